Context: an optimization exercise on an open-source flow, tuned for small area, a short achievable clock period and few clock cycles per item. The choices shown serve that exercise and are no tape-out recipe.
At most, simulation tests tie the RTL to the original design; equivalence was not proved.
Order is by start time. A run may have started before the one above it ended, and the first run may already hold edits.
Not every run is shown, and edits may drop behaviour that the tests do not exercise.
Only the layout flow was run in runs 4 to 12, 14 and 15; the RTL was not checked for function there.

==> flow/design.v <==
module series_eval_engine #(
    parameter int WIDTH = 16,
    parameter int TERMS = 4
) (
    input  logic             clk,
    input  logic             rst,
    input  logic             start,
    input  logic [WIDTH-1:0] x,
    input  logic             coef_wr,
    input  logic [2:0]       coef_addr,
    input  logic [WIDTH-1:0] coef_data,
    output logic             busy,
    output logic             done,
    output logic [WIDTH-1:0] result,
    output logic             ovf
);
    localparam int KW = (TERMS > 1) ? $clog2(TERMS) : 1;
    typedef enum logic [1:0] {
        IDLE = 2'd0,
        SQR  = 2'd1,
        ACC  = 2'd2,
        DONE = 2'd3
    } state_t;
    state_t                  state_q, state_d;
    logic signed [WIDTH-1:0] xr_q, xr_d;
    logic signed [WIDTH-1:0] x2_q, x2_d;
    logic signed [WIDTH-1:0] pw_q, pw_d;
    logic signed [WIDTH-1:0] acc_q, acc_d;
    logic signed [WIDTH-1:0] result_q, result_d;
    logic                    ovf_q, ovf_d;
    logic [KW-1:0]           k_q, k_d;
    logic signed [WIDTH-1:0] c_q [TERMS];
    logic signed [WIDTH-1:0] c_d [TERMS];
    logic signed [WIDTH-1:0] term;
    logic signed [WIDTH:0]   sum_w;
    logic                    sum_ovf;
    logic signed [WIDTH-1:0] acc_step;
    logic                    last_term;
    function automatic logic signed [WIDTH-1:0] fx_mul(
        input logic signed [WIDTH-1:0] a,
        input logic signed [WIDTH-1:0] b
    );
        logic signed [2*WIDTH-1:0] p;
        p = a * b;
        p = p >>> (WIDTH - 1);
        fx_mul = p[WIDTH-1:0];
    endfunction
    always_comb begin
        term      = fx_mul(c_q[k_q], pw_q);
        if (k_q[0]) begin
            sum_w = {acc_q[WIDTH-1], acc_q} - {term[WIDTH-1], term};
        end else begin
            sum_w = {acc_q[WIDTH-1], acc_q} + {term[WIDTH-1], term};
        end
        sum_ovf   = sum_w[WIDTH] ^ sum_w[WIDTH-1];
        last_term = (k_q == KW'(TERMS - 1));
        acc_step = sum_w[WIDTH-1:0];
    end
    always_comb begin
        state_d  = state_q;
        xr_d     = xr_q;
        x2_d     = x2_q;
        pw_d     = pw_q;
        acc_d    = acc_q;
        result_d = result_q;
        ovf_d    = ovf_q;
        k_d      = k_q;
        case (state_q)
            IDLE: begin
                if (start) begin
                    xr_d    = x;
                    acc_d   = '0;
                    ovf_d   = 1'b0;
                    k_d     = '0;
                    state_d = SQR;
                end
            end
            SQR: begin
                x2_d    = fx_mul(xr_q, xr_q);
                pw_d    = xr_q;
                state_d = ACC;
            end
            ACC: begin
                acc_d = acc_step;
                if (sum_ovf) begin
                    ovf_d = 1'b1;
                end
                pw_d = fx_mul(pw_q, x2_q);
                k_d  = k_q + 1'b1;
                if (last_term) begin
                    result_d = acc_step;
                    state_d  = DONE;
                end
            end
            DONE: begin
                state_d = IDLE;
            end
            default: state_d = IDLE;
        endcase
    end
    always_comb begin
        for (int i = 0; i < TERMS; i++) begin
            c_d[i] = c_q[i];
            if (coef_wr && (state_q == IDLE) && (int'(coef_addr) == i)) begin
                c_d[i] = coef_data;
            end
        end
    end
    always_ff @(posedge clk or posedge rst) begin
        if (rst) begin
            state_q  <= IDLE;
            xr_q     <= '0;
            x2_q     <= '0;
            pw_q     <= '0;
            acc_q    <= '0;
            result_q <= '0;
            ovf_q    <= 1'b0;
            k_q      <= '0;
            for (int i = 0; i < TERMS; i++) begin
                c_q[i] <= '0;
            end
        end else begin
            state_q  <= state_d;
            xr_q     <= xr_d;
            x2_q     <= x2_d;
            pw_q     <= pw_d;
            acc_q    <= acc_d;
            result_q <= result_d;
            ovf_q    <= ovf_d;
            k_q      <= k_d;
            for (int i = 0; i < TERMS; i++) begin
                c_q[i] <= c_d[i];
            end
        end
    end
    assign busy   = (state_q != IDLE);
    assign done   = (state_q == DONE);
    assign result = result_q;
    assign ovf    = ovf_q;
endmodule
==> flow/run.sh <==
#!/bin/bash
# synth_recipe.tcl (not shown) runs the flow's synth.tcl, then flattens the netlist and writes it again
# the make line also repeats each setting of config.mk as NAME=value (left out here)
make -C /OpenROAD-flow-scripts/flow DESIGN_CONFIG=/design/flow/config.mk WORK_HOME=/design/flow/orfs CLKGATE_MAP_FILE= SYNTH_SCRIPT=/design/flow/synth_recipe.tcl finish
==> flow/config.mk <==
export PLATFORM = sky130hd
export DESIGN_NAME = series_eval_engine
export DESIGN_NICKNAME = series_eval_engine
export VERILOG_FILES = /design/flow/design.v
export SDC_FILE = /design/flow/constraint.sdc
export NUM_CORES = 4
export LEC_CHECK = 0
export CAP_MARGIN = 20
export CORE_MARGIN = 2
export CORE_UTILIZATION = 40
export SLEW_MARGIN = 20
==> flow/constraint.sdc <==
create_clock -name core_clock -period 11.0 [get_ports {clk}]
set_input_delay 2.2000 -clock core_clock [delete_from_list [all_inputs] [get_ports {clk}]]
set_output_delay 2.2000 -clock core_clock [all_outputs]
set_load 0.01 [all_outputs]
==> metrics.md, run 1 <==
| Metric | Value |
|---|---|
| Status | `finished clean` |
| Die Wd | `296.7 um` |
| CP Capture Type | `register` |
| CTS tree | `built` |
| Cell Rows | `107` |
| Routed WL | `79650 um` |
| Synth top area share | `43.40%` |
| DP Area | `0.03617 mm2` |
| Max FO, Critical Path | `18` |
| Grt total ovfl | `0` |
| Clock slew at reported path FFs | `0.07 ns` |
| Top-count cell post-synth | `inv_1` |
| Initial antenna violation count | `0` |
| Crit path from | `k_q[0]` |
| Register area share after synthesis | `10.88%` |
| Asr flop ratio synth | `100.0%` |
| Clk_skew | `0.01780 ns` |
| CTS Hold Bufs | `0` |
| Cell count after synthesis | `3574` |
| Startpoint types | `register` |
| Synth Register Bits | `149` |
| Layout Area Growth over Synthesis | `7.233%` |
| DP HPWL | `64740 um` |
| GRT Util Overall | `19.11%` |
| Initial Util | `40.31%` |
| TritonCTS Buffers | `17` |
| Via density per instance | `4.928` |
| Reg-to-Reg Start | `k_q[0]` |
| WP data arrival | `10.68 ns` |
| Worst EP required | `11.38 ns` |
| Starting DRC count in detailed routing | `1321` |
| Syn Area/Cell | `9.589 um2` |
| RSZ-0062 raised after global routing | `false` |
| Clock latency (worst-skew pair) | `0.46 ns` |
| Setup WS post-layout | `0.6985 ns` |
| H-Tree Depth | `4` |
| Post-CTS Setup Inserts | `0` |
| Count of final setup violators | `0` |
| Fin. max-slew vios | `0` |
| CTS sink cnt | `149` |
| Final period utilization | `93.65%` |
| Final hold viol count | `0` |
| First-pass DRT Iterations | `5` |
| Yosys synthesis warning count | `3` |
| Reg2Reg Setup Slack | `0.70 ns` |
| Die area | `0.08803 mm2` |
| Top post-synthesis cells by count | `899 x inv_1, 743 x fa_1, 403 x nand2_1, 263 x ha_1, 261 x and2_1` |
| Ys flop type | `dfrtp_1` |
| Die height | `296.7 um` |
| First-pass GRT wire length | `134600 um` |
| Yosys cell types | `74` |
| Slowest stage delay, CP | `0.68 ns` |
| Io pins | `58` |
| Largest net degree at the start of global routing | `81` |
| RD Place Congestion | `0.8661` |
| N_diodes | `0` |
| Final Instance Area | `0.03675 mm2` |
| Worst-Margin Slew | `1.153 ns` |
| Largest area contributor in the netlist | `fa_1` |
| Pre-CTS setup slack | `0.6954 ns` |
| Worst hold start | `acc_q[0]` |
| Setup_tns | `0 ns` |
| Worst-case clock buffer depth | `2` |
| PortBufs | `57` |
| Post-synth EDFFs | `0` |
| Root Driver | `clkbuf_16` |
| Hold Path Class | `reg2reg` |
| Crit Path Class | `reg2reg` |
| Fill count | `8291` |
| Max_cap viols | `0` |
| Synth top area cells | `fa_1 43%, dfrtp_1 11%, inv_1 9.8%, ha_1 9.6%, and2_1 4.8%` |
| CORE AREA | `0.08501 mm2` |
| Max Freq | `97.07 MHz` |
| Rel. slew slack | `23.12%` |
| Nets | `4610` |
| # DRC | `0` |
| Vias in the first global route | `25210` |
| Tmin final | `10.30 ns` |
| Post-Syn Area | `0.03427 mm2` |
| Fraction of layout cells with a size suffix above 1 | `6.067%` |
| Final Non-Filler Cells | `4721` |
| Slowest CP cell | `ha_1` |
| Placed Instances | `4690` |
| Remaining antenna violation count | `0` |
| Vias | `23260` |
| Post-DR wirelength/cell | `16.87 um` |
==> critical path, delay by kind of cell, from the launching register on <==
| family | cells | cell delay (ns) |
|---|---|---|
| AO/OA/AOI/OAI | 8 | 1.60 |
| adder cells (fa/ha/maj) | 10 | 4.47 |
| multiplexers | 1 | 0.20 |
| buffers and inverters | 5 | 0.64 |
| flip-flops | 1 | 0.35 |
| AND/OR/NAND/NOR | 9 | 1.68 |
| XOR/XNOR | 4 | 1.26 |
==> metrics by stage <==
| step | utilization (%) | hold slack [ns] |
|---|---|---|
| 2_1_floorplan | - | 0.4485 |
| 3_3_place_gp | 42.55 | 0.4645 |
| 3_5_place_dp | 42.55 | 0.4757 |
| 4_1_cts | 43.21 | 0.4976 |
| 5_1_grt | 43.23 | 0.5183 |
| 6_report | 43.23 | 0.4918 |
==> final cells by class <==
| type | instances | area, um2 | share of cell area, % |
|---|---|---|---|
| multi-input combinational | 2381 | 26620 | 72.45 |
| tap | 1144 | 1431 | 3.895 |
| clock buffer | 17 | 425.4 | 1.158 |
| timing repair buffer | 116 | 1017 | 2.768 |
| clock inverter | 14 | 140.1 | 0.3813 |
| inverter | 900 | 3383 | 9.206 |
| sequential | 149 | 3729 | 10.15 |
==> layer usage <==
metal | track usage, % | wire (um)
met1 | 27.13 | 36550
met5 | 0 | 0
met4 | 4.448 | 1516
met2 | 31.65 | 38030
met3 | 1.836 | 3553
==> path summary, 6_finish.rpt <==
path | end | cells after the start
setup / recovery | ovf_q | 37
hold / removal | acc_q[0] | 2
setup reg to reg | ovf_q | 37
hold reg to reg | acc_q[0] | 2
max in group asynchronous | acc_q[12] | 3
min in group asynchronous | c_q[1][5] | 2
==> registers in the layout, indices dropped and copies added (netlist names) <==
name      count
c_q          64
acc_q        16
pw_q         16
result_q     16
x2_q         16
xr_q         16
k_q           2
state_q       2
ovf_q         1
==> kinds of logic (layout without fill, tap and decap cells) <==
family	count (synthesis)	in the layout	synth area share, %
buf+inv	1044	1047	11.49
fa+ha+maj	1006	1006	53.00
simple gates	880	880	12.46
compound gates	265	265	5.433
flops	149	149	10.88
mux	118	118	3.786
xor+xnor	112	112	2.943
==> cell usage in the layout, fill, tap and decap left out, drive strengths merged, types with 4 or more instances in the layout <==
cell           Yosys  layout
inv              900     908
fa               743     743
nand2            404     404
ha               263     263
and2             261     261
dfrtp            149     149
mux2              93      93
nor2              86      86
xnor2             78      78
a21oi             71      71
buf                8      59
clkdlybuf4s50      0      57
o21ai             56      56
xor2              32      32
nand2b            29      29
mux2i             25      25
a21o              22      22
nand3             20      20
clkbuf           136      17
nor3              16      16
a211oi            15      15
a222oi            14      14
nor2b             12      12
o21a              12      12
a22o              12      12
and3              12      12
a31oi             12      12
nand4              9       9
or2                8       8
or3                7       7
o31ai              7       7
a22oi              6       6
clkinv             0       6
a31o               5       5
o31a               4       4
a211o              4       4
and4               4       4
==> repair_timing <==
action,CTS,global route
endpoints found under the hold margin,0,0
gates resized for setup,0,1
endpoints found under the setup margin,0,1
Testbench counts, summed over its fixed seeds: cycles 10,880, items 1,536.
Power of run 1 is left out: the tool's default activity adds up to more than one toggle a clock period on the data nets, which glitch-free logic cannot reach.
## Run 2: large edit since run 1, in outline
flow/design.v: 140 -> 3424 lines; modules unchanged: 0
  series_eval_engine: edited, 140 -> 108 lines
  sev_fa: new, 4 lines
  sev_fa1: new, 4 lines
  sev_gp: new, 4 lines
  sev_pgc: new, 4 lines
  sev_gc: new, 3 lines
  sev_sq16: new, 541 lines, not shown
  sev_mul16: new, 863 lines, not shown
  sev_macadd16: new, 924 lines, not shown
  sev_macsub16: new, 969 lines, shown in part
==> module series_eval_engine as of run 2 <==
module series_eval_engine #(
    parameter int WIDTH = 16,
    parameter int TERMS = 4
) (
    input  logic             clk,
    input  logic             rst,
    input  logic             start,
    input  logic [WIDTH-1:0] x,
    input  logic             coef_wr,
    input  logic [2:0]       coef_addr,
    input  logic [WIDTH-1:0] coef_data,
    output logic             busy,
    output logic             done,
    output logic [WIDTH-1:0] result,
    output logic             ovf
);
    logic        busy_q;
    logic        v0_q, v1_q, v2_q, v3_q, v4_q, done_q;
    logic [15:0] c0_q, c1_q, c2_q, c3_q;
    logic        w1v_q, w2v_q, w3v_q, w4v_q;
    logic [1:0]  w1a_q, w2a_q, w3a_q;
    logic [15:0] w1d_q, w2d_q, w3d_q, w4d_q;
    logic [15:0] x0_q;
    logic [15:0] x1_q, x2s1_q, acc1_q;
    logic [15:0] x3_q, x2s2_q, acc2_q;
    logic [15:0] x5_q, x2s3_q, acc3_q;
    logic        ovf3_q;
    logic [15:0] x7_q, acc4_q;
    logic        ovf4_q;
    logic [15:0] result_q;
    logic        ovf_q;
    logic        take;
    logic [15:0] x2_d, acc1_d, x3_d, x5_d, acc3_d, x7_d, acc4_d, acc5_d;
    logic        ov3, ov4, ov5;
    assign take = ~busy_q;
    sev_sq16     u_sq  (.x(x0_q), .y(x2_d));
    sev_mul16    u_t0  (.a(c0_q), .b(x0_q), .y(acc1_d));
    sev_mul16    u_p3  (.a(x1_q), .b(x2s1_q), .y(x3_d));
    sev_mul16    u_p5  (.a(x3_q), .b(x2s2_q), .y(x5_d));
    sev_macsub16 u_t1  (.acc(acc2_q), .a(c1_q), .b(x3_q), .y(acc3_d), .ov(ov3));
    sev_mul16    u_p7  (.a(x5_q), .b(x2s3_q), .y(x7_d));
    sev_macadd16 u_t2  (.acc(acc3_q), .a(c2_q), .b(x5_q), .y(acc4_d), .ov(ov4));
    sev_macsub16 u_t3  (.acc(acc4_q), .a(c3_q), .b(x7_q), .y(acc5_d), .ov(ov5));
    always_ff @(posedge clk or posedge rst) begin
        if (rst) begin
            busy_q <= 1'b1;
            v0_q   <= 1'b0;
            v1_q   <= 1'b0;
            v2_q   <= 1'b0;
            v3_q   <= 1'b0;
            v4_q   <= 1'b0;
            done_q <= 1'b0;
            c0_q   <= '0;
            c1_q   <= '0;
            c2_q   <= '0;
            c3_q   <= '0;
            w1v_q  <= 1'b0;
            w2v_q  <= 1'b0;
            w3v_q  <= 1'b0;
            w4v_q  <= 1'b0;
        end else begin
            busy_q <= 1'b0;
            v0_q   <= start & take;
            v1_q   <= v0_q;
            v2_q   <= v1_q;
            v3_q   <= v2_q;
            v4_q   <= v3_q;
            done_q <= v4_q;
            if (coef_wr && take && coef_addr == 3'd0) c0_q <= coef_data;
            w1v_q  <= coef_wr & take & (coef_addr[2] == 1'b0) & (coef_addr[1:0] != 2'd0);
            w2v_q  <= w1v_q;
            w3v_q  <= w2v_q & (w2a_q != 2'd1);
            w4v_q  <= w3v_q & (w3a_q == 2'd3);
            if (w2v_q && w2a_q == 2'd1) c1_q <= w2d_q;
            if (w3v_q && w3a_q == 2'd2) c2_q <= w3d_q;
            if (w4v_q) c3_q <= w4d_q;
        end
    end
    always_ff @(posedge clk) begin
        w1a_q    <= coef_addr[1:0];
        w1d_q    <= coef_data;
        w2a_q    <= w1a_q;
        w2d_q    <= w1d_q;
        w3a_q    <= w2a_q;
        w3d_q    <= w2d_q;
        w4d_q    <= w3d_q;
        x0_q     <= x;
        x1_q     <= x0_q;
        x2s1_q   <= x2_d;
        acc1_q   <= acc1_d;
        x3_q     <= x3_d;
        x2s2_q   <= x2s1_q;
        acc2_q   <= acc1_q;
        x5_q     <= x5_d;
        x2s3_q   <= x2s2_q;
        acc3_q   <= acc3_d;
        ovf3_q   <= ov3;
        x7_q     <= x7_d;
        acc4_q   <= acc4_d;
        ovf4_q   <= ovf3_q | ov4;
        result_q <= acc5_d;
        ovf_q    <= ovf4_q | ov5;
    end
    assign busy   = busy_q;
    assign done   = done_q;
    assign result = result_q;
    assign ovf    = ovf_q;
endmodule
==> module sev_fa as of run 2 <==
module sev_fa (input wire a, input wire b, input wire c, output wire s, output wire co);
    assign s = a ^ b ^ c;
    assign co = (a & b) | (a & c) | (b & c);
endmodule
==> module sev_fa1 as of run 2 <==
module sev_fa1 (input wire a, input wire b, output wire s, output wire co);
    assign s = ~(a ^ b);
    assign co = a | b;
endmodule
==> module sev_gp as of run 2 <==
module sev_gp (input wire a, input wire b, output wire g, output wire p);
    assign g = a & b;
    assign p = a ^ b;
endmodule
==> module sev_pgc as of run 2 <==
module sev_pgc (input wire gh, input wire ph, input wire gl, input wire pl, output wire g, output wire p);
    assign g = gh | (ph & gl);
    assign p = ph & pl;
endmodule
==> module sev_gc as of run 2 <==
module sev_gc (input wire gh, input wire ph, input wire gl, output wire g);
    assign g = gh | (ph & gl);
endmodule
==> module sev_macsub16 as of run 2, first 122 of 969 lines <==
module sev_macsub16 (acc, a, b, y, ov);
    input wire [15:0] acc;
    input wire [15:0] a;
    input wire [15:0] b;
    output wire [15:0] y;
    output wire ov;
    wire w1;
    wire w2;
    wire w3;
    wire w4;
    wire w5;
    wire w6;
    wire w7;
    wire w8;
    wire w9;
    wire w10;
    wire w11;
    wire w12;
    wire w13;
    wire w14;
    wire w15;
    wire w16;
    wire w17;
    wire w18;
    wire w19;
    wire w20;
    wire w21;
    wire w22;
    wire w23;
    wire w24;
    wire w25;
    wire w26;
    wire w27;
    wire w28;
    wire w29;
    wire w30;
    wire w31;
    wire w32;
    wire w33;
    wire w34;
    wire w35;
    wire w36;
    wire w37;
    wire w38;
    wire w39;
    wire w40;
    wire w41;
    wire w42;
    wire w43;
    wire w44;
    wire w45;
    wire w46;
    wire w47;
    wire w48;
    wire w49;
    wire w50;
    wire w51;
    wire w52;
    wire w53;
    wire w54;
    wire w55;
    wire w56;
    wire w57;
    wire w58;
    wire w59;
    wire w60;
    wire w61;
    wire w62;
    wire w63;
    wire w64;
    wire w65;
    wire w66;
    wire w67;
    wire w68;
    wire w69;
    wire w70;
    wire w71;
    wire w72;
    wire w73;
    wire w74;
    wire w75;
    wire w76;
    wire w77;
    wire w78;
    wire w79;
    wire w80;
    wire w81;
    wire w82;
    wire w83;
    wire w84;
    wire w85;
    wire w86;
    wire w87;
    wire w88;
    wire w89;
    wire w90;
    wire w91;
    wire w92;
    wire w93;
    wire w94;
    wire w95;
    wire w96;
    wire w97;
    wire w98;
    wire w99;
    wire w100;
    wire w101;
    wire w102;
    wire w103;
    wire w104;
    wire w105;
    wire w106;
    wire w107;
    wire w108;
    wire w109;
    wire w110;
    wire w111;
    wire w112;
    wire w113;
    wire w114;
    wire w115;
    wire w116;
--- a/flow/config.mk
+++ b/flow/config.mk
@@ -9,3 +9,4 @@
 export CORE_MARGIN = 2
 export CORE_UTILIZATION = 40
 export SLEW_MARGIN = 20
+export SYNTH_HIERARCHICAL = 1
==> run 2 against run 1 <==
Net effect: synthesized area is 82% higher; clock-buffer cell count is 40 higher; sequential share of layout area increased by 1.3 points; core utilization down 0.80 points; critical path depth fell by 16; synthesized cell count rose by 51%; fmax rose by 58%; sequential cell count rose by 207; highest routed layer unchanged.
==> metrics.md, run 2 <==
| Metric | Value |
|---|---|
| Status | `finished clean` |
| WHS Path Cells | `0 (-2)` |
| First-pass DRT Iterations | `5 (unchanged)` |
| Cell count after synthesis | `5380 (+51%)` |
| Reg-to-Reg Start | `x7_q[11]` |
| Die Wd | `398.6 um (+34%)` |
| Routed WL | `151200 um (+90%)` |
| Post-Syn Area | `0.06227 mm2 (+82%)` |
| Max FO, Critical Path | `17 (-1)` |
| Clock latency (worst-skew pair) | `0.67 ns (+0.21 ns)` |
| Tmin final | `6.521 ns (-3.780 ns)` |
| Clock slew at reported path FFs | `0.06 ns (about the same)` |
| Initial Util | `40.33% (about the same)` |
| Count of final setup violators | `0 (unchanged)` |
| CP Capture Type | `register` |
| Hold Path Class | `reg2reg` |
| Hold endpoint | `acc2_q[9]` |
| Fraction of layout cells with a size suffix above 1 | `11.42% (+5.4 points)` |
| Die area | `0.1589 mm2 (+80%)` |
| Reg2reg path depth | `21 (-43%)` |
| Clk_skew | `0.09014 ns (+0.07233 ns)` |
| Vias | `37850 (+63%)` |
| Via density per instance | `5.141 (+4.3%)` |
| Fill count | `14510 (+75%)` |
| Yosys synthesis warning count | `7 (+4)` |
| Setup_tns | `0 ns (unchanged)` |
| Io pins | `58 (unchanged)` |
| Worst hold start | `acc1_q[9]` |
| Worst EP required | `11.55 ns (+0.17 ns)` |
| Nets | `7209 (+56%)` |
| Max_cap viols | `0 (unchanged)` |
| RSZ-0062 raised after global routing | `false` |
| Crit Path Class | `reg2reg` |
| WP data arrival | `7.07 ns (-3.61 ns)` |
| First-pass GRT wire length | `249100 um (+85%)` |
| Startpoint types | `register` |
| Starting DRC count in detailed routing | `2124 (+61%)` |
| Worst-case clock buffer depth | `3 (+1)` |
| Reg2Reg Setup Slack | `4.48 ns (+3.78 ns)` |
| DP HPWL | `111800 um (+73%)` |
| Cell Rows | `144 (+35%)` |
| # DRC | `0 (unchanged)` |
| Layout Utilization | `42.42% (-0.80 points)` |
| CORE AREA | `0.1544 mm2 (+82%)` |
| Final hold viol count | `0 (unchanged)` |
| Root Driver | `clkbuf_16` |
| Vias in the first global route | `44070 (+75%)` |
| Post-CTS resize count | `0 (unchanged)` |
| Most common cell after layout, fill and taps aside | `fa_1` |
| CTS Hold Bufs | `0 (unchanged)` |
| Most frequent cells in the layout | `1500 x fa_1, 1142 x and2_1, 617 x nand2_1` |
| TritonCTS Buffers | `47 (+30)` |
| Max Freq | `153.3 MHz (+58%)` |
| Layout Area Growth over Synthesis | `5.192%` |
| Largest net degree at the start of global routing | `42 (-48%)` |
| Fin. max-slew vios | `0 (unchanged)` |
| Worst r2r dst | `ovf_q` |
| CTS tree | `built` |
| Post-DR wirelength/cell | `20.53 um (+22%)` |
| H-Tree Depth | `2 (-2)` |
| CTS sink cnt | `356 (+140%)` |
| RD Place Congestion | `0.8674 (+0.15%)` |
| Die height | `398.6 um (+34%)` |
| Remaining antenna violation count | `0 (unchanged)` |
| Worst-Margin Slew | `0.9288 ns (-0.2244 ns)` |
| Syn Area/Cell | `11.57 um2 (+21%)` |
| GRT Util Overall | `19.93% (+0.82 points)` |
| Final period utilization | `59.29% (-34 points)` |
| Post-CTS Setup Inserts | `0 (unchanged)` |
| Grt total ovfl | `0 (unchanged)` |
| PortBufs | `57 (unchanged)` |
| Initial antenna violation count | `0 (unchanged)` |
| Rel. slew slack | `38.00% (+15 points)` |
==> run 2: cell types whose count changed in the layout (fill, tap and decap cells not counted), moves of 84 or more <==
cell,delta
inv_1,-802
nor2_1,-84
ha_1,+133
and2_2,+362
xor2_1,+97
fa_1,+757
dfxtp_1,+281
nand2_1,+214
and2_1,+881
a21o_1,+339
==> run 2: worst max-delay path: stages, from the launching register on <==
cell and delay [ns]:
dfxtp_1 0.77, nand2_1 0.12, ha_1 0.33, fa_1 0.53
fa_1 0.44, fa_1 0.39, fa_1 0.52, fa_1 0.43
ha_1 0.30, and2_1 0.17, and2_1 0.16, and2_1 0.16
a21o_1 0.20, a21o_1 0.20, a21o_1 0.24, a21o_1 0.30
a21o_1 0.22, a21o_1 0.17, xnor2_1 0.18, xnor2_1 0.16
xnor2_1 0.09, or2_2 0.30
==> run 2: cell type report <==
class / count / area [um2] / area share (%)
Multi-Input combinational cell: 4638 / 52240 / 79.75
Inverter: 97 / 365.4 / 0.5577
Clock inverter: 31 / 396.6 / 0.6055
Timing Repair Buffer: 135 / 1156 / 1.765
Tap cell: 2044 / 2557 / 3.904
Clock buffer: 57 / 1274 / 1.944
Antenna cell: 4 / 10.01 / 0.01528
Sequential cell: 356 / 7503 / 11.45
==> run 2: metal layers <==
layer,global-route usage (%),wire length [um],vias up
met5,0,0,-
met2,34.02,74440,952
met1,26.65,65700,20200
met3,2.857,7402,204
li1,-,-,16490
met4,5.007,3630,0
==> run 2: worst max path at each step <==
stage,start,endpoint,slack [ns],cells after the start
6_report,x7_q[11],ovf_q,4.48,21
3_5_place_dp,x7_q[11],ovf_q,4.49,21
4_1_cts,x7_q[11],ovf_q,4.47,21
3_3_place_gp,x7_q[11],ovf_q,4.61,21
5_1_grt,x7_q[11],ovf_q,4.14,21
2_1_floorplan,c3_q[2],ovf_q,4.92,23
==> run 2: through the flow <==
step	setup slack, ns	cells	hold slack (ns)	area, um2
after detailed placement	4.487	7270	0.3121	63830
after floorplan	4.915	5392	0.3096	62320
after CTS	4.466	7358	0.3263	65500
after global placement	4.609	7270	0.3105	63830
after global routing	4.136	7358	0.3319	65500
final	4.479	7362	0.3259	65510
Testbench counts for the RTL of run 2, summed over its fixed seeds: cycles 1,712, items 1,536.
Power of run 2 is left out for the same reason.
==> inputs of run 3 (changes only) <==
--- a/flow/config.mk
+++ b/flow/config.mk
@@ -9,4 +9,3 @@
 export CORE_MARGIN = 2
 export CORE_UTILIZATION = 40
 export SLEW_MARGIN = 20
-export SYNTH_HIERARCHICAL = 1
==> run 3 against run 2 <==
Net effect: core utilization grew 0.53 points; clock-buffer cell count fell by 7; cell count up 20%; still clean; setup slack lost 1.3 ns; fmax is 17% lower.
==> metrics.md, run 3 <==
| Metric | Value |
|---|---|
| Cell mode on critical path | `fa_1` |
| Fin. max-slew vios | `0 (unchanged)` |
| Yosys cell types | `64` |
| RSZ-0062 raised after global routing | `false` |
| Remaining antenna violation count | `0 (unchanged)` |
| Yosys synthesis warning count | `1 (-6)` |
| Post-DR wirelength/cell | `17.89 um (-13%)` |
| Vias in the first global route | `48090 (+9.1%)` |
| Slowest stage delay, CP | `0.77 ns (about the same)` |
| Synth top area cells | `fa_1 47%, and2_1 12%, inv_1 9.9%, dfxtp_1 8.7%, ha_1 6.8%` |
| Max Freq | `127.7 MHz (-17%)` |
| Cell count after synthesis | `6747 (+25%)` |
| Setup_tns | `0 ns (unchanged)` |
| Nets | `8565 (+19%)` |
| Layout Area Growth over Synthesis | `6.672%` |
| Die height | `405.8 um (+1.8%)` |
| PortBufs | `57 (unchanged)` |
| Cell Rows | `147 (+2.1%)` |
| Largest net degree at the start of global routing | `41 (-2.4%)` |
| Count of final setup violators | `0 (unchanged)` |
| Vias | `42700 (+13%)` |
| Syn Area/Cell | `9.572 um2 (-17%)` |
| Clock slew at reported path FFs | `0.07 ns (about the same)` |
| Bufs and invs on worst path | `2 (+2)` |
| Critical path depth | `26 (+24%)` |
| RD Place Congestion | `0.8481 (-2.2%)` |
| Worst-case clock buffer depth | `3 (unchanged)` |
| Initial antenna violation count | `2 (+2)` |
| Max FO, Critical Path | `18 (+1)` |
| GRT Util Overall | `20.19% (+0.26 points)` |
| CTS sink cnt | `356 (unchanged)` |
| WP data arrival | `8.35 ns (+1.28 ns)` |
| Rel. slew slack | `23.21% (-15 points)` |
| Die area | `0.1647 mm2 (+3.7%)` |
| TritonCTS Buffers | `41 (-13%)` |
| CORE AREA | `0.1604 mm2 (+3.9%)` |
| Clk_skew | `0.04628 ns (-0.04385 ns)` |
| Routed WL | `158100 um (+4.6%)` |
| Synth Register Bits | `356` |
| Initial Util | `40.27% (-0.061 points)` |
| Post-synth EDFFs | `0` |
| Final period utilization | `71.20% (+12 points)` |
| Top-count cell post-synth | `inv_1` |
| Most frequent cells in the layout | `1706 x inv_1, 1529 x fa_1, 1211 x and2_1` |
| Reg2reg path depth | `26 (+24%)` |
| Ys flop type | `dfxtp_1` |
| Clock latency (worst-skew pair) | `0.63 ns (-0.04 ns)` |
| Post-CTS resize count | `0 (unchanged)` |
| CTS tree | `built` |
| Post-Syn Area | `0.06458 mm2 (+3.7%)` |
| Worst-Margin Slew | `1.150 ns (+0.2215 ns)` |
| Asr flop ratio synth | `21.07%` |
| Top post-synthesis cells by count | `1707 x inv_1, 1529 x fa_1, 1211 x and2_1, 715 x nand2_1, 350 x ha_1` |
| Final hold viol count | `0 (unchanged)` |
| CTS Hold Bufs | `0 (unchanged)` |
| First-pass DRT Iterations | `5 (unchanged)` |
| Post-CTS Setup Inserts | `0 (unchanged)` |
| Register area share after synthesis | `11.62%` |
| Synth top area share | `47.39%` |
| # DRC | `0 (unchanged)` |
| WHS Path Cells | `0 (unchanged)` |
| Die Wd | `405.8 um (+1.8%)` |
| Grt total ovfl | `0 (unchanged)` |
| Io pins | `58 (unchanged)` |
| Crit Path Class | `reg2reg` |
| Fill count | `15640 (+7.8%)` |
| Startpoint types | `register` |
| Family with the most delay on the worst path | `adder cells` |
| Largest area contributor in the netlist | `fa_1` |
| CP Capture Type | `register` |
| First-pass GRT wire length | `262300 um (+5.3%)` |
| Most common cell after layout, fill and taps aside | `inv_1` |
| Fraction of layout cells with a size suffix above 1 | `3.803% (-7.6 points)` |
| Status | `finished clean` |
| Hold Path Class | `reg2reg` |
| Slowest CP cell | `dfrtp_1` |
| Via density per instance | `4.829 (-6.1%)` |
| Root Driver | `clkbuf_16` |
| Starting DRC count in detailed routing | `1910 (-10%)` |
| H-Tree Depth | `2 (unchanged)` |
| Worst EP required | `11.51 ns (-0.04 ns)` |
| Max_cap viols | `0 (unchanged)` |
| Tmin final | `7.832 ns (+1.310 ns)` |
| DP HPWL | `119000 um (+6.4%)` |
-- run 3: metal layers --
layer / vias to the layer above / GRT usage [%] / share of wire (%)
met5: - / 0 / 0
met3: 212 / 2.374 / 5.1
met1: 22410 / 27.34 / 44
met4: 0 / 5.165 / 2.4
li1: 19060 / - / -
met2: 1008 / 34.40 / 49
-- run 3: worst reg2reg max path: stages, from the launching register on --
cell and delay [ns]:
dfrtp_1 0.77, and2_1 0.24, fa_1 0.42, inv_1 0.08, fa_1 0.45, fa_1 0.40, fa_1 0.46, fa_1 0.49
inv_1 0.04, ha_1 0.29, a21o_1 0.18, a21o_1 0.17, a21oi_1 0.13, o21ai_1 0.18, fa_1 0.47, a211oi_1 0.34
o21ai_1 0.15, nand2_1 0.13, o211ai_1 0.20, or3_1 0.38, a221oi_2 0.31, o21ba_1 0.18, fa_1 0.45, xor2_1 0.19
xnor2_1 0.13, or3_1 0.30, a21o_1 0.19
-- run 3: path summary, 6_finish.rpt --
| kind | slack [ns] | start | to |
|---|---|---|---|
| max reg2reg | 3.17 | c2_q[5] | ovf4_q |
| max | 3.17 | c2_q[5] | ovf4_q |
| min reg2reg | 0.32 | w1d_q[6] | w2d_q[6] |
| max in group asynchronous | 8.35 | rst | c2_q[2] |
| min | 0.32 | w1d_q[6] | w2d_q[6] |
| min in group asynchronous | 2.03 | rst | v1_q |
-- run 3: cell type report --
cell class / count / area (um2) / share of cell area (%)
multi-input cells: 4391 / 49570 / 71.96
flip-flops and latches: 356 / 7508 / 10.90
inverters: 1707 / 6409 / 9.302
well taps: 2160 / 2703 / 3.923
repair buffers: 150 / 1289 / 1.871
clock buffers: 50 / 1120 / 1.625
clock inverters: 25 / 286.5 / 0.4159
diodes: 2 / 5.005 / 0.007265
-- run 3: cell families after synthesis --
kind of cell             after synthesis  share of synthesized area (%)
AO/OA/AOI/OAI                        278                          3.003
XOR/XNOR                             101                          1.370
adder cells (fa/ha/maj)             1879                          54.17
buffers and inverters               2000                          11.62
flip-flops                           356                          11.62
multiplexers                          64                          1.116
other                                  1                       0.005806
AND/OR/NAND/NOR                     2068                          17.09
-- run 3: stage by stage --
stage	util, %	instance area, um2	instances	setup slack (ns)	hold WS [ns]
after floorplan	-	64580	6747	3.901	0.3096
after global placement	42.06	67450	8763	3.228	0.3111
after detailed placement	42.08	67480	8764	3.223	0.3121
after CTS	42.95	68890	8839	3.173	0.3227
after global routing	42.95	68890	8839	2.803	0.3289
final	42.96	68890	8841	3.168	0.3246
Power of run 3 is left out for the same reason.
==> inputs of run 4 (changes only) <==
--- a/flow/design.v
+++ b/flow/design.v
@@ -37,10 +37,10 @@
     sev_mul16    u_t0  (.a(c0_q), .b(x0_q), .y(acc1_d));
     sev_mul16    u_p3  (.a(x1_q), .b(x2s1_q), .y(x3_d));
     sev_mul16    u_p5  (.a(x3_q), .b(x2s2_q), .y(x5_d));
-    sev_macsub16 u_t1  (.acc(acc2_q), .a(c1_q), .b(x3_q), .y(acc3_d), .ov(ov3));
+    sev_macsub16 u_t1  (.acc(acc2_q), .a(c1_q), .b(x3_q), .ovi(1'b0), .y(acc3_d), .ov(ov3));
     sev_mul16    u_p7  (.a(x5_q), .b(x2s3_q), .y(x7_d));
-    sev_macadd16 u_t2  (.acc(acc3_q), .a(c2_q), .b(x5_q), .y(acc4_d), .ov(ov4));
-    sev_macsub16 u_t3  (.acc(acc4_q), .a(c3_q), .b(x7_q), .y(acc5_d), .ov(ov5));
+    sev_macadd16 u_t2  (.acc(acc3_q), .a(c2_q), .b(x5_q), .ovi(ovf3_q), .y(acc4_d), .ov(ov4));
+    sev_macsub16 u_t3  (.acc(acc4_q), .a(c3_q), .b(x7_q), .ovi(ovf4_q), .y(acc5_d), .ov(ov5));
     always_ff @(posedge clk or posedge rst) begin
         if (rst) begin
             busy_q <= 1'b1;
@@ -97,9 +97,9 @@
         ovf3_q   <= ov3;
         x7_q     <= x7_d;
         acc4_q   <= acc4_d;
-        ovf4_q   <= ovf3_q | ov4;
+        ovf4_q   <= ov4;
         result_q <= acc5_d;
-        ovf_q    <= ovf4_q | ov5;
+        ovf_q    <= ov5;
     end
     assign busy   = busy_q;
     assign done   = done_q;
@@ -122,6 +122,19 @@
     assign g = gh | (ph & gl);
     assign p = ph & pl;
 endmodule
+module sev_bsel (input wire one, input wire two, input wire neg, input wire a, input wire am, output wire r);
+    assign r = ((one & a) | (two & am)) ^ neg;
+endmodule
+module sev_bseln (input wire one, input wire two, input wire neg, input wire a, input wire am, output wire r);
+    assign r = ~(((one & a) | (two & am)) ^ neg);
+endmodule
+module sev_benc (input wire b1, input wire b0, input wire bm, output wire one, output wire two);
+    assign one = b0 ^ bm;
+    assign two = (b1 & ~b0 & ~bm) | (~b1 & b0 & bm);
+endmodule
+module sev_mx2 (input wire s, input wire a, input wire b, output wire y);
+    assign y = s ? a : b;
+endmodule
 module sev_gc (input wire gh, input wire ph, input wire gl, output wire g);
     assign g = gh | (ph & gl);
 endmodule
@@ -468,7 +481,28 @@
     wire w338;
     wire w339;
     wire w340;
-    wire [30:15] rs;
+    wire w341;
+    wire w342;
+    wire w343;
+    wire w344;
+    wire w345;
+    wire w346;
+    wire w347;
+    wire w348;
+    wire w349;
+    wire w350;
+    wire w351;
+    wire w352;
+    wire w353;
+    wire w354;
+    wire w355;
+    wire w356;
+    wire w357;
+    wire w358;
+    wire w359;
+    wire w360;
+    wire w361;
+    wire [30:15] rs, rp, rc, rg;
     sev_gp u1 (.a(1'b1), .b(~(x[0] & x[15])), .g(w2), .p(w1));
     sev_gp u2 (.a(x[0] & x[11]), .b(x[1] & x[10]), .g(w4), .p(w3));
     sev_gp u3 (.a(x[0] & x[12]), .b(x[1] & x[11]), .g(w6), .p(w5));
@@ -603,67 +637,148 @@
     sev_gp u132 (.a(w206), .b(w207), .g(w263), .p(w264));
     sev_gp u133 (.a(w208), .b(w209), .g(w265), .p(w266));
     sev_gp u134 (.a(w210), .b(w211), .g(w267), .p(w268));
-    sev_pgc u135 (.gh(w235), .ph(w236), .gl(w233), .pl(w234), .g(w269), .p(w270));
-    sev_pgc u136 (.gh(w231), .ph(w232), .gl(w229), .pl(w230), .g(w271), .p(w272));
-    sev_pgc u137 (.gh(w269), .ph(w270), .gl(w271), .pl(w272), .g(w273), .p(w274));
-    sev_pgc u138 (.gh(w227), .ph(w228), .gl(w225), .pl(w226), .g(w275), .p(w276));
-    sev_pgc u139 (.gh(w223), .ph(w224), .gl(w221), .pl(w222), .g(w277), .p(w278));
-    sev_pgc u140 (.gh(w275), .ph(w276), .gl(w277), .pl(w278), .g(w279), .p(w280));
-    sev_pgc u141 (.gh(w273), .ph(w274), .gl(w279), .pl(w280), .g(w281), .p(w282));
-    sev_pgc u142 (.gh(w219), .ph(w220), .gl(w217), .pl(w218), .g(w283), .p(w284));
-    assign w285 = w216 & x[0] & x[2];
-    sev_pgc u143 (.gh(w283), .ph(w284), .gl(w215), .pl(w285), .g(w286), .p(w287));
-    sev_gc u144 (.gh(w286), .ph(w287), .gl(w213), .g(w289));
-    sev_gc u145 (.gh(w281), .ph(w282), .gl(w289), .g(w290));
-    sev_gc u146 (.gh(w237), .ph(w238), .gl(w290), .g(w291));
-    sev_pgc u147 (.gh(w241), .ph(w242), .gl(w239), .pl(w240), .g(w292), .p(w293));
-    sev_pgc u148 (.gh(w245), .ph(w246), .gl(w243), .pl(w244), .g(w294), .p(w295));
-    sev_pgc u149 (.gh(w249), .ph(w250), .gl(w247), .pl(w248), .g(w296), .p(w297));
-    sev_pgc u150 (.gh(w253), .ph(w254), .gl(w251), .pl(w252), .g(w298), .p(w299));
-    sev_pgc u151 (.gh(w257), .ph(w258), .gl(w255), .pl(w256), .g(w300), .p(w301));
-    sev_pgc u152 (.gh(w261), .ph(w262), .gl(w259), .pl(w260), .g(w302), .p(w303));
-    sev_pgc u153 (.gh(w265), .ph(w266), .gl(w263), .pl(w264), .g(w304), .p(w305));
-    sev_gc u154 (.gh(w239), .ph(w240), .gl(w291), .g(w306));
-    sev_gc u155 (.gh(w292), .ph(w293), .gl(w291), .g(w307));
-    sev_pgc u156 (.gh(w247), .ph(w248), .gl(w294), .pl(w295), .g(w308), .p(w309));
-    sev_pgc u157 (.gh(w296), .ph(w297), .gl(w294), .pl(w295), .g(w310), .p(w311));
-    sev_pgc u158 (.gh(w255), .ph(w256), .gl(w298), .pl(w299), .g(w312), .p(w313));
-    sev_pgc u159 (.gh(w300), .ph(w301), .gl(w298), .pl(w299), .g(w314), .p(w315));
-    sev_pgc u160 (.gh(w263), .ph(w264), .gl(w302), .pl(w303), .g(w316), .p(w317));
-    sev_pgc u161 (.gh(w304), .ph(w305), .gl(w302), .pl(w303), .g(w318), .p(w319));
-    sev_gc u162 (.gh(w243), .ph(w244), .gl(w307), .g(w320));
-    sev_gc u163 (.gh(w294), .ph(w295), .gl(w307), .g(w321));
-    sev_gc u164 (.gh(w308), .ph(w309), .gl(w307), .g(w322));
-    sev_gc u165 (.gh(w310), .ph(w311), .gl(w307), .g(w323));
-    sev_pgc u166 (.gh(w259), .ph(w260), .gl(w314), .pl(w315), .g(w324), .p(w325));
-    sev_pgc u167 (.gh(w302), .ph(w303), .gl(w314), .pl(w315), .g(w326), .p(w327));
-    sev_pgc u168 (.gh(w316), .ph(w317), .gl(w314), .pl(w315), .g(w328), .p(w329));
-    sev_pgc u169 (.gh(w318), .ph(w319), .gl(w314), .pl(w315), .g(w330), .p(w331));
-    sev_gc u170 (.gh(w251), .ph(w252), .gl(w323), .g(w332));
-    sev_gc u171 (.gh(w298), .ph(w299), .gl(w323), .g(w333));
-    sev_gc u172 (.gh(w312), .ph(w313), .gl(w323), .g(w334));
-    sev_gc u173 (.gh(w314), .ph(w315), .gl(w323), .g(w335));
-    sev_gc u174 (.gh(w324), .ph(w325), .gl(w323), .g(w336));
-    sev_gc u175 (.gh(w326), .ph(w327), .gl(w323), .g(w337));
-    sev_gc u176 (.gh(w328), .ph(w329), .gl(w323), .g(w338));
-    sev_gc u177 (.gh(w330), .ph(w331), .gl(w323), .g(w339));
-    sev_gc u178 (.gh(w267), .ph(w268), .gl(w339), .g(w340));
-    assign rs[15] = (w238 ^ w290);
-    assign rs[16] = (w240 ^ w291);
-    assign rs[17] = (w242 ^ w306);
-    assign rs[18] = (w244 ^ w307);
-    assign rs[19] = (w246 ^ w320);
-    assign rs[20] = (w248 ^ w321);
-    assign rs[21] = (w250 ^ w322);
-    assign rs[22] = (w252 ^ w323);
-    assign rs[23] = (w254 ^ w332);
-    assign rs[24] = (w256 ^ w333);
-    assign rs[25] = (w258 ^ w334);
-    assign rs[26] = (w260 ^ w335);
-    assign rs[27] = (w262 ^ w336);
-    assign rs[28] = (w264 ^ w337);
-    assign rs[29] = (w266 ^ w338);
-    assign rs[30] = (w268 ^ w339);
+    assign w269 = w234 & w232;
+    sev_gc u135 (.gh(w233), .ph(w234), .gl(w231), .g(w270));
+    assign w271 = w236 & w269;
+    sev_gc u136 (.gh(w235), .ph(w236), .gl(w270), .g(w272));
+    assign w273 = w230 & w228;
+    sev_gc u137 (.gh(w229), .ph(w230), .gl(w227), .g(w274));
+    assign w275 = w226 & w224;
+    sev_gc u138 (.gh(w225), .ph(w226), .gl(w223), .g(w276));
+    assign w277 = w273 & w275;
+    sev_gc u139 (.gh(w274), .ph(w273), .gl(w276), .g(w278));
+    assign w279 = w271 & w277;
+    sev_gc u140 (.gh(w272), .ph(w271), .gl(w278), .g(w280));
+    assign w281 = w222 & w220;
+    sev_gc u141 (.gh(w221), .ph(w222), .gl(w219), .g(w282));
+    assign w283 = w218 & w216;
+    sev_gc u142 (.gh(w217), .ph(w218), .gl(w215), .g(w284));
+    assign w285 = w281 & w283;
+    sev_gc u143 (.gh(w282), .ph(w281), .gl(w284), .g(w286));
+    assign w287 = x[0] & x[2] & w214;
+    assign w288 = x[0] & x[2] & w213;
+    sev_gc u144 (.gh(w286), .ph(w285), .gl(w288), .g(w289));
+    sev_gc u145 (.gh(w280), .ph(w279), .gl(w289), .g(w290));
+    assign w291 = w238 & w236;
+    sev_gc u146 (.gh(w237), .ph(w238), .gl(w235), .g(w292));
+    assign w293 = w291 & w269;
+    sev_gc u147 (.gh(w292), .ph(w291), .gl(w270), .g(w294));
+    assign w295 = w293 & w277;
+    sev_gc u148 (.gh(w294), .ph(w293), .gl(w278), .g(w296));
+    sev_gc u149 (.gh(w296), .ph(w295), .gl(w289), .g(w297));
+    sev_gc u150 (.gh(w239), .ph(w240), .gl(w297), .g(w298));
+    assign w299 = w242 & w240;
+    sev_gc u151 (.gh(w241), .ph(w242), .gl(w239), .g(w300));
+    sev_gc u152 (.gh(w300), .ph(w299), .gl(w297), .g(w301));
+    assign w302 = w244 & w299;
+    sev_gc u153 (.gh(w243), .ph(w244), .gl(w300), .g(w303));
+    sev_gc u154 (.gh(w303), .ph(w302), .gl(w297), .g(w304));
+    assign w305 = w246 & w244;
+    sev_gc u155 (.gh(w245), .ph(w246), .gl(w243), .g(w306));
+    assign w307 = w305 & w299;
+    sev_gc u156 (.gh(w306), .ph(w305), .gl(w300), .g(w308));
+    sev_gc u157 (.gh(w308), .ph(w307), .gl(w297), .g(w309));
+    assign w310 = w248 & w307;
+    sev_gc u158 (.gh(w247), .ph(w248), .gl(w308), .g(w311));
+    sev_gc u159 (.gh(w311), .ph(w310), .gl(w297), .g(w312));
+    assign w313 = w250 & w248;
+    sev_gc u160 (.gh(w249), .ph(w250), .gl(w247), .g(w314));
+    assign w315 = w313 & w307;
+    sev_gc u161 (.gh(w314), .ph(w313), .gl(w308), .g(w316));
+    sev_gc u162 (.gh(w316), .ph(w315), .gl(w297), .g(w317));
+    assign w318 = w252 & w313;
+    sev_gc u163 (.gh(w251), .ph(w252), .gl(w314), .g(w319));
+    assign w320 = w318 & w307;
+    sev_gc u164 (.gh(w319), .ph(w318), .gl(w308), .g(w321));
+    sev_gc u165 (.gh(w321), .ph(w320), .gl(w297), .g(w322));
+    assign w323 = w254 & w252;
+    sev_gc u166 (.gh(w253), .ph(w254), .gl(w251), .g(w324));
+    assign w325 = w323 & w313;
+    sev_gc u167 (.gh(w324), .ph(w323), .gl(w314), .g(w326));
+    assign w327 = w325 & w307;
+    sev_gc u168 (.gh(w326), .ph(w325), .gl(w308), .g(w328));
+    sev_gc u169 (.gh(w328), .ph(w327), .gl(w297), .g(w329));
+    assign w330 = w256 & w327;
+    sev_gc u170 (.gh(w255), .ph(w256), .gl(w328), .g(w331));
+    sev_gc u171 (.gh(w331), .ph(w330), .gl(w297), .g(w332));
+    assign w333 = w258 & w256;
+    sev_gc u172 (.gh(w257), .ph(w258), .gl(w255), .g(w334));
+    assign w335 = w333 & w327;
+    sev_gc u173 (.gh(w334), .ph(w333), .gl(w328), .g(w336));
+    sev_gc u174 (.gh(w336), .ph(w335), .gl(w297), .g(w337));
+    assign w338 = w260 & w333;
+    sev_gc u175 (.gh(w259), .ph(w260), .gl(w334), .g(w339));
+    assign w340 = w338 & w327;
+    sev_gc u176 (.gh(w339), .ph(w338), .gl(w328), .g(w341));
+    sev_gc u177 (.gh(w341), .ph(w340), .gl(w297), .g(w342));
+    assign w343 = w262 & w260;
+    sev_gc u178 (.gh(w261), .ph(w262), .gl(w259), .g(w344));
+    assign w345 = w343 & w333;
+    sev_gc u179 (.gh(w344), .ph(w343), .gl(w334), .g(w346));
+    assign w347 = w345 & w327;
+    sev_gc u180 (.gh(w346), .ph(w345), .gl(w328), .g(w348));
+    sev_gc u181 (.gh(w348), .ph(w347), .gl(w297), .g(w349));
+    assign w350 = w264 & w345;
+    sev_gc u182 (.gh(w263), .ph(w264), .gl(w346), .g(w351));
+    assign w352 = w350 & w327;
+    sev_gc u183 (.gh(w351), .ph(w350), .gl(w328), .g(w353));
+    sev_gc u184 (.gh(w353), .ph(w352), .gl(w297), .g(w354));
+    assign w355 = w266 & w264;
+    sev_gc u185 (.gh(w265), .ph(w266), .gl(w263), .g(w356));
+    assign w357 = w355 & w345;
+    sev_gc u186 (.gh(w356), .ph(w355), .gl(w346), .g(w358));
+    assign w359 = w357 & w327;
+    sev_gc u187 (.gh(w358), .ph(w357), .gl(w328), .g(w360));
+    sev_gc u188 (.gh(w360), .ph(w359), .gl(w297), .g(w361));
+    assign rp[15] = w238;
+    assign rc[15] = w290;
+    assign rg[15] = w237;
+    assign rp[16] = w240;
+    assign rc[16] = w297;
+    assign rg[16] = w239;
+    assign rp[17] = w242;
+    assign rc[17] = w298;
+    assign rg[17] = w241;
+    assign rp[18] = w244;
+    assign rc[18] = w301;
+    assign rg[18] = w243;
+    assign rp[19] = w246;
+    assign rc[19] = w304;
+    assign rg[19] = w245;
+    assign rp[20] = w248;
+    assign rc[20] = w309;
+    assign rg[20] = w247;
+    assign rp[21] = w250;
+    assign rc[21] = w312;
+    assign rg[21] = w249;
+    assign rp[22] = w252;
+    assign rc[22] = w317;
+    assign rg[22] = w251;
+    assign rp[23] = w254;
+    assign rc[23] = w322;
+    assign rg[23] = w253;
+    assign rp[24] = w256;
+    assign rc[24] = w329;
+    assign rg[24] = w255;
+    assign rp[25] = w258;
+    assign rc[25] = w332;
+    assign rg[25] = w257;
+    assign rp[26] = w260;
+    assign rc[26] = w337;
+    assign rg[26] = w259;
+    assign rp[27] = w262;
+    assign rc[27] = w342;
+    assign rg[27] = w261;
+    assign rp[28] = w264;
+    assign rc[28] = w349;
+    assign rg[28] = w263;
+    assign rp[29] = w266;
+    assign rc[29] = w354;
+    assign rg[29] = w265;
+    assign rp[30] = w268;
+    assign rc[30] = w361;
+    assign rg[30] = w267;
+    assign rs = rp ^ rc;
     assign y = rs[30:15];
 endmodule
 module sev_mul16 (a, b, y);
@@ -1224,7 +1339,27 @@
     wire w552;
     wire w553;
     wire w554;
-    wire [30:15] rs;
+    wire w555;
+    wire w556;
+    wire w557;
+    wire w558;
+    wire w559;
+    wire w560;
+    wire w561;
+    wire w562;
+    wire w563;
+    wire w564;
+    wire w565;
+    wire w566;
+    wire w567;
+    wire w568;
+    wire w569;
+    wire w570;
+    wire w571;
+    wire w572;
+    wire w573;
+    wire w574;
+    wire [30:15] rs, rp, rc, rg;
     sev_gp u1 (.a(a[0] & b[13]), .b(a[1] & b[12]), .g(w2), .p(w1));
     sev_fa u2 (.a(a[0] & b[14]), .b(a[1] & b[13]), .c(a[2] & b[12]), .s(w3), .co(w4));
     sev_gp u3 (.a(a[3] & b[11]), .b(a[4] & b[10]), .g(w6), .p(w5));
@@ -1465,74 +1600,156 @@
     sev_gp u238 (.a(w416), .b(w417), .g(w475), .p(w476));
     sev_gp u239 (.a(w418), .b(w419), .g(w477), .p(w478));
     sev_gp u240 (.a(w420), .b(a[15] & b[15]), .g(w479), .p(w480));
-    sev_pgc u241 (.gh(w447), .ph(w448), .gl(w445), .pl(w446), .g(w481), .p(w482));
-    sev_pgc u242 (.gh(w443), .ph(w444), .gl(w441), .pl(w442), .g(w483), .p(w484));
-    sev_pgc u243 (.gh(w481), .ph(w482), .gl(w483), .pl(w484), .g(w485), .p(w486));
-    sev_pgc u244 (.gh(w439), .ph(w440), .gl(w437), .pl(w438), .g(w487), .p(w488));
-    sev_pgc u245 (.gh(w435), .ph(w436), .gl(w433), .pl(w434), .g(w489), .p(w490));
-    sev_pgc u246 (.gh(w487), .ph(w488), .gl(w489), .pl(w490), .g(w491), .p(w492));
-    sev_pgc u247 (.gh(w485), .ph(w486), .gl(w491), .pl(w492), .g(w493), .p(w494));
-    sev_pgc u248 (.gh(w431), .ph(w432), .gl(w429), .pl(w430), .g(w495), .p(w496));
-    sev_pgc u249 (.gh(w427), .ph(w428), .gl(w425), .pl(w426), .g(w497), .p(w498));
-    sev_pgc u250 (.gh(w495), .ph(w496), .gl(w497), .pl(w498), .g(w499), .p(w500));
-    sev_pgc u251 (.gh(w423), .ph(w424), .gl(w421), .pl(w422), .g(w501), .p(w502));
-    sev_gc u252 (.gh(w499), .ph(w500), .gl(w501), .g(w503));
-    sev_gc u253 (.gh(w493), .ph(w494), .gl(w503), .g(w504));
-    sev_gc u254 (.gh(w449), .ph(w450), .gl(w504), .g(w505));
-    sev_pgc u255 (.gh(w453), .ph(w454), .gl(w451), .pl(w452), .g(w506), .p(w507));
-    sev_pgc u256 (.gh(w457), .ph(w458), .gl(w455), .pl(w456), .g(w508), .p(w509));
-    sev_pgc u257 (.gh(w461), .ph(w462), .gl(w459), .pl(w460), .g(w510), .p(w511));
-    sev_pgc u258 (.gh(w465), .ph(w466), .gl(w463), .pl(w464), .g(w512), .p(w513));
-    sev_pgc u259 (.gh(w469), .ph(w470), .gl(w467), .pl(w468), .g(w514), .p(w515));
-    sev_pgc u260 (.gh(w473), .ph(w474), .gl(w471), .pl(w472), .g(w516), .p(w517));
-    sev_pgc u261 (.gh(w477), .ph(w478), .gl(w475), .pl(w476), .g(w518), .p(w519));
-    sev_gc u262 (.gh(w451), .ph(w452), .gl(w505), .g(w520));
-    sev_gc u263 (.gh(w506), .ph(w507), .gl(w505), .g(w521));
-    sev_pgc u264 (.gh(w459), .ph(w460), .gl(w508), .pl(w509), .g(w522), .p(w523));
-    sev_pgc u265 (.gh(w510), .ph(w511), .gl(w508), .pl(w509), .g(w524), .p(w525));
-    sev_pgc u266 (.gh(w467), .ph(w468), .gl(w512), .pl(w513), .g(w526), .p(w527));
-    sev_pgc u267 (.gh(w514), .ph(w515), .gl(w512), .pl(w513), .g(w528), .p(w529));
-    sev_pgc u268 (.gh(w475), .ph(w476), .gl(w516), .pl(w517), .g(w530), .p(w531));
-    sev_pgc u269 (.gh(w518), .ph(w519), .gl(w516), .pl(w517), .g(w532), .p(w533));
-    sev_gc u270 (.gh(w455), .ph(w456), .gl(w521), .g(w534));
-    sev_gc u271 (.gh(w508), .ph(w509), .gl(w521), .g(w535));
-    sev_gc u272 (.gh(w522), .ph(w523), .gl(w521), .g(w536));
-    sev_gc u273 (.gh(w524), .ph(w525), .gl(w521), .g(w537));
-    sev_pgc u274 (.gh(w471), .ph(w472), .gl(w528), .pl(w529), .g(w538), .p(w539));
-    sev_pgc u275 (.gh(w516), .ph(w517), .gl(w528), .pl(w529), .g(w540), .p(w541));
-    sev_pgc u276 (.gh(w530), .ph(w531), .gl(w528), .pl(w529), .g(w542), .p(w543));
-    sev_pgc u277 (.gh(w532), .ph(w533), .gl(w528), .pl(w529), .g(w544), .p(w545));
-    sev_gc u278 (.gh(w463), .ph(w464), .gl(w537), .g(w546));
-    sev_gc u279 (.gh(w512), .ph(w513), .gl(w537), .g(w547));
-    sev_gc u280 (.gh(w526), .ph(w527), .gl(w537), .g(w548));
-    sev_gc u281 (.gh(w528), .ph(w529), .gl(w537), .g(w549));
-    sev_gc u282 (.gh(w538), .ph(w539), .gl(w537), .g(w550));
-    sev_gc u283 (.gh(w540), .ph(w541), .gl(w537), .g(w551));
-    sev_gc u284 (.gh(w542), .ph(w543), .gl(w537), .g(w552));
-    sev_gc u285 (.gh(w544), .ph(w545), .gl(w537), .g(w553));
-    sev_gc u286 (.gh(w479), .ph(w480), .gl(w553), .g(w554));
-    assign rs[15] = (w450 ^ w504);
-    assign rs[16] = (w452 ^ w505);
-    assign rs[17] = (w454 ^ w520);
-    assign rs[18] = (w456 ^ w521);
-    assign rs[19] = (w458 ^ w534);
-    assign rs[20] = (w460 ^ w535);
-    assign rs[21] = (w462 ^ w536);
-    assign rs[22] = (w464 ^ w537);
-    assign rs[23] = (w466 ^ w546);
-    assign rs[24] = (w468 ^ w547);
-    assign rs[25] = (w470 ^ w548);
-    assign rs[26] = (w472 ^ w549);
-    assign rs[27] = (w474 ^ w550);
-    assign rs[28] = (w476 ^ w551);
-    assign rs[29] = (w478 ^ w552);
-    assign rs[30] = (w480 ^ w553);
+    assign w481 = w446 & w444;
+    sev_gc u241 (.gh(w445), .ph(w446), .gl(w443), .g(w482));
+    assign w483 = w448 & w481;
+    sev_gc u242 (.gh(w447), .ph(w448), .gl(w482), .g(w484));
+    assign w485 = w442 & w440;
+    sev_gc u243 (.gh(w441), .ph(w442), .gl(w439), .g(w486));
+    assign w487 = w438 & w436;
+    sev_gc u244 (.gh(w437), .ph(w438), .gl(w435), .g(w488));
+    assign w489 = w485 & w487;
+    sev_gc u245 (.gh(w486), .ph(w485), .gl(w488), .g(w490));
+    assign w491 = w483 & w489;
+    sev_gc u246 (.gh(w484), .ph(w483), .gl(w490), .g(w492));
+    assign w493 = w434 & w432;
+    sev_gc u247 (.gh(w433), .ph(w434), .gl(w431), .g(w494));
+    assign w495 = w430 & w428;
+    sev_gc u248 (.gh(w429), .ph(w430), .gl(w427), .g(w496));
+    assign w497 = w493 & w495;
+    sev_gc u249 (.gh(w494), .ph(w493), .gl(w496), .g(w498));
+    assign w499 = w426 & w424;
+    sev_gc u250 (.gh(w425), .ph(w426), .gl(w423), .g(w500));
+    sev_gc u251 (.gh(w500), .ph(w499), .gl(w421), .g(w501));
+    sev_gc u252 (.gh(w498), .ph(w497), .gl(w501), .g(w502));
+    sev_gc u253 (.gh(w492), .ph(w491), .gl(w502), .g(w503));
+    assign w504 = w450 & w448;
+    sev_gc u254 (.gh(w449), .ph(w450), .gl(w447), .g(w505));
+    assign w506 = w504 & w481;
+    sev_gc u255 (.gh(w505), .ph(w504), .gl(w482), .g(w507));
+    assign w508 = w506 & w489;
+    sev_gc u256 (.gh(w507), .ph(w506), .gl(w490), .g(w509));
+    sev_gc u257 (.gh(w509), .ph(w508), .gl(w502), .g(w510));
+    sev_gc u258 (.gh(w451), .ph(w452), .gl(w510), .g(w511));
+    assign w512 = w454 & w452;
+    sev_gc u259 (.gh(w453), .ph(w454), .gl(w451), .g(w513));
+    sev_gc u260 (.gh(w513), .ph(w512), .gl(w510), .g(w514));
+    assign w515 = w456 & w512;
+    sev_gc u261 (.gh(w455), .ph(w456), .gl(w513), .g(w516));
+    sev_gc u262 (.gh(w516), .ph(w515), .gl(w510), .g(w517));
+    assign w518 = w458 & w456;
+    sev_gc u263 (.gh(w457), .ph(w458), .gl(w455), .g(w519));
+    assign w520 = w518 & w512;
+    sev_gc u264 (.gh(w519), .ph(w518), .gl(w513), .g(w521));
+    sev_gc u265 (.gh(w521), .ph(w520), .gl(w510), .g(w522));
+    assign w523 = w460 & w520;
+    sev_gc u266 (.gh(w459), .ph(w460), .gl(w521), .g(w524));
+    sev_gc u267 (.gh(w524), .ph(w523), .gl(w510), .g(w525));
+    assign w526 = w462 & w460;
+    sev_gc u268 (.gh(w461), .ph(w462), .gl(w459), .g(w527));
+    assign w528 = w526 & w520;
+    sev_gc u269 (.gh(w527), .ph(w526), .gl(w521), .g(w529));
+    sev_gc u270 (.gh(w529), .ph(w528), .gl(w510), .g(w530));
+    assign w531 = w464 & w526;
+    sev_gc u271 (.gh(w463), .ph(w464), .gl(w527), .g(w532));
+    assign w533 = w531 & w520;
+    sev_gc u272 (.gh(w532), .ph(w531), .gl(w521), .g(w534));
+    sev_gc u273 (.gh(w534), .ph(w533), .gl(w510), .g(w535));
+    assign w536 = w466 & w464;
+    sev_gc u274 (.gh(w465), .ph(w466), .gl(w463), .g(w537));
+    assign w538 = w536 & w526;
+    sev_gc u275 (.gh(w537), .ph(w536), .gl(w527), .g(w539));
+    assign w540 = w538 & w520;
+    sev_gc u276 (.gh(w539), .ph(w538), .gl(w521), .g(w541));
+    sev_gc u277 (.gh(w541), .ph(w540), .gl(w510), .g(w542));
+    assign w543 = w468 & w540;
+    sev_gc u278 (.gh(w467), .ph(w468), .gl(w541), .g(w544));
+    sev_gc u279 (.gh(w544), .ph(w543), .gl(w510), .g(w545));
+    assign w546 = w470 & w468;
+    sev_gc u280 (.gh(w469), .ph(w470), .gl(w467), .g(w547));
+    assign w548 = w546 & w540;
+    sev_gc u281 (.gh(w547), .ph(w546), .gl(w541), .g(w549));
+    sev_gc u282 (.gh(w549), .ph(w548), .gl(w510), .g(w550));
+    assign w551 = w472 & w546;
+    sev_gc u283 (.gh(w471), .ph(w472), .gl(w547), .g(w552));
+    assign w553 = w551 & w540;
+    sev_gc u284 (.gh(w552), .ph(w551), .gl(w541), .g(w554));
+    sev_gc u285 (.gh(w554), .ph(w553), .gl(w510), .g(w555));
+    assign w556 = w474 & w472;
+    sev_gc u286 (.gh(w473), .ph(w474), .gl(w471), .g(w557));
+    assign w558 = w556 & w546;
+    sev_gc u287 (.gh(w557), .ph(w556), .gl(w547), .g(w559));
+    assign w560 = w558 & w540;
+    sev_gc u288 (.gh(w559), .ph(w558), .gl(w541), .g(w561));
+    sev_gc u289 (.gh(w561), .ph(w560), .gl(w510), .g(w562));
+    assign w563 = w476 & w558;
+    sev_gc u290 (.gh(w475), .ph(w476), .gl(w559), .g(w564));
+    assign w565 = w563 & w540;
+    sev_gc u291 (.gh(w564), .ph(w563), .gl(w541), .g(w566));
+    sev_gc u292 (.gh(w566), .ph(w565), .gl(w510), .g(w567));
+    assign w568 = w478 & w476;
+    sev_gc u293 (.gh(w477), .ph(w478), .gl(w475), .g(w569));
+    assign w570 = w568 & w558;
+    sev_gc u294 (.gh(w569), .ph(w568), .gl(w559), .g(w571));
+    assign w572 = w570 & w540;
+    sev_gc u295 (.gh(w571), .ph(w570), .gl(w541), .g(w573));
+    sev_gc u296 (.gh(w573), .ph(w572), .gl(w510), .g(w574));
+    assign rp[15] = w450;
+    assign rc[15] = w503;
+    assign rg[15] = w449;
+    assign rp[16] = w452;
+    assign rc[16] = w510;
+    assign rg[16] = w451;
+    assign rp[17] = w454;
+    assign rc[17] = w511;
+    assign rg[17] = w453;
+    assign rp[18] = w456;
+    assign rc[18] = w514;
+    assign rg[18] = w455;
+    assign rp[19] = w458;
+    assign rc[19] = w517;
+    assign rg[19] = w457;
+    assign rp[20] = w460;
+    assign rc[20] = w522;
+    assign rg[20] = w459;
+    assign rp[21] = w462;
+    assign rc[21] = w525;
+    assign rg[21] = w461;
+    assign rp[22] = w464;
+    assign rc[22] = w530;
+    assign rg[22] = w463;
+    assign rp[23] = w466;
+    assign rc[23] = w535;
+    assign rg[23] = w465;
+    assign rp[24] = w468;
+    assign rc[24] = w542;
+    assign rg[24] = w467;
+    assign rp[25] = w470;
+    assign rc[25] = w545;
+    assign rg[25] = w469;
+    assign rp[26] = w472;
+    assign rc[26] = w550;
+    assign rg[26] = w471;
+    assign rp[27] = w474;
+    assign rc[27] = w555;
+    assign rg[27] = w473;
+    assign rp[28] = w476;
+    assign rc[28] = w562;
+    assign rg[28] = w475;
+    assign rp[29] = w478;
+    assign rc[29] = w567;
+    assign rg[29] = w477;
+    assign rp[30] = w480;
+    assign rc[30] = w574;
+    assign rg[30] = w479;
+    assign rs = rp ^ rc;
     assign y = rs[30:15];
 endmodule
-module sev_macadd16 (acc, a, b, y, ov);
+module sev_macadd16 (acc, a, b, ovi, y, ov);
     input wire [15:0] acc;
     input wire [15:0] a;
     input wire [15:0] b;
+    input wire ovi;
     output wire [15:0] y;
     output wire ov;
     wire w1;
@@ -2126,7 +2343,31 @@
     wire w589;
     wire w590;
     wire w591;
-    wire [31:15] rs;
+    wire w592;
+    wire w593;
+    wire w594;
+    wire w595;
+    wire w596;
+    wire w597;
+    wire w598;
+    wire w599;
+    wire w600;
+    wire w601;
+    wire w602;
+    wire w603;
+    wire w604;
+    wire w605;
+    wire w606;
+    wire w607;
+    wire w608;
+    wire w609;
+    wire w610;
+    wire w611;
+    wire w612;
+    wire w613;
+    wire w614;
+    wire w615;
+    wire [31:15] rs, rp, rc, rg;
     sev_gp u1 (.a(a[0] & b[13]), .b(a[1] & b[12]), .g(w2), .p(w1));
     sev_fa u2 (.a(a[0] & b[14]), .b(a[1] & b[13]), .c(a[2] & b[12]), .s(w3), .co(w4));
     sev_gp u3 (.a(a[3] & b[11]), .b(a[4] & b[10]), .g(w6), .p(w5));
@@ -2384,79 +2625,169 @@
     sev_gp u255 (.a(w448), .b(w449), .g(w509), .p(w510));
     sev_gp u256 (.a(w450), .b(w451), .g(w511), .p(w512));
     sev_gp u257 (.a(w452), .b(w394), .g(w513), .p(w514));
-    sev_pgc u258 (.gh(w479), .ph(w480), .gl(w477), .pl(w478), .g(w515), .p(w516));
-    sev_pgc u259 (.gh(w475), .ph(w476), .gl(w473), .pl(w474), .g(w517), .p(w518));
-    sev_pgc u260 (.gh(w515), .ph(w516), .gl(w517), .pl(w518), .g(w519), .p(w520));
-    sev_pgc u261 (.gh(w471), .ph(w472), .gl(w469), .pl(w470), .g(w521), .p(w522));
-    sev_pgc u262 (.gh(w467), .ph(w468), .gl(w465), .pl(w466), .g(w523), .p(w524));
-    sev_pgc u263 (.gh(w521), .ph(w522), .gl(w523), .pl(w524), .g(w525), .p(w526));
-    sev_pgc u264 (.gh(w519), .ph(w520), .gl(w525), .pl(w526), .g(w527), .p(w528));
-    sev_pgc u265 (.gh(w463), .ph(w464), .gl(w461), .pl(w462), .g(w529), .p(w530));
-    sev_pgc u266 (.gh(w459), .ph(w460), .gl(w457), .pl(w458), .g(w531), .p(w532));
-    sev_pgc u267 (.gh(w529), .ph(w530), .gl(w531), .pl(w532), .g(w533), .p(w534));
-    sev_pgc u268 (.gh(w455), .ph(w456), .gl(w453), .pl(w454), .g(w535), .p(w536));
-    sev_gc u269 (.gh(w533), .ph(w534), .gl(w535), .g(w537));
-    sev_gc u270 (.gh(w527), .ph(w528), .gl(w537), .g(w538));
-    sev_gc u271 (.gh(w481), .ph(w482), .gl(w538), .g(w539));
-    sev_pgc u272 (.gh(w485), .ph(w486), .gl(w483), .pl(w484), .g(w540), .p(w541));
-    sev_pgc u273 (.gh(w489), .ph(w490), .gl(w487), .pl(w488), .g(w542), .p(w543));
-    sev_pgc u274 (.gh(w493), .ph(w494), .gl(w491), .pl(w492), .g(w544), .p(w545));
-    sev_pgc u275 (.gh(w497), .ph(w498), .gl(w495), .pl(w496), .g(w546), .p(w547));
-    sev_pgc u276 (.gh(w501), .ph(w502), .gl(w499), .pl(w500), .g(w548), .p(w549));
-    sev_pgc u277 (.gh(w505), .ph(w506), .gl(w503), .pl(w504), .g(w550), .p(w551));
-    sev_pgc u278 (.gh(w509), .ph(w510), .gl(w507), .pl(w508), .g(w552), .p(w553));
-    sev_pgc u279 (.gh(w513), .ph(w514), .gl(w511), .pl(w512), .g(w554), .p(w555));
-    sev_gc u280 (.gh(w483), .ph(w484), .gl(w539), .g(w556));
-    sev_gc u281 (.gh(w540), .ph(w541), .gl(w539), .g(w557));
-    sev_pgc u282 (.gh(w491), .ph(w492), .gl(w542), .pl(w543), .g(w558), .p(w559));
-    sev_pgc u283 (.gh(w544), .ph(w545), .gl(w542), .pl(w543), .g(w560), .p(w561));
-    sev_pgc u284 (.gh(w499), .ph(w500), .gl(w546), .pl(w547), .g(w562), .p(w563));
-    sev_pgc u285 (.gh(w548), .ph(w549), .gl(w546), .pl(w547), .g(w564), .p(w565));
-    sev_pgc u286 (.gh(w507), .ph(w508), .gl(w550), .pl(w551), .g(w566), .p(w567));
-    sev_pgc u287 (.gh(w552), .ph(w553), .gl(w550), .pl(w551), .g(w568), .p(w569));
-    sev_gc u288 (.gh(w487), .ph(w488), .gl(w557), .g(w570));
-    sev_gc u289 (.gh(w542), .ph(w543), .gl(w557), .g(w571));
-    sev_gc u290 (.gh(w558), .ph(w559), .gl(w557), .g(w572));
-    sev_gc u291 (.gh(w560), .ph(w561), .gl(w557), .g(w573));
-    sev_pgc u292 (.gh(w503), .ph(w504), .gl(w564), .pl(w565), .g(w574), .p(w575));
-    sev_pgc u293 (.gh(w550), .ph(w551), .gl(w564), .pl(w565), .g(w576), .p(w577));
-    sev_pgc u294 (.gh(w566), .ph(w567), .gl(w564), .pl(w565), .g(w578), .p(w579));
-    sev_pgc u295 (.gh(w568), .ph(w569), .gl(w564), .pl(w565), .g(w580), .p(w581));
-    sev_gc u296 (.gh(w495), .ph(w496), .gl(w573), .g(w582));
-    sev_gc u297 (.gh(w546), .ph(w547), .gl(w573), .g(w583));
-    sev_gc u298 (.gh(w562), .ph(w563), .gl(w573), .g(w584));
-    sev_gc u299 (.gh(w564), .ph(w565), .gl(w573), .g(w585));
-    sev_gc u300 (.gh(w574), .ph(w575), .gl(w573), .g(w586));
-    sev_gc u301 (.gh(w576), .ph(w577), .gl(w573), .g(w587));
-    sev_gc u302 (.gh(w578), .ph(w579), .gl(w573), .g(w588));
-    sev_gc u303 (.gh(w580), .ph(w581), .gl(w573), .g(w589));
-    sev_gc u304 (.gh(w511), .ph(w512), .gl(w589), .g(w590));
-    sev_gc u305 (.gh(w554), .ph(w555), .gl(w589), .g(w591));
-    assign rs[15] = (w482 ^ w538);
-    assign rs[16] = (w484 ^ w539);
-    assign rs[17] = (w486 ^ w556);
-    assign rs[18] = (w488 ^ w557);
-    assign rs[19] = (w490 ^ w570);
-    assign rs[20] = (w492 ^ w571);
-    assign rs[21] = (w494 ^ w572);
-    assign rs[22] = (w496 ^ w573);
-    assign rs[23] = (w498 ^ w582);
-    assign rs[24] = (w500 ^ w583);
-    assign rs[25] = (w502 ^ w584);
-    assign rs[26] = (w504 ^ w585);
-    assign rs[27] = (w506 ^ w586);
-    assign rs[28] = (w508 ^ w587);
-    assign rs[29] = (w510 ^ w588);
-    assign rs[30] = (w512 ^ w589);
-    assign rs[31] = (w514 ^ w590);
+    assign w515 = w478 & w476;
+    sev_gc u258 (.gh(w477), .ph(w478), .gl(w475), .g(w516));
+    assign w517 = w480 & w515;
+    sev_gc u259 (.gh(w479), .ph(w480), .gl(w516), .g(w518));
+    assign w519 = w474 & w472;
+    sev_gc u260 (.gh(w473), .ph(w474), .gl(w471), .g(w520));
+    assign w521 = w470 & w468;
+    sev_gc u261 (.gh(w469), .ph(w470), .gl(w467), .g(w522));
+    assign w523 = w519 & w521;
+    sev_gc u262 (.gh(w520), .ph(w519), .gl(w522), .g(w524));
+    assign w525 = w517 & w523;
+    sev_gc u263 (.gh(w518), .ph(w517), .gl(w524), .g(w526));
+    assign w527 = w466 & w464;
+    sev_gc u264 (.gh(w465), .ph(w466), .gl(w463), .g(w528));
+    assign w529 = w462 & w460;
+    sev_gc u265 (.gh(w461), .ph(w462), .gl(w459), .g(w530));
+    assign w531 = w527 & w529;
+    sev_gc u266 (.gh(w528), .ph(w527), .gl(w530), .g(w532));
+    assign w533 = w458 & w456;
+    sev_gc u267 (.gh(w457), .ph(w458), .gl(w455), .g(w534));
+    sev_gc u268 (.gh(w534), .ph(w533), .gl(w453), .g(w535));
+    sev_gc u269 (.gh(w532), .ph(w531), .gl(w535), .g(w536));
+    sev_gc u270 (.gh(w526), .ph(w525), .gl(w536), .g(w537));
+    assign w538 = w482 & w480;
+    sev_gc u271 (.gh(w481), .ph(w482), .gl(w479), .g(w539));
+    assign w540 = w538 & w515;
+    sev_gc u272 (.gh(w539), .ph(w538), .gl(w516), .g(w541));
+    assign w542 = w540 & w523;
+    sev_gc u273 (.gh(w541), .ph(w540), .gl(w524), .g(w543));
+    sev_gc u274 (.gh(w543), .ph(w542), .gl(w536), .g(w544));
+    sev_gc u275 (.gh(w483), .ph(w484), .gl(w544), .g(w545));
+    assign w546 = w486 & w484;
+    sev_gc u276 (.gh(w485), .ph(w486), .gl(w483), .g(w547));
+    sev_gc u277 (.gh(w547), .ph(w546), .gl(w544), .g(w548));
+    assign w549 = w488 & w546;
+    sev_gc u278 (.gh(w487), .ph(w488), .gl(w547), .g(w550));
+    sev_gc u279 (.gh(w550), .ph(w549), .gl(w544), .g(w551));
+    assign w552 = w490 & w488;
+    sev_gc u280 (.gh(w489), .ph(w490), .gl(w487), .g(w553));
+    assign w554 = w552 & w546;
+    sev_gc u281 (.gh(w553), .ph(w552), .gl(w547), .g(w555));
+    sev_gc u282 (.gh(w555), .ph(w554), .gl(w544), .g(w556));
+    assign w557 = w492 & w554;
+    sev_gc u283 (.gh(w491), .ph(w492), .gl(w555), .g(w558));
+    sev_gc u284 (.gh(w558), .ph(w557), .gl(w544), .g(w559));
+    assign w560 = w494 & w492;
+    sev_gc u285 (.gh(w493), .ph(w494), .gl(w491), .g(w561));
+    assign w562 = w560 & w554;
+    sev_gc u286 (.gh(w561), .ph(w560), .gl(w555), .g(w563));
+    sev_gc u287 (.gh(w563), .ph(w562), .gl(w544), .g(w564));
+    assign w565 = w496 & w560;
+    sev_gc u288 (.gh(w495), .ph(w496), .gl(w561), .g(w566));
+    assign w567 = w565 & w554;
+    sev_gc u289 (.gh(w566), .ph(w565), .gl(w555), .g(w568));
+    sev_gc u290 (.gh(w568), .ph(w567), .gl(w544), .g(w569));
+    assign w570 = w498 & w496;
+    sev_gc u291 (.gh(w497), .ph(w498), .gl(w495), .g(w571));
+    assign w572 = w570 & w560;
+    sev_gc u292 (.gh(w571), .ph(w570), .gl(w561), .g(w573));
+    assign w574 = w572 & w554;
+    sev_gc u293 (.gh(w573), .ph(w572), .gl(w555), .g(w575));
+    sev_gc u294 (.gh(w575), .ph(w574), .gl(w544), .g(w576));
+    assign w577 = w500 & w574;
+    sev_gc u295 (.gh(w499), .ph(w500), .gl(w575), .g(w578));
+    sev_gc u296 (.gh(w578), .ph(w577), .gl(w544), .g(w579));
+    assign w580 = w502 & w500;
+    sev_gc u297 (.gh(w501), .ph(w502), .gl(w499), .g(w581));
+    assign w582 = w580 & w574;
+    sev_gc u298 (.gh(w581), .ph(w580), .gl(w575), .g(w583));
+    sev_gc u299 (.gh(w583), .ph(w582), .gl(w544), .g(w584));
+    assign w585 = w504 & w580;
+    sev_gc u300 (.gh(w503), .ph(w504), .gl(w581), .g(w586));
+    assign w587 = w585 & w574;
+    sev_gc u301 (.gh(w586), .ph(w585), .gl(w575), .g(w588));
+    sev_gc u302 (.gh(w588), .ph(w587), .gl(w544), .g(w589));
+    assign w590 = w506 & w504;
+    sev_gc u303 (.gh(w505), .ph(w506), .gl(w503), .g(w591));
+    assign w592 = w590 & w580;
+    sev_gc u304 (.gh(w591), .ph(w590), .gl(w581), .g(w593));
+    assign w594 = w592 & w574;
+    sev_gc u305 (.gh(w593), .ph(w592), .gl(w575), .g(w595));
+    sev_gc u306 (.gh(w595), .ph(w594), .gl(w544), .g(w596));
+    assign w597 = w508 & w592;
+    sev_gc u307 (.gh(w507), .ph(w508), .gl(w593), .g(w598));
+    assign w599 = w597 & w574;
+    sev_gc u308 (.gh(w598), .ph(w597), .gl(w575), .g(w600));
+    sev_gc u309 (.gh(w600), .ph(w599), .gl(w544), .g(w601));
+    assign w602 = w510 & w508;
+    sev_gc u310 (.gh(w509), .ph(w510), .gl(w507), .g(w603));
+    assign w604 = w602 & w592;
+    sev_gc u311 (.gh(w603), .ph(w602), .gl(w593), .g(w605));
+    assign w606 = w604 & w574;
+    sev_gc u312 (.gh(w605), .ph(w604), .gl(w575), .g(w607));
+    sev_gc u313 (.gh(w607), .ph(w606), .gl(w544), .g(w608));
+    assign w609 = w512 & w602;
+    sev_gc u314 (.gh(w511), .ph(w512), .gl(w603), .g(w610));
+    assign w611 = w609 & w592;
+    sev_gc u315 (.gh(w610), .ph(w609), .gl(w593), .g(w612));
+    assign w613 = w611 & w574;
+    sev_gc u316 (.gh(w612), .ph(w611), .gl(w575), .g(w614));
+    sev_gc u317 (.gh(w614), .ph(w613), .gl(w544), .g(w615));
+    assign rp[15] = w482;
+    assign rc[15] = w537;
+    assign rg[15] = w481;
+    assign rp[16] = w484;
+    assign rc[16] = w544;
+    assign rg[16] = w483;
+    assign rp[17] = w486;
+    assign rc[17] = w545;
+    assign rg[17] = w485;
+    assign rp[18] = w488;
+    assign rc[18] = w548;
+    assign rg[18] = w487;
+    assign rp[19] = w490;
+    assign rc[19] = w551;
+    assign rg[19] = w489;
+    assign rp[20] = w492;
+    assign rc[20] = w556;
+    assign rg[20] = w491;
+    assign rp[21] = w494;
+    assign rc[21] = w559;
+    assign rg[21] = w493;
+    assign rp[22] = w496;
+    assign rc[22] = w564;
+    assign rg[22] = w495;
+    assign rp[23] = w498;
+    assign rc[23] = w569;
+    assign rg[23] = w497;
+    assign rp[24] = w500;
+    assign rc[24] = w576;
+    assign rg[24] = w499;
+    assign rp[25] = w502;
+    assign rc[25] = w579;
+    assign rg[25] = w501;
+    assign rp[26] = w504;
+    assign rc[26] = w584;
+    assign rg[26] = w503;
+    assign rp[27] = w506;
+    assign rc[27] = w589;
+    assign rg[27] = w505;
+    assign rp[28] = w508;
+    assign rc[28] = w596;
+    assign rg[28] = w507;
+    assign rp[29] = w510;
+    assign rc[29] = w601;
+    assign rg[29] = w509;
+    assign rp[30] = w512;
+    assign rc[30] = w608;
+    assign rg[30] = w511;
+    assign rp[31] = w514;
+    assign rc[31] = w615;
+    assign rg[31] = w513;
+    assign rs = rp ^ rc;
     wire special = (a == 16'h8000) & (b == 16'h8000);
     assign y = rs[30:15];
-    assign ov = rs[31] ^ rs[30] ^ special;
+    wire k1 = rp[31] ^ rp[30] ^ special;
+    sev_mx2 u_ovm (.s(rc[30]), .a(ovi | (k1 ^ (~rp[30] & ~rg[30]))), .b(ovi | (k1 ^ (~rp[30] & rg[30]))), .y(ov));
 endmodule
-module sev_macsub16 (acc, a, b, y, ov);
+module sev_macsub16 (acc, a, b, ovi, y, ov);
     input wire [15:0] acc;
     input wire [15:0] a;
     input wire [15:0] b;
+    input wire ovi;
     output wire [15:0] y;
     output wire ov;
     wire w1;
@@ -3080,7 +3411,31 @@
     wire w619;
     wire w620;
     wire w621;
-    wire [31:15] rs;
+    wire w622;
+    wire w623;
+    wire w624;
+    wire w625;
+    wire w626;
+    wire w627;
+    wire w628;
+    wire w629;
+    wire w630;
+    wire w631;
+    wire w632;
+    wire w633;
+    wire w634;
+    wire w635;
+    wire w636;
+    wire w637;
+    wire w638;
+    wire w639;
+    wire w640;
+    wire w641;
+    wire w642;
+    wire w643;
+    wire w644;
+    wire w645;
+    wire [31:15] rs, rp, rc, rg;
     sev_gp u1 (.a(1'b1), .b(~(a[0] & b[12])), .g(w2), .p(w1));
     sev_fa1 u2 (.a(~(a[0] & b[13])), .b(~(a[1] & b[12])), .s(w3), .co(w4));
     sev_gp u3 (.a(~(a[2] & b[11])), .b(~(a[3] & b[10])), .g(w6), .p(w5));
@@ -3353,72 +3708,161 @@
     sev_gp u270 (.a(w478), .b(w479), .g(w539), .p(w540));
     sev_gp u271 (.a(w480), .b(w481), .g(w541), .p(w542));
     sev_gp u272 (.a(w482), .b(w422), .g(w543), .p(w544));
-    sev_pgc u273 (.gh(w509), .ph(w510), .gl(w507), .pl(w508), .g(w545), .p(w546));
-    sev_pgc u274 (.gh(w505), .ph(w506), .gl(w503), .pl(w504), .g(w547), .p(w548));
-    sev_pgc u275 (.gh(w545), .ph(w546), .gl(w547), .pl(w548), .g(w549), .p(w550));
-    sev_pgc u276 (.gh(w501), .ph(w502), .gl(w499), .pl(w500), .g(w551), .p(w552));
-    sev_pgc u277 (.gh(w497), .ph(w498), .gl(w495), .pl(w496), .g(w553), .p(w554));
-    sev_pgc u278 (.gh(w551), .ph(w552), .gl(w553), .pl(w554), .g(w555), .p(w556));
-    sev_pgc u279 (.gh(w549), .ph(w550), .gl(w555), .pl(w556), .g(w557), .p(w558));
-    sev_pgc u280 (.gh(w493), .ph(w494), .gl(w491), .pl(w492), .g(w559), .p(w560));
-    sev_pgc u281 (.gh(w489), .ph(w490), .gl(w487), .pl(w488), .g(w561), .p(w562));
-    sev_pgc u282 (.gh(w559), .ph(w560), .gl(w561), .pl(w562), .g(w563), .p(w564));
-    sev_pgc u283 (.gh(w485), .ph(w486), .gl(w483), .pl(w484), .g(w565), .p(w566));
-    sev_gc u284 (.gh(w563), .ph(w564), .gl(w565), .g(w567));
-    sev_gc u285 (.gh(w557), .ph(w558), .gl(w567), .g(w568));
-    sev_gc u286 (.gh(w511), .ph(w512), .gl(w568), .g(w569));
-    sev_pgc u287 (.gh(w515), .ph(w516), .gl(w513), .pl(w514), .g(w570), .p(w571));
-    sev_pgc u288 (.gh(w519), .ph(w520), .gl(w517), .pl(w518), .g(w572), .p(w573));
-    sev_pgc u289 (.gh(w523), .ph(w524), .gl(w521), .pl(w522), .g(w574), .p(w575));
-    sev_pgc u290 (.gh(w527), .ph(w528), .gl(w525), .pl(w526), .g(w576), .p(w577));
-    sev_pgc u291 (.gh(w531), .ph(w532), .gl(w529), .pl(w530), .g(w578), .p(w579));
-    sev_pgc u292 (.gh(w535), .ph(w536), .gl(w533), .pl(w534), .g(w580), .p(w581));
-    sev_pgc u293 (.gh(w539), .ph(w540), .gl(w537), .pl(w538), .g(w582), .p(w583));
-    sev_pgc u294 (.gh(w543), .ph(w544), .gl(w541), .pl(w542), .g(w584), .p(w585));
-    sev_gc u295 (.gh(w513), .ph(w514), .gl(w569), .g(w586));
-    sev_gc u296 (.gh(w570), .ph(w571), .gl(w569), .g(w587));
-    sev_pgc u297 (.gh(w521), .ph(w522), .gl(w572), .pl(w573), .g(w588), .p(w589));
-    sev_pgc u298 (.gh(w574), .ph(w575), .gl(w572), .pl(w573), .g(w590), .p(w591));
-    sev_pgc u299 (.gh(w529), .ph(w530), .gl(w576), .pl(w577), .g(w592), .p(w593));
-    sev_pgc u300 (.gh(w578), .ph(w579), .gl(w576), .pl(w577), .g(w594), .p(w595));
-    sev_pgc u301 (.gh(w537), .ph(w538), .gl(w580), .pl(w581), .g(w596), .p(w597));
-    sev_pgc u302 (.gh(w582), .ph(w583), .gl(w580), .pl(w581), .g(w598), .p(w599));
-    sev_gc u303 (.gh(w517), .ph(w518), .gl(w587), .g(w600));
-    sev_gc u304 (.gh(w572), .ph(w573), .gl(w587), .g(w601));
-    sev_gc u305 (.gh(w588), .ph(w589), .gl(w587), .g(w602));
-    sev_gc u306 (.gh(w590), .ph(w591), .gl(w587), .g(w603));
-    sev_pgc u307 (.gh(w533), .ph(w534), .gl(w594), .pl(w595), .g(w604), .p(w605));
-    sev_pgc u308 (.gh(w580), .ph(w581), .gl(w594), .pl(w595), .g(w606), .p(w607));
-    sev_pgc u309 (.gh(w596), .ph(w597), .gl(w594), .pl(w595), .g(w608), .p(w609));
-    sev_pgc u310 (.gh(w598), .ph(w599), .gl(w594), .pl(w595), .g(w610), .p(w611));
-    sev_gc u311 (.gh(w525), .ph(w526), .gl(w603), .g(w612));
-    sev_gc u312 (.gh(w576), .ph(w577), .gl(w603), .g(w613));
-    sev_gc u313 (.gh(w592), .ph(w593), .gl(w603), .g(w614));
-    sev_gc u314 (.gh(w594), .ph(w595), .gl(w603), .g(w615));
-    sev_gc u315 (.gh(w604), .ph(w605), .gl(w603), .g(w616));
-    sev_gc u316 (.gh(w606), .ph(w607), .gl(w603), .g(w617));
-    sev_gc u317 (.gh(w608), .ph(w609), .gl(w603), .g(w618));
-    sev_gc u318 (.gh(w610), .ph(w611), .gl(w603), .g(w619));
-    sev_gc u319 (.gh(w541), .ph(w542), .gl(w619), .g(w620));
-    sev_gc u320 (.gh(w584), .ph(w585), .gl(w619), .g(w621));
-    assign rs[15] = (w512 ^ w568);
-    assign rs[16] = (w514 ^ w569);
-    assign rs[17] = (w516 ^ w586);
-    assign rs[18] = (w518 ^ w587);
-    assign rs[19] = (w520 ^ w600);
-    assign rs[20] = (w522 ^ w601);
-    assign rs[21] = (w524 ^ w602);
-    assign rs[22] = (w526 ^ w603);
-    assign rs[23] = (w528 ^ w612);
-    assign rs[24] = (w530 ^ w613);
-    assign rs[25] = (w532 ^ w614);
-    assign rs[26] = (w534 ^ w615);
-    assign rs[27] = (w536 ^ w616);
-    assign rs[28] = (w538 ^ w617);
-    assign rs[29] = (w540 ^ w618);
-    assign rs[30] = (w542 ^ w619);
-    assign rs[31] = (w544 ^ w620);
+    assign w545 = w508 & w506;
+    sev_gc u273 (.gh(w507), .ph(w508), .gl(w505), .g(w546));
+    assign w547 = w510 & w545;
+    sev_gc u274 (.gh(w509), .ph(w510), .gl(w546), .g(w548));
+    assign w549 = w504 & w502;
+    sev_gc u275 (.gh(w503), .ph(w504), .gl(w501), .g(w550));
+    assign w551 = w500 & w498;
+    sev_gc u276 (.gh(w499), .ph(w500), .gl(w497), .g(w552));
+    assign w553 = w549 & w551;
+    sev_gc u277 (.gh(w550), .ph(w549), .gl(w552), .g(w554));
+    assign w555 = w547 & w553;
+    sev_gc u278 (.gh(w548), .ph(w547), .gl(w554), .g(w556));
+    assign w557 = w496 & w494;
+    sev_gc u279 (.gh(w495), .ph(w496), .gl(w493), .g(w558));
+    assign w559 = w492 & w490;
+    sev_gc u280 (.gh(w491), .ph(w492), .gl(w489), .g(w560));
+    assign w561 = w557 & w559;
+    sev_gc u281 (.gh(w558), .ph(w557), .gl(w560), .g(w562));
+    assign w563 = w488 & w486;
+    sev_gc u282 (.gh(w487), .ph(w488), .gl(w485), .g(w564));
+    sev_gc u283 (.gh(w564), .ph(w563), .gl(w483), .g(w565));
+    sev_gc u284 (.gh(w562), .ph(w561), .gl(w565), .g(w566));
+    sev_gc u285 (.gh(w556), .ph(w555), .gl(w566), .g(w567));
+    assign w568 = w512 & w510;
+    sev_gc u286 (.gh(w511), .ph(w512), .gl(w509), .g(w569));
+    assign w570 = w568 & w545;
+    sev_gc u287 (.gh(w569), .ph(w568), .gl(w546), .g(w571));
+    assign w572 = w570 & w553;
+    sev_gc u288 (.gh(w571), .ph(w570), .gl(w554), .g(w573));
+    sev_gc u289 (.gh(w573), .ph(w572), .gl(w566), .g(w574));
+    sev_gc u290 (.gh(w513), .ph(w514), .gl(w574), .g(w575));
+    assign w576 = w516 & w514;
+    sev_gc u291 (.gh(w515), .ph(w516), .gl(w513), .g(w577));
+    sev_gc u292 (.gh(w577), .ph(w576), .gl(w574), .g(w578));
+    assign w579 = w518 & w576;
+    sev_gc u293 (.gh(w517), .ph(w518), .gl(w577), .g(w580));
+    sev_gc u294 (.gh(w580), .ph(w579), .gl(w574), .g(w581));
+    assign w582 = w520 & w518;
+    sev_gc u295 (.gh(w519), .ph(w520), .gl(w517), .g(w583));
+    assign w584 = w582 & w576;
+    sev_gc u296 (.gh(w583), .ph(w582), .gl(w577), .g(w585));
+    sev_gc u297 (.gh(w585), .ph(w584), .gl(w574), .g(w586));
+    assign w587 = w522 & w584;
+    sev_gc u298 (.gh(w521), .ph(w522), .gl(w585), .g(w588));
+    sev_gc u299 (.gh(w588), .ph(w587), .gl(w574), .g(w589));
+    assign w590 = w524 & w522;
+    sev_gc u300 (.gh(w523), .ph(w524), .gl(w521), .g(w591));
+    assign w592 = w590 & w584;
+    sev_gc u301 (.gh(w591), .ph(w590), .gl(w585), .g(w593));
+    sev_gc u302 (.gh(w593), .ph(w592), .gl(w574), .g(w594));
+    assign w595 = w526 & w590;
+    sev_gc u303 (.gh(w525), .ph(w526), .gl(w591), .g(w596));
+    assign w597 = w595 & w584;
+    sev_gc u304 (.gh(w596), .ph(w595), .gl(w585), .g(w598));
+    sev_gc u305 (.gh(w598), .ph(w597), .gl(w574), .g(w599));
+    assign w600 = w528 & w526;
+    sev_gc u306 (.gh(w527), .ph(w528), .gl(w525), .g(w601));
+    assign w602 = w600 & w590;
+    sev_gc u307 (.gh(w601), .ph(w600), .gl(w591), .g(w603));
+    assign w604 = w602 & w584;
+    sev_gc u308 (.gh(w603), .ph(w602), .gl(w585), .g(w605));
+    sev_gc u309 (.gh(w605), .ph(w604), .gl(w574), .g(w606));
+    assign w607 = w530 & w604;
+    sev_gc u310 (.gh(w529), .ph(w530), .gl(w605), .g(w608));
+    sev_gc u311 (.gh(w608), .ph(w607), .gl(w574), .g(w609));
+    assign w610 = w532 & w530;
+    sev_gc u312 (.gh(w531), .ph(w532), .gl(w529), .g(w611));
+    assign w612 = w610 & w604;
+    sev_gc u313 (.gh(w611), .ph(w610), .gl(w605), .g(w613));
+    sev_gc u314 (.gh(w613), .ph(w612), .gl(w574), .g(w614));
+    assign w615 = w534 & w610;
+    sev_gc u315 (.gh(w533), .ph(w534), .gl(w611), .g(w616));
+    assign w617 = w615 & w604;
+    sev_gc u316 (.gh(w616), .ph(w615), .gl(w605), .g(w618));
+    sev_gc u317 (.gh(w618), .ph(w617), .gl(w574), .g(w619));
+    assign w620 = w536 & w534;
+    sev_gc u318 (.gh(w535), .ph(w536), .gl(w533), .g(w621));
+    assign w622 = w620 & w610;
+    sev_gc u319 (.gh(w621), .ph(w620), .gl(w611), .g(w623));
+    assign w624 = w622 & w604;
+    sev_gc u320 (.gh(w623), .ph(w622), .gl(w605), .g(w625));
+    sev_gc u321 (.gh(w625), .ph(w624), .gl(w574), .g(w626));
+    assign w627 = w538 & w622;
+    sev_gc u322 (.gh(w537), .ph(w538), .gl(w623), .g(w628));
+    assign w629 = w627 & w604;
+    sev_gc u323 (.gh(w628), .ph(w627), .gl(w605), .g(w630));
+    sev_gc u324 (.gh(w630), .ph(w629), .gl(w574), .g(w631));
+    assign w632 = w540 & w538;
+    sev_gc u325 (.gh(w539), .ph(w540), .gl(w537), .g(w633));
+    assign w634 = w632 & w622;
+    sev_gc u326 (.gh(w633), .ph(w632), .gl(w623), .g(w635));
+    assign w636 = w634 & w604;
+    sev_gc u327 (.gh(w635), .ph(w634), .gl(w605), .g(w637));
+    sev_gc u328 (.gh(w637), .ph(w636), .gl(w574), .g(w638));
+    assign w639 = w542 & w632;
+    sev_gc u329 (.gh(w541), .ph(w542), .gl(w633), .g(w640));
+    assign w641 = w639 & w622;
+    sev_gc u330 (.gh(w640), .ph(w639), .gl(w623), .g(w642));
+    assign w643 = w641 & w604;
+    sev_gc u331 (.gh(w642), .ph(w641), .gl(w605), .g(w644));
+    sev_gc u332 (.gh(w644), .ph(w643), .gl(w574), .g(w645));
+    assign rp[15] = w512;
+    assign rc[15] = w567;
+    assign rg[15] = w511;
+    assign rp[16] = w514;
+    assign rc[16] = w574;
+    assign rg[16] = w513;
+    assign rp[17] = w516;
+    assign rc[17] = w575;
+    assign rg[17] = w515;
+    assign rp[18] = w518;
+    assign rc[18] = w578;
+    assign rg[18] = w517;
+    assign rp[19] = w520;
+    assign rc[19] = w581;
+    assign rg[19] = w519;
+    assign rp[20] = w522;
+    assign rc[20] = w586;
+    assign rg[20] = w521;
+    assign rp[21] = w524;
+    assign rc[21] = w589;
+    assign rg[21] = w523;
+    assign rp[22] = w526;
+    assign rc[22] = w594;
+    assign rg[22] = w525;
+    assign rp[23] = w528;
+    assign rc[23] = w599;
+    assign rg[23] = w527;
+    assign rp[24] = w530;
+    assign rc[24] = w606;
+    assign rg[24] = w529;
+    assign rp[25] = w532;
+    assign rc[25] = w609;
+    assign rg[25] = w531;
+    assign rp[26] = w534;
+    assign rc[26] = w614;
+    assign rg[26] = w533;
+    assign rp[27] = w536;
+    assign rc[27] = w619;
+    assign rg[27] = w535;
+    assign rp[28] = w538;
+    assign rc[28] = w626;
+    assign rg[28] = w537;
+    assign rp[29] = w540;
+    assign rc[29] = w631;
+    assign rg[29] = w539;
+    assign rp[30] = w542;
+    assign rc[30] = w638;
+    assign rg[30] = w541;
+    assign rp[31] = w544;
+    assign rc[31] = w645;
+    assign rg[31] = w543;
+    assign rs = rp ^ rc;
     wire special = (a == 16'h8000) & (b == 16'h8000);
     assign y = rs[30:15];
-    assign ov = rs[31] ^ rs[30] ^ special;
+    wire k1 = rp[31] ^ rp[30] ^ special;
+    sev_mx2 u_ovm (.s(rc[30]), .a(ovi | (k1 ^ (~rp[30] & ~rg[30]))), .b(ovi | (k1 ^ (~rp[30] & rg[30]))), .y(ov));
 endmodule
--- a/flow/config.mk
+++ b/flow/config.mk
@@ -8,4 +8,6 @@
 export CAP_MARGIN = 20
 export CORE_MARGIN = 2
 export CORE_UTILIZATION = 40
+export SETUP_SLACK_MARGIN = 5
 export SLEW_MARGIN = 20
+export SYNTH_HIERARCHICAL = 1
==> run 4 against run 3 <==
Net effect: critical path depth decreased by 12; via count decreased by 6.8%; synthesized area decreased by 3.3%; first-iteration DRC count increased by 18%; cell area decreased by 3.5%; core utilization increased by 0.065 points; wire length decreased by 0.46%.
==> metrics.md, run 4 <==
| Metric | Value |
|---|---|
| Status | `finished clean` |
| WHS Path Cells | `0 (unchanged)` |
| Die area | `0.1592 mm2 (-3.3%)` |
| CORE AREA | `0.1546 mm2 (-3.6%)` |
| Tmin final | `5.696 ns (-2.136 ns)` |
| Register Area | `0.007505 mm2 (about the same)` |
| Global Route met2 Usage | `35.38% (+0.99 points)` |
| Initial Util | `40.38% (+0.12 points)` |
| CTS sink cnt | `356 (unchanged)` |
| Reg-to-Reg Start | `c2_q[3]` |
| Cell Rows | `144 (-2.0%)` |
| Initial antenna violation count | `4 (+2)` |
| Largest net degree at the start of global routing | `58 (+41%)` |
| Remaining antenna violation count | `0 (unchanged)` |
| Met1 Track Usage GR | `27.64% (+0.30 points)` |
| Post-CTS resize count | `0 (unchanged)` |
| Placed Instances | `7477 (-15%)` |
| Ys flop type | `dfxtp_1` |
| Max FO, Critical Path | `18 (unchanged)` |
| Cell count after synthesis | `5599 (-17%)` |
| Root Driver | `clkbuf_16` |
| Largest area contributor in the netlist | `fa_1` |
| RSZ-0062 raised after global routing | `false` |
| Grt total ovfl | `0 (unchanged)` |
| Count of final setup violators | `0 (unchanged)` |
| Worst EP required | `11.53 ns (+0.02 ns)` |
| Worst hold start | `acc1_q[15]` |
| TritonCTS Buffers | `47 (+15%)` |
| Max_cap viols | `0 (unchanged)` |
| Top post-synthesis cells by count | `1500 x fa_1, 1378 x and2_1, 631 x nand2_1, 446 x a21o_1, 395 x ha_1` |
| Starting DRC count in detailed routing | `2262 (+18%)` |
| Vias | `39810 (-6.8%)` |
| First-pass DRT Iterations | `5 (unchanged)` |
| Post-CTS Setup Inserts | `0 (unchanged)` |
| Routed WL | `157400 um (-0.46%)` |
| Final hold viol count | `0 (unchanged)` |
| Final period utilization | `51.78% (-19 points)` |
| Crit Path Class | `reg2reg` |
| GRT Max-Usage Layer | `met2` |
| Clock latency (worst-skew pair) | `0.65 ns (+0.02 ns)` |
| CTS Hold Bufs | `0 (unchanged)` |
| Via density per instance | `5.260 (+8.9%)` |
| Post-synth EDFFs | `0 (unchanged)` |
| Yosys cell types | `49 (-23%)` |
| Fin. max-slew vios | `0 (unchanged)` |
| Fill count | `14690 (-6.1%)` |
| CP Capture Type | `register` |
| Synth top area share | `48.10% (+0.71 points)` |
| PortBufs | `57 (unchanged)` |
| Vias in the first global route | `46240 (-3.8%)` |
| # DRC | `0 (unchanged)` |
| Setup_tns | `0 ns (unchanged)` |
| Hold Path Class | `reg2reg` |
| Die Wd | `399.1 um (-1.7%)` |
| Io pins | `58 (unchanged)` |
| Yosys synthesis warning count | `7 (+6)` |
| Final Non-Filler Cells | `7568 (-14%)` |
| Register area share after synthesis | `12.02% (+0.40 points)` |
| Worst r2r dst | `ovf4_q` |
| Worst-Margin Slew | `0.9683 ns (-0.1820 ns)` |
| Top-count cell post-synth | `fa_1` |
| Nets | `7416 (-13%)` |
| Post-DR wirelength/cell | `20.80 um (+16%)` |
| GRT Util Overall | `20.74% (+0.55 points)` |
| DP HPWL | `115300 um (-3.1%)` |
| Startpoint types | `register` |
| Max Freq | `175.6 MHz (+37%)` |
| RD Place Congestion | `0.8167 (-3.7%)` |
| WP data arrival | `6.22 ns (-2.13 ns)` |
| Rel. slew slack | `35.36% (+12 points)` |
| Most common cell after layout, fill and taps aside | `fa_1` |
| Met3 Use GR | `3.018% (+0.64 points)` |
| Clock slew at reported path FFs | `0.06 ns (about the same)` |
| Syn Area/Cell | `11.15 um2 (+16%)` |
| Fraction of layout cells with a size suffix above 1 | `5.198% (+1.4 points)` |
| Asr flop ratio synth | `21.07% (unchanged)` |
| Reg2Reg Setup Slack | `5.30 ns (+2.14 ns)` |
| Die height | `399.1 um (-1.7%)` |
| Post-Syn Area | `0.06243 mm2 (-3.3%)` |
| First-pass GRT wire length | `259100 um (-1.2%)` |
| Hold slack | `0.3230 ns (-0.001615 ns)` |
| H-Tree Depth | `2 (unchanged)` |
| Synth Register Bits | `356 (unchanged)` |
| Layout Area Growth over Synthesis | `6.530%` |
| Most frequent cells in the layout | `1500 x fa_1, 1378 x and2_1, 631 x nand2_1` |
| Hold endpoint | `acc2_q[15]` |
| Multi-input gate area | `0.05314 mm2 (+7.2%)` |
| Synth top area cells | `fa_1 48%, and2_1 14%, dfxtp_1 9.0%, ha_1 7.9%, a21o_1 5.4%` |
| Clk_skew | `0.07209 ns (+0.02581 ns)` |
| Worst-case clock buffer depth | `3 (unchanged)` |
| CTS tree | `built` |
| Reg2reg path depth | `14 (-46%)` |
[run 4: cell types whose count changed after synthesis, sizes merged, moves of 47 or more]
cell	delta
xnor2	-60
a21oi	-73
and2	+178
xor2	+93
buf	+47
inv	-1559
and3	+57
nand2	-84
a21o	+395
[run 4: kinds of logic after synthesis]
| kind of cell | count (synthesis) | share of synthesized area (%) |
|---|---|---|
| AO/OA/AOI/OAI | 459 | 5.484 |
| XOR/XNOR | 134 | 1.880 |
| adder cells (fa/ha/maj) | 1895 | 56.02 |
| buffers and inverters | 451 | 2.936 |
| flip-flops | 356 | 12.02 |
| multiplexers | 67 | 1.287 |
| other | 5 | 0.03007 |
| AND/OR/NAND/NOR | 2232 | 20.35 |
[run 4: worst max-delay path, stage by stage (launching register included)]
cell,delay (ns)
dfrtp_1,0.87
and2_1,0.26
fa_1,0.45
fa_1,0.52
fa_1,0.43
fa_1,0.39
fa_1,0.51
fa_1,0.41
ha_1,0.35
a21o_1,0.23
a21o_1,0.24
a21o_1,0.26
a21o_1,0.18
a21o_1,0.18
mux2_4,0.29
[run 4: area by class of cell]
class                      count  area share [%]
antenna                        3         0.01129
sequential                   356           11.28
multi-input combinational   4805           79.91
tap                         2044           3.846
inverter                     148          0.8372
timing repair buffer         124           1.614
clock buffer                  60           2.009
clock inverter                28          0.4929
[run 4: worst max path at each step]
| stage | startpoint | slack, ns | cells past startpoint | end |
|---|---|---|---|---|
| floorplan | x3_q[14] | 5.58 | 16 | ovf3_q |
| finish | c2_q[3] | 5.30 | 14 | ovf4_q |
| global route | c3_q[2] | 5.06 | 14 | ovf_q |
| CTS | x3_q[2] | 5.36 | 14 | ovf3_q |
| global placement | x7_q[14] | 5.37 | 14 | ovf_q |
| detailed placement | x3_q[2] | 5.29 | 14 | ovf3_q |
[run 4: per-stage QoR]
step / area, um2 / util [%] / worst slack, ns
floorplan: 62480 / - / 5.576
global placement: 64830 / 41.94 / 5.374
detailed placement: 64830 / 41.94 / 5.288
CTS: 66500 / 43.02 / 5.356
global route: 66500 / 43.02 / 5.056
finish: 66510 / 43.02 / 5.304
[run 4: per-layer routing]
layer | part of all wire, % | up-vias | routed length [um]
li1 | - | 17360 | -
met1 | 43 | 21130 | 68330
met2 | 49 | 1082 | 76980
met3 | 5.2 | 238 | 8139
met4 | 2.5 | 0 | 3974
met5 | 0 | - | 0
[run 4: per-module statistics from Yosys (local to each module, per instance), excerpt]
module / flip-flops and latches / copies in the design / area [um2]
sev_gc: 0 / 446 / 7.507
sev_mx2: 0 / 3 / 15.01
sev_fa: 0 / 1500 / 20.02
sev_sq16: 0 / 1 / 1200
sev_fa1: 0 / 23 / 27.53
sev_gp: 0 / 372 / 12.51
sev_macsub16: 0 / 2 / 1823
Power of run 4 is left out for the same reason.
==> inputs of run 5 (changes only) <==
--- a/flow/config.mk
+++ b/flow/config.mk
@@ -8,6 +8,5 @@
 export CAP_MARGIN = 20
 export CORE_MARGIN = 2
 export CORE_UTILIZATION = 40
-export SETUP_SLACK_MARGIN = 5
 export SLEW_MARGIN = 20
 export SYNTH_HIERARCHICAL = 1
==> run 5 against run 4 <==
Net effect: clock-buffer cell count unchanged; first-iteration DRC count unchanged; hold slack is the same; non-clock buffer count is the same; cell area unchanged; setup slack unchanged; sequential cell count did not move; global-route usage unchanged; via count unchanged; critical path depth unchanged.
==> metrics.md, run 5 <==
| Metric | Value |
|---|---|
| Status | `finished clean` |
| Hold slack | `0.3230 ns (unchanged)` |
| Asr flop ratio synth | `21.07% (unchanged)` |
| CTS sink cnt | `356 (unchanged)` |
| Synth top area share | `48.10% (unchanged)` |
| PortBufs | `57 (unchanged)` |
| Hold Path Class | `reg2reg` |
| Top post-synthesis cells by count | `1500 x fa_1, 1378 x and2_1, 631 x nand2_1, 446 x a21o_1, 395 x ha_1` |
| Vias | `39810 (unchanged)` |
| GRT Util Overall | `20.74% (unchanged)` |
| Fill count | `14690 (unchanged)` |
| Largest area contributor in the netlist | `fa_1` |
| Top-count cell post-synth | `fa_1` |
| Cell count after synthesis | `5599 (unchanged)` |
| Final hold viol count | `0 (unchanged)` |
| # DRC | `0 (unchanged)` |
| Most common cell after layout, fill and taps aside | `fa_1` |
| Die height | `399.1 um (unchanged)` |
| Ys flop type | `dfxtp_1` |
| Post-CTS Setup Inserts | `0 (unchanged)` |
| Startpoint types | `register` |
| First-pass GRT wire length | `259100 um (unchanged)` |
| Max Freq | `175.6 MHz (unchanged)` |
| WP data arrival | `6.22 ns (about the same)` |
| First-pass DRT Iterations | `5 (unchanged)` |
| Final Instance Area | `0.06651 mm2 (unchanged)` |
| Fin. max-slew vios | `0 (unchanged)` |
| Setup_tns | `0 ns (unchanged)` |
| DP HPWL | `115300 um (unchanged)` |
| Die area | `0.1592 mm2 (unchanged)` |
| Clock slew at reported path FFs | `0.06 ns (about the same)` |
| Register area share after synthesis | `12.02% (unchanged)` |
| Via density per instance | `5.260 (unchanged)` |
| Root Driver | `clkbuf_16` |
| Crit Path Class | `reg2reg` |
| Vias in the first global route | `46240 (unchanged)` |
| Initial antenna violation count | `4 (unchanged)` |
| Fraction of layout cells with a size suffix above 1 | `5.198% (unchanged)` |
| Clock latency (worst-skew pair) | `0.65 ns (about the same)` |
| Largest net degree at the start of global routing | `58 (unchanged)` |
| Initial Util | `40.38% (unchanged)` |
| Setup WS post-layout | `5.304 ns (unchanged)` |
| Starting DRC count in detailed routing | `2262 (unchanged)` |
| DP Area | `0.06483 mm2 (unchanged)` |
| Grt total ovfl | `0 (unchanged)` |
| CORE AREA | `0.1546 mm2 (unchanged)` |
| Final period utilization | `51.78% (unchanged)` |
| Most frequent cells in the layout | `1500 x fa_1, 1378 x and2_1, 631 x nand2_1` |
| Nets | `7416 (unchanged)` |
| Crit path from | `c2_q[3]` |
| Layout Area Growth over Synthesis | `6.530% (unchanged)` |
| Io pins | `58 (unchanged)` |
| Remaining antenna violation count | `0 (unchanged)` |
| RSZ-0062 raised after global routing | `false` |
| Post-Syn Area | `0.06243 mm2 (unchanged)` |
| Syn Area/Cell | `11.15 um2 (unchanged)` |
| Synth Register Bits | `356 (unchanged)` |
| Count of final setup violators | `0 (unchanged)` |
| Rel. slew slack | `35.36% (unchanged)` |
| Worst-Margin Slew | `0.9683 ns (unchanged)` |
| Max FO, Critical Path | `18 (unchanged)` |
| Yosys synthesis warning count | `7 (unchanged)` |
| Tmin final | `5.696 ns (unchanged)` |
| Die Wd | `399.1 um (unchanged)` |
| Reg-to-Reg Start | `c2_q[3]` |
| CP Capture Type | `register` |
| Routed WL | `157400 um (unchanged)` |
| Synth top area cells | `fa_1 48%, and2_1 14%, dfxtp_1 9.0%, ha_1 7.9%, a21o_1 5.4%` |
| CTS tree | `built` |
| Worst EP required | `11.53 ns (about the same)` |
| Worst-case clock buffer depth | `3 (unchanged)` |
| TritonCTS Buffers | `47 (unchanged)` |
| Max_cap viols | `0 (unchanged)` |
| Cell Rows | `144 (unchanged)` |
| Worst hold start | `acc1_q[15]` |
| Post-synth EDFFs | `0 (unchanged)` |
| Post-CTS resize count | `0 (unchanged)` |
| CTS Hold Bufs | `0 (unchanged)` |
| RD Place Congestion | `0.8167 (unchanged)` |
| Clk_skew | `0.07209 ns (unchanged)` |
| Yosys cell types | `49 (unchanged)` |
| H-Tree Depth | `2 (unchanged)` |
| Pre-CTS setup slack | `5.288 ns (unchanged)` |
| Post-DR wirelength/cell | `20.80 um (unchanged)` |
[run 5: cell counts after synthesis]
No cell type changed its count.
[run 5: final timing paths]
path                       cells past startpoint  slack (ns)         end
setup / recovery                              14        5.30      ovf4_q
hold / removal                                 0        0.32  acc2_q[15]
setup reg to reg                              14        5.30      ovf4_q
hold reg to reg                                0        0.32  acc2_q[15]
max in group asynchronous                      3        7.84     c0_q[1]
min in group asynchronous                      2        1.85        v3_q
[run 5: modules after synthesis, one instance, submodules excluded]
module              flops+latches  cells inside  times used
sev_sq16                        0           196           1
sev_mx2                         0             1           3
series_eval_engine            356           438           1
sev_fa1                         0             5          23
sev_macadd16                    0           363           1
sev_gc                          0             1         446
sev_macsub16                    0           389           2
sev_fa                          0             1        1500
sev_gp                          0             1         372
sev_mul16                       0           347           4
[run 5: kinds of logic (layout without fill, tap and decap cells)]
logic type / count (synthesis) / after routing / share of synthesized area, %
xor+xnor: 134 / 134 / 1.880
buf+inv: 451 / 360 / 2.936
flops: 356 / 356 / 12.02
simple gates: 2232 / 2232 / 20.35
fa+ha+maj: 1895 / 1895 / 56.02
compound gates: 459 / 459 / 5.484
other cells: 5 / 21 / 0.03007
mux: 67 / 67 / 1.287
[run 5: metal layers]
metal | share of wire, % | vias to the layer above | GRT usage, %
met2 | 49 | 1082 | 35.38
met1 | 43 | 21130 | 27.64
met5 | 0 | - | 0
li1 | - | 17360 | -
met3 | 5.2 | 238 | 3.018
met4 | 2.5 | 0 | 5.465
[run 5: area by class of cell]
type	count	area, um2	area share, %
Tap cell	2044	2557	3.846
Timing Repair Buffer	124	1074	1.614
Antenna cell	3	7.507	0.01129
Inverter	148	556.8	0.8372
Multi-Input combinational cell	4805	53140	79.91
Clock buffer	60	1336	2.009
Clock inverter	28	327.8	0.4929
Sequential cell	356	7505	11.28
[run 5: critical path: stages (launching register included)]
cell	delay, ns
dfrtp_1	0.87
and2_1	0.26
fa_1	0.45
fa_1	0.52
fa_1	0.43
fa_1	0.39
fa_1	0.51
fa_1	0.41
ha_1	0.35
a21o_1	0.23
a21o_1	0.24
a21o_1	0.26
a21o_1	0.18
a21o_1	0.18
mux2_4	0.29
[run 5: per-stage QoR]
| stage | instances | util (%) |
|---|---|---|
| 2_1_floorplan | 5612 | - |
| 3_3_place_gp | 7477 | 41.94 |
| 3_5_place_dp | 7477 | 41.94 |
| 4_1_cts | 7565 | 43.02 |
| 5_1_grt | 7566 | 43.02 |
| 6_report | 7568 | 43.02 |
Power of run 5 is left out for the same reason.
## Run 6: large edit since run 5, in outline
flow/design.v: 3868 -> 3839 lines; modules unchanged: 10
  series_eval_engine: edited, 108 -> 115 lines
  sev_benc16: new, 18 lines
  sev_bmul16: new, 944 lines, not shown
  sev_bmacadd16: new, 1018 lines, not shown
  sev_bmacsub16: new, 1069 lines, shown in part
  removed: sev_mul16, sev_macadd16, sev_macsub16
==> module series_eval_engine as of run 6 <==
module series_eval_engine #(
    parameter int WIDTH = 16,
    parameter int TERMS = 4
) (
    input  logic             clk,
    input  logic             rst,
    input  logic             start,
    input  logic [WIDTH-1:0] x,
    input  logic             coef_wr,
    input  logic [2:0]       coef_addr,
    input  logic [WIDTH-1:0] coef_data,
    output logic             busy,
    output logic             done,
    output logic [WIDTH-1:0] result,
    output logic             ovf
);
    logic        busy_q;
    logic        v0_q, v1_q, v2_q, v3_q, v4_q, done_q;
    logic [23:0] c0_q, c1_q, c2_q, c3_q;     
    logic        w1v_q, w2v_q, w3v_q, w4v_q;
    logic [1:0]  w1a_q, w2a_q, w3a_q;
    logic [15:0] w1d_q, w2d_q, w3d_q, w4d_q;
    logic [15:0] x0_q;
    logic [15:0] x1_q, acc1_q;
    logic [15:0] x3_q, acc2_q;
    logic [15:0] x5_q, acc3_q;
    logic [23:0] x2s1_q, x2s2_q, x2s3_q;     
    logic        ovf3_q;
    logic [15:0] x7_q, acc4_q;
    logic        ovf4_q;
    logic [15:0] result_q;
    logic        ovf_q;
    logic        take;
    logic [23:0] x2e_d, c0e_d, c1e_d, c2e_d, c3e_d;
    logic [15:0] x2_d, acc1_d, x3_d, x5_d, acc3_d, x7_d, acc4_d, acc5_d;
    logic        ov3, ov4, ov5;
    assign take = ~busy_q;
    sev_sq16      u_sq  (.x(x0_q), .y(x2_d));
    sev_benc16    u_ex2 (.b(x2_d), .be(x2e_d));
    sev_bmul16    u_t0  (.a(x0_q), .be(c0_q), .y(acc1_d));
    sev_bmul16    u_p3  (.a(x1_q), .be(x2s1_q), .y(x3_d));
    sev_bmul16    u_p5  (.a(x3_q), .be(x2s2_q), .y(x5_d));
    sev_bmacsub16 u_t1  (.acc(acc2_q), .a(x3_q), .be(c1_q), .ovi(1'b0), .y(acc3_d), .ov(ov3));
    sev_bmul16    u_p7  (.a(x5_q), .be(x2s3_q), .y(x7_d));
    sev_bmacadd16 u_t2  (.acc(acc3_q), .a(x5_q), .be(c2_q), .ovi(ovf3_q), .y(acc4_d), .ov(ov4));
    sev_bmacsub16 u_t3  (.acc(acc4_q), .a(x7_q), .be(c3_q), .ovi(ovf4_q), .y(acc5_d), .ov(ov5));
    sev_benc16    u_ec0 (.b(coef_data), .be(c0e_d));
    sev_benc16    u_ec1 (.b(w2d_q), .be(c1e_d));
    sev_benc16    u_ec2 (.b(w3d_q), .be(c2e_d));
    sev_benc16    u_ec3 (.b(w4d_q), .be(c3e_d));
    always_ff @(posedge clk or posedge rst) begin
        if (rst) begin
            busy_q <= 1'b1;
            v0_q   <= 1'b0;
            v1_q   <= 1'b0;
            v2_q   <= 1'b0;
            v3_q   <= 1'b0;
            v4_q   <= 1'b0;
            done_q <= 1'b0;
            c0_q   <= '0;
            c1_q   <= '0;
            c2_q   <= '0;
            c3_q   <= '0;
            w1v_q  <= 1'b0;
            w2v_q  <= 1'b0;
            w3v_q  <= 1'b0;
            w4v_q  <= 1'b0;
        end else begin
            busy_q <= 1'b0;
            v0_q   <= start & take;
            v1_q   <= v0_q;
            v2_q   <= v1_q;
            v3_q   <= v2_q;
            v4_q   <= v3_q;
            done_q <= v4_q;
            if (coef_wr && take && coef_addr == 3'd0) c0_q <= c0e_d;
            w1v_q  <= coef_wr & take & (coef_addr[2] == 1'b0) & (coef_addr[1:0] != 2'd0);
            w2v_q  <= w1v_q;
            w3v_q  <= w2v_q & (w2a_q != 2'd1);
            w4v_q  <= w3v_q & (w3a_q == 2'd3);
            if (w2v_q && w2a_q == 2'd1) c1_q <= c1e_d;
            if (w3v_q && w3a_q == 2'd2) c2_q <= c2e_d;
            if (w4v_q) c3_q <= c3e_d;
        end
    end
    always_ff @(posedge clk) begin
        w1a_q    <= coef_addr[1:0];
        w1d_q    <= coef_data;
        w2a_q    <= w1a_q;
        w2d_q    <= w1d_q;
        w3a_q    <= w2a_q;
        w3d_q    <= w2d_q;
        w4d_q    <= w3d_q;
        x0_q     <= x;
        x1_q     <= x0_q;
        x2s1_q   <= x2e_d;
        acc1_q   <= acc1_d;
        x3_q     <= x3_d;
        x2s2_q   <= x2s1_q;
        acc2_q   <= acc1_q;
        x5_q     <= x5_d;
        x2s3_q   <= x2s2_q;
        acc3_q   <= acc3_d;
        ovf3_q   <= ov3;
        x7_q     <= x7_d;
        acc4_q   <= acc4_d;
        ovf4_q   <= ov4;
        result_q <= acc5_d;
        ovf_q    <= ov5;
    end
    assign busy   = busy_q;
    assign done   = done_q;
    assign result = result_q;
    assign ovf    = ovf_q;
endmodule
==> module sev_benc16 as of run 6 <==
module sev_benc16 (input wire [15:0] b, output wire [23:0] be);
    sev_benc u0 (.b1(b[1]), .b0(b[0]), .bm(1'b0), .one(be[0]), .two(be[1]));
    assign be[2] = b[1];
    sev_benc u1 (.b1(b[3]), .b0(b[2]), .bm(b[1]), .one(be[3]), .two(be[4]));
    assign be[5] = b[3];
    sev_benc u2 (.b1(b[5]), .b0(b[4]), .bm(b[3]), .one(be[6]), .two(be[7]));
    assign be[8] = b[5];
    sev_benc u3 (.b1(b[7]), .b0(b[6]), .bm(b[5]), .one(be[9]), .two(be[10]));
    assign be[11] = b[7];
    sev_benc u4 (.b1(b[9]), .b0(b[8]), .bm(b[7]), .one(be[12]), .two(be[13]));
    assign be[14] = b[9];
    sev_benc u5 (.b1(b[11]), .b0(b[10]), .bm(b[9]), .one(be[15]), .two(be[16]));
    assign be[17] = b[11];
    sev_benc u6 (.b1(b[13]), .b0(b[12]), .bm(b[11]), .one(be[18]), .two(be[19]));
    assign be[20] = b[13];
    sev_benc u7 (.b1(b[15]), .b0(b[14]), .bm(b[13]), .one(be[21]), .two(be[22]));
    assign be[23] = b[15];
endmodule
==> module sev_bmacsub16 as of run 6, first 121 of 1069 lines <==
module sev_bmacsub16 (acc, a, be, ovi, y, ov);
    input wire [15:0] acc;
    input wire [15:0] a;
    input wire [23:0] be;
    input wire ovi;
    output wire [15:0] y;
    output wire ov;
    wire w1;
    wire w2;
    wire w3;
    wire w4;
    wire w5;
    wire w6;
    wire w7;
    wire w8;
    wire w9;
    wire w10;
    wire w11;
    wire w12;
    wire w13;
    wire w14;
    wire w15;
    wire w16;
    wire w17;
    wire w18;
    wire w19;
    wire w20;
    wire w21;
    wire w22;
    wire w23;
    wire w24;
    wire w25;
    wire w26;
    wire w27;
    wire w28;
    wire w29;
    wire w30;
    wire w31;
    wire w32;
    wire w33;
    wire w34;
    wire w35;
    wire w36;
    wire w37;
    wire w38;
    wire w39;
    wire w40;
    wire w41;
    wire w42;
    wire w43;
    wire w44;
    wire w45;
    wire w46;
    wire w47;
    wire w48;
    wire w49;
    wire w50;
    wire w51;
    wire w52;
    wire w53;
    wire w54;
    wire w55;
    wire w56;
    wire w57;
    wire w58;
    wire w59;
    wire w60;
    wire w61;
    wire w62;
    wire w63;
    wire w64;
    wire w65;
    wire w66;
    wire w67;
    wire w68;
    wire w69;
    wire w70;
    wire w71;
    wire w72;
    wire w73;
    wire w74;
    wire w75;
    wire w76;
    wire w77;
    wire w78;
    wire w79;
    wire w80;
    wire w81;
    wire w82;
    wire w83;
    wire w84;
    wire w85;
    wire w86;
    wire w87;
    wire w88;
    wire w89;
    wire w90;
    wire w91;
    wire w92;
    wire w93;
    wire w94;
    wire w95;
    wire w96;
    wire w97;
    wire w98;
    wire w99;
    wire w100;
    wire w101;
    wire w102;
    wire w103;
    wire w104;
    wire w105;
    wire w106;
    wire w107;
    wire w108;
    wire w109;
    wire w110;
    wire w111;
    wire w112;
    wire w113;
    wire w114;
--- a/flow/config.mk
+++ b/flow/config.mk
@@ -7,6 +7,6 @@
 export LEC_CHECK = 0
 export CAP_MARGIN = 20
 export CORE_MARGIN = 2
-export CORE_UTILIZATION = 40
+export CORE_UTILIZATION = 65
 export SLEW_MARGIN = 20
 export SYNTH_HIERARCHICAL = 1
==> run 6 against run 5 <==
Net effect: still clean on timing, DRC and antenna; first-iteration DRC count increased by 8.3%; hold slack worse by 0.012 ns; cell count is 11% lower; synthesized cell count shrank 7.9%; sequential cell count up 56; setup slack better by 0.30 ns; critical endpoint is now ovf_q.
==> metrics.md, run 6 <==
| Metric | Value |
|---|---|
| Tmin final | `5.391 ns (-0.3045 ns)` |
| Most common cell after layout, fill and taps aside | `a22oi_2` |
| H-Tree Depth | `2 (unchanged)` |
| Io pins | `58 (unchanged)` |
| Top-count cell post-synth | `a22oi_2` |
| Syn Area/Cell | `11.93 um2 (+7.0%)` |
| Top post-synthesis cells by count | `952 x a22oi_2, 749 x fa_1, 662 x xnor2_1, 464 x ha_1, 464 x xor2_1` |
| Vias | `42210 (+6.0%)` |
| RD Place Congestion | `0.8449 (+3.5%)` |
| RSZ-0062 raised after global routing | `false` |
| Crit Path Class | `reg2reg` |
| Post-DR wirelength/cell | `22.83 um (+9.7%)` |
| Initial antenna violation count | `4 (unchanged)` |
| Fraction of layout cells with a size suffix above 1 | `26.79% (+22 points)` |
| Global Route met2 Usage | `55.83% (+20 points)` |
| Max_cap viols | `0 (unchanged)` |
| Rel. slew slack | `19.91% (-15 points)` |
| Register area share after synthesis | `14.28% (+2.3 points)` |
| Post-CTS resize count | `0 (unchanged)` |
| Asr flop ratio synth | `25.97% (+4.9 points)` |
| Status | `finished clean` |
| Final hold viol count | `0 (unchanged)` |
| Cell count after synthesis | `5155 (-7.9%)` |
| Worst-Margin Slew | `1.200 ns (+0.2314 ns)` |
| N_diodes | `0 (-3)` |
| Ys flop type | `dfxtp_1` |
| GRT Max-Usage Layer | `met2` |
| Worst EP required | `11.54 ns (about the same)` |
| Synth Register Bits | `412 (+16%)` |
| Starting DRC count in detailed routing | `2449 (+8.3%)` |
| Via density per instance | `6.233 (+18%)` |
| CTS Hold Bufs | `0 (unchanged)` |
| Hold Path Class | `reg2reg` |
| GRT Util Overall | `32.31% (+12 points)` |
| Cell Rows | `112 (-22%)` |
| Worst-case clock buffer depth | `3 (unchanged)` |
| Root Driver | `clkbuf_16` |
| Nets | `6730 (-9.3%)` |
| Max FO, Critical Path | `19 (+1)` |
| Clock latency (worst-skew pair) | `0.66 ns (about the same)` |
| Largest area contributor in the netlist | `fa_1` |
| Met3 Use GR | `4.000% (+0.98 points)` |
| Vias in the first global route | `45120 (-2.4%)` |
| Count of final setup violators | `0 (unchanged)` |
| Post-Syn Area | `0.06150 mm2 (-1.5%)` |
| Final period utilization | `49.01% (-2.8 points)` |
| PortBufs | `57 (unchanged)` |
| Fin. max-slew vios | `0 (unchanged)` |
| Die height | `311.6 um (-22%)` |
| Remaining antenna violation count | `0 (unchanged)` |
| First-pass DRT Iterations | `7 (+2)` |
| Met1 Track Usage GR | `42.78% (+15 points)` |
| Most frequent cells in the layout | `952 x a22oi_2, 749 x fa_1, 662 x xnor2_1` |
| Post-CTS Setup Inserts | `0 (unchanged)` |
| Hold slack | `0.3114 ns (-0.01159 ns)` |
| Largest net degree at the start of global routing | `72 (+24%)` |
| CTS sink cnt | `412 (+16%)` |
| Max Freq | `185.5 MHz (+5.6%)` |
| DP HPWL | `108100 um (-6.2%)` |
| First-pass GRT wire length | `252500 um (-2.5%)` |
| CORE AREA | `0.09361 mm2 (-39%)` |
| Clk_skew | `0.04107 ns (-0.03102 ns)` |
| WP data arrival | `5.93 ns (-0.29 ns)` |
| Synth top area cells | `fa_1 24%, a22oi_2 19%, dfxtp_1 9.9%, ha_1 9.4%, xnor2_1 9.4%` |
| Die area | `0.09709 mm2 (-39%)` |
| Initial Util | `65.70% (+25 points)` |
| Die Wd | `311.6 um (-22%)` |
| Clock slew at reported path FFs | `0.06 ns (about the same)` |
| Post-synth EDFFs | `0 (unchanged)` |
| Startpoint types | `register` |
| CP Capture Type | `register` |
| # DRC | `0 (unchanged)` |
| Routed WL | `154600 um (-1.8%)` |
| Layout Area Growth over Synthesis | `8.360%` |
| Yosys cell types | `51 (+4.1%)` |
| CTS tree | `built` |
| Setup_tns | `0 ns (unchanged)` |
| TritonCTS Buffers | `48 (+2.1%)` |
| Grt total ovfl | `0 (unchanged)` |
| Synth top area share | `24.38% (-24 points)` |
| Yosys synthesis warning count | `7 (unchanged)` |
==> run 6: cell count changes after synthesis, sizes merged, moves of 240 or more <==
cell | previous run | this run
xnor2 | 6 | 662
a22oi | 0 | 952
xor2 | 128 | 464
clkbuf | 256 | 16
and2 | 1389 | 210
fa | 1500 | 749
nand2 | 631 | 74
==> run 6: area by class of cell <==
| class | instances | area, um2 |
|---|---|---|
| clock buffers | 61 | 1320 |
| clock inverters | 29 | 322.8 |
| fillers | 7204 | 26970 |
| inverters | 228 | 858.3 |
| multi-input cells | 4550 | 51790 |
| flip-flops and latches | 412 | 8835 |
| well taps | 1254 | 1569 |
| repair buffers | 238 | 1942 |
==> run 6: cells by family after synthesis <==
| logic type | count (synthesis) | share of synthesized area (%) |
|---|---|---|
| simple gates | 535 | 5.880 |
| other cells | 21 | 0.1282 |
| compound gates | 1453 | 25.77 |
| flops | 412 | 14.28 |
| mux | 99 | 1.953 |
| xor+xnor | 1126 | 16.04 |
| buf+inv | 296 | 2.126 |
| fa+ha+maj | 1213 | 33.82 |
==> run 6: final timing paths <==
kind	from	end	slack, ns	cells past startpoint
min in group asynchronous	rst	c3_q[23]	1.92	2
setup reg to reg	c3_q[0]	ovf_q	5.61	16
hold reg to reg	w1a_q[0]	w2a_q[0]	0.31	0
setup / recovery	c3_q[0]	ovf_q	5.61	16
hold / removal	w1a_q[0]	w2a_q[0]	0.31	0
max in group asynchronous	rst	c2_q[10]	7.86	4
==> run 6: critical path, cell delays in order, from the launching register on <==
cell and delay, ns:
dfrtp_1 0.99, a22oi_2 0.19, xnor2_1 0.20, inv_1 0.06
ha_1 0.27, inv_1 0.04, fa_1 0.45, fa_1 0.39
fa_1 0.51, fa_1 0.42, ha_1 0.35, a21o_1 0.23
a21o_1 0.23, a21o_1 0.27, a21o_1 0.19, a21o_1 0.18
mux2_4 0.30
==> run 6: per-layer routing <==
metal / wire length [um] / vias up
li1: - / 19030
met1: 67070 / 21820
met2: 76150 / 1103
met3: 7264 / 259
met4: 4095 / 2
met5: 13 / -
==> run 6: per-module statistics from Yosys (local to each module, per instance) <==
module              cells  area (um2)
sev_bmul16             63       442.9
sev_fa                  1       20.02
sev_bseln               2       21.27
sev_gp                  1       12.51
sev_gc                  1       7.507
sev_benc                4       31.28
sev_fa1                 5       27.53
sev_bmacadd16          78       594.3
sev_sq16              196        1200
sev_bsel                2       21.27
sev_bmacsub16          85       611.8
sev_benc16              9       63.81
series_eval_engine    530       10100
sev_mx2                 1       15.01
==> run 6: metrics by stage <==
step           area [um2]  util [%]  setup WS (ns)  cells
6_report            66640     71.19          5.609   6772
4_1_cts             66620     71.16          5.643   6771
3_3_place_gp        64970     69.40          5.689   6681
3_5_place_dp        64970     69.41          5.632   6681
5_1_grt             66640     71.19          5.369   6772
2_1_floorplan       61890         -          5.150   5258
Power of run 6 is left out for the same reason.
==> inputs of run 7 (changes only) <==
==> flow/flow/run.sh (new file) <==
#!/bin/bash
set -euo pipefail
export SETUP_SLACK_MARGIN=7
bash standard.sh > standard_flow.log 2>&1
==> flow/standard.sh (new file) <==
#!/bin/bash
# synth_recipe.tcl (not shown) runs the flow's synth.tcl, then flattens the netlist and writes it again
# the make line also repeats each setting of config.mk as NAME=value (left out here)
make -C /OpenROAD-flow-scripts/flow DESIGN_CONFIG=/design/flow/config.mk WORK_HOME=/design/flow/orfs CLKGATE_MAP_FILE= SYNTH_SCRIPT=/design/flow/synth_recipe.tcl "${@:-finish}"
removed: flow/run.sh
==> run 7 against run 6 <==
Net effect: die area unchanged; still clean; highest routed layer unchanged; hold slack got worse by 0.0049 ns; largest cell class unchanged; global-route usage up 8.6 points.
==> metrics.md, run 7 <==
| Metric | Value |
|---|---|
| Max Freq | `208.9 MHz (+13%)` |
| Worst EP required | `11.54 ns (about the same)` |
| Synth Register Bits | `412 (unchanged)` |
| Most frequent cells in the layout | `952 x a22oi_2, 636 x buf_4, 629 x fa_1` |
| CORE AREA | `0.09361 mm2 (unchanged)` |
| Starting DRC count in detailed routing | `4341 (+77%)` |
| Synth top area share | `24.38% (unchanged)` |
| DP HPWL | `108000 um (-0.13%)` |
| Via density per instance | `6.585 (+5.7%)` |
| PortBufs | `57 (unchanged)` |
| Yosys cell types | `51 (unchanged)` |
| Routed WL | `206800 um (+34%)` |
| Register area share after synthesis | `14.28% (unchanged)` |
| Cell count after synthesis | `5155 (unchanged)` |
| Die area | `0.09709 mm2 (unchanged)` |
| Crit path cell chain | `buf_6, a22oi_2, xor2_1, fa_1, fa_1, fa_1, fa_1, ha_4, and3_1, and2_1, a21o_4, a21o_1, a21o_1, mux2_4` |
| Layout Area Growth over Synthesis | `26.30%` |
| Ys flop type | `dfxtp_1` |
| Cell mode on critical path | `fa_1` |
| Most common cell after layout, fill and taps aside | `a22oi_2` |
| Vias | `49200 (+17%)` |
| Largest area contributor in the netlist | `fa_1` |
| Worst-case clock buffer depth | `3 (unchanged)` |
| Fill count | `5213 (-28%)` |
| Rel. slew slack | `27.94% (+8.0 points)` |
| Fraction of layout cells with a size suffix above 1 | `44.51% (+18 points)` |
| Grt total ovfl | `0 (unchanged)` |
| Initial Util | `65.70% (unchanged)` |
| GRT Util Overall | `40.89% (+8.6 points)` |
| Largest net degree at the start of global routing | `56 (-22%)` |
| # DRC | `0 (unchanged)` |
| Family with the most delay on the worst path | `adder cells` |
| Status | `finished clean` |
| Initial antenna violation count | `3 (-1)` |
| CP Capture Type | `register` |
| Setup_tns | `0 ns (unchanged)` |
| Yosys synthesis warning count | `7 (unchanged)` |
| Bufs and invs on worst path | `1 (-1)` |
| Worst-Margin Slew | `1.081 ns (-0.1189 ns)` |
| Clock latency (worst-skew pair) | `0.69 ns (+0.03 ns)` |
| Post-DR wirelength/cell | `27.67 um (+21%)` |
| Top-count cell post-synth | `a22oi_2` |
| CTS sink cnt | `412 (unchanged)` |
| Top post-synthesis cells by count | `952 x a22oi_2, 749 x fa_1, 662 x xnor2_1, 464 x ha_1, 464 x xor2_1` |
| Io pins | `58 (unchanged)` |
| WP data arrival | `5.33 ns (-0.60 ns)` |
| First-pass DRT Iterations | `6 (-1)` |
| CTS tree | `built` |
| Root Driver | `clkbuf_16` |
| Die height | `311.6 um (unchanged)` |
| Nets | `7426 (+10%)` |
| Asr flop ratio synth | `25.97% (unchanged)` |
| Synth top area cells | `fa_1 24%, a22oi_2 19%, dfxtp_1 9.9%, ha_1 9.4%, xnor2_1 9.4%` |
| Fin. max-slew vios | `0 (unchanged)` |
| Max FO, Critical Path | `7 (-12)` |
| Remaining antenna violation count | `0 (unchanged)` |
| Slowest CP cell | `fa_1` |
| RSZ-0062 raised after global routing | `true` |
| Die Wd | `311.6 um (unchanged)` |
| Crit Path Class | `reg2reg` |
| Post-synth EDFFs | `0 (unchanged)` |
| Vias in the first global route | `51290 (+14%)` |
| Clk_skew | `0.05768 ns (+0.01661 ns)` |
| Final period utilization | `43.51% (-5.5 points)` |
| Tmin final | `4.786 ns (-0.6049 ns)` |
| Startpoint types | `register` |
| H-Tree Depth | `2 (unchanged)` |
| Cell Rows | `112 (unchanged)` |
| Post-Syn Area | `0.06150 mm2 (unchanged)` |
| RD Place Congestion | `0.8511 (+0.73%)` |
| First-pass GRT wire length | `306800 um (+22%)` |
| Hold Path Class | `reg2reg` |
| Clock slew at reported path FFs | `0.06 ns (about the same)` |
| Slowest stage delay, CP | `0.57 ns (-0.42 ns)` |
| Final hold viol count | `0 (unchanged)` |
| TritonCTS Buffers | `51 (+6.3%)` |
| Count of final setup violators | `0 (unchanged)` |
| Max_cap viols | `0 (unchanged)` |
| Syn Area/Cell | `11.93 um2 (unchanged)` |
[run 7: worst paths after layout]
kind                                start        end  depth (start not counted)  slack [ns]
min in group asynchronous             rst      w3v_q                          3        2.12
max in group asynchronous             rst    c1_q[1]                          4        7.47
worst min register to register  acc1_q[2]  acc2_q[2]                          0        0.31
worst max register to register   x3_q[11]     ovf3_q                         14        6.21
worst max-delay path             x3_q[11]     ovf3_q                         14        6.21
worst min-delay path            acc1_q[2]  acc2_q[2]                          0        0.31
[run 7: modules after synthesis, one instance, submodules excluded, a selection]
module	times used	cell area, um2
sev_fa1	39	27.53
sev_bseln	296	21.27
sev_bmacadd16	1	594.3
sev_sq16	1	1200
series_eval_engine	1	10100
sev_bmul16	4	442.9
sev_bsel	656	21.27
sev_mx2	3	15.01
sev_benc	40	31.28
sev_fa	749	20.02
sev_benc16	5	63.81
[run 7: worst register-to-register path, stage by stage, from the launching register on]
cell	delay [ns]
dfxtp_4	0.43
buf_6	0.20
a22oi_2	0.20
xor2_1	0.27
fa_1	0.51
fa_1	0.50
fa_1	0.48
fa_1	0.57
ha_4	0.24
and3_1	0.21
and2_1	0.18
a21o_4	0.24
a21o_1	0.16
a21o_1	0.19
mux2_4	0.30
[run 7: kinds of logic (layout without fill, tap and decap cells)]
logic type	after synthesis	count (layout)	synth area share, %
buffers and inverters	296	1247	2.126
and+or+nand+nor	535	536	5.880
other	21	125	0.1282
muxes	99	99	1.953
DFF	412	412	14.28
AOI/OAI and AO/OA	1453	1460	25.77
xor gates and xnor gates	1126	1126	16.04
adders and majority gates	1213	1213	33.82
[run 7: repair_timing]
item / in CTS / in global routing
hold buffers: 0 / 0
pin swaps: 163 / 171
gates cloned: 7 / 1
gates resized for setup: 428 / 156
setup buffers: 660 / 201
setup endpoints to repair: 138 / 139
[run 7: cell type report]
class / count / area, um2 / share of cell area (%)
timing repair buffer: 923 / 9305 / 11.98
multi-input combinational: 4558 / 54440 / 70.09
inverter: 228 / 859.6 / 1.107
clock buffer: 66 / 1456 / 1.875
tap: 1254 / 1569 / 2.020
sequential: 412 / 9692 / 12.48
antenna: 1 / 2.502 / 0.003222
clock inverter: 30 / 347.8 / 0.4478
[run 7: metal layers]
| layer | wire length [um] | track usage (%) | vias up |
|---|---|---|---|
| li1 | - | - | 20450 |
| met1 | 75790 | 49.46 | 24930 |
| met2 | 97490 | 66.89 | 2836 |
| met3 | 17180 | 7.500 | 985 |
| met4 | 16260 | 27.15 | 4 |
| met5 | 30 | 0 | - |
[run 7: through the flow]
step / util [%] / instances / setup WS [ns] / hold WS [ns] / instance area, um2
after global placement: 69.37 / 6506 / 5.928 / 0.3099 / 64940
final: 82.98 / 7472 / 6.214 / 0.3065 / 77670
after CTS: 80.35 / 7269 / 6.345 / 0.3062 / 75210
after global routing: 82.97 / 7471 / 6.151 / 0.3049 / 77670
after detailed placement: 69.37 / 6506 / 5.934 / 0.3121 / 64940
after floorplan: - / 5258 / 6.281 / 0.3096 / 63330
Power of run 7 is left out for the same reason.
## Run 8: large edit since run 7, in outline
flow/design.v: 3839 -> 4015 lines; modules unchanged: 10
  series_eval_engine: edited, 115 -> 199 lines
  sev_sq16_t: new, 403 lines, not shown
  sev_sq16_c: new, 261 lines, not shown
  sev_bmul16_t: new, 704 lines, not shown
  sev_bmul16_c: new, 261 lines, not shown
  sev_bmacadd16_t: new, 757 lines, not shown
  sev_bmacadd16_c: new, 286 lines, not shown
  sev_bmacsub16_t: new, 808 lines, shown in part
  sev_bmacsub16_c: new, 286 lines, not shown
  removed: sev_sq16, sev_bmul16, sev_bmacadd16, sev_bmacsub16
==> module series_eval_engine as of run 8 <==
module series_eval_engine #(
    parameter int WIDTH = 16,
    parameter int TERMS = 4
) (
    input  logic             clk,
    input  logic             rst,
    input  logic             start,
    input  logic [WIDTH-1:0] x,
    input  logic             coef_wr,
    input  logic [2:0]       coef_addr,
    input  logic [WIDTH-1:0] coef_data,
    output logic             busy,
    output logic             done,
    output logic [WIDTH-1:0] result,
    output logic             ovf
);
    localparam int NSQ  = 46;
    localparam int NMUL = 46;
    localparam int NADD = 48;
    localparam int NSUB = 48;
    logic        busy_q;
    logic        v0_q, v1a_q, v1_q, v2a_q, v2_q, v3a_q, v3_q, v4a_q, v4_q, v5a_q, done_q;
    logic [23:0] c0_q, c1_q, c2_q, c3_q;     
    logic        w1v_q, w2v_q, w3v_q, w4v_q, w5v_q, w6v_q, w7v_q, w8v_q;
    logic [1:0]  w1a_q, w2a_q, w3a_q, w4a_q, w5a_q, w6a_q;
    logic [15:0] w1d_q, w2d_q, w3d_q, w4d_q, w5d_q, w6d_q, w7d_q, w8d_q;
    logic [15:0]     x0_q;
    logic [NSQ-1:0]  sqcs_q;   logic sqci_q;
    logic [NMUL-1:0] t0cs_q;   logic t0ci_q;
    logic [15:0]     x1a_q;
    logic [23:0]     x2e1_q;
    logic [15:0]     x1_q, acc1_q;
    logic [NMUL-1:0] p3cs_q;   logic p3ci_q;
    logic [23:0]     x2e2a_q;
    logic [15:0]     acc2a_q;
    logic [15:0]     x3_q, acc2_q;
    logic [23:0]     x2e2_q;
    logic [NMUL-1:0] p5cs_q;   logic p5ci_q;
    logic [NSUB-1:0] t1cs_q;   logic t1ci_q, t1sp_q;
    logic [23:0]     x2e3a_q;
    logic [15:0]     x5_q, acc3_q;
    logic [23:0]     x2e3_q;
    logic            ovf3_q;
    logic [NMUL-1:0] p7cs_q;   logic p7ci_q;
    logic [NADD-1:0] t2cs_q;   logic t2ci_q, t2sp_q;
    logic            ovf4a_q;
    logic [15:0]     x7_q, acc4_q;
    logic            ovf4_q;
    logic [NSUB-1:0] t3cs_q;   logic t3ci_q, t3sp_q;
    logic            ovf5a_q;
    logic [15:0]     result_q;
    logic            ovf_q;
    logic            take;
    logic [NSQ-1:0]  sqcs_d;   logic sqci_d;
    logic [NMUL-1:0] t0cs_d, p3cs_d, p5cs_d, p7cs_d;
    logic            t0ci_d, p3ci_d, p5ci_d, p7ci_d;
    logic [NSUB-1:0] t1cs_d, t3cs_d;
    logic [NADD-1:0] t2cs_d;
    logic            t1ci_d, t1sp_d, t2ci_d, t2sp_d, t3ci_d, t3sp_d;
    logic [15:0]     x2_d, acc1_d, x3_d, x5_d, x7_d, acc3_d, acc4_d, acc5_d;
    logic            ov3, ov4, ov5;
    logic [23:0]     x2e_d, c0e_d, c1e_d, c2e_d, c3e_d;
    assign take = ~busy_q;
    sev_sq16_t      u_sq_t (.x(x0_q), .cs(sqcs_d), .ci(sqci_d));
    sev_bmul16_t    u_t0_t (.a(x0_q), .be(c0_q), .cs(t0cs_d), .ci(t0ci_d));
    sev_bmul16_t    u_p3_t (.a(x1_q), .be(x2e1_q), .cs(p3cs_d), .ci(p3ci_d));
    sev_bmul16_t    u_p5_t (.a(x3_q), .be(x2e2_q), .cs(p5cs_d), .ci(p5ci_d));
    sev_bmacsub16_t u_t1_t (.acc(acc2_q), .a(x3_q), .be(c1_q), .sp(t1sp_d), .cs(t1cs_d), .ci(t1ci_d));
    sev_bmul16_t    u_p7_t (.a(x5_q), .be(x2e3_q), .cs(p7cs_d), .ci(p7ci_d));
    sev_bmacadd16_t u_t2_t (.acc(acc3_q), .a(x5_q), .be(c2_q), .sp(t2sp_d), .cs(t2cs_d), .ci(t2ci_d));
    sev_bmacsub16_t u_t3_t (.acc(acc4_q), .a(x7_q), .be(c3_q), .sp(t3sp_d), .cs(t3cs_d), .ci(t3ci_d));
    sev_sq16_c      u_sq_c (.cs(sqcs_q), .ci(sqci_q), .y(x2_d));
    sev_benc16      u_ex2  (.b(x2_d), .be(x2e_d));
    sev_bmul16_c    u_t0_c (.cs(t0cs_q), .ci(t0ci_q), .y(acc1_d));
    sev_bmul16_c    u_p3_c (.cs(p3cs_q), .ci(p3ci_q), .y(x3_d));
    sev_bmul16_c    u_p5_c (.cs(p5cs_q), .ci(p5ci_q), .y(x5_d));
    sev_bmacsub16_c u_t1_c (.cs(t1cs_q), .ci(t1ci_q), .sp(t1sp_q), .ovi(1'b0), .y(acc3_d), .ov(ov3));
    sev_bmul16_c    u_p7_c (.cs(p7cs_q), .ci(p7ci_q), .y(x7_d));
    sev_bmacadd16_c u_t2_c (.cs(t2cs_q), .ci(t2ci_q), .sp(t2sp_q), .ovi(ovf4a_q), .y(acc4_d), .ov(ov4));
    sev_bmacsub16_c u_t3_c (.cs(t3cs_q), .ci(t3ci_q), .sp(t3sp_q), .ovi(ovf5a_q), .y(acc5_d), .ov(ov5));
    sev_benc16      u_ec0  (.b(coef_data), .be(c0e_d));
    sev_benc16      u_ec1  (.b(w4d_q), .be(c1e_d));
    sev_benc16      u_ec2  (.b(w6d_q), .be(c2e_d));
    sev_benc16      u_ec3  (.b(w8d_q), .be(c3e_d));
    always_ff @(posedge clk or posedge rst) begin
        if (rst) begin
            busy_q <= 1'b1;
            v0_q   <= 1'b0;
            v1a_q  <= 1'b0;
            v1_q   <= 1'b0;
            v2a_q  <= 1'b0;
            v2_q   <= 1'b0;
            v3a_q  <= 1'b0;
            v3_q   <= 1'b0;
            v4a_q  <= 1'b0;
            v4_q   <= 1'b0;
            v5a_q  <= 1'b0;
            done_q <= 1'b0;
            c0_q   <= '0;
            c1_q   <= '0;
            c2_q   <= '0;
            c3_q   <= '0;
            w1v_q  <= 1'b0;
            w2v_q  <= 1'b0;
            w3v_q  <= 1'b0;
            w4v_q  <= 1'b0;
            w5v_q  <= 1'b0;
            w6v_q  <= 1'b0;
            w7v_q  <= 1'b0;
            w8v_q  <= 1'b0;
        end else begin
            busy_q <= 1'b0;
            v0_q   <= start & take;
            v1a_q  <= v0_q;
            v1_q   <= v1a_q;
            v2a_q  <= v1_q;
            v2_q   <= v2a_q;
            v3a_q  <= v2_q;
            v3_q   <= v3a_q;
            v4a_q  <= v3_q;
            v4_q   <= v4a_q;
            v5a_q  <= v4_q;
            done_q <= v5a_q;
            if (coef_wr && take && coef_addr == 3'd0) c0_q <= c0e_d;
            w1v_q  <= coef_wr & take & (coef_addr[2] == 1'b0) & (coef_addr[1:0] != 2'd0);
            w2v_q  <= w1v_q;
            w3v_q  <= w2v_q;
            w4v_q  <= w3v_q;
            w5v_q  <= w4v_q & (w4a_q != 2'd1);
            w6v_q  <= w5v_q;
            w7v_q  <= w6v_q & (w6a_q == 2'd3);
            w8v_q  <= w7v_q;
            if (w4v_q && w4a_q == 2'd1) c1_q <= c1e_d;
            if (w6v_q && w6a_q == 2'd2) c2_q <= c2e_d;
            if (w8v_q) c3_q <= c3e_d;
        end
    end
    always_ff @(posedge clk) begin
        w1a_q    <= coef_addr[1:0];
        w1d_q    <= coef_data;
        w2a_q    <= w1a_q;
        w2d_q    <= w1d_q;
        w3a_q    <= w2a_q;
        w3d_q    <= w2d_q;
        w4a_q    <= w3a_q;
        w4d_q    <= w3d_q;
        w5a_q    <= w4a_q;
        w5d_q    <= w4d_q;
        w6a_q    <= w5a_q;
        w6d_q    <= w5d_q;
        w7d_q    <= w6d_q;
        w8d_q    <= w7d_q;
        x0_q     <= x;
        sqcs_q   <= sqcs_d;
        sqci_q   <= sqci_d;
        t0cs_q   <= t0cs_d;
        t0ci_q   <= t0ci_d;
        x1a_q    <= x0_q;
        x2e1_q   <= x2e_d;
        acc1_q   <= acc1_d;
        x1_q     <= x1a_q;
        p3cs_q   <= p3cs_d;
        p3ci_q   <= p3ci_d;
        x2e2a_q  <= x2e1_q;
        acc2a_q  <= acc1_q;
        x3_q     <= x3_d;
        x2e2_q   <= x2e2a_q;
        acc2_q   <= acc2a_q;
        p5cs_q   <= p5cs_d;
        p5ci_q   <= p5ci_d;
        t1cs_q   <= t1cs_d;
        t1ci_q   <= t1ci_d;
        t1sp_q   <= t1sp_d;
        x2e3a_q  <= x2e2_q;
        x5_q     <= x5_d;
        acc3_q   <= acc3_d;
        ovf3_q   <= ov3;
        x2e3_q   <= x2e3a_q;
        p7cs_q   <= p7cs_d;
        p7ci_q   <= p7ci_d;
        t2cs_q   <= t2cs_d;
        t2ci_q   <= t2ci_d;
        t2sp_q   <= t2sp_d;
        ovf4a_q  <= ovf3_q;
        x7_q     <= x7_d;
        acc4_q   <= acc4_d;
        ovf4_q   <= ov4;
        t3cs_q   <= t3cs_d;
        t3ci_q   <= t3ci_d;
        t3sp_q   <= t3sp_d;
        ovf5a_q  <= ovf4_q;
        result_q <= acc5_d;
        ovf_q    <= ov5;
    end
    assign busy   = busy_q;
    assign done   = done_q;
    assign result = result_q;
    assign ovf    = ovf_q;
endmodule
==> module sev_bmacsub16_t as of run 8, first 121 of 808 lines <==
module sev_bmacsub16_t (acc, a, be, sp, cs, ci);
    input wire [15:0] acc;
    input wire [15:0] a;
    input wire [23:0] be;
    output wire sp;
    output wire [47:0] cs;
    output wire ci;
    wire w1;
    wire w2;
    wire w3;
    wire w4;
    wire w5;
    wire w6;
    wire w7;
    wire w8;
    wire w9;
    wire w10;
    wire w11;
    wire w12;
    wire w13;
    wire w14;
    wire w15;
    wire w16;
    wire w17;
    wire w18;
    wire w19;
    wire w20;
    wire w21;
    wire w22;
    wire w23;
    wire w24;
    wire w25;
    wire w26;
    wire w27;
    wire w28;
    wire w29;
    wire w30;
    wire w31;
    wire w32;
    wire w33;
    wire w34;
    wire w35;
    wire w36;
    wire w37;
    wire w38;
    wire w39;
    wire w40;
    wire w41;
    wire w42;
    wire w43;
    wire w44;
    wire w45;
    wire w46;
    wire w47;
    wire w48;
    wire w49;
    wire w50;
    wire w51;
    wire w52;
    wire w53;
    wire w54;
    wire w55;
    wire w56;
    wire w57;
    wire w58;
    wire w59;
    wire w60;
    wire w61;
    wire w62;
    wire w63;
    wire w64;
    wire w65;
    wire w66;
    wire w67;
    wire w68;
    wire w69;
    wire w70;
    wire w71;
    wire w72;
    wire w73;
    wire w74;
    wire w75;
    wire w76;
    wire w77;
    wire w78;
    wire w79;
    wire w80;
    wire w81;
    wire w82;
    wire w83;
    wire w84;
    wire w85;
    wire w86;
    wire w87;
    wire w88;
    wire w89;
    wire w90;
    wire w91;
    wire w92;
    wire w93;
    wire w94;
    wire w95;
    wire w96;
    wire w97;
    wire w98;
    wire w99;
    wire w100;
    wire w101;
    wire w102;
    wire w103;
    wire w104;
    wire w105;
    wire w106;
    wire w107;
    wire w108;
    wire w109;
    wire w110;
    wire w111;
    wire w112;
    wire w113;
    wire w114;
removed: flow/flow/run.sh
removed: flow/standard.sh
==> flow/run.sh (new file) <==
#!/bin/bash
# synth_recipe.tcl (not shown) runs the flow's synth.tcl, then flattens the netlist and writes it again
# the make line also repeats each setting of config.mk as NAME=value (left out here)
make -C /OpenROAD-flow-scripts/flow DESIGN_CONFIG=/design/flow/config.mk WORK_HOME=/design/flow/orfs CLKGATE_MAP_FILE= SYNTH_SCRIPT=/design/flow/synth_recipe.tcl finish
==> run 8 against run 7 <==
Net effect: critical path depth shrank 13; cell area is 1.8% higher; synthesized area increased by 21%; non-clock buffer count down 683; hold slack improved by 0.0041 ns; sequential share of layout area is 13 points higher; sequential cell count up 546; setup slack better by 0.83 ns; critical endpoint is now busy; largest cell class unchanged.
==> metrics.md, run 8 <==
| Metric | Value |
|---|---|
| Via density per instance | `5.925 (-10%)` |
| Root Driver | `clkbuf_16` |
| First-pass DRT Iterations | `5 (-1)` |
| Vias in the first global route | `47860 (-6.7%)` |
| Synth top area cells | `dfxtp_1 23%, fa_1 20%, a22oi_2 16%, ha_1 7.8%, xnor2_1 7.8%` |
| Largest area contributor in the netlist | `dfxtp_1` |
| H-Tree Depth | `3 (+1)` |
| RSZ-0062 raised after global routing | `false` |
| PortBufs | `57 (unchanged)` |
| Initial Util | `65.77% (+0.069 points)` |
| Post-CTS resize count | `0 (-100%)` |
| Crit Path Class | `reg2out` |
| Rel. slew slack | `20.56% (-7.4 points)` |
| Slowest CP cell | `dfstp_2` |
| Largest family of logic cells by synthesized area | `adder cells` |
| Die area | `0.1169 mm2 (+20%)` |
| Post-synth EDFFs | `0 (unchanged)` |
| Final hold viol count | `0 (unchanged)` |
| Remaining antenna violation count | `0 (unchanged)` |
| Cell Rows | `123 (+9.8%)` |
| Register area share after synthesis | `26.63% (+12 points)` |
| Layout Area Growth over Synthesis | `6.562%` |
| Compound-Gate Fraction of Synth Area | `20.73% (-5.0 points)` |
| Hold Path Class | `reg2reg` |
| Clock slew at reported path FFs | `0.06 ns (about the same)` |
| Vias | `44540 (-9.5%)` |
| Syn Area/Cell | `12.55 um2 (+5.2%)` |
| Multiplexer area fraction after synthesis | `1.619% (-0.33 points)` |
| GRT Util Overall | `28.42% (-12 points)` |
| CORE AREA | `0.1128 mm2 (+21%)` |
| Startpoint types | `register` |
| Post-DR wirelength/cell | `21.68 um (-22%)` |
| Asr flop ratio synth | `12.11% (-14 points)` |
| Bufs and invs on worst path | `1 (unchanged)` |
| Ys flop type | `dfxtp_1` |
| WP data arrival | `1.76 ns (-3.57 ns)` |
| CP Capture Type | `output pin` |
| Family with the most delay on the worst path | `flip-flops` |
| Yosys synthesis warning count | `7 (unchanged)` |
| CTS tree | `built` |
| Largest net degree at the start of global routing | `71 (+27%)` |
| Cell count after synthesis | `5910 (+15%)` |
| Routed WL | `163000 um (-21%)` |
| Final period utilization | `35.99% (-7.5 points)` |
| Adder-Cell Fraction of Synth Area | `28.04% (-5.8 points)` |
| Nets | `7175 (-3.4%)` |
| Count of final setup violators | `0 (unchanged)` |
| First-pass GRT wire length | `265400 um (-14%)` |
| XOR/XNOR Fraction of Synth Area | `13.32% (-2.7 points)` |
| Top post-synthesis cells by count | `952 x a22oi_2, 842 x dfxtp_1, 749 x fa_1, 659 x xnor2_1` |
| Yosys cell types | `45 (-12%)` |
| Clock latency (worst-skew pair) | `0.71 ns (+0.02 ns)` |
| Synth Register Bits | `958 (+130%)` |
| Worst EP required | `8.80 ns (-2.74 ns)` |
| Top-count cell post-synth | `a22oi_2` |
| # DRC | `0 (unchanged)` |
| Post-CTS Setup Inserts | `0 (-100%)` |
| Max FO, Critical Path | `3 (-4)` |
| Fraction of layout cells with a size suffix above 1 | `25.88% (-19 points)` |
| Status | `finished clean` |
| Io pins | `58 (unchanged)` |
| Synth top area share | `22.72% (-1.7 points)` |
| Placed Instances | `7313 (+12%)` |
| Fin. max-slew vios | `0 (unchanged)` |
| CTS Hold Bufs | `0 (unchanged)` |
| Worst-Margin Slew | `1.192 ns (+0.1108 ns)` |
| Max Freq | `252.6 MHz (+21%)` |
| Worst-case clock buffer depth | `3 (unchanged)` |
| Die height | `341.8 um (+9.7%)` |
| Most common cell after layout, fill and taps aside | `a22oi_2` |
| Die Wd | `341.8 um (+9.7%)` |
| Max_cap viols | `0 (unchanged)` |
| Pre-CTS setup slack | `6.931 ns (+0.9973 ns)` |
| Initial antenna violation count | `1 (-2)` |
| Largest regs | `t1cs_q: 48 flops, t2cs_q: 48 flops, t3cs_q: 48 flops` |
| Post-synthesis simple-gate area fraction | `4.113% (-1.8 points)` |
| Grt total ovfl | `0 (unchanged)` |
| CTS sink cnt | `958 (+130%)` |
| Slowest stage delay, CP | `0.55 ns (-0.02 ns)` |
| RD Place Congestion | `0.8313 (-2.3%)` |
| Crit path cell chain | `clkdlybuf4s50_1` |
| DP HPWL | `109800 um (+1.7%)` |
| TritonCTS Buffers | `105 (+110%)` |
| Clk_skew | `0.03108 ns (-0.02660 ns)` |
| Tmin final | `3.959 ns (-0.8275 ns)` |
| Setup_tns | `0 ns (unchanged)` |
| Most frequent cells in the layout | `952 x a22oi_2, 808 x dfxtp_1, 749 x fa_1` |
| Setup WS post-layout | `7.041 ns (+0.8275 ns)` |
| Starting DRC count in detailed routing | `2550 (-41%)` |
| Post-Syn Area | `0.07419 mm2 (+21%)` |
| Final Non-Filler Cells | `7517 (+0.60%)` |
## run 8: per-module statistics from Yosys (local to each module, per instance), a selection
module | cell area, um2 | cells
sev_bmacsub16_c | 357.8 | 49
sev_bmacadd16_c | 357.8 | 49
sev_sq16_t | 1277 | 185
sev_gp | 12.51 | 1
sev_bmacadd16_t | 485.5 | 68
sev_bmul16_t | 381.6 | 52
sev_bmacsub16_t | 508.0 | 74
series_eval_engine | 21070 | 1076
## run 8: final timing paths
kind	startpoint	end	slack, ns	cells after the start
max in group asynchronous	rst	c2_q[14]	7.75	3
max	busy_q	busy	7.04	1
min reg2reg	w3d_q[11]	w4d_q[11]	0.31	0
min	w3d_q[11]	w4d_q[11]	0.31	0
max reg2reg	x7_q[4]	t3ci_q	7.37	9
min in group asynchronous	rst	done_q	2.03	2
## run 8: final cells by class
cell class | instances | area [um2]
diodes | 1 | 2.502
flip-flops and latches | 958 | 19810
inverters | 185 | 696.9
fillers | 8221 | 33750
clock buffers | 133 | 2905
clock inverters | 67 | 1008
multi-input cells | 4433 | 50790
well taps | 1500 | 1877
repair buffers | 240 | 1972
## run 8: logic make-up after synthesis
kind of cell               count (synthesis)
buffers and inverters                    624
adders and majority gates               1213
AOI/OAI and AO/OA                       1388
xor gates and xnor gates                1126
other                                     21
DFF                                      958
muxes                                     99
and+or+nand+nor                          481
## run 8: stage by stage
step           utilization, %  area, um2  hold slack (ns)
2_1_floorplan               -      74580           0.3096
3_3_place_gp            66.56      75080           0.3098
3_5_place_dp            66.56      75080           0.3121
4_1_cts                 70.03      79000           0.3007
5_1_grt                 70.08      79060           0.3066
6_report                70.08      79060           0.3107
## run 8: per-layer routing
layer	share of wire [%]	global-route usage, %
met1	44	37.32
met2	50	49.15
met3	4.2	3.789
met4	2.4	8.150
met5	0.0080	0
Power of run 8 is left out for the same reason.
==> inputs of run 9 (changes only) <==
==> flow/design.v: back to that of run 6 <==
--- a/flow/config.mk
+++ b/flow/config.mk
@@ -5,8 +5,8 @@
 export SDC_FILE = /design/flow/constraint.sdc
 export NUM_CORES = 4
 export LEC_CHECK = 0
-export CAP_MARGIN = 20
+export CAP_MARGIN = 50
 export CORE_MARGIN = 2
 export CORE_UTILIZATION = 65
-export SLEW_MARGIN = 20
+export SLEW_MARGIN = 75
 export SYNTH_HIERARCHICAL = 1
==> run 9 against run 8 <==
Net effect: still clean; sequential cell count decreased by 546; critical path depth is 17 higher; register-to-register slack got worse by 1.5 ns; hold slack improved by 0.015 ns; die area is 17% lower; synthesized area shrank 17%; critical path type is now reg2reg; critical endpoint is now ovf3_q; largest cell class unchanged.
==> metrics.md, run 9 <==
| Metric | Value |
|---|---|
| Setup WS post-layout | `5.892 ns (-1.149 ns)` |
| Slowest stage delay, CP | `0.51 ns (-0.04 ns)` |
| Yosys synthesis warning count | `7 (unchanged)` |
| Initial Util | `65.70% (-0.069 points)` |
| Initial antenna violation count | `4 (+3)` |
| Tmin final | `5.108 ns (+1.149 ns)` |
| Max FO, Critical Path | `25 (+22)` |
| CTS tree | `built` |
| Clock latency (worst-skew pair) | `0.64 ns (-0.07 ns)` |
| Most common cell after layout, fill and taps aside | `a22oi_2` |
| Largest area contributor in the netlist | `fa_1` |
| Vias in the first global route | `46070 (-3.8%)` |
| H-Tree Depth | `2 (-1)` |
| Via density per instance | `6.263 (+5.7%)` |
| Family with the most delay on the worst path | `adder cells` |
| First-pass GRT wire length | `256500 um (-3.3%)` |
| Post-CTS Setup Inserts | `0 (unchanged)` |
| Synth top area share | `24.38% (+1.7 points)` |
| Setup_tns | `0 ns (unchanged)` |
| Hold Path Class | `reg2reg` |
| Grt total ovfl | `0 (unchanged)` |
| Layout Utilization | `73.28% (+3.2 points)` |
| Crit path cell chain | `buf_8, buf_12, a22oi_2, xnor2_1, inv_1, ha_1, inv_1, fa_1, fa_1, fa_1, fa_1, ha_1, a21o_1, a21o_1, a21o_1, a21o_1, a21o_1, mux2_4` |
| Vias | `42760 (-4.0%)` |
| RD Place Congestion | `0.8449 (+1.6%)` |
| Slowest CP cell | `fa_1` |
| Die Wd | `311.6 um (-8.8%)` |
| DP HPWL | `111400 um (+1.5%)` |
| Root Driver | `clkbuf_16` |
| CP Capture Type | `register` |
| Crit Path Class | `reg2reg` |
| Top-count cell post-synth | `a22oi_2` |
| Worst EP required | `11.53 ns (+2.73 ns)` |
| Post-synth EDFFs | `0 (unchanged)` |
| Cell mode on critical path | `a21o_1` |
| RSZ-0062 raised after global routing | `false` |
| CORE AREA | `0.09361 mm2 (-17%)` |
| Asr flop ratio synth | `25.97% (+14 points)` |
| Fraction of layout cells with a size suffix above 1 | `29.34% (+3.5 points)` |
| Post-Syn Area | `0.06150 mm2 (-17%)` |
| Clock slew at reported path FFs | `0.07 ns (about the same)` |
| Final hold viol count | `0 (unchanged)` |
| Io pins | `58 (unchanged)` |
| WP data arrival | `5.64 ns (+3.88 ns)` |
| Status | `finished clean` |
| Cell Rows | `112 (-8.9%)` |
| Cell count after synthesis | `5155 (-13%)` |
| Startpoint types | `register` |
| Synth Register Bits | `412 (-57%)` |
| # DRC | `0 (unchanged)` |
| CTS sink cnt | `412 (-57%)` |
| Pre-CTS setup slack | `5.926 ns (-1.005 ns)` |
| Syn Area/Cell | `11.93 um2 (-5.0%)` |
| Nets | `6785 (-5.4%)` |
| Top post-synthesis cells by count | `952 x a22oi_2, 749 x fa_1, 662 x xnor2_1, 464 x ha_1, 464 x xor2_1` |
| Bufs and invs on worst path | `4 (+3)` |
| Layout Area Growth over Synthesis | `11.53%` |
| Fill count | `6841 (-17%)` |
| Largest net degree at the start of global routing | `42 (-41%)` |
| Register area share after synthesis | `14.28% (-12 points)` |
| First-pass DRT Iterations | `5 (unchanged)` |
| Yosys cell types | `51 (+13%)` |
| Post-CTS resize count | `0 (unchanged)` |
| CTS Hold Bufs | `0 (unchanged)` |
| Routed WL | `157400 um (-3.4%)` |
| Most frequent cells in the layout | `952 x a22oi_2, 749 x fa_1, 662 x xnor2_1` |
| Final period utilization | `46.44% (+10 points)` |
| Synth top area cells | `fa_1 24%, a22oi_2 19%, dfxtp_1 9.9%, ha_1 9.4%, xnor2_1 9.4%` |
| Ys flop type | `dfxtp_1` |
| TritonCTS Buffers | `48 (-54%)` |
| Max_cap viols | `0 (unchanged)` |
| Post-DR wirelength/cell | `23.05 um (+6.3%)` |
| Clk_skew | `0.03383 ns (+0.002752 ns)` |
| Die area | `0.09709 mm2 (-17%)` |
| Fin. max-slew vios | `0 (unchanged)` |
| Die height | `311.6 um (-8.8%)` |
| Starting DRC count in detailed routing | `2514 (-1.4%)` |
| Max Freq | `195.8 MHz (-22%)` |
| Count of final setup violators | `0 (unchanged)` |
| Worst-case clock buffer depth | `3 (unchanged)` |
| PortBufs | `57 (unchanged)` |
| Remaining antenna violation count | `0 (unchanged)` |
| GRT Util Overall | `32.78% (+4.4 points)` |
[run 9: path summary, 6_finish.rpt]
kind | start | end | slack (ns) | cells past startpoint
max | x3_q[15] | ovf3_q | 5.89 | 18
min | w1d_q[4] | w2d_q[4] | 0.33 | 0
max reg2reg | x3_q[15] | ovf3_q | 5.89 | 18
min reg2reg | w1d_q[4] | w2d_q[4] | 0.33 | 0
max in group asynchronous | rst | c0_q[6] | 8.06 | 6
min in group asynchronous | rst | w4v_q | 1.93 | 2
[run 9: stage by stage]
step	area, um2	hold slack (ns)	instances
floorplan	61890	0.3096	5258
global placement	64970	0.3108	6681
detailed placement	66350	0.3121	6714
CTS	67990	0.3232	6804
global route	68590	0.3266	6827
finish	68590	0.3252	6828
[run 9: layout make-up]
type	instances	area (um2)	share of cell area [%]
clock buffer	62	1358	1.979
sequential	412	9119	13.29
inverter	228	863.3	1.259
clock inverter	28	276.5	0.4031
tap	1254	1569	2.287
multi-input combinational	4550	52000	75.81
timing repair buffer	293	3402	4.960
antenna	1	2.502	0.003648
[run 9: metal layers]
layer	wire length (um)	global-route usage, %	part of all wire [%]	up-vias
met1	66700	42.85	42	22050
met5	27	0	0.017	-
met3	8024	4.419	5.1	294
met4	5006	11.18	3.2	4
met2	77610	56.03	49	1259
li1	-	-	-	19150
[run 9: cell families after synthesis]
| family | share of synthesized area [%] |
|---|---|
| compound gates | 25.77 |
| fa+ha+maj | 33.82 |
| xor+xnor | 16.04 |
| simple gates | 5.880 |
| flops | 14.28 |
| buf+inv | 2.126 |
| mux | 1.953 |
| other cells | 0.1282 |
[run 9: modules after synthesis (local to each module, per instance), a selection]
module              area, um2  times used  flip-flops and latches  cells
sev_fa                  20.02         749                       0      1
sev_gc                  7.507         448                       0      1
sev_bseln               21.27         296                       0      2
sev_benc                31.28          40                       0      4
series_eval_engine      10100           1                     412    530
sev_sq16                 1200           1                       0    196
sev_mx2                 15.01           3                       0      1
sev_gp                  12.51         425                       0      1
sev_bmacsub16           611.8           2                       0     85
Power of run 9 is left out for the same reason.
==> inputs of run 10 (changes only) <==
==> flow/design.v: back to that of run 8 <==
==> flow/flow/run.sh (new file) <==
#!/bin/bash
# The standard layout, except that the port buffers are buf_4 cells
# (buffer_ports otherwise picks a slow delay buffer, which then sets the
# period through the output paths).
set -euo pipefail
export BUFFER_PORTS_ARGS="-buffer_cell sky130_fd_sc_hd__buf_4"
bash standard.sh > standard_flow.log 2>&1
==> flow/standard.sh (new file) <==
#!/bin/bash
# synth_recipe.tcl (not shown) runs the flow's synth.tcl, then flattens the netlist and writes it again
# the make line also repeats each setting of config.mk as NAME=value (left out here)
make -C /OpenROAD-flow-scripts/flow DESIGN_CONFIG=/design/flow/config.mk WORK_HOME=/design/flow/orfs CLKGATE_MAP_FILE= SYNTH_SCRIPT=/design/flow/synth_recipe.tcl "${@:-finish}"
--- a/flow/config.mk
+++ b/flow/config.mk
@@ -5,8 +5,8 @@
 export SDC_FILE = /design/flow/constraint.sdc
 export NUM_CORES = 4
 export LEC_CHECK = 0
-export CAP_MARGIN = 50
+export CAP_MARGIN = 20
 export CORE_MARGIN = 2
 export CORE_UTILIZATION = 65
-export SLEW_MARGIN = 75
+export SLEW_MARGIN = 20
 export SYNTH_HIERARCHICAL = 1
removed: flow/run.sh
==> run 10 against run 9 <==
Net effect: synthesized cell count rose by 15%; global-route usage shrank 3.5 points; hold slack worse by 0.0078 ns; still clean; non-clock buffer count fell by 63; fmax is 38% higher; cell area rose by 14%; setup slack gained 1.4 ns; wire length grew 5.8%; largest cell class unchanged; critical path depth fell by 11; clock-buffer cell count increased by 78.
==> metrics.md, run 10 <==
| Metric | Value |
|---|---|
| Status | `finished clean` |
| Multi-input gate area | `0.05079 mm2 (-2.3%)` |
| Largest net degree at the start of global routing | `77 (+83%)` |
| Die area | `0.1169 mm2 (+20%)` |
| Vias | `44570 (+4.2%)` |
| Max Freq | `270.8 MHz (+38%)` |
| Largest area contributor in the netlist | `dfxtp_1` |
| Register Area | `0.01981 mm2 (+120%)` |
| Synth top area cells | `dfxtp_1 23%, fa_1 20%, a22oi_2 16%, ha_1 7.8%, xnor2_1 7.8%` |
| Syn Area/Cell | `12.55 um2 (+5.2%)` |
| Post-synth EDFFs | `0 (unchanged)` |
| PortBufs | `57 (unchanged)` |
| Top-count cell post-synth | `a22oi_2` |
| Top post-synthesis cells by count | `952 x a22oi_2, 842 x dfxtp_1, 749 x fa_1, 659 x xnor2_1` |
| Root Driver | `clkbuf_16` |
| CTS Hold Bufs | `0 (unchanged)` |
| Synth top area share | `22.72% (-1.7 points)` |
| CORE AREA | `0.1128 mm2 (+21%)` |
| Hold Path Class | `reg2reg` |
| GRT Util Overall | `29.27% (-3.5 points)` |
| First-pass DRT Iterations | `6 (+1)` |
| Yosys cell types | `45 (-12%)` |
| RSZ-0062 raised after global routing | `false` |
| Initial Util | `65.77% (+0.069 points)` |
| Slowest CP cell | `dfxtp_2` |
| Clk_skew | `0.03286 ns (-0.0009642 ns)` |
| # DRC | `0 (unchanged)` |
| DP HPWL | `112300 um (+0.76%)` |
| Asr flop ratio synth | `12.11% (-14 points)` |
| TritonCTS Buffers | `103 (+110%)` |
| Max FO, Critical Path | `33 (+32%)` |
| Io pins | `58 (unchanged)` |
| Routed WL | `166500 um (+5.8%)` |
| Placed Instances | `7305 (+8.8%)` |
| H-Tree Depth | `3 (+1)` |
| Die height | `341.8 um (+9.7%)` |
| Clock latency (worst-skew pair) | `0.71 ns (+0.07 ns)` |
| Final period utilization | `33.57% (-13 points)` |
| WP data arrival | `4.26 ns (-1.38 ns)` |
| Post-DR wirelength/cell | `22.21 um (-3.7%)` |
| Grt total ovfl | `0 (unchanged)` |
| Crit path cell chain | `a22oi_2, xor2_1, ha_1, fa_1, fa_1, fa_1, fa_1` |
| Clock slew at reported path FFs | `0.06 ns (about the same)` |
| First-pass GRT wire length | `271500 um (+5.8%)` |
| Worst-case clock buffer depth | `3 (unchanged)` |
| Largest regs | `t1cs_q: 48 flops, t2cs_q: 48 flops, t3cs_q: 48 flops` |
| Ys flop type | `dfxtp_1` |
| Most frequent cells in the layout | `952 x a22oi_2, 806 x dfxtp_1, 749 x fa_1` |
| CTS tree | `built` |
| Fill count | `8317 (+22%)` |
| Die Wd | `341.8 um (+9.7%)` |
| Register area share after synthesis | `26.63% (+12 points)` |
| Reg2Reg Setup Slack | `7.31 ns (+1.42 ns)` |
| Via density per instance | `5.942 (-5.1%)` |
| Most common cell after layout, fill and taps aside | `a22oi_2` |
| Rel. slew slack | `21.69%` |
| Cell mode on critical path | `fa_1` |
| CP Capture Type | `register` |
| Layout Area Growth over Synthesis | `5.854%` |
| Post-CTS Setup Inserts | `0 (unchanged)` |
| Fraction of layout cells with a size suffix above 1 | `26.50% (-2.8 points)` |
| Synth Register Bits | `958 (+130%)` |
| Post-CTS resize count | `0 (unchanged)` |
| DP Area | `0.07491 mm2 (+13%)` |
| Crit Path Class | `reg2reg` |
| Nets | `7163 (+5.6%)` |
| Final Instance Area | `0.07853 mm2 (+14%)` |
| Count of final setup violators | `0 (unchanged)` |
| Tmin final | `3.693 ns (-1.415 ns)` |
| Yosys synthesis warning count | `7 (unchanged)` |
| RD Place Congestion | `0.8390 (-0.70%)` |
| Setup_tns | `0 ns (unchanged)` |
| Remaining antenna violation count | `0 (unchanged)` |
| Worst EP required | `11.57 ns (+0.04 ns)` |
| Fin. max-slew vios | `0 (unchanged)` |
| Bufs and invs on worst path | `0 (-4)` |
| Family with the most delay on the worst path | `adder cells` |
| Initial antenna violation count | `1 (-3)` |
| Vias in the first global route | `48580 (+5.4%)` |
| Final Non-Filler Cells | `7500 (+9.8%)` |
| Startpoint types | `register` |
| Cell count after synthesis | `5910 (+15%)` |
| Starting DRC count in detailed routing | `2540 (+1.0%)` |
| Max_cap viols | `0 (unchanged)` |
| Cell Rows | `123 (+9.8%)` |
| Slowest stage delay, CP | `1.04 ns (+0.53 ns)` |
| N_diodes | `0 (-1)` |
| CTS sink cnt | `958 (+130%)` |
| Worst-Margin Slew | `1.175 ns` |
| Post-Syn Area | `0.07419 mm2 (+21%)` |
| Final hold viol count | `0 (unchanged)` |
[run 10: cell types whose count changed in the layout (fill, tap and decap cells not counted), sizes merged, moves of 9 or more]
cell / delta
nand2: -14
a21o: -56
clkbuf: +73
clkinv: +11
dfrtp: +9
nor2: -19
inv: -41
nor3b: -13
clkdlybuf4s50: -52
dfxtp: +537
nor4: -15
[run 10: cells by family after synthesis]
kind of cell / share of synthesized area (%)
other: 0.1063
AO/OA/AOI/OAI: 20.73
flip-flops: 26.63
multiplexers: 1.619
adder cells (fa/ha/maj): 28.04
AND/OR/NAND/NOR: 4.113
buffers and inverters: 5.441
XOR/XNOR: 13.32
[run 10: through the flow]
| stage | hold WS, ns | worst slack (ns) | util (%) |
|---|---|---|---|
| 3_3_place_gp | 0.3102 | 7.199 | 66.37 |
| 2_1_floorplan | 0.3096 | 5.729 | - |
| 6_report | 0.3174 | 7.307 | 69.62 |
| 4_1_cts | 0.3188 | 7.343 | 69.59 |
| 5_1_grt | 0.3131 | 7.222 | 69.62 |
| 3_5_place_dp | 0.3121 | 7.158 | 66.41 |
[run 10: cell type report]
cell class                      instances  share of cell area (%)
Multi-Input combinational cell       4433                   64.67
Sequential cell                       958                   25.23
Clock buffer                          140                   3.676
Tap cell                             1500                   2.390
Timing Repair Buffer                  230                   2.248
Clock inverter                         54                  0.9034
Inverter                              185                  0.8874
[run 10: worst paths after layout]
kind	from	to	depth (start not counted)
min	w5d_q[15]	w6d_q[15]	0
min in group asynchronous	rst	v3_q	2
min reg2reg	w5d_q[15]	w6d_q[15]	0
max in group asynchronous	rst	c2_q[9]	3
max reg2reg	x3_q[14]	t1cs_q[17]	7
max	x3_q[14]	t1cs_q[17]	7
[run 10: modules after synthesis, one instance, submodules excluded, excerpt]
module              area [um2]  times used
sev_bsel                 21.27         656
series_eval_engine       21070           1
sev_bseln                21.27         296
sev_gc                   7.507         392
sev_bmul16_c             309.0           4
sev_benc                 31.28          40
sev_sq16_c               309.0           1
sev_bmacadd16_t          485.5           1
sev_bmacsub16_c          357.8           2
sev_bmul16_t             381.6           4
sev_mx2                  15.01           3
sev_gp                   12.51         425
sev_fa                   20.02         749
sev_bmacsub16_t          508.0           2
[run 10: routing by layer]
metal / wire length, um / track usage [%]
met1: 71750 / 38.44
met2: 83190 / 50.81
met3: 7565 / 3.489
met4: 4019 / 8.673
met5: 16 / 0
Power of run 10 is left out for the same reason.
==> inputs of run 11 (changes only) <==
--- a/flow/config.mk
+++ b/flow/config.mk
@@ -5,8 +5,8 @@
 export SDC_FILE = /design/flow/constraint.sdc
 export NUM_CORES = 4
 export LEC_CHECK = 0
-export CAP_MARGIN = 20
+export CAP_MARGIN = 50
 export CORE_MARGIN = 2
 export CORE_UTILIZATION = 65
-export SLEW_MARGIN = 20
+export SLEW_MARGIN = 75
 export SYNTH_HIERARCHICAL = 1
==> run 11 against run 10 <==
Net effect: wire length grew 0.83%; synthesized cell count unchanged; via count increased by 0.67%; critical path type is now reg2out; clock-buffer cell count rose by 1; global-route usage is 0.094 points higher; clock skew decreased by 0.00097 ns; still clean on timing, DRC and antenna; fmax increased by 3.6%; largest cell class unchanged; highest routed layer unchanged; register-to-register slack improved by 0.34 ns; core utilization up 2.2 points; setup slack improved by 0.13 ns; sequential share of layout area fell by 0.34 points; sequential cell count unchanged.
==> metrics.md, run 11 <==
| Metric | Value |
|---|---|
| Status | `finished clean` |
| CTS sink cnt | `958 (unchanged)` |
| Fill count | `7958 (-4.3%)` |
| Synth Register Bits | `958 (unchanged)` |
| Bufs and invs on worst path | `1 (+1)` |
| Nets | `7233 (+0.98%)` |
| Max_cap viols | `0 (unchanged)` |
| Family with the most delay on the worst path | `flip-flops` |
| Synth top area share | `22.72% (unchanged)` |
| Initial antenna violation count | `2 (+1)` |
| RD Place Congestion | `0.8390 (unchanged)` |
| Layout Area Growth over Synthesis | `9.136%` |
| Synth top area cells | `dfxtp_1 23%, fa_1 20%, a22oi_2 16%, ha_1 7.8%, xnor2_1 7.8%` |
| Critical path depth | `1 (-6)` |
| Startpoint types | `register` |
| Post-CTS Setup Inserts | `0 (unchanged)` |
| Via density per instance | `5.924 (-0.31%)` |
| Largest area contributor in the netlist | `dfxtp_1` |
| Pre-CTS setup slack | `7.593 ns (+0.4355 ns)` |
| Crit path from | `busy_q` |
| Crit Path Class | `reg2out` |
| H-Tree Depth | `3 (unchanged)` |
| Reg2reg path depth | `11 (+4)` |
| Slowest stage delay, CP | `0.55 ns (-0.49 ns)` |
| Hold slack | `0.3042 ns (-0.01318 ns)` |
| Die height | `341.8 um (unchanged)` |
| Final hold viol count | `0 (unchanged)` |
| Post-synth EDFFs | `0 (unchanged)` |
| Syn Area/Cell | `12.55 um2 (unchanged)` |
| # DRC | `0 (unchanged)` |
| Count of final setup violators | `0 (unchanged)` |
| Layout Utilization | `71.78% (+2.2 points)` |
| Asr flop ratio synth | `12.11% (unchanged)` |
| Grt total ovfl | `0 (unchanged)` |
| Slowest CP cell | `dfstp_2` |
| Largest net degree at the start of global routing | `42 (-45%)` |
| Reg-to-Reg Start | `x3_q[15]` |
| Worst hold start | `w5d_q[15]` |
| Yosys synthesis warning count | `7 (unchanged)` |
| CP Capture Type | `output pin` |
| Vias in the first global route | `48720 (+0.30%)` |
| Most common cell after layout, fill and taps aside | `a22oi_2` |
| Worst-case clock buffer depth | `3 (unchanged)` |
| Remaining antenna violation count | `0 (unchanged)` |
| Setup_tns | `0 ns (unchanged)` |
| DP HPWL | `116700 um (+3.9%)` |
| Clock slew at reported path FFs | `0.06 ns (about the same)` |
| Setup WS post-layout | `7.436 ns (+0.1290 ns)` |
| Most frequent cells in the layout | `952 x a22oi_2, 764 x dfxtp_1, 749 x fa_1` |
| Reg2Reg Setup Slack | `7.65 ns (+0.34 ns)` |
| Hold Path Class | `reg2reg` |
| CTS Hold Bufs | `0 (unchanged)` |
| Fin. max-slew vios | `0 (unchanged)` |
| Ys flop type | `dfxtp_1` |
| Cell Rows | `123 (unchanged)` |
| Worst setup path endpoint | `busy` |
| Worst EP required | `8.80 ns (-2.77 ns)` |
| Cell count after synthesis | `5910 (unchanged)` |
| Clk_skew | `0.03189 ns (-0.0009739 ns)` |
| Starting DRC count in detailed routing | `2640 (+3.9%)` |
| Initial Util | `65.77% (unchanged)` |
| Largest regs | `t1cs_q: 48 flops, t2cs_q: 48 flops, t3cs_q: 48 flops` |
| Top post-synthesis cells by count | `952 x a22oi_2, 842 x dfxtp_1, 749 x fa_1, 659 x xnor2_1` |
| Clock latency (worst-skew pair) | `0.71 ns (about the same)` |
| Max Freq | `280.6 MHz (+3.6%)` |
| TritonCTS Buffers | `105 (+1.9%)` |
| First-pass DRT Iterations | `5 (-1)` |
| Post-CTS resize count | `0 (unchanged)` |
| Yosys cell types | `45 (unchanged)` |
| WP data arrival | `1.36 ns (-2.90 ns)` |
| Final period utilization | `32.40% (-1.2 points)` |
| Fraction of layout cells with a size suffix above 1 | `29.46% (+3.0 points)` |
| Post-Syn Area | `0.07419 mm2 (unchanged)` |
| Worst r2r dst | `t1cs_q[19]` |
| Root Driver | `clkbuf_16` |
| RSZ-0062 raised after global routing | `false` |
| Crit path cell chain | `buf_4` |
| Io pins | `58 (unchanged)` |
| Die Wd | `341.8 um (unchanged)` |
| Register area share after synthesis | `26.63% (unchanged)` |
| Top-count cell post-synth | `a22oi_2` |
| Post-DR wirelength/cell | `22.17 um (-0.16%)` |
| Vias | `44870 (+0.67%)` |
| PortBufs | `57 (unchanged)` |
| Max FO, Critical Path | `3 (-91%)` |
| CTS tree | `built` |
| CORE AREA | `0.1128 mm2 (unchanged)` |
| Routed WL | `167900 um (+0.83%)` |
| First-pass GRT wire length | `273000 um (+0.56%)` |
| GRT Util Overall | `29.37% (+0.094 points)` |
| Tmin final | `3.564 ns (-0.1290 ns)` |
| Die area | `0.1169 mm2 (unchanged)` |
## run 11: cell count changes in the layout (fill, tap and decap cells not counted), moves of 43 or more
cell and change:
buf_4 -80, buf_6 +47, buf_8 +65, dfrtp_1 -51, dfrtp_4 +45, dfxtp_4 +43
## run 11: modules after synthesis, one instance, submodules excluded, a selection
module	copies in the design	flip-flops and latches
sev_bmacadd16_t	1	0
sev_bseln	296	0
sev_sq16_t	1	0
sev_bmacadd16_c	1	0
sev_benc	40	0
sev_benc16	5	0
sev_bmacsub16_t	2	0
sev_bmul16_t	4	0
## run 11: metal layers
| layer | wire length (um) | track usage, % |
|---|---|---|
| met5 | 12 | 0.08170 |
| met4 | 4719 | 9.169 |
| met3 | 7233 | 3.761 |
| met2 | 84490 | 50.72 |
| met1 | 71460 | 38.41 |
## run 11: layout make-up
cell class,count,area (um2),area share (%)
diodes,1,2.502,0.003091
clock buffers,141,3028,3.740
clock inverters,58,721.9,0.8916
inverters,185,706.9,0.8731
multi-input cells,4433,51050,63.05
flip-flops and latches,958,20150,24.88
well taps,1500,1877,2.318
repair buffers,298,3431,4.237
## run 11: through the flow
stage / cells / area [um2]
after global placement: 7303 / 74870
after floorplan: 6015 / 74580
after CTS: 7548 / 80340
after detailed placement: 7349 / 76590
final: 7574 / 80970
after global routing: 7573 / 80970
## run 11: how the worst min path moves through the flow
stage | depth (start not counted) | slack, ns | end
after floorplan | 0 | 0.31 | acc2_q[0]
final | 0 | 0.30 | w6d_q[15]
after global routing | 0 | 0.32 | w6a_q[1]
after detailed placement | 0 | 0.31 | x1_q[14]
after CTS | 0 | 0.31 | w2d_q[3]
after global placement | 0 | 0.31 | acc2a_q[9]
## run 11: cell families after synthesis
family | synth area share [%]
AND/OR/NAND/NOR | 4.113
adder cells (fa/ha/maj) | 28.04
flip-flops | 26.63
multiplexers | 1.619
XOR/XNOR | 13.32
AO/OA/AOI/OAI | 20.73
buffers and inverters | 5.441
other | 0.1063
Power of run 11 is left out for the same reason.
## Run 12: large edit since run 11, in outline
flow/design.v: 4015 -> 4590 lines; modules unchanged: 10
  series_eval_engine: edited, 199 -> 196 lines
  sev_inv: new, 3 lines
  sev_nand2: new, 3 lines
  sev_nor2: new, 3 lines
  sev_aoi: new, 3 lines
  sev_oai: new, 3 lines
  sev_sq16_t: edited, 403 -> 360 lines, not shown
  sev_sq16_c: edited, 261 -> 442 lines, not shown
  sev_bmul16_t: edited, 704 -> 659 lines, not shown
  sev_bmul16_c: edited, 261 -> 439 lines, not shown
  sev_bmacadd16_t: edited, 757 -> 711 lines, not shown
  sev_bmacadd16_c: edited, 286 -> 478 lines, shown in part
  sev_bmacsub16_t: edited, 808 -> 762 lines, not shown
  sev_bmacsub16_c: edited, 286 -> 478 lines, not shown
==> module series_eval_engine as of run 12 <==
module series_eval_engine #(
    parameter int WIDTH = 16,
    parameter int TERMS = 4
) (
    input  logic             clk,
    input  logic             rst,
    input  logic             start,
    input  logic [WIDTH-1:0] x,
    input  logic             coef_wr,
    input  logic [2:0]       coef_addr,
    input  logic [WIDTH-1:0] coef_data,
    output logic             busy,
    output logic             done,
    output logic [WIDTH-1:0] result,
    output logic             ovf
);
    localparam int NSQ  = 68;
    localparam int NMUL = 67;
    localparam int NADD = 71;
    localparam int NSUB = 71;
    logic        rdy_q;
    logic        v0_q, v1a_q, v1_q, v2a_q, v2_q, v3a_q, v3_q, v4a_q, v4_q, v5a_q, done_q;
    logic [23:0] c0_q, c1_q, c2_q, c3_q;     
    logic        w1v_q, w2v_q, w3v_q, w4v_q, w5v_q, w6v_q, w7v_q, w8v_q;
    logic [1:0]  w1a_q, w2a_q, w3a_q, w4a_q, w5a_q, w6a_q;
    logic [15:0] w1d_q, w2d_q, w3d_q, w4d_q, w5d_q, w6d_q, w7d_q, w8d_q;
    logic [15:0]     x0_q;
    logic [NSQ-1:0]  sqcs_q;   logic sqci_q;
    logic [15:0]     x1a_q;
    logic [23:0]     x2e1_q;
    logic [15:0]     x1_q;
    logic [NMUL-1:0] t0cs_q;   logic t0ci_q;
    logic [NMUL-1:0] p3cs_q;   logic p3ci_q;
    logic [23:0]     x2e2a_q;
    logic [15:0]     x3_q, acc2_q;
    logic [23:0]     x2e2_q;
    logic [NMUL-1:0] p5cs_q;   logic p5ci_q;
    logic [NSUB-1:0] t1cs_q;   logic t1ci_q, t1sp_q;
    logic [23:0]     x2e3a_q;
    logic [15:0]     x5_q, acc3_q;
    logic [23:0]     x2e3_q;
    logic            ovf3_q;
    logic [NMUL-1:0] p7cs_q;   logic p7ci_q;
    logic [NADD-1:0] t2cs_q;   logic t2ci_q, t2sp_q;
    logic            ovf4a_q;
    logic [15:0]     x7_q, acc4_q;
    logic            ovf4_q;
    logic [NSUB-1:0] t3cs_q;   logic t3ci_q, t3sp_q;
    logic            ovf5a_q;
    logic [15:0]     result_q;
    logic            ovf_q;
    logic            take;
    logic [NSQ-1:0]  sqcs_d;   logic sqci_d;
    logic [NMUL-1:0] t0cs_d, p3cs_d, p5cs_d, p7cs_d;
    logic            t0ci_d, p3ci_d, p5ci_d, p7ci_d;
    logic [NSUB-1:0] t1cs_d, t3cs_d;
    logic [NADD-1:0] t2cs_d;
    logic            t1ci_d, t1sp_d, t2ci_d, t2sp_d, t3ci_d, t3sp_d;
    logic [15:0]     x2_d, acc2_d, x3_d, x5_d, x7_d, acc3_d, acc4_d, acc5_d;
    logic            ov3, ov4, ov5;
    logic [23:0]     x2e_d, c0e_d, c1e_d, c2e_d, c3e_d;
    assign take = rdy_q;
    sev_sq16_t      u_sq_t (.x(x0_q), .cs(sqcs_d), .ci(sqci_d));
    sev_bmul16_t    u_t0_t (.a(x1_q), .be(c0_q), .cs(t0cs_d), .ci(t0ci_d));
    sev_bmul16_t    u_p3_t (.a(x1_q), .be(x2e1_q), .cs(p3cs_d), .ci(p3ci_d));
    sev_bmul16_t    u_p5_t (.a(x3_q), .be(x2e2_q), .cs(p5cs_d), .ci(p5ci_d));
    sev_bmacsub16_t u_t1_t (.acc(acc2_q), .a(x3_q), .be(c1_q), .sp(t1sp_d), .cs(t1cs_d), .ci(t1ci_d));
    sev_bmul16_t    u_p7_t (.a(x5_q), .be(x2e3_q), .cs(p7cs_d), .ci(p7ci_d));
    sev_bmacadd16_t u_t2_t (.acc(acc3_q), .a(x5_q), .be(c2_q), .sp(t2sp_d), .cs(t2cs_d), .ci(t2ci_d));
    sev_bmacsub16_t u_t3_t (.acc(acc4_q), .a(x7_q), .be(c3_q), .sp(t3sp_d), .cs(t3cs_d), .ci(t3ci_d));
    sev_sq16_c      u_sq_c (.cs(sqcs_q), .ci(sqci_q), .y(x2_d));
    sev_benc16      u_ex2  (.b(x2_d), .be(x2e_d));
    sev_bmul16_c    u_t0_c (.cs(t0cs_q), .ci(t0ci_q), .y(acc2_d));
    sev_bmul16_c    u_p3_c (.cs(p3cs_q), .ci(p3ci_q), .y(x3_d));
    sev_bmul16_c    u_p5_c (.cs(p5cs_q), .ci(p5ci_q), .y(x5_d));
    sev_bmacsub16_c u_t1_c (.cs(t1cs_q), .ci(t1ci_q), .sp(t1sp_q), .ovi(1'b0), .y(acc3_d), .ov(ov3));
    sev_bmul16_c    u_p7_c (.cs(p7cs_q), .ci(p7ci_q), .y(x7_d));
    sev_bmacadd16_c u_t2_c (.cs(t2cs_q), .ci(t2ci_q), .sp(t2sp_q), .ovi(ovf4a_q), .y(acc4_d), .ov(ov4));
    sev_bmacsub16_c u_t3_c (.cs(t3cs_q), .ci(t3ci_q), .sp(t3sp_q), .ovi(ovf5a_q), .y(acc5_d), .ov(ov5));
    sev_benc16      u_ec0  (.b(w2d_q), .be(c0e_d));
    sev_benc16      u_ec1  (.b(w4d_q), .be(c1e_d));
    sev_benc16      u_ec2  (.b(w6d_q), .be(c2e_d));
    sev_benc16      u_ec3  (.b(w8d_q), .be(c3e_d));
    always_ff @(posedge clk or posedge rst) begin
        if (rst) begin
            rdy_q  <= 1'b0;
            v0_q   <= 1'b0;
            v1a_q  <= 1'b0;
            v1_q   <= 1'b0;
            v2a_q  <= 1'b0;
            v2_q   <= 1'b0;
            v3a_q  <= 1'b0;
            v3_q   <= 1'b0;
            v4a_q  <= 1'b0;
            v4_q   <= 1'b0;
            v5a_q  <= 1'b0;
            done_q <= 1'b0;
            c0_q   <= '0;
            c1_q   <= '0;
            c2_q   <= '0;
            c3_q   <= '0;
            w1v_q  <= 1'b0;
            w2v_q  <= 1'b0;
            w3v_q  <= 1'b0;
            w4v_q  <= 1'b0;
            w5v_q  <= 1'b0;
            w6v_q  <= 1'b0;
            w7v_q  <= 1'b0;
            w8v_q  <= 1'b0;
        end else begin
            rdy_q  <= 1'b1;
            v0_q   <= start & take;
            v1a_q  <= v0_q;
            v1_q   <= v1a_q;
            v2a_q  <= v1_q;
            v2_q   <= v2a_q;
            v3a_q  <= v2_q;
            v3_q   <= v3a_q;
            v4a_q  <= v3_q;
            v4_q   <= v4a_q;
            v5a_q  <= v4_q;
            done_q <= v5a_q;
            w1v_q  <= coef_wr & take & (coef_addr[2] == 1'b0);
            w2v_q  <= w1v_q;
            w3v_q  <= w2v_q & (w2a_q != 2'd0);
            w4v_q  <= w3v_q;
            w5v_q  <= w4v_q & (w4a_q != 2'd1);
            w6v_q  <= w5v_q;
            w7v_q  <= w6v_q & (w6a_q == 2'd3);
            w8v_q  <= w7v_q;
            if (w2v_q && w2a_q == 2'd0) c0_q <= c0e_d;
            if (w4v_q && w4a_q == 2'd1) c1_q <= c1e_d;
            if (w6v_q && w6a_q == 2'd2) c2_q <= c2e_d;
            if (w8v_q) c3_q <= c3e_d;
        end
    end
    always_ff @(posedge clk) begin
        w1a_q    <= coef_addr[1:0];
        w1d_q    <= coef_data;
        w2a_q    <= w1a_q;
        w2d_q    <= w1d_q;
        w3a_q    <= w2a_q;
        w3d_q    <= w2d_q;
        w4a_q    <= w3a_q;
        w4d_q    <= w3d_q;
        w5a_q    <= w4a_q;
        w5d_q    <= w4d_q;
        w6a_q    <= w5a_q;
        w6d_q    <= w5d_q;
        w7d_q    <= w6d_q;
        w8d_q    <= w7d_q;
        x0_q     <= x;
        sqcs_q   <= sqcs_d;
        sqci_q   <= sqci_d;
        x1a_q    <= x0_q;
        x2e1_q   <= x2e_d;
        x1_q     <= x1a_q;
        p3cs_q   <= p3cs_d;
        p3ci_q   <= p3ci_d;
        t0cs_q   <= t0cs_d;
        t0ci_q   <= t0ci_d;
        x2e2a_q  <= x2e1_q;
        x3_q     <= x3_d;
        x2e2_q   <= x2e2a_q;
        acc2_q   <= acc2_d;
        p5cs_q   <= p5cs_d;
        p5ci_q   <= p5ci_d;
        t1cs_q   <= t1cs_d;
        t1ci_q   <= t1ci_d;
        t1sp_q   <= t1sp_d;
        x2e3a_q  <= x2e2_q;
        x5_q     <= x5_d;
        acc3_q   <= acc3_d;
        ovf3_q   <= ov3;
        x2e3_q   <= x2e3a_q;
        p7cs_q   <= p7cs_d;
        p7ci_q   <= p7ci_d;
        t2cs_q   <= t2cs_d;
        t2ci_q   <= t2ci_d;
        t2sp_q   <= t2sp_d;
        ovf4a_q  <= ovf3_q;
        x7_q     <= x7_d;
        acc4_q   <= acc4_d;
        ovf4_q   <= ov4;
        t3cs_q   <= t3cs_d;
        t3ci_q   <= t3ci_d;
        t3sp_q   <= t3sp_d;
        ovf5a_q  <= ovf4_q;
        result_q <= acc5_d;
        ovf_q    <= ov5;
    end
    assign busy   = ~rdy_q;
    assign done   = done_q;
    assign result = result_q;
    assign ovf    = ovf_q;
endmodule
==> module sev_inv as of run 12 <==
module sev_inv (input wire a, output wire y);
    assign y = ~a;
endmodule
==> module sev_nand2 as of run 12 <==
module sev_nand2 (input wire a, input wire b, output wire y);
    assign y = ~(a & b);
endmodule
==> module sev_nor2 as of run 12 <==
module sev_nor2 (input wire a, input wire b, output wire y);
    assign y = ~(a | b);
endmodule
==> module sev_aoi as of run 12 <==
module sev_aoi (input wire gh, input wire ph, input wire gl, output wire g);
    assign g = ~(gh | (ph & gl));
endmodule
==> module sev_oai as of run 12 <==
module sev_oai (input wire gh, input wire ph, input wire gl, output wire g);
    assign g = ~(gh & (ph | gl));
endmodule
==> module sev_bmacadd16_c, changes in run 12, first 107 of 510 lines <==
@@ -1,5 +1,5 @@
 module sev_bmacadd16_c (cs, ci, sp, ovi, y, ov);
-    input wire [47:0] cs;
+    input wire [70:0] cs;
     input wire ci;
     input wire sp;
     input wire ovi;
@@ -128,159 +128,351 @@
     wire w121;
     wire w122;
     wire w123;
+    wire w124;
+    wire w125;
+    wire w126;
+    wire w127;
+    wire w128;
+    wire w129;
+    wire w130;
+    wire w131;
+    wire w132;
+    wire w133;
+    wire w134;
+    wire w135;
+    wire w136;
+    wire w137;
+    wire w138;
+    wire w139;
+    wire w140;
+    wire w141;
+    wire w142;
+    wire w143;
+    wire w144;
+    wire w145;
+    wire w146;
+    wire w147;
+    wire w148;
+    wire w149;
+    wire w150;
+    wire w151;
+    wire w152;
+    wire w153;
+    wire w154;
+    wire w155;
+    wire w156;
+    wire w157;
+    wire w158;
+    wire w159;
+    wire w160;
+    wire w161;
+    wire w162;
+    wire w163;
+    wire w164;
+    wire w165;
+    wire w166;
+    wire w167;
+    wire w168;
+    wire w169;
+    wire w170;
+    wire w171;
+    wire w172;
+    wire w173;
+    wire w174;
+    wire w175;
+    wire w176;
+    wire w177;
+    wire w178;
+    wire w179;
+    wire w180;
+    wire w181;
+    wire w182;
+    wire w183;
+    wire w184;
+    wire w185;
+    wire w186;
+    wire w187;
+    wire w188;
+    wire w189;
+    wire w190;
+    wire w191;
+    wire w192;
+    wire w193;
+    wire w194;
+    wire w195;
+    wire w196;
+    wire w197;
+    wire w198;
+    wire w199;
+    wire w200;
+    wire w201;
+    wire w202;
+    wire w203;
+    wire w204;
+    wire w205;
+    wire w206;
+    wire w207;
+    wire w208;
+    wire w209;
+    wire w210;
+    wire w211;
+    wire w212;
+    wire w213;
+    wire w214;
+    wire w215;
+    wire w216;
+    wire w217;
+    wire w218;
+    wire w219;
==> run 12 against run 11 <==
Net effect: wire length increased by 5.5%; clock-buffer cell count increased by 9; critical path depth grew 1; via count grew 5.9%; cell area increased by 7.9%; sequential share of layout area up 1.4 points; die area up 8.7%; setup slack better by 0.067 ns; critical endpoint unchanged.
==> metrics.md, run 12 <==
| Metric | Value |
|---|---|
| CP Capture Type | `output pin` |
| Max_cap viols | `0 (unchanged)` |
| Die area | `0.1270 mm2 (+8.7%)` |
| CORE AREA | `0.1235 mm2 (+9.5%)` |
| Layout Area Growth over Synthesis | `8.278%` |
| Slowest stage delay, CP | `0.40 ns (-0.15 ns)` |
| N_diodes | `0 (-1)` |
| CTS Hold Bufs | `0 (unchanged)` |
| DP Area | `0.08261 mm2 (+7.9%)` |
| Vias in the first global route | `51690 (+6.1%)` |
| Reg2Reg Setup Slack | `7.61 ns (-0.04 ns)` |
| Clock latency (worst-skew pair) | `0.76 ns (+0.05 ns)` |
| Post-CTS resize count | `0 (unchanged)` |
| WP data arrival | `1.30 ns (-0.06 ns)` |
| RD Place Congestion | `0.8436 (+0.55%)` |
| Yosys cell types | `39 (-13%)` |
| H-Tree Depth | `3 (unchanged)` |
| Max FO, Critical Path | `3 (unchanged)` |
| Status | `finished clean` |
| First-pass DRT Iterations | `7 (+2)` |
| Worst-case clock buffer depth | `3 (unchanged)` |
| Clk_skew | `0.03540 ns (+0.003514 ns)` |
| Io pins | `58 (unchanged)` |
| Crit path cell chain | `inv_1, buf_4` |
| Asr flop ratio synth | `10.54% (-1.6 points)` |
| Synth top area cells | `dfxtp_1 24%, fa_1 19%, a22oi_2 15%, ha_1 10%, xnor2_1 7.9%` |
| Slowest CP cell | `dfrtp_1` |
| Synth Register Bits | `1101 (+15%)` |
| Largest regs | `t1cs_q: 71 flops, t2cs_q: 71 flops, t3cs_q: 71 flops` |
| Post-Syn Area | `0.08071 mm2 (+8.8%)` |
| Startpoint types | `register` |
| Count of final setup violators | `0 (unchanged)` |
| Bufs and invs on worst path | `2 (+1)` |
| Setup_tns | `0 ns (unchanged)` |
| Layout Utilization | `70.78% (-1.0 points)` |
| Post-synth EDFFs | `0 (unchanged)` |
| First-pass GRT wire length | `287800 um (+5.4%)` |
| Largest net degree at the start of global routing | `54 (+29%)` |
| Ys flop type | `dfxtp_1` |
| Post-CTS Setup Inserts | `0 (unchanged)` |
| Fraction of layout cells with a size suffix above 1 | `31.47% (+2.0 points)` |
| DP HPWL | `126200 um (+8.2%)` |
| Clock slew at reported path FFs | `0.06 ns (about the same)` |
| Hold slack | `0.3100 ns (+0.005823 ns)` |
| Register area share after synthesis | `28.03% (+1.4 points)` |
| Hold Path Class | `reg2reg` |
| Syn Area/Cell | `12.20 um2 (-2.8%)` |
| Family with the most delay on the worst path | `flip-flops` |
| Worst EP required | `8.80 ns (about the same)` |
| Root Driver | `clkbuf_16` |
| Crit Path Class | `reg2out` |
| TritonCTS Buffers | `117 (+11%)` |
| Final Instance Area | `0.08739 mm2 (+7.9%)` |
| RSZ-0062 raised after global routing | `false` |
| Final hold viol count | `0 (unchanged)` |
| GRT Util Overall | `28.55% (-0.81 points)` |
| Initial Util | `65.36% (-0.40 points)` |
| Largest area contributor in the netlist | `dfxtp_1` |
| Post-DR wirelength/cell | `21.36 um (-3.7%)` |
| Fin. max-slew vios | `0 (unchanged)` |
| CTS tree | `built` |
| Tmin final | `3.497 ns (-0.06664 ns)` |
| Final period utilization | `31.79% (-0.61 points)` |
| Top post-synthesis cells by count | `985 x dfxtp_1, 952 x a22oi_2, 754 x fa_1, 731 x xnor2_1, 644 x ha_1` |
| Vias | `47500 (+5.9%)` |
| Remaining antenna violation count | `0 (unchanged)` |
| Synth top area share | `24.43% (+1.7 points)` |
| Initial antenna violation count | `1 (-1)` |
| Routed WL | `177200 um (+5.5%)` |
| Yosys synthesis warning count | `7 (unchanged)` |
| CTS sink cnt | `1101 (+15%)` |
| Via density per instance | `5.724 (-3.4%)` |
| PortBufs | `57 (unchanged)` |
| Top-count cell post-synth | `dfxtp_1` |
| Die height | `356.4 um (+4.3%)` |
| Nets | `7993 (+11%)` |
| Grt total ovfl | `0 (unchanged)` |
| # DRC | `0 (unchanged)` |
| Cell count after synthesis | `6616 (+12%)` |
| Most frequent cells in the layout | `952 x a22oi_2, 884 x dfxtp_1, 754 x fa_1` |
| Starting DRC count in detailed routing | `2665 (+0.95%)` |
| Most common cell after layout, fill and taps aside | `a22oi_2` |
| Max Freq | `285.9 MHz (+1.9%)` |
| Die Wd | `356.4 um (+4.3%)` |
| Cell Rows | `129 (+4.9%)` |
==> run 12: changes by cell type after synthesis, moves of 64 or more <==
cell     change
a21o_1     -392
a21oi_2    +247
inv_1      +194
ha_1       +180
buf_4      +175
nand2_1    +159
o21ai_1    +144
dfxtp_1    +143
and2_1     -101
xnor2_1     +72
xor2_1      -72
nor2_1      +68
and3_1      -64
==> run 12: cell type report <==
type	count	area [um2]
clock buffer	150	3266
multi-input combinational	4634	52850
fill	8844	36080
sequential	1101	22940
inverter	379	1435
tap	1637	2048
timing repair buffer	323	3801
clock inverter	74	1044
==> run 12: worst reg2reg max path, delay by kind of cell, from the launching register on <==
family	cells	cell delay [ns]
AO/OA/AOI/OAI	5	0.99
adder cells (fa/ha/maj)	3	1.27
flip-flops	1	0.31
XOR/XNOR	1	0.31
AND/OR/NAND/NOR	2	0.17
buffers and inverters	2	0.27
==> run 12: path summary, 6_finish.rpt <==
kind / depth (start not counted) / to / startpoint
min in group asynchronous: 2 / v4_q / rst
max in group asynchronous: 4 / c0_q[4] / rst
worst min register to register: 0 / x2e3_q[22] / x2e3a_q[22]
worst max-delay path: 2 / busy / rdy_q
worst max register to register: 13 / x2e1_q[19] / sqcs_q[4]
worst min-delay path: 0 / x2e3_q[22] / x2e3a_q[22]
==> run 12: through the flow <==
| step | std cells | setup slack, ns |
|---|---|---|
| finish | 8298 | 7.503 |
| global route | 8298 | 7.362 |
| CTS | 8278 | 7.434 |
| detailed placement | 8054 | 7.780 |
| global placement | 7989 | 7.162 |
| floorplan | 6726 | 5.728 |
==> run 12: per-module statistics from Yosys (local to each module, per instance), a selection <==
module           flops+latches  copies in the design  cells
sev_benc                     0                    40      4
sev_bmacadd16_c              0                     1     24
sev_bmacsub16_t              0                     2     95
sev_bmul16_c                 0                     4     16
sev_bsel                     0                   656      2
sev_bseln                    0                   296      2
sev_gp                       0                   605      1
sev_inv                      0                   193      1
sev_nand2                    0                   160      1
sev_sq16_c                   0                     1     16
==> run 12: per-layer routing <==
layer  up-vias  GRT usage [%]  routed length [um]
met3       330          3.668                7811
met1     24090          37.16               76430
met5         -              0                  11
li1      21970              -                   -
met4         2          10.33                5372
met2      1110          48.84               87600
==> run 12: logic make-up after synthesis <==
| logic type | share of synthesized area, % |
|---|---|
| adders and majority gates | 28.69 |
| buffers and inverters | 7.540 |
| AOI/OAI and AO/OA | 18.99 |
| other | 0.1070 |
| DFF | 28.03 |
| xor gates and xnor gates | 12.25 |
| and+or+nand+nor | 3.006 |
| muxes | 1.395 |
Power of run 12 is left out for the same reason.
==> run 13: too many edits to list; what changed since run 12 <==
flow/design.v: 4590 -> 4219 lines; modules unchanged: 15
  series_eval_engine: edited, 196 -> 196 lines
  sev_sq16_t: edited, 360 -> 407 lines
  sev_sq16_c: edited, 442 -> 307 lines, not shown
  sev_bmul16_t: edited, 659 -> 704 lines, not shown
  sev_bmul16_c: edited, 439 -> 307 lines, not shown
  sev_bmacadd16_t: edited, 711 -> 757 lines, not shown
  sev_bmacadd16_c: edited, 478 -> 334 lines, shown in part
  sev_bmacsub16_t: edited, 762 -> 808 lines, not shown
  sev_bmacsub16_c: edited, 478 -> 334 lines, not shown
==> module series_eval_engine, changes in run 13 <==
@@ -14,10 +14,10 @@
     output logic [WIDTH-1:0] result,
     output logic             ovf
 );
-    localparam int NSQ  = 68;
-    localparam int NMUL = 67;
-    localparam int NADD = 71;
-    localparam int NSUB = 71;
+    localparam int NSQ  = 46;
+    localparam int NMUL = 46;
+    localparam int NADD = 48;
+    localparam int NSUB = 48;
     logic        rdy_q;
     logic        v0_q, v1a_q, v1_q, v2a_q, v2_q, v3a_q, v3_q, v4a_q, v4_q, v5a_q, done_q;
     logic [23:0] c0_q, c1_q, c2_q, c3_q;     
==> module sev_sq16_t, changes in run 13 <==
@@ -1,6 +1,6 @@
 module sev_sq16_t (x, cs, ci);
     input wire [15:0] x;
-    output wire [67:0] cs;
+    output wire [45:0] cs;
     output wire ci;
     wire w1;
     wire w2;
@@ -189,6 +189,52 @@
     wire w185;
     wire w186;
     wire w187;
+    wire w188;
+    wire w189;
+    wire w190;
+    wire w191;
+    wire w192;
+    wire w193;
+    wire w194;
+    wire w195;
+    wire w196;
+    wire w197;
+    wire w198;
+    wire w199;
+    wire w200;
+    wire w201;
+    wire w202;
+    wire w203;
+    wire w204;
+    wire w205;
+    wire w206;
+    wire w207;
+    wire w208;
+    wire w209;
+    wire w210;
+    wire w211;
+    wire w212;
+    wire w213;
+    wire w214;
+    wire w215;
+    wire w216;
+    wire w217;
+    wire w218;
+    wire w219;
+    wire w220;
+    wire w221;
+    wire w222;
+    wire w223;
+    wire w224;
+    wire w225;
+    wire w226;
+    wire w227;
+    wire w228;
+    wire w229;
+    wire w230;
+    wire w231;
+    wire w232;
+    wire w233;
     sev_gp u1 (.a(1'b1), .b(~(x[0] & x[15])), .g(w2), .p(w1));
     sev_gp u2 (.a(x[0] & x[11]), .b(x[1] & x[10]), .g(w4), .p(w3));
     sev_gp u3 (.a(x[0] & x[12]), .b(x[1] & x[11]), .g(w6), .p(w5));
@@ -272,89 +318,90 @@
     sev_gp u81 (.a(x[0] & x[4]), .b(x[1] & x[3]), .g(w162), .p(w161));
     sev_fa u82 (.a(x[2] & x[3]), .b(x[3]), .c(w113), .s(w163), .co(w164));
     sev_fa u83 (.a(x[2] & x[4]), .b(w114), .c(w115), .s(w165), .co(w166));
-    sev_gp u84 (.a(x[0] & x[1]), .b(x[1]), .g(w167), .p(w168));
-    sev_gp u85 (.a(w159), .b(x[2]), .g(w169), .p(w170));
-    sev_gp u86 (.a(w160), .b(w161), .g(w171), .p(w172));
-    sev_gp u87 (.a(w162), .b(w163), .g(w173), .p(w174));
-    sev_gp u88 (.a(w164), .b(w165), .g(w175), .p(w176));
-    sev_nand2 u89 (.a(w176), .b(w174), .y(w177));
-    sev_aoi u90 (.gh(w175), .ph(w176), .gl(w173), .g(w178));
-    sev_nand2 u91 (.a(w172), .b(w170), .y(w179));
-    sev_aoi u92 (.gh(w171), .ph(w172), .gl(w169), .g(w180));
-    sev_nor2 u93 (.a(w177), .b(w179), .y(w181));
-    sev_oai u94 (.gh(w178), .ph(w177), .gl(w180), .g(w182));
-    sev_nand2 u95 (.a(x[0] & x[2]), .b(w168), .y(w183));
-    sev_aoi u96 (.gh(1'b0), .ph(x[0] & x[2]), .gl(w167), .g(w184));
-    sev_inv u97 (.a(1'b0), .y(w185));
-    sev_oai u98 (.gh(w184), .ph(w183), .gl(w185), .g(w186));
-    sev_aoi u99 (.gh(w182), .ph(w181), .gl(w186), .g(w187));
+    sev_fa u84 (.a(w116), .b(w45), .c(w117), .s(w167), .co(w168));
+    sev_fa u85 (.a(w47), .b(w118), .c(w119), .s(w169), .co(w170));
+    sev_fa u86 (.a(w49), .b(w120), .c(w121), .s(w171), .co(w172));
+    sev_fa u87 (.a(w53), .b(w122), .c(w123), .s(w173), .co(w174));
+    sev_fa u88 (.a(w59), .b(w124), .c(w125), .s(w175), .co(w176));
+    sev_fa u89 (.a(w63), .b(w126), .c(w127), .s(w177), .co(w178));
+    sev_fa u90 (.a(w67), .b(w128), .c(w129), .s(w179), .co(w180));
+    sev_fa u91 (.a(w71), .b(w130), .c(w131), .s(w181), .co(w182));
+    sev_fa u92 (.a(w75), .b(w132), .c(w133), .s(w183), .co(w184));
+    sev_fa u93 (.a(w79), .b(w134), .c(w135), .s(w185), .co(w186));
+    sev_fa u94 (.a(w83), .b(w136), .c(w137), .s(w187), .co(w188));
+    sev_fa u95 (.a(w87), .b(w138), .c(w139), .s(w189), .co(w190));
+    sev_fa u96 (.a(w91), .b(w140), .c(w141), .s(w191), .co(w192));
+    sev_fa u97 (.a(w95), .b(w142), .c(w143), .s(w193), .co(w194));
+    sev_fa u98 (.a(w96), .b(w145), .c(w144), .s(w195), .co(w196));
+    sev_fa u99 (.a(w100), .b(w147), .c(w146), .s(w197), .co(w198));
+    sev_fa u100 (.a(w105), .b(w148), .c(w149), .s(w199), .co(w200));
+    sev_fa u101 (.a(w106), .b(w151), .c(w150), .s(w201), .co(w202));
+    sev_fa u102 (.a(w111), .b(w152), .c(w153), .s(w203), .co(w204));
+    sev_fa u103 (.a(w112), .b(w155), .c(w154), .s(w205), .co(w206));
+    sev_fa u104 (.a(x[14]), .b(w156), .c(w157), .s(w207), .co(w208));
+    sev_gp u105 (.a(~(x[13] & x[15])), .b(w158), .g(w210), .p(w209));
+    sev_gp u106 (.a(~(x[14] & x[15])), .b(x[15]), .g(w212), .p(w211));
+    sev_gp u107 (.a(x[0] & x[1]), .b(x[1]), .g(w213), .p(w214));
+    sev_gp u108 (.a(w159), .b(x[2]), .g(w215), .p(w216));
+    sev_gp u109 (.a(w160), .b(w161), .g(w217), .p(w218));
+    sev_gp u110 (.a(w162), .b(w163), .g(w219), .p(w220));
+    sev_gp u111 (.a(w164), .b(w165), .g(w221), .p(w222));
+    sev_nand2 u112 (.a(w222), .b(w220), .y(w223));
+    sev_aoi u113 (.gh(w221), .ph(w222), .gl(w219), .g(w224));
+    sev_nand2 u114 (.a(w218), .b(w216), .y(w225));
+    sev_aoi u115 (.gh(w217), .ph(w218), .gl(w215), .g(w226));
+    sev_nor2 u116 (.a(w223), .b(w225), .y(w227));
+    sev_oai u117 (.gh(w224), .ph(w223), .gl(w226), .g(w228));
+    sev_nand2 u118 (.a(x[0] & x[2]), .b(w214), .y(w229));
+    sev_aoi u119 (.gh(1'b0), .ph(x[0] & x[2]), .gl(w213), .g(w230));
+    sev_inv u120 (.a(1'b0), .y(w231));
+    sev_oai u121 (.gh(w230), .ph(w229), .gl(w231), .g(w232));
+    sev_aoi u122 (.gh(w228), .ph(w227), .gl(w232), .g(w233));
     assign cs[0] = w166;
-    assign cs[1] = w116;
-    assign cs[2] = w45;
-    assign cs[3] = w117;
-    assign cs[4] = w47;
-    assign cs[5] = w118;
-    assign cs[6] = w119;
-    assign cs[7] = w49;
-    assign cs[8] = w120;
-    assign cs[9] = w121;
-    assign cs[10] = w53;
-    assign cs[11] = w122;
-    assign cs[12] = w123;
-    assign cs[13] = w59;
-    assign cs[14] = w124;
-    assign cs[15] = w125;
-    assign cs[16] = w63;
-    assign cs[17] = w126;
-    assign cs[18] = w127;
-    assign cs[19] = w67;
-    assign cs[20] = w128;
-    assign cs[21] = w129;
-    assign cs[22] = w71;
-    assign cs[23] = w130;
-    assign cs[24] = w131;
-    assign cs[25] = w75;
-    assign cs[26] = w132;
-    assign cs[27] = w133;
-    assign cs[28] = w79;
-    assign cs[29] = w134;
-    assign cs[30] = w135;
-    assign cs[31] = w83;
-    assign cs[32] = w136;
-    assign cs[33] = w137;
-    assign cs[34] = w87;
-    assign cs[35] = w138;
-    assign cs[36] = w139;
-    assign cs[37] = w91;
-    assign cs[38] = w140;
-    assign cs[39] = w141;
-    assign cs[40] = w95;
-    assign cs[41] = w142;
-    assign cs[42] = w143;
-    assign cs[43] = w96;
-    assign cs[44] = w145;
-    assign cs[45] = w144;
-    assign cs[46] = w100;
-    assign cs[47] = w147;
-    assign cs[48] = w146;
-    assign cs[49] = w105;
-    assign cs[50] = w148;
-    assign cs[51] = w149;
-    assign cs[52] = w106;
-    assign cs[53] = w151;
-    assign cs[54] = w150;
-    assign cs[55] = w111;
-    assign cs[56] = w152;
-    assign cs[57] = w153;
-    assign cs[58] = w112;
-    assign cs[59] = w155;
-    assign cs[60] = w154;
-    assign cs[61] = x[14];
-    assign cs[62] = w156;
-    assign cs[63] = w157;
-    assign cs[64] = ~(x[13] & x[15]);
-    assign cs[65] = w158;
-    assign cs[66] = ~(x[14] & x[15]);
-    assign cs[67] = x[15];
-    assign ci = ~w187;
+    assign cs[1] = w167;
+    assign cs[2] = w168;
+    assign cs[3] = w169;
+    assign cs[4] = w170;
+    assign cs[5] = w171;
+    assign cs[6] = w172;
+    assign cs[7] = w173;
+    assign cs[8] = w174;
+    assign cs[9] = w175;
+    assign cs[10] = w176;
+    assign cs[11] = w177;
+    assign cs[12] = w178;
+    assign cs[13] = w179;
+    assign cs[14] = w180;
+    assign cs[15] = w181;
+    assign cs[16] = w182;
+    assign cs[17] = w183;
+    assign cs[18] = w184;
+    assign cs[19] = w185;
+    assign cs[20] = w186;
+    assign cs[21] = w187;
+    assign cs[22] = w188;
+    assign cs[23] = w189;
+    assign cs[24] = w190;
+    assign cs[25] = w191;
+    assign cs[26] = w192;
+    assign cs[27] = w193;
+    assign cs[28] = w194;
+    assign cs[29] = w195;
+    assign cs[30] = w196;
+    assign cs[31] = w197;
+    assign cs[32] = w198;
+    assign cs[33] = w199;
+    assign cs[34] = w200;
+    assign cs[35] = w201;
+    assign cs[36] = w202;
+    assign cs[37] = w203;
+    assign cs[38] = w204;
+    assign cs[39] = w205;
+    assign cs[40] = w206;
+    assign cs[41] = w207;
+    assign cs[42] = w208;
+    assign cs[43] = w209;
+    assign cs[44] = w210;
+    assign cs[45] = w211;
+    assign ci = ~w233;
 endmodule
==> module sev_bmacadd16_c as of run 13, first 122 of 334 lines <==
module sev_bmacadd16_c (cs, ci, sp, ovi, y, ov);
    input wire [47:0] cs;
    input wire ci;
    input wire sp;
    input wire ovi;
    output wire [15:0] y;
    output wire ov;
    wire w1;
    wire w2;
    wire w3;
    wire w4;
    wire w5;
    wire w6;
    wire w7;
    wire w8;
    wire w9;
    wire w10;
    wire w11;
    wire w12;
    wire w13;
    wire w14;
    wire w15;
    wire w16;
    wire w17;
    wire w18;
    wire w19;
    wire w20;
    wire w21;
    wire w22;
    wire w23;
    wire w24;
    wire w25;
    wire w26;
    wire w27;
    wire w28;
    wire w29;
    wire w30;
    wire w31;
    wire w32;
    wire w33;
    wire w34;
    wire w35;
    wire w36;
    wire w37;
    wire w38;
    wire w39;
    wire w40;
    wire w41;
    wire w42;
    wire w43;
    wire w44;
    wire w45;
    wire w46;
    wire w47;
    wire w48;
    wire w49;
    wire w50;
    wire w51;
    wire w52;
    wire w53;
    wire w54;
    wire w55;
    wire w56;
    wire w57;
    wire w58;
    wire w59;
    wire w60;
    wire w61;
    wire w62;
    wire w63;
    wire w64;
    wire w65;
    wire w66;
    wire w67;
    wire w68;
    wire w69;
    wire w70;
    wire w71;
    wire w72;
    wire w73;
    wire w74;
    wire w75;
    wire w76;
    wire w77;
    wire w78;
    wire w79;
    wire w80;
    wire w81;
    wire w82;
    wire w83;
    wire w84;
    wire w85;
    wire w86;
    wire w87;
    wire w88;
    wire w89;
    wire w90;
    wire w91;
    wire w92;
    wire w93;
    wire w94;
    wire w95;
    wire w96;
    wire w97;
    wire w98;
    wire w99;
    wire w100;
    wire w101;
    wire w102;
    wire w103;
    wire w104;
    wire w105;
    wire w106;
    wire w107;
    wire w108;
    wire w109;
    wire w110;
    wire w111;
    wire w112;
    wire w113;
    wire w114;
    wire w115;
--- a/flow/config.mk
+++ b/flow/config.mk
@@ -5,8 +5,8 @@
 export SDC_FILE = /design/flow/constraint.sdc
 export NUM_CORES = 4
 export LEC_CHECK = 0
-export CAP_MARGIN = 50
+export CAP_MARGIN = 20
 export CORE_MARGIN = 2
 export CORE_UTILIZATION = 65
-export SLEW_MARGIN = 75
+export SLEW_MARGIN = 20
 export SYNTH_HIERARCHICAL = 1
==> run 13 against run 12 <==
Net effect: clock skew decreased by 0.0018 ns; fmax fell by 2.7%; first-iteration DRC count rose by 1.2%; synthesized cell count fell by 8.1%; critical endpoint is now t3cs_q[23].
==> metrics.md, run 13 <==
| Metric | Value |
|---|---|
| Synth top area share | `22.03% (-2.4 points)` |
| Status | `finished clean` |
| DP HPWL | `110900 um (-12%)` |
| Max FO, Critical Path | `17 (+14)` |
| Die area | `0.1159 mm2 (-8.7%)` |
| Nets | `7333 (-8.3%)` |
| CTS Hold Bufs | `0 (unchanged)` |
| Post-Syn Area | `0.07359 mm2 (-8.8%)` |
| Post-CTS resize count | `0 (unchanged)` |
| Starting DRC count in detailed routing | `2697 (+1.2%)` |
| WP data arrival | `4.16 ns (+2.86 ns)` |
| Post-DR wirelength/cell | `21.53 um (+0.79%)` |
| Ys flop type | `dfxtp_1` |
| Yosys synthesis warning count | `7 (unchanged)` |
| Most frequent cells in the layout | `952 x a22oi_2, 758 x dfxtp_1, 749 x fa_1` |
| Clock slew at reported path FFs | `0.06 ns (about the same)` |
| Initial antenna violation count | `1 (unchanged)` |
| Synth Register Bits | `926 (-16%)` |
| RD Place Congestion | `0.8423 (-0.15%)` |
| CTS sink cnt | `926 (-16%)` |
| Via density per instance | `5.838 (+2.0%)` |
| Reg2Reg Setup Slack | `7.40 ns (-0.21 ns)` |
| Setup WS post-layout | `7.404 ns (-0.09879 ns)` |
| Io pins | `58 (unchanged)` |
| Clk_skew | `0.03363 ns (-0.001775 ns)` |
| TritonCTS Buffers | `101 (-14%)` |
| CORE AREA | `0.1123 mm2 (-9.0%)` |
| Startpoint types | `register` |
| Count of final setup violators | `0 (unchanged)` |
| H-Tree Depth | `3 (unchanged)` |
| Asr flop ratio synth | `12.53% (+2.0 points)` |
| Worst-case clock buffer depth | `3 (unchanged)` |
| Top post-synthesis cells by count | `952 x a22oi_2, 810 x dfxtp_1, 749 x fa_1, 731 x xnor2_1, 464 x ha_1` |
| CTS tree | `built` |
| Reg2reg path depth | `6 (-7)` |
| Clock latency (worst-skew pair) | `0.70 ns (-0.06 ns)` |
| Post-CTS Setup Inserts | `0 (unchanged)` |
| First-pass DRT Iterations | `5 (-2)` |
| Cell Rows | `123 (-4.7%)` |
| Rel. slew slack | `20.74%` |
| Worst EP required | `11.56 ns (+2.76 ns)` |
| Grt total ovfl | `0 (unchanged)` |
| Fin. max-slew vios | `0 (unchanged)` |
| Most common cell after layout, fill and taps aside | `a22oi_2` |
| Cell count after synthesis | `6083 (-8.1%)` |
| First-pass GRT wire length | `269200 um (-6.4%)` |
| Routed WL | `165100 um (-6.9%)` |
| Root Driver | `clkbuf_16` |
| Final period utilization | `32.69% (+0.90 points)` |
| Fraction of layout cells with a size suffix above 1 | `29.85% (-1.6 points)` |
| Crit path from | `x7_q[8]` |
| Pre-CTS setup slack | `7.231 ns (-0.5497 ns)` |
| Max Freq | `278.1 MHz (-2.7%)` |
| # DRC | `0 (unchanged)` |
| Die Wd | `340.5 um (-4.5%)` |
| CP Capture Type | `register` |
| PortBufs | `57 (unchanged)` |
| Largest area contributor in the netlist | `dfxtp_1` |
| Reg-to-Reg Start | `x7_q[8]` |
| Top-count cell post-synth | `a22oi_2` |
| Register area share after synthesis | `25.98% (-2.1 points)` |
| Largest regs | `t1cs_q: 48 flops, t2cs_q: 48 flops, t3cs_q: 48 flops` |
| Initial Util | `65.51% (+0.14 points)` |
| Die height | `340.5 um (-4.5%)` |
| Max_cap viols | `0 (unchanged)` |
| Worst-Margin Slew | `1.189 ns` |
| Crit Path Class | `reg2reg` |
| Setup_tns | `0 ns (unchanged)` |
| Largest net degree at the start of global routing | `70 (+30%)` |
| Remaining antenna violation count | `0 (unchanged)` |
| Syn Area/Cell | `12.10 um2 (-0.83%)` |
| RSZ-0062 raised after global routing | `false` |
| Worst r2r dst | `t3cs_q[23]` |
| N_diodes | `0 (unchanged)` |
| Worst setup path endpoint | `t3cs_q[23]` |
| Synth top area cells | `dfxtp_1 22%, fa_1 20%, a22oi_2 16%, xnor2_1 8.7%, ha_1 7.9%` |
| GRT Util Overall | `29.14% (+0.58 points)` |
| Yosys cell types | `39 (unchanged)` |
| Post-synth EDFFs | `0 (unchanged)` |
| Vias in the first global route | `48010 (-7.1%)` |
| Layout Area Growth over Synthesis | `5.561%` |
| Final hold viol count | `0 (unchanged)` |
| Hold Path Class | `reg2reg` |
| Vias | `44760 (-5.8%)` |
| Tmin final | `3.596 ns (+0.09879 ns)` |
run 13: stage by stage:
stage	cell area [um2]	util, %	std cells	hold slack, ns
2_1_floorplan	74010	-	6193	0.3096
4_1_cts	77680	69.14	7668	0.3150
3_3_place_gp	74260	66.10	7478	0.3097
5_1_grt	77690	69.15	7668	0.3171
6_report	77690	69.15	7668	0.3144
3_5_place_dp	74270	66.10	7478	0.3120
run 13: modules after synthesis (local to each module, per instance), a selection:
module	cells	area, um2	times used
sev_fa1	5	27.53	39
sev_oai	1	5.005	144
sev_bmacsub16_t	72	491.7	2
sev_sq16_c	16	140.1	1
sev_gp	1	12.51	425
sev_fa	1	20.02	749
sev_nor2	1	3.754	72
sev_mx2	1	15.01	3
sev_benc16	9	63.81	5
sev_nand2	1	3.754	160
run 13: routing by layer:
metal | vias to the layer above | wire [um] | share of wire (%) | GRT usage [%]
met2 | 1237 | 81140 | 49 | 49.31
met4 | 2 | 4913 | 3.0 | 10.17
met3 | 298 | 8021 | 4.9 | 3.871
li1 | 20480 | - | - | -
met1 | 22750 | 70970 | 43 | 38.51
met5 | - | 12 | 0.0073 | 0
run 13: how the worst min path moves through the flow:
stage	start	cells after the start	slack (ns)	end
finish	x2e2a_q[0]	0	0.31	x2e2_q[0]
global route	x2e2a_q[0]	0	0.32	x2e2_q[0]
CTS	x2e2a_q[0]	0	0.31	x2e2_q[0]
detailed placement	x1a_q[12]	0	0.31	x1_q[12]
global placement	w1d_q[11]	0	0.31	w2d_q[11]
floorplan	ovf3_q	0	0.31	ovf4a_q
run 13: logic make-up after synthesis:
logic type	synth area share [%]
compound gates	20.92
other cells	0.1173
fa+ha+maj	28.26
xor+xnor	13.43
flops	25.98
buf+inv	6.464
mux	1.530
simple gates	3.297
run 13: final cells by class:
cell class,instances,area (um2)
Multi-Input combinational cell,4457,50130
Fill cell,8466,34660
Sequential cell,926,19190
Clock buffer,122,2718
Tap cell,1500,1877
Timing Repair Buffer,224,1682
Inverter,371,1395
Clock inverter,68,693.2
run 13: critical path: stages, from the launching register on:
cell	delay, ns
dfxtp_1	1.08
a22oi_2	0.20
xor2_1	0.22
fa_1	0.48
fa_1	0.56
fa_1	0.45
fa_1	0.46
Testbench counts for the RTL of run 13, summed over its fixed seeds: cycles 1,752, items 1,536.
Power of run 13 is left out for the same reason.
==> run 14: too many edits to list; what changed since run 13 <==
flow/design.v: 4219 -> 5044 lines; modules unchanged: 21
  sev_ao22: new, 3 lines
  sev_xor2: new, 3 lines
  sev_xnor2: new, 3 lines
  sev_bmul16_t: edited, 704 -> 976 lines, not shown
  sev_bmacadd16_t: edited, 757 -> 1029 lines, not shown
  sev_bmacsub16_t: edited, 808 -> 1080 lines, shown in part
==> module sev_ao22 as of run 14 <==
module sev_ao22 (input wire one, input wire two, input wire a, input wire am, output wire m);
    assign m = (one & a) | (two & am);
endmodule
==> module sev_xor2 as of run 14 <==
module sev_xor2 (input wire a, input wire b, output wire y);
    assign y = a ^ b;
endmodule
==> module sev_xnor2 as of run 14 <==
module sev_xnor2 (input wire a, input wire b, output wire y);
    assign y = ~(a ^ b);
endmodule
==> module sev_bmacsub16_t, changes in run 14, first 36 of 1012 lines <==
@@ -321,440 +321,712 @@
     wire w314;
     wire w315;
     wire bo_r0_0;
-    sev_bseln u1 (.one(be[0]), .two(be[1]), .neg(be[2]), .a(a[0]), .am(1'b0), .r(bo_r0_0));
+    wire bo_m0_0;
+    sev_ao22 u1 (.one(be[0]), .two(be[1]), .a(a[0]), .am(1'b0), .m(bo_m0_0));
+    sev_xnor2 u2 (.a(bo_m0_0), .b(be[2]), .y(bo_r0_0));
     wire bo_r0_1;
-    sev_bseln u2 (.one(be[0]), .two(be[1]), .neg(be[2]), .a(a[1]), .am(a[0]), .r(bo_r0_1));
+    wire bo_m0_1;
+    sev_ao22 u3 (.one(be[0]), .two(be[1]), .a(a[1]), .am(a[0]), .m(bo_m0_1));
+    sev_xnor2 u4 (.a(bo_m0_1), .b(be[2]), .y(bo_r0_1));
     wire bo_r0_2;
-    sev_bseln u3 (.one(be[0]), .two(be[1]), .neg(be[2]), .a(a[2]), .am(a[1]), .r(bo_r0_2));
+    wire bo_m0_2;
+    sev_ao22 u5 (.one(be[0]), .two(be[1]), .a(a[2]), .am(a[1]), .m(bo_m0_2));
+    sev_xnor2 u6 (.a(bo_m0_2), .b(be[2]), .y(bo_r0_2));
     wire bo_r0_3;
-    sev_bseln u4 (.one(be[0]), .two(be[1]), .neg(be[2]), .a(a[3]), .am(a[2]), .r(bo_r0_3));
+    wire bo_m0_3;
+    sev_ao22 u7 (.one(be[0]), .two(be[1]), .a(a[3]), .am(a[2]), .m(bo_m0_3));
+    sev_xnor2 u8 (.a(bo_m0_3), .b(be[2]), .y(bo_r0_3));
     wire bo_r0_4;
-    sev_bseln u5 (.one(be[0]), .two(be[1]), .neg(be[2]), .a(a[4]), .am(a[3]), .r(bo_r0_4));
+    wire bo_m0_4;
+    sev_ao22 u9 (.one(be[0]), .two(be[1]), .a(a[4]), .am(a[3]), .m(bo_m0_4));
+    sev_xnor2 u10 (.a(bo_m0_4), .b(be[2]), .y(bo_r0_4));
     wire bo_r0_5;
-    sev_bseln u6 (.one(be[0]), .two(be[1]), .neg(be[2]), .a(a[5]), .am(a[4]), .r(bo_r0_5));
+    wire bo_m0_5;
+    sev_ao22 u11 (.one(be[0]), .two(be[1]), .a(a[5]), .am(a[4]), .m(bo_m0_5));
+    sev_xnor2 u12 (.a(bo_m0_5), .b(be[2]), .y(bo_r0_5));
     wire bo_r0_6;
-    sev_bseln u7 (.one(be[0]), .two(be[1]), .neg(be[2]), .a(a[6]), .am(a[5]), .r(bo_r0_6));
+    wire bo_m0_6;
--- a/flow/config.mk
+++ b/flow/config.mk
@@ -5,8 +5,8 @@
 export SDC_FILE = /design/flow/constraint.sdc
 export NUM_CORES = 4
 export LEC_CHECK = 0
-export CAP_MARGIN = 20
+export CAP_MARGIN = 50
 export CORE_MARGIN = 2
 export CORE_UTILIZATION = 65
-export SLEW_MARGIN = 20
+export SLEW_MARGIN = 75
 export SYNTH_HIERARCHICAL = 1
==> run 14 against run 13 <==
Net effect: critical path depth shrank 4; die area down 4.8%; cell count is 1.6% lower; highest routed layer unchanged; critical endpoint is now busy; still clean; largest cell class unchanged.
==> metrics.md, run 14 <==
| Metric | Value |
|---|---|
| Post-DR wirelength/cell | `21.59 um (+0.32%)` |
| Die area | `0.1104 mm2 (-4.8%)` |
| Top-count cell post-synth | `a22o_1` |
| Starting DRC count in detailed routing | `3030 (+12%)` |
| Family with the most delay on the worst path | `flip-flops` |
| Max Freq | `289.0 MHz (+3.9%)` |
| Final hold viol count | `0 (unchanged)` |
| Crit Path Class | `reg2out` |
| TritonCTS Buffers | `100 (-0.99%)` |
| Die Wd | `332.2 um (-2.4%)` |
| Status | `finished clean` |
| Final Non-Filler Cells | `7549 (-1.6%)` |
| Io pins | `58 (unchanged)` |
| Syn Area/Cell | `11.51 um2 (-4.9%)` |
| RSZ-0062 raised after global routing | `false` |
| Largest net degree at the start of global routing | `50 (-29%)` |
| CP Capture Type | `output pin` |
| Vias | `45000 (+0.54%)` |
| DP HPWL | `109300 um (-1.5%)` |
| Nets | `7309 (-0.33%)` |
| Cell count after synthesis | `6083 (unchanged)` |
| Max FO, Critical Path | `3 (-14)` |
| Startpoint types | `register` |
| CTS Hold Bufs | `0 (unchanged)` |
| Hold Path Class | `reg2reg` |
| CTS sink cnt | `926 (unchanged)` |
| Synth top area cells | `dfxtp_1 23%, fa_1 21%, a22o_1 12%, xor2_1 9.4%, ha_1 8.3%` |
| Crit path cell chain | `inv_1, buf_4` |
| Largest area contributor in the netlist | `dfxtp_1` |
| Top post-synthesis cells by count | `952 x a22o_1, 810 x dfxtp_1, 752 x xor2_1, 749 x fa_1, 464 x ha_1` |
| Register area share after synthesis | `27.30% (+1.3 points)` |
| Slowest CP cell | `dfrtp_1` |
| Placed Instances | `7340 (-1.8%)` |
| Initial antenna violation count | `1 (unchanged)` |
| Layout Area Growth over Synthesis | `7.786%` |
| Routed WL | `163000 um (-1.2%)` |
| Ys flop type | `dfxtp_1` |
| Most frequent cells in the layout | `952 x a22o_1, 749 x fa_1, 744 x xor2_1` |
| Largest regs | `t1cs_q: 48 flops, t2cs_q: 48 flops, t3cs_q: 48 flops` |
| Yosys cell types | `39 (unchanged)` |
| Via density per instance | `5.962 (+2.1%)` |
| Max_cap viols | `0 (unchanged)` |
| Die height | `332.2 um (-2.4%)` |
| Synth Register Bits | `926 (unchanged)` |
| First-pass DRT Iterations | `7 (+2)` |
| Clk_skew | `0.02760 ns (-0.006034 ns)` |
| Root Driver | `clkbuf_16` |
| First-pass GRT wire length | `262800 um (-2.4%)` |
| Slowest stage delay, CP | `0.39 ns (-0.69 ns)` |
| Remaining antenna violation count | `0 (unchanged)` |
| Setup_tns | `0 ns (unchanged)` |
| RD Place Congestion | `0.8234 (-2.2%)` |
| Fin. max-slew vios | `0 (unchanged)` |
| Worst-case clock buffer depth | `3 (unchanged)` |
| Asr flop ratio synth | `12.53% (unchanged)` |
| Yosys synthesis warning count | `7 (unchanged)` |
| Count of final setup violators | `0 (unchanged)` |
| CTS tree | `built` |
| Reg2Reg Setup Slack | `7.71 ns (+0.31 ns)` |
| H-Tree Depth | `3 (unchanged)` |
| Most common cell after layout, fill and taps aside | `a22o_1` |
| Fraction of layout cells with a size suffix above 1 | `16.60% (-13 points)` |
| Fill count | `7838 (-7.4%)` |
| GRT Util Overall | `29.77% (+0.63 points)` |
| Grt total ovfl | `0 (unchanged)` |
| Cell Rows | `120 (-2.4%)` |
| WP data arrival | `1.26 ns (-2.90 ns)` |
| Clock slew at reported path FFs | `0.06 ns (about the same)` |
| Bufs and invs on worst path | `2 (+2)` |
| # DRC | `0 (unchanged)` |
| PortBufs | `57 (unchanged)` |
| Worst EP required | `8.80 ns (-2.76 ns)` |
| Vias in the first global route | `47600 (-0.86%)` |
| Final period utilization | `31.45% (-1.2 points)` |
| Initial Util | `65.50% (about the same)` |
| Clock latency (worst-skew pair) | `0.71 ns (about the same)` |
| Post-CTS Setup Inserts | `0 (unchanged)` |
| Post-CTS resize count | `0 (unchanged)` |
| CORE AREA | `0.1069 mm2 (-4.8%)` |
| Post-synth EDFFs | `0 (unchanged)` |
| Post-Syn Area | `0.07002 mm2 (-4.9%)` |
| Tmin final | `3.460 ns (-0.1364 ns)` |
| Setup WS post-layout | `7.540 ns (+0.1364 ns)` |
| Synth top area share | `23.16% (+1.1 points)` |
| Pre-CTS setup slack | `7.751 ns (+0.5203 ns)` |
run 14: worst paths after layout:
path	start	end	depth (start not counted)
setup reg to reg	c3_q[2]	t3cs_q[19]	9
hold / removal	w7d_q[8]	w8d_q[8]	0
setup / recovery	rdy_q	busy	2
hold reg to reg	w7d_q[8]	w8d_q[8]	0
max in group asynchronous	rst	c2_q[5]	4
min in group asynchronous	rst	c1_q[23]	2
run 14: cell type report:
cell class              count  area, um2  area share (%)
flip-flops and latches    926      19710           26.11
clock inverters            57      730.7          0.9682
multi-input cells        4457      47000           62.27
repair buffers            201       2062           2.732
inverters                 371       1405           1.862
clock buffers             133       2809           3.722
diodes                      1      2.502        0.003316
well taps                1403       1755           2.326
run 14: metal layers:
layer / GRT usage [%] / share of wire [%] / wire length, um
met3: 3.976 / 5.9 / 9538
met2: 50.87 / 49 / 80000
met5: 0 / 0.0080 / 13
met1: 38.46 / 42 / 68010
met4: 11.61 / 3.4 / 5463
run 14: metrics by stage:
stage	cell area, um2	util, %	hold slack [ns]
floorplan	70430	-	0.3096
global placement	69980	65.47	0.3101
detailed placement	71430	66.82	0.3118
CTS	74970	70.13	0.3153
global route	75470	70.60	0.3138
finish	75470	70.60	0.3178
run 14: kinds of logic after synthesis:
| family | synth area share, % |
|---|---|
| multiplexers | 1.608 |
| AND/OR/NAND/NOR | 3.465 |
| buffers and inverters | 6.794 |
| flip-flops | 27.30 |
| XOR/XNOR | 14.12 |
| adder cells (fa/ha/maj) | 29.71 |
| AO/OA/AOI/OAI | 16.88 |
| other | 0.1233 |
run 14: Yosys stat by module (local to each module, per instance), excerpt:
module	cells inside	flip-flops and latches
sev_bmacadd16_t	64	0
sev_inv	1	0
sev_benc16	9	0
sev_benc	4	0
sev_fa	1	0
sev_bmacadd16_c	24	0
sev_nand2	1	0
sev_ao22	1	0
sev_sq16_t	185	0
sev_bmul16_c	16	0
Power of run 14 is left out for the same reason.
==> inputs of run 15 (changes only) <==
--- a/flow/design.v
+++ b/flow/design.v
@@ -20,25 +20,25 @@
     localparam int NSUB = 48;
     logic        rdy_q;
     logic        v0_q, v1a_q, v1_q, v2a_q, v2_q, v3a_q, v3_q, v4a_q, v4_q, v5a_q, done_q;
-    logic [23:0] c0_q, c1_q, c2_q, c3_q;     
+    logic [15:0] c0_q, c1_q, c2_q, c3_q;
     logic        w1v_q, w2v_q, w3v_q, w4v_q, w5v_q, w6v_q, w7v_q, w8v_q;
     logic [1:0]  w1a_q, w2a_q, w3a_q, w4a_q, w5a_q, w6a_q;
     logic [15:0] w1d_q, w2d_q, w3d_q, w4d_q, w5d_q, w6d_q, w7d_q, w8d_q;
     logic [15:0]     x0_q;
     logic [NSQ-1:0]  sqcs_q;   logic sqci_q;
     logic [15:0]     x1a_q;
-    logic [23:0]     x2e1_q;
+    logic [15:0]     x2s1_q;
     logic [15:0]     x1_q;
     logic [NMUL-1:0] t0cs_q;   logic t0ci_q;
     logic [NMUL-1:0] p3cs_q;   logic p3ci_q;
-    logic [23:0]     x2e2a_q;
+    logic [15:0]     x2s2a_q;
     logic [15:0]     x3_q, acc2_q;
-    logic [23:0]     x2e2_q;
+    logic [15:0]     x2s2_q;
     logic [NMUL-1:0] p5cs_q;   logic p5ci_q;
     logic [NSUB-1:0] t1cs_q;   logic t1ci_q, t1sp_q;
-    logic [23:0]     x2e3a_q;
+    logic [15:0]     x2s3a_q;
     logic [15:0]     x5_q, acc3_q;
-    logic [23:0]     x2e3_q;
+    logic [15:0]     x2s3_q;
     logic            ovf3_q;
     logic [NMUL-1:0] p7cs_q;   logic p7ci_q;
     logic [NADD-1:0] t2cs_q;   logic t2ci_q, t2sp_q;
@@ -58,18 +58,17 @@
     logic            t1ci_d, t1sp_d, t2ci_d, t2sp_d, t3ci_d, t3sp_d;
     logic [15:0]     x2_d, acc2_d, x3_d, x5_d, x7_d, acc3_d, acc4_d, acc5_d;
     logic            ov3, ov4, ov5;
-    logic [23:0]     x2e_d, c0e_d, c1e_d, c2e_d, c3e_d;
+    logic [23:0]     c0e, c1e, c2e, c3e, x2e1, x2e2, x2e3;
     assign take = rdy_q;
     sev_sq16_t      u_sq_t (.x(x0_q), .cs(sqcs_d), .ci(sqci_d));
-    sev_bmul16_t    u_t0_t (.a(x1_q), .be(c0_q), .cs(t0cs_d), .ci(t0ci_d));
-    sev_bmul16_t    u_p3_t (.a(x1_q), .be(x2e1_q), .cs(p3cs_d), .ci(p3ci_d));
-    sev_bmul16_t    u_p5_t (.a(x3_q), .be(x2e2_q), .cs(p5cs_d), .ci(p5ci_d));
-    sev_bmacsub16_t u_t1_t (.acc(acc2_q), .a(x3_q), .be(c1_q), .sp(t1sp_d), .cs(t1cs_d), .ci(t1ci_d));
-    sev_bmul16_t    u_p7_t (.a(x5_q), .be(x2e3_q), .cs(p7cs_d), .ci(p7ci_d));
-    sev_bmacadd16_t u_t2_t (.acc(acc3_q), .a(x5_q), .be(c2_q), .sp(t2sp_d), .cs(t2cs_d), .ci(t2ci_d));
-    sev_bmacsub16_t u_t3_t (.acc(acc4_q), .a(x7_q), .be(c3_q), .sp(t3sp_d), .cs(t3cs_d), .ci(t3ci_d));
+    sev_bmul16_t    u_t0_t (.a(x1_q), .be(c0e), .cs(t0cs_d), .ci(t0ci_d));
+    sev_bmul16_t    u_p3_t (.a(x1_q), .be(x2e1), .cs(p3cs_d), .ci(p3ci_d));
+    sev_bmul16_t    u_p5_t (.a(x3_q), .be(x2e2), .cs(p5cs_d), .ci(p5ci_d));
+    sev_bmacsub16_t u_t1_t (.acc(acc2_q), .a(x3_q), .be(c1e), .sp(t1sp_d), .cs(t1cs_d), .ci(t1ci_d));
+    sev_bmul16_t    u_p7_t (.a(x5_q), .be(x2e3), .cs(p7cs_d), .ci(p7ci_d));
+    sev_bmacadd16_t u_t2_t (.acc(acc3_q), .a(x5_q), .be(c2e), .sp(t2sp_d), .cs(t2cs_d), .ci(t2ci_d));
+    sev_bmacsub16_t u_t3_t (.acc(acc4_q), .a(x7_q), .be(c3e), .sp(t3sp_d), .cs(t3cs_d), .ci(t3ci_d));
     sev_sq16_c      u_sq_c (.cs(sqcs_q), .ci(sqci_q), .y(x2_d));
-    sev_benc16      u_ex2  (.b(x2_d), .be(x2e_d));
     sev_bmul16_c    u_t0_c (.cs(t0cs_q), .ci(t0ci_q), .y(acc2_d));
     sev_bmul16_c    u_p3_c (.cs(p3cs_q), .ci(p3ci_q), .y(x3_d));
     sev_bmul16_c    u_p5_c (.cs(p5cs_q), .ci(p5ci_q), .y(x5_d));
@@ -77,10 +76,13 @@
     sev_bmul16_c    u_p7_c (.cs(p7cs_q), .ci(p7ci_q), .y(x7_d));
     sev_bmacadd16_c u_t2_c (.cs(t2cs_q), .ci(t2ci_q), .sp(t2sp_q), .ovi(ovf4a_q), .y(acc4_d), .ov(ov4));
     sev_bmacsub16_c u_t3_c (.cs(t3cs_q), .ci(t3ci_q), .sp(t3sp_q), .ovi(ovf5a_q), .y(acc5_d), .ov(ov5));
-    sev_benc16      u_ec0  (.b(w2d_q), .be(c0e_d));
-    sev_benc16      u_ec1  (.b(w4d_q), .be(c1e_d));
-    sev_benc16      u_ec2  (.b(w6d_q), .be(c2e_d));
-    sev_benc16      u_ec3  (.b(w8d_q), .be(c3e_d));
+    sev_benc16      u_ec0  (.b(c0_q), .be(c0e));
+    sev_benc16      u_ec1  (.b(c1_q), .be(c1e));
+    sev_benc16      u_ec2  (.b(c2_q), .be(c2e));
+    sev_benc16      u_ec3  (.b(c3_q), .be(c3e));
+    sev_benc16      u_ex1  (.b(x2s1_q), .be(x2e1));
+    sev_benc16      u_ex2  (.b(x2s2_q), .be(x2e2));
+    sev_benc16      u_ex3  (.b(x2s3_q), .be(x2e3));
     always_ff @(posedge clk or posedge rst) begin
         if (rst) begin
             rdy_q  <= 1'b0;
@@ -128,10 +130,10 @@
             w6v_q  <= w5v_q;
             w7v_q  <= w6v_q & (w6a_q == 2'd3);
             w8v_q  <= w7v_q;
-            if (w2v_q && w2a_q == 2'd0) c0_q <= c0e_d;
-            if (w4v_q && w4a_q == 2'd1) c1_q <= c1e_d;
-            if (w6v_q && w6a_q == 2'd2) c2_q <= c2e_d;
-            if (w8v_q) c3_q <= c3e_d;
+            if (w2v_q && w2a_q == 2'd0) c0_q <= w2d_q;
+            if (w4v_q && w4a_q == 2'd1) c1_q <= w4d_q;
+            if (w6v_q && w6a_q == 2'd2) c2_q <= w6d_q;
+            if (w8v_q) c3_q <= w8d_q;
         end
     end
     always_ff @(posedge clk) begin
@@ -153,26 +155,26 @@
         sqcs_q   <= sqcs_d;
         sqci_q   <= sqci_d;
         x1a_q    <= x0_q;
-        x2e1_q   <= x2e_d;
+        x2s1_q   <= x2_d;
         x1_q     <= x1a_q;
         p3cs_q   <= p3cs_d;
         p3ci_q   <= p3ci_d;
         t0cs_q   <= t0cs_d;
         t0ci_q   <= t0ci_d;
-        x2e2a_q  <= x2e1_q;
+        x2s2a_q  <= x2s1_q;
         x3_q     <= x3_d;
-        x2e2_q   <= x2e2a_q;
+        x2s2_q   <= x2s2a_q;
         acc2_q   <= acc2_d;
         p5cs_q   <= p5cs_d;
         p5ci_q   <= p5ci_d;
         t1cs_q   <= t1cs_d;
         t1ci_q   <= t1ci_d;
         t1sp_q   <= t1sp_d;
-        x2e3a_q  <= x2e2_q;
+        x2s3a_q  <= x2s2_q;
         x5_q     <= x5_d;
         acc3_q   <= acc3_d;
         ovf3_q   <= ov3;
-        x2e3_q   <= x2e3a_q;
+        x2s3_q   <= x2s3a_q;
         p7cs_q   <= p7cs_d;
         p7ci_q   <= p7ci_d;
         t2cs_q   <= t2cs_d;
@@ -213,6 +215,13 @@
 module sev_bsel (input wire one, input wire two, input wire neg, input wire a, input wire am, output wire r);
     assign r = ((one & a) | (two & am)) ^ neg;
 endmodule
+module sev_and2 (input wire a, input wire b, output wire y);
+    assign y = a & b;
+endmodule
+module sev_benc0 (input wire b1, input wire b0, output wire one, output wire two);
+    assign one = b0;
+    assign two = b1 & ~b0;
+endmodule
 module sev_ao22 (input wire one, input wire two, input wire a, input wire am, output wire m);
     assign m = (one & a) | (two & am);
 endmodule
@@ -251,7 +260,7 @@
     assign g = gh | (ph & gl);
 endmodule
 module sev_benc16 (input wire [15:0] b, output wire [23:0] be);
-    sev_benc u0 (.b1(b[1]), .b0(b[0]), .bm(1'b0), .one(be[0]), .two(be[1]));
+    sev_benc0 u0 (.b1(b[1]), .b0(b[0]), .one(be[0]), .two(be[1]));
     assign be[2] = b[1];
     sev_benc u1 (.b1(b[3]), .b0(b[2]), .bm(b[1]), .one(be[3]), .two(be[4]));
     assign be[5] = b[3];
@@ -504,8 +513,8 @@
     wire w230;
     wire w231;
     wire w232;
-    wire w233;
-    sev_gp u1 (.a(1'b1), .b(~(x[0] & x[15])), .g(w2), .p(w1));
+    sev_inv u1 (.a(~(x[0] & x[15])), .y(w1));
+    assign w2 = ~(x[0] & x[15]);
     sev_gp u2 (.a(x[0] & x[11]), .b(x[1] & x[10]), .g(w4), .p(w3));
     sev_gp u3 (.a(x[0] & x[12]), .b(x[1] & x[11]), .g(w6), .p(w5));
     sev_fa u4 (.a(x[0] & x[13]), .b(x[1] & x[12]), .c(x[2] & x[11]), .s(w7), .co(w8));
@@ -515,9 +524,9 @@
     sev_fa u8 (.a(x[1] & x[14]), .b(x[2] & x[13]), .c(x[3] & x[12]), .s(w15), .co(w16));
     sev_fa u9 (.a(x[4] & x[11]), .b(x[5] & x[10]), .c(x[6] & x[9]), .s(w17), .co(w18));
     sev_gp u10 (.a(x[7] & x[8]), .b(x[8]), .g(w20), .p(w19));
-    sev_fa u11 (.a(~(x[1] & x[15])), .b(x[2] & x[14]), .c(x[3] & x[13]), .s(w21), .co(w22));
-    sev_fa u12 (.a(x[4] & x[12]), .b(x[5] & x[11]), .c(x[6] & x[10]), .s(w23), .co(w24));
-    sev_gp u13 (.a(x[7] & x[9]), .b(w2), .g(w26), .p(w25));
+    sev_fa u11 (.a(w2), .b(~(x[1] & x[15])), .c(x[2] & x[14]), .s(w21), .co(w22));
+    sev_fa u12 (.a(x[3] & x[13]), .b(x[4] & x[12]), .c(x[5] & x[11]), .s(w23), .co(w24));
+    sev_gp u13 (.a(x[6] & x[10]), .b(x[7] & x[9]), .g(w26), .p(w25));
     sev_fa u14 (.a(~(x[2] & x[15])), .b(x[3] & x[14]), .c(x[4] & x[13]), .s(w27), .co(w28));
     sev_fa u15 (.a(x[5] & x[12]), .b(x[6] & x[11]), .c(x[7] & x[10]), .s(w29), .co(w30));
     sev_gp u16 (.a(x[8] & x[9]), .b(x[9]), .g(w32), .p(w31));
@@ -541,12 +550,12 @@
     sev_fa u34 (.a(w6), .b(w9), .c(w7), .s(w67), .co(w68));
     sev_fa u35 (.a(x[5] & x[9]), .b(x[6] & x[8]), .c(w10), .s(w69), .co(w70));
     sev_fa u36 (.a(w13), .b(w8), .c(w11), .s(w71), .co(w72));
-    sev_fa u37 (.a(w14), .b(w19), .c(w1), .s(w73), .co(w74));
+    sev_fa u37 (.a(w1), .b(w14), .c(w19), .s(w73), .co(w74));
     sev_fa u38 (.a(w12), .b(w15), .c(w17), .s(w75), .co(w76));
-    sev_fa u39 (.a(w20), .b(w16), .c(w18), .s(w77), .co(w78));
-    sev_fa u40 (.a(w25), .b(w21), .c(w23), .s(w79), .co(w80));
-    sev_fa u41 (.a(w31), .b(w22), .c(w24), .s(w81), .co(w82));
-    sev_fa u42 (.a(w26), .b(w27), .c(w29), .s(w83), .co(w84));
+    sev_fa u39 (.a(w20), .b(w25), .c(w16), .s(w77), .co(w78));
+    sev_fa u40 (.a(w18), .b(w21), .c(w23), .s(w79), .co(w80));
+    sev_fa u41 (.a(w26), .b(w31), .c(w22), .s(w81), .co(w82));
+    sev_fa u42 (.a(w24), .b(w27), .c(w29), .s(w83), .co(w84));
     sev_fa u43 (.a(x[8] & x[10]), .b(w32), .c(w35), .s(w85), .co(w86));
     sev_fa u44 (.a(w28), .b(w30), .c(w33), .s(w87), .co(w88));
     sev_fa u45 (.a(x[9] & x[10]), .b(x[10]), .c(w36), .s(w89), .co(w90));
@@ -623,10 +632,9 @@
     sev_nor2 u116 (.a(w223), .b(w225), .y(w227));
     sev_oai u117 (.gh(w224), .ph(w223), .gl(w226), .g(w228));
     sev_nand2 u118 (.a(x[0] & x[2]), .b(w214), .y(w229));
-    sev_aoi u119 (.gh(1'b0), .ph(x[0] & x[2]), .gl(w213), .g(w230));
-    sev_inv u120 (.a(1'b0), .y(w231));
-    sev_oai u121 (.gh(w230), .ph(w229), .gl(w231), .g(w232));
-    sev_aoi u122 (.gh(w228), .ph(w227), .gl(w232), .g(w233));
+    sev_nand2 u119 (.a(x[0] & x[2]), .b(w213), .y(w230));
+    sev_inv u120 (.a(w230), .y(w231));
+    sev_aoi u121 (.gh(w228), .ph(w227), .gl(w231), .g(w232));
     assign cs[0] = w166;
     assign cs[1] = w167;
     assign cs[2] = w168;
@@ -673,7 +681,7 @@
     assign cs[43] = w209;
     assign cs[44] = w210;
     assign cs[45] = w211;
-    assign ci = ~w233;
+    assign ci = ~w232;
 endmodule
 module sev_sq16_c (cs, ci, y);
     input wire [45:0] cs;
@@ -1238,7 +1246,7 @@
     wire w249;
     wire bo_r0_0;
     wire bo_m0_0;
-    sev_ao22 u1 (.one(be[0]), .two(be[1]), .a(a[0]), .am(1'b0), .m(bo_m0_0));
+    sev_and2 u1 (.a(be[0]), .b(a[0]), .y(bo_m0_0));
     sev_xor2 u2 (.a(bo_m0_0), .b(be[2]), .y(bo_r0_0));
     wire bo_r0_1;
     wire bo_m0_1;
@@ -1306,7 +1314,7 @@
     sev_xnor2 u34 (.a(bo_m0_16), .b(be[2]), .y(bo_r0_16));
     wire bo_r1_0;
     wire bo_m1_0;
-    sev_ao22 u35 (.one(be[3]), .two(be[4]), .a(a[0]), .am(1'b0), .m(bo_m1_0));
+    sev_and2 u35 (.a(be[3]), .b(a[0]), .y(bo_m1_0));
     sev_xor2 u36 (.a(bo_m1_0), .b(be[5]), .y(bo_r1_0));
     wire bo_r1_1;
     wire bo_m1_1;
@@ -1374,7 +1382,7 @@
     sev_xnor2 u68 (.a(bo_m1_16), .b(be[5]), .y(bo_r1_16));
     wire bo_r2_0;
     wire bo_m2_0;
-    sev_ao22 u69 (.one(be[6]), .two(be[7]), .a(a[0]), .am(1'b0), .m(bo_m2_0));
+    sev_and2 u69 (.a(be[6]), .b(a[0]), .y(bo_m2_0));
     sev_xor2 u70 (.a(bo_m2_0), .b(be[8]), .y(bo_r2_0));
     wire bo_r2_1;
     wire bo_m2_1;
@@ -1442,7 +1450,7 @@
     sev_xnor2 u102 (.a(bo_m2_16), .b(be[8]), .y(bo_r2_16));
     wire bo_r3_0;
     wire bo_m3_0;
-    sev_ao22 u103 (.one(be[9]), .two(be[10]), .a(a[0]), .am(1'b0), .m(bo_m3_0));
+    sev_and2 u103 (.a(be[9]), .b(a[0]), .y(bo_m3_0));
     sev_xor2 u104 (.a(bo_m3_0), .b(be[11]), .y(bo_r3_0));
     wire bo_r3_1;
     wire bo_m3_1;
@@ -1510,7 +1518,7 @@
     sev_xnor2 u136 (.a(bo_m3_16), .b(be[11]), .y(bo_r3_16));
     wire bo_r4_0;
     wire bo_m4_0;
-    sev_ao22 u137 (.one(be[12]), .two(be[13]), .a(a[0]), .am(1'b0), .m(bo_m4_0));
+    sev_and2 u137 (.a(be[12]), .b(a[0]), .y(bo_m4_0));
     sev_xor2 u138 (.a(bo_m4_0), .b(be[14]), .y(bo_r4_0));
     wire bo_r4_1;
     wire bo_m4_1;
@@ -1578,7 +1586,7 @@
     sev_xnor2 u170 (.a(bo_m4_16), .b(be[14]), .y(bo_r4_16));
     wire bo_r5_0;
     wire bo_m5_0;
-    sev_ao22 u171 (.one(be[15]), .two(be[16]), .a(a[0]), .am(1'b0), .m(bo_m5_0));
+    sev_and2 u171 (.a(be[15]), .b(a[0]), .y(bo_m5_0));
     sev_xor2 u172 (.a(bo_m5_0), .b(be[17]), .y(bo_r5_0));
     wire bo_r5_1;
     wire bo_m5_1;
@@ -1646,7 +1654,7 @@
     sev_xnor2 u204 (.a(bo_m5_16), .b(be[17]), .y(bo_r5_16));
     wire bo_r6_0;
     wire bo_m6_0;
-    sev_ao22 u205 (.one(be[18]), .two(be[19]), .a(a[0]), .am(1'b0), .m(bo_m6_0));
+    sev_and2 u205 (.a(be[18]), .b(a[0]), .y(bo_m6_0));
     sev_xor2 u206 (.a(bo_m6_0), .b(be[20]), .y(bo_r6_0));
     wire bo_r6_1;
     wire bo_m6_1;
@@ -1714,7 +1722,7 @@
     sev_xnor2 u238 (.a(bo_m6_16), .b(be[20]), .y(bo_r6_16));
     wire bo_r7_0;
     wire bo_m7_0;
-    sev_ao22 u239 (.one(be[21]), .two(be[22]), .a(a[0]), .am(1'b0), .m(bo_m7_0));
+    sev_and2 u239 (.a(be[21]), .b(a[0]), .y(bo_m7_0));
     sev_xor2 u240 (.a(bo_m7_0), .b(be[23]), .y(bo_r7_0));
     wire bo_r7_1;
     wire bo_m7_1;
@@ -1803,7 +1811,8 @@
     sev_fa1 u293 (.a(bo_r2_15), .b(bo_r3_13), .s(w41), .co(w42));
     sev_gp u294 (.a(bo_r4_11), .b(bo_r5_9), .g(w44), .p(w43));
     sev_fa u295 (.a(bo_r2_16), .b(bo_r3_14), .c(bo_r4_12), .s(w45), .co(w46));
-    sev_gp u296 (.a(1'b1), .b(bo_r3_15), .g(w48), .p(w47));
+    sev_inv u296 (.a(bo_r3_15), .y(w47));
+    assign w48 = bo_r3_15;
     sev_gp u297 (.a(be[11]), .b(bo_r0_6), .g(w50), .p(w49));
     sev_gp u298 (.a(bo_r0_7), .b(bo_r1_5), .g(w52), .p(w51));
     sev_fa u299 (.a(be[14]), .b(bo_r0_8), .c(bo_r1_6), .s(w53), .co(w54));
@@ -1834,12 +1843,13 @@
     sev_fa u324 (.a(w44), .b(w42), .c(w45), .s(w103), .co(w104));
     sev_fa u325 (.a(bo_r4_13), .b(bo_r5_11), .c(bo_r6_9), .s(w105), .co(w106));
     sev_fa u326 (.a(bo_r7_7), .b(w47), .c(w46), .s(w107), .co(w108));
-    sev_fa u327 (.a(bo_r3_16), .b(bo_r4_14), .c(bo_r5_12), .s(w109), .co(w110));
-    sev_fa u328 (.a(bo_r6_10), .b(bo_r7_8), .c(w48), .s(w111), .co(w112));
+    sev_fa u327 (.a(w48), .b(bo_r3_16), .c(bo_r4_14), .s(w109), .co(w110));
+    sev_fa u328 (.a(bo_r5_12), .b(bo_r6_10), .c(bo_r7_8), .s(w111), .co(w112));
     sev_fa1 u329 (.a(bo_r4_15), .b(bo_r5_13), .s(w113), .co(w114));
     sev_gp u330 (.a(bo_r6_11), .b(bo_r7_9), .g(w116), .p(w115));
     sev_fa u331 (.a(bo_r4_16), .b(bo_r5_14), .c(bo_r6_12), .s(w117), .co(w118));
-    sev_gp u332 (.a(1'b1), .b(bo_r5_15), .g(w120), .p(w119));
+    sev_inv u332 (.a(bo_r5_15), .y(w119));
+    assign w120 = bo_r5_15;
     sev_gp u333 (.a(be[8]), .b(bo_r0_4), .g(w122), .p(w121));
     sev_gp u334 (.a(bo_r0_5), .b(bo_r1_3), .g(w124), .p(w123));
     sev_fa u335 (.a(bo_r1_4), .b(bo_r2_2), .c(bo_r3_0), .s(w125), .co(w126));
@@ -1862,8 +1872,9 @@
     sev_fa u352 (.a(w115), .b(w113), .c(w110), .s(w159), .co(w160));
     sev_fa u353 (.a(bo_r7_10), .b(w116), .c(w114), .s(w161), .co(w162));
     sev_fa u354 (.a(bo_r6_13), .b(bo_r7_11), .c(w119), .s(w163), .co(w164));
-    sev_fa u355 (.a(bo_r5_16), .b(bo_r6_14), .c(bo_r7_12), .s(w165), .co(w166));
-    sev_gp u356 (.a(1'b1), .b(bo_r6_15), .g(w168), .p(w167));
+    sev_fa u355 (.a(w120), .b(bo_r5_16), .c(bo_r6_14), .s(w165), .co(w166));
+    sev_inv u356 (.a(bo_r6_15), .y(w167));
+    assign w168 = bo_r6_15;
     sev_gp u357 (.a(be[5]), .b(bo_r0_2), .g(w170), .p(w169));
     sev_gp u358 (.a(bo_r0_3), .b(bo_r1_1), .g(w172), .p(w171));
     sev_fa u359 (.a(bo_r1_2), .b(bo_r2_0), .c(w121), .s(w173), .co(w174));
@@ -1887,11 +1898,12 @@
     sev_fa u377 (.a(w108), .b(w157), .c(w156), .s(w209), .co(w210));
     sev_fa u378 (.a(w112), .b(w159), .c(w158), .s(w211), .co(w212));
     sev_fa u379 (.a(w117), .b(w161), .c(w160), .s(w213), .co(w214));
-    sev_fa u380 (.a(w118), .b(w162), .c(w163), .s(w215), .co(w216));
-    sev_fa u381 (.a(w120), .b(w165), .c(w164), .s(w217), .co(w218));
+    sev_fa u380 (.a(w118), .b(w163), .c(w162), .s(w215), .co(w216));
+    sev_fa u381 (.a(bo_r7_12), .b(w164), .c(w165), .s(w217), .co(w218));
     sev_fa u382 (.a(bo_r7_13), .b(w167), .c(w166), .s(w219), .co(w220));
-    sev_fa u383 (.a(bo_r6_16), .b(bo_r7_14), .c(w168), .s(w221), .co(w222));
-    sev_gp u384 (.a(1'b1), .b(bo_r7_15), .g(w224), .p(w223));
+    sev_fa u383 (.a(w168), .b(bo_r6_16), .c(bo_r7_14), .s(w221), .co(w222));
+    sev_inv u384 (.a(bo_r7_15), .y(w223));
+    assign w224 = bo_r7_15;
     sev_gp u385 (.a(be[2]), .b(bo_r0_0), .g(w225), .p(w226));
     sev_gp u386 (.a(w169), .b(bo_r1_0), .g(w227), .p(w228));
     sev_gp u387 (.a(w170), .b(w171), .g(w229), .p(w230));
@@ -1907,7 +1919,7 @@
     sev_oai u397 (.gh(w240), .ph(w239), .gl(w242), .g(w244));
     sev_nand2 u398 (.a(w230), .b(w228), .y(w245));
     sev_aoi u399 (.gh(w229), .ph(w230), .gl(w227), .g(w246));
-    sev_aoi u400 (.gh(1'b0), .ph(bo_r0_1), .gl(w225), .g(w247));
+    sev_nand2 u400 (.a(bo_r0_1), .b(w225), .y(w247));
     sev_oai u401 (.gh(w246), .ph(w245), .gl(w247), .g(w248));
     sev_aoi u402 (.gh(w244), .ph(w243), .gl(w248), .g(w249));
     assign cs[0] = w180;
@@ -2555,7 +2567,7 @@
     wire w281;
     wire bo_r0_0;
     wire bo_m0_0;
-    sev_ao22 u1 (.one(be[0]), .two(be[1]), .a(a[0]), .am(1'b0), .m(bo_m0_0));
+    sev_and2 u1 (.a(be[0]), .b(a[0]), .y(bo_m0_0));
     sev_xor2 u2 (.a(bo_m0_0), .b(be[2]), .y(bo_r0_0));
     wire bo_r0_1;
     wire bo_m0_1;
@@ -2623,7 +2635,7 @@
     sev_xnor2 u34 (.a(bo_m0_16), .b(be[2]), .y(bo_r0_16));
     wire bo_r1_0;
     wire bo_m1_0;
-    sev_ao22 u35 (.one(be[3]), .two(be[4]), .a(a[0]), .am(1'b0), .m(bo_m1_0));
+    sev_and2 u35 (.a(be[3]), .b(a[0]), .y(bo_m1_0));
     sev_xor2 u36 (.a(bo_m1_0), .b(be[5]), .y(bo_r1_0));
     wire bo_r1_1;
     wire bo_m1_1;
@@ -2691,7 +2703,7 @@
     sev_xnor2 u68 (.a(bo_m1_16), .b(be[5]), .y(bo_r1_16));
     wire bo_r2_0;
     wire bo_m2_0;
-    sev_ao22 u69 (.one(be[6]), .two(be[7]), .a(a[0]), .am(1'b0), .m(bo_m2_0));
+    sev_and2 u69 (.a(be[6]), .b(a[0]), .y(bo_m2_0));
     sev_xor2 u70 (.a(bo_m2_0), .b(be[8]), .y(bo_r2_0));
     wire bo_r2_1;
     wire bo_m2_1;
@@ -2759,7 +2771,7 @@
     sev_xnor2 u102 (.a(bo_m2_16), .b(be[8]), .y(bo_r2_16));
     wire bo_r3_0;
     wire bo_m3_0;
-    sev_ao22 u103 (.one(be[9]), .two(be[10]), .a(a[0]), .am(1'b0), .m(bo_m3_0));
+    sev_and2 u103 (.a(be[9]), .b(a[0]), .y(bo_m3_0));
     sev_xor2 u104 (.a(bo_m3_0), .b(be[11]), .y(bo_r3_0));
     wire bo_r3_1;
     wire bo_m3_1;
@@ -2827,7 +2839,7 @@
     sev_xnor2 u136 (.a(bo_m3_16), .b(be[11]), .y(bo_r3_16));
     wire bo_r4_0;
     wire bo_m4_0;
-    sev_ao22 u137 (.one(be[12]), .two(be[13]), .a(a[0]), .am(1'b0), .m(bo_m4_0));
+    sev_and2 u137 (.a(be[12]), .b(a[0]), .y(bo_m4_0));
     sev_xor2 u138 (.a(bo_m4_0), .b(be[14]), .y(bo_r4_0));
     wire bo_r4_1;
     wire bo_m4_1;
@@ -2895,7 +2907,7 @@
     sev_xnor2 u170 (.a(bo_m4_16), .b(be[14]), .y(bo_r4_16));
     wire bo_r5_0;
     wire bo_m5_0;
-    sev_ao22 u171 (.one(be[15]), .two(be[16]), .a(a[0]), .am(1'b0), .m(bo_m5_0));
+    sev_and2 u171 (.a(be[15]), .b(a[0]), .y(bo_m5_0));
     sev_xor2 u172 (.a(bo_m5_0), .b(be[17]), .y(bo_r5_0));
     wire bo_r5_1;
     wire bo_m5_1;
@@ -2963,7 +2975,7 @@
     sev_xnor2 u204 (.a(bo_m5_16), .b(be[17]), .y(bo_r5_16));
     wire bo_r6_0;
     wire bo_m6_0;
-    sev_ao22 u205 (.one(be[18]), .two(be[19]), .a(a[0]), .am(1'b0), .m(bo_m6_0));
+    sev_and2 u205 (.a(be[18]), .b(a[0]), .y(bo_m6_0));
     sev_xor2 u206 (.a(bo_m6_0), .b(be[20]), .y(bo_r6_0));
     wire bo_r6_1;
     wire bo_m6_1;
@@ -3031,7 +3043,7 @@
     sev_xnor2 u238 (.a(bo_m6_16), .b(be[20]), .y(bo_r6_16));
     wire bo_r7_0;
     wire bo_m7_0;
-    sev_ao22 u239 (.one(be[21]), .two(be[22]), .a(a[0]), .am(1'b0), .m(bo_m7_0));
+    sev_and2 u239 (.a(be[21]), .b(a[0]), .y(bo_m7_0));
     sev_xor2 u240 (.a(bo_m7_0), .b(be[23]), .y(bo_r7_0));
     wire bo_r7_1;
     wire bo_m7_1;
@@ -3097,8 +3109,10 @@
     wire bo_m7_16;
     sev_ao22 u271 (.one(be[21]), .two(be[22]), .a(a[15]), .am(a[15]), .m(bo_m7_16));
     sev_xnor2 u272 (.a(bo_m7_16), .b(be[23]), .y(bo_r7_16));
-    sev_gp u273 (.a(1'b1), .b(acc[1]), .g(w2), .p(w1));
-    sev_gp u274 (.a(1'b1), .b(acc[2]), .g(w4), .p(w3));
+    sev_inv u273 (.a(acc[1]), .y(w1));
+    assign w2 = acc[1];
+    sev_inv u274 (.a(acc[2]), .y(w3));
+    assign w4 = acc[2];
     sev_gp u275 (.a(be[17]), .b(bo_r0_10), .g(w6), .p(w5));
     sev_gp u276 (.a(bo_r0_11), .b(bo_r1_9), .g(w8), .p(w7));
     sev_fa u277 (.a(be[20]), .b(bo_r0_12), .c(bo_r1_10), .s(w9), .co(w10));
@@ -3117,7 +3131,7 @@
     sev_fa u290 (.a(w2), .b(w3), .c(bo_r1_15), .s(w35), .co(w36));
     sev_fa u291 (.a(bo_r2_13), .b(bo_r3_11), .c(bo_r4_9), .s(w37), .co(w38));
     sev_fa u292 (.a(bo_r5_7), .b(bo_r6_5), .c(bo_r7_3), .s(w39), .co(w40));
-    sev_fa u293 (.a(acc[3]), .b(w4), .c(bo_r1_16), .s(w41), .co(w42));
+    sev_fa u293 (.a(w4), .b(acc[3]), .c(bo_r1_16), .s(w41), .co(w42));
     sev_fa u294 (.a(bo_r2_14), .b(bo_r3_12), .c(bo_r4_10), .s(w43), .co(w44));
     sev_fa u295 (.a(bo_r5_8), .b(bo_r6_6), .c(bo_r7_4), .s(w45), .co(w46));
     sev_fa1 u296 (.a(acc[4]), .b(bo_r2_15), .s(w47), .co(w48));
@@ -3128,7 +3142,8 @@
     sev_fa1 u301 (.a(acc[6]), .b(bo_r3_15), .s(w57), .co(w58));
     sev_gp u302 (.a(bo_r4_13), .b(bo_r5_11), .g(w60), .p(w59));
     sev_fa u303 (.a(acc[7]), .b(bo_r3_16), .c(bo_r4_14), .s(w61), .co(w62));
-    sev_gp u304 (.a(1'b1), .b(acc[8]), .g(w64), .p(w63));
+    sev_inv u304 (.a(acc[8]), .y(w63));
+    assign w64 = acc[8];
     sev_gp u305 (.a(be[11]), .b(bo_r0_6), .g(w66), .p(w65));
     sev_gp u306 (.a(bo_r0_7), .b(bo_r1_5), .g(w68), .p(w67));
     sev_fa u307 (.a(be[14]), .b(bo_r0_8), .c(bo_r1_6), .s(w69), .co(w70));
@@ -3163,12 +3178,13 @@
     sev_fa u336 (.a(w60), .b(w58), .c(w61), .s(w127), .co(w128));
     sev_fa u337 (.a(w63), .b(bo_r4_15), .c(bo_r5_13), .s(w129), .co(w130));
     sev_fa u338 (.a(bo_r6_11), .b(bo_r7_9), .c(w62), .s(w131), .co(w132));
-    sev_fa u339 (.a(acc[9]), .b(w64), .c(bo_r4_16), .s(w133), .co(w134));
+    sev_fa u339 (.a(w64), .b(acc[9]), .c(bo_r4_16), .s(w133), .co(w134));
     sev_fa u340 (.a(bo_r5_14), .b(bo_r6_12), .c(bo_r7_10), .s(w135), .co(w136));
     sev_fa1 u341 (.a(acc[10]), .b(bo_r5_15), .s(w137), .co(w138));
     sev_gp u342 (.a(bo_r6_13), .b(bo_r7_11), .g(w140), .p(w139));
     sev_fa u343 (.a(acc[11]), .b(bo_r5_16), .c(bo_r6_14), .s(w141), .co(w142));
-    sev_gp u344 (.a(1'b1), .b(acc[12]), .g(w144), .p(w143));
+    sev_inv u344 (.a(acc[12]), .y(w143));
+    assign w144 = acc[12];
     sev_gp u345 (.a(be[8]), .b(bo_r0_4), .g(w146), .p(w145));
     sev_gp u346 (.a(bo_r0_5), .b(bo_r1_3), .g(w148), .p(w147));
     sev_fa u347 (.a(bo_r1_4), .b(bo_r2_2), .c(bo_r3_0), .s(w149), .co(w150));
@@ -3193,9 +3209,11 @@
     sev_fa u366 (.a(w139), .b(w137), .c(w134), .s(w187), .co(w188));
     sev_fa u367 (.a(bo_r7_12), .b(w140), .c(w138), .s(w189), .co(w190));
     sev_fa u368 (.a(w143), .b(bo_r6_15), .c(bo_r7_13), .s(w191), .co(w192));
-    sev_fa u369 (.a(acc[13]), .b(w144), .c(bo_r6_16), .s(w193), .co(w194));
-    sev_gp u370 (.a(1'b1), .b(acc[14]), .g(w196), .p(w195));
-    sev_gp u371 (.a(1'b1), .b(~(acc[15])), .g(w198), .p(w197));
+    sev_fa u369 (.a(w144), .b(acc[13]), .c(bo_r6_16), .s(w193), .co(w194));
+    sev_inv u370 (.a(acc[14]), .y(w195));
+    assign w196 = acc[14];
+    sev_inv u371 (.a(~(acc[15])), .y(w197));
+    assign w198 = ~(acc[15]);
     sev_gp u372 (.a(be[5]), .b(bo_r0_2), .g(w200), .p(w199));
     sev_gp u373 (.a(bo_r0_3), .b(bo_r1_1), .g(w202), .p(w201));
     sev_fa u374 (.a(bo_r1_2), .b(bo_r2_0), .c(w145), .s(w203), .co(w204));
@@ -3240,7 +3258,7 @@
     sev_oai u413 (.gh(w272), .ph(w271), .gl(w274), .g(w276));
     sev_nand2 u414 (.a(w262), .b(w260), .y(w277));
     sev_aoi u415 (.gh(w261), .ph(w262), .gl(w259), .g(w278));
-    sev_aoi u416 (.gh(1'b0), .ph(bo_r0_1), .gl(w257), .g(w279));
+    sev_nand2 u416 (.a(bo_r0_1), .b(w257), .y(w279));
     sev_oai u417 (.gh(w278), .ph(w277), .gl(w279), .g(w280));
     sev_aoi u418 (.gh(w276), .ph(w275), .gl(w280), .g(w281));
     assign cs[0] = w210;
@@ -3952,7 +3970,7 @@
     wire w315;
     wire bo_r0_0;
     wire bo_m0_0;
-    sev_ao22 u1 (.one(be[0]), .two(be[1]), .a(a[0]), .am(1'b0), .m(bo_m0_0));
+    sev_and2 u1 (.a(be[0]), .b(a[0]), .y(bo_m0_0));
     sev_xnor2 u2 (.a(bo_m0_0), .b(be[2]), .y(bo_r0_0));
     wire bo_r0_1;
     wire bo_m0_1;
@@ -4020,7 +4038,7 @@
     sev_xor2 u34 (.a(bo_m0_16), .b(be[2]), .y(bo_r0_16));
     wire bo_r1_0;
     wire bo_m1_0;
-    sev_ao22 u35 (.one(be[3]), .two(be[4]), .a(a[0]), .am(1'b0), .m(bo_m1_0));
+    sev_and2 u35 (.a(be[3]), .b(a[0]), .y(bo_m1_0));
     sev_xnor2 u36 (.a(bo_m1_0), .b(be[5]), .y(bo_r1_0));
     wire bo_r1_1;
     wire bo_m1_1;
@@ -4088,7 +4106,7 @@
     sev_xor2 u68 (.a(bo_m1_16), .b(be[5]), .y(bo_r1_16));
     wire bo_r2_0;
     wire bo_m2_0;
-    sev_ao22 u69 (.one(be[6]), .two(be[7]), .a(a[0]), .am(1'b0), .m(bo_m2_0));
+    sev_and2 u69 (.a(be[6]), .b(a[0]), .y(bo_m2_0));
     sev_xnor2 u70 (.a(bo_m2_0), .b(be[8]), .y(bo_r2_0));
     wire bo_r2_1;
     wire bo_m2_1;
@@ -4156,7 +4174,7 @@
     sev_xor2 u102 (.a(bo_m2_16), .b(be[8]), .y(bo_r2_16));
     wire bo_r3_0;
     wire bo_m3_0;
-    sev_ao22 u103 (.one(be[9]), .two(be[10]), .a(a[0]), .am(1'b0), .m(bo_m3_0));
+    sev_and2 u103 (.a(be[9]), .b(a[0]), .y(bo_m3_0));
     sev_xnor2 u104 (.a(bo_m3_0), .b(be[11]), .y(bo_r3_0));
     wire bo_r3_1;
     wire bo_m3_1;
@@ -4224,7 +4242,7 @@
     sev_xor2 u136 (.a(bo_m3_16), .b(be[11]), .y(bo_r3_16));
     wire bo_r4_0;
     wire bo_m4_0;
-    sev_ao22 u137 (.one(be[12]), .two(be[13]), .a(a[0]), .am(1'b0), .m(bo_m4_0));
+    sev_and2 u137 (.a(be[12]), .b(a[0]), .y(bo_m4_0));
     sev_xnor2 u138 (.a(bo_m4_0), .b(be[14]), .y(bo_r4_0));
     wire bo_r4_1;
     wire bo_m4_1;
@@ -4292,7 +4310,7 @@
     sev_xor2 u170 (.a(bo_m4_16), .b(be[14]), .y(bo_r4_16));
     wire bo_r5_0;
     wire bo_m5_0;
-    sev_ao22 u171 (.one(be[15]), .two(be[16]), .a(a[0]), .am(1'b0), .m(bo_m5_0));
+    sev_and2 u171 (.a(be[15]), .b(a[0]), .y(bo_m5_0));
     sev_xnor2 u172 (.a(bo_m5_0), .b(be[17]), .y(bo_r5_0));
     wire bo_r5_1;
     wire bo_m5_1;
@@ -4360,7 +4378,7 @@
     sev_xor2 u204 (.a(bo_m5_16), .b(be[17]), .y(bo_r5_16));
     wire bo_r6_0;
     wire bo_m6_0;
-    sev_ao22 u205 (.one(be[18]), .two(be[19]), .a(a[0]), .am(1'b0), .m(bo_m6_0));
+    sev_and2 u205 (.a(be[18]), .b(a[0]), .y(bo_m6_0));
     sev_xnor2 u206 (.a(bo_m6_0), .b(be[20]), .y(bo_r6_0));
     wire bo_r6_1;
     wire bo_m6_1;
@@ -4428,7 +4446,7 @@
     sev_xor2 u238 (.a(bo_m6_16), .b(be[20]), .y(bo_r6_16));
     wire bo_r7_0;
     wire bo_m7_0;
-    sev_ao22 u239 (.one(be[21]), .two(be[22]), .a(a[0]), .am(1'b0), .m(bo_m7_0));
+    sev_and2 u239 (.a(be[21]), .b(a[0]), .y(bo_m7_0));
     sev_xnor2 u240 (.a(bo_m7_0), .b(be[23]), .y(bo_r7_0));
     wire bo_r7_1;
     wire bo_m7_1;
@@ -4494,12 +4512,16 @@
     wire bo_m7_16;
     sev_ao22 u271 (.one(be[21]), .two(be[22]), .a(a[15]), .am(a[15]), .m(bo_m7_16));
     sev_xor2 u272 (.a(bo_m7_16), .b(be[23]), .y(bo_r7_16));
-    sev_gp u273 (.a(1'b1), .b(~be[23]), .g(w2), .p(w1));
+    sev_inv u273 (.a(~be[23]), .y(w1));
+    assign w2 = ~be[23];
     sev_gp u274 (.a(acc[0]), .b(bo_r0_15), .g(w4), .p(w3));
     sev_fa1 u275 (.a(acc[1]), .b(bo_r0_16), .s(w5), .co(w6));
-    sev_gp u276 (.a(1'b1), .b(acc[2]), .g(w8), .p(w7));
-    sev_gp u277 (.a(1'b1), .b(~be[14]), .g(w10), .p(w9));
-    sev_gp u278 (.a(1'b1), .b(bo_r0_9), .g(w12), .p(w11));
+    sev_inv u276 (.a(acc[2]), .y(w7));
+    assign w8 = acc[2];
+    sev_inv u277 (.a(~be[14]), .y(w9));
+    assign w10 = ~be[14];
+    sev_inv u278 (.a(bo_r0_9), .y(w11));
+    assign w12 = bo_r0_9;
     sev_fa1 u279 (.a(~be[17]), .b(bo_r0_10), .s(w13), .co(w14));
     sev_gp u280 (.a(bo_r1_8), .b(bo_r2_6), .g(w16), .p(w15));
     sev_fa1 u281 (.a(bo_r0_11), .b(bo_r1_9), .s(w17), .co(w18));
@@ -4522,7 +4544,7 @@
     sev_fa u298 (.a(w7), .b(bo_r1_15), .c(bo_r2_13), .s(w51), .co(w52));
     sev_fa u299 (.a(bo_r3_11), .b(bo_r4_9), .c(bo_r5_7), .s(w53), .co(w54));
     sev_fa u300 (.a(bo_r6_5), .b(bo_r7_3), .c(w6), .s(w55), .co(w56));
-    sev_fa u301 (.a(acc[3]), .b(w8), .c(bo_r1_16), .s(w57), .co(w58));
+    sev_fa u301 (.a(w8), .b(acc[3]), .c(bo_r1_16), .s(w57), .co(w58));
     sev_fa u302 (.a(bo_r2_14), .b(bo_r3_12), .c(bo_r4_10), .s(w59), .co(w60));
     sev_fa u303 (.a(bo_r5_8), .b(bo_r6_6), .c(bo_r7_4), .s(w61), .co(w62));
     sev_fa1 u304 (.a(acc[4]), .b(bo_r2_15), .s(w63), .co(w64));
@@ -4533,9 +4555,12 @@
     sev_fa1 u309 (.a(acc[6]), .b(bo_r3_15), .s(w73), .co(w74));
     sev_gp u310 (.a(bo_r4_13), .b(bo_r5_11), .g(w76), .p(w75));
     sev_fa u311 (.a(acc[7]), .b(bo_r3_16), .c(bo_r4_14), .s(w77), .co(w78));
-    sev_gp u312 (.a(1'b1), .b(acc[8]), .g(w80), .p(w79));
-    sev_gp u313 (.a(1'b1), .b(~be[8]), .g(w82), .p(w81));
-    sev_gp u314 (.a(1'b1), .b(bo_r0_5), .g(w84), .p(w83));
+    sev_inv u312 (.a(acc[8]), .y(w79));
+    assign w80 = acc[8];
+    sev_inv u313 (.a(~be[8]), .y(w81));
+    assign w82 = ~be[8];
+    sev_inv u314 (.a(bo_r0_5), .y(w83));
+    assign w84 = bo_r0_5;
     sev_fa1 u315 (.a(~be[11]), .b(bo_r0_6), .s(w85), .co(w86));
     sev_gp u316 (.a(bo_r1_4), .b(bo_r2_2), .g(w88), .p(w87));
     sev_fa1 u317 (.a(bo_r0_7), .b(bo_r1_5), .s(w89), .co(w90));
@@ -4544,8 +4569,8 @@
     sev_fa u320 (.a(bo_r2_4), .b(bo_r3_2), .c(bo_r4_0), .s(w95), .co(w96));
     sev_fa u321 (.a(w10), .b(bo_r1_7), .c(bo_r2_5), .s(w97), .co(w98));
     sev_fa u322 (.a(bo_r3_3), .b(bo_r4_1), .c(w11), .s(w99), .co(w100));
-    sev_fa u323 (.a(bo_r3_4), .b(bo_r4_2), .c(bo_r5_0), .s(w101), .co(w102));
-    sev_fa u324 (.a(w12), .b(w15), .c(w13), .s(w103), .co(w104));
+    sev_fa u323 (.a(w12), .b(bo_r3_4), .c(bo_r4_2), .s(w101), .co(w102));
+    sev_fa u324 (.a(bo_r5_0), .b(w15), .c(w13), .s(w103), .co(w104));
     sev_fa u325 (.a(bo_r4_3), .b(bo_r5_1), .c(w16), .s(w105), .co(w106));
     sev_fa u326 (.a(w14), .b(w19), .c(w17), .s(w107), .co(w108));
     sev_fa u327 (.a(bo_r6_0), .b(w20), .c(w18), .s(w109), .co(w110));
@@ -4572,21 +4597,24 @@
     sev_fa u348 (.a(w76), .b(w74), .c(w77), .s(w151), .co(w152));
     sev_fa u349 (.a(w79), .b(bo_r4_15), .c(bo_r5_13), .s(w153), .co(w154));
     sev_fa u350 (.a(bo_r6_11), .b(bo_r7_9), .c(w78), .s(w155), .co(w156));
-    sev_fa u351 (.a(acc[9]), .b(w80), .c(bo_r4_16), .s(w157), .co(w158));
+    sev_fa u351 (.a(w80), .b(acc[9]), .c(bo_r4_16), .s(w157), .co(w158));
     sev_fa u352 (.a(bo_r5_14), .b(bo_r6_12), .c(bo_r7_10), .s(w159), .co(w160));
     sev_fa1 u353 (.a(acc[10]), .b(bo_r5_15), .s(w161), .co(w162));
     sev_gp u354 (.a(bo_r6_13), .b(bo_r7_11), .g(w164), .p(w163));
     sev_fa u355 (.a(acc[11]), .b(bo_r5_16), .c(bo_r6_14), .s(w165), .co(w166));
-    sev_gp u356 (.a(1'b1), .b(acc[12]), .g(w168), .p(w167));
-    sev_gp u357 (.a(1'b1), .b(~be[5]), .g(w170), .p(w169));
-    sev_gp u358 (.a(1'b1), .b(bo_r0_3), .g(w172), .p(w171));
+    sev_inv u356 (.a(acc[12]), .y(w167));
+    assign w168 = acc[12];
+    sev_inv u357 (.a(~be[5]), .y(w169));
+    assign w170 = ~be[5];
+    sev_inv u358 (.a(bo_r0_3), .y(w171));
+    assign w172 = bo_r0_3;
     sev_fa u359 (.a(w81), .b(bo_r0_4), .c(bo_r1_2), .s(w173), .co(w174));
     sev_fa u360 (.a(w82), .b(bo_r1_3), .c(bo_r2_1), .s(w175), .co(w176));
-    sev_fa u361 (.a(bo_r3_0), .b(w84), .c(w87), .s(w177), .co(w178));
+    sev_fa u361 (.a(w84), .b(bo_r3_0), .c(w87), .s(w177), .co(w178));
     sev_fa u362 (.a(w88), .b(w86), .c(w91), .s(w179), .co(w180));
     sev_fa u363 (.a(w92), .b(w90), .c(w93), .s(w181), .co(w182));
     sev_fa u364 (.a(w94), .b(w96), .c(w97), .s(w183), .co(w184));
-    sev_fa u365 (.a(w98), .b(w101), .c(w100), .s(w185), .co(w186));
+    sev_fa u365 (.a(w98), .b(w100), .c(w101), .s(w185), .co(w186));
     sev_fa u366 (.a(w102), .b(w104), .c(w105), .s(w187), .co(w188));
     sev_fa u367 (.a(w106), .b(w108), .c(w109), .s(w189), .co(w190));
     sev_fa u368 (.a(w110), .b(w113), .c(w112), .s(w191), .co(w192));
@@ -4604,14 +4632,18 @@
     sev_fa u380 (.a(w163), .b(w161), .c(w158), .s(w215), .co(w216));
     sev_fa u381 (.a(bo_r7_12), .b(w164), .c(w162), .s(w217), .co(w218));
     sev_fa u382 (.a(w167), .b(bo_r6_15), .c(bo_r7_13), .s(w219), .co(w220));
-    sev_fa u383 (.a(acc[13]), .b(w168), .c(bo_r6_16), .s(w221), .co(w222));
-    sev_gp u384 (.a(1'b1), .b(acc[14]), .g(w224), .p(w223));
-    sev_gp u385 (.a(1'b1), .b(~(acc[15])), .g(w226), .p(w225));
-    sev_gp u386 (.a(1'b1), .b(~be[2]), .g(w228), .p(w227));
-    sev_gp u387 (.a(1'b1), .b(bo_r0_1), .g(w230), .p(w229));
+    sev_fa u383 (.a(w168), .b(acc[13]), .c(bo_r6_16), .s(w221), .co(w222));
+    sev_inv u384 (.a(acc[14]), .y(w223));
+    assign w224 = acc[14];
+    sev_inv u385 (.a(~(acc[15])), .y(w225));
+    assign w226 = ~(acc[15]);
+    sev_inv u386 (.a(~be[2]), .y(w227));
+    assign w228 = ~be[2];
+    sev_inv u387 (.a(bo_r0_1), .y(w229));
+    assign w230 = bo_r0_1;
     sev_fa u388 (.a(w169), .b(bo_r0_2), .c(bo_r1_0), .s(w231), .co(w232));
     sev_fa u389 (.a(w170), .b(bo_r1_1), .c(w171), .s(w233), .co(w234));
-    sev_fa u390 (.a(bo_r2_0), .b(w172), .c(w173), .s(w235), .co(w236));
+    sev_fa u390 (.a(w172), .b(bo_r2_0), .c(w173), .s(w235), .co(w236));
     sev_fa u391 (.a(w83), .b(w174), .c(w175), .s(w237), .co(w238));
     sev_fa u392 (.a(w85), .b(w176), .c(w177), .s(w239), .co(w240));
     sev_fa u393 (.a(w89), .b(w178), .c(w179), .s(w241), .co(w242));
==> run 15 against run 14 <==
Net effect: cell area down 2.5%; sequential share of layout area shrank 2.0 points; hold slack better by 0.0046 ns; first-iteration DRC count decreased by 2.5%; still clean on timing, DRC and antenna; non-clock buffer count is 140 higher; fmax decreased by 14%; largest cell class unchanged.
==> metrics.md, run 15 <==
| Metric | Value |
|---|---|
| Cell count after synthesis | `6018 (-1.1%)` |
| N_diodes | `0 (-1)` |
| Largest net degree at the start of global routing | `50 (unchanged)` |
| Max Freq | `247.8 MHz (-14%)` |
| Fin. max-slew vios | `0 (unchanged)` |
| XOR/XNOR Fraction of Synth Area | `14.68% (+0.56 points)` |
| Synth top area share | `22.71% (-0.45 points)` |
| GRT Util Overall | `29.90% (+0.13 points)` |
| Vias in the first global route | `46190 (-3.0%)` |
| Multiplexer area fraction after synthesis | `1.128% (-0.48 points)` |
| Startpoint types | `register` |
| Post-Syn Area | `0.06788 mm2 (-3.1%)` |
| Routed WL | `158000 um (-3.1%)` |
| Synth Register Bits | `854 (-7.8%)` |
| Top-count cell post-synth | `a22o_1` |
| Max_cap viols | `0 (unchanged)` |
| Root Driver | `clkbuf_16` |
| Initial Util | `65.58% (+0.085 points)` |
| Compound-Gate Fraction of Synth Area | `16.78% (-0.11 points)` |
| Clock slew at reported path FFs | `0.06 ns (about the same)` |
| Synth top area cells | `dfxtp_1 23%, fa_1 22%, a22o_1 12%, xor2_1 9.8%, ha_1 7.6%` |
| Starting DRC count in detailed routing | `2953 (-2.5%)` |
| Register area share after synthesis | `25.81% (-1.5 points)` |
| Layout Utilization | `71.11% (+0.51 points)` |
| CTS Hold Bufs | `0 (unchanged)` |
| Tmin final | `4.035 ns (+0.5753 ns)` |
| Nets | `7198 (-1.5%)` |
| # DRC | `0 (unchanged)` |
| Final period utilization | `36.68% (+5.2 points)` |
| Clk_skew | `0.02383 ns (-0.003764 ns)` |
| WP data arrival | `4.60 ns (+3.34 ns)` |
| CORE AREA | `0.1035 mm2 (-3.2%)` |
| Asr flop ratio synth | `9.836% (-2.7 points)` |
| Layout Area Growth over Synthesis | `8.428%` |
| CTS sink cnt | `854 (-7.8%)` |
| Post-synthesis simple-gate area fraction | `4.418% (+0.95 points)` |
| Post-DR wirelength/cell | `21.19 um (-1.9%)` |
| H-Tree Depth | `3 (unchanged)` |
| Remaining antenna violation count | `0 (unchanged)` |
| Hold Path Class | `reg2reg` |
| Post-CTS resize count | `0 (unchanged)` |
| Fill count | `7572 (-3.4%)` |
| Ys flop type | `dfxtp_1` |
| Via density per instance | `5.902 (-1.0%)` |
| Status | `finished clean` |
| Yosys cell types | `39 (unchanged)` |
| Most common cell after layout, fill and taps aside | `a22o_1` |
| Wire length on met2 | `77850 um (-2.7%)` |
| CTS tree | `built` |
| Top post-synthesis cells by count | `896 x a22o_1, 770 x dfxtp_1, 761 x xor2_1, 749 x fa_1, 438 x buf_4` |
| Largest area contributor in the netlist | `dfxtp_1` |
| Cell Rows | `118 (-1.7%)` |
| Crit Path Class | `reg2reg` |
| Largest family of logic cells by synthesized area | `adder cells` |
| Io pins | `58 (unchanged)` |
| Die area | `0.1070 mm2 (-3.0%)` |
| Most frequent cells in the layout | `896 x a22o_1, 749 x fa_1, 731 x xor2_1` |
| Met1 wire length | `67400 um (-0.89%)` |
| Initial antenna violation count | `3 (+2)` |
| Adder-Cell Fraction of Synth Area | `29.70% (about the same)` |
| Uppermost layer routed | `met5` |
| First-pass DRT Iterations | `7 (unchanged)` |
| PortBufs | `57 (unchanged)` |
| Worst-case clock buffer depth | `3 (unchanged)` |
| Yosys synthesis warning count | `7 (unchanged)` |
| Met3 WL post-DR | `8823 um (-7.5%)` |
| First-pass GRT wire length | `256200 um (-2.5%)` |
| Final hold viol count | `0 (unchanged)` |
| TritonCTS Buffers | `92 (-8.0%)` |
| Post-synth EDFFs | `0 (unchanged)` |
| RD Place Congestion | `0.8435 (+2.4%)` |
| Post-CTS Setup Inserts | `0 (unchanged)` |
| Grt total ovfl | `0 (unchanged)` |
| Vias | `44000 (-2.2%)` |
| RSZ-0062 raised after global routing | `false` |
| Worst EP required | `11.56 ns (+2.76 ns)` |
| Die height | `327.2 um (-1.5%)` |
| Fraction of layout cells with a size suffix above 1 | `17.19% (+0.59 points)` |
| Max FO, Critical Path | `14 (+11)` |
| Count of final setup violators | `0 (unchanged)` |
| Die Wd | `327.2 um (-1.5%)` |
| Setup_tns | `0 ns (unchanged)` |
| Syn Area/Cell | `11.28 um2 (-2.0%)` |
| Largest regs | `t1cs_q: 48 flops, t2cs_q: 48 flops, t3cs_q: 48 flops` |
| Clock latency (worst-skew pair) | `0.68 ns (-0.03 ns)` |
| DP HPWL | `113000 um (+3.5%)` |
| CP Capture Type | `register` |
==> run 15: changes by cell type after synthesis, moves of 14 or more <==
cell | previous run | this run
a22o_1 | 952 | 896
and2_1 | 87 | 143
ha_1 | 464 | 413
inv_1 | 371 | 422
dfxtp_1 | 810 | 770
dfrtp_1 | 116 | 84
mux2_2 | 95 | 64
buf_4 | 417 | 438
conb_1 | 23 | 2
nand2_1 | 219 | 233
==> run 15: critical path, cell delays in order (launching register included) <==
cell	delay, ns
dfrtp_2	0.53
buf_4	0.32
nor2b_4	0.30
buf_4	0.22
a22o_1	0.15
xor2_1	0.21
inv_1	0.08
ha_1	0.27
inv_1	0.05
fa_1	0.47
fa_1	0.39
fa_1	0.50
fa_1	0.41
==> run 15: kinds of logic (layout without fill, tap and decap cells) <==
group | count (synthesis) | in the layout
AO/OA/AOI/OAI | 1342 | 1342
XOR/XNOR | 1135 | 1135
adder cells (fa/ha/maj) | 1162 | 1162
buffers and inverters | 880 | 935
flip-flops | 854 | 854
multiplexers | 67 | 67
other | 2 | 4
AND/OR/NAND/NOR | 576 | 576
==> run 15: stage by stage <==
stage               cells  instance area, um2  setup WS, ns  hold WS (ns)
global route         7455               73600         6.818        0.3264
global placement     7135               67680         6.605        0.3099
floorplan            6020               67890         6.635        0.3096
detailed placement   7277               70220         7.001        0.3121
finish               7455               73600         6.965        0.3225
CTS                  7449               73450         6.979        0.3220
==> run 15: final cells by class <==
| type | instances | area [um2] | area share (%) |
|---|---|---|---|
| Tap cell | 1380 | 1727 | 2.346 |
| Clock buffer | 127 | 2668 | 3.624 |
| Sequential cell | 854 | 17730 | 24.09 |
| Inverter | 422 | 1587 | 2.156 |
| Multi-Input combinational cell | 4286 | 46390 | 63.03 |
| Timing Repair Buffer | 341 | 2939 | 3.993 |
| Clock inverter | 45 | 561.8 | 0.7633 |
==> run 15: routing by layer <==
metal / global-route usage (%) / up-vias
li1: - / 20130
met1: 39.76 / 22170
met2: 51.16 / 1418
met3: 3.821 / 283
met4: 9.114 / 2
met5: 0 / -
==> run 15: final timing paths <==
kind	startpoint	end	slack, ns	cells after the start
max	c3_q[1]	t3cs_q[19]	6.97	12
min	x1a_q[9]	x1_q[9]	0.32	0
max reg2reg	c3_q[1]	t3cs_q[19]	6.97	12
min reg2reg	x1a_q[9]	x1_q[9]	0.32	0
max in group asynchronous	rst	c3_q[7]	8.63	5
min in group asynchronous	rst	w2v_q	1.47	2
==> run 15: per-module statistics from Yosys (local to each module, per instance), a selection <==
module           flip-flops and latches  copies in the design
sev_bmacadd16_t                       0                     1
sev_inv                               0                   236
sev_bmacsub16_c                       0                     2
sev_bmul16_c                          0                     4
sev_fa                                0                   749
sev_ao22                              0                   896
sev_benc16                            0                     7
sev_bmacsub16_t                       0                     2
Power of run 15 is left out for the same reason.
==> inputs of run 16 (changes only) <==
--- a/flow/design.v
+++ b/flow/design.v
@@ -20,25 +20,25 @@
     localparam int NSUB = 48;
     logic        rdy_q;
     logic        v0_q, v1a_q, v1_q, v2a_q, v2_q, v3a_q, v3_q, v4a_q, v4_q, v5a_q, done_q;
-    logic [15:0] c0_q, c1_q, c2_q, c3_q;
+    logic [23:0] c0_q, c1_q, c2_q, c3_q;     
     logic        w1v_q, w2v_q, w3v_q, w4v_q, w5v_q, w6v_q, w7v_q, w8v_q;
     logic [1:0]  w1a_q, w2a_q, w3a_q, w4a_q, w5a_q, w6a_q;
     logic [15:0] w1d_q, w2d_q, w3d_q, w4d_q, w5d_q, w6d_q, w7d_q, w8d_q;
     logic [15:0]     x0_q;
     logic [NSQ-1:0]  sqcs_q;   logic sqci_q;
     logic [15:0]     x1a_q;
-    logic [15:0]     x2s1_q;
+    logic [23:0]     x2e1_q;
     logic [15:0]     x1_q;
     logic [NMUL-1:0] t0cs_q;   logic t0ci_q;
     logic [NMUL-1:0] p3cs_q;   logic p3ci_q;
-    logic [15:0]     x2s2a_q;
+    logic [23:0]     x2e2a_q;
     logic [15:0]     x3_q, acc2_q;
-    logic [15:0]     x2s2_q;
+    logic [23:0]     x2e2_q;
     logic [NMUL-1:0] p5cs_q;   logic p5ci_q;
     logic [NSUB-1:0] t1cs_q;   logic t1ci_q, t1sp_q;
-    logic [15:0]     x2s3a_q;
+    logic [23:0]     x2e3a_q;
     logic [15:0]     x5_q, acc3_q;
-    logic [15:0]     x2s3_q;
+    logic [23:0]     x2e3_q;
     logic            ovf3_q;
     logic [NMUL-1:0] p7cs_q;   logic p7ci_q;
     logic [NADD-1:0] t2cs_q;   logic t2ci_q, t2sp_q;
@@ -58,17 +58,18 @@
     logic            t1ci_d, t1sp_d, t2ci_d, t2sp_d, t3ci_d, t3sp_d;
     logic [15:0]     x2_d, acc2_d, x3_d, x5_d, x7_d, acc3_d, acc4_d, acc5_d;
     logic            ov3, ov4, ov5;
-    logic [23:0]     c0e, c1e, c2e, c3e, x2e1, x2e2, x2e3;
+    logic [23:0]     x2e_d, c0e_d, c1e_d, c2e_d, c3e_d;
     assign take = rdy_q;
     sev_sq16_t      u_sq_t (.x(x0_q), .cs(sqcs_d), .ci(sqci_d));
-    sev_bmul16_t    u_t0_t (.a(x1_q), .be(c0e), .cs(t0cs_d), .ci(t0ci_d));
-    sev_bmul16_t    u_p3_t (.a(x1_q), .be(x2e1), .cs(p3cs_d), .ci(p3ci_d));
-    sev_bmul16_t    u_p5_t (.a(x3_q), .be(x2e2), .cs(p5cs_d), .ci(p5ci_d));
-    sev_bmacsub16_t u_t1_t (.acc(acc2_q), .a(x3_q), .be(c1e), .sp(t1sp_d), .cs(t1cs_d), .ci(t1ci_d));
-    sev_bmul16_t    u_p7_t (.a(x5_q), .be(x2e3), .cs(p7cs_d), .ci(p7ci_d));
-    sev_bmacadd16_t u_t2_t (.acc(acc3_q), .a(x5_q), .be(c2e), .sp(t2sp_d), .cs(t2cs_d), .ci(t2ci_d));
-    sev_bmacsub16_t u_t3_t (.acc(acc4_q), .a(x7_q), .be(c3e), .sp(t3sp_d), .cs(t3cs_d), .ci(t3ci_d));
+    sev_bmul16_t    u_t0_t (.a(x1_q), .be(c0_q), .cs(t0cs_d), .ci(t0ci_d));
+    sev_bmul16_t    u_p3_t (.a(x1_q), .be(x2e1_q), .cs(p3cs_d), .ci(p3ci_d));
+    sev_bmul16_t    u_p5_t (.a(x3_q), .be(x2e2_q), .cs(p5cs_d), .ci(p5ci_d));
+    sev_bmacsub16_t u_t1_t (.acc(acc2_q), .a(x3_q), .be(c1_q), .sp(t1sp_d), .cs(t1cs_d), .ci(t1ci_d));
+    sev_bmul16_t    u_p7_t (.a(x5_q), .be(x2e3_q), .cs(p7cs_d), .ci(p7ci_d));
+    sev_bmacadd16_t u_t2_t (.acc(acc3_q), .a(x5_q), .be(c2_q), .sp(t2sp_d), .cs(t2cs_d), .ci(t2ci_d));
+    sev_bmacsub16_t u_t3_t (.acc(acc4_q), .a(x7_q), .be(c3_q), .sp(t3sp_d), .cs(t3cs_d), .ci(t3ci_d));
     sev_sq16_c      u_sq_c (.cs(sqcs_q), .ci(sqci_q), .y(x2_d));
+    sev_benc16      u_ex2  (.b(x2_d), .be(x2e_d));
     sev_bmul16_c    u_t0_c (.cs(t0cs_q), .ci(t0ci_q), .y(acc2_d));
     sev_bmul16_c    u_p3_c (.cs(p3cs_q), .ci(p3ci_q), .y(x3_d));
     sev_bmul16_c    u_p5_c (.cs(p5cs_q), .ci(p5ci_q), .y(x5_d));
@@ -76,13 +77,10 @@
     sev_bmul16_c    u_p7_c (.cs(p7cs_q), .ci(p7ci_q), .y(x7_d));
     sev_bmacadd16_c u_t2_c (.cs(t2cs_q), .ci(t2ci_q), .sp(t2sp_q), .ovi(ovf4a_q), .y(acc4_d), .ov(ov4));
     sev_bmacsub16_c u_t3_c (.cs(t3cs_q), .ci(t3ci_q), .sp(t3sp_q), .ovi(ovf5a_q), .y(acc5_d), .ov(ov5));
-    sev_benc16      u_ec0  (.b(c0_q), .be(c0e));
-    sev_benc16      u_ec1  (.b(c1_q), .be(c1e));
-    sev_benc16      u_ec2  (.b(c2_q), .be(c2e));
-    sev_benc16      u_ec3  (.b(c3_q), .be(c3e));
-    sev_benc16      u_ex1  (.b(x2s1_q), .be(x2e1));
-    sev_benc16      u_ex2  (.b(x2s2_q), .be(x2e2));
-    sev_benc16      u_ex3  (.b(x2s3_q), .be(x2e3));
+    sev_benc16      u_ec0  (.b(w2d_q), .be(c0e_d));
+    sev_benc16      u_ec1  (.b(w4d_q), .be(c1e_d));
+    sev_benc16      u_ec2  (.b(w6d_q), .be(c2e_d));
+    sev_benc16      u_ec3  (.b(w8d_q), .be(c3e_d));
     always_ff @(posedge clk or posedge rst) begin
         if (rst) begin
             rdy_q  <= 1'b0;
@@ -130,10 +128,10 @@
             w6v_q  <= w5v_q;
             w7v_q  <= w6v_q & (w6a_q == 2'd3);
             w8v_q  <= w7v_q;
-            if (w2v_q && w2a_q == 2'd0) c0_q <= w2d_q;
-            if (w4v_q && w4a_q == 2'd1) c1_q <= w4d_q;
-            if (w6v_q && w6a_q == 2'd2) c2_q <= w6d_q;
-            if (w8v_q) c3_q <= w8d_q;
+            if (w2v_q && w2a_q == 2'd0) c0_q <= c0e_d;
+            if (w4v_q && w4a_q == 2'd1) c1_q <= c1e_d;
+            if (w6v_q && w6a_q == 2'd2) c2_q <= c2e_d;
+            if (w8v_q) c3_q <= c3e_d;
         end
     end
     always_ff @(posedge clk) begin
@@ -155,26 +153,26 @@
         sqcs_q   <= sqcs_d;
         sqci_q   <= sqci_d;
         x1a_q    <= x0_q;
-        x2s1_q   <= x2_d;
+        x2e1_q   <= x2e_d;
         x1_q     <= x1a_q;
         p3cs_q   <= p3cs_d;
         p3ci_q   <= p3ci_d;
         t0cs_q   <= t0cs_d;
         t0ci_q   <= t0ci_d;
-        x2s2a_q  <= x2s1_q;
+        x2e2a_q  <= x2e1_q;
         x3_q     <= x3_d;
-        x2s2_q   <= x2s2a_q;
+        x2e2_q   <= x2e2a_q;
         acc2_q   <= acc2_d;
         p5cs_q   <= p5cs_d;
         p5ci_q   <= p5ci_d;
         t1cs_q   <= t1cs_d;
         t1ci_q   <= t1ci_d;
         t1sp_q   <= t1sp_d;
-        x2s3a_q  <= x2s2_q;
+        x2e3a_q  <= x2e2_q;
         x5_q     <= x5_d;
         acc3_q   <= acc3_d;
         ovf3_q   <= ov3;
-        x2s3_q   <= x2s3a_q;
+        x2e3_q   <= x2e3a_q;
         p7cs_q   <= p7cs_d;
         p7ci_q   <= p7ci_d;
         t2cs_q   <= t2cs_d;
--- a/flow/config.mk
+++ b/flow/config.mk
@@ -8,5 +8,7 @@
 export CAP_MARGIN = 50
 export CORE_MARGIN = 2
 export CORE_UTILIZATION = 65
+export CTS_BUF_LIST = sky130_fd_sc_hd__clkbuf_8
+export CTS_CLUSTER_SIZE = 20
 export SLEW_MARGIN = 75
 export SYNTH_HIERARCHICAL = 1
==> run 16 against run 15 <==
Net effect: sequential cell count increased by 72; synthesized area rose by 2.0%; die area rose by 2.0%; critical endpoint is now busy; global-route usage is 0.63 points lower; fmax is 13% higher; setup slack gained 0.47 ns; largest cell class unchanged; cell area is 0.36% higher; synthesized cell count grew 0.53%; sequential share of layout area up 2.6 points; register-to-register slack improved by 0.69 ns; still clean on timing, DRC and antenna; cell count grew 0.34%; critical path type is now reg2out; clock-buffer cell count rose by 59.
==> metrics.md, run 16 <==
| Metric | Value |
|---|---|
| Reg2Reg Setup Slack | `7.66 ns (+0.69 ns)` |
| Most frequent cells in the layout | `896 x a22o_1, 749 x fa_1, 740 x xor2_1` |
| Yosys cell types | `40 (+2.6%)` |
| Pre-CTS setup slack | `7.691 ns (+0.6897 ns)` |
| Critical path depth | `2 (-10)` |
| RSZ-0062 raised after global routing | `false` |
| First-pass GRT wire length | `253500 um (-1.0%)` |
| Post-CTS resize count | `0 (unchanged)` |
| Setup_tns | `0 ns (unchanged)` |
| Worst setup path endpoint | `busy` |
| PortBufs | `57 (unchanged)` |
| Vias in the first global route | `46350 (+0.35%)` |
| DP Area | `0.07001 mm2 (-0.31%)` |
| Root Driver | `clkbuf_8` |
| XOR/XNOR Fraction of Synth Area | `14.21% (-0.47 points)` |
| First-pass DRT Iterations | `8 (+1)` |
| GRT Util Overall | `29.28% (-0.63 points)` |
| Die height | `330.4 um (+1.0%)` |
| CP Capture Type | `output pin` |
| CTS sink cnt | `926 (+8.4%)` |
| Clk_skew | `0.04114 ns (+0.01731 ns)` |
| Top-count cell post-synth | `a22o_1` |
| Initial antenna violation count | `2 (-1)` |
| Post-Syn Area | `0.06927 mm2 (+2.0%)` |
| Largest net degree at the start of global routing | `50 (unchanged)` |
| RD Place Congestion | `0.8474 (+0.46%)` |
| Routed WL | `156700 um (-0.80%)` |
| Met3 Use GR | `4.090% (+0.27 points)` |
| Top post-synthesis cells by count | `896 x a22o_1, 810 x dfxtp_1, 749 x fa_1, 747 x xor2_1` |
| Most common cell after layout, fill and taps aside | `a22o_1` |
| Hold slack | `0.3135 ns (-0.008993 ns)` |
| Worst r2r dst | `t1cs_q[17]` |
| Io pins | `58 (unchanged)` |
| Worst-case clock buffer depth | `3 (unchanged)` |
| H-Tree Depth | `4 (+1)` |
| Post-synth EDFFs | `0 (unchanged)` |
| Post-synthesis simple-gate area fraction | `4.063% (-0.36 points)` |
| Worst hold start | `w1d_q[15]` |
| Register area share after synthesis | `27.60% (+1.8 points)` |
| Crit path cell chain | `inv_1, buf_4` |
| Hold Path Class | `reg2reg` |
| DP HPWL | `106000 um (-6.2%)` |
| Synth top area share | `23.41% (+0.70 points)` |
| GRT Max-Usage Layer | `met2` |
| Nets | `7155 (-0.60%)` |
| Syn Area/Cell | `11.45 um2 (+1.5%)` |
| Slowest stage delay, CP | `0.38 ns (-0.15 ns)` |
| Reg-to-Reg Start | `x3_q[14]` |
| Bufs and invs on worst path | `2 (-2)` |
| Register Area | `0.01971 mm2 (+11%)` |
| Die Wd | `330.4 um (+1.0%)` |
| Remaining antenna violation count | `0 (unchanged)` |
| Max Freq | `280.7 MHz (+13%)` |
| Synth top area cells | `dfxtp_1 23%, fa_1 22%, a22o_1 11%, xor2_1 9.4%, ha_1 7.5%` |
| Clock latency (worst-skew pair) | `0.85 ns (+0.17 ns)` |
| Multi-input gate area | `0.04560 mm2 (-1.7%)` |
| Reg2reg path depth | `8 (-4)` |
| Family with the most delay on the worst path | `flip-flops` |
| Synth Register Bits | `926 (+8.4%)` |
| Ys flop type | `dfxtp_1` |
| Multiplexer area fraction after synthesis | `1.626% (+0.50 points)` |
| Cell count after synthesis | `6050 (+0.53%)` |
| CTS Hold Bufs | `0 (unchanged)` |
| Crit Path Class | `reg2out` |
| Crit path from | `rdy_q` |
| Initial Util | `65.61% (about the same)` |
| Die area | `0.1092 mm2 (+2.0%)` |
| Largest family of logic cells by synthesized area | `adder cells` |
| Largest area contributor in the netlist | `dfxtp_1` |
| Grt total ovfl | `0 (unchanged)` |
| Vias | `43890 (-0.25%)` |
| Slowest CP cell | `dfrtp_1` |
| Compound-Gate Fraction of Synth Area | `16.19% (-0.59 points)` |
| Final hold viol count | `0 (unchanged)` |
| Final period utilization | `32.38% (-4.3 points)` |
| Final Instance Area | `0.07386 mm2 (+0.36%)` |
| TritonCTS Buffers | `158 (+72%)` |
| Worst EP required | `8.80 ns (-2.76 ns)` |
| Adder-Cell Fraction of Synth Area | `29.11% (-0.60 points)` |
| Fill count | `7900 (+4.3%)` |
| Fin. max-slew vios | `0 (unchanged)` |
| Setup WS post-layout | `7.438 ns (+0.4727 ns)` |
| Tmin final | `3.562 ns (-0.4727 ns)` |
| Largest regs | `t1cs_q: 48 flops, t2cs_q: 48 flops, t3cs_q: 48 flops` |
| Met1 Track Usage GR | `38.76% (-1.0 points)` |
| Asr flop ratio synth | `12.53% (+2.7 points)` |
| Max_cap viols | `0 (unchanged)` |
| CORE AREA | `0.1056 mm2 (+2.0%)` |
| Post-CTS Setup Inserts | `0 (unchanged)` |
| Clock slew at reported path FFs | `0.06 ns (about the same)` |
| Via density per instance | `5.868 (-0.59%)` |
| Startpoint types | `register` |
| Status | `finished clean` |
| WP data arrival | `1.36 ns (-3.24 ns)` |
| Post-DR wirelength/cell | `20.95 um (-1.1%)` |
| Count of final setup violators | `0 (unchanged)` |
| CTS tree | `built` |
| Fraction of layout cells with a size suffix above 1 | `17.79% (+0.61 points)` |
| Yosys synthesis warning count | `7 (unchanged)` |
| Cell Rows | `119 (+0.85%)` |
| Layout Area Growth over Synthesis | `6.637%` |
| Global Route met2 Usage | `49.16% (-2.0 points)` |
| # DRC | `0 (unchanged)` |
| Starting DRC count in detailed routing | `3161 (+7.0%)` |
| Max FO, Critical Path | `3 (-11)` |
## run 16: cell count changes after synthesis, sizes merged
cell and delta:
mux2 +32, clkbuf +2, buf -16, nand2 -14, nor2b -2, o22ai -14, dfrtp +32, xor2 -14
dfxtp +40, nand2b -14
## run 16: worst min path at each step
| stage | slack (ns) | cells past startpoint | to |
|---|---|---|---|
| after global placement | 0.31 | 0 | ovf4a_q |
| after floorplan | 0.31 | 0 | ovf4a_q |
| final | 0.31 | 0 | w2d_q[15] |
| after CTS | 0.30 | 0 | w2d_q[15] |
| after detailed placement | 0.31 | 0 | x2e3_q[9] |
| after global routing | 0.31 | 0 | w2d_q[15] |
## run 16: per-stage QoR
step | util (%) | instances
4_1_cts | 69.57 | 7458
2_1_floorplan | - | 6052
5_1_grt | 69.97 | 7480
6_report | 69.97 | 7480
3_3_place_gp | 65.13 | 7150
3_5_place_dp | 66.32 | 7166
## run 16: kinds of logic after synthesis
| kind of cell | Yosys count |
|---|---|
| xor+xnor | 1121 |
| simple gates | 546 |
| buf+inv | 866 |
| mux | 99 |
| fa+ha+maj | 1162 |
| flops | 926 |
| compound gates | 1328 |
| other cells | 2 |
## run 16: cell type report
| type | instances | share of cell area [%] |
|---|---|---|
| Tap cell | 1391 | 2.356 |
| Clock buffer | 186 | 3.466 |
| Clock inverter | 106 | 1.184 |
| Antenna cell | 3 | 0.01016 |
| Timing Repair Buffer | 186 | 2.409 |
| Multi-Input combinational cell | 4260 | 61.73 |
| Sequential cell | 926 | 26.68 |
| Inverter | 422 | 2.161 |
## run 16: layer usage
layer  up-vias  wire, um
met3       321      8918
met2      1516     76120
met1     21930     67140
met5         -         0
li1      20130         -
met4         0      4523
## run 16: worst register-to-register path, stage by stage (launching register included)
cell,delay [ns]
dfxtp_2,0.50
buf_4,0.37
a22o_1,0.21
xnor2_1,0.12
ha_1,0.28
fa_1,0.46
fa_1,0.39
fa_1,0.51
fa_1,0.40
## run 16: modules after synthesis, one instance, submodules excluded, excerpt
module / flops+latches / cells / copies in the design
sev_nor2: 0 / 1 / 72
sev_fa: 0 / 1 / 749
sev_bmul16_c: 0 / 16 / 4
sev_bmacsub16_t: 0 / 70 / 2
sev_bmacadd16_t: 0 / 62 / 1
sev_benc16: 0 / 8 / 5
sev_xor2: 0 / 1 / 656
sev_sq16_t: 0 / 183 / 1
sev_benc0: 0 / 2 / 5
series_eval_engine: 926 / 1045 / 1
sev_aoi: 0 / 1 / 249
Testbench counts for the RTL of run 16, summed over its fixed seeds: cycles 1,752, items 1,536.
Power of run 16 is left out for the same reason.
==> inputs of run 17 (changes only) <==
--- a/flow/design.v
+++ b/flow/design.v
@@ -799,29 +799,6 @@
     wire w112;
     wire w113;
     wire w114;
-    wire w115;
-    wire w116;
-    wire w117;
-    wire w118;
-    wire w119;
-    wire w120;
-    wire w121;
-    wire w122;
-    wire w123;
-    wire w124;
-    wire w125;
-    wire w126;
-    wire w127;
-    wire w128;
-    wire w129;
-    wire w130;
-    wire w131;
-    wire w132;
-    wire w133;
-    wire w134;
-    wire w135;
-    wire w136;
-    wire w137;
     wire [30:15] rs, rp, rc, rg;
     sev_gp u1 (.a(cs[0]), .b(cs[1]), .g(w1), .p(w2));
     sev_gp u2 (.a(cs[2]), .b(cs[3]), .g(w3), .p(w4));
@@ -846,144 +823,121 @@
     sev_gp u21 (.a(cs[40]), .b(cs[41]), .g(w41), .p(w42));
     sev_gp u22 (.a(cs[42]), .b(cs[43]), .g(w43), .p(w44));
     sev_gp u23 (.a(cs[44]), .b(cs[45]), .g(w45), .p(w46));
-    sev_nand2 u24 (.a(w14), .b(w12), .y(w47));
-    sev_aoi u25 (.gh(w13), .ph(w14), .gl(w11), .g(w48));
-    sev_nand2 u26 (.a(w10), .b(w8), .y(w49));
-    sev_aoi u27 (.gh(w9), .ph(w10), .gl(w7), .g(w50));
-    sev_nor2 u28 (.a(w47), .b(w49), .y(w51));
-    sev_oai u29 (.gh(w48), .ph(w47), .gl(w50), .g(w52));
-    sev_nand2 u30 (.a(w6), .b(w4), .y(w53));
-    sev_aoi u31 (.gh(w5), .ph(w6), .gl(w3), .g(w54));
-    sev_aoi u32 (.gh(w1), .ph(w2), .gl(ci), .g(w55));
-    sev_oai u33 (.gh(w54), .ph(w53), .gl(w55), .g(w56));
-    sev_aoi u34 (.gh(w52), .ph(w51), .gl(w56), .g(w57));
-    sev_inv u35 (.a(w57), .y(w58));
-    sev_aoi u36 (.gh(w15), .ph(w16), .gl(w58), .g(w59));
-    sev_nand2 u37 (.a(w18), .b(w16), .y(w60));
-    sev_aoi u38 (.gh(w17), .ph(w18), .gl(w15), .g(w61));
-    sev_oai u39 (.gh(w61), .ph(w60), .gl(w57), .g(w62));
-    sev_inv u40 (.a(w61), .y(w63));
-    sev_inv u41 (.a(w60), .y(w64));
-    sev_nand2 u42 (.a(w20), .b(w64), .y(w65));
-    sev_aoi u43 (.gh(w19), .ph(w20), .gl(w63), .g(w66));
-    sev_oai u44 (.gh(w66), .ph(w65), .gl(w57), .g(w67));
-    sev_nand2 u45 (.a(w22), .b(w20), .y(w68));
-    sev_aoi u46 (.gh(w21), .ph(w22), .gl(w19), .g(w69));
-    sev_nor2 u47 (.a(w68), .b(w60), .y(w70));
-    sev_oai u48 (.gh(w69), .ph(w68), .gl(w61), .g(w71));
-    sev_inv u49 (.a(w57), .y(w72));
-    sev_aoi u50 (.gh(w71), .ph(w70), .gl(w72), .g(w73));
-    sev_nand2 u51 (.a(w24), .b(w70), .y(w74));
-    sev_aoi u52 (.gh(w23), .ph(w24), .gl(w71), .g(w75));
-    sev_oai u53 (.gh(w75), .ph(w74), .gl(w57), .g(w76));
-    sev_nand2 u54 (.a(w26), .b(w24), .y(w77));
-    sev_aoi u55 (.gh(w25), .ph(w26), .gl(w23), .g(w78));
-    sev_inv u56 (.a(w71), .y(w79));
-    sev_inv u57 (.a(w70), .y(w80));
-    sev_nor2 u58 (.a(w77), .b(w80), .y(w81));
-    sev_oai u59 (.gh(w78), .ph(w77), .gl(w79), .g(w82));
-    sev_inv u60 (.a(w57), .y(w83));
-    sev_aoi u61 (.gh(w82), .ph(w81), .gl(w83), .g(w84));
-    sev_inv u62 (.a(w78), .y(w85));
-    sev_inv u63 (.a(w77), .y(w86));
-    sev_nand2 u64 (.a(w28), .b(w86), .y(w87));
-    sev_aoi u65 (.gh(w27), .ph(w28), .gl(w85), .g(w88));
-    sev_inv u66 (.a(w71), .y(w89));
-    sev_inv u67 (.a(w70), .y(w90));
-    sev_nor2 u68 (.a(w87), .b(w90), .y(w91));
-    sev_oai u69 (.gh(w88), .ph(w87), .gl(w89), .g(w92));
-    sev_inv u70 (.a(w57), .y(w93));
-    sev_aoi u71 (.gh(w92), .ph(w91), .gl(w93), .g(w94));
-    sev_nand2 u72 (.a(w30), .b(w28), .y(w95));
-    sev_aoi u73 (.gh(w29), .ph(w30), .gl(w27), .g(w96));
-    sev_nor2 u74 (.a(w95), .b(w77), .y(w97));
-    sev_oai u75 (.gh(w96), .ph(w95), .gl(w78), .g(w98));
-    sev_nand2 u76 (.a(w97), .b(w70), .y(w99));
-    sev_aoi u77 (.gh(w98), .ph(w97), .gl(w71), .g(w100));
-    sev_oai u78 (.gh(w100), .ph(w99), .gl(w57), .g(w101));
-    sev_aoi u79 (.gh(w31), .ph(w32), .gl(w101), .g(w102));
-    sev_nand2 u80 (.a(w34), .b(w32), .y(w103));
-    sev_aoi u81 (.gh(w33), .ph(w34), .gl(w31), .g(w104));
-    sev_inv u82 (.a(w101), .y(w105));
-    sev_oai u83 (.gh(w104), .ph(w103), .gl(w105), .g(w106));
-    sev_inv u84 (.a(w104), .y(w107));
-    sev_inv u85 (.a(w103), .y(w108));
-    sev_nand2 u86 (.a(w36), .b(w108), .y(w109));
-    sev_aoi u87 (.gh(w35), .ph(w36), .gl(w107), .g(w110));
-    sev_inv u88 (.a(w101), .y(w111));
-    sev_oai u89 (.gh(w110), .ph(w109), .gl(w111), .g(w112));
-    sev_nand2 u90 (.a(w38), .b(w36), .y(w113));
-    sev_aoi u91 (.gh(w37), .ph(w38), .gl(w35), .g(w114));
-    sev_nor2 u92 (.a(w113), .b(w103), .y(w115));
-    sev_oai u93 (.gh(w114), .ph(w113), .gl(w104), .g(w116));
-    sev_aoi u94 (.gh(w116), .ph(w115), .gl(w101), .g(w117));
-    sev_nand2 u95 (.a(w40), .b(w115), .y(w118));
-    sev_aoi u96 (.gh(w39), .ph(w40), .gl(w116), .g(w119));
-    sev_inv u97 (.a(w101), .y(w120));
-    sev_oai u98 (.gh(w119), .ph(w118), .gl(w120), .g(w121));
-    sev_nand2 u99 (.a(w42), .b(w40), .y(w122));
-    sev_aoi u100 (.gh(w41), .ph(w42), .gl(w39), .g(w123));
-    sev_inv u101 (.a(w116), .y(w124));
-    sev_inv u102 (.a(w115), .y(w125));
-    sev_nor2 u103 (.a(w122), .b(w125), .y(w126));
-    sev_oai u104 (.gh(w123), .ph(w122), .gl(w124), .g(w127));
-    sev_aoi u105 (.gh(w127), .ph(w126), .gl(w101), .g(w128));
-    sev_inv u106 (.a(w123), .y(w129));
-    sev_inv u107 (.a(w122), .y(w130));
-    sev_nand2 u108 (.a(w44), .b(w130), .y(w131));
-    sev_aoi u109 (.gh(w43), .ph(w44), .gl(w129), .g(w132));
-    sev_inv u110 (.a(w116), .y(w133));
-    sev_inv u111 (.a(w115), .y(w134));
-    sev_nor2 u112 (.a(w131), .b(w134), .y(w135));
-    sev_oai u113 (.gh(w132), .ph(w131), .gl(w133), .g(w136));
-    sev_aoi u114 (.gh(w136), .ph(w135), .gl(w101), .g(w137));
+    sev_and2 u24 (.a(w14), .b(w12), .y(w47));
+    sev_gc u25 (.gh(w13), .ph(w14), .gl(w11), .g(w48));
+    sev_and2 u26 (.a(w10), .b(w8), .y(w49));
+    sev_gc u27 (.gh(w9), .ph(w10), .gl(w7), .g(w50));
+    sev_and2 u28 (.a(w47), .b(w49), .y(w51));
+    sev_gc u29 (.gh(w48), .ph(w47), .gl(w50), .g(w52));
+    sev_and2 u30 (.a(w6), .b(w4), .y(w53));
+    sev_gc u31 (.gh(w5), .ph(w6), .gl(w3), .g(w54));
+    sev_gc u32 (.gh(w1), .ph(w2), .gl(ci), .g(w55));
+    sev_gc u33 (.gh(w54), .ph(w53), .gl(w55), .g(w56));
+    sev_gc u34 (.gh(w52), .ph(w51), .gl(w56), .g(w57));
+    sev_gc u35 (.gh(w15), .ph(w16), .gl(w57), .g(w58));
+    sev_and2 u36 (.a(w18), .b(w16), .y(w59));
+    sev_gc u37 (.gh(w17), .ph(w18), .gl(w15), .g(w60));
+    sev_gc u38 (.gh(w60), .ph(w59), .gl(w57), .g(w61));
+    sev_and2 u39 (.a(w20), .b(w59), .y(w62));
+    sev_gc u40 (.gh(w19), .ph(w20), .gl(w60), .g(w63));
+    sev_gc u41 (.gh(w63), .ph(w62), .gl(w57), .g(w64));
+    sev_and2 u42 (.a(w22), .b(w20), .y(w65));
+    sev_gc u43 (.gh(w21), .ph(w22), .gl(w19), .g(w66));
+    sev_and2 u44 (.a(w65), .b(w59), .y(w67));
+    sev_gc u45 (.gh(w66), .ph(w65), .gl(w60), .g(w68));
+    sev_gc u46 (.gh(w68), .ph(w67), .gl(w57), .g(w69));
+    sev_and2 u47 (.a(w24), .b(w67), .y(w70));
+    sev_gc u48 (.gh(w23), .ph(w24), .gl(w68), .g(w71));
+    sev_gc u49 (.gh(w71), .ph(w70), .gl(w57), .g(w72));
+    sev_and2 u50 (.a(w26), .b(w24), .y(w73));
+    sev_gc u51 (.gh(w25), .ph(w26), .gl(w23), .g(w74));
+    sev_and2 u52 (.a(w73), .b(w67), .y(w75));
+    sev_gc u53 (.gh(w74), .ph(w73), .gl(w68), .g(w76));
+    sev_gc u54 (.gh(w76), .ph(w75), .gl(w57), .g(w77));
+    sev_and2 u55 (.a(w28), .b(w73), .y(w78));
+    sev_gc u56 (.gh(w27), .ph(w28), .gl(w74), .g(w79));
+    sev_and2 u57 (.a(w78), .b(w67), .y(w80));
+    sev_gc u58 (.gh(w79), .ph(w78), .gl(w68), .g(w81));
+    sev_gc u59 (.gh(w81), .ph(w80), .gl(w57), .g(w82));
+    sev_and2 u60 (.a(w30), .b(w28), .y(w83));
+    sev_gc u61 (.gh(w29), .ph(w30), .gl(w27), .g(w84));
+    sev_and2 u62 (.a(w83), .b(w73), .y(w85));
+    sev_gc u63 (.gh(w84), .ph(w83), .gl(w74), .g(w86));
+    sev_and2 u64 (.a(w85), .b(w67), .y(w87));
+    sev_gc u65 (.gh(w86), .ph(w85), .gl(w68), .g(w88));
+    sev_gc u66 (.gh(w88), .ph(w87), .gl(w57), .g(w89));
+    sev_gc u67 (.gh(w31), .ph(w32), .gl(w89), .g(w90));
+    sev_and2 u68 (.a(w34), .b(w32), .y(w91));
+    sev_gc u69 (.gh(w33), .ph(w34), .gl(w31), .g(w92));
+    sev_gc u70 (.gh(w92), .ph(w91), .gl(w89), .g(w93));
+    sev_and2 u71 (.a(w36), .b(w91), .y(w94));
+    sev_gc u72 (.gh(w35), .ph(w36), .gl(w92), .g(w95));
+    sev_gc u73 (.gh(w95), .ph(w94), .gl(w89), .g(w96));
+    sev_and2 u74 (.a(w38), .b(w36), .y(w97));
+    sev_gc u75 (.gh(w37), .ph(w38), .gl(w35), .g(w98));
+    sev_and2 u76 (.a(w97), .b(w91), .y(w99));
+    sev_gc u77 (.gh(w98), .ph(w97), .gl(w92), .g(w100));
+    sev_gc u78 (.gh(w100), .ph(w99), .gl(w89), .g(w101));
+    sev_and2 u79 (.a(w40), .b(w99), .y(w102));
+    sev_gc u80 (.gh(w39), .ph(w40), .gl(w100), .g(w103));
+    sev_gc u81 (.gh(w103), .ph(w102), .gl(w89), .g(w104));
+    sev_and2 u82 (.a(w42), .b(w40), .y(w105));
+    sev_gc u83 (.gh(w41), .ph(w42), .gl(w39), .g(w106));
+    sev_and2 u84 (.a(w105), .b(w99), .y(w107));
+    sev_gc u85 (.gh(w106), .ph(w105), .gl(w100), .g(w108));
+    sev_gc u86 (.gh(w108), .ph(w107), .gl(w89), .g(w109));
+    sev_and2 u87 (.a(w44), .b(w105), .y(w110));
+    sev_gc u88 (.gh(w43), .ph(w44), .gl(w106), .g(w111));
+    sev_and2 u89 (.a(w110), .b(w99), .y(w112));
+    sev_gc u90 (.gh(w111), .ph(w110), .gl(w100), .g(w113));
+    sev_gc u91 (.gh(w113), .ph(w112), .gl(w89), .g(w114));
     assign rp[15] = w16;
-    assign rc[15] = ~w57;
+    assign rc[15] = w57;
     assign rg[15] = w15;
     assign rp[16] = w18;
-    assign rc[16] = ~w59;
+    assign rc[16] = w58;
     assign rg[16] = w17;
     assign rp[17] = w20;
-    assign rc[17] = w62;
+    assign rc[17] = w61;
     assign rg[17] = w19;
     assign rp[18] = w22;
-    assign rc[18] = w67;
+    assign rc[18] = w64;
     assign rg[18] = w21;
     assign rp[19] = w24;
-    assign rc[19] = ~w73;
+    assign rc[19] = w69;
     assign rg[19] = w23;
     assign rp[20] = w26;
-    assign rc[20] = w76;
+    assign rc[20] = w72;
     assign rg[20] = w25;
     assign rp[21] = w28;
-    assign rc[21] = ~w84;
+    assign rc[21] = w77;
     assign rg[21] = w27;
     assign rp[22] = w30;
-    assign rc[22] = ~w94;
+    assign rc[22] = w82;
     assign rg[22] = w29;
     assign rp[23] = w32;
-    assign rc[23] = w101;
+    assign rc[23] = w89;
     assign rg[23] = w31;
     assign rp[24] = w34;
-    assign rc[24] = ~w102;
+    assign rc[24] = w90;
     assign rg[24] = w33;
     assign rp[25] = w36;
-    assign rc[25] = w106;
+    assign rc[25] = w93;
     assign rg[25] = w35;
     assign rp[26] = w38;
-    assign rc[26] = w112;
+    assign rc[26] = w96;
     assign rg[26] = w37;
     assign rp[27] = w40;
-    assign rc[27] = ~w117;
+    assign rc[27] = w101;
     assign rg[27] = w39;
     assign rp[28] = w42;
-    assign rc[28] = w121;
+    assign rc[28] = w104;
     assign rg[28] = w41;
     assign rp[29] = w44;
-    assign rc[29] = ~w128;
+    assign rc[29] = w109;
     assign rg[29] = w43;
     assign rp[30] = w46;
-    assign rc[30] = ~w137;
+    assign rc[30] = w114;
     assign rg[30] = w45;
     assign rs = rp ^ rc;
     assign y = rs[30:15];
@@ -2086,29 +2040,6 @@
     wire w112;
     wire w113;
     wire w114;
-    wire w115;
-    wire w116;
-    wire w117;
-    wire w118;
-    wire w119;
-    wire w120;
-    wire w121;
-    wire w122;
-    wire w123;
-    wire w124;
-    wire w125;
-    wire w126;
-    wire w127;
-    wire w128;
-    wire w129;
-    wire w130;
-    wire w131;
-    wire w132;
-    wire w133;
-    wire w134;
-    wire w135;
-    wire w136;
-    wire w137;
     wire [30:15] rs, rp, rc, rg;
     sev_gp u1 (.a(cs[0]), .b(cs[1]), .g(w1), .p(w2));
     sev_gp u2 (.a(cs[2]), .b(cs[3]), .g(w3), .p(w4));
@@ -2133,144 +2064,121 @@
     sev_gp u21 (.a(cs[40]), .b(cs[41]), .g(w41), .p(w42));
     sev_gp u22 (.a(cs[42]), .b(cs[43]), .g(w43), .p(w44));
     sev_gp u23 (.a(cs[44]), .b(cs[45]), .g(w45), .p(w46));
-    sev_nand2 u24 (.a(w14), .b(w12), .y(w47));
-    sev_aoi u25 (.gh(w13), .ph(w14), .gl(w11), .g(w48));
-    sev_nand2 u26 (.a(w10), .b(w8), .y(w49));
-    sev_aoi u27 (.gh(w9), .ph(w10), .gl(w7), .g(w50));
-    sev_nor2 u28 (.a(w47), .b(w49), .y(w51));
-    sev_oai u29 (.gh(w48), .ph(w47), .gl(w50), .g(w52));
-    sev_nand2 u30 (.a(w6), .b(w4), .y(w53));
-    sev_aoi u31 (.gh(w5), .ph(w6), .gl(w3), .g(w54));
-    sev_aoi u32 (.gh(w1), .ph(w2), .gl(ci), .g(w55));
-    sev_oai u33 (.gh(w54), .ph(w53), .gl(w55), .g(w56));
-    sev_aoi u34 (.gh(w52), .ph(w51), .gl(w56), .g(w57));
-    sev_inv u35 (.a(w57), .y(w58));
-    sev_aoi u36 (.gh(w15), .ph(w16), .gl(w58), .g(w59));
-    sev_nand2 u37 (.a(w18), .b(w16), .y(w60));
-    sev_aoi u38 (.gh(w17), .ph(w18), .gl(w15), .g(w61));
-    sev_oai u39 (.gh(w61), .ph(w60), .gl(w57), .g(w62));
-    sev_inv u40 (.a(w61), .y(w63));
-    sev_inv u41 (.a(w60), .y(w64));
-    sev_nand2 u42 (.a(w20), .b(w64), .y(w65));
-    sev_aoi u43 (.gh(w19), .ph(w20), .gl(w63), .g(w66));
-    sev_oai u44 (.gh(w66), .ph(w65), .gl(w57), .g(w67));
-    sev_nand2 u45 (.a(w22), .b(w20), .y(w68));
-    sev_aoi u46 (.gh(w21), .ph(w22), .gl(w19), .g(w69));
-    sev_nor2 u47 (.a(w68), .b(w60), .y(w70));
-    sev_oai u48 (.gh(w69), .ph(w68), .gl(w61), .g(w71));
-    sev_inv u49 (.a(w57), .y(w72));
-    sev_aoi u50 (.gh(w71), .ph(w70), .gl(w72), .g(w73));
-    sev_nand2 u51 (.a(w24), .b(w70), .y(w74));
-    sev_aoi u52 (.gh(w23), .ph(w24), .gl(w71), .g(w75));
-    sev_oai u53 (.gh(w75), .ph(w74), .gl(w57), .g(w76));
-    sev_nand2 u54 (.a(w26), .b(w24), .y(w77));
-    sev_aoi u55 (.gh(w25), .ph(w26), .gl(w23), .g(w78));
-    sev_inv u56 (.a(w71), .y(w79));
-    sev_inv u57 (.a(w70), .y(w80));
-    sev_nor2 u58 (.a(w77), .b(w80), .y(w81));
-    sev_oai u59 (.gh(w78), .ph(w77), .gl(w79), .g(w82));
-    sev_inv u60 (.a(w57), .y(w83));
-    sev_aoi u61 (.gh(w82), .ph(w81), .gl(w83), .g(w84));
-    sev_inv u62 (.a(w78), .y(w85));
-    sev_inv u63 (.a(w77), .y(w86));
-    sev_nand2 u64 (.a(w28), .b(w86), .y(w87));
-    sev_aoi u65 (.gh(w27), .ph(w28), .gl(w85), .g(w88));
-    sev_inv u66 (.a(w71), .y(w89));
-    sev_inv u67 (.a(w70), .y(w90));
-    sev_nor2 u68 (.a(w87), .b(w90), .y(w91));
-    sev_oai u69 (.gh(w88), .ph(w87), .gl(w89), .g(w92));
-    sev_inv u70 (.a(w57), .y(w93));
-    sev_aoi u71 (.gh(w92), .ph(w91), .gl(w93), .g(w94));
-    sev_nand2 u72 (.a(w30), .b(w28), .y(w95));
-    sev_aoi u73 (.gh(w29), .ph(w30), .gl(w27), .g(w96));
-    sev_nor2 u74 (.a(w95), .b(w77), .y(w97));
-    sev_oai u75 (.gh(w96), .ph(w95), .gl(w78), .g(w98));
-    sev_nand2 u76 (.a(w97), .b(w70), .y(w99));
-    sev_aoi u77 (.gh(w98), .ph(w97), .gl(w71), .g(w100));
-    sev_oai u78 (.gh(w100), .ph(w99), .gl(w57), .g(w101));
-    sev_aoi u79 (.gh(w31), .ph(w32), .gl(w101), .g(w102));
-    sev_nand2 u80 (.a(w34), .b(w32), .y(w103));
-    sev_aoi u81 (.gh(w33), .ph(w34), .gl(w31), .g(w104));
-    sev_inv u82 (.a(w101), .y(w105));
-    sev_oai u83 (.gh(w104), .ph(w103), .gl(w105), .g(w106));
-    sev_inv u84 (.a(w104), .y(w107));
-    sev_inv u85 (.a(w103), .y(w108));
-    sev_nand2 u86 (.a(w36), .b(w108), .y(w109));
-    sev_aoi u87 (.gh(w35), .ph(w36), .gl(w107), .g(w110));
-    sev_inv u88 (.a(w101), .y(w111));
-    sev_oai u89 (.gh(w110), .ph(w109), .gl(w111), .g(w112));
-    sev_nand2 u90 (.a(w38), .b(w36), .y(w113));
-    sev_aoi u91 (.gh(w37), .ph(w38), .gl(w35), .g(w114));
-    sev_nor2 u92 (.a(w113), .b(w103), .y(w115));
-    sev_oai u93 (.gh(w114), .ph(w113), .gl(w104), .g(w116));
-    sev_aoi u94 (.gh(w116), .ph(w115), .gl(w101), .g(w117));
-    sev_nand2 u95 (.a(w40), .b(w115), .y(w118));
-    sev_aoi u96 (.gh(w39), .ph(w40), .gl(w116), .g(w119));
-    sev_inv u97 (.a(w101), .y(w120));
-    sev_oai u98 (.gh(w119), .ph(w118), .gl(w120), .g(w121));
-    sev_nand2 u99 (.a(w42), .b(w40), .y(w122));
-    sev_aoi u100 (.gh(w41), .ph(w42), .gl(w39), .g(w123));
-    sev_inv u101 (.a(w116), .y(w124));
-    sev_inv u102 (.a(w115), .y(w125));
-    sev_nor2 u103 (.a(w122), .b(w125), .y(w126));
-    sev_oai u104 (.gh(w123), .ph(w122), .gl(w124), .g(w127));
-    sev_aoi u105 (.gh(w127), .ph(w126), .gl(w101), .g(w128));
-    sev_inv u106 (.a(w123), .y(w129));
-    sev_inv u107 (.a(w122), .y(w130));
-    sev_nand2 u108 (.a(w44), .b(w130), .y(w131));
-    sev_aoi u109 (.gh(w43), .ph(w44), .gl(w129), .g(w132));
-    sev_inv u110 (.a(w116), .y(w133));
-    sev_inv u111 (.a(w115), .y(w134));
-    sev_nor2 u112 (.a(w131), .b(w134), .y(w135));
-    sev_oai u113 (.gh(w132), .ph(w131), .gl(w133), .g(w136));
-    sev_aoi u114 (.gh(w136), .ph(w135), .gl(w101), .g(w137));
+    sev_and2 u24 (.a(w14), .b(w12), .y(w47));
+    sev_gc u25 (.gh(w13), .ph(w14), .gl(w11), .g(w48));
+    sev_and2 u26 (.a(w10), .b(w8), .y(w49));
+    sev_gc u27 (.gh(w9), .ph(w10), .gl(w7), .g(w50));
+    sev_and2 u28 (.a(w47), .b(w49), .y(w51));
+    sev_gc u29 (.gh(w48), .ph(w47), .gl(w50), .g(w52));
+    sev_and2 u30 (.a(w6), .b(w4), .y(w53));
+    sev_gc u31 (.gh(w5), .ph(w6), .gl(w3), .g(w54));
+    sev_gc u32 (.gh(w1), .ph(w2), .gl(ci), .g(w55));
+    sev_gc u33 (.gh(w54), .ph(w53), .gl(w55), .g(w56));
+    sev_gc u34 (.gh(w52), .ph(w51), .gl(w56), .g(w57));
+    sev_gc u35 (.gh(w15), .ph(w16), .gl(w57), .g(w58));
+    sev_and2 u36 (.a(w18), .b(w16), .y(w59));
+    sev_gc u37 (.gh(w17), .ph(w18), .gl(w15), .g(w60));
+    sev_gc u38 (.gh(w60), .ph(w59), .gl(w57), .g(w61));
+    sev_and2 u39 (.a(w20), .b(w59), .y(w62));
+    sev_gc u40 (.gh(w19), .ph(w20), .gl(w60), .g(w63));
+    sev_gc u41 (.gh(w63), .ph(w62), .gl(w57), .g(w64));
+    sev_and2 u42 (.a(w22), .b(w20), .y(w65));
+    sev_gc u43 (.gh(w21), .ph(w22), .gl(w19), .g(w66));
+    sev_and2 u44 (.a(w65), .b(w59), .y(w67));
+    sev_gc u45 (.gh(w66), .ph(w65), .gl(w60), .g(w68));
+    sev_gc u46 (.gh(w68), .ph(w67), .gl(w57), .g(w69));
+    sev_and2 u47 (.a(w24), .b(w67), .y(w70));
+    sev_gc u48 (.gh(w23), .ph(w24), .gl(w68), .g(w71));
+    sev_gc u49 (.gh(w71), .ph(w70), .gl(w57), .g(w72));
+    sev_and2 u50 (.a(w26), .b(w24), .y(w73));
+    sev_gc u51 (.gh(w25), .ph(w26), .gl(w23), .g(w74));
+    sev_and2 u52 (.a(w73), .b(w67), .y(w75));
+    sev_gc u53 (.gh(w74), .ph(w73), .gl(w68), .g(w76));
+    sev_gc u54 (.gh(w76), .ph(w75), .gl(w57), .g(w77));
+    sev_and2 u55 (.a(w28), .b(w73), .y(w78));
+    sev_gc u56 (.gh(w27), .ph(w28), .gl(w74), .g(w79));
+    sev_and2 u57 (.a(w78), .b(w67), .y(w80));
+    sev_gc u58 (.gh(w79), .ph(w78), .gl(w68), .g(w81));
+    sev_gc u59 (.gh(w81), .ph(w80), .gl(w57), .g(w82));
+    sev_and2 u60 (.a(w30), .b(w28), .y(w83));
+    sev_gc u61 (.gh(w29), .ph(w30), .gl(w27), .g(w84));
+    sev_and2 u62 (.a(w83), .b(w73), .y(w85));
+    sev_gc u63 (.gh(w84), .ph(w83), .gl(w74), .g(w86));
+    sev_and2 u64 (.a(w85), .b(w67), .y(w87));
+    sev_gc u65 (.gh(w86), .ph(w85), .gl(w68), .g(w88));
+    sev_gc u66 (.gh(w88), .ph(w87), .gl(w57), .g(w89));
+    sev_gc u67 (.gh(w31), .ph(w32), .gl(w89), .g(w90));
+    sev_and2 u68 (.a(w34), .b(w32), .y(w91));
+    sev_gc u69 (.gh(w33), .ph(w34), .gl(w31), .g(w92));
+    sev_gc u70 (.gh(w92), .ph(w91), .gl(w89), .g(w93));
+    sev_and2 u71 (.a(w36), .b(w91), .y(w94));
+    sev_gc u72 (.gh(w35), .ph(w36), .gl(w92), .g(w95));
+    sev_gc u73 (.gh(w95), .ph(w94), .gl(w89), .g(w96));
+    sev_and2 u74 (.a(w38), .b(w36), .y(w97));
+    sev_gc u75 (.gh(w37), .ph(w38), .gl(w35), .g(w98));
+    sev_and2 u76 (.a(w97), .b(w91), .y(w99));
+    sev_gc u77 (.gh(w98), .ph(w97), .gl(w92), .g(w100));
+    sev_gc u78 (.gh(w100), .ph(w99), .gl(w89), .g(w101));
+    sev_and2 u79 (.a(w40), .b(w99), .y(w102));
+    sev_gc u80 (.gh(w39), .ph(w40), .gl(w100), .g(w103));
+    sev_gc u81 (.gh(w103), .ph(w102), .gl(w89), .g(w104));
+    sev_and2 u82 (.a(w42), .b(w40), .y(w105));
+    sev_gc u83 (.gh(w41), .ph(w42), .gl(w39), .g(w106));
+    sev_and2 u84 (.a(w105), .b(w99), .y(w107));
+    sev_gc u85 (.gh(w106), .ph(w105), .gl(w100), .g(w108));
+    sev_gc u86 (.gh(w108), .ph(w107), .gl(w89), .g(w109));
+    sev_and2 u87 (.a(w44), .b(w105), .y(w110));
+    sev_gc u88 (.gh(w43), .ph(w44), .gl(w106), .g(w111));
+    sev_and2 u89 (.a(w110), .b(w99), .y(w112));
+    sev_gc u90 (.gh(w111), .ph(w110), .gl(w100), .g(w113));
+    sev_gc u91 (.gh(w113), .ph(w112), .gl(w89), .g(w114));
     assign rp[15] = w16;
-    assign rc[15] = ~w57;
+    assign rc[15] = w57;
     assign rg[15] = w15;
     assign rp[16] = w18;
-    assign rc[16] = ~w59;
+    assign rc[16] = w58;
     assign rg[16] = w17;
     assign rp[17] = w20;
-    assign rc[17] = w62;
+    assign rc[17] = w61;
     assign rg[17] = w19;
     assign rp[18] = w22;
-    assign rc[18] = w67;
+    assign rc[18] = w64;
     assign rg[18] = w21;
     assign rp[19] = w24;
-    assign rc[19] = ~w73;
+    assign rc[19] = w69;
     assign rg[19] = w23;
     assign rp[20] = w26;
-    assign rc[20] = w76;
+    assign rc[20] = w72;
     assign rg[20] = w25;
     assign rp[21] = w28;
-    assign rc[21] = ~w84;
+    assign rc[21] = w77;
     assign rg[21] = w27;
     assign rp[22] = w30;
-    assign rc[22] = ~w94;
+    assign rc[22] = w82;
     assign rg[22] = w29;
     assign rp[23] = w32;
-    assign rc[23] = w101;
+    assign rc[23] = w89;
     assign rg[23] = w31;
     assign rp[24] = w34;
-    assign rc[24] = ~w102;
+    assign rc[24] = w90;
     assign rg[24] = w33;
     assign rp[25] = w36;
-    assign rc[25] = w106;
+    assign rc[25] = w93;
     assign rg[25] = w35;
     assign rp[26] = w38;
-    assign rc[26] = w112;
+    assign rc[26] = w96;
     assign rg[26] = w37;
     assign rp[27] = w40;
-    assign rc[27] = ~w117;
+    assign rc[27] = w101;
     assign rg[27] = w39;
     assign rp[28] = w42;
-    assign rc[28] = w121;
+    assign rc[28] = w104;
     assign rg[28] = w41;
     assign rp[29] = w44;
-    assign rc[29] = ~w128;
+    assign rc[29] = w109;
     assign rg[29] = w43;
     assign rp[30] = w46;
-    assign rc[30] = ~w137;
+    assign rc[30] = w114;
     assign rg[30] = w45;
     assign rs = rp ^ rc;
     assign y = rs[30:15];
@@ -3440,30 +3348,6 @@
     wire w121;
     wire w122;
     wire w123;
-    wire w124;
-    wire w125;
-    wire w126;
-    wire w127;
-    wire w128;
-    wire w129;
-    wire w130;
-    wire w131;
-    wire w132;
-    wire w133;
-    wire w134;
-    wire w135;
-    wire w136;
-    wire w137;
-    wire w138;
-    wire w139;
-    wire w140;
-    wire w141;
-    wire w142;
-    wire w143;
-    wire w144;
-    wire w145;
-    wire w146;
-    wire w147;
     wire [31:15] rs, rp, rc, rg;
     sev_gp u1 (.a(cs[0]), .b(cs[1]), .g(w1), .p(w2));
     sev_gp u2 (.a(cs[2]), .b(cs[3]), .g(w3), .p(w4));
@@ -3489,160 +3373,136 @@
     sev_gp u22 (.a(cs[42]), .b(cs[43]), .g(w43), .p(w44));
     sev_gp u23 (.a(cs[44]), .b(cs[45]), .g(w45), .p(w46));
     sev_gp u24 (.a(cs[46]), .b(cs[47]), .g(w47), .p(w48));
-    sev_nand2 u25 (.a(w14), .b(w12), .y(w49));
-    sev_aoi u26 (.gh(w13), .ph(w14), .gl(w11), .g(w50));
-    sev_nand2 u27 (.a(w10), .b(w8), .y(w51));
-    sev_aoi u28 (.gh(w9), .ph(w10), .gl(w7), .g(w52));
-    sev_nor2 u29 (.a(w49), .b(w51), .y(w53));
-    sev_oai u30 (.gh(w50), .ph(w49), .gl(w52), .g(w54));
-    sev_nand2 u31 (.a(w6), .b(w4), .y(w55));
-    sev_aoi u32 (.gh(w5), .ph(w6), .gl(w3), .g(w56));
-    sev_aoi u33 (.gh(w1), .ph(w2), .gl(ci), .g(w57));
-    sev_oai u34 (.gh(w56), .ph(w55), .gl(w57), .g(w58));
-    sev_aoi u35 (.gh(w54), .ph(w53), .gl(w58), .g(w59));
-    sev_inv u36 (.a(w59), .y(w60));
-    sev_aoi u37 (.gh(w15), .ph(w16), .gl(w60), .g(w61));
-    sev_nand2 u38 (.a(w18), .b(w16), .y(w62));
-    sev_aoi u39 (.gh(w17), .ph(w18), .gl(w15), .g(w63));
-    sev_oai u40 (.gh(w63), .ph(w62), .gl(w59), .g(w64));
-    sev_inv u41 (.a(w63), .y(w65));
-    sev_inv u42 (.a(w62), .y(w66));
-    sev_nand2 u43 (.a(w20), .b(w66), .y(w67));
-    sev_aoi u44 (.gh(w19), .ph(w20), .gl(w65), .g(w68));
-    sev_oai u45 (.gh(w68), .ph(w67), .gl(w59), .g(w69));
-    sev_nand2 u46 (.a(w22), .b(w20), .y(w70));
-    sev_aoi u47 (.gh(w21), .ph(w22), .gl(w19), .g(w71));
-    sev_nor2 u48 (.a(w70), .b(w62), .y(w72));
-    sev_oai u49 (.gh(w71), .ph(w70), .gl(w63), .g(w73));
-    sev_inv u50 (.a(w59), .y(w74));
-    sev_aoi u51 (.gh(w73), .ph(w72), .gl(w74), .g(w75));
-    sev_nand2 u52 (.a(w24), .b(w72), .y(w76));
-    sev_aoi u53 (.gh(w23), .ph(w24), .gl(w73), .g(w77));
-    sev_oai u54 (.gh(w77), .ph(w76), .gl(w59), .g(w78));
-    sev_nand2 u55 (.a(w26), .b(w24), .y(w79));
-    sev_aoi u56 (.gh(w25), .ph(w26), .gl(w23), .g(w80));
-    sev_inv u57 (.a(w73), .y(w81));
-    sev_inv u58 (.a(w72), .y(w82));
-    sev_nor2 u59 (.a(w79), .b(w82), .y(w83));
-    sev_oai u60 (.gh(w80), .ph(w79), .gl(w81), .g(w84));
-    sev_inv u61 (.a(w59), .y(w85));
-    sev_aoi u62 (.gh(w84), .ph(w83), .gl(w85), .g(w86));
-    sev_inv u63 (.a(w80), .y(w87));
-    sev_inv u64 (.a(w79), .y(w88));
-    sev_nand2 u65 (.a(w28), .b(w88), .y(w89));
-    sev_aoi u66 (.gh(w27), .ph(w28), .gl(w87), .g(w90));
-    sev_inv u67 (.a(w73), .y(w91));
-    sev_inv u68 (.a(w72), .y(w92));
-    sev_nor2 u69 (.a(w89), .b(w92), .y(w93));
-    sev_oai u70 (.gh(w90), .ph(w89), .gl(w91), .g(w94));
-    sev_inv u71 (.a(w59), .y(w95));
-    sev_aoi u72 (.gh(w94), .ph(w93), .gl(w95), .g(w96));
-    sev_nand2 u73 (.a(w30), .b(w28), .y(w97));
-    sev_aoi u74 (.gh(w29), .ph(w30), .gl(w27), .g(w98));
-    sev_nor2 u75 (.a(w97), .b(w79), .y(w99));
-    sev_oai u76 (.gh(w98), .ph(w97), .gl(w80), .g(w100));
-    sev_nand2 u77 (.a(w99), .b(w72), .y(w101));
-    sev_aoi u78 (.gh(w100), .ph(w99), .gl(w73), .g(w102));
-    sev_oai u79 (.gh(w102), .ph(w101), .gl(w59), .g(w103));
-    sev_aoi u80 (.gh(w31), .ph(w32), .gl(w103), .g(w104));
-    sev_nand2 u81 (.a(w34), .b(w32), .y(w105));
-    sev_aoi u82 (.gh(w33), .ph(w34), .gl(w31), .g(w106));
-    sev_inv u83 (.a(w103), .y(w107));
-    sev_oai u84 (.gh(w106), .ph(w105), .gl(w107), .g(w108));
-    sev_inv u85 (.a(w106), .y(w109));
-    sev_inv u86 (.a(w105), .y(w110));
-    sev_nand2 u87 (.a(w36), .b(w110), .y(w111));
-    sev_aoi u88 (.gh(w35), .ph(w36), .gl(w109), .g(w112));
-    sev_inv u89 (.a(w103), .y(w113));
-    sev_oai u90 (.gh(w112), .ph(w111), .gl(w113), .g(w114));
-    sev_nand2 u91 (.a(w38), .b(w36), .y(w115));
-    sev_aoi u92 (.gh(w37), .ph(w38), .gl(w35), .g(w116));
-    sev_nor2 u93 (.a(w115), .b(w105), .y(w117));
-    sev_oai u94 (.gh(w116), .ph(w115), .gl(w106), .g(w118));
-    sev_aoi u95 (.gh(w118), .ph(w117), .gl(w103), .g(w119));
-    sev_nand2 u96 (.a(w40), .b(w117), .y(w120));
-    sev_aoi u97 (.gh(w39), .ph(w40), .gl(w118), .g(w121));
-    sev_inv u98 (.a(w103), .y(w122));
-    sev_oai u99 (.gh(w121), .ph(w120), .gl(w122), .g(w123));
-    sev_nand2 u100 (.a(w42), .b(w40), .y(w124));
-    sev_aoi u101 (.gh(w41), .ph(w42), .gl(w39), .g(w125));
-    sev_inv u102 (.a(w118), .y(w126));
-    sev_inv u103 (.a(w117), .y(w127));
-    sev_nor2 u104 (.a(w124), .b(w127), .y(w128));
-    sev_oai u105 (.gh(w125), .ph(w124), .gl(w126), .g(w129));
-    sev_aoi u106 (.gh(w129), .ph(w128), .gl(w103), .g(w130));
-    sev_inv u107 (.a(w125), .y(w131));
-    sev_inv u108 (.a(w124), .y(w132));
-    sev_nand2 u109 (.a(w44), .b(w132), .y(w133));
-    sev_aoi u110 (.gh(w43), .ph(w44), .gl(w131), .g(w134));
-    sev_inv u111 (.a(w118), .y(w135));
-    sev_inv u112 (.a(w117), .y(w136));
-    sev_nor2 u113 (.a(w133), .b(w136), .y(w137));
-    sev_oai u114 (.gh(w134), .ph(w133), .gl(w135), .g(w138));
-    sev_aoi u115 (.gh(w138), .ph(w137), .gl(w103), .g(w139));
-    sev_nand2 u116 (.a(w46), .b(w44), .y(w140));
-    sev_aoi u117 (.gh(w45), .ph(w46), .gl(w43), .g(w141));
-    sev_nor2 u118 (.a(w140), .b(w124), .y(w142));
-    sev_oai u119 (.gh(w141), .ph(w140), .gl(w125), .g(w143));
-    sev_nand2 u120 (.a(w142), .b(w117), .y(w144));
-    sev_aoi u121 (.gh(w143), .ph(w142), .gl(w118), .g(w145));
-    sev_inv u122 (.a(w103), .y(w146));
-    sev_oai u123 (.gh(w145), .ph(w144), .gl(w146), .g(w147));
+    sev_and2 u25 (.a(w14), .b(w12), .y(w49));
+    sev_gc u26 (.gh(w13), .ph(w14), .gl(w11), .g(w50));
+    sev_and2 u27 (.a(w10), .b(w8), .y(w51));
+    sev_gc u28 (.gh(w9), .ph(w10), .gl(w7), .g(w52));
+    sev_and2 u29 (.a(w49), .b(w51), .y(w53));
+    sev_gc u30 (.gh(w50), .ph(w49), .gl(w52), .g(w54));
+    sev_and2 u31 (.a(w6), .b(w4), .y(w55));
+    sev_gc u32 (.gh(w5), .ph(w6), .gl(w3), .g(w56));
+    sev_gc u33 (.gh(w1), .ph(w2), .gl(ci), .g(w57));
+    sev_gc u34 (.gh(w56), .ph(w55), .gl(w57), .g(w58));
+    sev_gc u35 (.gh(w54), .ph(w53), .gl(w58), .g(w59));
+    sev_gc u36 (.gh(w15), .ph(w16), .gl(w59), .g(w60));
+    sev_and2 u37 (.a(w18), .b(w16), .y(w61));
+    sev_gc u38 (.gh(w17), .ph(w18), .gl(w15), .g(w62));
+    sev_gc u39 (.gh(w62), .ph(w61), .gl(w59), .g(w63));
+    sev_and2 u40 (.a(w20), .b(w61), .y(w64));
+    sev_gc u41 (.gh(w19), .ph(w20), .gl(w62), .g(w65));
+    sev_gc u42 (.gh(w65), .ph(w64), .gl(w59), .g(w66));
+    sev_and2 u43 (.a(w22), .b(w20), .y(w67));
+    sev_gc u44 (.gh(w21), .ph(w22), .gl(w19), .g(w68));
+    sev_and2 u45 (.a(w67), .b(w61), .y(w69));
+    sev_gc u46 (.gh(w68), .ph(w67), .gl(w62), .g(w70));
+    sev_gc u47 (.gh(w70), .ph(w69), .gl(w59), .g(w71));
+    sev_and2 u48 (.a(w24), .b(w69), .y(w72));
+    sev_gc u49 (.gh(w23), .ph(w24), .gl(w70), .g(w73));
+    sev_gc u50 (.gh(w73), .ph(w72), .gl(w59), .g(w74));
+    sev_and2 u51 (.a(w26), .b(w24), .y(w75));
+    sev_gc u52 (.gh(w25), .ph(w26), .gl(w23), .g(w76));
+    sev_and2 u53 (.a(w75), .b(w69), .y(w77));
+    sev_gc u54 (.gh(w76), .ph(w75), .gl(w70), .g(w78));
+    sev_gc u55 (.gh(w78), .ph(w77), .gl(w59), .g(w79));
+    sev_and2 u56 (.a(w28), .b(w75), .y(w80));
+    sev_gc u57 (.gh(w27), .ph(w28), .gl(w76), .g(w81));
+    sev_and2 u58 (.a(w80), .b(w69), .y(w82));
+    sev_gc u59 (.gh(w81), .ph(w80), .gl(w70), .g(w83));
+    sev_gc u60 (.gh(w83), .ph(w82), .gl(w59), .g(w84));
+    sev_and2 u61 (.a(w30), .b(w28), .y(w85));
+    sev_gc u62 (.gh(w29), .ph(w30), .gl(w27), .g(w86));
+    sev_and2 u63 (.a(w85), .b(w75), .y(w87));
+    sev_gc u64 (.gh(w86), .ph(w85), .gl(w76), .g(w88));
+    sev_and2 u65 (.a(w87), .b(w69), .y(w89));
+    sev_gc u66 (.gh(w88), .ph(w87), .gl(w70), .g(w90));
+    sev_gc u67 (.gh(w90), .ph(w89), .gl(w59), .g(w91));
+    sev_gc u68 (.gh(w31), .ph(w32), .gl(w91), .g(w92));
+    sev_and2 u69 (.a(w34), .b(w32), .y(w93));
+    sev_gc u70 (.gh(w33), .ph(w34), .gl(w31), .g(w94));
+    sev_gc u71 (.gh(w94), .ph(w93), .gl(w91), .g(w95));
+    sev_and2 u72 (.a(w36), .b(w93), .y(w96));
+    sev_gc u73 (.gh(w35), .ph(w36), .gl(w94), .g(w97));
+    sev_gc u74 (.gh(w97), .ph(w96), .gl(w91), .g(w98));
+    sev_and2 u75 (.a(w38), .b(w36), .y(w99));
+    sev_gc u76 (.gh(w37), .ph(w38), .gl(w35), .g(w100));
+    sev_and2 u77 (.a(w99), .b(w93), .y(w101));
+    sev_gc u78 (.gh(w100), .ph(w99), .gl(w94), .g(w102));
+    sev_gc u79 (.gh(w102), .ph(w101), .gl(w91), .g(w103));
+    sev_and2 u80 (.a(w40), .b(w101), .y(w104));
+    sev_gc u81 (.gh(w39), .ph(w40), .gl(w102), .g(w105));
+    sev_gc u82 (.gh(w105), .ph(w104), .gl(w91), .g(w106));
+    sev_and2 u83 (.a(w42), .b(w40), .y(w107));
+    sev_gc u84 (.gh(w41), .ph(w42), .gl(w39), .g(w108));
+    sev_and2 u85 (.a(w107), .b(w101), .y(w109));
+    sev_gc u86 (.gh(w108), .ph(w107), .gl(w102), .g(w110));
+    sev_gc u87 (.gh(w110), .ph(w109), .gl(w91), .g(w111));
+    sev_and2 u88 (.a(w44), .b(w107), .y(w112));
+    sev_gc u89 (.gh(w43), .ph(w44), .gl(w108), .g(w113));
+    sev_and2 u90 (.a(w112), .b(w101), .y(w114));
+    sev_gc u91 (.gh(w113), .ph(w112), .gl(w102), .g(w115));
+    sev_gc u92 (.gh(w115), .ph(w114), .gl(w91), .g(w116));
+    sev_and2 u93 (.a(w46), .b(w44), .y(w117));
+    sev_gc u94 (.gh(w45), .ph(w46), .gl(w43), .g(w118));
+    sev_and2 u95 (.a(w117), .b(w107), .y(w119));
+    sev_gc u96 (.gh(w118), .ph(w117), .gl(w108), .g(w120));
+    sev_and2 u97 (.a(w119), .b(w101), .y(w121));
+    sev_gc u98 (.gh(w120), .ph(w119), .gl(w102), .g(w122));
+    sev_gc u99 (.gh(w122), .ph(w121), .gl(w91), .g(w123));
     assign rp[15] = w16;
-    assign rc[15] = ~w59;
+    assign rc[15] = w59;
     assign rg[15] = w15;
     assign rp[16] = w18;
-    assign rc[16] = ~w61;
+    assign rc[16] = w60;
     assign rg[16] = w17;
     assign rp[17] = w20;
-    assign rc[17] = w64;
+    assign rc[17] = w63;
     assign rg[17] = w19;
     assign rp[18] = w22;
-    assign rc[18] = w69;
+    assign rc[18] = w66;
     assign rg[18] = w21;
     assign rp[19] = w24;
-    assign rc[19] = ~w75;
+    assign rc[19] = w71;
     assign rg[19] = w23;
     assign rp[20] = w26;
-    assign rc[20] = w78;
+    assign rc[20] = w74;
     assign rg[20] = w25;
     assign rp[21] = w28;
-    assign rc[21] = ~w86;
+    assign rc[21] = w79;
     assign rg[21] = w27;
     assign rp[22] = w30;
-    assign rc[22] = ~w96;
+    assign rc[22] = w84;
     assign rg[22] = w29;
     assign rp[23] = w32;
-    assign rc[23] = w103;
+    assign rc[23] = w91;
     assign rg[23] = w31;
     assign rp[24] = w34;
-    assign rc[24] = ~w104;
+    assign rc[24] = w92;
     assign rg[24] = w33;
     assign rp[25] = w36;
-    assign rc[25] = w108;
+    assign rc[25] = w95;
     assign rg[25] = w35;
     assign rp[26] = w38;
-    assign rc[26] = w114;
+    assign rc[26] = w98;
     assign rg[26] = w37;
     assign rp[27] = w40;
-    assign rc[27] = ~w119;
+    assign rc[27] = w103;
     assign rg[27] = w39;
     assign rp[28] = w42;
-    assign rc[28] = w123;
+    assign rc[28] = w106;
     assign rg[28] = w41;
     assign rp[29] = w44;
-    assign rc[29] = ~w130;
+    assign rc[29] = w111;
     assign rg[29] = w43;
     assign rp[30] = w46;
-    assign rc[30] = ~w139;
+    assign rc[30] = w116;
     assign rg[30] = w45;
     assign rp[31] = w48;
-    assign rc[31] = w147;
+    assign rc[31] = w123;
     assign rg[31] = w47;
     assign rs = rp ^ rc;
     assign y = rs[30:15];
     wire k1 = rp[31] ^ rp[30] ^ sp;
-    sev_mx2 u_ovm (.s(w139), .a(ovi | (k1 ^ (~rp[30] & rg[30]))), .b(ovi | (k1 ^ (~rp[30] & ~rg[30]))), .y(ov));
+    sev_mx2 u_ovm (.s(w116), .a(ovi | (k1 ^ (~rp[30] & ~rg[30]))), .b(ovi | (k1 ^ (~rp[30] & rg[30]))), .y(ov));
 endmodule
 module sev_bmacsub16_t (acc, a, be, sp, cs, ci);
     input wire [15:0] acc;
@@ -4868,30 +4728,6 @@
     wire w121;
     wire w122;
     wire w123;
-    wire w124;
-    wire w125;
-    wire w126;
-    wire w127;
-    wire w128;
-    wire w129;
-    wire w130;
-    wire w131;
-    wire w132;
-    wire w133;
-    wire w134;
-    wire w135;
-    wire w136;
-    wire w137;
-    wire w138;
-    wire w139;
-    wire w140;
-    wire w141;
-    wire w142;
-    wire w143;
-    wire w144;
-    wire w145;
-    wire w146;
-    wire w147;
     wire [31:15] rs, rp, rc, rg;
     sev_gp u1 (.a(cs[0]), .b(cs[1]), .g(w1), .p(w2));
     sev_gp u2 (.a(cs[2]), .b(cs[3]), .g(w3), .p(w4));
@@ -4917,158 +4753,134 @@
     sev_gp u22 (.a(cs[42]), .b(cs[43]), .g(w43), .p(w44));
     sev_gp u23 (.a(cs[44]), .b(cs[45]), .g(w45), .p(w46));
     sev_gp u24 (.a(cs[46]), .b(cs[47]), .g(w47), .p(w48));
-    sev_nand2 u25 (.a(w14), .b(w12), .y(w49));
-    sev_aoi u26 (.gh(w13), .ph(w14), .gl(w11), .g(w50));
-    sev_nand2 u27 (.a(w10), .b(w8), .y(w51));
-    sev_aoi u28 (.gh(w9), .ph(w10), .gl(w7), .g(w52));
-    sev_nor2 u29 (.a(w49), .b(w51), .y(w53));
-    sev_oai u30 (.gh(w50), .ph(w49), .gl(w52), .g(w54));
-    sev_nand2 u31 (.a(w6), .b(w4), .y(w55));
-    sev_aoi u32 (.gh(w5), .ph(w6), .gl(w3), .g(w56));
-    sev_aoi u33 (.gh(w1), .ph(w2), .gl(ci), .g(w57));
-    sev_oai u34 (.gh(w56), .ph(w55), .gl(w57), .g(w58));
-    sev_aoi u35 (.gh(w54), .ph(w53), .gl(w58), .g(w59));
-    sev_inv u36 (.a(w59), .y(w60));
-    sev_aoi u37 (.gh(w15), .ph(w16), .gl(w60), .g(w61));
-    sev_nand2 u38 (.a(w18), .b(w16), .y(w62));
-    sev_aoi u39 (.gh(w17), .ph(w18), .gl(w15), .g(w63));
-    sev_oai u40 (.gh(w63), .ph(w62), .gl(w59), .g(w64));
-    sev_inv u41 (.a(w63), .y(w65));
-    sev_inv u42 (.a(w62), .y(w66));
-    sev_nand2 u43 (.a(w20), .b(w66), .y(w67));
-    sev_aoi u44 (.gh(w19), .ph(w20), .gl(w65), .g(w68));
-    sev_oai u45 (.gh(w68), .ph(w67), .gl(w59), .g(w69));
-    sev_nand2 u46 (.a(w22), .b(w20), .y(w70));
-    sev_aoi u47 (.gh(w21), .ph(w22), .gl(w19), .g(w71));
-    sev_nor2 u48 (.a(w70), .b(w62), .y(w72));
-    sev_oai u49 (.gh(w71), .ph(w70), .gl(w63), .g(w73));
-    sev_inv u50 (.a(w59), .y(w74));
-    sev_aoi u51 (.gh(w73), .ph(w72), .gl(w74), .g(w75));
-    sev_nand2 u52 (.a(w24), .b(w72), .y(w76));
-    sev_aoi u53 (.gh(w23), .ph(w24), .gl(w73), .g(w77));
-    sev_oai u54 (.gh(w77), .ph(w76), .gl(w59), .g(w78));
-    sev_nand2 u55 (.a(w26), .b(w24), .y(w79));
-    sev_aoi u56 (.gh(w25), .ph(w26), .gl(w23), .g(w80));
-    sev_inv u57 (.a(w73), .y(w81));
-    sev_inv u58 (.a(w72), .y(w82));
-    sev_nor2 u59 (.a(w79), .b(w82), .y(w83));
-    sev_oai u60 (.gh(w80), .ph(w79), .gl(w81), .g(w84));
-    sev_inv u61 (.a(w59), .y(w85));
-    sev_aoi u62 (.gh(w84), .ph(w83), .gl(w85), .g(w86));
-    sev_inv u63 (.a(w80), .y(w87));
-    sev_inv u64 (.a(w79), .y(w88));
-    sev_nand2 u65 (.a(w28), .b(w88), .y(w89));
-    sev_aoi u66 (.gh(w27), .ph(w28), .gl(w87), .g(w90));
-    sev_inv u67 (.a(w73), .y(w91));
-    sev_inv u68 (.a(w72), .y(w92));
-    sev_nor2 u69 (.a(w89), .b(w92), .y(w93));
-    sev_oai u70 (.gh(w90), .ph(w89), .gl(w91), .g(w94));
-    sev_inv u71 (.a(w59), .y(w95));
-    sev_aoi u72 (.gh(w94), .ph(w93), .gl(w95), .g(w96));
-    sev_nand2 u73 (.a(w30), .b(w28), .y(w97));
-    sev_aoi u74 (.gh(w29), .ph(w30), .gl(w27), .g(w98));
-    sev_nor2 u75 (.a(w97), .b(w79), .y(w99));
-    sev_oai u76 (.gh(w98), .ph(w97), .gl(w80), .g(w100));
-    sev_nand2 u77 (.a(w99), .b(w72), .y(w101));
-    sev_aoi u78 (.gh(w100), .ph(w99), .gl(w73), .g(w102));
-    sev_oai u79 (.gh(w102), .ph(w101), .gl(w59), .g(w103));
-    sev_aoi u80 (.gh(w31), .ph(w32), .gl(w103), .g(w104));
-    sev_nand2 u81 (.a(w34), .b(w32), .y(w105));
-    sev_aoi u82 (.gh(w33), .ph(w34), .gl(w31), .g(w106));
-    sev_inv u83 (.a(w103), .y(w107));
-    sev_oai u84 (.gh(w106), .ph(w105), .gl(w107), .g(w108));
-    sev_inv u85 (.a(w106), .y(w109));
-    sev_inv u86 (.a(w105), .y(w110));
-    sev_nand2 u87 (.a(w36), .b(w110), .y(w111));
-    sev_aoi u88 (.gh(w35), .ph(w36), .gl(w109), .g(w112));
-    sev_inv u89 (.a(w103), .y(w113));
-    sev_oai u90 (.gh(w112), .ph(w111), .gl(w113), .g(w114));
-    sev_nand2 u91 (.a(w38), .b(w36), .y(w115));
-    sev_aoi u92 (.gh(w37), .ph(w38), .gl(w35), .g(w116));
-    sev_nor2 u93 (.a(w115), .b(w105), .y(w117));
-    sev_oai u94 (.gh(w116), .ph(w115), .gl(w106), .g(w118));
-    sev_aoi u95 (.gh(w118), .ph(w117), .gl(w103), .g(w119));
-    sev_nand2 u96 (.a(w40), .b(w117), .y(w120));
-    sev_aoi u97 (.gh(w39), .ph(w40), .gl(w118), .g(w121));
-    sev_inv u98 (.a(w103), .y(w122));
-    sev_oai u99 (.gh(w121), .ph(w120), .gl(w122), .g(w123));
-    sev_nand2 u100 (.a(w42), .b(w40), .y(w124));
-    sev_aoi u101 (.gh(w41), .ph(w42), .gl(w39), .g(w125));
-    sev_inv u102 (.a(w118), .y(w126));
-    sev_inv u103 (.a(w117), .y(w127));
-    sev_nor2 u104 (.a(w124), .b(w127), .y(w128));
-    sev_oai u105 (.gh(w125), .ph(w124), .gl(w126), .g(w129));
-    sev_aoi u106 (.gh(w129), .ph(w128), .gl(w103), .g(w130));
-    sev_inv u107 (.a(w125), .y(w131));
-    sev_inv u108 (.a(w124), .y(w132));
-    sev_nand2 u109 (.a(w44), .b(w132), .y(w133));
-    sev_aoi u110 (.gh(w43), .ph(w44), .gl(w131), .g(w134));
-    sev_inv u111 (.a(w118), .y(w135));
-    sev_inv u112 (.a(w117), .y(w136));
-    sev_nor2 u113 (.a(w133), .b(w136), .y(w137));
-    sev_oai u114 (.gh(w134), .ph(w133), .gl(w135), .g(w138));
-    sev_aoi u115 (.gh(w138), .ph(w137), .gl(w103), .g(w139));
-    sev_nand2 u116 (.a(w46), .b(w44), .y(w140));
-    sev_aoi u117 (.gh(w45), .ph(w46), .gl(w43), .g(w141));
-    sev_nor2 u118 (.a(w140), .b(w124), .y(w142));
-    sev_oai u119 (.gh(w141), .ph(w140), .gl(w125), .g(w143));
-    sev_nand2 u120 (.a(w142), .b(w117), .y(w144));
-    sev_aoi u121 (.gh(w143), .ph(w142), .gl(w118), .g(w145));
-    sev_inv u122 (.a(w103), .y(w146));
-    sev_oai u123 (.gh(w145), .ph(w144), .gl(w146), .g(w147));
+    sev_and2 u25 (.a(w14), .b(w12), .y(w49));
+    sev_gc u26 (.gh(w13), .ph(w14), .gl(w11), .g(w50));
+    sev_and2 u27 (.a(w10), .b(w8), .y(w51));
+    sev_gc u28 (.gh(w9), .ph(w10), .gl(w7), .g(w52));
+    sev_and2 u29 (.a(w49), .b(w51), .y(w53));
+    sev_gc u30 (.gh(w50), .ph(w49), .gl(w52), .g(w54));
+    sev_and2 u31 (.a(w6), .b(w4), .y(w55));
+    sev_gc u32 (.gh(w5), .ph(w6), .gl(w3), .g(w56));
+    sev_gc u33 (.gh(w1), .ph(w2), .gl(ci), .g(w57));
+    sev_gc u34 (.gh(w56), .ph(w55), .gl(w57), .g(w58));
+    sev_gc u35 (.gh(w54), .ph(w53), .gl(w58), .g(w59));
+    sev_gc u36 (.gh(w15), .ph(w16), .gl(w59), .g(w60));
+    sev_and2 u37 (.a(w18), .b(w16), .y(w61));
+    sev_gc u38 (.gh(w17), .ph(w18), .gl(w15), .g(w62));
+    sev_gc u39 (.gh(w62), .ph(w61), .gl(w59), .g(w63));
+    sev_and2 u40 (.a(w20), .b(w61), .y(w64));
+    sev_gc u41 (.gh(w19), .ph(w20), .gl(w62), .g(w65));
+    sev_gc u42 (.gh(w65), .ph(w64), .gl(w59), .g(w66));
+    sev_and2 u43 (.a(w22), .b(w20), .y(w67));
+    sev_gc u44 (.gh(w21), .ph(w22), .gl(w19), .g(w68));
+    sev_and2 u45 (.a(w67), .b(w61), .y(w69));
+    sev_gc u46 (.gh(w68), .ph(w67), .gl(w62), .g(w70));
+    sev_gc u47 (.gh(w70), .ph(w69), .gl(w59), .g(w71));
+    sev_and2 u48 (.a(w24), .b(w69), .y(w72));
+    sev_gc u49 (.gh(w23), .ph(w24), .gl(w70), .g(w73));
+    sev_gc u50 (.gh(w73), .ph(w72), .gl(w59), .g(w74));
+    sev_and2 u51 (.a(w26), .b(w24), .y(w75));
+    sev_gc u52 (.gh(w25), .ph(w26), .gl(w23), .g(w76));
+    sev_and2 u53 (.a(w75), .b(w69), .y(w77));
+    sev_gc u54 (.gh(w76), .ph(w75), .gl(w70), .g(w78));
+    sev_gc u55 (.gh(w78), .ph(w77), .gl(w59), .g(w79));
+    sev_and2 u56 (.a(w28), .b(w75), .y(w80));
+    sev_gc u57 (.gh(w27), .ph(w28), .gl(w76), .g(w81));
+    sev_and2 u58 (.a(w80), .b(w69), .y(w82));
+    sev_gc u59 (.gh(w81), .ph(w80), .gl(w70), .g(w83));
+    sev_gc u60 (.gh(w83), .ph(w82), .gl(w59), .g(w84));
+    sev_and2 u61 (.a(w30), .b(w28), .y(w85));
+    sev_gc u62 (.gh(w29), .ph(w30), .gl(w27), .g(w86));
+    sev_and2 u63 (.a(w85), .b(w75), .y(w87));
+    sev_gc u64 (.gh(w86), .ph(w85), .gl(w76), .g(w88));
+    sev_and2 u65 (.a(w87), .b(w69), .y(w89));
+    sev_gc u66 (.gh(w88), .ph(w87), .gl(w70), .g(w90));
+    sev_gc u67 (.gh(w90), .ph(w89), .gl(w59), .g(w91));
+    sev_gc u68 (.gh(w31), .ph(w32), .gl(w91), .g(w92));
+    sev_and2 u69 (.a(w34), .b(w32), .y(w93));
+    sev_gc u70 (.gh(w33), .ph(w34), .gl(w31), .g(w94));
+    sev_gc u71 (.gh(w94), .ph(w93), .gl(w91), .g(w95));
+    sev_and2 u72 (.a(w36), .b(w93), .y(w96));
+    sev_gc u73 (.gh(w35), .ph(w36), .gl(w94), .g(w97));
+    sev_gc u74 (.gh(w97), .ph(w96), .gl(w91), .g(w98));
+    sev_and2 u75 (.a(w38), .b(w36), .y(w99));
+    sev_gc u76 (.gh(w37), .ph(w38), .gl(w35), .g(w100));
+    sev_and2 u77 (.a(w99), .b(w93), .y(w101));
+    sev_gc u78 (.gh(w100), .ph(w99), .gl(w94), .g(w102));
+    sev_gc u79 (.gh(w102), .ph(w101), .gl(w91), .g(w103));
+    sev_and2 u80 (.a(w40), .b(w101), .y(w104));
+    sev_gc u81 (.gh(w39), .ph(w40), .gl(w102), .g(w105));
+    sev_gc u82 (.gh(w105), .ph(w104), .gl(w91), .g(w106));
+    sev_and2 u83 (.a(w42), .b(w40), .y(w107));
+    sev_gc u84 (.gh(w41), .ph(w42), .gl(w39), .g(w108));
+    sev_and2 u85 (.a(w107), .b(w101), .y(w109));
+    sev_gc u86 (.gh(w108), .ph(w107), .gl(w102), .g(w110));
+    sev_gc u87 (.gh(w110), .ph(w109), .gl(w91), .g(w111));
+    sev_and2 u88 (.a(w44), .b(w107), .y(w112));
+    sev_gc u89 (.gh(w43), .ph(w44), .gl(w108), .g(w113));
+    sev_and2 u90 (.a(w112), .b(w101), .y(w114));
+    sev_gc u91 (.gh(w113), .ph(w112), .gl(w102), .g(w115));
+    sev_gc u92 (.gh(w115), .ph(w114), .gl(w91), .g(w116));
+    sev_and2 u93 (.a(w46), .b(w44), .y(w117));
+    sev_gc u94 (.gh(w45), .ph(w46), .gl(w43), .g(w118));
+    sev_and2 u95 (.a(w117), .b(w107), .y(w119));
+    sev_gc u96 (.gh(w118), .ph(w117), .gl(w108), .g(w120));
+    sev_and2 u97 (.a(w119), .b(w101), .y(w121));
+    sev_gc u98 (.gh(w120), .ph(w119), .gl(w102), .g(w122));
+    sev_gc u99 (.gh(w122), .ph(w121), .gl(w91), .g(w123));
     assign rp[15] = w16;
-    assign rc[15] = ~w59;
+    assign rc[15] = w59;
     assign rg[15] = w15;
     assign rp[16] = w18;
-    assign rc[16] = ~w61;
+    assign rc[16] = w60;
     assign rg[16] = w17;
     assign rp[17] = w20;
-    assign rc[17] = w64;
+    assign rc[17] = w63;
     assign rg[17] = w19;
     assign rp[18] = w22;
-    assign rc[18] = w69;
+    assign rc[18] = w66;
     assign rg[18] = w21;
     assign rp[19] = w24;
-    assign rc[19] = ~w75;
+    assign rc[19] = w71;
     assign rg[19] = w23;
     assign rp[20] = w26;
-    assign rc[20] = w78;
+    assign rc[20] = w74;
     assign rg[20] = w25;
     assign rp[21] = w28;
-    assign rc[21] = ~w86;
+    assign rc[21] = w79;
     assign rg[21] = w27;
     assign rp[22] = w30;
-    assign rc[22] = ~w96;
+    assign rc[22] = w84;
     assign rg[22] = w29;
     assign rp[23] = w32;
-    assign rc[23] = w103;
+    assign rc[23] = w91;
     assign rg[23] = w31;
     assign rp[24] = w34;
-    assign rc[24] = ~w104;
+    assign rc[24] = w92;
     assign rg[24] = w33;
     assign rp[25] = w36;
-    assign rc[25] = w108;
+    assign rc[25] = w95;
     assign rg[25] = w35;
     assign rp[26] = w38;
-    assign rc[26] = w114;
+    assign rc[26] = w98;
     assign rg[26] = w37;
     assign rp[27] = w40;
-    assign rc[27] = ~w119;
+    assign rc[27] = w103;
     assign rg[27] = w39;
     assign rp[28] = w42;
-    assign rc[28] = w123;
+    assign rc[28] = w106;
     assign rg[28] = w41;
     assign rp[29] = w44;
-    assign rc[29] = ~w130;
+    assign rc[29] = w111;
     assign rg[29] = w43;
     assign rp[30] = w46;
-    assign rc[30] = ~w139;
+    assign rc[30] = w116;
     assign rg[30] = w45;
     assign rp[31] = w48;
-    assign rc[31] = w147;
+    assign rc[31] = w123;
     assign rg[31] = w47;
     assign rs = rp ^ rc;
     assign y = rs[30:15];
     wire k1 = rp[31] ^ rp[30] ^ sp;
-    sev_mx2 u_ovm (.s(w139), .a(ovi | (k1 ^ (~rp[30] & rg[30]))), .b(ovi | (k1 ^ (~rp[30] & ~rg[30]))), .y(ov));
+    sev_mx2 u_ovm (.s(w116), .a(ovi | (k1 ^ (~rp[30] & ~rg[30]))), .b(ovi | (k1 ^ (~rp[30] & rg[30]))), .y(ov));
 endmodule
--- a/flow/config.mk
+++ b/flow/config.mk
@@ -8,7 +8,5 @@
 export CAP_MARGIN = 50
 export CORE_MARGIN = 2
 export CORE_UTILIZATION = 65
-export CTS_BUF_LIST = sky130_fd_sc_hd__clkbuf_8
-export CTS_CLUSTER_SIZE = 20
 export SLEW_MARGIN = 75
 export SYNTH_HIERARCHICAL = 1
==> run 17 against run 16 <==
Net effect: still clean on timing, DRC and antenna; clock-buffer cell count is 58 lower; non-clock buffer count increased by 8; die area shrank 0.20%; wire length shrank 0.61%; via count is 1.7% lower; synthesized area shrank 0.20%; global-route usage shrank 0.091 points; synthesized cell count down 3.0%; clock skew down 0.0030 ns; sequential share of layout area barely moved; largest cell class unchanged.
==> metrics.md, run 17 <==
| Metric | Value |
|---|---|
| Tmin final | `3.441 ns (-0.1212 ns)` |
| Post-CTS Setup Inserts | `0 (unchanged)` |
| Crit path from | `rdy_q` |
| Clk_skew | `0.03812 ns (-0.003027 ns)` |
| Slowest CP cell | `dfrtp_1` |
| Reg2reg path depth | `8 (unchanged)` |
| CTS Hold Bufs | `0 (unchanged)` |
| CTS tree | `built` |
| Fraction of layout cells with a size suffix above 1 | `13.36% (-4.4 points)` |
| Ys flop type | `dfxtp_1` |
| Count of final setup violators | `0 (unchanged)` |
| Post-synth EDFFs | `0 (unchanged)` |
| Vias in the first global route | `45900 (-0.97%)` |
| Remaining antenna violation count | `0 (unchanged)` |
| Most common cell after layout, fill and taps aside | `a22o_1` |
| Setup_tns | `0 ns (unchanged)` |
| Starting DRC count in detailed routing | `2935 (-7.1%)` |
| Top-count cell post-synth | `a22o_1` |
| Hold Path Class | `reg2reg` |
| Worst hold start | `x2e2a_q[4]` |
| Nets | `6921 (-3.3%)` |
| DP HPWL | `106400 um (+0.38%)` |
| Synth top area share | `23.46% (+0.047 points)` |
| Post-CTS resize count | `0 (unchanged)` |
| Syn Area/Cell | `11.78 um2 (+2.9%)` |
| TritonCTS Buffers | `100 (-37%)` |
| GRT Util Overall | `29.19% (-0.091 points)` |
| Crit path cell chain | `inv_1, buf_4` |
| Routed WL | `155700 um (-0.61%)` |
| First-pass GRT wire length | `252800 um (-0.26%)` |
| Slowest stage delay, CP | `0.39 ns (about the same)` |
| Reg-to-Reg Start | `x3_q[14]` |
| Startpoint types | `register` |
| CORE AREA | `0.1054 mm2 (-0.14%)` |
| Clock latency (worst-skew pair) | `0.70 ns (-0.15 ns)` |
| Yosys synthesis warning count | `7 (unchanged)` |
| Grt total ovfl | `0 (unchanged)` |
| Cell count after synthesis | `5866 (-3.0%)` |
| Cell Rows | `119 (unchanged)` |
| RD Place Congestion | `0.8366 (-1.3%)` |
| # DRC | `0 (unchanged)` |
| RSZ-0062 raised after global routing | `false` |
| Via density per instance | `5.995 (+2.2%)` |
| Most frequent cells in the layout | `896 x a22o_1, 802 x xor2_1, 749 x fa_1` |
| Die Wd | `330.1 um (about the same)` |
| Worst-case clock buffer depth | `3 (unchanged)` |
| Root Driver | `clkbuf_16` |
| Register area share after synthesis | `27.66% (+0.056 points)` |
| Yosys cell types | `41 (+2.5%)` |
| Initial antenna violation count | `2 (unchanged)` |
| Layout Area Growth over Synthesis | `6.920%` |
| CTS sink cnt | `926 (unchanged)` |
| H-Tree Depth | `3 (-1)` |
| Largest area contributor in the netlist | `dfxtp_1` |
| Synth Register Bits | `926 (unchanged)` |
| N_diodes | `0 (-3)` |
| Top post-synthesis cells by count | `896 x a22o_1, 819 x xor2_1, 810 x dfxtp_1, 749 x fa_1, 422 x buf_4` |
| Synth top area cells | `dfxtp_1 23%, fa_1 22%, a22o_1 11%, xor2_1 10%, ha_1 7.5%` |
| Crit Path Class | `reg2out` |
| Max_cap viols | `0 (unchanged)` |
| Worst EP required | `8.80 ns (about the same)` |
| Post-Syn Area | `0.06913 mm2 (-0.20%)` |
| Io pins | `58 (unchanged)` |
| Clock slew at reported path FFs | `0.06 ns (about the same)` |
| Max FO, Critical Path | `3 (unchanged)` |
| PortBufs | `57 (unchanged)` |
| First-pass DRT Iterations | `16 (+8)` |
| CP Capture Type | `output pin` |
| Largest regs | `t1cs_q: 48 flops, t2cs_q: 48 flops, t3cs_q: 48 flops` |
| Asr flop ratio synth | `12.53% (unchanged)` |
| Initial Util | `65.57% (about the same)` |
| WHS Path Cells | `0 (unchanged)` |
| Die height | `330.1 um (about the same)` |
| Die area | `0.1090 mm2 (-0.20%)` |
| Post-DR wirelength/cell | `21.63 um (+3.3%)` |
| Final hold viol count | `0 (unchanged)` |
| Fin. max-slew vios | `0 (unchanged)` |
| WP data arrival | `1.24 ns (-0.12 ns)` |
| Vias | `43160 (-1.7%)` |
| Largest net degree at the start of global routing | `59 (+18%)` |
| Status | `finished clean` |
| Max Freq | `290.6 MHz (+3.5%)` |
| Final period utilization | `31.28% (-1.1 points)` |
run 17: worst paths after layout:
kind / to / slack [ns]
max: busy / 7.56
min: x2e2_q[4] / 0.32
max reg2reg: t1cs_q[19] / 7.70
min reg2reg: x2e2_q[4] / 0.32
max in group asynchronous: c0_q[2] / 8.68
min in group asynchronous: c3_q[10] / 1.48
run 17: modules after synthesis (local to each module, per instance), a selection:
module,area [um2],copies in the design,flip-flops and latches,cells
sev_benc16,60.06,5,0,8
sev_bmacadd16_c,196.4,1,0,24
sev_bmacadd16_t,473.0,1,0,62
sev_bmacsub16_c,196.4,2,0,24
sev_bmul16_t,349.1,4,0,47
sev_fa1,27.53,39,0,5
sev_oai,5.005,15,0,1
sev_xnor2,8.758,296,0,1
sev_xor2,8.758,656,0,1
run 17: routing by layer:
metal	GRT usage, %	wire [um]	vias up
met3	4.138	9257	319
met2	50.17	76260	1476
met1	37.95	65600	21740
met5	0	0	-
li1	-	-	19620
met4	9.866	4624	0
run 17: cells by family (layout without fill, tap and decap cells):
logic type	Yosys count	after routing	synth area share, %
AO/OA/AOI/OAI	1328	1328	16.29
XOR/XNOR	1121	1121	14.24
adder cells (fa/ha/maj)	1162	1162	29.17
buffers and inverters	682	622	6.214
flip-flops	926	926	27.66
multiplexers	99	99	1.629
other	2	4	0.01086
AND/OR/NAND/NOR	546	546	4.795
run 17: worst max-delay path: cells and delay by family (launching register included):
| kind | cells | cell delay [ns] |
|---|---|---|
| buf+inv | 2 | 0.17 |
| flops | 1 | 0.39 |
run 17: per-stage QoR:
| step | setup slack [ns] | std cells | hold WS (ns) | cell area, um2 | util, % |
|---|---|---|---|---|---|
| final | 7.559 | 7199 | 0.3194 | 73910 | 70.11 |
| after global routing | 7.479 | 7199 | 0.3229 | 73910 | 70.11 |
| after CTS | 7.512 | 7187 | 0.3119 | 73560 | 69.78 |
| after detailed placement | 7.601 | 6997 | 0.3118 | 69910 | 66.32 |
| after global placement | 7.262 | 6963 | 0.3100 | 68600 | 65.08 |
| after floorplan | 5.728 | 5868 | 0.3096 | 69130 | - |
run 17: layout make-up:
class | count | area (um2)
tap | 1391 | 1740
timing repair buffer | 194 | 1981
sequential | 926 | 19700
fill | 7826 | 31510
multi-input combinational | 4260 | 45930
inverter | 238 | 909.6
clock inverter | 62 | 787.0
clock buffer | 128 | 2856
Testbench counts for the RTL of run 17, summed over its fixed seeds: cycles 1,752, items 1,536.
Power of run 17 is left out for the same reason.
==> inputs of run 18 (changes only) <==
==> flow/design.v: back to that of run 16 <==
--- a/flow/config.mk
+++ b/flow/config.mk
@@ -8,5 +8,7 @@
 export CAP_MARGIN = 50
 export CORE_MARGIN = 2
 export CORE_UTILIZATION = 65
+export CTS_CLUSTER_DIAMETER = 60
+export CTS_CLUSTER_SIZE = 40
 export SLEW_MARGIN = 75
 export SYNTH_HIERARCHICAL = 1
==> run 18 against run 17 <==
Net effect: setup slack improved by 0.012 ns; sequential share of layout area is 0.15 points higher; core utilization is 0.47 points lower; register-to-register slack got worse by 0.06 ns; synthesized cell count rose by 3.1%; clock skew about the same; die area increased by 0.20%.
==> metrics.md, run 18 <==
| Metric | Value |
|---|---|
| Grt total ovfl | `0 (unchanged)` |
| Fin. max-slew vios | `0 (unchanged)` |
| Cell count after synthesis | `6050 (+3.1%)` |
| Setup_tns | `0 ns (unchanged)` |
| Initial Util | `65.61% (about the same)` |
| Count of final setup violators | `0 (unchanged)` |
| Post-Syn Area | `0.06927 mm2 (+0.20%)` |
| Tmin final | `3.429 ns (-0.01234 ns)` |
| Vias in the first global route | `45610 (-0.62%)` |
| Post-CTS resize count | `0 (unchanged)` |
| Remaining antenna violation count | `0 (unchanged)` |
| Clock latency (worst-skew pair) | `0.70 ns (about the same)` |
| Post-synth EDFFs | `0 (unchanged)` |
| Final period utilization | `31.17% (-0.11 points)` |
| Yosys cell types | `40 (-2.4%)` |
| Max FO, Critical Path | `3 (unchanged)` |
| Asr flop ratio synth | `12.53% (unchanged)` |
| First-pass DRT Iterations | `5 (-11)` |
| RD Place Congestion | `0.8474 (+1.3%)` |
| Crit Path Class | `reg2out` |
| Status | `finished clean` |
| Worst-case clock buffer depth | `3 (unchanged)` |
| H-Tree Depth | `3 (unchanged)` |
| Vias | `43450 (+0.68%)` |
| Worst EP required | `8.80 ns (about the same)` |
| Top-count cell post-synth | `a22o_1` |
| Ys flop type | `dfxtp_1` |
| RSZ-0062 raised after global routing | `false` |
| Cell Rows | `119 (unchanged)` |
| Fraction of layout cells with a size suffix above 1 | `16.51% (+3.1 points)` |
| Layout Area Growth over Synthesis | `6.138%` |
| CP Capture Type | `output pin` |
| CTS Hold Bufs | `0 (unchanged)` |
| N_diodes | `0 (unchanged)` |
| Post-DR wirelength/cell | `21.20 um (-2.0%)` |
| DP HPWL | `106000 um (-0.38%)` |
| TritonCTS Buffers | `80 (-20%)` |
| Top post-synthesis cells by count | `896 x a22o_1, 810 x dfxtp_1, 749 x fa_1, 747 x xor2_1` |
| Clock slew at reported path FFs | `0.10 ns (+0.04 ns)` |
| Hold Path Class | `reg2reg` |
| Largest net degree at the start of global routing | `50 (-15%)` |
| Register Area | `0.01971 mm2 (about the same)` |
| Die height | `330.4 um (about the same)` |
| Register area share after synthesis | `27.60% (-0.056 points)` |
| Largest area contributor in the netlist | `dfxtp_1` |
| First-pass GRT wire length | `251300 um (-0.62%)` |
| Synth top area cells | `dfxtp_1 23%, fa_1 22%, a22o_1 11%, xor2_1 9.4%, ha_1 7.5%` |
| Final hold viol count | `0 (unchanged)` |
| Most common cell after layout, fill and taps aside | `a22o_1` |
| Synth Register Bits | `926 (unchanged)` |
| Starting DRC count in detailed routing | `3308 (+13%)` |
| CTS tree | `built` |
| Syn Area/Cell | `11.45 um2 (-2.8%)` |
| Routed WL | `155500 um (-0.16%)` |
| Die area | `0.1092 mm2 (+0.20%)` |
| PortBufs | `57 (unchanged)` |
| Max_cap viols | `0 (unchanged)` |
| Initial antenna violation count | `0 (-2)` |
| WP data arrival | `1.23 ns (about the same)` |
| Max Freq | `291.6 MHz (+0.36%)` |
| Die Wd | `330.4 um (about the same)` |
| Largest regs | `t1cs_q: 48 flops, t2cs_q: 48 flops, t3cs_q: 48 flops` |
| Via density per instance | `5.926 (-1.2%)` |
| Crit path cell chain | `inv_1, buf_4` |
| CTS sink cnt | `926 (unchanged)` |
| Clk_skew | `0.03783 ns (-0.0002915 ns)` |
| GRT Util Overall | `28.94% (-0.25 points)` |
| Synth top area share | `23.41% (-0.047 points)` |
| Nets | `7075 (+2.2%)` |
| Most frequent cells in the layout | `896 x a22o_1, 749 x fa_1, 740 x xor2_1` |
| Post-CTS Setup Inserts | `0 (unchanged)` |
| Slowest stage delay, CP | `0.39 ns (about the same)` |
| Multi-input gate area | `0.04560 mm2 (-0.73%)` |
| Root Driver | `clkbuf_16` |
| Fill count | `7889 (+0.81%)` |
| Io pins | `58 (unchanged)` |
| Yosys synthesis warning count | `7 (unchanged)` |
| CORE AREA | `0.1056 mm2 (+0.14%)` |
| Slowest CP cell | `dfrtp_1` |
| Startpoint types | `register` |
| Reg2Reg Setup Slack | `7.64 ns (-0.06 ns)` |
| # DRC | `0 (unchanged)` |
-- run 18: cell types whose count changed after synthesis, moves of 128 or more --
cell	before	now
nand2_1	83	219
a21o_1	344	0
and2_1	343	143
inv_1	238	422
o21ai_1	15	143
a21oi_2	33	249
-- run 18: area by class of cell --
class,count,area share (%)
clock inverter,63,1.443
timing repair buffer,184,2.374
tap,1391,2.367
sequential,926,26.81
inverter,422,2.172
multi-input combinational,4260,62.02
clock buffer,87,2.817
-- run 18: cell families (layout without fill, tap and decap cells) --
family	after synthesis	count (layout)	share of synthesized area [%]
xor gates and xnor gates	1121	1121	14.21
buffers and inverters	866	756	7.198
other	2	4	0.01084
DFF	926	926	27.60
adders and majority gates	1162	1162	29.11
and+or+nand+nor	546	546	4.063
AOI/OAI and AO/OA	1328	1328	16.19
muxes	99	99	1.626
-- run 18: Yosys stat by module, one instance, submodules excluded, a selection --
| module | area (um2) | copies in the design |
|---|---|---|
| sev_benc16 | 60.06 | 5 |
| sev_fa1 | 27.53 | 39 |
| sev_bmul16_c | 140.1 | 4 |
| sev_benc | 31.28 | 35 |
| sev_bmacsub16_c | 196.4 | 2 |
| sev_ao22 | 8.758 | 896 |
| sev_gp | 12.51 | 374 |
| sev_sq16_t | 1262 | 1 |
-- run 18: worst max-delay path, delay by kind of cell, from the launching register on --
family,cells,cell delay (ns)
buffers and inverters,2,0.16
DFF,1,0.39
-- run 18: per-stage QoR --
stage | cells | instance area [um2] | hold slack (ns) | setup WS (ns) | utilization, %
after floorplan | 6052 | 69270 | 0.3096 | 5.728 | -
after global placement | 7150 | 68750 | 0.3102 | 7.232 | 65.13
after detailed placement | 7166 | 70010 | 0.3118 | 7.691 | 66.32
after CTS | 7316 | 73140 | 0.3108 | 7.521 | 69.28
after global routing | 7333 | 73520 | 0.3111 | 7.501 | 69.64
final | 7333 | 73520 | 0.3082 | 7.571 | 69.64
-- run 18: final timing paths --
check                           startpoint  depth (start not counted)    endpoint
worst max-delay path                 rdy_q                          2        busy
worst min-delay path              w5d_q[2]                          0    w6d_q[2]
worst max register to register    x3_q[14]                          8  t1cs_q[17]
worst min register to register    w5d_q[2]                          0    w6d_q[2]
max in group asynchronous              rst                          5     c1_q[6]
min in group asynchronous              rst                          2    c2_q[23]
-- run 18: per-layer routing --
layer | GRT usage (%) | share of wire, % | wire (um)
met2 | 48.97 | 49 | 75430
met3 | 3.515 | 5.4 | 8421
met4 | 10.08 | 3.3 | 5084
met1 | 38.57 | 43 | 66560
met5 | 0 | 0 | 0
Testbench counts for the RTL of run 18, summed over its fixed seeds: cycles 1,752, items 1,536.
Power of run 18 is left out for the same reason.
==> inputs of run 19 (changes only) <==
==> flow/design.v: back to that of run 17 <==
--- a/flow/config.mk
+++ b/flow/config.mk
@@ -7,7 +7,7 @@
 export LEC_CHECK = 0
 export CAP_MARGIN = 50
 export CORE_MARGIN = 2
-export CORE_UTILIZATION = 65
+export CORE_UTILIZATION = 75
 export CTS_CLUSTER_DIAMETER = 60
 export CTS_CLUSTER_SIZE = 40
 export SLEW_MARGIN = 75
==> run 19 against run 18 <==
Net effect: critical path depth unchanged; first-iteration DRC count decreased by 0.63%; register-to-register slack improved by 0.06 ns; global-route usage increased by 3.6 points; cell count decreased by 5.7%; setup slack improved by 0.0042 ns; via count increased by 1.5%; clock skew increased by 0.011 ns; sequential share of layout area increased by 0.30 points.
==> metrics.md, run 19 <==
| Metric | Value |
|---|---|
| Syn Area/Cell | `11.78 um2 (+2.9%)` |
| Post-Syn Area | `0.06913 mm2 (-0.20%)` |
| Synth Register Bits | `926 (unchanged)` |
| Startpoint types | `register` |
| Cell count after synthesis | `5866 (-3.0%)` |
| Final hold viol count | `0 (unchanged)` |
| Most common cell after layout, fill and taps aside | `a22o_1` |
| Slowest CP cell | `dfrtp_1` |
| Count of final setup violators | `0 (unchanged)` |
| Die area | `0.09461 mm2 (-13%)` |
| Max FO, Critical Path | `3 (unchanged)` |
| Die Wd | `307.6 um (-6.9%)` |
| Final Instance Area | `0.07276 mm2 (-1.0%)` |
| TritonCTS Buffers | `77 (-3.8%)` |
| Max Freq | `292.0 MHz (+0.12%)` |
| First-pass GRT wire length | `247000 um (-1.7%)` |
| Clock slew at reported path FFs | `0.11 ns (about the same)` |
| CTS Hold Bufs | `0 (unchanged)` |
| Ys flop type | `dfxtp_1` |
| Asr flop ratio synth | `12.53% (unchanged)` |
| Largest net degree at the start of global routing | `60 (+20%)` |
| Clk_skew | `0.04879 ns (+0.01096 ns)` |
| Setup_tns | `0 ns (unchanged)` |
| CORE AREA | `0.09152 mm2 (-13%)` |
| Register area share after synthesis | `27.66% (+0.056 points)` |
| Largest area contributor in the netlist | `dfxtp_1` |
| Top post-synthesis cells by count | `896 x a22o_1, 819 x xor2_1, 810 x dfxtp_1, 749 x fa_1, 422 x buf_4` |
| Reg2Reg Setup Slack | `7.70 ns (+0.06 ns)` |
| Tmin final | `3.425 ns (-0.004180 ns)` |
| RD Place Congestion | `0.8851 (+4.4%)` |
| Crit path cell chain | `inv_1, buf_4` |
| Grt total ovfl | `0 (unchanged)` |
| Yosys cell types | `41 (+2.5%)` |
| Yosys synthesis warning count | `7 (unchanged)` |
| Slowest stage delay, CP | `0.39 ns (about the same)` |
| Layout Utilization | `79.50% (+9.9 points)` |
| N_diodes | `0 (unchanged)` |
| CP Capture Type | `output pin` |
| Crit Path Class | `reg2out` |
| Post-CTS resize count | `0 (unchanged)` |
| Starting DRC count in detailed routing | `3287 (-0.63%)` |
| Post-synth EDFFs | `0 (unchanged)` |
| Top-count cell post-synth | `a22o_1` |
| Post-DR wirelength/cell | `22.03 um (+3.9%)` |
| GRT Util Overall | `32.55% (+3.6 points)` |
| Routed WL | `152400 um (-2.0%)` |
| Nets | `6867 (-2.9%)` |
| H-Tree Depth | `3 (unchanged)` |
| Synth top area cells | `dfxtp_1 23%, fa_1 22%, a22o_1 11%, xor2_1 10%, ha_1 7.5%` |
| Io pins | `58 (unchanged)` |
| Post-CTS Setup Inserts | `0 (unchanged)` |
| DP Area | `0.06932 mm2 (-0.98%)` |
| Largest regs | `t1cs_q: 48 flops, t2cs_q: 48 flops, t3cs_q: 48 flops` |
| Setup WS post-layout | `7.575 ns (+0.004180 ns)` |
| CTS tree | `built` |
| Via density per instance | `6.375 (+7.6%)` |
| # DRC | `0 (unchanged)` |
| Worst EP required | `8.80 ns (about the same)` |
| Initial Util | `75.53% (+9.9 points)` |
| CTS sink cnt | `926 (unchanged)` |
| Root Driver | `clkbuf_16` |
| Max_cap viols | `0 (unchanged)` |
| Fraction of layout cells with a size suffix above 1 | `12.53% (-4.0 points)` |
| Final period utilization | `31.13% (-0.038 points)` |
| Clock latency (worst-skew pair) | `0.70 ns (about the same)` |
| Pre-CTS setup slack | `7.702 ns (+0.01133 ns)` |
| Status | `finished clean` |
| Worst-case clock buffer depth | `3 (unchanged)` |
| Fin. max-slew vios | `0 (unchanged)` |
| WP data arrival | `1.22 ns (about the same)` |
| Die height | `307.6 um (-6.9%)` |
| Vias in the first global route | `46750 (+2.5%)` |
| DP HPWL | `103500 um (-2.4%)` |
| Initial antenna violation count | `1 (+1)` |
| Remaining antenna violation count | `0 (unchanged)` |
| First-pass DRT Iterations | `5 (unchanged)` |
| PortBufs | `57 (unchanged)` |
| RSZ-0062 raised after global routing | `false` |
| Synth top area share | `23.46% (+0.047 points)` |
| Most frequent cells in the layout | `896 x a22o_1, 805 x xor2_1, 749 x fa_1` |
| Vias | `44100 (+1.5%)` |
| Layout Area Growth over Synthesis | `5.264%` |
| Hold Path Class | `reg2reg` |
| Cell Rows | `111 (-6.7%)` |
-- run 19: cell count changes after synthesis --
| cell | previous run | this run |
|---|---|---|
| inv_1 | 422 | 238 |
| o21ai_1 | 143 | 15 |
| a21oi_2 | 249 | 33 |
| nand2_1 | 219 | 83 |
| nor2_1 | 76 | 12 |
| xnor2_1 | 371 | 299 |
| and2_1 | 143 | 343 |
| a21o_1 | 0 | 344 |
| xor2_1 | 747 | 819 |
-- run 19: per-module statistics from Yosys (local to each module, per instance), excerpt --
module	flip-flops and latches	copies in the design	cells inside
sev_bmul16_t	0	4	47
sev_benc	0	35	4
sev_fa1	0	39	5
sev_benc0	0	5	2
sev_mx2	0	3	1
sev_aoi	0	33	1
sev_xnor2	0	296	1
sev_nand2	0	29	1
sev_nor2	0	8	1
-- run 19: layer usage --
metal / GRT usage [%] / share of wire (%) / vias up
met3: 4.810 / 6.8 / 456
met5: 0 / 0.0085 / -
met4: 13.94 / 4.1 / 2
li1: - / - / 19490
met2: 55.98 / 50 / 1968
met1: 41.06 / 39 / 22180
-- run 19: logic make-up after synthesis --
family / share of synthesized area [%]
xor+xnor: 14.24
compound gates: 16.29
mux: 1.629
fa+ha+maj: 29.17
buf+inv: 6.214
simple gates: 4.795
other cells: 0.01086
flops: 27.66
-- run 19: final timing paths --
path | start | to | depth (start not counted)
setup reg to reg | x3_q[15] | t1cs_q[19] | 10
hold / removal | w7d_q[8] | w8d_q[8] | 0
max in group asynchronous | rst | c1_q[0] | 4
setup / recovery | rdy_q | busy | 2
min in group asynchronous | rst | c3_q[6] | 2
hold reg to reg | w7d_q[8] | w8d_q[8] | 0
-- run 19: through the flow --
| step | hold WS [ns] | std cells |
|---|---|---|
| after floorplan | 0.3096 | 5868 |
| after global placement | 0.3098 | 6750 |
| after detailed placement | 0.3118 | 6763 |
| after CTS | 0.2921 | 6907 |
| after global routing | 0.3003 | 6917 |
| final | 0.2894 | 6917 |
-- run 19: cell type report --
class / instances / area [um2]
clock buffers: 79 / 1956
clock inverters: 65 / 1114
fillers: 5657 / 18760
inverters: 238 / 909.6
multi-input cells: 4260 / 45950
flip-flops and latches: 926 / 19720
well taps: 1186 / 1484
repair buffers: 163 / 1625
-- run 19: critical path, delay by kind of cell (launching register included) --
family,cells,cell delay [ns]
DFF,1,0.39
buffers and inverters,2,0.16
Testbench counts for the RTL of run 19, summed over its fixed seeds: cycles 1,752, items 1,536.
Power of run 19 is left out for the same reason.
==> inputs of run 20 (changes only) <==
--- a/flow/config.mk
+++ b/flow/config.mk
@@ -5,10 +5,10 @@
 export SDC_FILE = /design/flow/constraint.sdc
 export NUM_CORES = 4
 export LEC_CHECK = 0
-export CAP_MARGIN = 50
+export CAP_MARGIN = 40
 export CORE_MARGIN = 2
 export CORE_UTILIZATION = 75
 export CTS_CLUSTER_DIAMETER = 60
 export CTS_CLUSTER_SIZE = 40
-export SLEW_MARGIN = 75
+export SLEW_MARGIN = 60
 export SYNTH_HIERARCHICAL = 1
==> run 20 against run 19 <==
Net effect: still clean on timing, DRC and antenna; critical path depth grew 8; clock skew hardly changed; via count decreased by 1.2%; register-to-register slack got worse by 0.17 ns; wire length down 0.74%; clock-buffer cell count rose by 3; non-clock buffer count down 22; global-route usage hardly changed; hold slack improved by 0.028 ns.
==> metrics.md, run 20 <==
| Metric | Value |
|---|---|
| Reg2Reg Setup Slack | `7.53 ns (-0.17 ns)` |
| Top post-synthesis cells by count | `896 x a22o_1, 819 x xor2_1, 810 x dfxtp_1, 749 x fa_1, 422 x buf_4` |
| Syn Area/Cell | `11.78 um2 (unchanged)` |
| Post-synth EDFFs | `0 (unchanged)` |
| Synth Register Bits | `926 (unchanged)` |
| Initial Util | `75.53% (unchanged)` |
| # DRC | `0 (unchanged)` |
| Nets | `6845 (-0.32%)` |
| Layout Utilization | `78.39% (-1.1 points)` |
| Cell count after synthesis | `5866 (unchanged)` |
| Post-CTS resize count | `0 (unchanged)` |
| Die height | `307.6 um (unchanged)` |
| First-pass DRT Iterations | `5 (unchanged)` |
| RSZ-0062 raised after global routing | `false` |
| Worst-Margin Slew | `0.6036 ns` |
| Largest area contributor in the netlist | `dfxtp_1` |
| CTS tree | `built` |
| DP HPWL | `102400 um (-1.1%)` |
| Synth top area cells | `dfxtp_1 23%, fa_1 22%, a22o_1 11%, xor2_1 10%, ha_1 7.5%` |
| N_diodes | `0 (unchanged)` |
| Grt total ovfl | `0 (unchanged)` |
| Count of final setup violators | `0 (unchanged)` |
| Initial antenna violation count | `1 (unchanged)` |
| Via density per instance | `6.317 (-0.91%)` |
| Yosys synthesis warning count | `7 (unchanged)` |
| Largest regs | `t1cs_q: 48 flops, t2cs_q: 48 flops, t3cs_q: 48 flops` |
| Worst r2r dst | `t1cs_q[19]` |
| GRT Util Overall | `32.54% (about the same)` |
| Reg2reg path depth | `10 (unchanged)` |
| Final period utilization | `31.59% (+0.45 points)` |
| Max FO, Critical Path | `49 (+46)` |
| CORE AREA | `0.09152 mm2 (unchanged)` |
| Register area share after synthesis | `27.66% (unchanged)` |
| Crit path from | `x3_q[15]` |
| Clock latency (worst-skew pair) | `0.68 ns (-0.02 ns)` |
| Clock slew at reported path FFs | `0.10 ns (about the same)` |
| Fin. max-slew vios | `0 (unchanged)` |
| Post-CTS Setup Inserts | `0 (unchanged)` |
| Crit Path Class | `reg2reg` |
| Vias in the first global route | `46320 (-0.93%)` |
| Layout Area Growth over Synthesis | `3.783%` |
| H-Tree Depth | `3 (unchanged)` |
| Ys flop type | `dfxtp_1` |
| Hold Path Class | `reg2reg` |
| Routed WL | `151200 um (-0.74%)` |
| RD Place Congestion | `0.8851 (unchanged)` |
| Final hold viol count | `0 (unchanged)` |
| Post-DR wirelength/cell | `21.94 um (-0.41%)` |
| Top-count cell post-synth | `a22o_1` |
| Fill count | `5825 (+3.0%)` |
| TritonCTS Buffers | `77 (unchanged)` |
| Startpoint types | `register` |
| Status | `finished clean` |
| Max Freq | `287.8 MHz (-1.4%)` |
| Starting DRC count in detailed routing | `3173 (-3.5%)` |
| Synth top area share | `23.46% (unchanged)` |
| Most common cell after layout, fill and taps aside | `a22o_1` |
| CTS Hold Bufs | `0 (unchanged)` |
| Most frequent cells in the layout | `896 x a22o_1, 815 x xor2_1, 749 x fa_1` |
| WP data arrival | `4.03 ns (+2.81 ns)` |
| Largest net degree at the start of global routing | `60 (unchanged)` |
| Post-Syn Area | `0.06913 mm2 (unchanged)` |
| Worst setup path endpoint | `t1cs_q[19]` |
| Asr flop ratio synth | `12.53% (unchanged)` |
| Rel. slew slack | `59.42%` |
| CTS sink cnt | `926 (unchanged)` |
| Cell Rows | `111 (unchanged)` |
| Root Driver | `clkbuf_16` |
| Reg-to-Reg Start | `x3_q[15]` |
| Vias | `43550 (-1.2%)` |
| PortBufs | `57 (unchanged)` |
| Tmin final | `3.475 ns (+0.05000 ns)` |
| Clk_skew | `0.04911 ns (+0.0003168 ns)` |
| Worst-case clock buffer depth | `3 (unchanged)` |
| Setup_tns | `0 ns (unchanged)` |
| Die Wd | `307.6 um (unchanged)` |
| CP Capture Type | `register` |
| Worst EP required | `11.56 ns (+2.76 ns)` |
| Fraction of layout cells with a size suffix above 1 | `11.60% (-0.93 points)` |
| Max_cap viols | `0 (unchanged)` |
| Die area | `0.09461 mm2 (unchanged)` |
| First-pass GRT wire length | `246900 um (about the same)` |
| Remaining antenna violation count | `0 (unchanged)` |
| Yosys cell types | `41 (unchanged)` |
| Io pins | `58 (unchanged)` |
[run 20: cell counts after synthesis]
No cell type changed its count.
[run 20: final cells by class]
cell class	count	area, um2	share of cell area, %
Tap cell	1186	1484	2.068
Timing Repair Buffer	141	1086	1.514
Sequential cell	926	19370	27.00
Inverter	238	900.9	1.256
Multi-Input combinational cell	4260	45780	63.81
Clock inverter	61	1139	1.587
Clock buffer	82	1987	2.770
[run 20: metal layers]
metal / wire length, um / track usage, % / vias up
met5: 13 / 0 / -
met2: 75690 / 56.09 / 1793
met3: 9820 / 4.611 / 365
met1: 60280 / 41.56 / 21930
li1: - / - / 19460
met4: 5438 / 12.67 / 2
[run 20: kinds of logic (layout without fill, tap and decap cells)]
family / Yosys count / count (layout) / share of synthesized area (%)
compound gates: 1328 / 1328 / 16.29
fa+ha+maj: 1162 / 1162 / 29.17
xor+xnor: 1121 / 1121 / 14.24
flops: 926 / 926 / 27.66
buf+inv: 682 / 522 / 6.214
simple gates: 546 / 546 / 4.795
mux: 99 / 99 / 1.629
other cells: 2 / 4 / 0.01086
[run 20: worst max-delay path, cell delays in order, from the launching register on]
cell	delay, ns
dfxtp_1	0.32
buf_4	0.46
a22o_1	0.26
xor2_1	0.15
inv_1	0.06
ha_1	0.27
inv_1	0.08
fa_1	0.42
fa_1	0.40
fa_1	0.51
fa_1	0.41
[run 20: worst min-delay path by stage]
stage / from / to / slack [ns] / cells past startpoint
3_5_place_dp: x2e2a_q[16] / x2e2_q[16] / 0.31 / 0
4_1_cts: x1a_q[4] / x1_q[4] / 0.32 / 0
6_report: w7d_q[8] / w8d_q[8] / 0.32 / 0
3_3_place_gp: w3a_q[0] / w4a_q[0] / 0.31 / 0
2_1_floorplan: ovf3_q / ovf4a_q / 0.31 / 0
5_1_grt: x1a_q[4] / x1_q[4] / 0.32 / 0
[run 20: modules after synthesis, one instance, submodules excluded, a selection]
module           cells  flip-flops and latches  cell area, um2
sev_bmacsub16_c     24                       0           196.4
sev_aoi              1                       0           8.758
sev_bmacadd16_t     62                       0           473.0
sev_xor2             1                       0           8.758
sev_ao22             1                       0           8.758
sev_fa1              5                       0           27.53
sev_sq16_c          16                       0           140.1
sev_bmul16_t        47                       0           349.1
sev_benc             4                       0           31.28
[run 20: through the flow]
stage	cell area, um2	setup slack, ns	hold WS, ns	cells
3_5_place_dp	68520	7.562	0.3120	6750
2_1_floorplan	69130	5.728	0.3096	5868
3_3_place_gp	68280	7.268	0.3098	6750
6_report	71740	7.525	0.3178	6894
5_1_grt	71740	7.406	0.3196	6894
4_1_cts	71650	7.537	0.3193	6893
Power of run 20 is left out for the same reason.
==> inputs of run 21 (changes only) <==
--- a/flow/config.mk
+++ b/flow/config.mk
@@ -5,10 +5,10 @@
 export SDC_FILE = /design/flow/constraint.sdc
 export NUM_CORES = 4
 export LEC_CHECK = 0
-export CAP_MARGIN = 40
+export CAP_MARGIN = 60
 export CORE_MARGIN = 2
 export CORE_UTILIZATION = 75
 export CTS_CLUSTER_DIAMETER = 60
 export CTS_CLUSTER_SIZE = 40
-export SLEW_MARGIN = 60
+export SLEW_MARGIN = 85
 export SYNTH_HIERARCHICAL = 1
==> run 21 against run 20 <==
Net effect: critical path depth is 8 lower; setup slack improved by 0.026 ns; global-route usage rose by 3.0 points; sequential share of layout area shrank 2.4 points; sequential cell count did not move; via count grew 9.3%; cell area increased by 12%; first-iteration DRC count rose by 49%; wire length rose by 18%; fmax grew 0.75%; clock-buffer cell count fell by 1; synthesized cell count is the same; critical endpoint is now busy; highest routed layer unchanged.
==> metrics.md, run 21 <==
| Metric | Value |
|---|---|
| Max Freq | `290.0 MHz (+0.75%)` |
| Routed WL | `179200 um (+18%)` |
| Clk_skew | `0.05019 ns (+0.001081 ns)` |
| Post-CTS resize count | `0 (unchanged)` |
| Die area | `0.09461 mm2 (unchanged)` |
| Worst EP required | `8.80 ns (-2.76 ns)` |
| GRT Util Overall | `35.50% (+3.0 points)` |
| CORE AREA | `0.09152 mm2 (unchanged)` |
| Largest area contributor in the netlist | `dfxtp_1` |
| Die Wd | `307.6 um (unchanged)` |
| Largest net degree at the start of global routing | `34 (-43%)` |
| Vias in the first global route | `49960 (+7.9%)` |
| Count of final setup violators | `0 (unchanged)` |
| Max FO, Critical Path | `3 (-94%)` |
| Asr flop ratio synth | `12.53% (unchanged)` |
| Final period utilization | `31.35% (-0.24 points)` |
| CP Capture Type | `output pin` |
| CTS sink cnt | `926 (unchanged)` |
| Remaining antenna violation count | `0 (unchanged)` |
| Top-count cell post-synth | `a22o_1` |
| Most frequent cells in the layout | `896 x a22o_1, 749 x fa_1, 684 x dfxtp_1` |
| Die height | `307.6 um (unchanged)` |
| Fraction of layout cells with a size suffix above 1 | `24.81% (+13 points)` |
| Most common cell after layout, fill and taps aside | `a22o_1` |
| Io pins | `58 (unchanged)` |
| WHS Path Cells | `0 (unchanged)` |
| Top post-synthesis cells by count | `896 x a22o_1, 819 x xor2_1, 810 x dfxtp_1, 749 x fa_1, 422 x buf_4` |
| Synth top area cells | `dfxtp_1 23%, fa_1 22%, a22o_1 11%, xor2_1 10%, ha_1 7.5%` |
| Nets | `7173 (+4.8%)` |
| Post-DR wirelength/cell | `24.81 um (+13%)` |
| TritonCTS Buffers | `78 (+1.3%)` |
| RD Place Congestion | `0.8851 (unchanged)` |
| CTS tree | `built` |
| Final hold viol count | `0 (unchanged)` |
| Register area share after synthesis | `27.66% (unchanged)` |
| Cell count after synthesis | `5866 (unchanged)` |
| Worst-case clock buffer depth | `3 (unchanged)` |
| Fin. max-slew vios | `0 (unchanged)` |
| Fill count | `4046 (-31%)` |
| Setup_tns | `0 ns (unchanged)` |
| H-Tree Depth | `3 (unchanged)` |
| Reg2reg path depth | `9 (-1)` |
| Clock latency (worst-skew pair) | `0.71 ns (+0.03 ns)` |
| DP HPWL | `119200 um (+16%)` |
| Starting DRC count in detailed routing | `4733 (+49%)` |
| Post-synth EDFFs | `0 (unchanged)` |
| Tmin final | `3.449 ns (-0.02603 ns)` |
| Status | `finished clean` |
| Startpoint types | `register` |
| Via density per instance | `6.591 (+4.3%)` |
| First-pass DRT Iterations | `8 (+3)` |
| PortBufs | `57 (unchanged)` |
| Yosys cell types | `41 (unchanged)` |
| RSZ-0062 raised after global routing | `false` |
| Initial Util | `75.53% (unchanged)` |
| Synth top area share | `23.46% (unchanged)` |
| Worst hold start | `w7d_q[8]` |
| Root Driver | `clkbuf_16` |
| WP data arrival | `1.25 ns (-2.78 ns)` |
| Hold Path Class | `reg2reg` |
| CTS Hold Bufs | `0 (unchanged)` |
| # DRC | `0 (unchanged)` |
| Grt total ovfl | `0 (unchanged)` |
| Max_cap viols | `0 (unchanged)` |
| Synth Register Bits | `926 (unchanged)` |
| Syn Area/Cell | `11.78 um2 (unchanged)` |
| Post-CTS Setup Inserts | `0 (unchanged)` |
| First-pass GRT wire length | `267800 um (+8.4%)` |
| Vias | `47620 (+9.3%)` |
| Reg-to-Reg Start | `x1_q[8]` |
| Largest regs | `t1cs_q: 48 flops, t2cs_q: 48 flops, t3cs_q: 48 flops` |
| Cell Rows | `111 (unchanged)` |
| Layout Area Growth over Synthesis | `16.30%` |
| Post-Syn Area | `0.06913 mm2 (unchanged)` |
| Clock slew at reported path FFs | `0.11 ns (about the same)` |
| Crit Path Class | `reg2out` |
| Yosys synthesis warning count | `7 (unchanged)` |
| Ys flop type | `dfxtp_1` |
| Initial antenna violation count | `2 (+1)` |
| Crit path from | `rdy_q` |
run 21: cell counts after synthesis:
Identical to the previous run, type by type.
run 21: cells by family after synthesis:
family	Yosys count	share of synthesized area, %
buf+inv	682	6.214
flops	926	27.66
xor+xnor	1121	14.24
compound gates	1328	16.29
mux	99	1.629
simple gates	546	4.795
other cells	2	0.01086
fa+ha+maj	1162	29.17
run 21: stage by stage:
stage | std cells | setup slack, ns | cell area (um2) | utilization, % | hold WS, ns
floorplan | 5868 | 5.728 | 69130 | - | 0.3096
global placement | 6750 | 7.268 | 68280 | 74.60 | 0.3098
detailed placement | 7009 | 7.671 | 74250 | 81.12 | 0.3118
CTS | 7155 | 7.521 | 77520 | 84.70 | 0.2982
global route | 7224 | 7.494 | 80390 | 87.84 | 0.2954
finish | 7225 | 7.551 | 80400 | 87.84 | 0.2875
run 21: final cells by class:
cell class	instances	area (um2)	share of cell area [%]
Antenna cell	1	2.502	0.003113
Clock buffer	81	2027	2.521
Clock inverter	65	1247	1.552
Inverter	238	909.6	1.131
Multi-Input combinational cell	4260	49670	61.78
Sequential cell	926	19820	24.65
Tap cell	1186	1484	1.846
Timing Repair Buffer	468	5238	6.515
run 21: worst paths after layout:
check | end | slack [ns]
hold reg to reg | w8d_q[8] | 0.29
setup reg to reg | t0cs_q[21] | 7.60
min in group asynchronous | w8v_q | 1.41
max in group asynchronous | c1_q[12] | 8.70
setup / recovery | busy | 7.55
hold / removal | w8d_q[8] | 0.29
run 21: Yosys stat by module (local to each module, per instance), excerpt:
module,flip-flops and latches,area [um2],cells inside,copies in the design
sev_bmul16_t,0,349.1,47,4
sev_nand2,0,3.754,1,29
sev_bmacsub16_t,0,484.2,70,2
sev_fa1,0,27.53,5,39
sev_nor2,0,3.754,1,8
sev_bmacsub16_c,0,196.4,24,2
sev_oai,0,5.005,1,15
sev_benc,0,31.28,4,35
sev_fa,0,20.02,1,749
series_eval_engine,926,20370,1045,1
sev_sq16_c,0,140.1,16,1
sev_benc0,0,21.27,2,5
sev_mx2,0,15.01,1,3
sev_benc16,0,60.06,8,5
run 21: layer usage:
layer	part of all wire, %	track usage, %	vias to the layer above	wire length [um]
li1	-	-	19880	-
met1	36	43.71	23950	65020
met2	50	61.17	2980	90190
met3	8.0	5.664	804	14320
met4	5.4	17.02	4	9673
met5	0.013	0	-	23
run 21: worst max-delay path: stages (launching register included):
cell and delay [ns]:
dfrtp_1 0.41, inv_1 0.06, buf_4 0.11
Power of run 21 is left out for the same reason.
==> inputs of run 22 (changes only) <==
--- a/flow/config.mk
+++ b/flow/config.mk
@@ -5,10 +5,10 @@
 export SDC_FILE = /design/flow/constraint.sdc
 export NUM_CORES = 4
 export LEC_CHECK = 0
-export CAP_MARGIN = 60
+export CAP_MARGIN = 50
 export CORE_MARGIN = 2
-export CORE_UTILIZATION = 75
+export CORE_UTILIZATION = 82
 export CTS_CLUSTER_DIAMETER = 60
 export CTS_CLUSTER_SIZE = 40
-export SLEW_MARGIN = 85
+export SLEW_MARGIN = 75
 export SYNTH_HIERARCHICAL = 1
==> run 22 against run 21 <==
Net effect: core utilization shrank 1.3 points; highest routed layer is now met4; via count down 4.5%; non-clock buffer count shrank 308; sequential share of layout area is 2.7 points higher; wire length decreased by 9.3%; hold slack improved by 0.030 ns; largest cell class unchanged; setup slack worse by 0.12 ns.
==> metrics.md, run 22 <==
| Metric | Value |
|---|---|
| Post-synth EDFFs | `0 (unchanged)` |
| CORE AREA | `0.08356 mm2 (-8.7%)` |
| First-pass DRT Iterations | `6 (-2)` |
| Layout Area Growth over Synthesis | `4.614%` |
| Final period utilization | `32.46% (+1.1 points)` |
| First-pass GRT wire length | `258600 um (-3.4%)` |
| # DRC | `0 (unchanged)` |
| Nets | `6857 (-4.4%)` |
| Max Freq | `280.0 MHz (-3.4%)` |
| Ys flop type | `dfxtp_1` |
| Max FO, Critical Path | `35 (+32)` |
| Clock slew at reported path FFs | `0.11 ns (about the same)` |
| CTS tree | `built` |
| Largest area contributor in the netlist | `dfxtp_1` |
| Max_cap viols | `0 (unchanged)` |
| Setup_tns | `0 ns (unchanged)` |
| Initial antenna violation count | `0 (-2)` |
| H-Tree Depth | `3 (unchanged)` |
| Top-count cell post-synth | `a22o_1` |
| Clock latency (worst-skew pair) | `0.71 ns (about the same)` |
| RSZ-0062 raised after global routing | `false` |
| Fin. max-slew vios | `0 (unchanged)` |
| CTS Hold Bufs | `0 (unchanged)` |
| Io pins | `58 (unchanged)` |
| Most frequent cells in the layout | `896 x a22o_1, 806 x xor2_1, 749 x fa_1` |
| Clk_skew | `0.05670 ns (+0.006516 ns)` |
| Starting DRC count in detailed routing | `4363 (-7.8%)` |
| Synth top area share | `23.46% (unchanged)` |
| Most common cell after layout, fill and taps aside | `a22o_1` |
| Asr flop ratio synth | `12.53% (unchanged)` |
| GRT Util Overall | `37.68% (+2.2 points)` |
| Worst-case clock buffer depth | `3 (unchanged)` |
| Post-Syn Area | `0.06913 mm2 (unchanged)` |
| Initial Util | `82.73% (+7.2 points)` |
| Die height | `294.3 um (-4.3%)` |
| Cell Rows | `106 (-4.5%)` |
| CP Capture Type | `register` |
| CTS sink cnt | `926 (unchanged)` |
| PortBufs | `57 (unchanged)` |
| TritonCTS Buffers | `70 (-10%)` |
| RD Place Congestion | `0.8817 (-0.38%)` |
| Register area share after synthesis | `27.66% (unchanged)` |
| Hold Path Class | `reg2reg` |
| Synth top area cells | `dfxtp_1 23%, fa_1 22%, a22o_1 11%, xor2_1 10%, ha_1 7.5%` |
| Vias | `45480 (-4.5%)` |
| Post-CTS Setup Inserts | `0 (unchanged)` |
| Setup WS post-layout | `7.429 ns (-0.1224 ns)` |
| Vias in the first global route | `48990 (-1.9%)` |
| Syn Area/Cell | `11.78 um2 (unchanged)` |
| Worst EP required | `11.55 ns (+2.75 ns)` |
| Fraction of layout cells with a size suffix above 1 | `12.27% (-13 points)` |
| Largest regs | `t1cs_q: 48 flops, t2cs_q: 48 flops, t3cs_q: 48 flops` |
| Root Driver | `clkbuf_16` |
| N_diodes | `0 (-1)` |
| Grt total ovfl | `0 (unchanged)` |
| Pre-CTS setup slack | `7.670 ns (-0.0009900 ns)` |
| Die area | `0.08664 mm2 (-8.4%)` |
| WP data arrival | `4.13 ns (+2.88 ns)` |
| Largest net degree at the start of global routing | `51 (+50%)` |
| Final hold viol count | `0 (unchanged)` |
| Tmin final | `3.571 ns (+0.1224 ns)` |
| Top post-synthesis cells by count | `896 x a22o_1, 819 x xor2_1, 810 x dfxtp_1, 749 x fa_1, 422 x buf_4` |
| Synth Register Bits | `926 (unchanged)` |
| Remaining antenna violation count | `0 (unchanged)` |
| Startpoint types | `register` |
| Crit Path Class | `reg2reg` |
| Routed WL | `162500 um (-9.3%)` |
| Via density per instance | `6.695 (+1.6%)` |
| DP HPWL | `106300 um (-11%)` |
| Count of final setup violators | `0 (unchanged)` |
| Yosys cell types | `41 (unchanged)` |
| Yosys synthesis warning count | `7 (unchanged)` |
| Die Wd | `294.3 um (-4.3%)` |
| Status | `finished clean` |
| Cell count after synthesis | `5866 (unchanged)` |
| Post-DR wirelength/cell | `23.92 um (-3.6%)` |
| Post-CTS resize count | `0 (unchanged)` |
[run 22: cell families (layout without fill, tap and decap cells)]
logic type / after synthesis / after routing / synth area share, %
simple gates: 546 / 546 / 4.795
compound gates: 1328 / 1328 / 16.29
buf+inv: 682 / 527 / 6.214
mux: 99 / 99 / 1.629
flops: 926 / 926 / 27.66
fa+ha+maj: 1162 / 1162 / 29.17
other cells: 2 / 4 / 0.01086
xor+xnor: 1121 / 1121 / 14.24
[run 22: path summary, 6_finish.rpt]
path	start	endpoint	slack, ns	cells past startpoint
max in group asynchronous	rst	c0_q[10]	8.65	5
min in group asynchronous	rst	c3_q[22]	1.47	2
worst min-delay path	w3d_q[10]	w4d_q[10]	0.32	0
worst min register to register	w3d_q[10]	w4d_q[10]	0.32	0
worst max register to register	x3_q[15]	t1cs_q[19]	7.43	11
worst max-delay path	x3_q[15]	t1cs_q[19]	7.43	11
[run 22: final cells by class]
cell class / count / area (um2)
Multi-Input combinational cell: 4260 / 45930
Fill cell: 4196 / 11240
Tap cell: 1080 / 1351
Clock buffer: 75 / 1792
Sequential cell: 926 / 19740
Timing Repair Buffer: 160 / 1603
Clock inverter: 54 / 994.7
Inverter: 238 / 905.9
[run 22: worst max-delay path, cell delays in order, from the launching register on]
cell and delay [ns]:
dfxtp_1 0.33, clkbuf_8 0.19, buf_12 0.21, a22o_1 0.18, xor2_1 0.23, inv_1 0.10, ha_1 0.30, inv_1 0.06
fa_1 0.46, fa_1 0.41, fa_1 0.53, fa_1 0.43
[run 22: layer usage]
layer	vias up	track usage (%)	share of wire, %
met1	22550	46.29	37
met2	2752	63.68	49
met4	0	20.05	5.3
met5	-	0	0
met3	720	6.659	8.6
li1	19460	-	-
[run 22: Yosys stat by module (local to each module, per instance), a selection]
module,cell area (um2),flip-flops and latches,cells,copies in the design
sev_aoi,8.758,0,1,33
sev_oai,5.005,0,1,15
sev_bmacadd16_c,196.4,0,24,1
sev_xnor2,8.758,0,1,296
sev_fa,20.02,0,1,749
sev_sq16_c,140.1,0,16,1
[run 22: per-stage QoR]
| stage | hold slack (ns) | instance area [um2] | instances | util [%] |
|---|---|---|---|---|
| global placement | 0.3096 | 68110 | 6640 | 81.52 |
| finish | 0.3177 | 72320 | 6793 | 86.55 |
| floorplan | 0.3096 | 69130 | 5868 | - |
| detailed placement | 0.3118 | 69180 | 6655 | 82.79 |
| CTS | 0.3275 | 71960 | 6784 | 86.12 |
| global route | 0.3245 | 72320 | 6793 | 86.55 |
Power of run 22 is left out for the same reason.
==> inputs of run 23 (changes only) <==
==> flow/flow/run.sh (replaced) <==
#!/bin/bash
set -euo pipefail
export BUFFER_PORTS_ARGS="-buffer_cell sky130_fd_sc_hd__buf_4"
export SETUP_SLACK_MARGIN=7.75
bash standard.sh > standard_flow.log 2>&1
--- a/flow/config.mk
+++ b/flow/config.mk
@@ -7,7 +7,7 @@
 export LEC_CHECK = 0
 export CAP_MARGIN = 50
 export CORE_MARGIN = 2
-export CORE_UTILIZATION = 82
+export CORE_UTILIZATION = 75
 export CTS_CLUSTER_DIAMETER = 60
 export CTS_CLUSTER_SIZE = 40
 export SLEW_MARGIN = 75
==> run 23 against run 22 <==
Net effect: still clean on timing, DRC and antenna; core utilization shrank 6.0 points; sequential share of layout area decreased by 0.44 points; wire length fell by 2.8%; critical path depth decreased by 9; fmax is 3.8% higher; cell count up 2.5%; synthesized area is the same; sequential cell count unchanged; setup slack improved by 0.13 ns; critical path type is now reg2out; largest cell class unchanged.
==> metrics.md, run 23 <==
| Metric | Value |
|---|---|
| Die area | `0.09461 mm2 (+9.2%)` |
| Worst hold start | `x2e2a_q[10]` |
| Max FO, Critical Path | `2 (-94%)` |
| Clock latency (worst-skew pair) | `0.70 ns (about the same)` |
| Hold slack | `0.3092 ns (-0.008429 ns)` |
| PortBufs | `57 (unchanged)` |
| Setup WS post-layout | `7.561 ns (+0.1316 ns)` |
| Syn Area/Cell | `11.78 um2 (unchanged)` |
| Routed WL | `158000 um (-2.8%)` |
| Yosys synthesis warning count | `7 (unchanged)` |
| Final hold viol count | `0 (unchanged)` |
| Hold Path Class | `reg2reg` |
| Root Driver | `clkbuf_16` |
| Die height | `307.6 um (+4.5%)` |
| Post-synth EDFFs | `0 (unchanged)` |
| Initial Util | `75.53% (-7.2 points)` |
| N_diodes | `0 (unchanged)` |
| Most common cell after layout, fill and taps aside | `a22o_1` |
| Worst r2r dst | `t1cs_q[15]` |
| Slowest CP cell | `dfrtp_1` |
| Placed Instances | `6779 (+1.9%)` |
| CTS tree | `built` |
| Via density per instance | `6.375 (-4.8%)` |
| WP data arrival | `1.24 ns (-2.89 ns)` |
| TritonCTS Buffers | `82 (+17%)` |
| RD Place Congestion | `0.8666 (-1.7%)` |
| Remaining antenna violation count | `0 (unchanged)` |
| Synth top area share | `23.46% (unchanged)` |
| Crit Path Class | `reg2out` |
| Reg2reg path depth | `7 (-4)` |
| Reg2Reg Setup Slack | `7.80 ns (+0.37 ns)` |
| Grt total ovfl | `0 (unchanged)` |
| GRT Util Overall | `33.68% (-4.0 points)` |
| Die Wd | `307.6 um (+4.5%)` |
| Post-Syn Area | `0.06913 mm2 (unchanged)` |
| Max Freq | `290.8 MHz (+3.8%)` |
| Status | `finished clean` |
| Asr flop ratio synth | `12.53% (unchanged)` |
| CP Capture Type | `output pin` |
| Top post-synthesis cells by count | `896 x a22o_1, 819 x xor2_1, 810 x dfxtp_1, 749 x fa_1, 422 x buf_4` |
| Largest net degree at the start of global routing | `35 (-31%)` |
| Nets | `6910 (+0.77%)` |
| CTS Hold Bufs | `0 (unchanged)` |
| Initial antenna violation count | `0 (unchanged)` |
| Worst EP required | `8.80 ns (-2.75 ns)` |
| Setup_tns | `0 ns (unchanged)` |
| Count of final setup violators | `0 (unchanged)` |
| Register area share after synthesis | `27.66% (unchanged)` |
| H-Tree Depth | `3 (unchanged)` |
| Max_cap viols | `0 (unchanged)` |
| Final period utilization | `31.27% (-1.2 points)` |
| Post-DR wirelength/cell | `22.69 um (-5.2%)` |
| Vias | `44390 (-2.4%)` |
| Cell Rows | `111 (+4.7%)` |
| First-pass GRT wire length | `254100 um (-1.8%)` |
| Layout Area Growth over Synthesis | `6.590%` |
| # DRC | `0 (unchanged)` |
| Clock slew at reported path FFs | `0.11 ns (about the same)` |
| Reg-to-Reg Start | `c1_q[0]` |
| Io pins | `58 (unchanged)` |
| Vias in the first global route | `47740 (-2.6%)` |
| Synth Register Bits | `926 (unchanged)` |
| CORE AREA | `0.09152 mm2 (+9.5%)` |
| Tmin final | `3.439 ns (-0.1316 ns)` |
| Fraction of layout cells with a size suffix above 1 | `13.71% (+1.4 points)` |
| Fin. max-slew vios | `0 (unchanged)` |
| Final Non-Filler Cells | `6964 (+2.5%)` |
| CTS sink cnt | `926 (unchanged)` |
| Cell count after synthesis | `5866 (unchanged)` |
| Clk_skew | `0.05161 ns (-0.005092 ns)` |
| Largest area contributor in the netlist | `dfxtp_1` |
| Most frequent cells in the layout | `896 x a22o_1, 807 x xor2_1, 746 x fa_1` |
| Fill count | `5548 (+32%)` |
| Largest regs | `t1cs_q: 48 flops, t2cs_q: 48 flops, t3cs_q: 48 flops` |
| DP HPWL | `104900 um (-1.4%)` |
| Yosys cell types | `41 (unchanged)` |
| Worst-case clock buffer depth | `3 (unchanged)` |
| WHS Path Cells | `0 (unchanged)` |
| Hold endpoint | `x2e2_q[10]` |
| Startpoint types | `register` |
| Pre-CTS setup slack | `7.710 ns (+0.04071 ns)` |
| Starting DRC count in detailed routing | `3459 (-21%)` |
| RSZ-0062 raised after global routing | `true` |
| First-pass DRT Iterations | `6 (unchanged)` |
| Ys flop type | `dfxtp_1` |
| Slowest stage delay, CP | `0.39 ns (-0.14 ns)` |
| Crit path cell chain | `inv_1, buf_6` |
| Synth top area cells | `dfxtp_1 23%, fa_1 22%, a22o_1 11%, xor2_1 10%, ha_1 7.5%` |
| Top-count cell post-synth | `a22o_1` |
## run 23: cell counts after synthesis
Identical to the previous run, type by type.
## run 23: timing repair
item | in CTS | in global routing
setup endpoints to repair | 21 | 26
setup buffers | 6 | 11
gates resized for setup | 31 | 10
pin swaps | 0 | 1
## run 23: kinds of logic after synthesis
group,Yosys count,share of synthesized area [%]
compound gates,1328,16.29
xor+xnor,1121,14.24
fa+ha+maj,1162,29.17
buf+inv,682,6.214
flops,926,27.66
mux,99,1.629
other cells,2,0.01086
simple gates,546,4.795
## run 23: how the worst max path moves through the flow
| stage | startpoint | to | slack, ns | depth (start not counted) |
|---|---|---|---|---|
| after detailed placement | c3_q[0] | t3cs_q[19] | 7.71 | 9 |
| after global routing | rdy_q | busy | 7.52 | 2 |
| after floorplan | rst | c0_q[0] | 7.39 | 1 |
| after global placement | rst | c3_q[17] | 7.15 | 4 |
| final | rdy_q | busy | 7.56 | 2 |
| after CTS | rdy_q | busy | 7.52 | 2 |
## run 23: per-stage QoR
stage / utilization [%] / cell area [um2]
finish: 80.51 / 73680
global route: 80.51 / 73680
CTS: 79.94 / 73170
detailed placement: 76.10 / 69650
global placement: 74.53 / 68210
floorplan: - / 69160
## run 23: per-layer routing
layer,track usage [%],share of wire [%],vias to the layer above
met2,57.12,49,2080
met1,42.69,39,22240
li1,-,-,19590
met3,5.292,7.4,484
met5,0,0,-
met4,15.11,4.1,0
## run 23: Yosys stat by module (local to each module, per instance), excerpt
module           cell area [um2]  flops+latches  cells inside
sev_benc                   31.28              0             4
sev_xnor2                  8.758              0             1
sev_nand2                  3.754              0             1
sev_bmacsub16_t            484.2              0            70
sev_bmul16_c               140.1              0            16
sev_mx2                    15.01              0             1
## run 23: layout make-up
| type | count | area (um2) | area share (%) |
|---|---|---|---|
| Multi-Input combinational cell | 4260 | 45910 | 62.31 |
| Sequential cell | 926 | 19790 | 26.86 |
| Timing Repair Buffer | 201 | 2216 | 3.007 |
| Clock inverter | 67 | 1255 | 1.703 |
| Tap cell | 1186 | 1484 | 2.014 |
| Inverter | 238 | 897.1 | 1.218 |
| Clock buffer | 86 | 2131 | 2.892 |
## run 23: worst max-delay path: cells and delay by family (launching register included)
kind     cells  cell delay (ns)
buf+inv      2             0.17
flops        1             0.39
Power of run 23 is left out for the same reason.
==> inputs of run 24 (changes only) <==
==> flow/flow/run.sh (replaced) <==
#!/bin/bash
# The standard layout, except that the port buffers are buf_4 cells
# (buffer_ports otherwise picks a slow delay buffer, which then sets the
# period through the output paths).
set -euo pipefail
export BUFFER_PORTS_ARGS="-buffer_cell sky130_fd_sc_hd__buf_4"
bash standard.sh > standard_flow.log 2>&1
--- a/flow/config.mk
+++ b/flow/config.mk
@@ -9,6 +9,6 @@
 export CORE_MARGIN = 2
 export CORE_UTILIZATION = 75
 export CTS_CLUSTER_DIAMETER = 60
-export CTS_CLUSTER_SIZE = 40
+export CTS_CLUSTER_SIZE = 50
 export SLEW_MARGIN = 75
 export SYNTH_HIERARCHICAL = 1
==> run 24 against run 23 <==
Net effect: global-route usage down 1.1 points; sequential share of layout area grew 0.25 points; die area unchanged; cell count shrank 0.67%; critical endpoint unchanged.
==> metrics.md, run 24 <==
| Metric | Value |
|---|---|
| Status | `finished clean` |
| Fraction of layout cells with a size suffix above 1 | `12.53% (-1.2 points)` |
| Post-Syn Area | `0.06913 mm2 (unchanged)` |
| Largest area contributor in the netlist | `dfxtp_1` |
| Post-synth EDFFs | `0 (unchanged)` |
| Remaining antenna violation count | `0 (unchanged)` |
| Die height | `307.6 um (unchanged)` |
| CORE AREA | `0.09152 mm2 (unchanged)` |
| WP data arrival | `1.22 ns (-0.02 ns)` |
| Cell Rows | `111 (unchanged)` |
| CTS Hold Bufs | `0 (unchanged)` |
| Max_cap viols | `0 (unchanged)` |
| Crit path cell chain | `inv_1, buf_4` |
| Routed WL | `152400 um (-3.6%)` |
| Bufs and invs on worst path | `2 (unchanged)` |
| Post-DR wirelength/cell | `22.03 um (-2.9%)` |
| Syn Area/Cell | `11.78 um2 (unchanged)` |
| Initial Util | `75.53% (unchanged)` |
| Die area | `0.09461 mm2 (unchanged)` |
| N_diodes | `0 (unchanged)` |
| CTS sink cnt | `926 (unchanged)` |
| Slowest CP cell | `dfrtp_1` |
| Tmin final | `3.425 ns (-0.01476 ns)` |
| Fin. max-slew vios | `0 (unchanged)` |
| Top post-synthesis cells by count | `896 x a22o_1, 819 x xor2_1, 810 x dfxtp_1, 749 x fa_1, 422 x buf_4` |
| First-pass DRT Iterations | `5 (-1)` |
| Most common cell after layout, fill and taps aside | `a22o_1` |
| Layout Area Growth over Synthesis | `5.264%` |
| Slowest stage delay, CP | `0.39 ns (about the same)` |
| Synth top area cells | `dfxtp_1 23%, fa_1 22%, a22o_1 11%, xor2_1 10%, ha_1 7.5%` |
| Max Freq | `292.0 MHz (+0.43%)` |
| Largest net degree at the start of global routing | `60 (+71%)` |
| Final period utilization | `31.13% (-0.13 points)` |
| Clk_skew | `0.04879 ns (-0.002822 ns)` |
| Most frequent cells in the layout | `896 x a22o_1, 805 x xor2_1, 749 x fa_1` |
| Worst-case clock buffer depth | `3 (unchanged)` |
| Pre-CTS setup slack | `7.702 ns (-0.008270 ns)` |
| Initial antenna violation count | `1 (+1)` |
| TritonCTS Buffers | `77 (-6.1%)` |
| First-pass GRT wire length | `247000 um (-2.8%)` |
| Die Wd | `307.6 um (unchanged)` |
| Asr flop ratio synth | `12.53% (unchanged)` |
| Synth Register Bits | `926 (unchanged)` |
| Clock latency (worst-skew pair) | `0.70 ns (about the same)` |
| Startpoint types | `register` |
| Via density per instance | `6.375 (about the same)` |
| RD Place Congestion | `0.8851 (+2.1%)` |
| GRT Util Overall | `32.55% (-1.1 points)` |
| # DRC | `0 (unchanged)` |
| Final hold viol count | `0 (unchanged)` |
| Family with the most delay on the worst path | `flip-flops` |
| Yosys cell types | `41 (unchanged)` |
| Post-CTS Setup Inserts | `0 (-6)` |
| Count of final setup violators | `0 (unchanged)` |
| Ys flop type | `dfxtp_1` |
| Yosys synthesis warning count | `7 (unchanged)` |
| Largest regs | `t1cs_q: 48 flops, t2cs_q: 48 flops, t3cs_q: 48 flops` |
| Synth top area share | `23.46% (unchanged)` |
| CP Capture Type | `output pin` |
| Setup WS post-layout | `7.575 ns (+0.01476 ns)` |
| Clock slew at reported path FFs | `0.11 ns (about the same)` |
| Nets | `6867 (-0.62%)` |
| Cell count after synthesis | `5866 (unchanged)` |
| DP HPWL | `103500 um (-1.3%)` |
| Register area share after synthesis | `27.66% (unchanged)` |
| Fill count | `5657 (+2.0%)` |
| Root Driver | `clkbuf_16` |
| Max FO, Critical Path | `3 (+1)` |
| Crit Path Class | `reg2out` |
| CTS tree | `built` |
| PortBufs | `57 (unchanged)` |
| Post-CTS resize count | `0 (-100%)` |
| Worst EP required | `8.80 ns (about the same)` |
| RSZ-0062 raised after global routing | `false` |
| Vias in the first global route | `46750 (-2.1%)` |
| Starting DRC count in detailed routing | `3287 (-5.0%)` |
| Hold Path Class | `reg2reg` |
| Vias | `44100 (-0.67%)` |
| H-Tree Depth | `3 (unchanged)` |
| Grt total ovfl | `0 (unchanged)` |
| Io pins | `58 (unchanged)` |
| Top-count cell post-synth | `a22o_1` |
| Setup_tns | `0 ns (unchanged)` |
-- run 24: cell count changes in the layout (fill, tap and decap cells not counted), sizes merged, moves of 2 or more --
cell,delta
clkbuf,-6
inv,-2
clkinv,+6
buf,-38
clkinvlp,-5
-- run 24: path summary, 6_finish.rpt --
kind                            startpoint         end  slack, ns  cells after the start
worst max-delay path                 rdy_q        busy       7.58                      2
worst min-delay path              w7d_q[8]    w8d_q[8]       0.29                      0
worst max register to register    x3_q[15]  t1cs_q[19]       7.70                     10
worst min register to register    w7d_q[8]    w8d_q[8]       0.29                      0
max in group asynchronous              rst     c1_q[0]       8.80                      4
min in group asynchronous              rst     c3_q[6]       1.49                      2
-- run 24: kinds of logic after synthesis --
group | share of synthesized area, %
xor gates and xnor gates | 14.24
buffers and inverters | 6.214
AOI/OAI and AO/OA | 16.29
adders and majority gates | 29.17
and+or+nand+nor | 4.795
muxes | 1.629
other | 0.01086
DFF | 27.66
-- run 24: worst register-to-register path, delay by kind of cell (launching register included) --
kind	cells	cell delay (ns)
XOR/XNOR	1	0.14
adder cells (fa/ha/maj)	5	2.00
flip-flops	1	0.33
AO/OA/AOI/OAI	1	0.23
buffers and inverters	3	0.47
-- run 24: per-layer routing --
| metal | share of wire [%] | wire, um | vias to the layer above | track usage, % |
|---|---|---|---|---|
| met5 | 0.0085 | 13 | - | 0 |
| met4 | 4.1 | 6222 | 2 | 13.94 |
| met3 | 6.8 | 10380 | 456 | 4.810 |
| met2 | 50 | 75660 | 1968 | 55.98 |
| met1 | 39 | 60100 | 22180 | 41.06 |
| li1 | - | - | 19490 | - |
-- run 24: per-stage QoR --
step	utilization (%)	instance area [um2]	hold slack, ns	std cells
after global routing	79.50	72760	0.3003	6917
after CTS	79.09	72390	0.2921	6907
after detailed placement	75.74	69320	0.3118	6763
after floorplan	-	69130	0.3096	5868
after global placement	74.60	68280	0.3098	6750
final	79.50	72760	0.2894	6917
-- run 24: per-module statistics from Yosys, one instance, submodules excluded, excerpt --
| module | copies in the design | cells | cell area [um2] |
|---|---|---|---|
| sev_sq16_t | 1 | 183 | 1262 |
| sev_bmacsub16_t | 2 | 70 | 484.2 |
| sev_bmul16_t | 4 | 47 | 349.1 |
| sev_bmacadd16_c | 1 | 24 | 196.4 |
| sev_sq16_c | 1 | 16 | 140.1 |
| sev_bmul16_c | 4 | 16 | 140.1 |
| sev_benc16 | 5 | 8 | 60.06 |
| sev_fa1 | 39 | 5 | 27.53 |
| sev_benc0 | 5 | 2 | 21.27 |
| sev_mx2 | 3 | 1 | 15.01 |
| sev_xnor2 | 296 | 1 | 8.758 |
| sev_ao22 | 896 | 1 | 8.758 |
| sev_aoi | 33 | 1 | 8.758 |
| sev_gc | 344 | 1 | 7.507 |
-- run 24: cell type report --
class / instances / area, um2 / area share (%)
Clock inverter: 65 / 1114 / 1.530
Multi-Input combinational cell: 4260 / 45950 / 63.15
Tap cell: 1186 / 1484 / 2.039
Sequential cell: 926 / 19720 / 27.11
Clock buffer: 79 / 1956 / 2.688
Inverter: 238 / 909.6 / 1.250
Timing Repair Buffer: 163 / 1625 / 2.234
Power of run 24 is left out for the same reason.
==> inputs of run 25 (changes only) <==
--- a/flow/config.mk
+++ b/flow/config.mk
@@ -8,7 +8,7 @@
 export CAP_MARGIN = 50
 export CORE_MARGIN = 2
 export CORE_UTILIZATION = 75
-export CTS_CLUSTER_DIAMETER = 60
-export CTS_CLUSTER_SIZE = 50
+export CTS_CLUSTER_DIAMETER = 100
+export CTS_CLUSTER_SIZE = 30
 export SLEW_MARGIN = 75
 export SYNTH_HIERARCHICAL = 1
==> run 25 against run 24 <==
Net effect: fmax up 0.87%; still clean on timing, DRC and antenna; cell count down 0.82%; core utilization down 1.7 points; wire length down 2.3%; sequential share of layout area up 0.58 points.
==> metrics.md, run 25 <==
| Metric | Value |
|---|---|
| Slowest CP cell | `dfrtp_1` |
| Worst setup path endpoint | `busy` |
| Io pins | `58 (unchanged)` |
| Worst r2r dst | `t1cs_q[21]` |
| Setup_tns | `0 ns (unchanged)` |
| CTS tree | `built` |
| Die height | `307.6 um (unchanged)` |
| CTS Hold Bufs | `0 (unchanged)` |
| Initial antenna violation count | `0 (-1)` |
| Reg-to-Reg Start | `x3_q[15]` |
| Syn Area/Cell | `11.78 um2 (unchanged)` |
| GRT Util Overall | `31.80% (-0.75 points)` |
| Starting DRC count in detailed routing | `3295 (+0.24%)` |
| Clock slew at reported path FFs | `0.11 ns (about the same)` |
| Max FO, Critical Path | `3 (unchanged)` |
| PortBufs | `57 (unchanged)` |
| TritonCTS Buffers | `44 (-43%)` |
| Post-Syn Area | `0.06913 mm2 (unchanged)` |
| Largest area contributor in the netlist | `dfxtp_1` |
| CP Capture Type | `output pin` |
| Layout Area Growth over Synthesis | `3.064%` |
| Yosys cell types | `41 (unchanged)` |
| DP HPWL | `103500 um (unchanged)` |
| H-Tree Depth | `2 (-1)` |
| Worst EP required | `8.80 ns (about the same)` |
| Most frequent cells in the layout | `896 x a22o_1, 805 x xor2_1, 749 x fa_1` |
| Largest net degree at the start of global routing | `60 (unchanged)` |
| Remaining antenna violation count | `0 (unchanged)` |
| Yosys synthesis warning count | `7 (unchanged)` |
| Via density per instance | `6.345 (-0.48%)` |
| First-pass GRT wire length | `242200 um (-1.9%)` |
| Crit path from | `rdy_q` |
| Multi-input gate area | `0.04594 mm2 (about the same)` |
| Top-count cell post-synth | `a22o_1` |
| Post-synth EDFFs | `0 (unchanged)` |
| Crit path cell chain | `inv_1, buf_4` |
| Crit Path Class | `reg2out` |
| Post-CTS Setup Inserts | `0 (unchanged)` |
| Count of final setup violators | `0 (unchanged)` |
| Reg2reg path depth | `11 (+1)` |
| Post-CTS resize count | `0 (unchanged)` |
| Worst-case clock buffer depth | `3 (unchanged)` |
| Asr flop ratio synth | `12.53% (unchanged)` |
| Fraction of layout cells with a size suffix above 1 | `11.32% (-1.2 points)` |
| Hold Path Class | `reg2reg` |
| Cell count after synthesis | `5866 (unchanged)` |
| # DRC | `0 (unchanged)` |
| Final period utilization | `30.87% (-0.27 points)` |
| Fin. max-slew vios | `0 (unchanged)` |
| Startpoint types | `register` |
| Clock latency (worst-skew pair) | `0.66 ns (-0.04 ns)` |
| Synth top area share | `23.46% (unchanged)` |
| Die Wd | `307.6 um (unchanged)` |
| Vias | `43520 (-1.3%)` |
| WP data arrival | `1.20 ns (-0.02 ns)` |
| Root Driver | `clkbuf_16` |
| Most common cell after layout, fill and taps aside | `a22o_1` |
| Initial Util | `75.53% (unchanged)` |
| Largest regs | `t1cs_q: 48 flops, t2cs_q: 48 flops, t3cs_q: 48 flops` |
| CORE AREA | `0.09152 mm2 (unchanged)` |
| Post-DR wirelength/cell | `21.71 um (-1.4%)` |
| Synth Register Bits | `926 (unchanged)` |
| RD Place Congestion | `0.8851 (unchanged)` |
| Routed WL | `148900 um (-2.3%)` |
| Register Area | `0.01972 mm2 (about the same)` |
| Clk_skew | `0.03760 ns (-0.01119 ns)` |
| Max Freq | `294.5 MHz (+0.87%)` |
| RSZ-0062 raised after global routing | `false` |
| Nets | `6837 (-0.44%)` |
| Reg2Reg Setup Slack | `7.67 ns (-0.03 ns)` |
| Synth top area cells | `dfxtp_1 23%, fa_1 22%, a22o_1 11%, xor2_1 10%, ha_1 7.5%` |
| Final hold viol count | `0 (unchanged)` |
| Slowest stage delay, CP | `0.40 ns (about the same)` |
| CTS sink cnt | `926 (unchanged)` |
| Die area | `0.09461 mm2 (unchanged)` |
| Max_cap viols | `0 (unchanged)` |
| Grt total ovfl | `0 (unchanged)` |
| First-pass DRT Iterations | `5 (unchanged)` |
| Top post-synthesis cells by count | `896 x a22o_1, 819 x xor2_1, 810 x dfxtp_1, 749 x fa_1, 422 x buf_4` |
| Cell Rows | `111 (unchanged)` |
| Status | `finished clean` |
| Fill count | `5928 (+4.8%)` |
| Tmin final | `3.395 ns (-0.02939 ns)` |
| Register area share after synthesis | `27.66% (unchanged)` |
| Ys flop type | `dfxtp_1` |
| Vias in the first global route | `45880 (-1.9%)` |
## run 25: cell counts after synthesis
Identical to the previous run, type by type.
## run 25: layer usage
| metal | track usage [%] | vias up | routed length [um] | part of all wire [%] |
|---|---|---|---|---|
| li1 | - | 19400 | - | - |
| met3 | 3.881 | 355 | 9920 | 6.7 |
| met4 | 12.07 | 0 | 5031 | 3.4 |
| met1 | 40.84 | 21920 | 59920 | 40 |
| met2 | 55.22 | 1849 | 74070 | 50 |
| met5 | 0 | - | 0 | 0 |
## run 25: kinds of logic (layout without fill, tap and decap cells)
logic type | after synthesis | in the layout | synth area share [%]
buffers and inverters | 682 | 486 | 6.214
adder cells (fa/ha/maj) | 1162 | 1162 | 29.17
flip-flops | 926 | 926 | 27.66
multiplexers | 99 | 99 | 1.629
other | 2 | 6 | 0.01086
XOR/XNOR | 1121 | 1121 | 14.24
AND/OR/NAND/NOR | 546 | 546 | 4.795
AO/OA/AOI/OAI | 1328 | 1328 | 16.29
## run 25: critical path, delay by kind of cell (launching register included)
| kind | cells | cell delay (ns) |
|---|---|---|
| DFF | 1 | 0.40 |
| buffers and inverters | 2 | 0.17 |
## run 25: cell type report
cell class / count / share of cell area [%]
Antenna cell: 2 / 0.007025
Clock buffer: 61 / 1.665
Clock inverter: 21 / 0.4391
Inverter: 238 / 1.277
Multi-Input combinational cell: 4260 / 64.48
Sequential cell: 926 / 27.68
Tap cell: 1186 / 2.083
Timing Repair Buffer: 166 / 2.364
## run 25: modules after synthesis, one instance, submodules excluded, excerpt
module / area (um2) / flip-flops and latches / copies in the design / cells
sev_bmul16_t: 349.1 / 0 / 4 / 47
sev_bmacsub16_c: 196.4 / 0 / 2 / 24
sev_bmacadd16_c: 196.4 / 0 / 1 / 24
sev_sq16_c: 140.1 / 0 / 1 / 16
sev_gp: 12.51 / 0 / 374 / 1
sev_gc: 7.507 / 0 / 344 / 1
sev_nor2: 3.754 / 0 / 8 / 1
## run 25: worst min path at each step
stage,startpoint,endpoint,slack (ns),cells past startpoint
CTS,x2e2a_q[21],x2e2_q[21],0.32,0
global route,x2e2a_q[21],x2e2_q[21],0.32,0
global placement,w3a_q[0],w4a_q[0],0.31,0
detailed placement,x2e2a_q[15],x2e2_q[15],0.31,0
floorplan,ovf3_q,ovf4a_q,0.31,0
finish,x2e2a_q[21],x2e2_q[21],0.32,0
## run 25: stage by stage
step / instance area (um2) / hold slack [ns] / std cells / setup slack [ns] / util (%)
5_1_grt: 71240 / 0.3212 / 6858 / 7.526 / 77.84
3_5_place_dp: 69320 / 0.3118 / 6763 / 7.702 / 75.74
6_report: 71240 / 0.3230 / 6860 / 7.605 / 77.84
2_1_floorplan: 69130 / 0.3096 / 5868 / 5.728 / -
4_1_cts: 70820 / 0.3227 / 6845 / 7.551 / 77.38
3_3_place_gp: 68280 / 0.3098 / 6750 / 7.268 / 74.60
Power of run 25 is left out for the same reason.

-- separate check: timing with driven ports --
The flow's constraints put no driver on any port. The routed layouts listed below were extracted and timed again, unchanged, in two steps.
Step 1 sets driving cells, clkbuf_16 on the clock port and buf_2 on the other inputs (assumed; they add their load-dependent delay and slew).
Step 2 times the ports against the registers' clock, not the clock port: input delays grow and output delays shrink by t, the midpoint of the rising clock arrivals with the driver on.
Slacks: ideal / step 1 / step 2; pairs: ideal / step 1.
run	t (ns)	setup WS [ns]	latest minus earliest clock arrival (ns)
run 1	0.505	0.698 / 0.698 / 0.698	0.020 / 0.020
run 2	0.706	4.479 / 4.479 / 4.479	0.094 / 0.094
run 3	0.696	3.168 / 3.168 / 3.168	0.062 / 0.061
run 4	0.697	5.304 / 5.304 / 5.304	0.077 / 0.078
run 5	0.697	5.304 / 5.304 / 5.304	0.077 / 0.078
run 6	0.713	5.609 / 5.609 / 5.609	0.043 / 0.042
run 7	0.736	6.214 / 6.214 / 6.214	0.059 / 0.060
run 8	0.774	7.041 / 6.964 / 7.034	0.036 / 0.037
run 9	0.702	5.892 / 5.892 / 5.892	0.044 / 0.044
run 10	0.776	7.307 / 7.307 / 7.307	0.039 / 0.039
run 11	0.771	7.436 / 7.359 / 7.577	0.034 / 0.034
run 12	0.820	7.503 / 7.428 / 7.615	0.036 / 0.036
run 13	0.759	7.404 / 7.404 / 7.278	0.036 / 0.036
run 14	0.769	7.540 / 7.464 / 7.706	0.031 / 0.032
run 15	0.748	6.965 / 6.965 / 6.965	0.024 / 0.025
run 16	0.897	7.438 / 7.365 / 7.658	0.048 / 0.047
run 17	0.765	7.559 / 7.483 / 7.702	0.047 / 0.046
run 18	0.754	7.571 / 7.494 / 7.645	0.038 / 0.039
run 19	0.747	7.575 / 7.502 / 7.703	0.049 / 0.050
run 20	0.724	7.525 / 7.513 / 7.525	0.054 / 0.054
run 21	0.756	7.551 / 7.477 / 7.600	0.053 / 0.053
run 22	0.746	7.429 / 7.429 / 7.429	0.065 / 0.065
run 23	0.742	7.561 / 7.492 / 7.800	0.055 / 0.054
run 24	0.747	7.575 / 7.502 / 7.703	0.049 / 0.050
run 25	0.706	7.605 / 7.533 / 7.672	0.048 / 0.048
After both steps setup and hold are still met in every run listed. The setup slack of run 13, which loses most, moves by 0.000 ns with the drivers and by -0.126 ns with both steps. Setup slack includes reset recovery checks.
